Background: an optimization exercise with open tools, aiming at small area, a short achievable clock period and few clock cycles per item. Do not read the settings as production practice. RTL that was checked went through simulation tests only; none was proved equivalent to the original. Order is by start time. A run may have started before the one above it ended, and the first run may already hold edits. Some runs may be left out. An edit can pass the tests and still lose a function that they never use. No functional check of the RTL was part of runs 4 and 9 to 19. No activity file was given, so power comes from the tool's default toggle rates.

==> design/flow/run.sh <==
#!/bin/bash
# synth_recipe.tcl (not shown) runs the flow's synth.tcl, then flattens the netlist and writes it again
# the make line also repeats each setting of config.mk as NAME=value (left out here)
make -C /OpenROAD-flow-scripts/flow DESIGN_CONFIG=/design/flow/config.mk WORK_HOME=/design/flow/orfs CLKGATE_MAP_FILE= SYNTH_SCRIPT=/design/flow/synth_recipe.tcl finish
==> design/flow/config.mk <==
export PLATFORM = sky130hd
export DESIGN_NAME = execute_top
export DESIGN_NICKNAME = execute_top
export VERILOG_FILES = /design/flow/design.v
export SDC_FILE = /design/flow/constraint.sdc
export NUM_CORES = 4
export LEC_CHECK = 0
export CAP_MARGIN = 20
export CORE_MARGIN = 2
export CORE_UTILIZATION = 40
export SLEW_MARGIN = 20
==> design/flow/constraint.sdc <==
create_clock -name core_clock -period 10.0 [get_ports {clk}]
set_input_delay 2.0000 -clock core_clock [delete_from_list [all_inputs] [get_ports {clk}]]
set_output_delay 2.0000 -clock core_clock [all_outputs]
set_load 0.01 [all_outputs]
==> design/flow/design.v <==
`timescale 1ns/1ps
`default_nettype none
package exec_pkg;
    typedef enum logic [6:0] {
        op_lui   = 7'b0110111,
        op_auipc = 7'b0010111,
        op_imm   = 7'b0010011,
        op_reg   = 7'b0110011,
        op_jal   = 7'b1101111,
        op_jalr  = 7'b1100111,
        op_br    = 7'b1100011
    } opcode_e;
    typedef enum logic [2:0] {
        alu_add = 3'b000,
        alu_sll = 3'b001,
        alu_sra = 3'b010,
        alu_sub = 3'b011,
        alu_xor = 3'b100,
        alu_srl = 3'b101,
        alu_or  = 3'b110,
        alu_and = 3'b111
    } alu_op_e;
    typedef enum logic [2:0] {
        cmp_beq  = 3'b000,
        cmp_bne  = 3'b001,
        cmp_blt  = 3'b100,
        cmp_bge  = 3'b101,
        cmp_bltu = 3'b110,
        cmp_bgeu = 3'b111
    } cmp_op_e;
    typedef enum logic [2:0] {
        mul_mul    = 3'b000,
        mul_mulh   = 3'b001,
        mul_mulhsu = 3'b010,
        mul_mulhu  = 3'b011
    } mul_op_e;
    typedef struct packed {
        opcode_e                  op_code;
        logic [2:0]               funct3;
        logic [6:0]               funct7;
        logic [32-1:0]    imm;
        logic [32-1:0]    pc;
        logic [32-1:0]    rs1_v;
        logic [32-1:0]    rs2_v;
        logic [6-1:0]  pd;
        logic [4:0]               rd;
        logic [5-1:0]   rob_entry;
        logic                     pred_taken;
        logic [32-1:0]    btb_pc_next;
    } issue_entry_t;
    typedef struct packed {
        logic [32-1:0]    pv;
        logic [6-1:0]  pd;
        logic [4:0]               rd;
        logic [32-1:0]    pc;
        logic [5-1:0]   rob_entry;
        logic                     regf_we;
        logic [32-1:0]    pc_next;
        logic                     update_pc_next;
        logic                     branch_taken;
    } exec_result_t;
endpackage
`default_nettype wire
`timescale 1ns/1ps
`default_nettype none
module alu_core (
    input  logic [32-1:0] a,
    input  logic [32-1:0] b,
    input  exec_pkg::alu_op_e     alu_op,
    input  exec_pkg::cmp_op_e     cmp_op,
    output logic [32-1:0] alu_out,
    output logic                  cmp_true
);
    logic [4:0] shamt;
    assign shamt = b[4:0];
    always_comb begin
        case (alu_op)
            exec_pkg::alu_add: alu_out = a + b;
            exec_pkg::alu_sll: alu_out = a << shamt;
            exec_pkg::alu_sra: alu_out = $unsigned($signed(a) >>> shamt);
            exec_pkg::alu_sub: alu_out = a - b;
            exec_pkg::alu_xor: alu_out = a ^ b;
            exec_pkg::alu_srl: alu_out = a >> shamt;
            exec_pkg::alu_or:  alu_out = a | b;
            default:           alu_out = a & b;
        endcase
    end
    always_comb begin
        case (cmp_op)
            exec_pkg::cmp_beq:  cmp_true = (a == b);
            exec_pkg::cmp_bne:  cmp_true = (a != b);
            exec_pkg::cmp_blt:  cmp_true = ($signed(a) < $signed(b));
            exec_pkg::cmp_bge:  cmp_true = ($signed(a) >= $signed(b));
            exec_pkg::cmp_bltu: cmp_true = (a < b);
            default:            cmp_true = (a >= b);
        endcase
    end
endmodule
`default_nettype wire
`timescale 1ns/1ps
`default_nettype none
module alu_unit (
    input  logic                   clk,
    input  logic                   rst,
    input  logic                   flush,
    input  logic                   issue,
    input  exec_pkg::issue_entry_t entry,
    output logic                   wb_valid,
    output exec_pkg::exec_result_t result
);
    logic                   issue_q;
    exec_pkg::issue_entry_t entry_q;
    logic [32-1:0]  op_a;
    logic [32-1:0]  op_b;
    exec_pkg::alu_op_e      alu_op;
    exec_pkg::cmp_op_e      cmp_op;
    logic [32-1:0]  alu_out;
    logic                   cmp_true;
    logic [32-1:0]  pc_plus4;
    logic [32-1:0]  pc_plus_imm;
    logic [32-1:0]  br_next;
    logic                   br_redirect;
    always_ff @(posedge clk) begin
        if (rst || flush) begin
            issue_q <= 1'b0;
            entry_q <= '0;
        end else begin
            issue_q <= issue;
            entry_q <= entry;
        end
    end
    alu_core u_alu_core (
        .a        (op_a),
        .b        (op_b),
        .alu_op   (alu_op),
        .cmp_op   (cmp_op),
        .alu_out  (alu_out),
        .cmp_true (cmp_true)
    );
    assign pc_plus4    = entry_q.pc + 32'(4);
    assign pc_plus_imm = entry_q.pc + entry_q.imm;
    assign br_next     = cmp_true ? pc_plus_imm : pc_plus4;
    assign br_redirect = (cmp_true != entry_q.pred_taken) || (entry_q.btb_pc_next != br_next);
    assign wb_valid = issue_q;
    always_comb begin
        op_a   = entry_q.rs1_v;
        op_b   = entry_q.imm;
        alu_op = exec_pkg::alu_add;
        cmp_op = exec_pkg::cmp_blt;
        result                = '0;
        result.pd             = entry_q.pd;
        result.rd             = entry_q.rd;
        result.pc             = entry_q.pc;
        result.rob_entry      = entry_q.rob_entry;
        result.regf_we        = issue_q;
        case (entry_q.op_code)
            exec_pkg::op_lui: begin
                result.pv = entry_q.imm;
            end
            exec_pkg::op_auipc: begin
                result.pv = pc_plus_imm;
            end
            exec_pkg::op_imm, exec_pkg::op_reg: begin
                if (entry_q.op_code == exec_pkg::op_reg) begin
                    op_b = entry_q.rs2_v;
                end
                result.pv = alu_out;
                case (entry_q.funct3)
                    3'b010: begin
                        cmp_op    = exec_pkg::cmp_blt;
                        result.pv = {{(32-1){1'b0}}, cmp_true};
                    end
                    3'b011: begin
                        cmp_op    = exec_pkg::cmp_bltu;
                        result.pv = {{(32-1){1'b0}}, cmp_true};
                    end
                    3'b101: begin
                        alu_op = entry_q.funct7[5] ? exec_pkg::alu_sra : exec_pkg::alu_srl;
                    end
                    3'b000: begin
                        if (entry_q.op_code == exec_pkg::op_reg && entry_q.funct7[5]) begin
                            alu_op = exec_pkg::alu_sub;
                        end
                    end
                    default: begin
                        alu_op = exec_pkg::alu_op_e'(entry_q.funct3);
                    end
                endcase
            end
            exec_pkg::op_jal: begin
                op_a           = entry_q.pc;
                result.pv      = pc_plus4;
                result.pc_next = alu_out;
            end
            exec_pkg::op_jalr: begin
                result.pv             = pc_plus4;
                result.pc_next        = {alu_out[32-1:1], 1'b0};
                result.update_pc_next = 1'b1;
            end
            exec_pkg::op_br: begin
                op_b                  = entry_q.rs2_v;
                cmp_op                = exec_pkg::cmp_op_e'(entry_q.funct3);
                result.branch_taken   = cmp_true;
                result.update_pc_next = br_redirect;
                result.pc_next        = br_redirect ? br_next : '0;
            end
            default: begin
            end
        endcase
    end
endmodule
`default_nettype wire
`timescale 1ns/1ps
`default_nettype none
module booth_mul (
    input  logic                   clk,
    input  logic                   rst,
    input  logic                   flush,
    input  logic                   issue,
    input  exec_pkg::issue_entry_t entry,
    output logic                   ready,
    output logic                   wb_valid,
    output exec_pkg::exec_result_t result
);
    typedef enum logic [1:0] {
        st_idle,
        st_busy,
        st_done
    } mul_state_e;
    localparam int CNT_W = $clog2(33 + 1);
    mul_state_e               state;
    logic [CNT_W-1:0]         step_cnt;
    logic                     discard;
    logic                     stepping;
    exec_pkg::mul_op_e        in_op;
    logic                     a_signed;
    logic                     b_signed;
    logic [33-1:0]   mcand_ext;
    logic [33-1:0]   mplier_ext;
    logic [33-1:0]   mcand;
    logic [33:0]     acc;
    logic [33:0]     acc_sum;
    logic [33-1:0]   mq;
    logic                     q_prev;
    logic [66-1:0]  product;
    exec_pkg::mul_op_e        op_q;
    logic [6-1:0]  pd_q;
    logic [4:0]               rd_q;
    logic [5-1:0]   rob_q;
    logic [32-1:0]    pc_q;
    assign in_op      = exec_pkg::mul_op_e'(entry.funct3);
    assign a_signed   = (in_op != exec_pkg::mul_mulhu);
    assign b_signed   = (in_op == exec_pkg::mul_mul) || (in_op == exec_pkg::mul_mulh);
    assign mcand_ext  = {a_signed & entry.rs1_v[32-1], entry.rs1_v};
    assign mplier_ext = {b_signed & entry.rs2_v[32-1], entry.rs2_v};
    assign stepping = (state == st_busy) && (step_cnt != CNT_W'(33));
    always_comb begin
        case ({mq[0], q_prev})
            2'b01:   acc_sum = acc + {mcand[33-1], mcand};
            2'b10:   acc_sum = acc - {mcand[33-1], mcand};
            default: acc_sum = acc;
        endcase
    end
    always_ff @(posedge clk) begin
        if (rst) begin
            state    <= st_idle;
            step_cnt <= '0;
            discard  <= 1'b0;
        end else begin
            case (state)
                st_idle: begin
                    if (issue) begin
                        state    <= st_busy;
                        step_cnt <= '0;
                        discard  <= flush;
                    end
                end
                st_busy: begin
                    if (flush) begin
                        discard <= 1'b1;
                    end
                    if (stepping) begin
                        step_cnt <= step_cnt + 1'b1;
                    end else begin
                        state <= st_done;
                    end
                end
                default: begin
                    state <= st_idle;
                end
            endcase
        end
    end
    always_ff @(posedge clk) begin
        if (state == st_idle && issue) begin
            mcand  <= mcand_ext;
            mq     <= mplier_ext;
            acc    <= '0;
            q_prev <= 1'b0;
            op_q   <= in_op;
            pd_q   <= entry.pd;
            rd_q   <= entry.rd;
            rob_q  <= entry.rob_entry;
            pc_q   <= entry.pc;
        end else if (stepping) begin
            {acc, mq, q_prev} <= {acc_sum[33], acc_sum, mq};
        end
    end
    assign product  = {acc[33-1:0], mq};
    assign ready    = (state == st_idle);
    assign wb_valid = (state == st_done) && !discard;
    always_comb begin
        result           = '0;
        result.pd        = pd_q;
        result.rd        = rd_q;
        result.pc        = pc_q;
        result.rob_entry = rob_q;
        result.regf_we   = wb_valid;
        if (op_q == exec_pkg::mul_mul) begin
            result.pv = product[32-1:0];
        end else begin
            result.pv = product[2*32-1:32];
        end
    end
endmodule
`default_nettype wire
`timescale 1ns/1ps
`default_nettype none
module execute (
    input  logic                   clk,
    input  logic                   rst,
    input  logic                   flush,
    input  logic                   alu_issue,
    input  exec_pkg::issue_entry_t alu_entry,
    input  logic                   mul_issue,
    input  exec_pkg::issue_entry_t mul_entry,
    output logic                   mul_ready,
    output logic                   alu_wb_valid,
    output exec_pkg::exec_result_t alu_result,
    output logic                   mul_wb_valid,
    output exec_pkg::exec_result_t mul_result
);
    alu_unit u_alu_unit (
        .clk      (clk),
        .rst      (rst),
        .flush    (flush),
        .issue    (alu_issue),
        .entry    (alu_entry),
        .wb_valid (alu_wb_valid),
        .result   (alu_result)
    );
    booth_mul u_booth_mul (
        .clk      (clk),
        .rst      (rst),
        .flush    (flush),
        .issue    (mul_issue),
        .entry    (mul_entry),
        .ready    (mul_ready),
        .wb_valid (mul_wb_valid),
        .result   (mul_result)
    );
endmodule
`default_nettype wire
`timescale 1ns/1ps
`default_nettype none
module execute_top (
    input  logic        clk,
    input  logic        rst,
    input  logic        flush,
    input  logic        alu_issue,
    input  logic [6:0]  alu_op_code,
    input  logic [2:0]  alu_funct3,
    input  logic [6:0]  alu_funct7,
    input  logic [31:0] alu_imm,
    input  logic [31:0] alu_pc,
    input  logic [31:0] alu_rs1,
    input  logic [31:0] alu_rs2,
    input  logic [5:0]  alu_pd,
    input  logic [4:0]  alu_rd,
    input  logic [4:0]  alu_rob,
    input  logic        alu_pred_taken,
    input  logic [31:0] alu_btb_pc_next,
    input  logic        mul_issue,
    input  logic [2:0]  mul_funct3,
    input  logic [31:0] mul_rs1,
    input  logic [31:0] mul_rs2,
    input  logic [5:0]  mul_pd,
    input  logic [4:0]  mul_rd,
    input  logic [4:0]  mul_rob,
    input  logic [31:0] mul_pc,
    output logic        mul_ready,
    output logic        alu_wb_valid,
    output logic [31:0] alu_pv,
    output logic [5:0]  alu_wb_pd,
    output logic [4:0]  alu_wb_rd,
    output logic [31:0] alu_wb_pc,
    output logic [4:0]  alu_wb_rob,
    output logic [31:0] alu_pc_next,
    output logic        alu_update_pc_next,
    output logic        alu_branch_taken,
    output logic        mul_wb_valid,
    output logic [31:0] mul_pv,
    output logic [5:0]  mul_wb_pd,
    output logic [4:0]  mul_wb_rd,
    output logic [31:0] mul_wb_pc,
    output logic [4:0]  mul_wb_rob
);
    exec_pkg::issue_entry_t alu_entry;
    exec_pkg::issue_entry_t mul_entry;
    exec_pkg::exec_result_t alu_result;
    exec_pkg::exec_result_t mul_result;
    always_comb begin
        alu_entry             = '0;
        alu_entry.op_code     = exec_pkg::opcode_e'(alu_op_code);
        alu_entry.funct3      = alu_funct3;
        alu_entry.funct7      = alu_funct7;
        alu_entry.imm         = alu_imm;
        alu_entry.pc          = alu_pc;
        alu_entry.rs1_v       = alu_rs1;
        alu_entry.rs2_v       = alu_rs2;
        alu_entry.pd          = alu_pd;
        alu_entry.rd          = alu_rd;
        alu_entry.rob_entry   = alu_rob;
        alu_entry.pred_taken  = alu_pred_taken;
        alu_entry.btb_pc_next = alu_btb_pc_next;
    end
    always_comb begin
        mul_entry           = '0;
        mul_entry.op_code   = exec_pkg::op_reg;
        mul_entry.funct3    = mul_funct3;
        mul_entry.funct7    = 7'b0000001;
        mul_entry.pc        = mul_pc;
        mul_entry.rs1_v     = mul_rs1;
        mul_entry.rs2_v     = mul_rs2;
        mul_entry.pd        = mul_pd;
        mul_entry.rd        = mul_rd;
        mul_entry.rob_entry = mul_rob;
    end
    execute u_execute (
        .clk          (clk),
        .rst          (rst),
        .flush        (flush),
        .alu_issue    (alu_issue),
        .alu_entry    (alu_entry),
        .mul_issue    (mul_issue),
        .mul_entry    (mul_entry),
        .mul_ready    (mul_ready),
        .alu_wb_valid (alu_wb_valid),
        .alu_result   (alu_result),
        .mul_wb_valid (mul_wb_valid),
        .mul_result   (mul_result)
    );
    assign alu_pv             = alu_result.pv;
    assign alu_wb_pd          = alu_result.pd;
    assign alu_wb_rd          = alu_result.rd;
    assign alu_wb_pc          = alu_result.pc;
    assign alu_wb_rob         = alu_result.rob_entry;
    assign alu_pc_next        = alu_result.pc_next;
    assign alu_update_pc_next = alu_result.update_pc_next;
    assign alu_branch_taken   = alu_result.branch_taken;
    assign mul_pv     = mul_result.pv;
    assign mul_wb_pd  = mul_result.pd;
    assign mul_wb_rd  = mul_result.rd;
    assign mul_wb_pc  = mul_result.pc;
    assign mul_wb_rob = mul_result.rob_entry;
endmodule
`default_nettype wire
==> results of run 1 <==
final cells by class:
type	count	area [um2]
Clock buffer	64	1170
Sequential cell	349	8160
Timing Repair Buffer	648	6150
Clock inverter	9	109
Antenna cell	6	15.0
Multi-Input combinational cell	2648	18100
Fill cell	6735	33300
Tap cell	931	1160
Inverter	140	528
timing repair:
action | 4_1_cts | 5_1_grt
endpoints found under the setup margin | 29 | 30
setup buffers | 0 | 4
resized for setup | 2 | 10
pin swaps | 0 | 2
state kept, by name, summed over array words and instances (netlist names):
register                        cells
u_execute.u_booth_mul.pd_q          6
u_execute.u_alu_unit.issue_q        1
u_execute.u_booth_mul.acc          33
u_execute.u_booth_mul.rd_q          5
u_execute.u_booth_mul.discard       1
u_execute.u_booth_mul.pc_q         32
u_execute.u_alu_unit.entry_q      188
u_execute.u_booth_mul.rob_q         5
u_execute.u_booth_mul.mcand        33
u_execute.u_booth_mul.op_q          3
u_execute.u_booth_mul.q_prev        1
u_execute.u_booth_mul.state         2
u_execute.u_booth_mul.step_cnt      6
u_execute.u_booth_mul.mq           33
layer usage:
| layer | vias up | GRT usage | wire, um | share of wire |
|---|---|---|---|---|
| li1 | 13000 | - | - | - |
| met1 | 13600 | 0.469 | 54800 | 0.41 |
| met4 | 18 | 0.162 | 6920 | 0.052 |
| met5 | - | 0 | 112 | 0.00084 |
| met2 | 1585 | 0.538 | 56200 | 0.42 |
| met3 | 269 | 0.0993 | 14500 | 0.11 |
layout by cell type (no fill, tap or decap), drive strengths merged, types with 26 or more instances in the layout:
cell           instances
and2                 203
mux2i                151
clkdlybuf4s50        503
mux2                 111
a21o                  46
o21ai                223
dfxtp                232
or3                   27
o22ai                 37
clkbuf                64
nor2                 292
nand2b                28
xnor2                104
ha                   166
nand3                 95
a211oi                38
o221ai                40
nor3                  83
a31oi                 26
o211ai                38
edfxtp               117
inv                  139
xor2                  53
o21bai                27
nand2                308
a21oi                230
buf                  144
through the flow:
stage,power [mW],hold WS [ns],util
2_1_floorplan,2.90,0.422,-
3_3_place_gp,3.61,0.443,0.495
3_5_place_dp,3.61,0.442,0.495
4_1_cts,5.08,0.456,0.514
5_1_grt,5.33,0.496,0.515
6_report,5.08,0.459,0.515
power by group through the flow:
| stage | clock network [mW] | logic [mW] | registers (mW) |
|---|---|---|---|
| detailed placement | 0 | 1.81 | 1.80 |
| floorplan | 0 | 1.17 | 1.73 |
| global route | 1.54 | 2.00 | 1.79 |
| CTS | 1.49 | 1.82 | 1.77 |
| finish | 1.46 | 1.85 | 1.78 |
| global placement | 0 | 1.81 | 1.80 |
kinds of logic (layout without fill, tap and decap cells):
family,Yosys count,in the layout,synth area share
and+or+nand+nor,1158,1158,0.202
AOI/OAI and AO/OA,896,896,0.214
buffers and inverters,375,861,0.0598
DFF,349,349,0.294
muxes,265,265,0.102
adders and majority gates,170,170,0.0776
xor gates and xnor gates,159,159,0.0512
other,0,6,0
worst max path at each step:
stage / start / cells after the start / slack, ns / to
6_report: u_execute.u_alu_unit.entry_q[191] / 22 / 0.23 / alu_pc_next[11]
5_1_grt: u_execute.u_alu_unit.entry_q[193] / 22 / 0.01 / alu_pc_next[11]
4_1_cts: u_execute.u_alu_unit.entry_q[191] / 21 / 0.15 / alu_pc_next[3]
3_5_place_dp: u_execute.u_alu_unit.entry_q[191] / 22 / 0.51 / alu_pc_next[3]
3_3_place_gp: u_execute.u_alu_unit.entry_q[191] / 22 / 0.51 / alu_pc_next[13]
2_1_floorplan: u_execute.u_alu_unit.entry_q[191] / 24 / 1.52 / alu_pc_next[21]
==> reports/metrics.yaml, run 1 <==
outcome:
  outcome: "finished clean"
synthesis:
  ys_top_cells_by_area: "dfxtp_1 (17%), edfxtp_1 (13%), ha_1 (7.5%)"
  avgSynthCellArea_um2: 8.24
  synth_most_common_cell: "nand2_1"
  async_flop_share: 0
  yosysWarnings: 4
  yosysTopAreaCellShare: 0.167
  synth_area_um2: 27800
  synth_seq_cells: 349
  synth_edf_count: 117
  yosysTopAreaCell: "dfxtp_1"
  ys_seq_area_frac: 0.294
  synth.distinct_cells: 95
  syn_nets: 3856
  postSynthCellCount: 3372
  synth_ff_type: "dfxtp_1"
  netlist_top_cells_count: "nand2_1 (308), nor2_1 (292), dfxtp_1 (232), a21oi_1 (229), o21ai_0 (208)"
placement:
  place_hpwl_mm: 106
  port_buffers: 504
  place_area_um2: 34000
  pre_cts_slack_ns: 0.515
  finalWeightedCongestion: 1.04
  dp.cells: 4712
pwr:
  ir_drop_mv: 0.127
  pwr-share-clk: 0.287
  intPower_mw: 3.30
  seq_power_share: 0.350
  power_switching_share: 0.351
  p_sw_mw: 1.78
  powerDensity_nw_per_um2: 144
  p_leak_nw: 14.5
  p_comb_frac: 0.364
floorplanning:
  ioPinCount: 511
  die_width_um: 268
  core_area_um2: 68700
  die-area_um2: 71600
  die_height_um: 268
  fp-row-count: 96
  start_util: 0.404
routing:
  ant_nets: 0
  vias: 28500
  vias_per_cell: 5.94
  first_pass_iters: 6
  drc_errors: 0
  first_iter_violations: 3341
  detail_route.wl_per_cell_um: 27.6
  totalWireLength_mm: 133
cts:
  numCtsBuffers: 40
  root_buffer: "clkbuf_16"
  holdBufCountCts: 0
  clkSinkCount: 349
  clkTransAtPathRegs_ns: 0.06
  cts_tree: "done"
  clockBufferDepth: 3
  clock_latency_ns: 0.59
  ctsHtreeMaxLevel: 2
worst_hold_path:
  whs_path_depth: 1
  hp-class: "reg2reg"
  worstHoldStart: "u_execute.u_booth_mul.state[1]"
  hold-path-endpoint: "u_execute.u_booth_mul.state[1]"
worst_setup_path:
  r2r-start: "u_execute.u_booth_mul.mcand[12]"
  cp_num_buf_inv: 5
  crit_family: "simple AND/OR/NAND/NOR gates"
  worst-setup-path-type: "reg2out"
  crit_arrival_ns: 7.77
  r2r_slack_ns: 4.85
  ff2ff_path_depth: 17
  slowest_stage: "or4_4"
  cp_cell_sequence: "nand3b_1, or3_4, buf_4, mux2i_1, buf_4, inv_1, ha_1, or4_4, or4_4, nor4_4, o22ai_1, a211oi_1, o211a_1, a21o_4, mux2i_1, xnor2_1, o2111ai_1, or4b_4, o31ai_4, buf_6, o21ai_0, clkdlybuf4s50_1"
  crit_path_end_kind: "output pin"
  cp.required_ns: 8.00
  cp_max_fo: 12
  rr_endpoint: "u_execute.u_booth_mul.acc[32]"
  cp-start-kind: "register"
  slowest_delay_ns: 0.63
sta:
  worst_slew_pin_slew_ns: 1.21
  layout_min_cycle_time_ns: 9.77
  slew_headroom: 0.193
  post-route-period-util: 0.977
  rsz0062_at_grt: "no"
  setup_viol: 0
  slew_violations: 0
  clock.fmax_mhz: 102
  finalHoldViolCount: 0
  finClkSkew_ns: 0.0162
  worst_slack_ns: 0.234
  fin_tns_setup_ns: 0
global_routing:
  grt_max_degree: 109
  grt_pass1_wl_mm: 185
  grt_usage: 0.356
  antenna_found_initial: 15
  grt_pass1_vias: 26300
  globalRouteOverflowTotal: 0
finish:
  stdcell_count: 4795
  area_growth_pct: 27.3
  drive_gt1_frac: 0.100
  layout.nets: 4311
  finish.instance_area_um2: 35400
job:
  drv_cap: 0
Testbench counts, summed over its fixed seeds: cycles 18,432, muls 512.
## Run 2: large edit since run 1, in outline
design/flow/design.v: 467 -> 2259 lines; modules unchanged: 2
  alu_core: edited, 33 -> 123 lines
  alu_unit: edited, 110 -> 55 lines
  booth_mul: edited, 111 -> 74 lines
  mul_tree: new, 1794 lines, shown in part
==> module alu_core as of run 2 <==
module alu_core (
    input  exec_pkg::issue_entry_t  entry,
    output logic [32-1:0]   pv,
    output logic [32-1:0]   pc_next,
    output logic                    update_pc_next,
    output logic                    branch_taken
);
    localparam int XL = 32;
    logic [6:0]    op;
    logic [2:0]    f3;
    logic          f7_5;
    logic [XL-1:0] a, b, imm, pc, btb;
    logic is_lui, is_auipc, is_alu, is_op, is_jal, is_jalr, is_br;
    logic use_rs2, sub;
    assign op   = entry.op_code;
    assign f3   = entry.funct3;
    assign f7_5 = entry.funct7[5];
    assign imm  = entry.imm;
    assign pc   = entry.pc;
    assign btb  = entry.btb_pc_next;
    assign a    = entry.rs1_v;
    assign is_br    = op[6] & ~op[2];
    assign is_jal   = op[6] & op[3];
    assign is_jalr  = op[6] & op[2] & ~op[3];
    assign is_lui   = ~op[6] & op[2] & op[5];
    assign is_auipc = ~op[6] & op[2] & ~op[5];
    assign is_alu   = ~op[6] & ~op[2];
    assign is_op    = ~op[6] & ~op[2] & op[5];
    assign use_rs2  = op[5] & ~op[2];
    assign b   = use_rs2 ? entry.rs2_v : imm;
    assign sub = ~op[2] & (op[6] | (f3[2:1] == 2'b01) | (op[5] & f7_5 & (f3 == 3'b000)));
    logic [XL:0]   sum_c;
    logic [XL-1:0] sum;
    logic          ltu, lt, eq;
    assign sum_c = {1'b0, a} + {1'b0, b ^ {XL{sub}}} + {{XL{1'b0}}, sub};
    assign sum   = sum_c[XL-1:0];
    assign ltu   = ~sum_c[XL];
    assign lt    = (a[XL-1] ^ b[XL-1]) ? a[XL-1] : sum[XL-1];
    assign eq    = (a == b);
    logic          left;
    logic [XL-1:0] sh_in, sh_rev, sh_out, sh_res;
    logic          fill;
    assign left = ~f3[2];
    always_comb begin
        for (int i = 0; i < XL; i++) begin
            sh_rev[i] = a[XL-1-i];
        end
    end
    assign sh_in = left ? sh_rev : a;
    assign fill  = ~left & f7_5 & a[XL-1];
    logic [2*XL-1:0] sh_wide;
    assign sh_wide = {{XL{fill}}, sh_in} >> b[4:0];
    assign sh_out  = sh_wide[XL-1:0];
    always_comb begin
        for (int i = 0; i < XL; i++) begin
            sh_res[i] = left ? sh_out[XL-1-i] : sh_out[i];
        end
    end
    logic [XL-1:0] pc_imm, pc_4;
    assign pc_imm = pc + imm;
    assign pc_4   = {pc[XL-1:2] + 1'b1, pc[1:0]};
    logic [XL-1:0] need_i, gen_i, prop_i;
    logic          eq_imm;
    assign prop_i = pc ^ imm;
    assign gen_i  = pc & imm;
    assign need_i = prop_i ^ btb;
    always_comb begin
        eq_imm = ~need_i[0];
        for (int i = 1; i < XL; i++) begin
            eq_imm = eq_imm & (need_i[i] == (gen_i[i-1] | (need_i[i-1] & prop_i[i-1])));
        end
    end
    logic eq_4;
    assign eq_4 = (btb == pc_4);
    logic taken, redirect;
    always_comb begin
        case (f3)
            3'b000:  taken = eq;
            3'b001:  taken = ~eq;
            3'b100:  taken = lt;
            3'b101:  taken = ~lt;
            3'b110:  taken = ltu;
            default: taken = ~ltu;
        endcase
    end
    assign redirect = taken ? (~entry.pred_taken | ~eq_imm) : (entry.pred_taken | ~eq_4);
    logic [XL-1:0] alu_out;
    always_comb begin
        case (f3)
            3'b000:  alu_out = sum;
            3'b001:  alu_out = sh_res;
            3'b010:  alu_out = {{(XL-1){1'b0}}, lt};
            3'b011:  alu_out = {{(XL-1){1'b0}}, ltu};
            3'b100:  alu_out = a ^ b;
            3'b101:  alu_out = sh_res;
            3'b110:  alu_out = a | b;
            default: alu_out = a & b;
        endcase
    end
    always_comb begin
        pv             = '0;
        pc_next        = '0;
        update_pc_next = 1'b0;
        branch_taken   = 1'b0;
        if (is_lui)   pv = imm;
        if (is_auipc) pv = pc_imm;
        if (is_alu)   pv = alu_out;
        if (is_jal) begin
            pv      = pc_4;
            pc_next = pc_imm;
        end
        if (is_jalr) begin
            pv             = pc_4;
            pc_next        = {sum[XL-1:1], 1'b0};
            update_pc_next = 1'b1;
        end
        if (is_br) begin
            branch_taken   = taken;
            update_pc_next = redirect;
            pc_next        = redirect ? (taken ? pc_imm : pc_4) : '0;
        end
    end
endmodule
==> module alu_unit as of run 2 <==
module alu_unit (
    input  logic                   clk,
    input  logic                   rst,
    input  logic                   flush,
    input  logic                   issue,
    input  exec_pkg::issue_entry_t entry,
    output logic                   wb_valid,
    output exec_pkg::exec_result_t result
);
    logic [32-1:0] pv, pc_next;
    logic                  update_pc_next, branch_taken;
    alu_core u_alu_core (
        .entry          (entry),
        .pv             (pv),
        .pc_next        (pc_next),
        .update_pc_next (update_pc_next),
        .branch_taken   (branch_taken)
    );
    logic                  valid_q;
    logic [32-1:0] pv_q, pc_q, pc_next_q;
    logic [6-1:0] pd_q;
    logic [4:0]            rd_q;
    logic [5-1:0] rob_q;
    logic                  update_q, taken_q;
    always_ff @(posedge clk) begin
        if (rst) begin
            valid_q <= 1'b0;
        end else begin
            valid_q <= issue & ~flush;
        end
    end
    always_ff @(posedge clk) begin
        pv_q      <= pv;
        pd_q      <= entry.pd;
        rd_q      <= entry.rd;
        pc_q      <= entry.pc;
        rob_q     <= entry.rob_entry;
        pc_next_q <= pc_next;
        update_q  <= update_pc_next;
        taken_q   <= branch_taken;
    end
    assign wb_valid = valid_q;
    always_comb begin
        result                = '0;
        result.pv             = pv_q;
        result.pd             = pd_q;
        result.rd             = rd_q;
        result.pc             = pc_q;
        result.rob_entry      = rob_q;
        result.regf_we        = valid_q;
        result.pc_next        = pc_next_q;
        result.update_pc_next = update_q;
        result.branch_taken   = taken_q;
    end
endmodule
==> module booth_mul as of run 2 <==
module booth_mul (
    input  logic                   clk,
    input  logic                   rst,
    input  logic                   flush,
    input  logic                   issue,
    input  exec_pkg::issue_entry_t entry,
    output logic                   ready,
    output logic                   wb_valid,
    output exec_pkg::exec_result_t result
);
    logic                     v1;
    logic [32-1:0]    a1, b1;
    logic                     sa1, sb1, lo1;
    logic [6-1:0]  pd1;
    logic [4:0]               rd1;
    logic [5-1:0]   rob1;
    logic [32-1:0]    pc1;
    logic                     v2;
    logic [32-1:0]    pv2;
    logic [6-1:0]  pd2;
    logic [4:0]               rd2;
    logic [5-1:0]   rob2;
    logic [32-1:0]    pc2;
    exec_pkg::mul_op_e        in_op;
    assign in_op = exec_pkg::mul_op_e'(entry.funct3);
    always_ff @(posedge clk) begin
        if (rst) begin
            v1 <= 1'b0;
            v2 <= 1'b0;
        end else begin
            v1 <= issue;
            v2 <= v1;
        end
    end
    always_ff @(posedge clk) begin
        a1   <= entry.rs1_v;
        b1   <= entry.rs2_v;
        sa1  <= (in_op != exec_pkg::mul_mulhu);
        sb1  <= (in_op == exec_pkg::mul_mul) || (in_op == exec_pkg::mul_mulh);
        lo1  <= (in_op == exec_pkg::mul_mul);
        pd1  <= entry.pd;
        rd1  <= entry.rd;
        rob1 <= entry.rob_entry;
        pc1  <= entry.pc;
    end
    logic [2*32-1:0] sx, sy, prod;
    mul_tree u_mul_tree (
        .a  (a1),
        .b  (b1),
        .sa (sa1),
        .sb (sb1),
        .x  (sx),
        .y  (sy)
    );
    assign prod = sx + sy;
    always_ff @(posedge clk) begin
        pv2  <= lo1 ? prod[32-1:0] : prod[2*32-1:32];
        pd2  <= pd1;
        rd2  <= rd1;
        rob2 <= rob1;
        pc2  <= pc1;
    end
    assign ready    = 1'b1;
    assign wb_valid = v2;
    always_comb begin
        result           = '0;
        result.pv        = pv2;
        result.pd        = pd2;
        result.rd        = rd2;
        result.pc        = pc2;
        result.rob_entry = rob2;
        result.regf_we   = v2;
    end
endmodule
==> module mul_tree as of run 2, first 23 of 1794 lines <==
module mul_tree (
    input  logic [31:0] a,
    input  logic [31:0] b,
    input  logic        sa,
    input  logic        sb,
    output logic [63:0] x,
    output logic [63:0] y
);
    logic ax, bx, e16;
    logic [15:0] neg, one, two;
    logic pp1, pp2, pp3, pp4, pp5, pp6, pp7, pp8, pp9, pp10, pp11, pp12, pp13, pp14, pp15, pp16;
    logic pp17, pp18, pp19, pp20, pp21, pp22, pp23, pp24, pp25, pp26, pp27, pp28, pp29, pp30, pp31, pp32;
    logic pp33, pp34, pp35, pp36, pp37, pp38, pp39, pp40, pp41, pp42, pp43, pp44, pp45, pp46, pp47, pp48;
    logic pp49, pp50, pp51, pp52, pp53, pp54, pp55, pp56, pp57, pp58, pp59, pp60, pp61, pp62, pp63, pp64;
    logic pp65, pp66, pp67, pp68, pp69, pp70, pp71, pp72, pp73, pp74, pp75, pp76, pp77, pp78, pp79, pp80;
    logic pp81, pp82, pp83, pp84, pp85, pp86, pp87, pp88, pp89, pp90, pp91, pp92, pp93, pp94, pp95, pp96;
    logic pp97, pp98, pp99, pp100, pp101, pp102, pp103, pp104, pp105, pp106, pp107, pp108, pp109, pp110, pp111, pp112;
    logic pp113, pp114, pp115, pp116, pp117, pp118, pp119, pp120, pp121, pp122, pp123, pp124, pp125, pp126, pp127, pp128;
    logic pp129, pp130, pp131, pp132, pp133, pp134, pp135, pp136, pp137, pp138, pp139, pp140, pp141, pp142, pp143, pp144;
    logic pp145, pp146, pp147, pp148, pp149, pp150, pp151, pp152, pp153, pp154, pp155, pp156, pp157, pp158, pp159, pp160;
    logic pp161, pp162, pp163, pp164, pp165, pp166, pp167, pp168, pp169, pp170, pp171, pp172, pp173, pp174, pp175, pp176;
    logic pp177, pp178, pp179, pp180, pp181, pp182, pp183, pp184, pp185, pp186, pp187, pp188, pp189, pp190, pp191, pp192;
    logic pp193, pp194, pp195, pp196, pp197, pp198, pp199, pp200, pp201, pp202, pp203, pp204, pp205, pp206, pp207, pp208;
==> reports/metrics.yaml, run 2 <==
synthesis:
  syn_nets: 8102
  synth_most_common_cell: "nand2_1"
  synth_edf_count: 0
  synth_ff_type: "dfxtp_1"
  yosysWarnings: 4
  ys_seq_area_frac: 0.120
  yosysTopAreaCell: "fa_1"
  postSynthCellCount: 7045
  ys_top_cells_by_area: "fa_1 (19%), dfxtp_1 (12%), a21oi_1 (6.6%)"
  yosysTopAreaCellShare: 0.193
  synth_seq_cells: 312
  avgSynthCellArea_um2: 7.36
  synth_area_um2: 51900
  synth.distinct_cells: 86
  netlist_top_cells_count: "nand2_1 (798), a21oi_1 (682), inv_1 (654), clkbuf_1 (616), nor2_1 (549)"
  async_flop_share: 0
routing:
  ant_nets: 0
  drc_errors: 0
  highest_layer: "met5"
  first_iter_violations: 7821
  route.met3.wl_mm: 29.1
  detail_route.wl_per_cell_um: 28.2
  vias_per_cell: 6.27
  first_pass_iters: 7
  vias: 55200
  totalWireLength_mm: 248
  met2_length_mm: 108
  wl_met1_mm: 97.2
job:
  drv_cap: 0
worst_setup_path:
  cpMostUsedCell: "fa_1"
  cp_max_fo: 18
  crit_arrival_ns: 9.06
  slowest_delay_ns: 0.68
  crit_path_end_kind: "register"
  cp-start-kind: "register"
  r2r_slack_ns: 1.51
  cp.required_ns: 10.57
  worst-setup-path-type: "reg2reg"
  slowest_stage: "and2_1"
global_routing:
  antenna_found_initial: 11
  grt_max_degree: 116
  grt_pass1_wl_mm: 356
  globalRouteOverflowTotal: 0
  grt_usage: 0.362
  grt_pass1_vias: 51000
sta:
  worst_slack_ns: 1.51
  layout_min_cycle_time_ns: 8.49
  fin_tns_setup_ns: 0
  slew_headroom: 0.173
  worst_slew_pin_slew_ns: 1.24
  whs_ns: 0.297
  rsz0062_at_grt: "no"
  post-route-period-util: 0.849
  clock.fmax_mhz: 118
  setup_viol: 0
  finalHoldViolCount: 0
  slew_violations: 0
  finClkSkew_ns: 0.0697
cts:
  cts_resized: 0
  cts_setup_buffers: 0
  clkSinkCount: 312
  clock_latency_ns: 0.65
  cts_tree: "done"
  root_buffer: "clkbuf_16"
  clockBufferDepth: 3
  numCtsBuffers: 41
  ctsHtreeMaxLevel: 2
  holdBufCountCts: 0
  clkTransAtPathRegs_ns: 0.07
floorplanning:
  die_width_um: 364
  fp-row-count: 132
  core_area_um2: 129000
  ioPinCount: 511
  die_height_um: 364
  die-area_um2: 133000
  start_util: 0.402
finish:
  stdcell_count: 8802
  drive_gt1_frac: 0.0638
  area_growth_pct: 14.2
  layout.nets: 8083
  final_common_cell: "nand2_1"
  mostFrequentLayoutCells: "nand2_1 (797), a21oi_1 (681), inv_1 (654), o21ai_0 (537), nor2_1 (533)"
placement:
  port_buffers: 500
  pre_cts_slack_ns: 1.46
  place_hpwl_mm: 189
  finalWeightedCongestion: 1.06
  dp.cells: 8725
outcome:
  outcome: "finished clean"
worst_hold_path:
  hp-class: "reg2reg"
==> run 2: changes by cell type after synthesis, moves of 257 or more <==
| cell | delta |
|---|---|
| fa_1 | +497 |
| o21ai_0 | +329 |
| a21oi_1 | +453 |
| inv_1 | +516 |
| nand2_1 | +490 |
| nor2_1 | +257 |
| a22oi_1 | +295 |
| clkbuf_1 | +466 |
==> run 2: area by class of cell <==
cell class,instances,area (um2)
clock inverters,18,183
diodes,3,7.51
inverters,659,2470
fillers,13000,69900
well taps,1742,2180
repair buffers,694,6470
flip-flops and latches,312,6330
multi-input cells,5318,40500
clock buffers,56,1160
==> run 2: path summary, 6_finish.rpt <==
| kind | from | to | cells after the start |
|---|---|---|---|
| max | u_execute.u_booth_mul.b1[7] | u_execute.u_booth_mul.pv2[30] | 26 |
| min | u_execute.u_booth_mul.pc1[2] | u_execute.u_booth_mul.pc2[2] | 0 |
| max reg2reg | u_execute.u_booth_mul.b1[7] | u_execute.u_booth_mul.pv2[30] | 26 |
| min reg2reg | u_execute.u_booth_mul.pc1[2] | u_execute.u_booth_mul.pc2[2] | 0 |
==> run 2: cells by family after synthesis <==
| logic type | after synthesis | synth area share |
|---|---|---|
| mux | 218 | 0.0490 |
| buf+inv | 1415 | 0.103 |
| compound gates | 2368 | 0.287 |
| xor+xnor | 265 | 0.0447 |
| other cells | 1 | 0.0000723 |
| simple gates | 1696 | 0.138 |
| flops | 312 | 0.120 |
| fa+ha+maj | 770 | 0.257 |
==> run 2: critical path, delay by kind of cell (launching register included) <==
kind / cells / cell delay (ns)
buffers and inverters: 4 / 0.56
adders and majority gates: 7 / 3.21
DFF: 1 / 0.57
and+or+nand+nor: 3 / 1.57
AOI/OAI and AO/OA: 11 / 2.26
xor gates and xnor gates: 1 / 0.21
==> run 2: per-layer routing <==
| metal | track usage | vias to the layer above |
|---|---|---|
| met2 | 0.563 | 3594 |
| met4 | 0.167 | 8 |
| met3 | 0.0821 | 541 |
| met5 | 0 | - |
| met1 | 0.476 | 26800 |
| li1 | - | 24300 |
==> run 2: per-stage QoR <==
step	utilization	instance area (um2)
global route	0.459	59300
floorplan	-	51900
finish	0.459	59300
global placement	0.448	57900
CTS	0.459	59300
detailed placement	0.448	57900
Testbench counts for the RTL of run 2, summed over its fixed seeds: cycles 528, muls 512.
Power of run 2 is not shown: the default activity estimate is doubtful for this run.
==> inputs of run 3 (changes only) <==
--- a/design/flow/config.mk
+++ b/design/flow/config.mk
@@ -5,6 +5,7 @@
 export SDC_FILE = /design/flow/constraint.sdc
 export NUM_CORES = 4
 export LEC_CHECK = 0
+export ABC_AREA = 1
 export CAP_MARGIN = 20
 export CORE_MARGIN = 2
 export CORE_UTILIZATION = 40
==> reports/metrics.yaml, run 3 <==
outcome:
  outcome: "finished clean"
synthesis:
  yosysTopAreaCellShare: 0.222
  synth_edf_count: 0
  netlist_top_cells_count: "inv_1 (975), nand2_1 (941), xor2_1 (626), o22ai_1 (546), fa_1 (501)"
  synthMuxAreaShare: 0.000221
  async_flop_share: 0
  synth_most_common_cell: "inv_1"
  ys_seq_area_frac: 0.138
  postSynthCellCount: 6068
  synth_seq_cells: 312
  ys_top_cells_by_area: "fa_1 (22%), dfxtp_1 (14%), xor2_1 (12%)"
  avgSynthCellArea_um2: 7.45
  synth_compound_area_frac: 0.184
  synthXorXnorAreaFrac: 0.129
  synth.distinct_cells: 56
  yosysTopAreaCell: "fa_1"
  synth_ff_type: "dfxtp_1"
  synthAdderAreaFrac: 0.289
  syn_nets: 7125
  yosysWarnings: 4
  synth_comb_area_leader: "adder cells"
  synth_area_um2: 45200
  yosys.area_share.simple: 0.146
routing:
  drc_errors: 0
  vias_per_cell: 5.84
  totalWireLength_mm: 220
  first_pass_iters: 7
  first_iter_violations: 4992
  ant_nets: 0
  vias: 46200
  detail_route.wl_per_cell_um: 27.8
sta:
  fin_tns_setup_ns: 0
  worst_slew_pin_slew_ns: 1.10
  rsz0062_at_grt: "no"
  layout_min_cycle_time_ns: 8.25
  slew_headroom: 0.257
  clock.fmax_mhz: 121
  post-route-period-util: 0.825
  finalHoldViolCount: 0
  setup_viol: 0
  finClkSkew_ns: 0.0637
  slew_violations: 0
cts:
  clkTransAtPathRegs_ns: 0.06
  holdBufCountCts: 0
  clkSinkCount: 312
  numCtsBuffers: 37
  cts_setup_buffers: 0
  clock_latency_ns: 0.64
  clockBufferDepth: 3
  cts_resized: 0
  root_buffer: "clkbuf_16"
  cts_tree: "done"
  ctsHtreeMaxLevel: 2
global_routing:
  grt_pass1_vias: 45600
  grt_pass1_wl_mm: 316
  antenna_found_initial: 7
  globalRouteOverflowTotal: 0
  grt_max_degree: 69
  grt_usage: 0.372
finish:
  area_growth_pct: 17.3
  layout.nets: 7437
  finish.instance_area_um2: 53000
  final_common_cell: "inv_1"
  drive_gt1_frac: 0.0521
  mostFrequentLayoutCells: "inv_1 (960), nand2_1 (933), xor2_1 (626), o22ai_1 (546), fa_1 (501)"
floorplanning:
  core_area_um2: 112000
  die_height_um: 340
  fp-row-count: 123
  ioPinCount: 511
  die-area_um2: 116000
  start_util: 0.402
  die_width_um: 340
placement:
  place_hpwl_mm: 171
  place_area_um2: 51800
  port_buffers: 500
  finalWeightedCongestion: 1.04
worst_setup_path:
  cpMostUsedCell: "fa_1"
  slowest_delay_ns: 0.94
  cp_max_fo: 28
  crit_path_end_kind: "register"
  cp.required_ns: 10.44
  slowest_stage: "dfxtp_1"
  worst-setup-path-type: "reg2reg"
  crit_arrival_ns: 8.69
  cp-start-kind: "register"
job:
  drv_cap: 0
worst_hold_path:
  hp-class: "reg2reg"
[run 3: cell families after synthesis]
logic type / after synthesis
AOI/OAI and AO/OA: 1404
xor gates and xnor gates: 664
adders and majority gates: 743
buffers and inverters: 1359
DFF: 312
muxes: 1
other: 1
and+or+nand+nor: 1584
[run 3: final timing paths]
| kind | slack (ns) | to | depth (start not counted) | from |
|---|---|---|---|---|
| hold reg to reg | 0.27 | u_execute.u_booth_mul.pc2[7] | 0 | u_execute.u_booth_mul.pc1[7] |
| setup / recovery | 1.75 | u_execute.u_booth_mul.pv2[20] | 26 | u_execute.u_booth_mul.b1[17] |
| setup reg to reg | 1.75 | u_execute.u_booth_mul.pv2[20] | 26 | u_execute.u_booth_mul.b1[17] |
| hold / removal | 0.27 | u_execute.u_booth_mul.pc2[7] | 0 | u_execute.u_booth_mul.pc1[7] |
[run 3: final cells by class]
type	instances	area (um2)
diodes	6	15.0
clock buffers	48	1020
well taps	1500	1880
repair buffers	632	5990
clock inverters	17	218
flip-flops and latches	312	6250
fillers	11400	59300
inverters	1000	3750
multi-input cells	4397	33900
[run 3: critical path, delay by kind of cell, from the launching register on]
| kind | cells | cell delay, ns |
|---|---|---|
| xor+xnor | 1 | 0.22 |
| buf+inv | 8 | 1.04 |
| fa+ha+maj | 7 | 3.34 |
| compound gates | 10 | 2.47 |
| flops | 1 | 0.94 |
[run 3: per-stage QoR]
stage,worst slack [ns],util,hold slack [ns],instances
finish,1.75,0.472,0.272,7912
floorplan,3.75,-,0.310,6068
global placement,1.85,0.461,0.310,7840
detailed placement,1.85,0.461,0.312,7840
global route,1.56,0.472,0.301,7907
CTS,2.07,0.472,0.266,7905
[run 3: routing by layer]
metal,vias up,track usage,share of wire
li1,20300,-,-
met1,22200,0.452,0.36
met2,3032,0.596,0.45
met3,702,0.0845,0.11
met4,2,0.234,0.079
met5,-,0,0.000050
Power of run 3 is not shown: default switching activity piles up to over one toggle a cycle in this logic, so the estimate is an artifact.
==> inputs of run 4 (changes only) <==
--- a/design/flow/design.v
+++ b/design/flow/design.v
@@ -65,8 +65,12 @@
 `default_nettype none
 module alu_core (
     input  exec_pkg::issue_entry_t  entry,
-    output logic [32-1:0]   pv,
-    output logic [32-1:0]   pc_next,
+    output logic [32-1:0]   pv_raw,
+    output logic [32-1:0]   tgt,
+    output logic                    zero_hi,     
+    output logic                    zero_lo,     
+    output logic                    sel_pv,      
+    output logic                    sel_tgt,     
     output logic                    update_pc_next,
     output logic                    branch_taken
 );
@@ -75,8 +79,6 @@
     logic [2:0]    f3;
     logic          f7_5;
     logic [XL-1:0] a, b, imm, pc, btb;
-    logic is_lui, is_auipc, is_alu, is_op, is_jal, is_jalr, is_br;
-    logic use_rs2, sub;
     assign op   = entry.op_code;
     assign f3   = entry.funct3;
     assign f7_5 = entry.funct7[5];
@@ -84,36 +86,44 @@
     assign pc   = entry.pc;
     assign btb  = entry.btb_pc_next;
     assign a    = entry.rs1_v;
-    assign is_br    = op[6] & ~op[2];
-    assign is_jal   = op[6] & op[3];
-    assign is_jalr  = op[6] & op[2] & ~op[3];
-    assign is_lui   = ~op[6] & op[2] & op[5];
-    assign is_auipc = ~op[6] & op[2] & ~op[5];
-    assign is_alu   = ~op[6] & ~op[2];
-    assign is_op    = ~op[6] & ~op[2] & op[5];
-    assign use_rs2  = op[5] & ~op[2];
-    assign b   = use_rs2 ? entry.rs2_v : imm;
-    assign sub = ~op[2] & (op[6] | (f3[2:1] == 2'b01) | (op[5] & f7_5 & (f3 == 3'b000)));
-    logic [XL:0]   sum_c;
+    logic is_br, is_jal, is_jalr, is_alu, is_op, use_rs2;
+    assign is_br   = op[6] & ~op[2];
+    assign is_jal  = op[6] & op[3];
+    assign is_jalr = op[6] & op[2] & ~op[3];
+    assign is_alu  = ~op[6] & ~op[2];
+    assign is_op   = ~op[6] & ~op[2] & op[5];
+    assign use_rs2 = op[5] & ~op[2];
+    assign b = use_rs2 ? entry.rs2_v : imm;
+    logic          sub_ri, sub_rr;
+    logic [XL:0]   ri_c, rr_c;
+    logic [XL-1:0] ri, rr, rs2;
+    assign rs2    = entry.rs2_v;
+    assign sub_ri = ~op[2] & f3[1];
+    assign sub_rr = op[6] | f3[1] | f7_5;
+    assign ri_c   = {1'b0, a} + {1'b0, imm ^ {XL{sub_ri}}} + {{XL{1'b0}}, sub_ri};
+    assign rr_c   = {1'b0, a} + {1'b0, rs2 ^ {XL{sub_rr}}} + {{XL{1'b0}}, sub_rr};
+    assign ri     = ri_c[XL-1:0];
+    assign rr     = rr_c[XL-1:0];
+    logic ltu_ri, lt_ri, ltu_rr, lt_rr, ltu, lt, eq;
+    assign ltu_ri = ~ri_c[XL];
+    assign lt_ri  = (a[XL-1] ^ imm[XL-1]) ? a[XL-1] : ri[XL-1];
+    assign ltu_rr = ~rr_c[XL];
+    assign lt_rr  = (a[XL-1] ^ rs2[XL-1]) ? a[XL-1] : rr[XL-1];
+    assign ltu    = use_rs2 ? ltu_rr : ltu_ri;
+    assign lt     = use_rs2 ? lt_rr : lt_ri;
+    assign eq     = (a == rs2);
     logic [XL-1:0] sum;
-    logic          ltu, lt, eq;
-    assign sum_c = {1'b0, a} + {1'b0, b ^ {XL{sub}}} + {{XL{1'b0}}, sub};
-    assign sum   = sum_c[XL-1:0];
-    assign ltu   = ~sum_c[XL];
-    assign lt    = (a[XL-1] ^ b[XL-1]) ? a[XL-1] : sum[XL-1];
-    assign eq    = (a == b);
-    logic          left;
-    logic [XL-1:0] sh_in, sh_rev, sh_out, sh_res;
-    logic          fill;
+    assign sum = is_op ? rr : ri;
+    logic          left, fill;
+    logic [XL-1:0] sh_in, sh_out, sh_res;
+    logic [2*XL-1:0] sh_wide;
     assign left = ~f3[2];
+    assign fill = ~left & f7_5 & a[XL-1];
     always_comb begin
         for (int i = 0; i < XL; i++) begin
-            sh_rev[i] = a[XL-1-i];
+            sh_in[i] = left ? a[XL-1-i] : a[i];
         end
     end
-    assign sh_in = left ? sh_rev : a;
-    assign fill  = ~left & f7_5 & a[XL-1];
-    logic [2*XL-1:0] sh_wide;
     assign sh_wide = {{XL{fill}}, sh_in} >> b[4:0];
     assign sh_out  = sh_wide[XL-1:0];
     always_comb begin
@@ -125,7 +135,7 @@
     assign pc_imm = pc + imm;
     assign pc_4   = {pc[XL-1:2] + 1'b1, pc[1:0]};
     logic [XL-1:0] need_i, gen_i, prop_i;
-    logic          eq_imm;
+    logic          eq_imm, eq_4;
     assign prop_i = pc ^ imm;
     assign gen_i  = pc & imm;
     assign need_i = prop_i ^ btb;
@@ -135,17 +145,16 @@
             eq_imm = eq_imm & (need_i[i] == (gen_i[i-1] | (need_i[i-1] & prop_i[i-1])));
         end
     end
-    logic eq_4;
     assign eq_4 = (btb == pc_4);
     logic taken, redirect;
     always_comb begin
         case (f3)
             3'b000:  taken = eq;
             3'b001:  taken = ~eq;
-            3'b100:  taken = lt;
-            3'b101:  taken = ~lt;
-            3'b110:  taken = ltu;
-            default: taken = ~ltu;
+            3'b100:  taken = lt_rr;
+            3'b101:  taken = ~lt_rr;
+            3'b110:  taken = ltu_rr;
+            default: taken = ~ltu_rr;
         endcase
     end
     assign redirect = taken ? (~entry.pred_taken | ~eq_imm) : (entry.pred_taken | ~eq_4);
@@ -154,37 +163,22 @@
         case (f3)
             3'b000:  alu_out = sum;
             3'b001:  alu_out = sh_res;
-            3'b010:  alu_out = {{(XL-1){1'b0}}, lt};
-            3'b011:  alu_out = {{(XL-1){1'b0}}, ltu};
+            3'b010:  alu_out = {sum[XL-1:1], lt};
+            3'b011:  alu_out = {sum[XL-1:1], ltu};
             3'b100:  alu_out = a ^ b;
             3'b101:  alu_out = sh_res;
             3'b110:  alu_out = a | b;
             default: alu_out = a & b;
         endcase
     end
-    always_comb begin
-        pv             = '0;
-        pc_next        = '0;
-        update_pc_next = 1'b0;
-        branch_taken   = 1'b0;
-        if (is_lui)   pv = imm;
-        if (is_auipc) pv = pc_imm;
-        if (is_alu)   pv = alu_out;
-        if (is_jal) begin
-            pv      = pc_4;
-            pc_next = pc_imm;
-        end
-        if (is_jalr) begin
-            pv             = pc_4;
-            pc_next        = {sum[XL-1:1], 1'b0};
-            update_pc_next = 1'b1;
-        end
-        if (is_br) begin
-            branch_taken   = taken;
-            update_pc_next = redirect;
-            pc_next        = redirect ? (taken ? pc_imm : pc_4) : '0;
-        end
-    end
+    assign pv_raw = op[6] ? pc_4 : (op[2] ? (op[5] ? imm : pc_imm) : alu_out);
+    assign tgt    = is_jalr ? {ri[XL-1:1], 1'b0} : pc_imm;
+    assign zero_hi        = is_br | (is_alu & (f3[2:1] == 2'b01));
+    assign zero_lo        = is_br;
+    assign sel_pv         = is_br & redirect & ~taken;
+    assign sel_tgt        = is_jal | is_jalr | (is_br & redirect & taken);
+    assign update_pc_next = is_jalr | (is_br & redirect);
+    assign branch_taken   = is_br & taken;
 endmodule
 `default_nettype wire
 `timescale 1ns/1ps
@@ -198,21 +192,27 @@
     output logic                   wb_valid,
     output exec_pkg::exec_result_t result
 );
-    logic [32-1:0] pv, pc_next;
+    logic [32-1:0] pv_raw, tgt;
+    logic                  zero_hi, zero_lo, sel_pv, sel_tgt;
     logic                  update_pc_next, branch_taken;
     alu_core u_alu_core (
         .entry          (entry),
-        .pv             (pv),
-        .pc_next        (pc_next),
+        .pv_raw         (pv_raw),
+        .tgt            (tgt),
+        .zero_hi        (zero_hi),
+        .zero_lo        (zero_lo),
+        .sel_pv         (sel_pv),
+        .sel_tgt        (sel_tgt),
         .update_pc_next (update_pc_next),
         .branch_taken   (branch_taken)
     );
-    logic                  valid_q;
-    logic [32-1:0] pv_q, pc_q, pc_next_q;
+    logic                    valid_q;
+    logic [32-1:0]   pv_q, tgt_q, pc_q;
     logic [6-1:0] pd_q;
-    logic [4:0]            rd_q;
-    logic [5-1:0] rob_q;
-    logic                  update_q, taken_q;
+    logic [4:0]              rd_q;
+    logic [5-1:0]  rob_q;
+    logic                    zero_hi_q, zero_lo_q, sel_pv_q, sel_tgt_q;
+    logic                    update_q, taken_q;
     always_ff @(posedge clk) begin
         if (rst) begin
             valid_q <= 1'b0;
@@ -221,25 +221,30 @@
         end
     end
     always_ff @(posedge clk) begin
-        pv_q      <= pv;
+        pv_q      <= pv_raw;
+        tgt_q     <= tgt;
         pd_q      <= entry.pd;
         rd_q      <= entry.rd;
         pc_q      <= entry.pc;
         rob_q     <= entry.rob_entry;
-        pc_next_q <= pc_next;
+        zero_hi_q <= zero_hi;
+        zero_lo_q <= zero_lo;
+        sel_pv_q  <= sel_pv;
+        sel_tgt_q <= sel_tgt;
         update_q  <= update_pc_next;
         taken_q   <= branch_taken;
     end
     assign wb_valid = valid_q;
     always_comb begin
         result                = '0;
-        result.pv             = pv_q;
+        result.pv             = {pv_q[32-1:1] & {(32-1){~zero_hi_q}},
+                                 pv_q[0] & ~zero_lo_q};
         result.pd             = pd_q;
         result.rd             = rd_q;
         result.pc             = pc_q;
         result.rob_entry      = rob_q;
         result.regf_we        = valid_q;
-        result.pc_next        = pc_next_q;
+        result.pc_next        = ({32{sel_pv_q}} & pv_q) | ({32{sel_tgt_q}} & tgt_q);
         result.update_pc_next = update_q;
         result.branch_taken   = taken_q;
     end
@@ -257,80 +262,99 @@
     output logic                   wb_valid,
     output exec_pkg::exec_result_t result
 );
-    logic                     v1;
-    logic [32-1:0]    a1, b1;
-    logic                     sa1, sb1, lo1;
-    logic [6-1:0]  pd1;
-    logic [4:0]               rd1;
-    logic [5-1:0]   rob1;
-    logic [32-1:0]    pc1;
-    logic                     v2;
-    logic [32-1:0]    pv2;
-    logic [6-1:0]  pd2;
-    logic [4:0]               rd2;
-    logic [5-1:0]   rob2;
-    logic [32-1:0]    pc2;
-    exec_pkg::mul_op_e        in_op;
+    localparam int XL = 32;
+    localparam int TW = 6 + 5 + 5 + XL;    
+    exec_pkg::mul_op_e in_op;
+    logic              sa, sb;
+    logic [XL+1:0]     bx;           
+    logic [15:0]       neg, one, two;
+    logic              e16;
+    logic [TW-1:0]     tag;
     assign in_op = exec_pkg::mul_op_e'(entry.funct3);
+    assign sa    = (in_op != exec_pkg::mul_mulhu);
+    assign sb    = (in_op == exec_pkg::mul_mul) || (in_op == exec_pkg::mul_mulh);
+    assign bx    = {sb & entry.rs2_v[XL-1], entry.rs2_v, 1'b0};
+    always_comb begin
+        for (int i = 0; i < 16; i++) begin
+            neg[i] = bx[2*i+2];
+            one[i] = bx[2*i+1] ^ bx[2*i];
+            two[i] = (bx[2*i+2] & ~bx[2*i+1] & ~bx[2*i]) | (~bx[2*i+2] & bx[2*i+1] & bx[2*i]);
+        end
+    end
+    assign e16 = entry.rs2_v[XL-1] & ~sb;
+    assign tag = {entry.pd, entry.rd, entry.rob_entry, entry.pc};
+    logic              v1, lo1, ax1, e16_1;
+    logic [XL-1:0]     a1;
+    logic [15:0]       neg1, one1, two1;
+    logic [TW-1:0]     tag1;
+    logic              v2, lo2;
+    logic [2*XL-1:0]   x2, y2;
+    logic [TW-1:0]     tag2;
+    logic              v3;
+    logic [XL-1:0]     pv3;
+    logic [TW-1:0]     tag3;
     always_ff @(posedge clk) begin
         if (rst) begin
             v1 <= 1'b0;
             v2 <= 1'b0;
+            v3 <= 1'b0;
         end else begin
             v1 <= issue;
             v2 <= v1;
+            v3 <= v2;
         end
     end
     always_ff @(posedge clk) begin
-        a1   <= entry.rs1_v;
-        b1   <= entry.rs2_v;
-        sa1  <= (in_op != exec_pkg::mul_mulhu);
-        sb1  <= (in_op == exec_pkg::mul_mul) || (in_op == exec_pkg::mul_mulh);
-        lo1  <= (in_op == exec_pkg::mul_mul);
-        pd1  <= entry.pd;
-        rd1  <= entry.rd;
-        rob1 <= entry.rob_entry;
-        pc1  <= entry.pc;
+        lo1   <= (in_op == exec_pkg::mul_mul);
+        a1    <= entry.rs1_v;
+        ax1   <= sa & entry.rs1_v[XL-1];
+        neg1  <= neg;
+        one1  <= one;
+        two1  <= two;
+        e16_1 <= e16;
+        tag1  <= tag;
     end
-    logic [2*32-1:0] sx, sy, prod;
+    logic [2*XL-1:0] sx, sy, prod;
     mul_tree u_mul_tree (
-        .a  (a1),
-        .b  (b1),
-        .sa (sa1),
-        .sb (sb1),
-        .x  (sx),
-        .y  (sy)
+        .a   (a1),
+        .ax  (ax1),
+        .neg (neg1),
+        .one (one1),
+        .two (two1),
+        .e16 (e16_1),
+        .x   (sx),
+        .y   (sy)
     );
-    assign prod = sx + sy;
     always_ff @(posedge clk) begin
-        pv2  <= lo1 ? prod[32-1:0] : prod[2*32-1:32];
-        pd2  <= pd1;
-        rd2  <= rd1;
-        rob2 <= rob1;
-        pc2  <= pc1;
+        lo2  <= lo1;
+        x2   <= sx;
+        y2   <= sy;
+        tag2 <= tag1;
+    end
+    assign prod = x2 + y2;
+    always_ff @(posedge clk) begin
+        pv3  <= lo2 ? prod[XL-1:0] : prod[2*XL-1:XL];
+        tag3 <= tag2;
     end
     assign ready    = 1'b1;
-    assign wb_valid = v2;
+    assign wb_valid = v3;
     always_comb begin
-        result           = '0;
-        result.pv        = pv2;
-        result.pd        = pd2;
-        result.rd        = rd2;
-        result.pc        = pc2;
-        result.rob_entry = rob2;
-        result.regf_we   = v2;
+        result = '0;
+        {result.pd, result.rd, result.rob_entry, result.pc} = tag3;
+        result.pv      = pv3;
+        result.regf_we = v3;
     end
 endmodule
 module mul_tree (
     input  logic [31:0] a,
-    input  logic [31:0] b,
-    input  logic        sa,
-    input  logic        sb,
+    input  logic        ax,
+    input  logic [15:0] neg,
+    input  logic [15:0] one,
+    input  logic [15:0] two,
+    input  logic        e16,
     output logic [63:0] x,
     output logic [63:0] y
 );
-    logic ax, bx, e16;
-    logic [15:0] neg, one, two;
     logic pp1, pp2, pp3, pp4, pp5, pp6, pp7, pp8, pp9, pp10, pp11, pp12, pp13, pp14, pp15, pp16;
     logic pp17, pp18, pp19, pp20, pp21, pp22, pp23, pp24, pp25, pp26, pp27, pp28, pp29, pp30, pp31, pp32;
     logic pp33, pp34, pp35, pp36, pp37, pp38, pp39, pp40, pp41, pp42, pp43, pp44, pp45, pp46, pp47, pp48;
@@ -433,11 +457,6 @@
     logic s1585, c1586, s1587, c1588, s1589, c1590, s1591, c1592, s1593, c1594, s1595, c1596, s1597, c1598, s1599, c1600;
     logic s1601, c1602, s1603, c1604, s1605, c1606, s1607, c1608, s1609, c1610, s1611, c1612, s1613, c1614, s1615, c1616;
     logic s1617, c1618, s1619, c1620, s1621, c1622, s1623, c1624, s1625, c1626, s1627, c1628;
-    assign ax = sa & a[31];
-    assign bx = sb & b[31];
-    assign neg[0] = b[1];
-    assign one[0] = b[0] ^ 1'b0;
-    assign two[0] = (b[1] & ~b[0] & ~1'b0) | (~b[1] & b[0] & 1'b0);
     assign pp1 = ((one[0] & a[0])) ^ neg[0];
     assign pp2 = ((one[0] & a[1]) | (two[0] & a[0])) ^ neg[0];
     assign pp3 = ((one[0] & a[2]) | (two[0] & a[1])) ^ neg[0];
@@ -472,9 +491,6 @@
     assign pp32 = ((one[0] & a[31]) | (two[0] & a[30])) ^ neg[0];
     assign pp33 = ((one[0] & ax) | (two[0] & a[31])) ^ neg[0];
     assign pp34 = ~(((one[0] & ax) | (two[0] & ax)) ^ neg[0]);
-    assign neg[1] = b[3];
-    assign one[1] = b[2] ^ b[1];
-    assign two[1] = (b[3] & ~b[2] & ~b[1]) | (~b[3] & b[2] & b[1]);
     assign pp35 = ((one[1] & a[0])) ^ neg[1];
     assign pp36 = ((one[1] & a[1]) | (two[1] & a[0])) ^ neg[1];
     assign pp37 = ((one[1] & a[2]) | (two[1] & a[1])) ^ neg[1];
@@ -509,9 +525,6 @@
     assign pp66 = ((one[1] & a[31]) | (two[1] & a[30])) ^ neg[1];
     assign pp67 = ((one[1] & ax) | (two[1] & a[31])) ^ neg[1];
     assign pp68 = ~(((one[1] & ax) | (two[1] & ax)) ^ neg[1]);
-    assign neg[2] = b[5];
-    assign one[2] = b[4] ^ b[3];
-    assign two[2] = (b[5] & ~b[4] & ~b[3]) | (~b[5] & b[4] & b[3]);
     assign pp69 = ((one[2] & a[0])) ^ neg[2];
     assign pp70 = ((one[2] & a[1]) | (two[2] & a[0])) ^ neg[2];
     assign pp71 = ((one[2] & a[2]) | (two[2] & a[1])) ^ neg[2];
@@ -546,9 +559,6 @@
     assign pp100 = ((one[2] & a[31]) | (two[2] & a[30])) ^ neg[2];
     assign pp101 = ((one[2] & ax) | (two[2] & a[31])) ^ neg[2];
     assign pp102 = ~(((one[2] & ax) | (two[2] & ax)) ^ neg[2]);
-    assign neg[3] = b[7];
-    assign one[3] = b[6] ^ b[5];
-    assign two[3] = (b[7] & ~b[6] & ~b[5]) | (~b[7] & b[6] & b[5]);
     assign pp103 = ((one[3] & a[0])) ^ neg[3];
     assign pp104 = ((one[3] & a[1]) | (two[3] & a[0])) ^ neg[3];
     assign pp105 = ((one[3] & a[2]) | (two[3] & a[1])) ^ neg[3];
@@ -583,9 +593,6 @@
     assign pp134 = ((one[3] & a[31]) | (two[3] & a[30])) ^ neg[3];
     assign pp135 = ((one[3] & ax) | (two[3] & a[31])) ^ neg[3];
     assign pp136 = ~(((one[3] & ax) | (two[3] & ax)) ^ neg[3]);
-    assign neg[4] = b[9];
-    assign one[4] = b[8] ^ b[7];
-    assign two[4] = (b[9] & ~b[8] & ~b[7]) | (~b[9] & b[8] & b[7]);
     assign pp137 = ((one[4] & a[0])) ^ neg[4];
     assign pp138 = ((one[4] & a[1]) | (two[4] & a[0])) ^ neg[4];
     assign pp139 = ((one[4] & a[2]) | (two[4] & a[1])) ^ neg[4];
@@ -620,9 +627,6 @@
     assign pp168 = ((one[4] & a[31]) | (two[4] & a[30])) ^ neg[4];
     assign pp169 = ((one[4] & ax) | (two[4] & a[31])) ^ neg[4];
     assign pp170 = ~(((one[4] & ax) | (two[4] & ax)) ^ neg[4]);
-    assign neg[5] = b[11];
-    assign one[5] = b[10] ^ b[9];
-    assign two[5] = (b[11] & ~b[10] & ~b[9]) | (~b[11] & b[10] & b[9]);
     assign pp171 = ((one[5] & a[0])) ^ neg[5];
     assign pp172 = ((one[5] & a[1]) | (two[5] & a[0])) ^ neg[5];
     assign pp173 = ((one[5] & a[2]) | (two[5] & a[1])) ^ neg[5];
@@ -657,9 +661,6 @@
     assign pp202 = ((one[5] & a[31]) | (two[5] & a[30])) ^ neg[5];
     assign pp203 = ((one[5] & ax) | (two[5] & a[31])) ^ neg[5];
     assign pp204 = ~(((one[5] & ax) | (two[5] & ax)) ^ neg[5]);
-    assign neg[6] = b[13];
-    assign one[6] = b[12] ^ b[11];
-    assign two[6] = (b[13] & ~b[12] & ~b[11]) | (~b[13] & b[12] & b[11]);
     assign pp205 = ((one[6] & a[0])) ^ neg[6];
     assign pp206 = ((one[6] & a[1]) | (two[6] & a[0])) ^ neg[6];
     assign pp207 = ((one[6] & a[2]) | (two[6] & a[1])) ^ neg[6];
@@ -694,9 +695,6 @@
     assign pp236 = ((one[6] & a[31]) | (two[6] & a[30])) ^ neg[6];
     assign pp237 = ((one[6] & ax) | (two[6] & a[31])) ^ neg[6];
     assign pp238 = ~(((one[6] & ax) | (two[6] & ax)) ^ neg[6]);
-    assign neg[7] = b[15];
-    assign one[7] = b[14] ^ b[13];
-    assign two[7] = (b[15] & ~b[14] & ~b[13]) | (~b[15] & b[14] & b[13]);
     assign pp239 = ((one[7] & a[0])) ^ neg[7];
     assign pp240 = ((one[7] & a[1]) | (two[7] & a[0])) ^ neg[7];
     assign pp241 = ((one[7] & a[2]) | (two[7] & a[1])) ^ neg[7];
@@ -731,9 +729,6 @@
     assign pp270 = ((one[7] & a[31]) | (two[7] & a[30])) ^ neg[7];
     assign pp271 = ((one[7] & ax) | (two[7] & a[31])) ^ neg[7];
     assign pp272 = ~(((one[7] & ax) | (two[7] & ax)) ^ neg[7]);
-    assign neg[8] = b[17];
-    assign one[8] = b[16] ^ b[15];
-    assign two[8] = (b[17] & ~b[16] & ~b[15]) | (~b[17] & b[16] & b[15]);
     assign pp273 = ((one[8] & a[0])) ^ neg[8];
     assign pp274 = ((one[8] & a[1]) | (two[8] & a[0])) ^ neg[8];
     assign pp275 = ((one[8] & a[2]) | (two[8] & a[1])) ^ neg[8];
@@ -768,9 +763,6 @@
     assign pp304 = ((one[8] & a[31]) | (two[8] & a[30])) ^ neg[8];
     assign pp305 = ((one[8] & ax) | (two[8] & a[31])) ^ neg[8];
     assign pp306 = ~(((one[8] & ax) | (two[8] & ax)) ^ neg[8]);
-    assign neg[9] = b[19];
-    assign one[9] = b[18] ^ b[17];
-    assign two[9] = (b[19] & ~b[18] & ~b[17]) | (~b[19] & b[18] & b[17]);
     assign pp307 = ((one[9] & a[0])) ^ neg[9];
     assign pp308 = ((one[9] & a[1]) | (two[9] & a[0])) ^ neg[9];
     assign pp309 = ((one[9] & a[2]) | (two[9] & a[1])) ^ neg[9];
@@ -805,9 +797,6 @@
     assign pp338 = ((one[9] & a[31]) | (two[9] & a[30])) ^ neg[9];
     assign pp339 = ((one[9] & ax) | (two[9] & a[31])) ^ neg[9];
     assign pp340 = ~(((one[9] & ax) | (two[9] & ax)) ^ neg[9]);
-    assign neg[10] = b[21];
-    assign one[10] = b[20] ^ b[19];
-    assign two[10] = (b[21] & ~b[20] & ~b[19]) | (~b[21] & b[20] & b[19]);
     assign pp341 = ((one[10] & a[0])) ^ neg[10];
     assign pp342 = ((one[10] & a[1]) | (two[10] & a[0])) ^ neg[10];
     assign pp343 = ((one[10] & a[2]) | (two[10] & a[1])) ^ neg[10];
@@ -842,9 +831,6 @@
     assign pp372 = ((one[10] & a[31]) | (two[10] & a[30])) ^ neg[10];
     assign pp373 = ((one[10] & ax) | (two[10] & a[31])) ^ neg[10];
     assign pp374 = ~(((one[10] & ax) | (two[10] & ax)) ^ neg[10]);
-    assign neg[11] = b[23];
-    assign one[11] = b[22] ^ b[21];
-    assign two[11] = (b[23] & ~b[22] & ~b[21]) | (~b[23] & b[22] & b[21]);
     assign pp375 = ((one[11] & a[0])) ^ neg[11];
     assign pp376 = ((one[11] & a[1]) | (two[11] & a[0])) ^ neg[11];
     assign pp377 = ((one[11] & a[2]) | (two[11] & a[1])) ^ neg[11];
@@ -879,9 +865,6 @@
     assign pp406 = ((one[11] & a[31]) | (two[11] & a[30])) ^ neg[11];
     assign pp407 = ((one[11] & ax) | (two[11] & a[31])) ^ neg[11];
     assign pp408 = ~(((one[11] & ax) | (two[11] & ax)) ^ neg[11]);
-    assign neg[12] = b[25];
-    assign one[12] = b[24] ^ b[23];
-    assign two[12] = (b[25] & ~b[24] & ~b[23]) | (~b[25] & b[24] & b[23]);
     assign pp409 = ((one[12] & a[0])) ^ neg[12];
     assign pp410 = ((one[12] & a[1]) | (two[12] & a[0])) ^ neg[12];
     assign pp411 = ((one[12] & a[2]) | (two[12] & a[1])) ^ neg[12];
@@ -916,9 +899,6 @@
     assign pp440 = ((one[12] & a[31]) | (two[12] & a[30])) ^ neg[12];
     assign pp441 = ((one[12] & ax) | (two[12] & a[31])) ^ neg[12];
     assign pp442 = ~(((one[12] & ax) | (two[12] & ax)) ^ neg[12]);
-    assign neg[13] = b[27];
-    assign one[13] = b[26] ^ b[25];
-    assign two[13] = (b[27] & ~b[26] & ~b[25]) | (~b[27] & b[26] & b[25]);
     assign pp443 = ((one[13] & a[0])) ^ neg[13];
     assign pp444 = ((one[13] & a[1]) | (two[13] & a[0])) ^ neg[13];
     assign pp445 = ((one[13] & a[2]) | (two[13] & a[1])) ^ neg[13];
@@ -953,9 +933,6 @@
     assign pp474 = ((one[13] & a[31]) | (two[13] & a[30])) ^ neg[13];
     assign pp475 = ((one[13] & ax) | (two[13] & a[31])) ^ neg[13];
     assign pp476 = ~(((one[13] & ax) | (two[13] & ax)) ^ neg[13]);
-    assign neg[14] = b[29];
-    assign one[14] = b[28] ^ b[27];
-    assign two[14] = (b[29] & ~b[28] & ~b[27]) | (~b[29] & b[28] & b[27]);
     assign pp477 = ((one[14] & a[0])) ^ neg[14];
     assign pp478 = ((one[14] & a[1]) | (two[14] & a[0])) ^ neg[14];
     assign pp479 = ((one[14] & a[2]) | (two[14] & a[1])) ^ neg[14];
@@ -990,9 +967,6 @@
     assign pp508 = ((one[14] & a[31]) | (two[14] & a[30])) ^ neg[14];
     assign pp509 = ((one[14] & ax) | (two[14] & a[31])) ^ neg[14];
     assign pp510 = ~(((one[14] & ax) | (two[14] & ax)) ^ neg[14]);
-    assign neg[15] = b[31];
-    assign one[15] = b[30] ^ b[29];
-    assign two[15] = (b[31] & ~b[30] & ~b[29]) | (~b[31] & b[30] & b[29]);
     assign pp511 = ((one[15] & a[0])) ^ neg[15];
     assign pp512 = ((one[15] & a[1]) | (two[15] & a[0])) ^ neg[15];
     assign pp513 = ((one[15] & a[2]) | (two[15] & a[1])) ^ neg[15];
@@ -1027,7 +1001,6 @@
     assign pp542 = ((one[15] & a[31]) | (two[15] & a[30])) ^ neg[15];
     assign pp543 = ((one[15] & ax) | (two[15] & a[31])) ^ neg[15];
     assign pp544 = ~(((one[15] & ax) | (two[15] & ax)) ^ neg[15]);
-    assign e16 = b[31] & ~sb;
     assign pp545 = e16 & a[0];
     assign pp546 = e16 & a[1];
     assign pp547 = e16 & a[2];
--- a/design/flow/config.mk
+++ b/design/flow/config.mk
@@ -5,8 +5,8 @@
 export SDC_FILE = /design/flow/constraint.sdc
 export NUM_CORES = 4
 export LEC_CHECK = 0
-export ABC_AREA = 1
 export CAP_MARGIN = 20
 export CORE_MARGIN = 2
 export CORE_UTILIZATION = 40
+export SETUP_SLACK_MARGIN = 5
 export SLEW_MARGIN = 20
==> reports/metrics.yaml, run 4 <==
outcome:
  outcome: "finished clean"
cts:
  numCtsBuffers: 57
  root_buffer: "clkbuf_16"
  holdBufCountCts: 0
  clkSinkCount: 509
  clkTransAtPathRegs_ns: 0.06
  clock_latency_ns: 0.71
  ctsHtreeMaxLevel: 2
  cts_tree: "done"
  clockBufferDepth: 3
placement:
  pre_cts_slack_ns: 2.55
  port_buffers: 500
  place_area_um2: 59100
  place_hpwl_mm: 159
  finalWeightedCongestion: 1.01
sta:
  fin_tns_setup_ns: 0
  setup_viol: 0
  finClkSkew_ns: 0.0436
  whs_ns: 0.300
  layout_min_cycle_time_ns: 5.04
  rsz0062_at_grt: "yes"
  post-route-period-util: 0.504
  clock.fmax_mhz: 198
  finalHoldViolCount: 0
  worst_slew_pin_slew_ns: 1.24
  worst_slack_ns: 4.96
  slew_violations: 0
  slew_headroom: 0.176
synthesis:
  synth_area_um2: 52800
  postSynthCellCount: 5963
  syn_nets: 7052
  synth_ff_type: "dfxtp_1"
  synth.distinct_cells: 101
  avgSynthCellArea_um2: 8.86
  ys_seq_area_frac: 0.193
  synth_most_common_cell: "inv_1"
  synth_seq_cells: 509
  async_flop_share: 0
  yosysWarnings: 4
  synth_edf_count: 0
  yosysTopAreaCell: "dfxtp_1"
  netlist_top_cells_count: "inv_1 (655), a22oi_1 (533), dfxtp_1 (509), fa_1 (502), xnor2_1 (480)"
  ys_top_cells_by_area: "dfxtp_1 (19%), fa_1 (19%), xnor2_1 (8.0%)"
  yosysTopAreaCellShare: 0.193
routing:
  first_pass_iters: 8
  totalWireLength_mm: 227
  ant_nets: 0
  drc_errors: 0
  vias: 48000
  first_iter_violations: 5259
  detail_route.wl_per_cell_um: 28.2
  vias_per_cell: 5.98
job:
  drv_cap: 0
global_routing:
  grt_util_met3: 0.0696
  grt_max_degree: 62
  grt_pass1_wl_mm: 328
  globalRouteOverflowTotal: 0
  grt_usage: 0.326
  grt_pass1_vias: 48200
  grt_busiest_layer: "met2"
  grtUsageMet2: 0.518
  antenna_found_initial: 2
  use_met1: 0.397
finish:
  largest_reg_flops: 64
  area_growth_pct: 18.3
  reg_top3: "u_execute.u_booth_mul.x2 x64, u_execute.u_booth_mul.y2 x63"
  final_common_cell: "inv_1"
  top_register: "u_execute.u_booth_mul.x2"
  layout.nets: 7312
  finish.instance_area_um2: 62500
  mostFrequentLayoutCells: "inv_1 (653), a22oi_1 (532), fa_1 (500), dfxtp_1 (484), xnor2_1 (470)"
  drive_gt1_frac: 0.0833
pwr:
  ir_drop_mv: 0.496
  p_leak_nw: 26.5
  powerDensity_nw_per_um2: 292
worst_setup_path:
  cp_cell_sequence: "buf_6, nor3_4, buf_6, buf_8, xnor2_2, ha_1, o21a_1, a211oi_4, a211oi_4, a211oi_2, buf_4, a221oi_4, o311ai_2, a211oi_2, o311a_4, nor2_4, a211o_1"
  worst-setup-path-type: "in2reg"
  cp-start-kind: "input port"
  ff2ff_path_depth: 11
  cp.required_ns: 10.60
  r2r_slack_ns: 5.20
  crit_arrival_ns: 5.64
  slowest_delay_ns: 0.46
  rr_endpoint: "u_execute.u_booth_mul.x2[37]"
  crit_path_end_kind: "register"
  cp_max_fo: 7
  slowest_stage: "a221oi_4"
  r2r-start: "u_execute.u_booth_mul.one1[9]"
floorplanning:
  die-area_um2: 135000
  ioPinCount: 511
  fp-row-count: 133
  die_height_um: 367
  die_width_um: 367
  start_util: 0.402
  core_area_um2: 131000
worst_hold_path:
  worstHoldStart: "u_execute.u_booth_mul.tag2[44]"
  hp-class: "reg2reg"
  whs_path_depth: 0
  hold-path-endpoint: "u_execute.u_booth_mul.tag3[44]"
==> run 4: changes by cell type in the layout (fill, tap and decap cells not counted), moves of 173 or more <==
cell     before  now
nand2_1     933  311
dfxtp_1     311  484
xnor2_1      38  470
o22ai_1     546   17
xor2_1      626  381
a22oi_1       7  532
inv_1       960  653
==> run 4: timing repair <==
action,4_1_cts,5_1_grt
pin swaps,23,38
endpoints found under the setup margin,58,33
gates cloned,5,1
gates resized for setup,133,121
setup buffers,26,33
==> run 4: critical path: cells and delay by family <==
family | cells | cell delay, ns
simple gates | 2 | 0.25
xor+xnor | 1 | 0.07
buf+inv | 4 | 0.58
compound gates | 9 | 2.35
fa+ha+maj | 1 | 0.36
==> run 4: worst max path at each step <==
stage                     cells after the start      startpoint                       endpoint  slack (ns)
after floorplan                              18   alu_funct3[1]  u_execute.u_alu_unit.update_q        4.63
after global placement                       15   alu_funct7[5]  u_execute.u_alu_unit.update_q        2.58
after detailed placement                     15   alu_funct7[5]  u_execute.u_alu_unit.update_q        2.55
after CTS                                    11       alu_pc[7]  u_execute.u_alu_unit.update_q        4.90
after global routing                         17  alu_op_code[6]  u_execute.u_alu_unit.update_q        4.91
final                                        17   alu_funct7[5]  u_execute.u_alu_unit.update_q        4.96
==> run 4: per-layer routing <==
metal  vias to the layer above  share of wire
met5                         -       0.000057
met4                         2          0.079
met3                       820          0.099
met2                      3052           0.45
met1                     23300           0.37
li1                      20800              -
==> run 4: stage by stage <==
step	power [mW]	util	cells
after floorplan	10.3	-	5963
after global placement	15.3	0.450	7854
after detailed placement	15.4	0.450	7854
after CTS	17.9	0.471	7987
after global routing	19.6	0.476	8021
final	18.3	0.476	8023
==> run 4: cell families after synthesis <==
logic type      after synthesis  synth area share
compound gates             1513             0.196
buf+inv                    1144            0.0841
simple gates                997            0.0923
xor+xnor                    865             0.143
fa+ha+maj                   778             0.255
flops                       509             0.193
mux                         156            0.0359
other cells                   1         0.0000710
==> run 4: cell type report <==
| cell class | instances | area (um2) |
|---|---|---|
| Fill cell | 12600 | 68800 |
| Clock buffer | 68 | 1550 |
| Clock inverter | 34 | 529 |
| Multi-Input combinational cell | 4312 | 38900 |
| Timing Repair inverter | 2 | 10.0 |
| Timing Repair Buffer | 677 | 6550 |
| Inverter | 664 | 2510 |
| Sequential cell | 509 | 10200 |
| Tap cell | 1755 | 2200 |
| Antenna cell | 2 | 5.00 |
==> run 4: where the power goes <==
part           switching, mW  total [mW]  internal, mW
logic                   8.01        13.0          5.01
clock network          0.964        2.32          1.35
registers              0.213        2.92          2.71
total                   9.19        18.3          9.06
==> inputs of run 5 (changes only) <==
--- a/design/flow/design.v
+++ b/design/flow/design.v
@@ -65,10 +65,11 @@
 `default_nettype none
 module alu_core (
     input  exec_pkg::issue_entry_t  entry,
-    output logic [32-1:0]   pv_raw,
+    output logic [32-1:0]   pv_a,
+    output logic [32-1:0]   pv_b,
     output logic [32-1:0]   tgt,
-    output logic                    zero_hi,     
-    output logic                    zero_lo,     
+    output logic                    sel_a,       
+    output logic                    sel_b,       
     output logic                    sel_pv,      
     output logic                    sel_tgt,     
     output logic                    update_pc_next,
@@ -78,7 +79,7 @@
     logic [6:0]    op;
     logic [2:0]    f3;
     logic          f7_5;
-    logic [XL-1:0] a, b, imm, pc, btb;
+    logic [XL-1:0] a, rs2, imm, pc, btb, b;
     assign op   = entry.op_code;
     assign f3   = entry.funct3;
     assign f7_5 = entry.funct7[5];
@@ -86,54 +87,62 @@
     assign pc   = entry.pc;
     assign btb  = entry.btb_pc_next;
     assign a    = entry.rs1_v;
-    logic is_br, is_jal, is_jalr, is_alu, is_op, use_rs2;
-    assign is_br   = op[6] & ~op[2];
-    assign is_jal  = op[6] & op[3];
-    assign is_jalr = op[6] & op[2] & ~op[3];
-    assign is_alu  = ~op[6] & ~op[2];
-    assign is_op   = ~op[6] & ~op[2] & op[5];
-    assign use_rs2 = op[5] & ~op[2];
-    assign b = use_rs2 ? entry.rs2_v : imm;
-    logic          sub_ri, sub_rr;
-    logic [XL:0]   ri_c, rr_c;
-    logic [XL-1:0] ri, rr, rs2;
-    assign rs2    = entry.rs2_v;
-    assign sub_ri = ~op[2] & f3[1];
-    assign sub_rr = op[6] | f3[1] | f7_5;
-    assign ri_c   = {1'b0, a} + {1'b0, imm ^ {XL{sub_ri}}} + {{XL{1'b0}}, sub_ri};
-    assign rr_c   = {1'b0, a} + {1'b0, rs2 ^ {XL{sub_rr}}} + {{XL{1'b0}}, sub_rr};
-    assign ri     = ri_c[XL-1:0];
-    assign rr     = rr_c[XL-1:0];
-    logic ltu_ri, lt_ri, ltu_rr, lt_rr, ltu, lt, eq;
-    assign ltu_ri = ~ri_c[XL];
-    assign lt_ri  = (a[XL-1] ^ imm[XL-1]) ? a[XL-1] : ri[XL-1];
-    assign ltu_rr = ~rr_c[XL];
-    assign lt_rr  = (a[XL-1] ^ rs2[XL-1]) ? a[XL-1] : rr[XL-1];
-    assign ltu    = use_rs2 ? ltu_rr : ltu_ri;
-    assign lt     = use_rs2 ? lt_rr : lt_ri;
-    assign eq     = (a == rs2);
-    logic [XL-1:0] sum;
-    assign sum = is_op ? rr : ri;
+    assign rs2  = entry.rs2_v;
+    logic is_br, is_jal, is_jalr, is_lui, is_auipc, is_alu, is_op, use_rs2;
+    assign is_br    = op[6] & ~op[2];
+    assign is_jal   = op[6] & op[3];
+    assign is_jalr  = op[6] & op[2] & ~op[3];
+    assign is_lui   = ~op[6] & op[2] & op[5];
+    assign is_auipc = ~op[6] & op[2] & ~op[5];
+    assign is_alu   = ~op[6] & ~op[2];
+    assign is_op    = ~op[6] & ~op[2] & op[5];
+    assign use_rs2  = op[5] & ~op[2];
+    assign b = use_rs2 ? rs2 : imm;
+    logic [XL-1:0] rr, ri, pc_imm, pc_4;
+    logic          rr_co, ri_co, pi_co;
+    pfx_add #(.W(XL)) u_rr (
+        .a (a), .b (rs2 ^ {XL{f7_5}}), .cin (f7_5), .s (rr), .cout (rr_co)
+    );
+    pfx_add #(.W(XL)) u_ri (
+        .a (a), .b (imm), .cin (1'b0), .s (ri), .cout (ri_co)
+    );
+    pfx_add #(.W(XL)) u_pi (
+        .a (pc), .b (imm), .cin (1'b0), .s (pc_imm), .cout (pi_co)
+    );
+    assign pc_4 = {pc[XL-1:2] + 1'b1, pc[1:0]};
+    logic [XL-1:0] c_rr_s, c_ri_s;
+    logic          c_rr_co, c_ri_co;
+    pfx_add #(.W(XL)) u_c_rr (
+        .a (a), .b (~rs2), .cin (1'b1), .s (c_rr_s), .cout (c_rr_co)
+    );
+    pfx_add #(.W(XL)) u_c_ri (
+        .a (a), .b (~imm), .cin (1'b1), .s (c_ri_s), .cout (c_ri_co)
+    );
+    logic ltu_rr, lt_rr, ltu_ri, lt_ri, eq_rr;
+    assign ltu_rr = ~c_rr_co;
+    assign lt_rr  = (a[XL-1] ^ rs2[XL-1]) ? a[XL-1] : ltu_rr;
+    assign ltu_ri = ~c_ri_co;
+    assign lt_ri  = (a[XL-1] ^ imm[XL-1]) ? a[XL-1] : ltu_ri;
+    assign eq_rr  = (a == rs2);
     logic          left, fill;
+    logic [4:0]    shamt;
     logic [XL-1:0] sh_in, sh_out, sh_res;
     logic [2*XL-1:0] sh_wide;
-    assign left = ~f3[2];
-    assign fill = ~left & f7_5 & a[XL-1];
+    assign left  = ~f3[2];
+    assign fill  = ~left & f7_5 & a[XL-1];
+    assign shamt = use_rs2 ? rs2[4:0] : imm[4:0];
     always_comb begin
         for (int i = 0; i < XL; i++) begin
             sh_in[i] = left ? a[XL-1-i] : a[i];
         end
     end
-    assign sh_wide = {{XL{fill}}, sh_in} >> b[4:0];
+    assign sh_wide = {{XL{fill}}, sh_in} >> shamt;
     assign sh_out  = sh_wide[XL-1:0];
     always_comb begin
         for (int i = 0; i < XL; i++) begin
             sh_res[i] = left ? sh_out[XL-1-i] : sh_out[i];
         end
     end
-    logic [XL-1:0] pc_imm, pc_4;
-    assign pc_imm = pc + imm;
-    assign pc_4   = {pc[XL-1:2] + 1'b1, pc[1:0]};
     logic [XL-1:0] need_i, gen_i, prop_i;
     logic          eq_imm, eq_4;
     assign prop_i = pc ^ imm;
@@ -149,8 +158,8 @@
     logic taken, redirect;
     always_comb begin
         case (f3)
-            3'b000:  taken = eq;
-            3'b001:  taken = ~eq;
+            3'b000:  taken = eq_rr;
+            3'b001:  taken = ~eq_rr;
             3'b100:  taken = lt_rr;
             3'b101:  taken = ~lt_rr;
             3'b110:  taken = ltu_rr;
@@ -158,28 +167,92 @@
         endcase
     end
     assign redirect = taken ? (~entry.pred_taken | ~eq_imm) : (entry.pred_taken | ~eq_4);
-    logic [XL-1:0] alu_out;
     always_comb begin
-        case (f3)
-            3'b000:  alu_out = sum;
-            3'b001:  alu_out = sh_res;
-            3'b010:  alu_out = {sum[XL-1:1], lt};
-            3'b011:  alu_out = {sum[XL-1:1], ltu};
-            3'b100:  alu_out = a ^ b;
-            3'b101:  alu_out = sh_res;
-            3'b110:  alu_out = a | b;
-            default: alu_out = a & b;
-        endcase
+        if (op[6])             pv_a = pc_4;
+        else if (op[2])        pv_a = pc_imm;
+        else if (op[5])        pv_a = rr;
+        else                   pv_a = ri;
+    end
+    always_comb begin
+        if (op[2]) begin
+            pv_b = imm;
+        end else begin
+            case (f3)
+                3'b010:  pv_b = {{(XL-1){1'b0}}, use_rs2 ? lt_rr : lt_ri};
+                3'b011:  pv_b = {{(XL-1){1'b0}}, use_rs2 ? ltu_rr : ltu_ri};
+                3'b100:  pv_b = a ^ b;
+                3'b110:  pv_b = a | b;
+                3'b111:  pv_b = a & b;
+                default: pv_b = sh_res;
+            endcase
+        end
     end
-    assign pv_raw = op[6] ? pc_4 : (op[2] ? (op[5] ? imm : pc_imm) : alu_out);
-    assign tgt    = is_jalr ? {ri[XL-1:1], 1'b0} : pc_imm;
-    assign zero_hi        = is_br | (is_alu & (f3[2:1] == 2'b01));
-    assign zero_lo        = is_br;
+    assign sel_a   = (op[6] & op[2]) | is_auipc | (is_alu & (f3 == 3'b000));
+    assign sel_b   = is_lui | (is_alu & (f3 != 3'b000));
+    assign tgt            = is_jalr ? {ri[XL-1:1], 1'b0} : pc_imm;
     assign sel_pv         = is_br & redirect & ~taken;
     assign sel_tgt        = is_jal | is_jalr | (is_br & redirect & taken);
     assign update_pc_next = is_jalr | (is_br & redirect);
     assign branch_taken   = is_br & taken;
 endmodule
+module pfx_add #(
+    parameter int W      = 32,
+    parameter int SPARSE = 0
+) (
+    input  logic [W-1:0] a,
+    input  logic [W-1:0] b,
+    input  logic         cin,
+    output logic [W-1:0] s,
+    output logic         cout
+);
+    localparam int N  = W + 1;    
+    localparam int LG = $clog2(N);
+    logic [N-1:0] g, p;
+    always_comb begin
+        logic [N-1:0] gg, pp;
+        gg[0] = cin;
+        pp[0] = 1'b0;
+        for (int i = 0; i < W; i++) begin
+            gg[i+1] = a[i] & b[i];
+            pp[i+1] = a[i] ^ b[i];
+        end
+        p = pp;
+        if (SPARSE == 0) begin
+            for (int k = 0; k < LG; k++) begin
+                for (int i = 0; i < N; i++) begin
+                    if (((i >> k) & 1) != 0) begin
+                        gg[i] = gg[i] | (pp[i] & gg[((i >> k) << k) - 1]);
+                        pp[i] = pp[i] & pp[((i >> k) << k) - 1];
+                    end
+                end
+            end
+        end else begin
+            for (int k = 0; k < LG; k++) begin
+                for (int i = 0; i < N; i++) begin
+                    if (i % (2 << k) == (2 << k) - 1) begin
+                        gg[i] = gg[i] | (pp[i] & gg[i - (1 << k)]);
+                        pp[i] = pp[i] & pp[i - (1 << k)];
+                    end
+                end
+            end
+            for (int k = LG - 1; k >= 0; k--) begin
+                for (int i = 0; i < N; i++) begin
+                    if (i >= (3 << k) - 1 && i % (2 << k) == (1 << k) - 1) begin
+                        gg[i] = gg[i] | (pp[i] & gg[i - (1 << k)]);
+                        pp[i] = pp[i] & pp[i - (1 << k)];
+                    end
+                end
+            end
+        end
+        g = gg;
+    end
+    always_comb begin
+        for (int i = 0; i < W; i++) begin
+            s[i] = p[i+1] ^ g[i];
+        end
+    end
+    assign cout = g[W];
+endmodule
 `default_nettype wire
 `timescale 1ns/1ps
 `default_nettype none
@@ -192,26 +265,27 @@
     output logic                   wb_valid,
     output exec_pkg::exec_result_t result
 );
-    logic [32-1:0] pv_raw, tgt;
-    logic                  zero_hi, zero_lo, sel_pv, sel_tgt;
+    logic [32-1:0] pv_a, pv_b, tgt;
+    logic                  sel_a, sel_b, sel_pv, sel_tgt;
     logic                  update_pc_next, branch_taken;
     alu_core u_alu_core (
         .entry          (entry),
-        .pv_raw         (pv_raw),
+        .pv_a           (pv_a),
+        .pv_b           (pv_b),
         .tgt            (tgt),
-        .zero_hi        (zero_hi),
-        .zero_lo        (zero_lo),
+        .sel_a          (sel_a),
+        .sel_b          (sel_b),
         .sel_pv         (sel_pv),
         .sel_tgt        (sel_tgt),
         .update_pc_next (update_pc_next),
         .branch_taken   (branch_taken)
     );
     logic                    valid_q;
-    logic [32-1:0]   pv_q, tgt_q, pc_q;
+    logic [32-1:0]   pva_q, pvb_q, tgt_q, pc_q;
     logic [6-1:0] pd_q;
     logic [4:0]              rd_q;
     logic [5-1:0]  rob_q;
-    logic                    zero_hi_q, zero_lo_q, sel_pv_q, sel_tgt_q;
+    logic                    sel_a_q, sel_b_q, sel_pv_q, sel_tgt_q;
     logic                    update_q, taken_q;
     always_ff @(posedge clk) begin
         if (rst) begin
@@ -221,14 +295,15 @@
         end
     end
     always_ff @(posedge clk) begin
-        pv_q      <= pv_raw;
+        pva_q     <= pv_a;
+        pvb_q     <= pv_b;
         tgt_q     <= tgt;
         pd_q      <= entry.pd;
         rd_q      <= entry.rd;
         pc_q      <= entry.pc;
         rob_q     <= entry.rob_entry;
-        zero_hi_q <= zero_hi;
-        zero_lo_q <= zero_lo;
+        sel_a_q   <= sel_a;
+        sel_b_q   <= sel_b;
         sel_pv_q  <= sel_pv;
         sel_tgt_q <= sel_tgt;
         update_q  <= update_pc_next;
@@ -237,14 +312,13 @@
     assign wb_valid = valid_q;
     always_comb begin
         result                = '0;
-        result.pv             = {pv_q[32-1:1] & {(32-1){~zero_hi_q}},
-                                 pv_q[0] & ~zero_lo_q};
+        result.pv             = ({32{sel_a_q}} & pva_q) | ({32{sel_b_q}} & pvb_q);
         result.pd             = pd_q;
         result.rd             = rd_q;
         result.pc             = pc_q;
         result.rob_entry      = rob_q;
         result.regf_we        = valid_q;
-        result.pc_next        = ({32{sel_pv_q}} & pv_q) | ({32{sel_tgt_q}} & tgt_q);
+        result.pc_next        = ({32{sel_pv_q}} & pva_q) | ({32{sel_tgt_q}} & tgt_q);
         result.update_pc_next = update_q;
         result.branch_taken   = taken_q;
     end
@@ -331,7 +405,10 @@
         y2   <= sy;
         tag2 <= tag1;
     end
-    assign prod = x2 + y2;
+    logic prod_co;
+    pfx_add #(.W(2*XL), .SPARSE(1)) u_final (
+        .a (x2), .b (y2), .cin (1'b0), .s (prod), .cout (prod_co)
+    );
     always_ff @(posedge clk) begin
         pv3  <= lo2 ? prod[XL-1:0] : prod[2*XL-1:XL];
         tag3 <= tag2;
--- a/design/flow/config.mk
+++ b/design/flow/config.mk
@@ -5,6 +5,7 @@
 export SDC_FILE = /design/flow/constraint.sdc
 export NUM_CORES = 4
 export LEC_CHECK = 0
+export ABC_AREA = 1
 export CAP_MARGIN = 20
 export CORE_MARGIN = 2
 export CORE_UTILIZATION = 40
==> reports/metrics.yaml, run 5 <==
synthesis:
  synthXorXnorAreaFrac: 0.111
  synth_area_um2: 51600
  synthAdderAreaFrac: 0.291
  yosysWarnings: 6
  synthMuxAreaShare: 0.00325
  synth_edf_count: 0
  netlist_top_cells_count: "inv_1 (1,025), nand2_1 (1,007), xor2_1 (621), dfxtp_1 (541), fa_1 (541)"
  synth_seq_cells: 541
  async_flop_share: 0
  ys_top_cells_by_area: "dfxtp_1 (21%), fa_1 (21%), xor2_1 (11%)"
  synth.distinct_cells: 53
  synth_comb_area_leader: "adder cells"
  avgSynthCellArea_um2: 8.01
  yosys.area_share.simple: 0.152
  syn_nets: 7635
  yosysTopAreaCell: "dfxtp_1"
  yosysTopAreaCellShare: 0.210
  synth_compound_area_frac: 0.127
  synth_ff_type: "dfxtp_1"
  synth_most_common_cell: "inv_1"
  ys_seq_area_frac: 0.210
  postSynthCellCount: 6444
worst_setup_path:
  r2r-start: "u_execute.u_booth_mul.two1[5]"
  cp.required_ns: 8.00
  cp_max_fo: 32
  worst-setup-path-type: "reg2out"
  ff2ff_path_depth: 13
  crit_arrival_ns: 3.09
  crit_path_end_kind: "output pin"
  r2r_slack_ns: 5.12
  cp-start-kind: "register"
  rr_endpoint: "u_execute.u_booth_mul.x2[40]"
cts:
  numCtsBuffers: 59
  cts_tree: "done"
  clockBufferDepth: 3
  clkTransAtPathRegs_ns: 0.06
  cts_setup_buffers: 0
  root_buffer: "clkbuf_16"
  clock_latency_ns: 0.70
  ctsHtreeMaxLevel: 2
  clkSinkCount: 541
finish:
  drive_gt1_frac: 0.0427
  fill_cells: 12600
  top_register: "u_execute.u_booth_mul.x2"
  area_growth_pct: 16.6
  reg_top3: "u_execute.u_booth_mul.x2 x64, u_execute.u_booth_mul.y2 x63"
  finish.instance_area_um2: 60200
  final_common_cell: "inv_1"
  layout.nets: 7932
  largest_reg_flops: 64
  mostFrequentLayoutCells: "inv_1 (1,007), nand2_1 (1,005), xor2_1 (621), fa_1 (541), dfxtp_1 (539)"
placement:
  finalWeightedCongestion: 0.981
  place_hpwl_mm: 159
  place_area_um2: 58000
  pre_cts_slack_ns: 3.87
  port_buffers: 500
worst_hold_path:
  hold-path-endpoint: "u_execute.u_booth_mul.lo2"
  worstHoldStart: "u_execute.u_booth_mul.lo1"
  whs_path_depth: 0
  hp-class: "reg2reg"
routing:
  vias: 47900
  met2_length_mm: 96.5
  wl_met1_mm: 80.0
  route.met3.wl_mm: 21.1
  ant_nets: 0
  first_iter_violations: 5094
  highest_layer: "met5"
  totalWireLength_mm: 213
  drc_errors: 0
  detail_route.wl_per_cell_um: 25.2
  vias_per_cell: 5.66
  first_pass_iters: 8
sta:
  clock.fmax_mhz: 196
  slew_headroom: 0.248
  layout_min_cycle_time_ns: 5.09
  worst_slew_pin_slew_ns: 1.12
  fin_tns_setup_ns: 0
  setup_viol: 0
  finalHoldViolCount: 0
  post-route-period-util: 0.509
  slew_violations: 0
  finClkSkew_ns: 0.0491
  rsz0062_at_grt: "yes"
  worst_slack_ns: 4.91
floorplanning:
  die_height_um: 363
  ioPinCount: 511
  fp-row-count: 131
  die-area_um2: 132000
  start_util: 0.404
  die_width_um: 363
  core_area_um2: 128000
global_routing:
  grt_max_degree: 82
  antenna_found_initial: 9
  grt_pass1_wl_mm: 309
  grt_usage: 0.316
  grt_pass1_vias: 47300
  globalRouteOverflowTotal: 0
pwr:
  p_leak_nw: 28.6
  powerDensity_nw_per_um2: 262
  totalPowerFinal_mw: 15.7
  p_sw_mw: 7.53
  p_comb_frac: 0.657
  intPower_mw: 8.22
  seq_power_share: 0.194
  pwr-share-clk: 0.149
  ir_drop_mv: 0.226
  power_switching_share: 0.478
job:
  drv_cap: 0
outcome:
  outcome: "finished clean"
## run 5: cell families after synthesis
logic type / Yosys count
AND/OR/NAND/NOR: 1846
adder cells (fa/ha/maj): 877
other: 1
flip-flops: 541
XOR/XNOR: 655
buffers and inverters: 1414
multiplexers: 15
AO/OA/AOI/OAI: 1095
## run 5: how the worst max path moves through the flow
stage	endpoint	startpoint	depth (start not counted)	slack (ns)
5_1_grt	u_execute.u_alu_unit.pva_q[16]	alu_rs1[12]	11	4.88
3_3_place_gp	u_execute.u_alu_unit.pva_q[16]	alu_imm[2]	14	3.91
3_5_place_dp	u_execute.u_alu_unit.pva_q[16]	alu_imm[2]	14	3.87
4_1_cts	u_execute.u_alu_unit.pva_q[16]	alu_imm[2]	14	4.79
6_report	alu_pc_next[30]	u_execute.u_alu_unit.sel_pv_q	3	4.91
2_1_floorplan	u_execute.u_alu_unit.pva_q[16]	alu_funct7[5]	17	5.30
## run 5: stage by stage
step	hold slack [ns]	instances	util
detailed placement	0.312	8342	0.454
floorplan	0.310	6444	-
global route	0.301	8448	0.471
finish	0.303	8451	0.471
CTS	0.309	8448	0.470
global placement	0.310	8342	0.454
## run 5: repair_timing
item,in CTS,in global routing
resized for setup,3,22
hold buffers,0,0
endpoints found under the setup margin,32,44
pin swaps,0,0
gates cloned,0,0
## run 5: cell type report
class / count / area, um2 / share of cell area
clock buffers: 83 / 1710 / 0.0284
flip-flops and latches: 541 / 10800 / 0.180
clock inverters: 23 / 393 / 0.00653
repair buffers: 606 / 5800 / 0.0963
multi-input cells: 4489 / 35400 / 0.589
diodes: 3 / 7.51 / 0.000125
inverters: 1044 / 3940 / 0.0654
well taps: 1662 / 2080 / 0.0346
## run 5: worst max-delay path, stage by stage (launching register included)
cell             delay [ns]
dfxtp_1                0.35
clkinvlp_4             0.55
o21ai_0                0.82
clkdlybuf4s50_1        0.67
## run 5: per-layer routing
metal  global-route usage  vias to the layer above
met5                    0                        -
met4                0.190                        4
met3               0.0695                      665
met2                0.510                     2778
met1                0.387                    23000
li1                     -                    21400
## run 5: power groups by stage
stage	Sequential [mW]	Combinational, mW	Clock [mW]
final	3.05	10.3	2.35
after global routing	3.09	11.6	2.50
after CTS	3.05	10.2	2.40
after detailed placement	3.09	10.2	0
after global placement	3.08	10.0	0
after floorplan	3.07	6.13	0
Testbench counts for the RTL of run 5, summed over its fixed seeds: cycles 536, muls 512.
==> inputs of run 6 (changes only) <==
==> design/flow/flow/run.sh (new file) <==
#!/bin/bash
set -o pipefail
export SETUP_SLACK_MARGIN=6
bash standard.sh > standard.log 2>&1
==> design/flow/standard.sh (new file) <==
#!/bin/bash
# synth_recipe.tcl (not shown) runs the flow's synth.tcl, then flattens the netlist and writes it again
# the make line also repeats each setting of config.mk as NAME=value (left out here)
make -C /OpenROAD-flow-scripts/flow DESIGN_CONFIG=/design/flow/config.mk WORK_HOME=/design/flow/orfs CLKGATE_MAP_FILE= SYNTH_SCRIPT=/design/flow/synth_recipe.tcl "${@:-finish}"
--- a/design/flow/config.mk
+++ b/design/flow/config.mk
@@ -9,5 +9,4 @@
 export CAP_MARGIN = 20
 export CORE_MARGIN = 2
 export CORE_UTILIZATION = 40
-export SETUP_SLACK_MARGIN = 5
 export SLEW_MARGIN = 20
removed: design/flow/run.sh
==> reports/metrics.yaml, run 6 <==
cts:
  numCtsBuffers: 61
  cts_tree: "done"
  clockBufferDepth: 3
  root_buffer: "clkbuf_16"
  clkSinkCount: 541
  clock_latency_ns: 0.72
  ctsHtreeMaxLevel: 2
  clkTransAtPathRegs_ns: 0.06
finish:
  mostFrequentLayoutCells: "nand2_1 (987), inv_1 (939), xor2_1 (600), dfxtp_1 (505), nand3_1 (504)"
  drive_gt1_frac: 0.127
  fill_cells: 12100
  area_growth_pct: 26.0
  largest_reg_flops: 64
  reg_top3: "u_execute.u_booth_mul.x2 x64, u_execute.u_booth_mul.y2 x63"
  top_register: "u_execute.u_booth_mul.x2"
  layout.nets: 8118
  final_common_cell: "nand2_1"
sta:
  worst_slack_ns: 5.82
  setup_viol: 0
  slew_headroom: 0.300
  slew_violations: 0
  clock.fmax_mhz: 239
  rsz0062_at_grt: "yes"
  worst_slew_pin_slew_ns: 1.05
  finalHoldViolCount: 0
  layout_min_cycle_time_ns: 4.18
  finClkSkew_ns: 0.0671
  fin_tns_setup_ns: 0
  post-route-period-util: 0.418
synthesis:
  ys_top_cells_by_area: "dfxtp_1 (21%), fa_1 (21%), xor2_1 (11%)"
  syn_nets: 7635
  synth_seq_cells: 541
  postSynthCellCount: 6444
  avgSynthCellArea_um2: 8.01
  yosysWarnings: 6
  ys_seq_area_frac: 0.210
  synth.distinct_cells: 53
  async_flop_share: 0
  synth_edf_count: 0
  synth_most_common_cell: "inv_1"
  synth_area_um2: 51600
  yosysTopAreaCellShare: 0.210
  netlist_top_cells_count: "inv_1 (1,025), nand2_1 (1,007), xor2_1 (621), dfxtp_1 (541), fa_1 (541)"
  synth_ff_type: "dfxtp_1"
  yosysTopAreaCell: "dfxtp_1"
floorplanning:
  die-area_um2: 132000
  die_width_um: 363
  ioPinCount: 511
  die_height_um: 363
  start_util: 0.404
  core_area_um2: 128000
  fp-row-count: 131
global_routing:
  use_met1: 0.399
  grt_pass1_vias: 48800
  grt_busiest_layer: "met2"
  antenna_found_initial: 15
  grt_util_met3: 0.0672
  grt_pass1_wl_mm: 322
  grt_usage: 0.332
  grt_max_degree: 54
  globalRouteOverflowTotal: 0
  grtUsageMet2: 0.540
outcome:
  outcome: "finished clean"
worst_setup_path:
  cp_max_fo: 5
  crit_path_end_kind: "register"
  cp.required_ns: 10.55
  r2r_slack_ns: 5.82
  worst-setup-path-type: "reg2reg"
  ff2ff_path_depth: 14
  crit_arrival_ns: 4.73
  cp-start-kind: "register"
routing:
  ant_nets: 0
  first_iter_violations: 5356
  first_pass_iters: 8
  detail_route.wl_per_cell_um: 26.2
  vias_per_cell: 5.71
  totalWireLength_mm: 226
  vias: 49400
  drc_errors: 0
worst_hold_path:
  hp-class: "reg2reg"
  whs_path_depth: 0
pwr:
  powerDensity_nw_per_um2: 251
  ir_drop_mv: 0.245
  p_leak_nw: 31.1
placement:
  pre_cts_slack_ns: 4.01
  place_hpwl_mm: 160
  finalWeightedCongestion: 0.991
  port_buffers: 500
job:
  drv_cap: 0
[run 6: cell counts after synthesis]
Identical to the previous run, type by type.
[run 6: path summary, 6_finish.rpt]
kind / start / end
worst min register to register: u_execute.u_booth_mul.tag1[36] / u_execute.u_booth_mul.tag2[36]
worst max-delay path: u_execute.u_booth_mul.one1[5] / u_execute.u_booth_mul.x2[40]
worst min-delay path: u_execute.u_booth_mul.tag1[36] / u_execute.u_booth_mul.tag2[36]
worst max register to register: u_execute.u_booth_mul.one1[5] / u_execute.u_booth_mul.x2[40]
[run 6: cells by family (layout without fill, tap and decap cells)]
family | after synthesis | count (layout) | synth area share
AO/OA/AOI/OAI | 1095 | 1095 | 0.127
AND/OR/NAND/NOR | 1846 | 1850 | 0.152
adder cells (fa/ha/maj) | 877 | 877 | 0.291
multiplexers | 15 | 15 | 0.00325
XOR/XNOR | 655 | 655 | 0.111
flip-flops | 541 | 541 | 0.210
other | 1 | 4 | 0.0000727
buffers and inverters | 1414 | 1940 | 0.105
[run 6: final cells by class]
type                    instances  area [um2]  area share
clock buffers                  83        1670      0.0257
multi-input cells            4493       37100       0.571
clock inverters                27         433     0.00666
flip-flops and latches        541       10900       0.168
inverters                    1044        4170      0.0641
well taps                    1662        2080      0.0320
diodes                          3        7.51    0.000115
repair inverters                4        30.0    0.000462
repair buffers                782        8580       0.132
[run 6: worst max-delay path, stage by stage, from the launching register on]
cell        delay, ns
dfxtp_4          0.37
clkinvlp_4       0.19
buf_12           0.22
buf_12           0.13
o22ai_4          0.15
xor2_2           0.09
fa_2             0.34
inv_2            0.06
fa_1             0.45
fa_1             0.56
inv_2            0.05
fa_2             0.45
fa_2             0.53
inv_1            0.05
fa_1             0.42
[run 6: stage by stage]
stage          total power, mW   util  hold slack (ns)  area [um2]  instances
3_3_place_gp              12.9  0.455            0.310       58200       8347
3_5_place_dp              13.1  0.455            0.312       58200       8347
4_1_cts                   15.8  0.496            0.320       63400       8571
2_1_floorplan             9.22      -            0.310       51800       6444
6_report                  16.3  0.508            0.321       65000       8639
5_1_grt                   17.6  0.508            0.327       65000       8636
[run 6: power breakdown]
part	internal (mW)	switching, mW	leakage (nW)	total [mW]
Clock	1.40	0.983	1.00	2.39
Sequential	2.83	0.244	4.57	3.07
Combinational	4.33	6.50	25.6	10.8
[run 6: metal layers]
metal,up-vias,share of wire
met2,2970,0.45
li1,21800,-
met3,835,0.099
met4,8,0.081
met5,-,0.00025
met1,23800,0.37
[run 6: timing repair]
action                     in CTS  in global routing
hold buffers                    0                  0
setup endpoints to repair     219                156
gates cloned                   25                  7
gates resized for setup       678                396
setup buffers                  89                 58
pin swaps                      56                106
==> inputs of run 7 (changes only) <==
==> design/flow/flow/run.sh (replaced) <==
#!/bin/bash
set -o pipefail
export SETUP_SLACK_MARGIN=6.5
export BUFFER_PORTS_ARGS="-buffer_cell sky130_fd_sc_hd__buf_2"
bash standard.sh > standard.log 2>&1
==> reports/metrics.yaml, run 7 <==
finish:
  drive_gt1_frac: 0.286
  mostFrequentLayoutCells: "nand2_1 (913), inv_1 (876), xor2_1 (569), dfxtp_1 (482), fa_1 (453)"
  final_util: 0.539
  final_common_cell: "nand2_1"
  layout.nets: 8253
  largest_reg_flops: 64
  top_register: "u_execute.u_booth_mul.x2"
  stdcell_count: 8781
  reg_top3: "u_execute.u_booth_mul.x2 x64, u_execute.u_booth_mul.y2 x63"
  area_growth_pct: 33.4
synthesis:
  synth_seq_cells: 541
  synth_most_common_cell: "inv_1"
  synth_ff_type: "dfxtp_1"
  yosysTopAreaCell: "dfxtp_1"
  synth_edf_count: 0
  postSynthCellCount: 6444
  avgSynthCellArea_um2: 8.01
  synth.distinct_cells: 53
  netlist_top_cells_count: "inv_1 (1,025), nand2_1 (1,007), xor2_1 (621), dfxtp_1 (541), fa_1 (541)"
  syn_nets: 7635
  synth_area_um2: 51600
  ys_seq_area_frac: 0.210
  yosysWarnings: 6
  async_flop_share: 0
  yosysTopAreaCellShare: 0.210
  ys_top_cells_by_area: "dfxtp_1 (21%), fa_1 (21%), xor2_1 (11%)"
sta:
  finalHoldViolCount: 0
  fin_tns_setup_ns: 0
  finClkSkew_ns: 0.0521
  worst_slew_pin_slew_ns: 0.970
  clock.fmax_mhz: 246
  whs_ns: 0.324
  rsz0062_at_grt: "yes"
  post-route-period-util: 0.406
  slew_violations: 0
  setup_viol: 0
  slew_headroom: 0.353
  layout_min_cycle_time_ns: 4.06
routing:
  first_pass_iters: 8
  ant_nets: 0
  vias_per_cell: 5.83
  vias: 51200
  detail_route.wl_per_cell_um: 26.7
  totalWireLength_mm: 235
  first_iter_violations: 6123
  drc_errors: 0
placement:
  finalWeightedCongestion: 1.07
  place_hpwl_mm: 157
  dp.cells: 8320
  port_buffers: 500
cts:
  clockBufferDepth: 3
  clock_latency_ns: 0.67
  clkTransAtPathRegs_ns: 0.06
  holdBufCountCts: 0
  clkSinkCount: 541
  root_buffer: "clkbuf_16"
  ctsHtreeMaxLevel: 2
  cts_tree: "done"
  numCtsBuffers: 58
pwr:
  p_comb_frac: 0.672
  totalPowerFinal_mw: 16.5
  power_switching_share: 0.476
  p_sw_mw: 7.83
  ir_drop_mv: 0.301
  pwr-share-clk: 0.141
  intPower_mw: 8.63
  seq_power_share: 0.187
  powerDensity_nw_per_um2: 239
  p_leak_nw: 32.3
job:
  drv_cap: 0
global_routing:
  grt_pass1_wl_mm: 326
  grt_max_degree: 63
  grt_pass1_vias: 49200
  grt_usage: 0.335
  globalRouteOverflowTotal: 0
  antenna_found_initial: 18
floorplanning:
  fp-row-count: 131
  die_height_um: 363
  die-area_um2: 132000
  core_area_um2: 128000
  ioPinCount: 511
  start_util: 0.404
  die_width_um: 363
worst_hold_path:
  hp-class: "reg2reg"
worst_setup_path:
  cp-start-kind: "register"
  crit_arrival_ns: 4.67
  worst-setup-path-type: "reg2reg"
  cp.required_ns: 10.61
  cp_max_fo: 6
  cp_cell_sequence: "inv_8, buf_12, buf_6, o22ai_2, xor2_1, ha_2, fa_2, fa_1, inv_1, fa_2, fa_2, inv_2, fa_2"
  slowest_delay_ns: 0.56
  cpMostUsedCell: "fa_2"
  slowest_stage: "fa_2"
  crit_path_end_kind: "register"
outcome:
  outcome: "finished clean"
run 7: cell families after synthesis:
group           after synthesis  synth area share
compound gates             1095             0.127
xor+xnor                    655             0.111
fa+ha+maj                   877             0.291
buf+inv                    1414             0.105
flops                       541             0.210
mux                          15           0.00325
other cells                   1         0.0000727
simple gates               1846             0.152
run 7: final timing paths:
| path | end | cells after the start | startpoint | slack (ns) |
|---|---|---|---|---|
| setup / recovery | u_execute.u_booth_mul.x2[40] | 13 | u_execute.u_booth_mul.a1[30] | 5.94 |
| hold reg to reg | u_execute.u_booth_mul.tag2[37] | 0 | u_execute.u_booth_mul.tag1[37] | 0.32 |
| setup reg to reg | u_execute.u_booth_mul.x2[40] | 13 | u_execute.u_booth_mul.a1[30] | 5.94 |
| hold / removal | u_execute.u_booth_mul.tag2[37] | 0 | u_execute.u_booth_mul.tag1[37] | 0.32 |
run 7: cell type report:
cell class,count,area [um2]
tap,1662,2080
timing repair inverter,17,155
clock inverter,32,402
inverter,1044,4640
antenna,12,30.0
fill,11600,59000
multi-input combinational,4495,40200
clock buffer,73,1640
timing repair buffer,905,8690
sequential,541,11000
run 7: power groups by stage:
stage / combinational, mW / clock, mW / sequential [mW]
final: 11.1 / 2.32 / 3.08
after global routing: 12.3 / 2.43 / 3.12
after CTS: 10.4 / 2.35 / 3.07
after detailed placement: 9.75 / 0 / 3.11
after global placement: 9.51 / 0 / 3.10
after floorplan: 6.35 / 0 / 3.08
run 7: layer usage:
layer | part of all wire | vias to the layer above | track usage
li1 | - | 22100 | -
met1 | 0.35 | 24600 | 0.401
met2 | 0.45 | 3536 | 0.531
met3 | 0.11 | 1030 | 0.0771
met4 | 0.090 | 4 | 0.240
met5 | 0.00011 | - | 0
run 7: per-stage QoR:
stage	instance area, um2	setup slack [ns]
after floorplan	54200	5.72
final	68900	5.94
after detailed placement	56600	4.50
after global routing	68800	5.83
after CTS	64600	5.97
after global placement	56600	4.51
run 7: what timing repair did:
item / CTS / global route
gates cloned: 44 / 32
gates resized for setup: 1010 / 681
pin swaps: 172 / 236
setup buffers: 157 / 111
endpoints found under the setup margin: 262 / 227
run 7: worst max-delay path: cells and delay by family, from the launching register on:
kind | cells | cell delay, ns
buf+inv | 5 | 0.48
xor+xnor | 1 | 0.19
compound gates | 1 | 0.17
fa+ha+maj | 6 | 2.78
flops | 1 | 0.38
==> inputs of run 8 (changes only) <==
==> design/flow/flow/run.sh (replaced) <==
#!/bin/bash
set -o pipefail
export SETUP_SLACK_MARGIN=6
export BUFFER_PORTS_ARGS="-buffer_cell sky130_fd_sc_hd__buf_2"
bash standard.sh > standard.log 2>&1
==> reports/metrics.yaml, run 8 <==
outcome:
  outcome: "finished clean"
global_routing:
  grt_usage: 0.321
  grt_pass1_wl_mm: 313
  antenna_found_initial: 16
  grt_pass1_vias: 47800
  globalRouteOverflowTotal: 0
  grt_max_degree: 68
cts:
  ctsHtreeMaxLevel: 2
  cts_tree: "done"
  clkTransAtPathRegs_ns: 0.06
  root_buffer: "clkbuf_16"
  clkSinkCount: 541
  clockBufferDepth: 3
  clock_latency_ns: 0.69
  numCtsBuffers: 59
  holdBufCountCts: 0
synthesis:
  syn_nets: 7635
  avgSynthCellArea_um2: 8.01
  synth_edf_count: 0
  postSynthCellCount: 6444
  async_flop_share: 0
  synth_most_common_cell: "inv_1"
  synth_ff_type: "dfxtp_1"
  synth.distinct_cells: 53
  synth_seq_cells: 541
  ys_top_cells_by_area: "dfxtp_1 (21%), fa_1 (21%), xor2_1 (11%)"
  ys_seq_area_frac: 0.210
  yosysWarnings: 6
  synth_area_um2: 51600
  yosysTopAreaCell: "dfxtp_1"
  netlist_top_cells_count: "inv_1 (1,025), nand2_1 (1,007), xor2_1 (621), dfxtp_1 (541), fa_1 (541)"
  yosysTopAreaCellShare: 0.210
worst_setup_path:
  cp.required_ns: 10.50
  crit_path_end_kind: "register"
  rr_endpoint: "u_execute.u_booth_mul.x2[30]"
  r2r-start: "u_execute.u_booth_mul.one1[0]"
  cp-start-kind: "register"
  cp_cell_sequence: "clkinvlp_4, o22ai_2, xor2_1, fa_1, inv_2, fa_1, fa_1, inv_1, fa_1, inv_1, fa_1, inv_1, fa_1"
  r2r_slack_ns: 5.80
  crit_family: "adder cells"
  slowest_delay_ns: 0.57
  cp_max_fo: 5
  slowest_stage: "fa_1"
  crit_arrival_ns: 4.71
  worst-setup-path-type: "reg2reg"
  cpMostUsedCell: "fa_1"
  cp_num_buf_inv: 5
  ff2ff_path_depth: 13
sta:
  clock.fmax_mhz: 238
  slew_headroom: 0.369
  finClkSkew_ns: 0.0463
  worst_slack_ns: 5.80
  layout_min_cycle_time_ns: 4.20
  rsz0062_at_grt: "yes"
  whs_ns: 0.322
  slew_violations: 0
  finalHoldViolCount: 0
  post-route-period-util: 0.420
  fin_tns_setup_ns: 0
  worst_slew_pin_slew_ns: 0.945
  setup_viol: 0
worst_hold_path:
  worstHoldStart: "u_execute.u_booth_mul.tag2[5]"
  hp-class: "reg2reg"
  whs_path_depth: 0
  hold-path-endpoint: "u_execute.u_booth_mul.tag3[5]"
routing:
  wl_met1_mm: 79.9
  route.met3.wl_mm: 23.2
  met2_length_mm: 97.7
  first_pass_iters: 7
  totalWireLength_mm: 219
  vias: 49100
  first_iter_violations: 5759
  detail_route.wl_per_cell_um: 25.4
  vias_per_cell: 5.69
  ant_nets: 0
  highest_layer: "met5"
  drc_errors: 0
floorplanning:
  die_height_um: 363
  ioPinCount: 511
  core_area_um2: 128000
  die-area_um2: 132000
  die_width_um: 363
  fp-row-count: 131
  start_util: 0.404
pwr:
  p_leak_nw: 30.1
  ir_drop_mv: 0.226
  powerDensity_nw_per_um2: 254
placement:
  place_hpwl_mm: 157
  pre_cts_slack_ns: 4.51
  dp.cells: 8342
  port_buffers: 500
  finalWeightedCongestion: 1.06
finish:
  final_common_cell: "nand2_1"
  mostFrequentLayoutCells: "nand2_1 (996), inv_1 (933), xor2_1 (594), nand3_1 (507), fa_1 (500)"
  layout.nets: 8097
  drive_gt1_frac: 0.183
  area_growth_pct: 19.7
  stdcell_count: 8627
  top_register: "u_execute.u_booth_mul.x2"
  fill_cells: 12400
  largest_reg_flops: 64
  reg_top3: "u_execute.u_booth_mul.x2 x64, u_execute.u_booth_mul.y2 x63"
job:
  drv_cap: 0
run 8: cells by family after synthesis:
| family | synth area share |
|---|---|
| simple gates | 0.152 |
| buf+inv | 0.105 |
| compound gates | 0.127 |
| fa+ha+maj | 0.291 |
| xor+xnor | 0.111 |
| flops | 0.210 |
| mux | 0.00325 |
| other cells | 0.0000727 |
run 8: per-layer routing:
metal,GRT usage,vias up
met5,0,-
met1,0.384,23500
met2,0.509,3051
met4,0.226,2
met3,0.0756,832
li1,-,21700
run 8: how the worst max path moves through the flow:
stage               slack (ns)                             end                     startpoint  cells after the start
global route              5.75    u_execute.u_booth_mul.x2[29]  u_execute.u_booth_mul.one1[0]                     13
detailed placement        4.51   u_execute.u_alu_unit.pvb_q[8]                 alu_op_code[5]                     16
CTS                       5.86    u_execute.u_booth_mul.x2[34]  u_execute.u_booth_mul.one1[1]                     14
floorplan                 5.72  u_execute.u_alu_unit.pva_q[16]                  alu_funct7[5]                     15
global placement          4.50   u_execute.u_alu_unit.pvb_q[8]                 alu_op_code[5]                     16
finish                    5.80    u_execute.u_booth_mul.x2[30]  u_execute.u_booth_mul.one1[0]                     13
run 8: repair_timing:
action / in CTS / in global routing
pin swaps: 40 / 96
setup buffers: 91 / 46
hold endpoints to repair: 0 / 0
gates cloned: 24 / 4
resized for setup: 393 / 257
endpoints found under the setup margin: 187 / 134
run 8: worst reg2reg max path: cells and delay by family, from the launching register on:
kind                       cells  cell delay (ns)
DFF                            1             0.39
xor gates and xnor gates       1             0.13
AOI/OAI and AO/OA              1             0.24
buffers and inverters          5             0.49
adders and majority gates      6             2.77
run 8: final cells by class:
| type | count | area [um2] | share of cell area |
|---|---|---|---|
| clock inverters | 29 | 322 | 0.00521 |
| flip-flops and latches | 541 | 10900 | 0.177 |
| clock buffers | 82 | 1680 | 0.0272 |
| repair inverters | 6 | 42.5 | 0.000689 |
| repair buffers | 764 | 5900 | 0.0956 |
| multi-input cells | 4490 | 36700 | 0.594 |
| diodes | 9 | 22.5 | 0.000365 |
| inverters | 1044 | 4140 | 0.0669 |
| well taps | 1662 | 2080 | 0.0337 |
run 8: where the power goes:
| group | leakage [nW] | switching, mW | internal [mW] |
|---|---|---|---|
| Sequential | 4.57 | 0.233 | 2.83 |
| Clock | 0.981 | 0.973 | 1.29 |
| Combinational | 24.6 | 6.34 | 4.04 |
| Total | 30.1 | 7.54 | 8.15 |
run 8: through the flow:
step           area, um2  power (mW)  utilization
3_3_place_gp       55600        12.6        0.435
3_5_place_dp       55700        12.8        0.435
5_1_grt            61800        17.0        0.483
6_report           61800        15.7        0.483
2_1_floorplan      51800        9.22            -
4_1_cts            60300        15.3        0.472
==> inputs of run 9 (changes only) <==
--- a/design/flow/design.v
+++ b/design/flow/design.v
@@ -362,7 +362,7 @@
     logic [15:0]       neg1, one1, two1;
     logic [TW-1:0]     tag1;
     logic              v2, lo2;
-    logic [2*XL-1:0]   x2, y2;
+    logic [2*XL-1:0]   x2, y2, z2;
     logic [TW-1:0]     tag2;
     logic              v3;
     logic [XL-1:0]     pv3;
@@ -388,7 +388,7 @@
         e16_1 <= e16;
         tag1  <= tag;
     end
-    logic [2*XL-1:0] sx, sy, prod;
+    logic [2*XL-1:0] sx, sy, sz, prod;
     mul_tree u_mul_tree (
         .a   (a1),
         .ax  (ax1),
@@ -397,17 +397,23 @@
         .two (two1),
         .e16 (e16_1),
         .x   (sx),
-        .y   (sy)
+        .y   (sy),
+        .z   (sz)
     );
     always_ff @(posedge clk) begin
         lo2  <= lo1;
         x2   <= sx;
         y2   <= sy;
+        z2   <= sz;
         tag2 <= tag1;
     end
-    logic prod_co;
+    logic [2*XL-1:0] cs_s, cs_c;
+    logic            prod_co;
+    assign cs_s = x2 ^ y2 ^ z2;
+    assign cs_c = {(x2[2*XL-2:0] & y2[2*XL-2:0]) | (x2[2*XL-2:0] & z2[2*XL-2:0])
+                   | (y2[2*XL-2:0] & z2[2*XL-2:0]), 1'b0};
     pfx_add #(.W(2*XL), .SPARSE(1)) u_final (
-        .a (x2), .b (y2), .cin (1'b0), .s (prod), .cout (prod_co)
+        .a (cs_s), .b (cs_c), .cin (1'b0), .s (prod), .cout (prod_co)
     );
     always_ff @(posedge clk) begin
         pv3  <= lo2 ? prod[XL-1:0] : prod[2*XL-1:XL];
@@ -430,7 +436,8 @@
     input  logic [15:0] two,
     input  logic        e16,
     output logic [63:0] x,
-    output logic [63:0] y
+    output logic [63:0] y,
+    output logic [63:0] z
 );
     logic pp1, pp2, pp3, pp4, pp5, pp6, pp7, pp8, pp9, pp10, pp11, pp12, pp13, pp14, pp15, pp16;
     logic pp17, pp18, pp19, pp20, pp21, pp22, pp23, pp24, pp25, pp26, pp27, pp28, pp29, pp30, pp31, pp32;
@@ -526,14 +533,6 @@
     logic s1457, c1458, s1459, c1460, s1461, c1462, s1463, c1464, s1465, c1466, s1467, c1468, s1469, c1470, s1471, c1472;
     logic s1473, c1474, s1475, c1476, s1477, c1478, s1479, c1480, s1481, c1482, s1483, c1484, s1485, c1486, s1487, c1488;
     logic s1489, c1490, s1491, c1492, s1493, c1494, s1495, c1496, s1497, c1498, s1499, c1500, s1501, c1502, s1503, c1504;
-    logic s1505, c1506, s1507, c1508, s1509, c1510, s1511, c1512, s1513, c1514, s1515, c1516, s1517, c1518, s1519, c1520;
-    logic s1521, c1522, s1523, c1524, s1525, c1526, s1527, c1528, s1529, c1530, s1531, c1532, s1533, c1534, s1535, c1536;
-    logic s1537, c1538, s1539, c1540, s1541, c1542, s1543, c1544, s1545, c1546, s1547, c1548, s1549, c1550, s1551, c1552;
-    logic s1553, c1554, s1555, c1556, s1557, c1558, s1559, c1560, s1561, c1562, s1563, c1564, s1565, c1566, s1567, c1568;
-    logic s1569, c1570, s1571, c1572, s1573, c1574, s1575, c1576, s1577, c1578, s1579, c1580, s1581, c1582, s1583, c1584;
-    logic s1585, c1586, s1587, c1588, s1589, c1590, s1591, c1592, s1593, c1594, s1595, c1596, s1597, c1598, s1599, c1600;
-    logic s1601, c1602, s1603, c1604, s1605, c1606, s1607, c1608, s1609, c1610, s1611, c1612, s1613, c1614, s1615, c1616;
-    logic s1617, c1618, s1619, c1620, s1621, c1622, s1623, c1624, s1625, c1626, s1627, c1628;
     assign pp1 = ((one[0] & a[0])) ^ neg[0];
     assign pp2 = ((one[0] & a[1]) | (two[0] & a[0])) ^ neg[0];
     assign pp3 = ((one[0] & a[2]) | (two[0] & a[1])) ^ neg[0];
@@ -2038,132 +2037,9 @@
     assign c1502 = (pp574 & pp510) | (pp574 & pp542) | (pp510 & pp542);
     assign s1503 = 1'b1 ^ pp575;
     assign c1504 = 1'b1 & pp575;
-    assign s1505 = neg[1] ^ pp3;
-    assign c1506 = neg[1] & pp3;
-    assign s1507 = pp4 ^ pp36;
-    assign c1508 = pp4 & pp36;
-    assign s1509 = pp37 ^ pp69 ^ s1387;
-    assign c1510 = (pp37 & pp69) | (pp37 & s1387) | (pp69 & s1387);
-    assign s1511 = pp70 ^ c1388 ^ s1389;
-    assign c1512 = (pp70 & c1388) | (pp70 & s1389) | (c1388 & s1389);
-    assign s1513 = c1390 ^ s1175 ^ s1391;
-    assign c1514 = (c1390 & s1175) | (c1390 & s1391) | (s1175 & s1391);
-    assign s1515 = s1177 ^ c1392 ^ s1393;
-    assign c1516 = (s1177 & c1392) | (s1177 & s1393) | (c1392 & s1393);
-    assign s1517 = s1179 ^ c1394 ^ s1395;
-    assign c1518 = (s1179 & c1394) | (s1179 & s1395) | (c1394 & s1395);
-    assign s1519 = s1183 ^ c1396 ^ s1397;
-    assign c1520 = (s1183 & c1396) | (s1183 & s1397) | (c1396 & s1397);
-    assign s1521 = s1189 ^ c1398 ^ s1399;
-    assign c1522 = (s1189 & c1398) | (s1189 & s1399) | (c1398 & s1399);
-    assign s1523 = s1193 ^ c1400 ^ s1401;
-    assign c1524 = (s1193 & c1400) | (s1193 & s1401) | (c1400 & s1401);
-    assign s1525 = s1197 ^ c1402 ^ s1403;
-    assign c1526 = (s1197 & c1402) | (s1197 & s1403) | (c1402 & s1403);
-    assign s1527 = s1201 ^ c1404 ^ s1405;
-    assign c1528 = (s1201 & c1404) | (s1201 & s1405) | (c1404 & s1405);
-    assign s1529 = s1205 ^ c1406 ^ s1407;
-    assign c1530 = (s1205 & c1406) | (s1205 & s1407) | (c1406 & s1407);
-    assign s1531 = s1209 ^ c1408 ^ s1409;
-    assign c1532 = (s1209 & c1408) | (s1209 & s1409) | (c1408 & s1409);
-    assign s1533 = c1410 ^ s1213 ^ s1411;
-    assign c1534 = (c1410 & s1213) | (c1410 & s1411) | (s1213 & s1411);
-    assign s1535 = c1412 ^ s1217 ^ s1413;
-    assign c1536 = (c1412 & s1217) | (c1412 & s1413) | (s1217 & s1413);
-    assign s1537 = s1221 ^ c1414 ^ s1415;
-    assign c1538 = (s1221 & c1414) | (s1221 & s1415) | (c1414 & s1415);
-    assign s1539 = s1225 ^ c1416 ^ s1417;
-    assign c1540 = (s1225 & c1416) | (s1225 & s1417) | (c1416 & s1417);
-    assign s1541 = s1229 ^ c1418 ^ s1419;
-    assign c1542 = (s1229 & c1418) | (s1229 & s1419) | (c1418 & s1419);
-    assign s1543 = s1233 ^ c1420 ^ s1421;
-    assign c1544 = (s1233 & c1420) | (s1233 & s1421) | (c1420 & s1421);
-    assign s1545 = s1237 ^ c1422 ^ s1423;
-    assign c1546 = (s1237 & c1422) | (s1237 & s1423) | (c1422 & s1423);
-    assign s1547 = s1241 ^ c1424 ^ s1425;
-    assign c1548 = (s1241 & c1424) | (s1241 & s1425) | (c1424 & s1425);
-    assign s1549 = s1245 ^ c1426 ^ s1427;
-    assign c1550 = (s1245 & c1426) | (s1245 & s1427) | (c1426 & s1427);
-    assign s1551 = s1249 ^ c1428 ^ s1429;
-    assign c1552 = (s1249 & c1428) | (s1249 & s1429) | (c1428 & s1429);
-    assign s1553 = s1253 ^ c1430 ^ s1431;
-    assign c1554 = (s1253 & c1430) | (s1253 & s1431) | (c1430 & s1431);
-    assign s1555 = s1257 ^ c1432 ^ s1433;
-    assign c1556 = (s1257 & c1432) | (s1257 & s1433) | (c1432 & s1433);
-    assign s1557 = s1261 ^ c1434 ^ s1435;
-    assign c1558 = (s1261 & c1434) | (s1261 & s1435) | (c1434 & s1435);
-    assign s1559 = s1265 ^ c1436 ^ s1437;
-    assign c1560 = (s1265 & c1436) | (s1265 & s1437) | (c1436 & s1437);
-    assign s1561 = s1269 ^ c1438 ^ s1439;
-    assign c1562 = (s1269 & c1438) | (s1269 & s1439) | (c1438 & s1439);
-    assign s1563 = s1273 ^ c1440 ^ s1441;
-    assign c1564 = (s1273 & c1440) | (s1273 & s1441) | (c1440 & s1441);
-    assign s1565 = s1277 ^ c1442 ^ s1443;
-    assign c1566 = (s1277 & c1442) | (s1277 & s1443) | (c1442 & s1443);
-    assign s1567 = s1281 ^ c1444 ^ s1445;
-    assign c1568 = (s1281 & c1444) | (s1281 & s1445) | (c1444 & s1445);
-    assign s1569 = s1285 ^ c1446 ^ s1447;
-    assign c1570 = (s1285 & c1446) | (s1285 & s1447) | (c1446 & s1447);
-    assign s1571 = s1289 ^ c1448 ^ s1449;
-    assign c1572 = (s1289 & c1448) | (s1289 & s1449) | (c1448 & s1449);
-    assign s1573 = s1293 ^ c1450 ^ s1451;
-    assign c1574 = (s1293 & c1450) | (s1293 & s1451) | (c1450 & s1451);
-    assign s1575 = s1297 ^ c1452 ^ s1453;
-    assign c1576 = (s1297 & c1452) | (s1297 & s1453) | (c1452 & s1453);
-    assign s1577 = s1301 ^ c1454 ^ s1455;
-    assign c1578 = (s1301 & c1454) | (s1301 & s1455) | (c1454 & s1455);
-    assign s1579 = s1305 ^ c1456 ^ s1457;
-    assign c1580 = (s1305 & c1456) | (s1305 & s1457) | (c1456 & s1457);
-    assign s1581 = c1306 ^ c1458 ^ s1459;
-    assign c1582 = (c1306 & c1458) | (c1306 & s1459) | (c1458 & s1459);
-    assign s1583 = s1313 ^ s1461 ^ c1460;
-    assign c1584 = (s1313 & s1461) | (s1313 & c1460) | (s1461 & c1460);
-    assign s1585 = c1314 ^ c1462 ^ s1463;
-    assign c1586 = (c1314 & c1462) | (c1314 & s1463) | (c1462 & s1463);
-    assign s1587 = c1318 ^ c1464 ^ s1465;
-    assign c1588 = (c1318 & c1464) | (c1318 & s1465) | (c1464 & s1465);
-    assign s1589 = c1322 ^ s1467 ^ c1466;
-    assign c1590 = (c1322 & s1467) | (c1322 & c1466) | (s1467 & c1466);
-    assign s1591 = s1329 ^ s1469 ^ c1468;
-    assign c1592 = (s1329 & s1469) | (s1329 & c1468) | (s1469 & c1468);
-    assign s1593 = s1333 ^ c1470 ^ s1471;
-    assign c1594 = (s1333 & c1470) | (s1333 & s1471) | (c1470 & s1471);
-    assign s1595 = s1337 ^ c1472 ^ s1473;
-    assign c1596 = (s1337 & c1472) | (s1337 & s1473) | (c1472 & s1473);
-    assign s1597 = s1341 ^ c1474 ^ s1475;
-    assign c1598 = (s1341 & c1474) | (s1341 & s1475) | (c1474 & s1475);
-    assign s1599 = s1345 ^ c1476 ^ s1477;
-    assign c1600 = (s1345 & c1476) | (s1345 & s1477) | (c1476 & s1477);
-    assign s1601 = c1346 ^ c1478 ^ s1479;
-    assign c1602 = (c1346 & c1478) | (c1346 & s1479) | (c1478 & s1479);
-    assign s1603 = s1353 ^ s1481 ^ c1480;
-    assign c1604 = (s1353 & s1481) | (s1353 & c1480) | (s1481 & c1480);
-    assign s1605 = c1354 ^ s1483 ^ c1482;
-    assign c1606 = (c1354 & s1483) | (c1354 & c1482) | (s1483 & c1482);
-    assign s1607 = s1361 ^ s1485 ^ c1484;
-    assign c1608 = (s1361 & s1485) | (s1361 & c1484) | (s1485 & c1484);
-    assign s1609 = s1365 ^ c1486 ^ s1487;
-    assign c1610 = (s1365 & c1486) | (s1365 & s1487) | (c1486 & s1487);
-    assign s1611 = s1369 ^ c1488 ^ s1489;
-    assign c1612 = (s1369 & c1488) | (s1369 & s1489) | (c1488 & s1489);
-    assign s1613 = c1370 ^ c1490 ^ s1491;
-    assign c1614 = (c1370 & c1490) | (c1370 & s1491) | (c1490 & s1491);
-    assign s1615 = c1374 ^ s1493 ^ c1492;
-    assign c1616 = (c1374 & s1493) | (c1374 & c1492) | (s1493 & c1492);
-    assign s1617 = s1379 ^ s1495 ^ c1494;
-    assign c1618 = (s1379 & s1495) | (s1379 & c1494) | (s1495 & c1494);
-    assign s1619 = s1383 ^ c1496 ^ s1497;
-    assign c1620 = (s1383 & c1496) | (s1383 & s1497) | (c1496 & s1497);
-    assign s1621 = c1384 ^ s1499 ^ c1498;
-    assign c1622 = (c1384 & s1499) | (c1384 & c1498) | (s1499 & c1498);
-    assign s1623 = c1386 ^ s1501 ^ c1500;
-    assign c1624 = (c1386 & s1501) | (c1386 & c1500) | (s1501 & c1500);
-    assign s1625 = pp543 ^ s1503 ^ c1502;
-    assign c1626 = (pp543 & s1503) | (pp543 & c1502) | (s1503 & c1502);
-    assign s1627 = pp576 ^ pp544 ^ c1504;
-    assign c1628 = (pp576 & pp544) | (pp576 & c1504) | (pp544 & c1504);
-    assign x = {s1627, s1625, s1623, s1621, s1619, s1617, s1615, s1613, s1611, s1609, s1607, s1605, s1603, s1601, s1599, s1597, s1595, s1593, s1591, s1589, s1587, s1585, s1583, s1581, s1579, s1577, s1575, s1573, s1571, s1569, s1567, s1565, s1563, s1561, s1559, s1557, s1555, s1553, s1551, s1549, s1547, s1545, s1543, s1541, s1539, s1537, s1535, s1533, s1531, s1529, s1527, s1525, s1523, s1521, s1519, s1517, s1515, s1513, s1511, s1509, s1507, pp35, pp2, neg[0]};
-    assign y = {c1626, c1624, c1622, c1620, c1618, c1616, c1614, c1612, c1610, c1608, c1606, c1604, c1602, c1600, c1598, c1596, c1594, c1592, c1590, c1588, c1586, c1584, c1582, c1580, c1578, c1576, c1574, c1572, c1570, c1568, c1566, c1564, c1562, c1560, c1558, c1556, c1554, c1552, c1550, c1548, c1546, c1544, c1542, c1540, c1538, c1536, c1534, c1532, c1530, c1528, c1526, c1524, c1522, c1520, c1518, c1516, c1514, c1512, c1510, c1508, c1506, s1505, 1'b0, pp1};
+    assign x = {pp576, pp543, c1386, c1384, s1383, s1379, c1374, c1370, s1369, s1365, s1361, c1354, s1353, c1346, s1345, s1341, s1337, s1333, s1329, c1322, c1318, c1314, s1313, c1306, s1305, s1301, s1297, s1293, s1289, s1285, s1281, s1277, s1273, s1269, s1265, s1261, s1257, s1253, s1249, s1245, s1241, s1237, s1233, s1229, s1225, s1221, s1217, s1213, s1209, s1205, s1201, s1197, s1193, s1189, s1183, s1179, s1177, s1175, pp70, pp37, pp4, neg[1], pp2, neg[0]};
+    assign y = {pp544, s1503, s1501, s1499, s1497, s1495, s1493, s1491, s1489, s1487, s1485, s1483, s1481, s1479, s1477, s1475, s1473, s1471, s1469, s1467, s1465, s1463, s1461, s1459, s1457, s1455, s1453, s1451, s1449, s1447, s1445, s1443, s1441, s1439, s1437, s1435, s1433, s1431, s1429, s1427, s1425, s1423, s1421, s1419, s1417, s1415, s1413, s1411, s1409, s1407, s1405, s1403, s1401, s1399, s1397, s1395, s1393, s1391, s1389, pp69, pp36, pp3, 1'b0, pp1};
+    assign z = {c1504, c1502, c1500, c1498, c1496, c1494, c1492, c1490, c1488, c1486, c1484, c1482, c1480, c1478, c1476, c1474, c1472, c1470, c1468, c1466, c1464, c1462, c1460, c1458, c1456, c1454, c1452, c1450, c1448, c1446, c1444, c1442, c1440, c1438, c1436, c1434, c1432, c1430, c1428, c1426, c1424, c1422, c1420, c1418, c1416, c1414, c1412, c1410, c1408, c1406, c1404, c1402, c1400, c1398, c1396, c1394, c1392, c1390, c1388, s1387, 1'b0, pp35, 1'b0, 1'b0};
 endmodule
 `default_nettype wire
 `timescale 1ns/1ps
==> reports/metrics.yaml, run 9 <==
outcome:
  outcome: "finished clean"
routing:
  first_pass_iters: 6
  totalWireLength_mm: 212
  first_iter_violations: 5375
  detail_route.wl_per_cell_um: 24.5
  vias_per_cell: 5.62
  drc_errors: 0
  vias: 48600
  ant_nets: 0
worst_setup_path:
  r2r-start: "u_execute.u_booth_mul.one1[2]"
  rr_endpoint: "u_execute.u_booth_mul.y2[38]"
  cp_max_fo: 16
  worst-setup-path-type: "reg2out"
  ff2ff_path_depth: 11
  cp.required_ns: 8.00
  r2r_slack_ns: 6.04
  cp-start-kind: "register"
  crit_path_end_kind: "output pin"
  crit_arrival_ns: 2.07
floorplanning:
  die_width_um: 367
  die_height_um: 367
  die-area_um2: 134000
  fp-row-count: 133
  ioPinCount: 511
  start_util: 0.402
  core_area_um2: 131000
synthesis:
  avgSynthCellArea_um2: 8.13
  ys_top_cells_by_area: "dfxtp_1 (23%), fa_1 (21%), xor2_1 (10%)"
  synth_edf_count: 0
  syn_nets: 7664
  yosysWarnings: 6
  synth.distinct_cells: 54
  yosysTopAreaCell: "dfxtp_1"
  synth_ff_type: "dfxtp_1"
  postSynthCellCount: 6473
  yosysTopAreaCellShare: 0.229
  synth_most_common_cell: "nand2_1"
  synth_seq_cells: 602
  synth_area_um2: 52600
  netlist_top_cells_count: "nand2_1 (1,073), inv_1 (916), xor2_1 (614), dfxtp_1 (602), fa_1 (542)"
  async_flop_share: 0
  ys_seq_area_frac: 0.229
sta:
  post-route-period-util: 0.407
  clock.fmax_mhz: 246
  layout_min_cycle_time_ns: 4.07
  slew_headroom: 0.279
  slew_violations: 0
  setup_viol: 0
  finClkSkew_ns: 0.0210
  whs_ns: 0.322
  worst_slack_ns: 5.93
  finalHoldViolCount: 0
  rsz0062_at_grt: "yes"
  worst_slew_pin_slew_ns: 1.08
  fin_tns_setup_ns: 0
cts:
  holdBufCountCts: 0
  clock_latency_ns: 0.68
  ctsHtreeMaxLevel: 3
  root_buffer: "clkbuf_16"
  cts_tree: "done"
  clkTransAtPathRegs_ns: 0.06
  clockBufferDepth: 3
  clkSinkCount: 602
  numCtsBuffers: 69
finish:
  reg_top3: "u_execute.u_booth_mul.x2 x64, u_execute.u_booth_mul.y2 x63, u_execute.u_booth_mul.z2 x61"
  mostFrequentLayoutCells: "nand2_1 (1,059), inv_1 (901), xor2_1 (613), dfxtp_1 (597), fa_1 (539)"
  final_common_cell: "nand2_1"
  largest_reg_flops: 64
  area_growth_pct: 14.5
  top_register: "u_execute.u_booth_mul.x2"
  drive_gt1_frac: 0.137
  fill_cells: 13000
  seq_area_um2: 12100
  layout.nets: 8022
  finish.instance_area_um2: 60200
  multi_input_area_um2: 36200
worst_hold_path:
  hold-path-endpoint: "u_execute.u_booth_mul.tag3[16]"
  hp-class: "reg2reg"
  whs_path_depth: 0
  worstHoldStart: "u_execute.u_booth_mul.tag2[16]"
pwr:
  seq_power_share: 0.207
  powerDensity_nw_per_um2: 271
  intPower_mw: 8.62
  pwr-share-clk: 0.159
  p_comb_frac: 0.634
  p_sw_mw: 7.71
  p_leak_nw: 29.3
  power_switching_share: 0.472
  ir_drop_mv: 0.295
global_routing:
  globalRouteOverflowTotal: 0
  grt_usage: 0.305
  antenna_found_initial: 8
  grt_max_degree: 77
  grt_pass1_vias: 47300
  grt_pass1_wl_mm: 307
placement:
  port_buffers: 500
  place_area_um2: 56700
  finalWeightedCongestion: 0.985
  pre_cts_slack_ns: 4.01
  place_hpwl_mm: 155
job:
  drv_cap: 0
==> run 9: cell types whose count changed after synthesis, sizes merged, moves of 7 or more <==
cell,change
nand2,+70
buf,+7
nor2,+31
a21oi,-15
xor2,-7
nand3,+12
inv,-112
a31oi,-8
dfxtp,+61
==> run 9: metal layers <==
metal | vias up | global-route usage | share of wire
met5 | - | 0 | 0.00022
met4 | 10 | 0.185 | 0.074
met3 | 742 | 0.0566 | 0.091
met2 | 2848 | 0.507 | 0.46
met1 | 23300 | 0.368 | 0.37
li1 | 21700 | - | -
==> run 9: kinds of logic after synthesis <==
| kind of cell | count (synthesis) | synth area share |
|---|---|---|
| buffers and inverters | 1313 | 0.0956 |
| flip-flops | 602 | 0.229 |
| AO/OA/AOI/OAI | 1061 | 0.121 |
| XOR/XNOR | 647 | 0.108 |
| AND/OR/NAND/NOR | 1957 | 0.157 |
| adder cells (fa/ha/maj) | 877 | 0.286 |
| multiplexers | 15 | 0.00319 |
| other | 1 | 0.0000713 |
==> run 9: layout make-up <==
| cell class | count | area share |
|---|---|---|
| diodes | 1 | 0.0000415 |
| clock buffers | 89 | 0.0304 |
| clock inverters | 35 | 0.00766 |
| inverters | 938 | 0.0601 |
| multi-input cells | 4562 | 0.601 |
| flip-flops and latches | 602 | 0.200 |
| well taps | 1755 | 0.0365 |
| repair buffers | 653 | 0.0640 |
| repair inverters | 5 | 0.000623 |
==> run 9: power by group through the flow <==
stage | combinational [mW] | sequential, mW | clock, mW
5_1_grt | 11.6 | 3.44 | 2.75
6_report | 10.4 | 3.38 | 2.59
4_1_cts | 10.3 | 3.39 | 2.66
3_5_place_dp | 10.0 | 3.43 | 0
2_1_floorplan | 6.28 | 3.41 | 0
3_3_place_gp | 9.90 | 3.43 | 0
==> run 9: how the worst max path moves through the flow <==
stage | from | to | slack (ns) | cells past startpoint
finish | u_execute.u_alu_unit.sel_a_q | alu_pv[27] | 5.93 | 4
global route | alu_imm[27] | u_execute.u_alu_unit.pvb_q[0] | 5.91 | 16
CTS | alu_funct3[2] | u_execute.u_alu_unit.pvb_q[0] | 5.73 | 12
detailed placement | alu_op_code[2] | u_execute.u_alu_unit.pvb_q[0] | 4.01 | 13
global placement | alu_op_code[2] | u_execute.u_alu_unit.pvb_q[0] | 3.99 | 13
floorplan | alu_funct7[5] | u_execute.u_alu_unit.pva_q[16] | 5.59 | 14
==> run 9: repair_timing <==
action,in CTS,in global routing
setup buffers,33,8
resized for setup,127,92
gates cloned,6,5
setup endpoints to repair,219,138
pin swaps,8,14
==> run 9: worst max-delay path, cell delays in order (launching register included) <==
cell and delay (ns):
dfxtp_2 0.41, clkinvlp_4 0.13, buf_12 0.17, o21ai_1 0.42, buf_2 0.24
==> run 9: metrics by stage <==
| step | std cells | util | power (mW) |
|---|---|---|---|
| 2_1_floorplan | 6473 | - | 9.69 |
| 3_3_place_gp | 8463 | 0.433 | 13.3 |
| 3_5_place_dp | 8463 | 0.433 | 13.5 |
| 4_1_cts | 8626 | 0.456 | 16.3 |
| 5_1_grt | 8639 | 0.460 | 17.7 |
| 6_report | 8640 | 0.460 | 16.3 |
--- run 10: outline of the changes from run 9 ---
design/flow/design.v: 2185 -> 1726 lines; modules unchanged: 5
  booth_mul: edited, 102 -> 110 lines
  mul_tree: edited, 1613 -> 1146 lines, shown in part
==> module booth_mul as of run 10 <==
module booth_mul (
    input  logic                   clk,
    input  logic                   rst,
    input  logic                   flush,
    input  logic                   issue,
    input  exec_pkg::issue_entry_t entry,
    output logic                   ready,
    output logic                   wb_valid,
    output exec_pkg::exec_result_t result
);
    localparam int XL = 32;
    localparam int TW = 6 + 5 + 5 + XL;    
    exec_pkg::mul_op_e in_op;
    logic              sa, sb, ax;
    logic [XL+3:0]     bx;           
    logic [10:0]       neg, m1, m2, m3, m4;
    logic [XL+2:0]     ae, a3;       
    logic [TW-1:0]     tag;
    assign in_op = exec_pkg::mul_op_e'(entry.funct3);
    assign sa    = (in_op != exec_pkg::mul_mulhu);
    assign sb    = (in_op == exec_pkg::mul_mul) || (in_op == exec_pkg::mul_mulh);
    assign ax    = sa & entry.rs1_v[XL-1];
    assign bx    = {{3{sb & entry.rs2_v[XL-1]}}, entry.rs2_v, 1'b0};
    assign ae    = {{3{ax}}, entry.rs1_v};
    always_comb begin
        for (int i = 0; i < 11; i++) begin
            logic [3:0] g;
            g      = bx[3*i +: 4];
            neg[i] = g[3] & ~(g[2] & g[1] & g[0]);
            m1[i]  = (g[1] ^ g[0]) & ~(g[3] ^ g[2]);
            m2[i]  = ~(g[1] ^ g[0]) & (g[2] ^ g[1]);
            m3[i]  = (g[1] ^ g[0]) & (g[3] ^ g[2]);
            m4[i]  = ~(g[1] ^ g[0]) & ~(g[2] ^ g[1]) & (g[3] ^ g[2]);
        end
    end
    logic a3_co;
    pfx_add #(.W(XL+3)) u_a3 (
        .a (ae), .b ({ae[XL+1:0], 1'b0}), .cin (1'b0), .s (a3), .cout (a3_co)
    );
    assign tag = {entry.pd, entry.rd, entry.rob_entry, entry.pc};
    logic              v1, lo1, ax1;
    logic [XL-1:0]     a1;
    logic [XL+2:0]     a3_1;
    logic [10:0]       neg1, m1_1, m2_1, m3_1, m4_1;
    logic [TW-1:0]     tag1;
    logic              v2, lo2;
    logic [2*XL-1:0]   x2, y2;
    logic [TW-1:0]     tag2;
    logic              v3;
    logic [XL-1:0]     pv3;
    logic [TW-1:0]     tag3;
    always_ff @(posedge clk) begin
        if (rst) begin
            v1 <= 1'b0;
            v2 <= 1'b0;
            v3 <= 1'b0;
        end else begin
            v1 <= issue;
            v2 <= v1;
            v3 <= v2;
        end
    end
    always_ff @(posedge clk) begin
        lo1   <= (in_op == exec_pkg::mul_mul);
        a1    <= entry.rs1_v;
        ax1   <= ax;
        a3_1  <= a3;
        neg1  <= neg;
        m1_1  <= m1;
        m2_1  <= m2;
        m3_1  <= m3;
        m4_1  <= m4;
        tag1  <= tag;
    end
    logic [2*XL-1:0] sx, sy, prod;
    mul_tree u_mul_tree (
        .a   (a1),
        .ax  (ax1),
        .t   (a3_1),
        .neg (neg1),
        .m1  (m1_1),
        .m2  (m2_1),
        .m3  (m3_1),
        .m4  (m4_1),
        .x   (sx),
        .y   (sy)
    );
    always_ff @(posedge clk) begin
        lo2  <= lo1;
        x2   <= sx;
        y2   <= sy;
        tag2 <= tag1;
    end
    logic prod_co;
    pfx_add #(.W(2*XL), .SPARSE(1)) u_final (
        .a (x2), .b (y2), .cin (1'b0), .s (prod), .cout (prod_co)
    );
    always_ff @(posedge clk) begin
        pv3  <= lo2 ? prod[XL-1:0] : prod[2*XL-1:XL];
        tag3 <= tag2;
    end
    assign ready    = 1'b1;
    assign wb_valid = v3;
    always_comb begin
        result = '0;
        {result.pd, result.rd, result.rob_entry, result.pc} = tag3;
        result.pv      = pv3;
        result.regf_we = v3;
    end
endmodule
==> module mul_tree, changes in run 10, first 30 of 2659 lines <==
@@ -1,13 +1,14 @@
 module mul_tree (
     input  logic [31:0] a,
     input  logic        ax,
-    input  logic [15:0] neg,
-    input  logic [15:0] one,
-    input  logic [15:0] two,
-    input  logic        e16,
+    input  logic [34:0] t,
+    input  logic [10:0] neg,
+    input  logic [10:0] m1,
+    input  logic [10:0] m2,
+    input  logic [10:0] m3,
+    input  logic [10:0] m4,
     output logic [63:0] x,
-    output logic [63:0] y,
-    output logic [63:0] z
+    output logic [63:0] y
 );
     logic pp1, pp2, pp3, pp4, pp5, pp6, pp7, pp8, pp9, pp10, pp11, pp12, pp13, pp14, pp15, pp16;
     logic pp17, pp18, pp19, pp20, pp21, pp22, pp23, pp24, pp25, pp26, pp27, pp28, pp29, pp30, pp31, pp32;
@@ -33,18 +34,18 @@
     logic pp337, pp338, pp339, pp340, pp341, pp342, pp343, pp344, pp345, pp346, pp347, pp348, pp349, pp350, pp351, pp352;
     logic pp353, pp354, pp355, pp356, pp357, pp358, pp359, pp360, pp361, pp362, pp363, pp364, pp365, pp366, pp367, pp368;
     logic pp369, pp370, pp371, pp372, pp373, pp374, pp375, pp376, pp377, pp378, pp379, pp380, pp381, pp382, pp383, pp384;
-    logic pp385, pp386, pp387, pp388, pp389, pp390, pp391, pp392, pp393, pp394, pp395, pp396, pp397, pp398, pp399, pp400;
-    logic pp401, pp402, pp403, pp404, pp405, pp406, pp407, pp408, pp409, pp410, pp411, pp412, pp413, pp414, pp415, pp416;
-    logic pp417, pp418, pp419, pp420, pp421, pp422, pp423, pp424, pp425, pp426, pp427, pp428, pp429, pp430, pp431, pp432;
-    logic pp433, pp434, pp435, pp436, pp437, pp438, pp439, pp440, pp441, pp442, pp443, pp444, pp445, pp446, pp447, pp448;
-    logic pp449, pp450, pp451, pp452, pp453, pp454, pp455, pp456, pp457, pp458, pp459, pp460, pp461, pp462, pp463, pp464;
==> reports/metrics.yaml, run 10 <==
cts:
  cts_tree: "done"
  clockBufferDepth: 3
  holdBufCountCts: 0
  ctsHtreeMaxLevel: 3
  clkTransAtPathRegs_ns: 0.06
  clkSinkCount: 579
  clock_latency_ns: 0.69
  numCtsBuffers: 72
  root_buffer: "clkbuf_16"
synthesis:
  postSynthCellCount: 6406
  syn_nets: 7451
  synthMuxAreaShare: 0.000199
  yosys.area_share.simple: 0.161
  synth_edf_count: 0
  ys_top_cells_by_area: "dfxtp_1 (23%), fa_1 (14%), ha_1 (9.3%)"
  yosysTopAreaCell: "dfxtp_1"
  async_flop_share: 0
  netlist_top_cells_count: "nand2_1 (1,041), inv_1 (842), dfxtp_1 (579), xor2_1 (462), nand3_1 (458)"
  avgSynthCellArea_um2: 7.86
  synth_ff_type: "dfxtp_1"
  synth.distinct_cells: 61
  yosysWarnings: 7
  ys_seq_area_frac: 0.230
  synthAdderAreaFrac: 0.235
  yosysTopAreaCellShare: 0.230
  synth_seq_cells: 579
  synth_comb_area_leader: "adder cells"
  synth_most_common_cell: "nand2_1"
  synthXorXnorAreaFrac: 0.0915
  synth_area_um2: 50300
  synth_compound_area_frac: 0.183
sta:
  post-route-period-util: 0.406
  slew_headroom: 0.334
  finClkSkew_ns: 0.0369
  worst_slack_ns: 5.94
  clock.fmax_mhz: 246
  setup_viol: 0
  slew_violations: 0
  finalHoldViolCount: 0
  fin_tns_setup_ns: 0
  rsz0062_at_grt: "yes"
  worst_slew_pin_slew_ns: 0.998
  whs_ns: 0.310
  layout_min_cycle_time_ns: 4.06
worst_setup_path:
  cpMostUsedCell: "fa_1"
  crit_arrival_ns: 4.62
  r2r_slack_ns: 5.94
  r2r-start: "u_execute.u_booth_mul.m2_1[2]"
  cp-start-kind: "register"
  rr_endpoint: "u_execute.u_booth_mul.x2[29]"
  cp_max_fo: 17
  cp_num_buf_inv: 5
  worst-setup-path-type: "reg2reg"
  slowest_delay_ns: 0.55
  crit_start: "u_execute.u_booth_mul.m2_1[2]"
  ff2ff_path_depth: 13
  slowest_stage: "fa_1"
  cp.required_ns: 10.57
  crit_path_end_kind: "register"
  cp_cell_sequence: "inv_2, buf_12, o22ai_1, a221oi_1, xor2_1, fa_1, fa_1, inv_1, fa_1, inv_1, fa_1, inv_1, fa_1"
  crit_family: "adder cells"
routing:
  vias: 50600
  ant_nets: 0
  first_pass_iters: 14
  totalWireLength_mm: 224
  first_iter_violations: 6698
  vias_per_cell: 5.95
  detail_route.wl_per_cell_um: 26.3
  drc_errors: 0
finish:
  final_util: 0.474
  drive_gt1_frac: 0.170
  final_common_cell: "nand2_1"
  top_register: "u_execute.u_booth_mul.x2"
  layout.nets: 7821
  area_growth_pct: 17.9
  reg_top3: "u_execute.u_booth_mul.x2 x64, u_execute.u_booth_mul.y2 x62"
  stdcell_count: 8502
  finish.instance_area_um2: 59300
  largest_reg_flops: 64
  mostFrequentLayoutCells: "nand2_1 (1,029), inv_1 (792), dfxtp_1 (527), buf_2 (495), xor2_1 (455)"
global_routing:
  grt_max_degree: 51
  antenna_found_initial: 27
  grt_pass1_vias: 47700
  grt_pass1_wl_mm: 315
  globalRouteOverflowTotal: 0
  grt_usage: 0.330
floorplanning:
  die-area_um2: 129000
  die_width_um: 359
  fp-row-count: 130
  core_area_um2: 125000
  start_util: 0.402
  die_height_um: 359
  ioPinCount: 511
pwr:
  totalPowerFinal_mw: 15.6
  p_leak_nw: 27.6
  powerDensity_nw_per_um2: 263
  ir_drop_mv: 0.197
placement:
  pre_cts_slack_ns: 4.29
  dp.cells: 8202
  place_hpwl_mm: 159
  place_area_um2: 54000
  port_buffers: 500
  finalWeightedCongestion: 1.01
worst_hold_path:
  worstHoldStart: "u_execute.u_booth_mul.tag2[33]"
  hold-path-endpoint: "u_execute.u_booth_mul.tag3[33]"
  hp-class: "reg2reg"
  whs_path_depth: 0
job:
  drv_cap: 0
outcome:
  outcome: "finished clean"
run 10: cell types whose count changed after synthesis, sizes merged, moves of 40 or more:
cell	before	now
a221oi	5	356
fa	542	356
o22ai	513	342
xor2	614	462
inv	931	858
nand3	522	460
a21oi	148	199
buf	77	126
ha	335	375
run 10: cells by family after synthesis:
family                     after synthesis
AOI/OAI and AO/OA                     1361
xor gates and xnor gates               526
adders and majority gates              731
buffers and inverters                 1300
DFF                                    579
muxes                                    1
other                                    1
and+or+nand+nor                       1907
run 10: worst max path at each step:
stage | depth (start not counted) | end | slack [ns]
2_1_floorplan | 16 | u_execute.u_alu_unit.pva_q[16] | 5.60
3_3_place_gp | 12 | u_execute.u_alu_unit.pva_q[16] | 4.31
3_5_place_dp | 12 | u_execute.u_alu_unit.pva_q[16] | 4.29
4_1_cts | 12 | u_execute.u_alu_unit.pva_q[16] | 5.87
5_1_grt | 12 | u_execute.u_alu_unit.pva_q[16] | 5.89
6_report | 13 | u_execute.u_booth_mul.x2[29] | 5.94
run 10: area by class of cell:
type                    count  area, um2
inverters                 863       3450
repair inverters           25        170
fillers                 12400      65900
flip-flops and latches    579      11700
multi-input cells        4530      34600
clock inverters            36        459
repair buffers            705       4860
clock buffers              94       1970
diodes                     20       50.0
well taps                1650       2060
run 10: power breakdown:
group	switching, mW	internal (mW)	total (mW)
clock network	1.12	1.55	2.68
registers	0.495	2.97	3.46
logic	5.85	3.64	9.48
run 10: timing repair:
action	in CTS	in global routing
gates cloned	27	15
setup buffers	44	64
gates resized for setup	221	217
endpoints found under the hold margin	0	0
setup endpoints to repair	203	129
pin swaps	6	20
run 10: layer usage:
| metal | track usage | part of all wire | vias to the layer above |
|---|---|---|---|
| met1 | 0.394 | 0.37 | 23700 |
| met5 | 0 | 0.00054 | - |
| li1 | - | - | 22400 |
| met3 | 0.112 | 0.12 | 1066 |
| met4 | 0.198 | 0.082 | 16 |
| met2 | 0.511 | 0.43 | 3450 |
==> inputs of run 11 (changes only) <==
--- a/design/flow/design.v
+++ b/design/flow/design.v
@@ -67,11 +67,7 @@
     input  exec_pkg::issue_entry_t  entry,
     output logic [32-1:0]   pv_a,
     output logic [32-1:0]   pv_b,
-    output logic [32-1:0]   tgt,
-    output logic                    sel_a,       
-    output logic                    sel_b,       
-    output logic                    sel_pv,      
-    output logic                    sel_tgt,     
+    output logic [32-1:0]   pc_next,
     output logic                    update_pc_next,
     output logic                    branch_taken
 );
@@ -167,32 +163,33 @@
         endcase
     end
     assign redirect = taken ? (~entry.pred_taken | ~eq_imm) : (entry.pred_taken | ~eq_4);
+    logic sel_pc4, sel_pi, sel_rr, sel_ri, sel_lui, sel_b;
+    assign sel_pc4 = op[6] & op[2];
+    assign sel_pi  = is_auipc;
+    assign sel_rr  = is_op & (f3 == 3'b000);
+    assign sel_ri  = is_alu & ~op[5] & (f3 == 3'b000);
+    assign sel_lui = is_lui;
+    assign sel_b   = is_alu & (f3 != 3'b000);
+    assign pv_a = ({XL{sel_pc4}} & pc_4) | ({XL{sel_pi}} & pc_imm)
+                | ({XL{sel_rr}} & rr) | ({XL{sel_ri}} & ri);
+    logic [XL-1:0] alu_b;
     always_comb begin
-        if (op[6])             pv_a = pc_4;
-        else if (op[2])        pv_a = pc_imm;
-        else if (op[5])        pv_a = rr;
-        else                   pv_a = ri;
-    end
-    always_comb begin
-        if (op[2]) begin
-            pv_b = imm;
-        end else begin
-            case (f3)
-                3'b010:  pv_b = {{(XL-1){1'b0}}, use_rs2 ? lt_rr : lt_ri};
-                3'b011:  pv_b = {{(XL-1){1'b0}}, use_rs2 ? ltu_rr : ltu_ri};
-                3'b100:  pv_b = a ^ b;
-                3'b110:  pv_b = a | b;
-                3'b111:  pv_b = a & b;
-                default: pv_b = sh_res;
-            endcase
-        end
+        case (f3)
+            3'b010:  alu_b = {{(XL-1){1'b0}}, use_rs2 ? lt_rr : lt_ri};
+            3'b011:  alu_b = {{(XL-1){1'b0}}, use_rs2 ? ltu_rr : ltu_ri};
+            3'b100:  alu_b = a ^ b;
+            3'b110:  alu_b = a | b;
+            3'b111:  alu_b = a & b;
+            default: alu_b = sh_res;
+        endcase
     end
-    assign sel_a   = (op[6] & op[2]) | is_auipc | (is_alu & (f3 == 3'b000));
-    assign sel_b   = is_lui | (is_alu & (f3 != 3'b000));
-    assign tgt            = is_jalr ? {ri[XL-1:1], 1'b0} : pc_imm;
-    assign sel_pv         = is_br & redirect & ~taken;
-    assign sel_tgt        = is_jal | is_jalr | (is_br & redirect & taken);
-    assign update_pc_next = is_jalr | (is_br & redirect);
+    assign pv_b = ({XL{sel_lui}} & imm) | ({XL{sel_b}} & alu_b);
+    logic br_redir;
+    assign br_redir = is_br & redirect;
+    assign pc_next  = ({XL{is_jal | (br_redir & taken)}} & pc_imm)
+                    | ({XL{is_jalr}} & {ri[XL-1:1], 1'b0})
+                    | ({XL{br_redir & ~taken}} & pc_4);
+    assign update_pc_next = is_jalr | br_redir;
     assign branch_taken   = is_br & taken;
 endmodule
 module pfx_add #(
@@ -265,27 +262,21 @@
     output logic                   wb_valid,
     output exec_pkg::exec_result_t result
 );
-    logic [32-1:0] pv_a, pv_b, tgt;
-    logic                  sel_a, sel_b, sel_pv, sel_tgt;
+    logic [32-1:0] pv_a, pv_b, pc_next;
     logic                  update_pc_next, branch_taken;
     alu_core u_alu_core (
         .entry          (entry),
         .pv_a           (pv_a),
         .pv_b           (pv_b),
-        .tgt            (tgt),
-        .sel_a          (sel_a),
-        .sel_b          (sel_b),
-        .sel_pv         (sel_pv),
-        .sel_tgt        (sel_tgt),
+        .pc_next        (pc_next),
         .update_pc_next (update_pc_next),
         .branch_taken   (branch_taken)
     );
     logic                    valid_q;
-    logic [32-1:0]   pva_q, pvb_q, tgt_q, pc_q;
+    logic [32-1:0]   pva_q, pvb_q, pcn_q, pc_q;
     logic [6-1:0] pd_q;
     logic [4:0]              rd_q;
     logic [5-1:0]  rob_q;
-    logic                    sel_a_q, sel_b_q, sel_pv_q, sel_tgt_q;
     logic                    update_q, taken_q;
     always_ff @(posedge clk) begin
         if (rst) begin
@@ -297,28 +288,24 @@
     always_ff @(posedge clk) begin
         pva_q     <= pv_a;
         pvb_q     <= pv_b;
-        tgt_q     <= tgt;
+        pcn_q     <= pc_next;
         pd_q      <= entry.pd;
         rd_q      <= entry.rd;
         pc_q      <= entry.pc;
         rob_q     <= entry.rob_entry;
-        sel_a_q   <= sel_a;
-        sel_b_q   <= sel_b;
-        sel_pv_q  <= sel_pv;
-        sel_tgt_q <= sel_tgt;
         update_q  <= update_pc_next;
         taken_q   <= branch_taken;
     end
     assign wb_valid = valid_q;
     always_comb begin
         result                = '0;
-        result.pv             = ({32{sel_a_q}} & pva_q) | ({32{sel_b_q}} & pvb_q);
+        result.pv             = pva_q | pvb_q;
         result.pd             = pd_q;
         result.rd             = rd_q;
         result.pc             = pc_q;
         result.rob_entry      = rob_q;
         result.regf_we        = valid_q;
-        result.pc_next        = ({32{sel_pv_q}} & pva_q) | ({32{sel_tgt_q}} & tgt_q);
+        result.pc_next        = pcn_q;
         result.update_pc_next = update_q;
         result.branch_taken   = taken_q;
     end
==> reports/metrics.yaml, run 11 <==
global_routing:
  globalRouteOverflowTotal: 0
  grt_usage: 0.337
  grt_max_degree: 100
  grt_pass1_wl_mm: 324
  antenna_found_initial: 29
  grt_pass1_vias: 48000
cts:
  cts_tree: "done"
  holdBufCountCts: 0
  clkTransAtPathRegs_ns: 0.07
  root_buffer: "clkbuf_16"
  numCtsBuffers: 60
  clock_latency_ns: 0.71
  ctsHtreeMaxLevel: 2
  clockBufferDepth: 3
  clkSinkCount: 575
floorplanning:
  start_util: 0.402
  die_height_um: 359
  fp-row-count: 130
  ioPinCount: 511
  core_area_um2: 125000
  die-area_um2: 129000
  die_width_um: 359
routing:
  detail_route.wl_per_cell_um: 27.1
  first_iter_violations: 6834
  ant_nets: 0
  totalWireLength_mm: 229
  vias: 50400
  first_pass_iters: 13
  drc_errors: 0
  vias_per_cell: 5.98
worst_hold_path:
  hp-class: "reg2reg"
  whs_path_depth: 0
pwr:
  ir_drop_mv: 0.203
  p_leak_nw: 27.5
  powerDensity_nw_per_um2: 260
placement:
  port_buffers: 500
  place_hpwl_mm: 164
  pre_cts_slack_ns: 4.58
  dp.cells: 8178
  finalWeightedCongestion: 0.970
synthesis:
  synth_compound_area_frac: 0.176
  postSynthCellCount: 6365
  yosysTopAreaCellShare: 0.228
  avgSynthCellArea_um2: 7.92
  synthXorXnorAreaFrac: 0.0926
  synth_edf_count: 0
  netlist_top_cells_count: "nand2_1 (954), inv_1 (900), dfxtp_1 (575), nand3_1 (458), xor2_1 (458)"
  synth_most_common_cell: "nand2_1"
  synth_seq_cells: 575
  yosys.area_share.simple: 0.165
  yosysWarnings: 7
  async_flop_share: 0
  synth_area_um2: 50400
  synthMuxAreaShare: 0.000199
  ys_seq_area_frac: 0.228
  yosysTopAreaCell: "dfxtp_1"
  synth.distinct_cells: 60
  ys_top_cells_by_area: "dfxtp_1 (23%), fa_1 (14%), ha_1 (9.3%)"
  syn_nets: 7410
  synthAdderAreaFrac: 0.235
  synth_ff_type: "dfxtp_1"
  synth_comb_area_leader: "adder cells"
sta:
  slew_violations: 0
  finalHoldViolCount: 0
  worst_slack_ns: 5.91
  fin_tns_setup_ns: 0
  layout_min_cycle_time_ns: 4.09
  slew_headroom: 0.349
  finClkSkew_ns: 0.0408
  setup_viol: 0
  worst_slew_pin_slew_ns: 0.975
  rsz0062_at_grt: "yes"
  clock.fmax_mhz: 245
  post-route-period-util: 0.409
worst_setup_path:
  cp_max_fo: 13
  crit_path_end_kind: "register"
  worst-setup-path-type: "reg2reg"
  cp.required_ns: 10.52
  crit_arrival_ns: 4.60
  cp-start-kind: "register"
  ff2ff_path_depth: 11
job:
  drv_cap: 0
finish:
  top_register: "u_execute.u_booth_mul.x2"
  fill_cells: 12400
  drive_gt1_frac: 0.173
  largest_reg_flops: 64
  stdcell_count: 8428
  area_growth_pct: 17.1
  final_common_cell: "nand2_1"
  mostFrequentLayoutCells: "nand2_1 (944), inv_1 (859), dfxtp_1 (533), buf_2 (490), nand3_1 (453)"
  layout.nets: 7760
  reg_top3: "u_execute.u_booth_mul.x2 x64, u_execute.u_booth_mul.y2 x62"
  final_util: 0.470
outcome:
  outcome: "finished clean"
==> run 11: cell count changes after synthesis, moves of 12 or more <==
| cell | change |
|---|---|
| o221ai_1 | +33 |
| a211oi_1 | -26 |
| o21ai_1 | +33 |
| o21ai_0 | -59 |
| nor2_1 | -50 |
| nand4_1 | +30 |
| inv_1 | +58 |
| a21oi_1 | -27 |
| nor2_2 | +12 |
| o21bai_1 | -18 |
| or2_2 | +26 |
| nand2_1 | -87 |
==> run 11: logic make-up (layout without fill, tap and decap cells) <==
kind of cell               Yosys count  after routing
muxes                                1              1
other                                1             14
xor gates and xnor gates           528            528
adders and majority gates          731            731
buffers and inverters             1358           1753
and+or+nand+nor                   1881           1885
AOI/OAI and AO/OA                 1290           1291
DFF                                575            575
==> run 11: critical path, cell delays in order, from the launching register on <==
cell and delay, ns:
dfxtp_2 0.66, clkinvlp_2 0.68, o22ai_1 0.30, a221oi_1 0.09, xor2_1 0.21, fa_1 0.50
inv_1 0.05, fa_1 0.37, inv_1 0.10, fa_1 0.41, inv_1 0.08, fa_1 0.49
==> run 11: final cells by class <==
class	instances	area [um2]	share of cell area
Timing Repair inverter	24	155	0.00263
Inverter	923	3640	0.0617
Multi-Input combinational cell	4437	34700	0.588
Clock inverter	35	479	0.00812
Antenna cell	13	32.5	0.000551
Clock buffer	77	1650	0.0279
Timing Repair Buffer	694	4660	0.0791
Tap cell	1650	2060	0.0350
Sequential cell	575	11600	0.197
==> run 11: metal layers <==
| metal | routed length (um) | GRT usage | vias up |
|---|---|---|---|
| met4 | 18400 | 0.203 | 18 |
| met3 | 27700 | 0.113 | 1063 |
| met2 | 98400 | 0.528 | 3424 |
| li1 | - | - | 22200 |
| met5 | 286 | 0.00592 | - |
| met1 | 83800 | 0.400 | 23700 |
==> run 11: power breakdown <==
group / leakage (nW) / internal, mW / switching [mW] / total, mW
combinational: 21.6 / 3.62 / 5.90 / 9.52
clock: 1.04 / 1.40 / 1.02 / 2.43
sequential: 4.84 / 2.93 / 0.450 / 3.38
==> run 11: path summary, 6_finish.rpt <==
path                                                      end  slack, ns                           from
worst min register to register  u_execute.u_booth_mul.tag3[0]       0.32  u_execute.u_booth_mul.tag2[0]
worst max register to register   u_execute.u_booth_mul.x2[23]       5.91    u_execute.u_booth_mul.a1[7]
worst min-delay path            u_execute.u_booth_mul.tag3[0]       0.32  u_execute.u_booth_mul.tag2[0]
worst max-delay path             u_execute.u_booth_mul.x2[23]       5.91    u_execute.u_booth_mul.a1[7]
==> run 11: repair_timing <==
action                                  4_1_cts  5_1_grt
gates resized for setup                     158      217
endpoints found under the setup margin      160      147
gates cloned                                 23       16
pin swaps                                     6       32
setup buffers                                44       42
endpoints found under the hold margin         0        0
==> run 11: through the flow <==
stage          power, mW  area (um2)  hold WS, ns
2_1_floorplan       8.70       50600        0.310
3_3_place_gp        12.3       54200        0.310
3_5_place_dp        12.5       54200        0.312
4_1_cts             15.0       57400        0.323
5_1_grt             16.4       59000        0.327
6_report            15.3       59000        0.320
==> inputs of run 12 (changes only) <==
--- a/design/flow/design.v
+++ b/design/flow/design.v
@@ -359,7 +359,7 @@
     logic [10:0]       neg1, m1_1, m2_1, m3_1, m4_1;
     logic [TW-1:0]     tag1;
     logic              v2, lo2;
-    logic [2*XL-1:0]   x2, y2;
+    logic [2*XL-1:0]   x2, y2, z2;
     logic [TW-1:0]     tag2;
     logic              v3;
     logic [XL-1:0]     pv3;
@@ -387,7 +387,7 @@
         m4_1  <= m4;
         tag1  <= tag;
     end
-    logic [2*XL-1:0] sx, sy, prod;
+    logic [2*XL-1:0] sx, sy, sz, prod;
     mul_tree u_mul_tree (
         .a   (a1),
         .ax  (ax1),
@@ -398,17 +398,23 @@
         .m3  (m3_1),
         .m4  (m4_1),
         .x   (sx),
-        .y   (sy)
+        .y   (sy),
+        .z   (sz)
     );
     always_ff @(posedge clk) begin
         lo2  <= lo1;
         x2   <= sx;
         y2   <= sy;
+        z2   <= sz;
         tag2 <= tag1;
     end
-    logic prod_co;
+    logic [2*XL-1:0] cs_s, cs_c;
+    logic            prod_co;
+    assign cs_s = x2 ^ y2 ^ z2;
+    assign cs_c = {(x2[2*XL-2:0] & y2[2*XL-2:0]) | (x2[2*XL-2:0] & z2[2*XL-2:0])
+                   | (y2[2*XL-2:0] & z2[2*XL-2:0]), 1'b0};
     pfx_add #(.W(2*XL), .SPARSE(1)) u_final (
-        .a (x2), .b (y2), .cin (1'b0), .s (prod), .cout (prod_co)
+        .a (cs_s), .b (cs_c), .cin (1'b0), .s (prod), .cout (prod_co)
     );
     always_ff @(posedge clk) begin
         pv3  <= lo2 ? prod[XL-1:0] : prod[2*XL-1:XL];
@@ -433,7 +439,8 @@
     input  logic [10:0] m3,
     input  logic [10:0] m4,
     output logic [63:0] x,
-    output logic [63:0] y
+    output logic [63:0] y,
+    output logic [63:0] z
 );
     logic pp1, pp2, pp3, pp4, pp5, pp6, pp7, pp8, pp9, pp10, pp11, pp12, pp13, pp14, pp15, pp16;
     logic pp17, pp18, pp19, pp20, pp21, pp22, pp23, pp24, pp25, pp26, pp27, pp28, pp29, pp30, pp31, pp32;
@@ -493,15 +500,7 @@
     logic s881, c882, s883, c884, s885, c886, s887, c888, s889, c890, s891, c892, s893, c894, s895, c896;
     logic s897, c898, s899, c900, s901, c902, s903, c904, s905, c906, s907, c908, s909, c910, s911, c912;
     logic s913, c914, s915, c916, s917, c918, s919, c920, s921, c922, s923, c924, s925, c926, s927, c928;
-    logic s929, c930, s931, c932, s933, c934, s935, c936, s937, c938, s939, c940, s941, c942, s943, c944;
-    logic s945, c946, s947, c948, s949, c950, s951, c952, s953, c954, s955, c956, s957, c958, s959, c960;
-    logic s961, c962, s963, c964, s965, c966, s967, c968, s969, c970, s971, c972, s973, c974, s975, c976;
-    logic s977, c978, s979, c980, s981, c982, s983, c984, s985, c986, s987, c988, s989, c990, s991, c992;
-    logic s993, c994, s995, c996, s997, c998, s999, c1000, s1001, c1002, s1003, c1004, s1005, c1006, s1007, c1008;
-    logic s1009, c1010, s1011, c1012, s1013, c1014, s1015, c1016, s1017, c1018, s1019, c1020, s1021, c1022, s1023, c1024;
-    logic s1025, c1026, s1027, c1028, s1029, c1030, s1031, c1032, s1033, c1034, s1035, c1036, s1037, c1038, s1039, c1040;
-    logic s1041, c1042, s1043, c1044, s1045, c1046, s1047, c1048, s1049, c1050, s1051, c1052, s1053, c1054, s1055, c1056;
-    logic s1057, c1058, s1059, c1060, s1061, c1062, s1063, c1064;
+    logic s929, c930, s931, c932, s933, c934, s935, c936, s937, c938, s939, c940, s941, c942;
     assign pp1 = ((m1[0] & a[0]) | (m3[0] & t[0])) ^ neg[0];
     assign pp2 = ((m1[0] & a[1]) | (m2[0] & a[0]) | (m3[0] & t[1])) ^ neg[0];
     assign pp3 = ((m1[0] & a[2]) | (m2[0] & a[1]) | (m3[0] & t[2]) | (m4[0] & a[0])) ^ neg[0];
@@ -1444,130 +1443,9 @@
     assign c940 = 1'b1 & pp348;
     assign s941 = 1'b1 ^ pp349;
     assign c942 = 1'b1 & pp349;
-    assign s943 = neg[1] ^ pp4;
-    assign c944 = neg[1] & pp4;
-    assign s945 = pp5 ^ pp37;
-    assign c946 = pp5 & pp37;
-    assign s947 = pp6 ^ pp38;
-    assign c948 = pp6 & pp38;
-    assign s949 = pp39 ^ pp71 ^ s833;
-    assign c950 = (pp39 & pp71) | (pp39 & s833) | (pp71 & s833);
-    assign s951 = pp72 ^ c834 ^ s835;
-    assign c952 = (pp72 & c834) | (pp72 & s835) | (c834 & s835);
-    assign s953 = pp73 ^ c836 ^ s837;
-    assign c954 = (pp73 & c836) | (pp73 & s837) | (c836 & s837);
-    assign s955 = c838 ^ s649 ^ s839;
-    assign c956 = (c838 & s649) | (c838 & s839) | (s649 & s839);
-    assign s957 = s651 ^ c840 ^ s841;
-    assign c958 = (s651 & c840) | (s651 & s841) | (c840 & s841);
-    assign s959 = s653 ^ c842 ^ s843;
-    assign c960 = (s653 & c842) | (s653 & s843) | (c842 & s843);
-    assign s961 = s655 ^ c844 ^ s845;
-    assign c962 = (s655 & c844) | (s655 & s845) | (c844 & s845);
-    assign s963 = s659 ^ c846 ^ s847;
-    assign c964 = (s659 & c846) | (s659 & s847) | (c846 & s847);
-    assign s965 = s663 ^ c848 ^ s849;
-    assign c966 = (s663 & c848) | (s663 & s849) | (c848 & s849);
-    assign s967 = s669 ^ c850 ^ s851;
-    assign c968 = (s669 & c850) | (s669 & s851) | (c850 & s851);
-    assign s969 = s673 ^ c852 ^ s853;
-    assign c970 = (s673 & c852) | (s673 & s853) | (c852 & s853);
-    assign s971 = s677 ^ c854 ^ s855;
-    assign c972 = (s677 & c854) | (s677 & s855) | (c854 & s855);
-    assign s973 = s681 ^ c856 ^ s857;
-    assign c974 = (s681 & c856) | (s681 & s857) | (c856 & s857);
-    assign s975 = s685 ^ c858 ^ s859;
-    assign c976 = (s685 & c858) | (s685 & s859) | (c858 & s859);
-    assign s977 = s689 ^ c860 ^ s861;
-    assign c978 = (s689 & c860) | (s689 & s861) | (c860 & s861);
-    assign s979 = s693 ^ c862 ^ s863;
-    assign c980 = (s693 & c862) | (s693 & s863) | (c862 & s863);
-    assign s981 = s697 ^ c864 ^ s865;
-    assign c982 = (s697 & c864) | (s697 & s865) | (c864 & s865);
-    assign s983 = s701 ^ c866 ^ s867;
-    assign c984 = (s701 & c866) | (s701 & s867) | (c866 & s867);
-    assign s985 = s705 ^ c868 ^ s869;
-    assign c986 = (s705 & c868) | (s705 & s869) | (c868 & s869);
-    assign s987 = s709 ^ c870 ^ s871;
-    assign c988 = (s709 & c870) | (s709 & s871) | (c870 & s871);
-    assign s989 = s713 ^ c872 ^ s873;
-    assign c990 = (s713 & c872) | (s713 & s873) | (c872 & s873);
-    assign s991 = s717 ^ c874 ^ s875;
-    assign c992 = (s717 & c874) | (s717 & s875) | (c874 & s875);
-    assign s993 = s721 ^ c876 ^ s877;
-    assign c994 = (s721 & c876) | (s721 & s877) | (c876 & s877);
-    assign s995 = s725 ^ c878 ^ s879;
-    assign c996 = (s725 & c878) | (s725 & s879) | (c878 & s879);
-    assign s997 = s729 ^ c880 ^ s881;
-    assign c998 = (s729 & c880) | (s729 & s881) | (c880 & s881);
-    assign s999 = s733 ^ c882 ^ s883;
-    assign c1000 = (s733 & c882) | (s733 & s883) | (c882 & s883);
-    assign s1001 = s737 ^ c884 ^ s885;
-    assign c1002 = (s737 & c884) | (s737 & s885) | (c884 & s885);
-    assign s1003 = s741 ^ c886 ^ s887;
-    assign c1004 = (s741 & c886) | (s741 & s887) | (c886 & s887);
-    assign s1005 = s745 ^ c888 ^ s889;
-    assign c1006 = (s745 & c888) | (s745 & s889) | (c888 & s889);
-    assign s1007 = s749 ^ c890 ^ s891;
-    assign c1008 = (s749 & c890) | (s749 & s891) | (c890 & s891);
-    assign s1009 = s753 ^ c892 ^ s893;
-    assign c1010 = (s753 & c892) | (s753 & s893) | (c892 & s893);
-    assign s1011 = s757 ^ c894 ^ s895;
-    assign c1012 = (s757 & c894) | (s757 & s895) | (c894 & s895);
-    assign s1013 = s761 ^ c896 ^ s897;
-    assign c1014 = (s761 & c896) | (s761 & s897) | (c896 & s897);
-    assign s1015 = s765 ^ c898 ^ s899;
-    assign c1016 = (s765 & c898) | (s765 & s899) | (c898 & s899);
-    assign s1017 = s769 ^ c900 ^ s901;
-    assign c1018 = (s769 & c900) | (s769 & s901) | (c900 & s901);
-    assign s1019 = c770 ^ c902 ^ s903;
-    assign c1020 = (c770 & c902) | (c770 & s903) | (c902 & s903);
-    assign s1021 = c774 ^ s905 ^ c904;
-    assign c1022 = (c774 & s905) | (c774 & c904) | (s905 & c904);
-    assign s1023 = s781 ^ s907 ^ c906;
-    assign c1024 = (s781 & s907) | (s781 & c906) | (s907 & c906);
-    assign s1025 = c782 ^ c908 ^ s909;
-    assign c1026 = (c782 & c908) | (c782 & s909) | (c908 & s909);
-    assign s1027 = c786 ^ s911 ^ c910;
-    assign c1028 = (c786 & s911) | (c786 & c910) | (s911 & c910);
-    assign s1029 = s793 ^ s913 ^ c912;
-    assign c1030 = (s793 & s913) | (s793 & c912) | (s913 & c912);
-    assign s1031 = s797 ^ c914 ^ s915;
-    assign c1032 = (s797 & c914) | (s797 & s915) | (c914 & s915);
-    assign s1033 = s801 ^ c916 ^ s917;
-    assign c1034 = (s801 & c916) | (s801 & s917) | (c916 & s917);
-    assign s1035 = s805 ^ c918 ^ s919;
-    assign c1036 = (s805 & c918) | (s805 & s919) | (c918 & s919);
-    assign s1037 = c806 ^ c920 ^ s921;
-    assign c1038 = (c806 & c920) | (c806 & s921) | (c920 & s921);
-    assign s1039 = c810 ^ s923 ^ c922;
-    assign c1040 = (c810 & s923) | (c810 & c922) | (s923 & c922);
-    assign s1041 = s817 ^ s925 ^ c924;
-    assign c1042 = (s817 & s925) | (s817 & c924) | (s925 & c924);
-    assign s1043 = c818 ^ s927 ^ c926;
-    assign c1044 = (c818 & s927) | (c818 & c926) | (s927 & c926);
-    assign s1045 = s823 ^ s929 ^ c928;
-    assign c1046 = (s823 & s929) | (s823 & c928) | (s929 & c928);
-    assign s1047 = s827 ^ c930 ^ s931;
-    assign c1048 = (s827 & c930) | (s827 & s931) | (c930 & s931);
-    assign s1049 = c828 ^ s933 ^ c932;
-    assign c1050 = (c828 & s933) | (c828 & c932) | (s933 & c932);
-    assign s1051 = s831 ^ c934 ^ s935;
-    assign c1052 = (s831 & c934) | (s831 & s935) | (c934 & s935);
-    assign s1053 = c832 ^ s937 ^ c936;
-    assign c1054 = (c832 & s937) | (c832 & c936) | (s937 & c936);
-    assign s1055 = pp380 ^ s939 ^ c938;
-    assign c1056 = (pp380 & s939) | (pp380 & c938) | (s939 & c938);
-    assign s1057 = pp381 ^ c940 ^ s941;
-    assign c1058 = (pp381 & c940) | (pp381 & s941) | (c940 & s941);
-    assign s1059 = pp350 ^ pp382 ^ c942;
-    assign c1060 = (pp350 & pp382) | (pp350 & c942) | (pp382 & c942);
-    assign s1061 = 1'b1 ^ pp383;
-    assign c1062 = 1'b1 & pp383;
-    assign s1063 = 1'b1 ^ pp384;
-    assign c1064 = 1'b1 & pp384;
-    assign x = {s1063, s1061, s1059, s1057, s1055, s1053, s1051, s1049, s1047, s1045, s1043, s1041, s1039, s1037, s1035, s1033, s1031, s1029, s1027, s1025, s1023, s1021, s1019, s1017, s1015, s1013, s1011, s1009, s1007, s1005, s1003, s1001, s999, s997, s995, s993, s991, s989, s987, s985, s983, s981, s979, s977, s975, s973, s971, s969, s967, s965, s963, s961, s959, s957, s955, s953, s951, s949, s947, s945, pp36, pp3, pp2, neg[0]};
-    assign y = {c1062, c1060, c1058, c1056, c1054, c1052, c1050, c1048, c1046, c1044, c1042, c1040, c1038, c1036, c1034, c1032, c1030, c1028, c1026, c1024, c1022, c1020, c1018, c1016, c1014, c1012, c1010, c1008, c1006, c1004, c1002, c1000, c998, c996, c994, c992, c990, c988, c986, c984, c982, c980, c978, c976, c974, c972, c970, c968, c966, c964, c962, c960, c958, c956, c954, c952, c950, c948, c946, c944, s943, 1'b0, 1'b0, pp1};
+    assign x = {1'b1, 1'b1, pp350, pp381, pp380, c832, s831, c828, s827, s823, c818, s817, c810, c806, s805, s801, s797, s793, c786, c782, s781, c774, c770, s769, s765, s761, s757, s753, s749, s745, s741, s737, s733, s729, s725, s721, s717, s713, s709, s705, s701, s697, s693, s689, s685, s681, s677, s673, s669, s663, s659, s655, s653, s651, s649, pp73, pp72, pp39, pp6, pp5, neg[1], pp3, pp2, neg[0]};
+    assign y = {pp384, pp383, pp382, s941, s939, s937, s935, s933, s931, s929, s927, s925, s923, s921, s919, s917, s915, s913, s911, s909, s907, s905, s903, s901, s899, s897, s895, s893, s891, s889, s887, s885, s883, s881, s879, s877, s875, s873, s871, s869, s867, s865, s863, s861, s859, s857, s855, s853, s851, s849, s847, s845, s843, s841, s839, s837, s835, pp71, pp38, pp37, pp4, 1'b0, 1'b0, pp1};
+    assign z = {1'b0, 1'b0, c942, c940, c938, c936, c934, c932, c930, c928, c926, c924, c922, c920, c918, c916, c914, c912, c910, c908, c906, c904, c902, c900, c898, c896, c894, c892, c890, c888, c886, c884, c882, c880, c878, c876, c874, c872, c870, c868, c866, c864, c862, c860, c858, c856, c854, c852, c850, c848, c846, c844, c842, c840, c838, c836, c834, s833, 1'b0, 1'b0, pp36, 1'b0, 1'b0, 1'b0};
 endmodule
 `default_nettype wire
 `timescale 1ns/1ps
==> reports/metrics.yaml, run 12 <==
placement:
  finalWeightedCongestion: 1.00
  port_buffers: 500
  place_hpwl_mm: 167
  place_area_um2: 55200
synthesis:
  synth_compound_area_frac: 0.170
  synth_most_common_cell: "nand2_1"
  synthMuxAreaShare: 0.000390
  async_flop_share: 0
  synth_comb_area_leader: "adder cells"
  synth.distinct_cells: 57
  synthXorXnorAreaFrac: 0.0903
  ys_top_cells_by_area: "dfxtp_1 (25%), fa_1 (14%), ha_1 (9.1%)"
  synth_seq_cells: 630
  postSynthCellCount: 6405
  synth_edf_count: 0
  ys_seq_area_frac: 0.245
  yosysTopAreaCellShare: 0.245
  synthAdderAreaFrac: 0.230
  synth_area_um2: 51400
  yosysWarnings: 7
  avgSynthCellArea_um2: 8.02
  yosysTopAreaCell: "dfxtp_1"
  yosys.area_share.simple: 0.167
  netlist_top_cells_count: "nand2_1 (1,002), inv_1 (833), dfxtp_1 (630), xor2_1 (466), nand3_1 (447)"
  synth_ff_type: "dfxtp_1"
  syn_nets: 7450
worst_setup_path:
  cp.required_ns: 10.54
  cp-start-kind: "register"
  r2r_slack_ns: 5.88
  cp_max_fo: 13
  ff2ff_path_depth: 8
  worst-setup-path-type: "reg2reg"
  rr_endpoint: "u_execute.u_booth_mul.y2[23]"
  r2r-start: "u_execute.u_booth_mul.a1[7]"
  crit_path_end_kind: "register"
  crit_arrival_ns: 4.66
worst_hold_path:
  whs_path_depth: 0
  hold-path-endpoint: "u_execute.u_booth_mul.tag2[30]"
  hp-class: "reg2reg"
  worstHoldStart: "u_execute.u_booth_mul.tag1[30]"
cts:
  clkTransAtPathRegs_ns: 0.06
  cts_tree: "done"
  root_buffer: "clkbuf_16"
  clkSinkCount: 630
  clock_latency_ns: 0.70
  holdBufCountCts: 0
  ctsHtreeMaxLevel: 3
  clockBufferDepth: 3
  numCtsBuffers: 77
sta:
  finClkSkew_ns: 0.0477
  slew_headroom: 0.250
  clock.fmax_mhz: 243
  setup_viol: 0
  worst_slew_pin_slew_ns: 1.13
  finalHoldViolCount: 0
  layout_min_cycle_time_ns: 4.12
  rsz0062_at_grt: "yes"
  post-route-period-util: 0.412
  slew_violations: 0
  fin_tns_setup_ns: 0
global_routing:
  grt_pass1_vias: 47800
  grt_usage: 0.337
  grt_pass1_wl_mm: 327
  grt_max_degree: 60
  globalRouteOverflowTotal: 0
  antenna_found_initial: 24
floorplanning:
  die-area_um2: 131000
  die_width_um: 362
  start_util: 0.403
  die_height_um: 362
  ioPinCount: 511
  core_area_um2: 128000
  fp-row-count: 131
routing:
  totalWireLength_mm: 229
  first_iter_violations: 6144
  drc_errors: 0
  first_pass_iters: 9
  vias: 50000
  vias_per_cell: 5.93
  detail_route.wl_per_cell_um: 27.2
  ant_nets: 0
pwr:
  powerDensity_nw_per_um2: 291
  p_leak_nw: 27.3
  ir_drop_mv: 0.323
  totalPowerFinal_mw: 17.2
finish:
  final_util: 0.463
  seq_area_um2: 12600
  drive_gt1_frac: 0.155
  multi_input_area_um2: 34500
  fill_cells: 12600
  area_growth_pct: 15.0
  layout.nets: 7747
  mostFrequentLayoutCells: "nand2_1 (976), inv_1 (803), dfxtp_1 (607), buf_2 (482), xor2_1 (462)"
  finish.instance_area_um2: 59100
  final_common_cell: "nand2_1"
  reg_top3: "u_execute.u_booth_mul.x2 x62, u_execute.u_booth_mul.y2 x62, u_execute.u_booth_mul.z2 x57"
job:
  drv_cap: 0
outcome:
  outcome: "finished clean"
## run 12: changes by cell type in the layout (fill, tap and decap cells not counted), moves of 14 or more
| cell | before | now |
|---|---|---|
| inv_1 | 859 | 803 |
| buf_12 | 33 | 9 |
| nand3_1 | 453 | 436 |
| nand2_1 | 944 | 976 |
| dfxtp_1 | 533 | 607 |
| buf_4 | 136 | 119 |
| nand4_1 | 70 | 85 |
| dfxtp_4 | 26 | 1 |
| a221oi_1 | 316 | 352 |
| clkinvlp_4 | 49 | 35 |
| xor2_1 | 446 | 462 |
| nor2_1 | 202 | 217 |
| a221oi_2 | 38 | 1 |
## run 12: cell families (layout without fill, tap and decap cells)
kind of cell / Yosys count / in the layout
AOI/OAI and AO/OA: 1269 / 1269
xor gates and xnor gates: 528 / 528
adders and majority gates: 731 / 731
buffers and inverters: 1293 / 1643
DFF: 630 / 630
muxes: 2 / 2
other: 1 / 9
and+or+nand+nor: 1951 / 1956
## run 12: critical path, cell delays in order, from the launching register on
cell	delay, ns
dfxtp_1	0.92
clkinvlp_2	0.89
o22ai_1	0.30
a221oi_1	0.10
xor2_1	0.21
fa_1	0.50
inv_1	0.05
fa_1	0.50
fa_1	0.48
## run 12: stage by stage
stage | hold WS (ns) | instances | setup slack, ns
6_report | 0.318 | 8430 | 5.88
5_1_grt | 0.327 | 8422 | 5.94
4_1_cts | 0.318 | 8386 | 5.96
3_5_place_dp | 0.312 | 8227 | 4.19
3_3_place_gp | 0.310 | 8227 | 4.25
2_1_floorplan | 0.310 | 6405 | 5.51
## run 12: per-layer routing
layer	track usage	share of wire
met5	0	0.00085
met3	0.120	0.12
met2	0.529	0.44
met4	0.183	0.070
met1	0.402	0.37
## run 12: where the power goes
group	total [mW]	switching (mW)	internal, mW
clock	2.83	1.23	1.60
combinational	10.6	6.77	3.87
sequential	3.72	0.515	3.21
total	17.2	8.52	8.68
## run 12: what timing repair did
item | 4_1_cts | 5_1_grt
endpoints found under the setup margin | 137 | 121
setup buffers | 11 | 26
gates resized for setup | 77 | 125
pin swaps | 15 | 16
gates cloned | 11 | 10
## run 12: layout make-up
cell class,instances,area share
Clock buffer,95,0.0355
Antenna cell,8,0.000339
Timing Repair inverter,14,0.00140
Tap cell,1662,0.0352
Multi-Input combinational cell,4487,0.585
Sequential cell,630,0.214
Timing Repair Buffer,634,0.0636
Clock inverter,42,0.00850
Inverter,858,0.0564
## run 12: worst max-delay path by stage
| stage | start | slack (ns) | endpoint | depth (start not counted) |
|---|---|---|---|---|
| finish | u_execute.u_booth_mul.a1[7] | 5.88 | u_execute.u_booth_mul.y2[23] | 8 |
| global route | u_execute.u_booth_mul.a1[7] | 5.94 | u_execute.u_booth_mul.y2[23] | 8 |
| CTS | u_execute.u_booth_mul.a1[10] | 5.96 | u_execute.u_booth_mul.y2[41] | 9 |
| detailed placement | alu_pc[2] | 4.19 | u_execute.u_alu_unit.pcn_q[29] | 17 |
| global placement | alu_imm[0] | 4.25 | u_execute.u_alu_unit.pcn_q[0] | 14 |
| floorplan | alu_funct7[5] | 5.51 | u_execute.u_alu_unit.pva_q[16] | 14 |
==> inputs of run 13 (changes only) <==
--- a/design/flow/config.mk
+++ b/design/flow/config.mk
@@ -9,4 +9,4 @@
 export CAP_MARGIN = 20
 export CORE_MARGIN = 2
 export CORE_UTILIZATION = 40
-export SLEW_MARGIN = 20
+export SLEW_MARGIN = 60
==> reports/metrics.yaml, run 13 <==
synthesis:
  postSynthCellCount: 6405
  synth_edf_count: 0
  yosysTopAreaCell: "dfxtp_1"
  netlist_top_cells_count: "nand2_1 (1,002), inv_1 (833), dfxtp_1 (630), xor2_1 (466), nand3_1 (447)"
  synth.distinct_cells: 57
  synth_seq_cells: 630
  synth_most_common_cell: "nand2_1"
  ys_top_cells_by_area: "dfxtp_1 (25%), fa_1 (14%), ha_1 (9.1%)"
  yosysTopAreaCellShare: 0.245
  ys_seq_area_frac: 0.245
  syn_nets: 7450
  synth_area_um2: 51400
  synth_ff_type: "dfxtp_1"
  avgSynthCellArea_um2: 8.02
  yosysWarnings: 7
  async_flop_share: 0
sta:
  layout_min_cycle_time_ns: 3.99
  slew_violations: 0
  clock.fmax_mhz: 251
  finClkSkew_ns: 0.0494
  setup_viol: 0
  worst_slew_pin_slew_ns: 0.712
  rsz0062_at_grt: "no"
  post-route-period-util: 0.399
  fin_tns_setup_ns: 0
  slew_headroom: 0.525
  finalHoldViolCount: 0
  worst_slack_ns: 6.01
  whs_ns: 0.290
finish:
  drive_gt1_frac: 0.162
  mostFrequentLayoutCells: "nand2_1 (982), inv_1 (795), dfxtp_1 (564), buf_2 (490), xor2_1 (447)"
  fill_cells: 12700
  multi_input_area_um2: 34700
  layout.nets: 7721
  final_util: 0.464
  stdcell_count: 8417
  seq_area_um2: 12700
  area_growth_pct: 15.2
  reg_top3: "u_execute.u_booth_mul.x2 x62, u_execute.u_booth_mul.y2 x62, u_execute.u_booth_mul.z2 x57"
  final_common_cell: "nand2_1"
cts:
  root_buffer: "clkbuf_16"
  clockBufferDepth: 3
  clock_latency_ns: 0.70
  numCtsBuffers: 76
  cts_tree: "done"
  ctsHtreeMaxLevel: 3
  clkTransAtPathRegs_ns: 0.06
  clkSinkCount: 630
worst_hold_path:
  worstHoldStart: "u_execute.u_booth_mul.tag2[37]"
  hold-path-endpoint: "u_execute.u_booth_mul.tag3[37]"
  whs_path_depth: 0
  hp-class: "reg2reg"
floorplanning:
  core_area_um2: 128000
  die-area_um2: 131000
  die_height_um: 362
  ioPinCount: 511
  start_util: 0.403
  die_width_um: 362
  fp-row-count: 131
pwr:
  intPower_mw: 8.92
  pwr-share-clk: 0.169
  p_comb_frac: 0.618
  p_leak_nw: 27.5
  powerDensity_nw_per_um2: 296
  power_switching_share: 0.491
  p_sw_mw: 8.62
  ir_drop_mv: 0.286
  seq_power_share: 0.213
worst_setup_path:
  r2r-start: "u_execute.u_booth_mul.m1_1[7]"
  rr_endpoint: "u_execute.u_booth_mul.y2[35]"
  crit_path_end_kind: "register"
  r2r_slack_ns: 6.01
  ff2ff_path_depth: 10
  crit_arrival_ns: 4.48
  cp-start-kind: "register"
  worst-setup-path-type: "reg2reg"
  cp.required_ns: 10.50
  cp_max_fo: 16
routing:
  detail_route.wl_per_cell_um: 27.1
  totalWireLength_mm: 228
  vias_per_cell: 5.89
  vias: 49600
  drc_errors: 0
  first_pass_iters: 9
  first_iter_violations: 6224
  ant_nets: 0
placement:
  dp.cells: 8233
  port_buffers: 500
  place_hpwl_mm: 167
  pre_cts_slack_ns: 4.37
  finalWeightedCongestion: 1.00
outcome:
  outcome: "finished clean"
global_routing:
  grt_usage: 0.335
  grt_pass1_wl_mm: 326
  antenna_found_initial: 26
  globalRouteOverflowTotal: 0
  grt_max_degree: 60
  grt_pass1_vias: 47700
job:
  drv_cap: 0
[run 13: repair_timing]
item | 4_1_cts | 5_1_grt
hold buffers | 0 | 0
cloned | 2 | 4
pin swaps | 10 | 14
setup endpoints to repair | 82 | 105
gates resized for setup | 43 | 86
setup buffers | 6 | 11
[run 13: metal layers]
metal	GRT usage	wire [um]
met1	0.403	84900
met5	0	146
met4	0.176	15400
met3	0.116	27900
met2	0.527	99400
[run 13: cell families (layout without fill, tap and decap cells)]
logic type	after synthesis	count (layout)	share of synthesized area
mux	2	2	0.000390
xor+xnor	528	528	0.0903
compound gates	1269	1269	0.170
buf+inv	1293	1621	0.0967
fa+ha+maj	731	731	0.230
other cells	1	19	0.0000730
flops	630	630	0.245
simple gates	1951	1955	0.167
[run 13: stage by stage]
step / cell area, um2 / power [mW]
floorplan: 51600 / 9.44
global placement: 55200 / 13.9
detailed placement: 55600 / 14.3
CTS: 58500 / 17.4
global route: 59100 / 18.7
finish: 59200 / 17.5
[run 13: final cells by class]
type	instances	area share
diodes	18	0.000761
clock buffers	94	0.0353
clock inverters	45	0.0108
inverters	858	0.0556
multi-input cells	4486	0.586
flip-flops and latches	630	0.215
well taps	1662	0.0351
repair buffers	624	0.0614
[run 13: power groups by stage]
stage | clock network, mW | logic (mW) | registers (mW)
5_1_grt | 3.12 | 11.8 | 3.76
3_3_place_gp | 0 | 10.2 | 3.72
2_1_floorplan | 0 | 5.92 | 3.52
6_report | 2.97 | 10.8 | 3.73
4_1_cts | 3.03 | 10.7 | 3.69
3_5_place_dp | 0 | 10.6 | 3.75
[run 13: how the worst max path moves through the flow]
| stage | depth (start not counted) | startpoint | to | slack (ns) |
|---|---|---|---|---|
| finish | 10 | u_execute.u_booth_mul.m1_1[7] | u_execute.u_booth_mul.y2[35] | 6.01 |
| global route | 17 | alu_funct3[2] | u_execute.u_alu_unit.pvb_q[31] | 6.00 |
| CTS | 14 | alu_imm[0] | u_execute.u_alu_unit.pcn_q[17] | 6.00 |
| detailed placement | 18 | alu_pc[2] | u_execute.u_alu_unit.pcn_q[20] | 4.37 |
| global placement | 14 | alu_imm[0] | u_execute.u_alu_unit.pcn_q[0] | 4.25 |
| floorplan | 14 | alu_funct7[5] | u_execute.u_alu_unit.pva_q[16] | 5.51 |
[run 13: critical path, stage by stage, from the launching register on]
cell      delay (ns)
dfxtp_1         0.43
inv_2           0.38
buf_4           0.34
o22ai_1         0.12
a221oi_1        0.26
xor2_1          0.28
fa_1            0.48
fa_1            0.49
inv_1           0.05
fa_1            0.40
fa_1            0.54
==> inputs of run 14 (changes only) <==
--- a/design/flow/design.v
+++ b/design/flow/design.v
@@ -354,7 +354,8 @@
     );
     assign tag = {entry.pd, entry.rd, entry.rob_entry, entry.pc};
     logic              v1, lo1, ax1;
-    logic [XL-1:0]     a1;
+    logic [XL-1:0]     a1, an1;       
+    logic              axn1;
     logic [XL+2:0]     a3_1;
     logic [10:0]       neg1, m1_1, m2_1, m3_1, m4_1;
     logic [TW-1:0]     tag1;
@@ -379,6 +380,8 @@
         lo1   <= (in_op == exec_pkg::mul_mul);
         a1    <= entry.rs1_v;
         ax1   <= ax;
+        an1   <= ~entry.rs1_v;
+        axn1  <= ~ax;
         a3_1  <= a3;
         neg1  <= neg;
         m1_1  <= m1;
@@ -391,6 +394,8 @@
     mul_tree u_mul_tree (
         .a   (a1),
         .ax  (ax1),
+        .an  (an1),
+        .axn (axn1),
         .t   (a3_1),
         .neg (neg1),
         .m1  (m1_1),
@@ -432,6 +437,8 @@
 module mul_tree (
     input  logic [31:0] a,
     input  logic        ax,
+    input  logic [31:0] an,
+    input  logic        axn,
     input  logic [34:0] t,
     input  logic [10:0] neg,
     input  logic [10:0] m1,
@@ -711,180 +718,180 @@
     assign pp208 = ((m1[5] & ax) | (m2[5] & a[31]) | (m3[5] & t[32]) | (m4[5] & a[30])) ^ neg[5];
     assign pp209 = ((m1[5] & ax) | (m2[5] & ax) | (m3[5] & t[33]) | (m4[5] & a[31])) ^ neg[5];
     assign pp210 = ~(((m1[5] & ax) | (m2[5] & ax) | (m3[5] & t[34]) | (m4[5] & ax)) ^ neg[5]);
-    assign pp211 = ((m1[6] & a[0]) | (m3[6] & t[0])) ^ neg[6];
-    assign pp212 = ((m1[6] & a[1]) | (m2[6] & a[0]) | (m3[6] & t[1])) ^ neg[6];
-    assign pp213 = ((m1[6] & a[2]) | (m2[6] & a[1]) | (m3[6] & t[2]) | (m4[6] & a[0])) ^ neg[6];
-    assign pp214 = ((m1[6] & a[3]) | (m2[6] & a[2]) | (m3[6] & t[3]) | (m4[6] & a[1])) ^ neg[6];
-    assign pp215 = ((m1[6] & a[4]) | (m2[6] & a[3]) | (m3[6] & t[4]) | (m4[6] & a[2])) ^ neg[6];
-    assign pp216 = ((m1[6] & a[5]) | (m2[6] & a[4]) | (m3[6] & t[5]) | (m4[6] & a[3])) ^ neg[6];
-    assign pp217 = ((m1[6] & a[6]) | (m2[6] & a[5]) | (m3[6] & t[6]) | (m4[6] & a[4])) ^ neg[6];
-    assign pp218 = ((m1[6] & a[7]) | (m2[6] & a[6]) | (m3[6] & t[7]) | (m4[6] & a[5])) ^ neg[6];
-    assign pp219 = ((m1[6] & a[8]) | (m2[6] & a[7]) | (m3[6] & t[8]) | (m4[6] & a[6])) ^ neg[6];
-    assign pp220 = ((m1[6] & a[9]) | (m2[6] & a[8]) | (m3[6] & t[9]) | (m4[6] & a[7])) ^ neg[6];
-    assign pp221 = ((m1[6] & a[10]) | (m2[6] & a[9]) | (m3[6] & t[10]) | (m4[6] & a[8])) ^ neg[6];
-    assign pp222 = ((m1[6] & a[11]) | (m2[6] & a[10]) | (m3[6] & t[11]) | (m4[6] & a[9])) ^ neg[6];
-    assign pp223 = ((m1[6] & a[12]) | (m2[6] & a[11]) | (m3[6] & t[12]) | (m4[6] & a[10])) ^ neg[6];
-    assign pp224 = ((m1[6] & a[13]) | (m2[6] & a[12]) | (m3[6] & t[13]) | (m4[6] & a[11])) ^ neg[6];
-    assign pp225 = ((m1[6] & a[14]) | (m2[6] & a[13]) | (m3[6] & t[14]) | (m4[6] & a[12])) ^ neg[6];
-    assign pp226 = ((m1[6] & a[15]) | (m2[6] & a[14]) | (m3[6] & t[15]) | (m4[6] & a[13])) ^ neg[6];
-    assign pp227 = ((m1[6] & a[16]) | (m2[6] & a[15]) | (m3[6] & t[16]) | (m4[6] & a[14])) ^ neg[6];
-    assign pp228 = ((m1[6] & a[17]) | (m2[6] & a[16]) | (m3[6] & t[17]) | (m4[6] & a[15])) ^ neg[6];
-    assign pp229 = ((m1[6] & a[18]) | (m2[6] & a[17]) | (m3[6] & t[18]) | (m4[6] & a[16])) ^ neg[6];
-    assign pp230 = ((m1[6] & a[19]) | (m2[6] & a[18]) | (m3[6] & t[19]) | (m4[6] & a[17])) ^ neg[6];
-    assign pp231 = ((m1[6] & a[20]) | (m2[6] & a[19]) | (m3[6] & t[20]) | (m4[6] & a[18])) ^ neg[6];
-    assign pp232 = ((m1[6] & a[21]) | (m2[6] & a[20]) | (m3[6] & t[21]) | (m4[6] & a[19])) ^ neg[6];
-    assign pp233 = ((m1[6] & a[22]) | (m2[6] & a[21]) | (m3[6] & t[22]) | (m4[6] & a[20])) ^ neg[6];
-    assign pp234 = ((m1[6] & a[23]) | (m2[6] & a[22]) | (m3[6] & t[23]) | (m4[6] & a[21])) ^ neg[6];
-    assign pp235 = ((m1[6] & a[24]) | (m2[6] & a[23]) | (m3[6] & t[24]) | (m4[6] & a[22])) ^ neg[6];
-    assign pp236 = ((m1[6] & a[25]) | (m2[6] & a[24]) | (m3[6] & t[25]) | (m4[6] & a[23])) ^ neg[6];
-    assign pp237 = ((m1[6] & a[26]) | (m2[6] & a[25]) | (m3[6] & t[26]) | (m4[6] & a[24])) ^ neg[6];
-    assign pp238 = ((m1[6] & a[27]) | (m2[6] & a[26]) | (m3[6] & t[27]) | (m4[6] & a[25])) ^ neg[6];
-    assign pp239 = ((m1[6] & a[28]) | (m2[6] & a[27]) | (m3[6] & t[28]) | (m4[6] & a[26])) ^ neg[6];
-    assign pp240 = ((m1[6] & a[29]) | (m2[6] & a[28]) | (m3[6] & t[29]) | (m4[6] & a[27])) ^ neg[6];
-    assign pp241 = ((m1[6] & a[30]) | (m2[6] & a[29]) | (m3[6] & t[30]) | (m4[6] & a[28])) ^ neg[6];
-    assign pp242 = ((m1[6] & a[31]) | (m2[6] & a[30]) | (m3[6] & t[31]) | (m4[6] & a[29])) ^ neg[6];
-    assign pp243 = ((m1[6] & ax) | (m2[6] & a[31]) | (m3[6] & t[32]) | (m4[6] & a[30])) ^ neg[6];
-    assign pp244 = ((m1[6] & ax) | (m2[6] & ax) | (m3[6] & t[33]) | (m4[6] & a[31])) ^ neg[6];
-    assign pp245 = ~(((m1[6] & ax) | (m2[6] & ax) | (m3[6] & t[34]) | (m4[6] & ax)) ^ neg[6]);
-    assign pp246 = ((m1[7] & a[0]) | (m3[7] & t[0])) ^ neg[7];
-    assign pp247 = ((m1[7] & a[1]) | (m2[7] & a[0]) | (m3[7] & t[1])) ^ neg[7];
-    assign pp248 = ((m1[7] & a[2]) | (m2[7] & a[1]) | (m3[7] & t[2]) | (m4[7] & a[0])) ^ neg[7];
-    assign pp249 = ((m1[7] & a[3]) | (m2[7] & a[2]) | (m3[7] & t[3]) | (m4[7] & a[1])) ^ neg[7];
-    assign pp250 = ((m1[7] & a[4]) | (m2[7] & a[3]) | (m3[7] & t[4]) | (m4[7] & a[2])) ^ neg[7];
-    assign pp251 = ((m1[7] & a[5]) | (m2[7] & a[4]) | (m3[7] & t[5]) | (m4[7] & a[3])) ^ neg[7];
-    assign pp252 = ((m1[7] & a[6]) | (m2[7] & a[5]) | (m3[7] & t[6]) | (m4[7] & a[4])) ^ neg[7];
-    assign pp253 = ((m1[7] & a[7]) | (m2[7] & a[6]) | (m3[7] & t[7]) | (m4[7] & a[5])) ^ neg[7];
-    assign pp254 = ((m1[7] & a[8]) | (m2[7] & a[7]) | (m3[7] & t[8]) | (m4[7] & a[6])) ^ neg[7];
-    assign pp255 = ((m1[7] & a[9]) | (m2[7] & a[8]) | (m3[7] & t[9]) | (m4[7] & a[7])) ^ neg[7];
-    assign pp256 = ((m1[7] & a[10]) | (m2[7] & a[9]) | (m3[7] & t[10]) | (m4[7] & a[8])) ^ neg[7];
-    assign pp257 = ((m1[7] & a[11]) | (m2[7] & a[10]) | (m3[7] & t[11]) | (m4[7] & a[9])) ^ neg[7];
-    assign pp258 = ((m1[7] & a[12]) | (m2[7] & a[11]) | (m3[7] & t[12]) | (m4[7] & a[10])) ^ neg[7];
-    assign pp259 = ((m1[7] & a[13]) | (m2[7] & a[12]) | (m3[7] & t[13]) | (m4[7] & a[11])) ^ neg[7];
-    assign pp260 = ((m1[7] & a[14]) | (m2[7] & a[13]) | (m3[7] & t[14]) | (m4[7] & a[12])) ^ neg[7];
-    assign pp261 = ((m1[7] & a[15]) | (m2[7] & a[14]) | (m3[7] & t[15]) | (m4[7] & a[13])) ^ neg[7];
-    assign pp262 = ((m1[7] & a[16]) | (m2[7] & a[15]) | (m3[7] & t[16]) | (m4[7] & a[14])) ^ neg[7];
-    assign pp263 = ((m1[7] & a[17]) | (m2[7] & a[16]) | (m3[7] & t[17]) | (m4[7] & a[15])) ^ neg[7];
-    assign pp264 = ((m1[7] & a[18]) | (m2[7] & a[17]) | (m3[7] & t[18]) | (m4[7] & a[16])) ^ neg[7];
-    assign pp265 = ((m1[7] & a[19]) | (m2[7] & a[18]) | (m3[7] & t[19]) | (m4[7] & a[17])) ^ neg[7];
-    assign pp266 = ((m1[7] & a[20]) | (m2[7] & a[19]) | (m3[7] & t[20]) | (m4[7] & a[18])) ^ neg[7];
-    assign pp267 = ((m1[7] & a[21]) | (m2[7] & a[20]) | (m3[7] & t[21]) | (m4[7] & a[19])) ^ neg[7];
-    assign pp268 = ((m1[7] & a[22]) | (m2[7] & a[21]) | (m3[7] & t[22]) | (m4[7] & a[20])) ^ neg[7];
-    assign pp269 = ((m1[7] & a[23]) | (m2[7] & a[22]) | (m3[7] & t[23]) | (m4[7] & a[21])) ^ neg[7];
-    assign pp270 = ((m1[7] & a[24]) | (m2[7] & a[23]) | (m3[7] & t[24]) | (m4[7] & a[22])) ^ neg[7];
-    assign pp271 = ((m1[7] & a[25]) | (m2[7] & a[24]) | (m3[7] & t[25]) | (m4[7] & a[23])) ^ neg[7];
-    assign pp272 = ((m1[7] & a[26]) | (m2[7] & a[25]) | (m3[7] & t[26]) | (m4[7] & a[24])) ^ neg[7];
-    assign pp273 = ((m1[7] & a[27]) | (m2[7] & a[26]) | (m3[7] & t[27]) | (m4[7] & a[25])) ^ neg[7];
-    assign pp274 = ((m1[7] & a[28]) | (m2[7] & a[27]) | (m3[7] & t[28]) | (m4[7] & a[26])) ^ neg[7];
-    assign pp275 = ((m1[7] & a[29]) | (m2[7] & a[28]) | (m3[7] & t[29]) | (m4[7] & a[27])) ^ neg[7];
-    assign pp276 = ((m1[7] & a[30]) | (m2[7] & a[29]) | (m3[7] & t[30]) | (m4[7] & a[28])) ^ neg[7];
-    assign pp277 = ((m1[7] & a[31]) | (m2[7] & a[30]) | (m3[7] & t[31]) | (m4[7] & a[29])) ^ neg[7];
-    assign pp278 = ((m1[7] & ax) | (m2[7] & a[31]) | (m3[7] & t[32]) | (m4[7] & a[30])) ^ neg[7];
-    assign pp279 = ((m1[7] & ax) | (m2[7] & ax) | (m3[7] & t[33]) | (m4[7] & a[31])) ^ neg[7];
-    assign pp280 = ~(((m1[7] & ax) | (m2[7] & ax) | (m3[7] & t[34]) | (m4[7] & ax)) ^ neg[7]);
-    assign pp281 = ((m1[8] & a[0]) | (m3[8] & t[0])) ^ neg[8];
-    assign pp282 = ((m1[8] & a[1]) | (m2[8] & a[0]) | (m3[8] & t[1])) ^ neg[8];
-    assign pp283 = ((m1[8] & a[2]) | (m2[8] & a[1]) | (m3[8] & t[2]) | (m4[8] & a[0])) ^ neg[8];
-    assign pp284 = ((m1[8] & a[3]) | (m2[8] & a[2]) | (m3[8] & t[3]) | (m4[8] & a[1])) ^ neg[8];
-    assign pp285 = ((m1[8] & a[4]) | (m2[8] & a[3]) | (m3[8] & t[4]) | (m4[8] & a[2])) ^ neg[8];
-    assign pp286 = ((m1[8] & a[5]) | (m2[8] & a[4]) | (m3[8] & t[5]) | (m4[8] & a[3])) ^ neg[8];
-    assign pp287 = ((m1[8] & a[6]) | (m2[8] & a[5]) | (m3[8] & t[6]) | (m4[8] & a[4])) ^ neg[8];
-    assign pp288 = ((m1[8] & a[7]) | (m2[8] & a[6]) | (m3[8] & t[7]) | (m4[8] & a[5])) ^ neg[8];
-    assign pp289 = ((m1[8] & a[8]) | (m2[8] & a[7]) | (m3[8] & t[8]) | (m4[8] & a[6])) ^ neg[8];
-    assign pp290 = ((m1[8] & a[9]) | (m2[8] & a[8]) | (m3[8] & t[9]) | (m4[8] & a[7])) ^ neg[8];
-    assign pp291 = ((m1[8] & a[10]) | (m2[8] & a[9]) | (m3[8] & t[10]) | (m4[8] & a[8])) ^ neg[8];
-    assign pp292 = ((m1[8] & a[11]) | (m2[8] & a[10]) | (m3[8] & t[11]) | (m4[8] & a[9])) ^ neg[8];
-    assign pp293 = ((m1[8] & a[12]) | (m2[8] & a[11]) | (m3[8] & t[12]) | (m4[8] & a[10])) ^ neg[8];
-    assign pp294 = ((m1[8] & a[13]) | (m2[8] & a[12]) | (m3[8] & t[13]) | (m4[8] & a[11])) ^ neg[8];
-    assign pp295 = ((m1[8] & a[14]) | (m2[8] & a[13]) | (m3[8] & t[14]) | (m4[8] & a[12])) ^ neg[8];
-    assign pp296 = ((m1[8] & a[15]) | (m2[8] & a[14]) | (m3[8] & t[15]) | (m4[8] & a[13])) ^ neg[8];
-    assign pp297 = ((m1[8] & a[16]) | (m2[8] & a[15]) | (m3[8] & t[16]) | (m4[8] & a[14])) ^ neg[8];
-    assign pp298 = ((m1[8] & a[17]) | (m2[8] & a[16]) | (m3[8] & t[17]) | (m4[8] & a[15])) ^ neg[8];
-    assign pp299 = ((m1[8] & a[18]) | (m2[8] & a[17]) | (m3[8] & t[18]) | (m4[8] & a[16])) ^ neg[8];
-    assign pp300 = ((m1[8] & a[19]) | (m2[8] & a[18]) | (m3[8] & t[19]) | (m4[8] & a[17])) ^ neg[8];
-    assign pp301 = ((m1[8] & a[20]) | (m2[8] & a[19]) | (m3[8] & t[20]) | (m4[8] & a[18])) ^ neg[8];
-    assign pp302 = ((m1[8] & a[21]) | (m2[8] & a[20]) | (m3[8] & t[21]) | (m4[8] & a[19])) ^ neg[8];
-    assign pp303 = ((m1[8] & a[22]) | (m2[8] & a[21]) | (m3[8] & t[22]) | (m4[8] & a[20])) ^ neg[8];
-    assign pp304 = ((m1[8] & a[23]) | (m2[8] & a[22]) | (m3[8] & t[23]) | (m4[8] & a[21])) ^ neg[8];
-    assign pp305 = ((m1[8] & a[24]) | (m2[8] & a[23]) | (m3[8] & t[24]) | (m4[8] & a[22])) ^ neg[8];
-    assign pp306 = ((m1[8] & a[25]) | (m2[8] & a[24]) | (m3[8] & t[25]) | (m4[8] & a[23])) ^ neg[8];
-    assign pp307 = ((m1[8] & a[26]) | (m2[8] & a[25]) | (m3[8] & t[26]) | (m4[8] & a[24])) ^ neg[8];
-    assign pp308 = ((m1[8] & a[27]) | (m2[8] & a[26]) | (m3[8] & t[27]) | (m4[8] & a[25])) ^ neg[8];
-    assign pp309 = ((m1[8] & a[28]) | (m2[8] & a[27]) | (m3[8] & t[28]) | (m4[8] & a[26])) ^ neg[8];
-    assign pp310 = ((m1[8] & a[29]) | (m2[8] & a[28]) | (m3[8] & t[29]) | (m4[8] & a[27])) ^ neg[8];
-    assign pp311 = ((m1[8] & a[30]) | (m2[8] & a[29]) | (m3[8] & t[30]) | (m4[8] & a[28])) ^ neg[8];
-    assign pp312 = ((m1[8] & a[31]) | (m2[8] & a[30]) | (m3[8] & t[31]) | (m4[8] & a[29])) ^ neg[8];
-    assign pp313 = ((m1[8] & ax) | (m2[8] & a[31]) | (m3[8] & t[32]) | (m4[8] & a[30])) ^ neg[8];
-    assign pp314 = ((m1[8] & ax) | (m2[8] & ax) | (m3[8] & t[33]) | (m4[8] & a[31])) ^ neg[8];
-    assign pp315 = ~(((m1[8] & ax) | (m2[8] & ax) | (m3[8] & t[34]) | (m4[8] & ax)) ^ neg[8]);
-    assign pp316 = ((m1[9] & a[0]) | (m3[9] & t[0])) ^ neg[9];
-    assign pp317 = ((m1[9] & a[1]) | (m2[9] & a[0]) | (m3[9] & t[1])) ^ neg[9];
-    assign pp318 = ((m1[9] & a[2]) | (m2[9] & a[1]) | (m3[9] & t[2]) | (m4[9] & a[0])) ^ neg[9];
-    assign pp319 = ((m1[9] & a[3]) | (m2[9] & a[2]) | (m3[9] & t[3]) | (m4[9] & a[1])) ^ neg[9];
-    assign pp320 = ((m1[9] & a[4]) | (m2[9] & a[3]) | (m3[9] & t[4]) | (m4[9] & a[2])) ^ neg[9];
-    assign pp321 = ((m1[9] & a[5]) | (m2[9] & a[4]) | (m3[9] & t[5]) | (m4[9] & a[3])) ^ neg[9];
-    assign pp322 = ((m1[9] & a[6]) | (m2[9] & a[5]) | (m3[9] & t[6]) | (m4[9] & a[4])) ^ neg[9];
-    assign pp323 = ((m1[9] & a[7]) | (m2[9] & a[6]) | (m3[9] & t[7]) | (m4[9] & a[5])) ^ neg[9];
-    assign pp324 = ((m1[9] & a[8]) | (m2[9] & a[7]) | (m3[9] & t[8]) | (m4[9] & a[6])) ^ neg[9];
-    assign pp325 = ((m1[9] & a[9]) | (m2[9] & a[8]) | (m3[9] & t[9]) | (m4[9] & a[7])) ^ neg[9];
-    assign pp326 = ((m1[9] & a[10]) | (m2[9] & a[9]) | (m3[9] & t[10]) | (m4[9] & a[8])) ^ neg[9];
-    assign pp327 = ((m1[9] & a[11]) | (m2[9] & a[10]) | (m3[9] & t[11]) | (m4[9] & a[9])) ^ neg[9];
-    assign pp328 = ((m1[9] & a[12]) | (m2[9] & a[11]) | (m3[9] & t[12]) | (m4[9] & a[10])) ^ neg[9];
-    assign pp329 = ((m1[9] & a[13]) | (m2[9] & a[12]) | (m3[9] & t[13]) | (m4[9] & a[11])) ^ neg[9];
-    assign pp330 = ((m1[9] & a[14]) | (m2[9] & a[13]) | (m3[9] & t[14]) | (m4[9] & a[12])) ^ neg[9];
-    assign pp331 = ((m1[9] & a[15]) | (m2[9] & a[14]) | (m3[9] & t[15]) | (m4[9] & a[13])) ^ neg[9];
-    assign pp332 = ((m1[9] & a[16]) | (m2[9] & a[15]) | (m3[9] & t[16]) | (m4[9] & a[14])) ^ neg[9];
-    assign pp333 = ((m1[9] & a[17]) | (m2[9] & a[16]) | (m3[9] & t[17]) | (m4[9] & a[15])) ^ neg[9];
-    assign pp334 = ((m1[9] & a[18]) | (m2[9] & a[17]) | (m3[9] & t[18]) | (m4[9] & a[16])) ^ neg[9];
-    assign pp335 = ((m1[9] & a[19]) | (m2[9] & a[18]) | (m3[9] & t[19]) | (m4[9] & a[17])) ^ neg[9];
-    assign pp336 = ((m1[9] & a[20]) | (m2[9] & a[19]) | (m3[9] & t[20]) | (m4[9] & a[18])) ^ neg[9];
-    assign pp337 = ((m1[9] & a[21]) | (m2[9] & a[20]) | (m3[9] & t[21]) | (m4[9] & a[19])) ^ neg[9];
-    assign pp338 = ((m1[9] & a[22]) | (m2[9] & a[21]) | (m3[9] & t[22]) | (m4[9] & a[20])) ^ neg[9];
-    assign pp339 = ((m1[9] & a[23]) | (m2[9] & a[22]) | (m3[9] & t[23]) | (m4[9] & a[21])) ^ neg[9];
-    assign pp340 = ((m1[9] & a[24]) | (m2[9] & a[23]) | (m3[9] & t[24]) | (m4[9] & a[22])) ^ neg[9];
-    assign pp341 = ((m1[9] & a[25]) | (m2[9] & a[24]) | (m3[9] & t[25]) | (m4[9] & a[23])) ^ neg[9];
-    assign pp342 = ((m1[9] & a[26]) | (m2[9] & a[25]) | (m3[9] & t[26]) | (m4[9] & a[24])) ^ neg[9];
-    assign pp343 = ((m1[9] & a[27]) | (m2[9] & a[26]) | (m3[9] & t[27]) | (m4[9] & a[25])) ^ neg[9];
-    assign pp344 = ((m1[9] & a[28]) | (m2[9] & a[27]) | (m3[9] & t[28]) | (m4[9] & a[26])) ^ neg[9];
-    assign pp345 = ((m1[9] & a[29]) | (m2[9] & a[28]) | (m3[9] & t[29]) | (m4[9] & a[27])) ^ neg[9];
-    assign pp346 = ((m1[9] & a[30]) | (m2[9] & a[29]) | (m3[9] & t[30]) | (m4[9] & a[28])) ^ neg[9];
-    assign pp347 = ((m1[9] & a[31]) | (m2[9] & a[30]) | (m3[9] & t[31]) | (m4[9] & a[29])) ^ neg[9];
-    assign pp348 = ((m1[9] & ax) | (m2[9] & a[31]) | (m3[9] & t[32]) | (m4[9] & a[30])) ^ neg[9];
-    assign pp349 = ((m1[9] & ax) | (m2[9] & ax) | (m3[9] & t[33]) | (m4[9] & a[31])) ^ neg[9];
-    assign pp350 = ~(((m1[9] & ax) | (m2[9] & ax) | (m3[9] & t[34]) | (m4[9] & ax)) ^ neg[9]);
-    assign pp351 = ((m1[10] & a[0]) | (m3[10] & t[0])) ^ neg[10];
-    assign pp352 = ((m1[10] & a[1]) | (m2[10] & a[0]) | (m3[10] & t[1])) ^ neg[10];
-    assign pp353 = ((m1[10] & a[2]) | (m2[10] & a[1]) | (m3[10] & t[2]) | (m4[10] & a[0])) ^ neg[10];
-    assign pp354 = ((m1[10] & a[3]) | (m2[10] & a[2]) | (m3[10] & t[3]) | (m4[10] & a[1])) ^ neg[10];
-    assign pp355 = ((m1[10] & a[4]) | (m2[10] & a[3]) | (m3[10] & t[4]) | (m4[10] & a[2])) ^ neg[10];
-    assign pp356 = ((m1[10] & a[5]) | (m2[10] & a[4]) | (m3[10] & t[5]) | (m4[10] & a[3])) ^ neg[10];
-    assign pp357 = ((m1[10] & a[6]) | (m2[10] & a[5]) | (m3[10] & t[6]) | (m4[10] & a[4])) ^ neg[10];
-    assign pp358 = ((m1[10] & a[7]) | (m2[10] & a[6]) | (m3[10] & t[7]) | (m4[10] & a[5])) ^ neg[10];
-    assign pp359 = ((m1[10] & a[8]) | (m2[10] & a[7]) | (m3[10] & t[8]) | (m4[10] & a[6])) ^ neg[10];
-    assign pp360 = ((m1[10] & a[9]) | (m2[10] & a[8]) | (m3[10] & t[9]) | (m4[10] & a[7])) ^ neg[10];
-    assign pp361 = ((m1[10] & a[10]) | (m2[10] & a[9]) | (m3[10] & t[10]) | (m4[10] & a[8])) ^ neg[10];
-    assign pp362 = ((m1[10] & a[11]) | (m2[10] & a[10]) | (m3[10] & t[11]) | (m4[10] & a[9])) ^ neg[10];
-    assign pp363 = ((m1[10] & a[12]) | (m2[10] & a[11]) | (m3[10] & t[12]) | (m4[10] & a[10])) ^ neg[10];
-    assign pp364 = ((m1[10] & a[13]) | (m2[10] & a[12]) | (m3[10] & t[13]) | (m4[10] & a[11])) ^ neg[10];
-    assign pp365 = ((m1[10] & a[14]) | (m2[10] & a[13]) | (m3[10] & t[14]) | (m4[10] & a[12])) ^ neg[10];
-    assign pp366 = ((m1[10] & a[15]) | (m2[10] & a[14]) | (m3[10] & t[15]) | (m4[10] & a[13])) ^ neg[10];
-    assign pp367 = ((m1[10] & a[16]) | (m2[10] & a[15]) | (m3[10] & t[16]) | (m4[10] & a[14])) ^ neg[10];
-    assign pp368 = ((m1[10] & a[17]) | (m2[10] & a[16]) | (m3[10] & t[17]) | (m4[10] & a[15])) ^ neg[10];
-    assign pp369 = ((m1[10] & a[18]) | (m2[10] & a[17]) | (m3[10] & t[18]) | (m4[10] & a[16])) ^ neg[10];
-    assign pp370 = ((m1[10] & a[19]) | (m2[10] & a[18]) | (m3[10] & t[19]) | (m4[10] & a[17])) ^ neg[10];
-    assign pp371 = ((m1[10] & a[20]) | (m2[10] & a[19]) | (m3[10] & t[20]) | (m4[10] & a[18])) ^ neg[10];
-    assign pp372 = ((m1[10] & a[21]) | (m2[10] & a[20]) | (m3[10] & t[21]) | (m4[10] & a[19])) ^ neg[10];
-    assign pp373 = ((m1[10] & a[22]) | (m2[10] & a[21]) | (m3[10] & t[22]) | (m4[10] & a[20])) ^ neg[10];
-    assign pp374 = ((m1[10] & a[23]) | (m2[10] & a[22]) | (m3[10] & t[23]) | (m4[10] & a[21])) ^ neg[10];
-    assign pp375 = ((m1[10] & a[24]) | (m2[10] & a[23]) | (m3[10] & t[24]) | (m4[10] & a[22])) ^ neg[10];
-    assign pp376 = ((m1[10] & a[25]) | (m2[10] & a[24]) | (m3[10] & t[25]) | (m4[10] & a[23])) ^ neg[10];
-    assign pp377 = ((m1[10] & a[26]) | (m2[10] & a[25]) | (m3[10] & t[26]) | (m4[10] & a[24])) ^ neg[10];
-    assign pp378 = ((m1[10] & a[27]) | (m2[10] & a[26]) | (m3[10] & t[27]) | (m4[10] & a[25])) ^ neg[10];
-    assign pp379 = ((m1[10] & a[28]) | (m2[10] & a[27]) | (m3[10] & t[28]) | (m4[10] & a[26])) ^ neg[10];
-    assign pp380 = ((m1[10] & a[29]) | (m2[10] & a[28]) | (m3[10] & t[29]) | (m4[10] & a[27])) ^ neg[10];
-    assign pp381 = ((m1[10] & a[30]) | (m2[10] & a[29]) | (m3[10] & t[30]) | (m4[10] & a[28])) ^ neg[10];
-    assign pp382 = ((m1[10] & a[31]) | (m2[10] & a[30]) | (m3[10] & t[31]) | (m4[10] & a[29])) ^ neg[10];
-    assign pp383 = ((m1[10] & ax) | (m2[10] & a[31]) | (m3[10] & t[32]) | (m4[10] & a[30])) ^ neg[10];
-    assign pp384 = ((m1[10] & ax) | (m2[10] & ax) | (m3[10] & t[33]) | (m4[10] & a[31])) ^ neg[10];
+    assign pp211 = ((m1[6] & ~an[0]) | (m3[6] & t[0])) ^ neg[6];
+    assign pp212 = ((m1[6] & ~an[1]) | (m2[6] & ~an[0]) | (m3[6] & t[1])) ^ neg[6];
+    assign pp213 = ((m1[6] & ~an[2]) | (m2[6] & ~an[1]) | (m3[6] & t[2]) | (m4[6] & ~an[0])) ^ neg[6];
+    assign pp214 = ((m1[6] & ~an[3]) | (m2[6] & ~an[2]) | (m3[6] & t[3]) | (m4[6] & ~an[1])) ^ neg[6];
+    assign pp215 = ((m1[6] & ~an[4]) | (m2[6] & ~an[3]) | (m3[6] & t[4]) | (m4[6] & ~an[2])) ^ neg[6];
+    assign pp216 = ((m1[6] & ~an[5]) | (m2[6] & ~an[4]) | (m3[6] & t[5]) | (m4[6] & ~an[3])) ^ neg[6];
+    assign pp217 = ((m1[6] & ~an[6]) | (m2[6] & ~an[5]) | (m3[6] & t[6]) | (m4[6] & ~an[4])) ^ neg[6];
+    assign pp218 = ((m1[6] & ~an[7]) | (m2[6] & ~an[6]) | (m3[6] & t[7]) | (m4[6] & ~an[5])) ^ neg[6];
+    assign pp219 = ((m1[6] & ~an[8]) | (m2[6] & ~an[7]) | (m3[6] & t[8]) | (m4[6] & ~an[6])) ^ neg[6];
+    assign pp220 = ((m1[6] & ~an[9]) | (m2[6] & ~an[8]) | (m3[6] & t[9]) | (m4[6] & ~an[7])) ^ neg[6];
+    assign pp221 = ((m1[6] & ~an[10]) | (m2[6] & ~an[9]) | (m3[6] & t[10]) | (m4[6] & ~an[8])) ^ neg[6];
+    assign pp222 = ((m1[6] & ~an[11]) | (m2[6] & ~an[10]) | (m3[6] & t[11]) | (m4[6] & ~an[9])) ^ neg[6];
+    assign pp223 = ((m1[6] & ~an[12]) | (m2[6] & ~an[11]) | (m3[6] & t[12]) | (m4[6] & ~an[10])) ^ neg[6];
+    assign pp224 = ((m1[6] & ~an[13]) | (m2[6] & ~an[12]) | (m3[6] & t[13]) | (m4[6] & ~an[11])) ^ neg[6];
+    assign pp225 = ((m1[6] & ~an[14]) | (m2[6] & ~an[13]) | (m3[6] & t[14]) | (m4[6] & ~an[12])) ^ neg[6];
+    assign pp226 = ((m1[6] & ~an[15]) | (m2[6] & ~an[14]) | (m3[6] & t[15]) | (m4[6] & ~an[13])) ^ neg[6];
+    assign pp227 = ((m1[6] & ~an[16]) | (m2[6] & ~an[15]) | (m3[6] & t[16]) | (m4[6] & ~an[14])) ^ neg[6];
+    assign pp228 = ((m1[6] & ~an[17]) | (m2[6] & ~an[16]) | (m3[6] & t[17]) | (m4[6] & ~an[15])) ^ neg[6];
+    assign pp229 = ((m1[6] & ~an[18]) | (m2[6] & ~an[17]) | (m3[6] & t[18]) | (m4[6] & ~an[16])) ^ neg[6];
+    assign pp230 = ((m1[6] & ~an[19]) | (m2[6] & ~an[18]) | (m3[6] & t[19]) | (m4[6] & ~an[17])) ^ neg[6];
+    assign pp231 = ((m1[6] & ~an[20]) | (m2[6] & ~an[19]) | (m3[6] & t[20]) | (m4[6] & ~an[18])) ^ neg[6];
+    assign pp232 = ((m1[6] & ~an[21]) | (m2[6] & ~an[20]) | (m3[6] & t[21]) | (m4[6] & ~an[19])) ^ neg[6];
+    assign pp233 = ((m1[6] & ~an[22]) | (m2[6] & ~an[21]) | (m3[6] & t[22]) | (m4[6] & ~an[20])) ^ neg[6];
+    assign pp234 = ((m1[6] & ~an[23]) | (m2[6] & ~an[22]) | (m3[6] & t[23]) | (m4[6] & ~an[21])) ^ neg[6];
+    assign pp235 = ((m1[6] & ~an[24]) | (m2[6] & ~an[23]) | (m3[6] & t[24]) | (m4[6] & ~an[22])) ^ neg[6];
+    assign pp236 = ((m1[6] & ~an[25]) | (m2[6] & ~an[24]) | (m3[6] & t[25]) | (m4[6] & ~an[23])) ^ neg[6];
+    assign pp237 = ((m1[6] & ~an[26]) | (m2[6] & ~an[25]) | (m3[6] & t[26]) | (m4[6] & ~an[24])) ^ neg[6];
+    assign pp238 = ((m1[6] & ~an[27]) | (m2[6] & ~an[26]) | (m3[6] & t[27]) | (m4[6] & ~an[25])) ^ neg[6];
+    assign pp239 = ((m1[6] & ~an[28]) | (m2[6] & ~an[27]) | (m3[6] & t[28]) | (m4[6] & ~an[26])) ^ neg[6];
+    assign pp240 = ((m1[6] & ~an[29]) | (m2[6] & ~an[28]) | (m3[6] & t[29]) | (m4[6] & ~an[27])) ^ neg[6];
+    assign pp241 = ((m1[6] & ~an[30]) | (m2[6] & ~an[29]) | (m3[6] & t[30]) | (m4[6] & ~an[28])) ^ neg[6];
+    assign pp242 = ((m1[6] & ~an[31]) | (m2[6] & ~an[30]) | (m3[6] & t[31]) | (m4[6] & ~an[29])) ^ neg[6];
+    assign pp243 = ((m1[6] & ~axn) | (m2[6] & ~an[31]) | (m3[6] & t[32]) | (m4[6] & ~an[30])) ^ neg[6];
+    assign pp244 = ((m1[6] & ~axn) | (m2[6] & ~axn) | (m3[6] & t[33]) | (m4[6] & ~an[31])) ^ neg[6];
+    assign pp245 = ~(((m1[6] & ~axn) | (m2[6] & ~axn) | (m3[6] & t[34]) | (m4[6] & ~axn)) ^ neg[6]);
+    assign pp246 = ((m1[7] & ~an[0]) | (m3[7] & t[0])) ^ neg[7];
+    assign pp247 = ((m1[7] & ~an[1]) | (m2[7] & ~an[0]) | (m3[7] & t[1])) ^ neg[7];
+    assign pp248 = ((m1[7] & ~an[2]) | (m2[7] & ~an[1]) | (m3[7] & t[2]) | (m4[7] & ~an[0])) ^ neg[7];
+    assign pp249 = ((m1[7] & ~an[3]) | (m2[7] & ~an[2]) | (m3[7] & t[3]) | (m4[7] & ~an[1])) ^ neg[7];
+    assign pp250 = ((m1[7] & ~an[4]) | (m2[7] & ~an[3]) | (m3[7] & t[4]) | (m4[7] & ~an[2])) ^ neg[7];
+    assign pp251 = ((m1[7] & ~an[5]) | (m2[7] & ~an[4]) | (m3[7] & t[5]) | (m4[7] & ~an[3])) ^ neg[7];
+    assign pp252 = ((m1[7] & ~an[6]) | (m2[7] & ~an[5]) | (m3[7] & t[6]) | (m4[7] & ~an[4])) ^ neg[7];
+    assign pp253 = ((m1[7] & ~an[7]) | (m2[7] & ~an[6]) | (m3[7] & t[7]) | (m4[7] & ~an[5])) ^ neg[7];
+    assign pp254 = ((m1[7] & ~an[8]) | (m2[7] & ~an[7]) | (m3[7] & t[8]) | (m4[7] & ~an[6])) ^ neg[7];
+    assign pp255 = ((m1[7] & ~an[9]) | (m2[7] & ~an[8]) | (m3[7] & t[9]) | (m4[7] & ~an[7])) ^ neg[7];
+    assign pp256 = ((m1[7] & ~an[10]) | (m2[7] & ~an[9]) | (m3[7] & t[10]) | (m4[7] & ~an[8])) ^ neg[7];
+    assign pp257 = ((m1[7] & ~an[11]) | (m2[7] & ~an[10]) | (m3[7] & t[11]) | (m4[7] & ~an[9])) ^ neg[7];
+    assign pp258 = ((m1[7] & ~an[12]) | (m2[7] & ~an[11]) | (m3[7] & t[12]) | (m4[7] & ~an[10])) ^ neg[7];
+    assign pp259 = ((m1[7] & ~an[13]) | (m2[7] & ~an[12]) | (m3[7] & t[13]) | (m4[7] & ~an[11])) ^ neg[7];
+    assign pp260 = ((m1[7] & ~an[14]) | (m2[7] & ~an[13]) | (m3[7] & t[14]) | (m4[7] & ~an[12])) ^ neg[7];
+    assign pp261 = ((m1[7] & ~an[15]) | (m2[7] & ~an[14]) | (m3[7] & t[15]) | (m4[7] & ~an[13])) ^ neg[7];
+    assign pp262 = ((m1[7] & ~an[16]) | (m2[7] & ~an[15]) | (m3[7] & t[16]) | (m4[7] & ~an[14])) ^ neg[7];
+    assign pp263 = ((m1[7] & ~an[17]) | (m2[7] & ~an[16]) | (m3[7] & t[17]) | (m4[7] & ~an[15])) ^ neg[7];
+    assign pp264 = ((m1[7] & ~an[18]) | (m2[7] & ~an[17]) | (m3[7] & t[18]) | (m4[7] & ~an[16])) ^ neg[7];
+    assign pp265 = ((m1[7] & ~an[19]) | (m2[7] & ~an[18]) | (m3[7] & t[19]) | (m4[7] & ~an[17])) ^ neg[7];
+    assign pp266 = ((m1[7] & ~an[20]) | (m2[7] & ~an[19]) | (m3[7] & t[20]) | (m4[7] & ~an[18])) ^ neg[7];
+    assign pp267 = ((m1[7] & ~an[21]) | (m2[7] & ~an[20]) | (m3[7] & t[21]) | (m4[7] & ~an[19])) ^ neg[7];
+    assign pp268 = ((m1[7] & ~an[22]) | (m2[7] & ~an[21]) | (m3[7] & t[22]) | (m4[7] & ~an[20])) ^ neg[7];
+    assign pp269 = ((m1[7] & ~an[23]) | (m2[7] & ~an[22]) | (m3[7] & t[23]) | (m4[7] & ~an[21])) ^ neg[7];
+    assign pp270 = ((m1[7] & ~an[24]) | (m2[7] & ~an[23]) | (m3[7] & t[24]) | (m4[7] & ~an[22])) ^ neg[7];
+    assign pp271 = ((m1[7] & ~an[25]) | (m2[7] & ~an[24]) | (m3[7] & t[25]) | (m4[7] & ~an[23])) ^ neg[7];
+    assign pp272 = ((m1[7] & ~an[26]) | (m2[7] & ~an[25]) | (m3[7] & t[26]) | (m4[7] & ~an[24])) ^ neg[7];
+    assign pp273 = ((m1[7] & ~an[27]) | (m2[7] & ~an[26]) | (m3[7] & t[27]) | (m4[7] & ~an[25])) ^ neg[7];
+    assign pp274 = ((m1[7] & ~an[28]) | (m2[7] & ~an[27]) | (m3[7] & t[28]) | (m4[7] & ~an[26])) ^ neg[7];
+    assign pp275 = ((m1[7] & ~an[29]) | (m2[7] & ~an[28]) | (m3[7] & t[29]) | (m4[7] & ~an[27])) ^ neg[7];
+    assign pp276 = ((m1[7] & ~an[30]) | (m2[7] & ~an[29]) | (m3[7] & t[30]) | (m4[7] & ~an[28])) ^ neg[7];
+    assign pp277 = ((m1[7] & ~an[31]) | (m2[7] & ~an[30]) | (m3[7] & t[31]) | (m4[7] & ~an[29])) ^ neg[7];
+    assign pp278 = ((m1[7] & ~axn) | (m2[7] & ~an[31]) | (m3[7] & t[32]) | (m4[7] & ~an[30])) ^ neg[7];
+    assign pp279 = ((m1[7] & ~axn) | (m2[7] & ~axn) | (m3[7] & t[33]) | (m4[7] & ~an[31])) ^ neg[7];
+    assign pp280 = ~(((m1[7] & ~axn) | (m2[7] & ~axn) | (m3[7] & t[34]) | (m4[7] & ~axn)) ^ neg[7]);
+    assign pp281 = ((m1[8] & ~an[0]) | (m3[8] & t[0])) ^ neg[8];
+    assign pp282 = ((m1[8] & ~an[1]) | (m2[8] & ~an[0]) | (m3[8] & t[1])) ^ neg[8];
+    assign pp283 = ((m1[8] & ~an[2]) | (m2[8] & ~an[1]) | (m3[8] & t[2]) | (m4[8] & ~an[0])) ^ neg[8];
+    assign pp284 = ((m1[8] & ~an[3]) | (m2[8] & ~an[2]) | (m3[8] & t[3]) | (m4[8] & ~an[1])) ^ neg[8];
+    assign pp285 = ((m1[8] & ~an[4]) | (m2[8] & ~an[3]) | (m3[8] & t[4]) | (m4[8] & ~an[2])) ^ neg[8];
+    assign pp286 = ((m1[8] & ~an[5]) | (m2[8] & ~an[4]) | (m3[8] & t[5]) | (m4[8] & ~an[3])) ^ neg[8];
+    assign pp287 = ((m1[8] & ~an[6]) | (m2[8] & ~an[5]) | (m3[8] & t[6]) | (m4[8] & ~an[4])) ^ neg[8];
+    assign pp288 = ((m1[8] & ~an[7]) | (m2[8] & ~an[6]) | (m3[8] & t[7]) | (m4[8] & ~an[5])) ^ neg[8];
+    assign pp289 = ((m1[8] & ~an[8]) | (m2[8] & ~an[7]) | (m3[8] & t[8]) | (m4[8] & ~an[6])) ^ neg[8];
+    assign pp290 = ((m1[8] & ~an[9]) | (m2[8] & ~an[8]) | (m3[8] & t[9]) | (m4[8] & ~an[7])) ^ neg[8];
+    assign pp291 = ((m1[8] & ~an[10]) | (m2[8] & ~an[9]) | (m3[8] & t[10]) | (m4[8] & ~an[8])) ^ neg[8];
+    assign pp292 = ((m1[8] & ~an[11]) | (m2[8] & ~an[10]) | (m3[8] & t[11]) | (m4[8] & ~an[9])) ^ neg[8];
+    assign pp293 = ((m1[8] & ~an[12]) | (m2[8] & ~an[11]) | (m3[8] & t[12]) | (m4[8] & ~an[10])) ^ neg[8];
+    assign pp294 = ((m1[8] & ~an[13]) | (m2[8] & ~an[12]) | (m3[8] & t[13]) | (m4[8] & ~an[11])) ^ neg[8];
+    assign pp295 = ((m1[8] & ~an[14]) | (m2[8] & ~an[13]) | (m3[8] & t[14]) | (m4[8] & ~an[12])) ^ neg[8];
+    assign pp296 = ((m1[8] & ~an[15]) | (m2[8] & ~an[14]) | (m3[8] & t[15]) | (m4[8] & ~an[13])) ^ neg[8];
+    assign pp297 = ((m1[8] & ~an[16]) | (m2[8] & ~an[15]) | (m3[8] & t[16]) | (m4[8] & ~an[14])) ^ neg[8];
+    assign pp298 = ((m1[8] & ~an[17]) | (m2[8] & ~an[16]) | (m3[8] & t[17]) | (m4[8] & ~an[15])) ^ neg[8];
+    assign pp299 = ((m1[8] & ~an[18]) | (m2[8] & ~an[17]) | (m3[8] & t[18]) | (m4[8] & ~an[16])) ^ neg[8];
+    assign pp300 = ((m1[8] & ~an[19]) | (m2[8] & ~an[18]) | (m3[8] & t[19]) | (m4[8] & ~an[17])) ^ neg[8];
+    assign pp301 = ((m1[8] & ~an[20]) | (m2[8] & ~an[19]) | (m3[8] & t[20]) | (m4[8] & ~an[18])) ^ neg[8];
+    assign pp302 = ((m1[8] & ~an[21]) | (m2[8] & ~an[20]) | (m3[8] & t[21]) | (m4[8] & ~an[19])) ^ neg[8];
+    assign pp303 = ((m1[8] & ~an[22]) | (m2[8] & ~an[21]) | (m3[8] & t[22]) | (m4[8] & ~an[20])) ^ neg[8];
+    assign pp304 = ((m1[8] & ~an[23]) | (m2[8] & ~an[22]) | (m3[8] & t[23]) | (m4[8] & ~an[21])) ^ neg[8];
+    assign pp305 = ((m1[8] & ~an[24]) | (m2[8] & ~an[23]) | (m3[8] & t[24]) | (m4[8] & ~an[22])) ^ neg[8];
+    assign pp306 = ((m1[8] & ~an[25]) | (m2[8] & ~an[24]) | (m3[8] & t[25]) | (m4[8] & ~an[23])) ^ neg[8];
+    assign pp307 = ((m1[8] & ~an[26]) | (m2[8] & ~an[25]) | (m3[8] & t[26]) | (m4[8] & ~an[24])) ^ neg[8];
+    assign pp308 = ((m1[8] & ~an[27]) | (m2[8] & ~an[26]) | (m3[8] & t[27]) | (m4[8] & ~an[25])) ^ neg[8];
+    assign pp309 = ((m1[8] & ~an[28]) | (m2[8] & ~an[27]) | (m3[8] & t[28]) | (m4[8] & ~an[26])) ^ neg[8];
+    assign pp310 = ((m1[8] & ~an[29]) | (m2[8] & ~an[28]) | (m3[8] & t[29]) | (m4[8] & ~an[27])) ^ neg[8];
+    assign pp311 = ((m1[8] & ~an[30]) | (m2[8] & ~an[29]) | (m3[8] & t[30]) | (m4[8] & ~an[28])) ^ neg[8];
+    assign pp312 = ((m1[8] & ~an[31]) | (m2[8] & ~an[30]) | (m3[8] & t[31]) | (m4[8] & ~an[29])) ^ neg[8];
+    assign pp313 = ((m1[8] & ~axn) | (m2[8] & ~an[31]) | (m3[8] & t[32]) | (m4[8] & ~an[30])) ^ neg[8];
+    assign pp314 = ((m1[8] & ~axn) | (m2[8] & ~axn) | (m3[8] & t[33]) | (m4[8] & ~an[31])) ^ neg[8];
+    assign pp315 = ~(((m1[8] & ~axn) | (m2[8] & ~axn) | (m3[8] & t[34]) | (m4[8] & ~axn)) ^ neg[8]);
+    assign pp316 = ((m1[9] & ~an[0]) | (m3[9] & t[0])) ^ neg[9];
+    assign pp317 = ((m1[9] & ~an[1]) | (m2[9] & ~an[0]) | (m3[9] & t[1])) ^ neg[9];
+    assign pp318 = ((m1[9] & ~an[2]) | (m2[9] & ~an[1]) | (m3[9] & t[2]) | (m4[9] & ~an[0])) ^ neg[9];
+    assign pp319 = ((m1[9] & ~an[3]) | (m2[9] & ~an[2]) | (m3[9] & t[3]) | (m4[9] & ~an[1])) ^ neg[9];
+    assign pp320 = ((m1[9] & ~an[4]) | (m2[9] & ~an[3]) | (m3[9] & t[4]) | (m4[9] & ~an[2])) ^ neg[9];
+    assign pp321 = ((m1[9] & ~an[5]) | (m2[9] & ~an[4]) | (m3[9] & t[5]) | (m4[9] & ~an[3])) ^ neg[9];
+    assign pp322 = ((m1[9] & ~an[6]) | (m2[9] & ~an[5]) | (m3[9] & t[6]) | (m4[9] & ~an[4])) ^ neg[9];
+    assign pp323 = ((m1[9] & ~an[7]) | (m2[9] & ~an[6]) | (m3[9] & t[7]) | (m4[9] & ~an[5])) ^ neg[9];
+    assign pp324 = ((m1[9] & ~an[8]) | (m2[9] & ~an[7]) | (m3[9] & t[8]) | (m4[9] & ~an[6])) ^ neg[9];
+    assign pp325 = ((m1[9] & ~an[9]) | (m2[9] & ~an[8]) | (m3[9] & t[9]) | (m4[9] & ~an[7])) ^ neg[9];
+    assign pp326 = ((m1[9] & ~an[10]) | (m2[9] & ~an[9]) | (m3[9] & t[10]) | (m4[9] & ~an[8])) ^ neg[9];
+    assign pp327 = ((m1[9] & ~an[11]) | (m2[9] & ~an[10]) | (m3[9] & t[11]) | (m4[9] & ~an[9])) ^ neg[9];
+    assign pp328 = ((m1[9] & ~an[12]) | (m2[9] & ~an[11]) | (m3[9] & t[12]) | (m4[9] & ~an[10])) ^ neg[9];
+    assign pp329 = ((m1[9] & ~an[13]) | (m2[9] & ~an[12]) | (m3[9] & t[13]) | (m4[9] & ~an[11])) ^ neg[9];
+    assign pp330 = ((m1[9] & ~an[14]) | (m2[9] & ~an[13]) | (m3[9] & t[14]) | (m4[9] & ~an[12])) ^ neg[9];
+    assign pp331 = ((m1[9] & ~an[15]) | (m2[9] & ~an[14]) | (m3[9] & t[15]) | (m4[9] & ~an[13])) ^ neg[9];
+    assign pp332 = ((m1[9] & ~an[16]) | (m2[9] & ~an[15]) | (m3[9] & t[16]) | (m4[9] & ~an[14])) ^ neg[9];
+    assign pp333 = ((m1[9] & ~an[17]) | (m2[9] & ~an[16]) | (m3[9] & t[17]) | (m4[9] & ~an[15])) ^ neg[9];
+    assign pp334 = ((m1[9] & ~an[18]) | (m2[9] & ~an[17]) | (m3[9] & t[18]) | (m4[9] & ~an[16])) ^ neg[9];
+    assign pp335 = ((m1[9] & ~an[19]) | (m2[9] & ~an[18]) | (m3[9] & t[19]) | (m4[9] & ~an[17])) ^ neg[9];
+    assign pp336 = ((m1[9] & ~an[20]) | (m2[9] & ~an[19]) | (m3[9] & t[20]) | (m4[9] & ~an[18])) ^ neg[9];
+    assign pp337 = ((m1[9] & ~an[21]) | (m2[9] & ~an[20]) | (m3[9] & t[21]) | (m4[9] & ~an[19])) ^ neg[9];
+    assign pp338 = ((m1[9] & ~an[22]) | (m2[9] & ~an[21]) | (m3[9] & t[22]) | (m4[9] & ~an[20])) ^ neg[9];
+    assign pp339 = ((m1[9] & ~an[23]) | (m2[9] & ~an[22]) | (m3[9] & t[23]) | (m4[9] & ~an[21])) ^ neg[9];
+    assign pp340 = ((m1[9] & ~an[24]) | (m2[9] & ~an[23]) | (m3[9] & t[24]) | (m4[9] & ~an[22])) ^ neg[9];
+    assign pp341 = ((m1[9] & ~an[25]) | (m2[9] & ~an[24]) | (m3[9] & t[25]) | (m4[9] & ~an[23])) ^ neg[9];
+    assign pp342 = ((m1[9] & ~an[26]) | (m2[9] & ~an[25]) | (m3[9] & t[26]) | (m4[9] & ~an[24])) ^ neg[9];
+    assign pp343 = ((m1[9] & ~an[27]) | (m2[9] & ~an[26]) | (m3[9] & t[27]) | (m4[9] & ~an[25])) ^ neg[9];
+    assign pp344 = ((m1[9] & ~an[28]) | (m2[9] & ~an[27]) | (m3[9] & t[28]) | (m4[9] & ~an[26])) ^ neg[9];
+    assign pp345 = ((m1[9] & ~an[29]) | (m2[9] & ~an[28]) | (m3[9] & t[29]) | (m4[9] & ~an[27])) ^ neg[9];
+    assign pp346 = ((m1[9] & ~an[30]) | (m2[9] & ~an[29]) | (m3[9] & t[30]) | (m4[9] & ~an[28])) ^ neg[9];
+    assign pp347 = ((m1[9] & ~an[31]) | (m2[9] & ~an[30]) | (m3[9] & t[31]) | (m4[9] & ~an[29])) ^ neg[9];
+    assign pp348 = ((m1[9] & ~axn) | (m2[9] & ~an[31]) | (m3[9] & t[32]) | (m4[9] & ~an[30])) ^ neg[9];
+    assign pp349 = ((m1[9] & ~axn) | (m2[9] & ~axn) | (m3[9] & t[33]) | (m4[9] & ~an[31])) ^ neg[9];
+    assign pp350 = ~(((m1[9] & ~axn) | (m2[9] & ~axn) | (m3[9] & t[34]) | (m4[9] & ~axn)) ^ neg[9]);
+    assign pp351 = ((m1[10] & ~an[0]) | (m3[10] & t[0])) ^ neg[10];
+    assign pp352 = ((m1[10] & ~an[1]) | (m2[10] & ~an[0]) | (m3[10] & t[1])) ^ neg[10];
+    assign pp353 = ((m1[10] & ~an[2]) | (m2[10] & ~an[1]) | (m3[10] & t[2]) | (m4[10] & ~an[0])) ^ neg[10];
+    assign pp354 = ((m1[10] & ~an[3]) | (m2[10] & ~an[2]) | (m3[10] & t[3]) | (m4[10] & ~an[1])) ^ neg[10];
+    assign pp355 = ((m1[10] & ~an[4]) | (m2[10] & ~an[3]) | (m3[10] & t[4]) | (m4[10] & ~an[2])) ^ neg[10];
+    assign pp356 = ((m1[10] & ~an[5]) | (m2[10] & ~an[4]) | (m3[10] & t[5]) | (m4[10] & ~an[3])) ^ neg[10];
+    assign pp357 = ((m1[10] & ~an[6]) | (m2[10] & ~an[5]) | (m3[10] & t[6]) | (m4[10] & ~an[4])) ^ neg[10];
+    assign pp358 = ((m1[10] & ~an[7]) | (m2[10] & ~an[6]) | (m3[10] & t[7]) | (m4[10] & ~an[5])) ^ neg[10];
+    assign pp359 = ((m1[10] & ~an[8]) | (m2[10] & ~an[7]) | (m3[10] & t[8]) | (m4[10] & ~an[6])) ^ neg[10];
+    assign pp360 = ((m1[10] & ~an[9]) | (m2[10] & ~an[8]) | (m3[10] & t[9]) | (m4[10] & ~an[7])) ^ neg[10];
+    assign pp361 = ((m1[10] & ~an[10]) | (m2[10] & ~an[9]) | (m3[10] & t[10]) | (m4[10] & ~an[8])) ^ neg[10];
+    assign pp362 = ((m1[10] & ~an[11]) | (m2[10] & ~an[10]) | (m3[10] & t[11]) | (m4[10] & ~an[9])) ^ neg[10];
+    assign pp363 = ((m1[10] & ~an[12]) | (m2[10] & ~an[11]) | (m3[10] & t[12]) | (m4[10] & ~an[10])) ^ neg[10];
+    assign pp364 = ((m1[10] & ~an[13]) | (m2[10] & ~an[12]) | (m3[10] & t[13]) | (m4[10] & ~an[11])) ^ neg[10];
+    assign pp365 = ((m1[10] & ~an[14]) | (m2[10] & ~an[13]) | (m3[10] & t[14]) | (m4[10] & ~an[12])) ^ neg[10];
+    assign pp366 = ((m1[10] & ~an[15]) | (m2[10] & ~an[14]) | (m3[10] & t[15]) | (m4[10] & ~an[13])) ^ neg[10];
+    assign pp367 = ((m1[10] & ~an[16]) | (m2[10] & ~an[15]) | (m3[10] & t[16]) | (m4[10] & ~an[14])) ^ neg[10];
+    assign pp368 = ((m1[10] & ~an[17]) | (m2[10] & ~an[16]) | (m3[10] & t[17]) | (m4[10] & ~an[15])) ^ neg[10];
+    assign pp369 = ((m1[10] & ~an[18]) | (m2[10] & ~an[17]) | (m3[10] & t[18]) | (m4[10] & ~an[16])) ^ neg[10];
+    assign pp370 = ((m1[10] & ~an[19]) | (m2[10] & ~an[18]) | (m3[10] & t[19]) | (m4[10] & ~an[17])) ^ neg[10];
+    assign pp371 = ((m1[10] & ~an[20]) | (m2[10] & ~an[19]) | (m3[10] & t[20]) | (m4[10] & ~an[18])) ^ neg[10];
+    assign pp372 = ((m1[10] & ~an[21]) | (m2[10] & ~an[20]) | (m3[10] & t[21]) | (m4[10] & ~an[19])) ^ neg[10];
+    assign pp373 = ((m1[10] & ~an[22]) | (m2[10] & ~an[21]) | (m3[10] & t[22]) | (m4[10] & ~an[20])) ^ neg[10];
+    assign pp374 = ((m1[10] & ~an[23]) | (m2[10] & ~an[22]) | (m3[10] & t[23]) | (m4[10] & ~an[21])) ^ neg[10];
+    assign pp375 = ((m1[10] & ~an[24]) | (m2[10] & ~an[23]) | (m3[10] & t[24]) | (m4[10] & ~an[22])) ^ neg[10];
+    assign pp376 = ((m1[10] & ~an[25]) | (m2[10] & ~an[24]) | (m3[10] & t[25]) | (m4[10] & ~an[23])) ^ neg[10];
+    assign pp377 = ((m1[10] & ~an[26]) | (m2[10] & ~an[25]) | (m3[10] & t[26]) | (m4[10] & ~an[24])) ^ neg[10];
+    assign pp378 = ((m1[10] & ~an[27]) | (m2[10] & ~an[26]) | (m3[10] & t[27]) | (m4[10] & ~an[25])) ^ neg[10];
+    assign pp379 = ((m1[10] & ~an[28]) | (m2[10] & ~an[27]) | (m3[10] & t[28]) | (m4[10] & ~an[26])) ^ neg[10];
+    assign pp380 = ((m1[10] & ~an[29]) | (m2[10] & ~an[28]) | (m3[10] & t[29]) | (m4[10] & ~an[27])) ^ neg[10];
+    assign pp381 = ((m1[10] & ~an[30]) | (m2[10] & ~an[29]) | (m3[10] & t[30]) | (m4[10] & ~an[28])) ^ neg[10];
+    assign pp382 = ((m1[10] & ~an[31]) | (m2[10] & ~an[30]) | (m3[10] & t[31]) | (m4[10] & ~an[29])) ^ neg[10];
+    assign pp383 = ((m1[10] & ~axn) | (m2[10] & ~an[31]) | (m3[10] & t[32]) | (m4[10] & ~an[30])) ^ neg[10];
+    assign pp384 = ((m1[10] & ~axn) | (m2[10] & ~axn) | (m3[10] & t[33]) | (m4[10] & ~an[31])) ^ neg[10];
     assign s385 = neg[8] ^ pp25;
     assign c386 = neg[8] & pp25;
     assign s387 = pp26 ^ pp58;
--- a/design/flow/config.mk
+++ b/design/flow/config.mk
@@ -9,4 +9,4 @@
 export CAP_MARGIN = 20
 export CORE_MARGIN = 2
 export CORE_UTILIZATION = 40
-export SLEW_MARGIN = 60
+export SLEW_MARGIN = 20
==> reports/metrics.yaml, run 14 <==
worst_setup_path:
  slowest_delay_ns: 0.34
  cp-start-kind: "input port"
  cp.required_ns: 10.57
  cp_cell_sequence: "buf_4, buf_12, buf_8, buf_4, xor2_1, ha_1, a21o_1, a21oi_2, o21bai_2, a21boi_2, buf_4, o21bai_4, a21boi_2, nand3b_1, nand3_1, nand3_1"
  crit_arrival_ns: 4.54
  slowest_stage: "ha_1"
  cp_num_buf_inv: 5
  cp_max_fo: 8
  crit_path_end_kind: "register"
  cpMostUsedCell: "buf_4"
  crit_family: "compound AO/OA/AOI/OAI gates"
  worst-setup-path-type: "in2reg"
synthesis:
  synth_most_common_cell: "nand2_1"
  netlist_top_cells_count: "nand2_1 (1,003), inv_1 (906), dfxtp_1 (663), o22ai_1 (492), nand3_1 (468)"
  ys_seq_area_frac: 0.255
  yosysTopAreaCell: "dfxtp_1"
  ys_top_cells_by_area: "dfxtp_1 (25%), fa_1 (14%), ha_1 (9.0%)"
  avgSynthCellArea_um2: 7.92
  synth_edf_count: 0
  synth_area_um2: 52100
  synth_seq_cells: 663
  async_flop_share: 0
  postSynthCellCount: 6581
  syn_nets: 7626
  synth.distinct_cells: 56
  synth_ff_type: "dfxtp_1"
  yosysTopAreaCellShare: 0.255
  yosysWarnings: 7
outcome:
  outcome: "finished clean"
pwr:
  totalPowerFinal_mw: 17.0
  p_leak_nw: 28.2
  ir_drop_mv: 0.235
  powerDensity_nw_per_um2: 284
global_routing:
  grt_pass1_wl_mm: 308
  grt_usage: 0.309
  globalRouteOverflowTotal: 0
  grt_max_degree: 69
  antenna_found_initial: 37
  grt_pass1_vias: 47000
finish:
  final_util: 0.463
  mostFrequentLayoutCells: "nand2_1 (984), inv_1 (894), dfxtp_1 (659), o22ai_1 (492), buf_2 (491)"
  drive_gt1_frac: 0.140
  layout.nets: 7956
  reg_top3: "u_execute.u_booth_mul.x2 x62, u_execute.u_booth_mul.y2 x62, u_execute.u_booth_mul.z2 x57"
  area_growth_pct: 15.0
  final_common_cell: "nand2_1"
routing:
  detail_route.wl_per_cell_um: 24.5
  vias: 49800
  first_pass_iters: 9
  ant_nets: 0
  drc_errors: 0
  totalWireLength_mm: 214
  first_iter_violations: 6403
  vias_per_cell: 5.70
sta:
  post-route-period-util: 0.397
  setup_viol: 0
  slew_headroom: 0.220
  worst_slew_pin_slew_ns: 1.17
  layout_min_cycle_time_ns: 3.97
  rsz0062_at_grt: "yes"
  finClkSkew_ns: 0.0376
  finalHoldViolCount: 0
  fin_tns_setup_ns: 0
  slew_violations: 0
  clock.fmax_mhz: 252
cts:
  clock_latency_ns: 0.69
  clkTransAtPathRegs_ns: 0.07
  clkSinkCount: 663
  ctsHtreeMaxLevel: 3
  cts_tree: "done"
  root_buffer: "clkbuf_16"
  numCtsBuffers: 77
  clockBufferDepth: 3
placement:
  port_buffers: 500
  place_hpwl_mm: 166
  finalWeightedCongestion: 1.02
floorplanning:
  ioPinCount: 511
  die_width_um: 365
  fp-row-count: 132
  start_util: 0.403
  core_area_um2: 129000
  die-area_um2: 133000
  die_height_um: 365
worst_hold_path:
  hp-class: "reg2reg"
job:
  drv_cap: 0
## run 14: changes by cell type in the layout (fill, tap and decap cells not counted), sizes merged, moves of 9 or more
cell and delta:
a221oi -144, nor2 +141, nand4 -12, dfxtp +33
inv +69, nand3 +20, nand2 -9, o22ai +148
o221ai +9
## run 14: where the power goes
group	internal (mW)	switching, mW
Clock	1.72	1.25
Sequential	3.35	0.424
Combinational	3.83	6.43
Total	8.90	8.11
## run 14: per-stage QoR
stage,instances,instance area [um2],hold WS [ns],worst slack (ns)
2_1_floorplan,6581,52300,0.310,5.55
3_3_place_gp,8537,56200,0.309,4.29
3_5_place_dp,8537,56200,0.312,4.30
4_1_cts,8691,59200,0.319,6.01
5_1_grt,8720,59900,0.328,5.94
6_report,8734,59900,0.319,6.03
## run 14: layout make-up
cell class,instances,area [um2]
antenna,18,45.0
clock buffer,94,2110
clock inverter,48,589
fill,12800,69400
inverter,930,3530
multi-input combinational,4625,34500
sequential,663,13300
tap,1742,2180
timing repair buffer,612,3630
timing repair inverter,2,12.5
## run 14: final timing paths
check	start	end	slack, ns	depth (start not counted)
worst min register to register	u_execute.u_booth_mul.tag1[17]	u_execute.u_booth_mul.tag2[17]	0.32	0
worst max-delay path	alu_funct7[5]	u_execute.u_alu_unit.pva_q[28]	6.03	16
worst min-delay path	u_execute.u_booth_mul.tag1[17]	u_execute.u_booth_mul.tag2[17]	0.32	0
worst max register to register	u_execute.u_booth_mul.m1_1[5]	u_execute.u_booth_mul.y2[36]	6.05	10
## run 14: what timing repair did
| action | CTS | global route |
|---|---|---|
| gates cloned | 4 | 8 |
| pin swaps | 5 | 15 |
| setup buffers | 8 | 17 |
| gates resized for setup | 60 | 88 |
| hold buffers | 0 | 0 |
| setup endpoints to repair | 87 | 109 |
| hold endpoints to repair | 0 | 0 |
## run 14: metal layers
layer / up-vias / GRT usage / wire [um]
li1: 22800 / - / -
met1: 23400 / 0.390 / 83700
met2: 2996 / 0.488 / 93900
met3: 627 / 0.0779 / 23000
met4: 14 / 0.158 / 13200
met5: - / 0 / 134
## run 14: worst register-to-register path, cell delays in order (launching register included)
cell and delay [ns]:
dfxtp_1 0.37, inv_1 0.07, buf_4 0.40, o22ai_1 0.19
a221oi_1 0.57, xor2_1 0.20, fa_1 0.49, fa_1 0.62
inv_1 0.07, fa_1 0.40, fa_1 0.45
## run 14: cell families (layout without fill, tap and decap cells)
kind of cell | count (synthesis) | count (layout) | share of synthesized area
other | 1 | 19 | 0.0000720
AND/OR/NAND/NOR | 2097 | 2098 | 0.175
buffers and inverters | 1297 | 1686 | 0.0952
flip-flops | 663 | 663 | 0.255
AO/OA/AOI/OAI | 1271 | 1274 | 0.161
multiplexers | 2 | 2 | 0.000384
adder cells (fa/ha/maj) | 731 | 731 | 0.227
XOR/XNOR | 519 | 519 | 0.0872
==> inputs of run 15 (changes only) <==
--- a/design/flow/design.v
+++ b/design/flow/design.v
@@ -84,7 +84,7 @@
     assign btb  = entry.btb_pc_next;
     assign a    = entry.rs1_v;
     assign rs2  = entry.rs2_v;
-    logic is_br, is_jal, is_jalr, is_lui, is_auipc, is_alu, is_op, use_rs2;
+    logic is_br, is_jal, is_jalr, is_lui, is_auipc, is_alu, is_op;
     assign is_br    = op[6] & ~op[2];
     assign is_jal   = op[6] & op[3];
     assign is_jalr  = op[6] & op[2] & ~op[3];
@@ -92,28 +92,25 @@
     assign is_auipc = ~op[6] & op[2] & ~op[5];
     assign is_alu   = ~op[6] & ~op[2];
     assign is_op    = ~op[6] & ~op[2] & op[5];
-    assign use_rs2  = op[5] & ~op[2];
-    assign b = use_rs2 ? rs2 : imm;
-    logic [XL-1:0] rr, ri, pc_imm, pc_4;
-    logic          rr_co, ri_co, pi_co;
-    pfx_add #(.W(XL)) u_rr (
-        .a (a), .b (rs2 ^ {XL{f7_5}}), .cin (f7_5), .s (rr), .cout (rr_co)
+    assign b = op[5] ? rs2 : imm;
+    logic [XL-1:0] add_rr, sub_rr, ri, pc_imm, pc_4, c_ri_s;
+    logic          add_rr_co, c_rr_co, ri_co, pi_co, c_ri_co;
+    pfx_add #(.W(XL)) u_add_rr (
+        .a (a), .b (rs2), .cin (1'b0), .s (add_rr), .cout (add_rr_co)
+    );
+    pfx_add #(.W(XL)) u_sub_rr (
+        .a (a), .b (~rs2), .cin (1'b1), .s (sub_rr), .cout (c_rr_co)
     );
     pfx_add #(.W(XL)) u_ri (
         .a (a), .b (imm), .cin (1'b0), .s (ri), .cout (ri_co)
     );
+    pfx_add #(.W(XL)) u_c_ri (
+        .a (a), .b (~imm), .cin (1'b1), .s (c_ri_s), .cout (c_ri_co)
+    );
     pfx_add #(.W(XL)) u_pi (
         .a (pc), .b (imm), .cin (1'b0), .s (pc_imm), .cout (pi_co)
     );
     assign pc_4 = {pc[XL-1:2] + 1'b1, pc[1:0]};
-    logic [XL-1:0] c_rr_s, c_ri_s;
-    logic          c_rr_co, c_ri_co;
-    pfx_add #(.W(XL)) u_c_rr (
-        .a (a), .b (~rs2), .cin (1'b1), .s (c_rr_s), .cout (c_rr_co)
-    );
-    pfx_add #(.W(XL)) u_c_ri (
-        .a (a), .b (~imm), .cin (1'b1), .s (c_ri_s), .cout (c_ri_co)
-    );
     logic ltu_rr, lt_rr, ltu_ri, lt_ri, eq_rr;
     assign ltu_rr = ~c_rr_co;
     assign lt_rr  = (a[XL-1] ^ rs2[XL-1]) ? a[XL-1] : ltu_rr;
@@ -126,7 +123,7 @@
     logic [2*XL-1:0] sh_wide;
     assign left  = ~f3[2];
     assign fill  = ~left & f7_5 & a[XL-1];
-    assign shamt = use_rs2 ? rs2[4:0] : imm[4:0];
+    assign shamt = op[5] ? rs2[4:0] : imm[4:0];
     always_comb begin
         for (int i = 0; i < XL; i++) begin
             sh_in[i] = left ? a[XL-1-i] : a[i];
@@ -163,20 +160,22 @@
         endcase
     end
     assign redirect = taken ? (~entry.pred_taken | ~eq_imm) : (entry.pred_taken | ~eq_4);
-    logic sel_pc4, sel_pi, sel_rr, sel_ri, sel_lui, sel_b;
+    logic sel_pc4, sel_pi, sel_add, sel_sub, sel_ri, sel_lui, sel_b;
     assign sel_pc4 = op[6] & op[2];
     assign sel_pi  = is_auipc;
-    assign sel_rr  = is_op & (f3 == 3'b000);
+    assign sel_add = is_op & (f3 == 3'b000) & ~f7_5;
+    assign sel_sub = is_op & (f3 == 3'b000) & f7_5;
     assign sel_ri  = is_alu & ~op[5] & (f3 == 3'b000);
     assign sel_lui = is_lui;
     assign sel_b   = is_alu & (f3 != 3'b000);
     assign pv_a = ({XL{sel_pc4}} & pc_4) | ({XL{sel_pi}} & pc_imm)
-                | ({XL{sel_rr}} & rr) | ({XL{sel_ri}} & ri);
+                | ({XL{sel_add}} & add_rr) | ({XL{sel_sub}} & sub_rr)
+                | ({XL{sel_ri}} & ri);
     logic [XL-1:0] alu_b;
     always_comb begin
         case (f3)
-            3'b010:  alu_b = {{(XL-1){1'b0}}, use_rs2 ? lt_rr : lt_ri};
-            3'b011:  alu_b = {{(XL-1){1'b0}}, use_rs2 ? ltu_rr : ltu_ri};
+            3'b010:  alu_b = {{(XL-1){1'b0}}, op[5] ? lt_rr : lt_ri};
+            3'b011:  alu_b = {{(XL-1){1'b0}}, op[5] ? ltu_rr : ltu_ri};
             3'b100:  alu_b = a ^ b;
             3'b110:  alu_b = a | b;
             3'b111:  alu_b = a & b;
--- a/design/flow/config.mk
+++ b/design/flow/config.mk
@@ -9,4 +9,4 @@
 export CAP_MARGIN = 20
 export CORE_MARGIN = 2
 export CORE_UTILIZATION = 40
-export SLEW_MARGIN = 20
+export SLEW_MARGIN = 60
==> reports/metrics.yaml, run 15 <==
finish:
  reg_top3: "u_execute.u_booth_mul.x2 x62, u_execute.u_booth_mul.y2 x62, u_execute.u_booth_mul.z2 x57"
  final_util: 0.472
  mostFrequentLayoutCells: "nand2_1 (980), inv_1 (881), dfxtp_1 (625), o22ai_1 (493), buf_2 (475)"
  stdcell_count: 8815
  area_growth_pct: 17.1
  layout.nets: 8057
  finish.instance_area_um2: 61100
  drive_gt1_frac: 0.163
  final_common_cell: "nand2_1"
placement:
  dp.cells: 8582
  pre_cts_slack_ns: 3.71
  place_hpwl_mm: 165
  finalWeightedCongestion: 1.03
  place_area_um2: 56600
  port_buffers: 500
synthesis:
  ys_top_cells_by_area: "dfxtp_1 (25%), fa_1 (14%), ha_1 (9.0%)"
  yosysTopAreaCell: "dfxtp_1"
  avgSynthCellArea_um2: 7.88
  synth_most_common_cell: "nand2_1"
  yosysTopAreaCellShare: 0.254
  synth_edf_count: 0
  synth_seq_cells: 663
  synth.distinct_cells: 61
  netlist_top_cells_count: "nand2_1 (1,035), inv_1 (909), dfxtp_1 (663), o22ai_1 (493), xor2_1 (439)"
  postSynthCellCount: 6631
  async_flop_share: 0
  ys_seq_area_frac: 0.254
  syn_nets: 7683
  synth_area_um2: 52200
  yosysWarnings: 7
  synth_ff_type: "dfxtp_1"
sta:
  worst_slack_ns: 4.77
  layout_min_cycle_time_ns: 5.23
  slew_headroom: 0.536
  finClkSkew_ns: 0.0300
  whs_ns: 0.324
  finalHoldViolCount: 0
  fin_tns_setup_ns: 0
  slew_violations: 0
  clock.fmax_mhz: 191
  setup_viol: 0
  rsz0062_at_grt: "yes"
  worst_slew_pin_slew_ns: 0.696
  post-route-period-util: 0.523
floorplanning:
  core_area_um2: 129000
  start_util: 0.403
  die-area_um2: 133000
  die_height_um: 365
  ioPinCount: 511
  fp-row-count: 132
  die_width_um: 365
worst_setup_path:
  crit_family: "buffers and inverters"
  cp-start-kind: "input port"
  crit_arrival_ns: 5.75
  slowest_stage: "ha_4"
  cp_num_buf_inv: 25
  cp_max_fo: 4
  slowest_delay_ns: 0.28
  worst-setup-path-type: "in2reg"
  cpMostUsedCell: "buf_4"
  ff2ff_path_depth: 11
  crit_path_end_kind: "register"
  r2r_slack_ns: 6.10
  critical_path_depth: 33
  cp.required_ns: 10.53
routing:
  drc_errors: 0
  detail_route.wl_per_cell_um: 24.2
  totalWireLength_mm: 213
  vias_per_cell: 5.68
  vias: 50000
  first_iter_violations: 6502
  first_pass_iters: 7
  ant_nets: 0
global_routing:
  grtUsageMet2: 0.490
  use_met1: 0.388
  antenna_found_initial: 19
  grt_usage: 0.310
  grt_pass1_vias: 47800
  grt_max_degree: 63
  grt_pass1_wl_mm: 310
  globalRouteOverflowTotal: 0
  grt_util_met3: 0.0773
  grt_busiest_layer: "met2"
pwr:
  ir_drop_mv: 0.283
  power_switching_share: 0.467
  p_comb_frac: 0.597
  intPower_mw: 8.99
  totalPowerFinal_mw: 16.9
  powerDensity_nw_per_um2: 276
  seq_power_share: 0.224
  p_sw_mw: 7.88
  p_leak_nw: 28.8
  pwr-share-clk: 0.179
worst_hold_path:
  whs_path_depth: 0
  hp-class: "reg2reg"
cts:
  clockBufferDepth: 3
  clock_latency_ns: 0.66
  clkTransAtPathRegs_ns: 0.06
  root_buffer: "clkbuf_16"
  ctsHtreeMaxLevel: 3
  numCtsBuffers: 76
  cts_tree: "done"
  clkSinkCount: 663
outcome:
  outcome: "finished clean"
job:
  drv_cap: 0
==> run 15: cell types whose count changed after synthesis, sizes merged, moves of 13 or more <==
cell and change:
nand2 +33, o211ai -21, nor2 +50, nand3 -55
a21oi +24, nand3b -13, o21ai +40, xor2 -24
==> run 15: cell type report <==
class	instances	area, um2
Clock buffer	94	2070
Sequential cell	663	13300
Inverter	929	3570
Fill cell	12900	68300
Tap cell	1742	2180
Timing Repair Buffer	664	4120
Clock inverter	44	621
Antenna cell	8	20.0
Multi-Input combinational cell	4671	35200
==> run 15: what timing repair did <==
item,CTS,global route
hold buffers,0,0
setup buffers,46,31
gates cloned,4,1
pin swaps,37,63
endpoints found under the setup margin,79,96
resized for setup,131,165
==> run 15: path summary, 6_finish.rpt <==
kind                                                      from                              to
worst max-delay path                                alu_rs2[2]   u_execute.u_alu_unit.pva_q[5]
worst min-delay path            u_execute.u_booth_mul.tag2[10]  u_execute.u_booth_mul.tag3[10]
worst max register to register   u_execute.u_booth_mul.m1_1[1]    u_execute.u_booth_mul.y2[31]
worst min register to register  u_execute.u_booth_mul.tag2[10]  u_execute.u_booth_mul.tag3[10]
==> run 15: layer usage <==
layer  routed length, um  vias up
met4               14200       10
met5                  82        -
met3               22300      667
li1                    -    22900
met2               93700     2977
met1               83300    23500
==> run 15: power by group through the flow <==
| stage | combinational (mW) | clock (mW) | sequential [mW] |
|---|---|---|---|
| 6_report | 10.1 | 3.02 | 3.78 |
| 5_1_grt | 11.1 | 3.18 | 3.82 |
| 4_1_cts | 9.92 | 3.09 | 3.76 |
| 3_5_place_dp | 9.80 | 0 | 3.82 |
| 3_3_place_gp | 9.50 | 0 | 3.80 |
| 2_1_floorplan | 5.83 | 0 | 3.70 |
==> run 15: kinds of logic (layout without fill, tap and decap cells) <==
group	count (synthesis)	in the layout	share of synthesized area
buf+inv	1299	1731	0.0954
other cells	1	9	0.0000718
flops	663	663	0.254
xor+xnor	503	503	0.0845
fa+ha+maj	738	738	0.229
compound gates	1323	1323	0.165
simple gates	2097	2099	0.171
mux	7	7	0.00134
==> inputs of run 16 (changes only) <==
--- a/design/flow/design.v
+++ b/design/flow/design.v
@@ -93,24 +93,26 @@
     assign is_alu   = ~op[6] & ~op[2];
     assign is_op    = ~op[6] & ~op[2] & op[5];
     assign b = op[5] ? rs2 : imm;
-    logic [XL-1:0] add_rr, sub_rr, ri, pc_imm, pc_4, c_ri_s;
-    logic          add_rr_co, c_rr_co, ri_co, pi_co, c_ri_co;
-    pfx_add #(.W(XL)) u_add_rr (
-        .a (a), .b (rs2), .cin (1'b0), .s (add_rr), .cout (add_rr_co)
-    );
-    pfx_add #(.W(XL)) u_sub_rr (
-        .a (a), .b (~rs2), .cin (1'b1), .s (sub_rr), .cout (c_rr_co)
+    logic [XL-1:0] rr, ri, pc_imm, pc_4;
+    logic          rr_co, ri_co, pi_co;
+    pfx_add #(.W(XL)) u_rr (
+        .a (a), .b (rs2 ^ {XL{f7_5}}), .cin (f7_5), .s (rr), .cout (rr_co)
     );
     pfx_add #(.W(XL)) u_ri (
         .a (a), .b (imm), .cin (1'b0), .s (ri), .cout (ri_co)
     );
-    pfx_add #(.W(XL)) u_c_ri (
-        .a (a), .b (~imm), .cin (1'b1), .s (c_ri_s), .cout (c_ri_co)
-    );
     pfx_add #(.W(XL)) u_pi (
         .a (pc), .b (imm), .cin (1'b0), .s (pc_imm), .cout (pi_co)
     );
     assign pc_4 = {pc[XL-1:2] + 1'b1, pc[1:0]};
+    logic [XL-1:0] c_rr_s, c_ri_s;
+    logic          c_rr_co, c_ri_co;
+    pfx_add #(.W(XL)) u_c_rr (
+        .a (a), .b (~rs2), .cin (1'b1), .s (c_rr_s), .cout (c_rr_co)
+    );
+    pfx_add #(.W(XL)) u_c_ri (
+        .a (a), .b (~imm), .cin (1'b1), .s (c_ri_s), .cout (c_ri_co)
+    );
     logic ltu_rr, lt_rr, ltu_ri, lt_ri, eq_rr;
     assign ltu_rr = ~c_rr_co;
     assign lt_rr  = (a[XL-1] ^ rs2[XL-1]) ? a[XL-1] : ltu_rr;
@@ -160,17 +162,15 @@
         endcase
     end
     assign redirect = taken ? (~entry.pred_taken | ~eq_imm) : (entry.pred_taken | ~eq_4);
-    logic sel_pc4, sel_pi, sel_add, sel_sub, sel_ri, sel_lui, sel_b;
+    logic sel_pc4, sel_pi, sel_rr, sel_ri, sel_lui, sel_b;
     assign sel_pc4 = op[6] & op[2];
     assign sel_pi  = is_auipc;
-    assign sel_add = is_op & (f3 == 3'b000) & ~f7_5;
-    assign sel_sub = is_op & (f3 == 3'b000) & f7_5;
+    assign sel_rr  = is_op & (f3 == 3'b000);
     assign sel_ri  = is_alu & ~op[5] & (f3 == 3'b000);
     assign sel_lui = is_lui;
     assign sel_b   = is_alu & (f3 != 3'b000);
     assign pv_a = ({XL{sel_pc4}} & pc_4) | ({XL{sel_pi}} & pc_imm)
-                | ({XL{sel_add}} & add_rr) | ({XL{sel_sub}} & sub_rr)
-                | ({XL{sel_ri}} & ri);
+                | ({XL{sel_rr}} & rr) | ({XL{sel_ri}} & ri);
     logic [XL-1:0] alu_b;
     always_comb begin
         case (f3)
==> reports/metrics.yaml, run 16 <==
placement:
  place_area_um2: 56100
  place_hpwl_mm: 167
  port_buffers: 500
  finalWeightedCongestion: 1.01
worst_hold_path:
  hp-class: "reg2reg"
global_routing:
  antenna_found_initial: 28
  grt_pass1_wl_mm: 308
  globalRouteOverflowTotal: 0
  grt_usage: 0.313
  grt_max_degree: 74
  grt_pass1_vias: 46900
routing:
  detail_route.wl_per_cell_um: 25.0
  first_pass_iters: 6
  vias_per_cell: 5.76
  ant_nets: 0
  vias: 49600
  totalWireLength_mm: 215
  first_iter_violations: 6499
  drc_errors: 0
synthesis:
  synth_edf_count: 0
  netlist_top_cells_count: "nand2_1 (932), inv_1 (902), dfxtp_1 (663), o22ai_1 (490), xor2_1 (473)"
  async_flop_share: 0
  synth_ff_type: "dfxtp_1"
  ys_top_cells_by_area: "dfxtp_1 (26%), fa_1 (14%), ha_1 (9.1%)"
  avgSynthCellArea_um2: 7.98
  yosysWarnings: 7
  synth_area_um2: 51700
  yosysTopAreaCellShare: 0.257
  postSynthCellCount: 6484
  synth.distinct_cells: 57
  yosysTopAreaCell: "dfxtp_1"
  ys_seq_area_frac: 0.257
  syn_nets: 7529
  synth_most_common_cell: "nand2_1"
  synth_seq_cells: 663
cts:
  root_buffer: "clkbuf_16"
  clkTransAtPathRegs_ns: 0.06
  ctsHtreeMaxLevel: 3
  clkSinkCount: 663
  clock_latency_ns: 0.68
  holdBufCountCts: 0
  cts_tree: "done"
  clockBufferDepth: 3
  numCtsBuffers: 72
sta:
  layout_min_cycle_time_ns: 4.04
  worst_slew_pin_slew_ns: 0.610
  slew_violations: 0
  finClkSkew_ns: 0.0374
  slew_headroom: 0.593
  rsz0062_at_grt: "yes"
  setup_viol: 0
  finalHoldViolCount: 0
  post-route-period-util: 0.404
  whs_ns: 0.314
  fin_tns_setup_ns: 0
  clock.fmax_mhz: 247
finish:
  layout.nets: 7876
  final_common_cell: "nand2_1"
  area_growth_pct: 15.2
  final_util: 0.466
  drive_gt1_frac: 0.147
  finish.instance_area_um2: 59600
  mostFrequentLayoutCells: "nand2_1 (913), inv_1 (887), dfxtp_1 (628), buf_2 (493), o22ai_1 (490)"
  reg_top3: "u_execute.u_booth_mul.x2 x62, u_execute.u_booth_mul.y2 x62, u_execute.u_booth_mul.z2 x57"
floorplanning:
  die-area_um2: 132000
  die_height_um: 364
  ioPinCount: 511
  start_util: 0.404
  core_area_um2: 128000
  fp-row-count: 131
  die_width_um: 364
worst_setup_path:
  slowest_stage: "or2_2"
  cp_max_fo: 10
  worst-setup-path-type: "in2reg"
  cpMostUsedCell: "nand3_1"
  cp.required_ns: 10.55
  cp_cell_sequence: "buf_2, clkinvlp_4, o21ai_4, buf_6, nand2_1, o21ai_1, o21ai_0, or2_2, nand3_1, nand3_1, nand3_1, nand3_1, nand3_1, o21ai_1"
  r2r_slack_ns: 6.10
  slowest_delay_ns: 0.32
  cp-start-kind: "input port"
  crit_family: "simple AND/OR/NAND/NOR gates"
  crit_arrival_ns: 4.59
  crit_path_end_kind: "register"
  cp_num_buf_inv: 3
outcome:
  outcome: "finished clean"
pwr:
  powerDensity_nw_per_um2: 285
  p_leak_nw: 27.9
  ir_drop_mv: 0.279
job:
  drv_cap: 0
[run 16: layer usage]
metal / wire (um) / global-route usage / vias to the layer above
li1: - / - / 22500
met3: 22300 / 0.0752 / 685
met2: 95800 / 0.501 / 3070
met5: 65 / 0 / -
met1: 83200 / 0.388 / 23400
met4: 14100 / 0.167 / 10
[run 16: worst reg2reg max path: stages, from the launching register on]
cell and delay (ns):
dfxtp_1 0.31, buf_4 0.41, clkinv_2 0.56, xor2_1 0.34, fa_1 0.52, inv_1 0.05, fa_1 0.66, inv_1 0.10
fa_1 0.39, fa_1 0.43
[run 16: timing repair]
action,4_1_cts,5_1_grt
gates resized for setup,25,104
gates cloned,1,7
setup buffers,2,35
setup endpoints to repair,82,105
pin swaps,3,28
[run 16: power breakdown]
part | total, mW | internal, mW | switching [mW]
Clock | 2.78 | 1.62 | 1.15
Combinational | 10.4 | 3.86 | 6.56
Sequential | 3.79 | 3.35 | 0.440
Total | 17.0 | 8.83 | 8.15
[run 16: metrics by stage]
step,std cells,setup WS [ns],power [mW]
CTS,8572,5.94,16.8
detailed placement,8439,4.86,14.0
finish,8624,5.96,17.0
global placement,8429,4.74,13.7
global route,8618,5.95,18.1
floorplan,6484,5.52,9.57
[run 16: final timing paths]
kind | depth (start not counted) | startpoint | end
setup reg to reg | 9 | u_execute.u_booth_mul.neg1[2] | u_execute.u_booth_mul.y2[38]
setup / recovery | 14 | alu_imm[0] | u_execute.u_alu_unit.pvb_q[14]
hold / removal | 0 | u_execute.u_booth_mul.tag1[7] | u_execute.u_booth_mul.tag2[7]
hold reg to reg | 0 | u_execute.u_booth_mul.tag1[7] | u_execute.u_booth_mul.tag2[7]
[run 16: layout make-up]
cell class	instances	area (um2)
Antenna cell	8	20.0
Clock buffer	99	2080
Clock inverter	31	392
Fill cell	12700	68400
Inverter	926	3530
Multi-Input combinational cell	4534	34300
Sequential cell	663	13300
Tap cell	1729	2160
Timing Repair Buffer	634	3830
[run 16: logic make-up after synthesis]
kind of cell    after synthesis  synth area share
fa+ha+maj                   731             0.229
other cells                   1         0.0000725
simple gates               1974             0.165
buf+inv                    1289            0.0952
xor+xnor                    535            0.0909
compound gates             1286             0.162
mux                           5          0.000968
flops                       663             0.257
==> inputs of run 17 (changes only) <==
==> design/flow/flow/run.sh (replaced) <==
#!/bin/bash
set -o pipefail
export SETUP_SLACK_MARGIN=6.3
export BUFFER_PORTS_ARGS="-buffer_cell sky130_fd_sc_hd__buf_2"
bash standard.sh > standard.log 2>&1
==> reports/metrics.yaml, run 17 <==
worst_setup_path:
  worst-setup-path-type: "in2reg"
  crit_family: "simple AND/OR/NAND/NOR gates"
  ff2ff_path_depth: 10
  crit_path_end_kind: "register"
  slowest_delay_ns: 0.31
  crit_arrival_ns: 4.45
  slowest_stage: "nand4_1"
  cp_cell_sequence: "buf_8, nand2_4, nor2_4, nand2_4, xor2_2, xor2_1, nand4_1, nor2_4, nand4_4, buf_6, buf_12, nand4_1, nand3_4"
  r2r-start: "u_execute.u_booth_mul.a1[23]"
  cp_max_fo: 7
  critical_path_depth: 13
  cp_num_buf_inv: 3
  r2r_slack_ns: 6.26
  cp-start-kind: "input port"
  cp.required_ns: 10.55
  rr_endpoint: "u_execute.u_booth_mul.y2[34]"
floorplanning:
  ioPinCount: 511
  core_area_um2: 128000
  fp-row-count: 131
  start_util: 0.404
  die_width_um: 364
  die_height_um: 364
  die-area_um2: 132000
synthesis:
  synth_most_common_cell: "nand2_1"
  ys_top_cells_by_area: "dfxtp_1 (26%), fa_1 (14%), ha_1 (9.1%)"
  synth_ff_type: "dfxtp_1"
  synth_edf_count: 0
  synthMuxAreaShare: 0.000968
  syn_nets: 7529
  synthXorXnorAreaFrac: 0.0909
  yosys.area_share.simple: 0.165
  synth.distinct_cells: 57
  ys_seq_area_frac: 0.257
  synth_seq_cells: 663
  async_flop_share: 0
  synth_comb_area_leader: "adder cells"
  synthAdderAreaFrac: 0.229
  yosysTopAreaCellShare: 0.257
  synth_area_um2: 51700
  netlist_top_cells_count: "nand2_1 (932), inv_1 (902), dfxtp_1 (663), o22ai_1 (490), xor2_1 (473)"
  yosysTopAreaCell: "dfxtp_1"
  yosysWarnings: 7
  avgSynthCellArea_um2: 7.98
  synth_compound_area_frac: 0.162
  postSynthCellCount: 6484
pwr:
  p_leak_nw: 29.1
  ir_drop_mv: 0.252
  powerDensity_nw_per_um2: 284
  totalPowerFinal_mw: 18.0
routing:
  ant_nets: 0
  first_pass_iters: 9
  detail_route.wl_per_cell_um: 26.2
  vias_per_cell: 5.78
  vias: 50500
  first_iter_violations: 5865
  drc_errors: 0
  totalWireLength_mm: 229
sta:
  clock.fmax_mhz: 257
  slew_headroom: 0.577
  slew_violations: 0
  post-route-period-util: 0.390
  rsz0062_at_grt: "yes"
  setup_viol: 0
  layout_min_cycle_time_ns: 3.90
  fin_tns_setup_ns: 0
  worst_slack_ns: 6.10
  worst_slew_pin_slew_ns: 0.633
  finalHoldViolCount: 0
  whs_ns: 0.324
  finClkSkew_ns: 0.0432
worst_hold_path:
  hp-class: "reg2reg"
  whs_path_depth: 0
  worstHoldStart: "u_execute.u_booth_mul.tag2[33]"
  hold-path-endpoint: "u_execute.u_booth_mul.tag3[33]"
finish:
  area_growth_pct: 22.4
  drive_gt1_frac: 0.216
  fill_cells: 12400
  final_util: 0.495
  finish.instance_area_um2: 63300
  stdcell_count: 8723
  layout.nets: 7974
  reg_top3: "u_execute.u_booth_mul.x2 x62, u_execute.u_booth_mul.y2 x62, u_execute.u_booth_mul.z2 x57"
  mostFrequentLayoutCells: "inv_1 (837), nand2_1 (805), dfxtp_1 (615), o22ai_1 (489), xor2_1 (450)"
  final_common_cell: "inv_1"
placement:
  finalWeightedCongestion: 1.02
  place_hpwl_mm: 173
  port_buffers: 500
  dp.cells: 8437
  pre_cts_slack_ns: 4.49
  place_area_um2: 56400
cts:
  cts_tree: "done"
  clock_latency_ns: 0.70
  ctsHtreeMaxLevel: 3
  root_buffer: "clkbuf_16"
  clkSinkCount: 663
  clkTransAtPathRegs_ns: 0.06
  numCtsBuffers: 78
  clockBufferDepth: 3
outcome:
  outcome: "finished clean"
global_routing:
  globalRouteOverflowTotal: 0
  grt_pass1_wl_mm: 325
  grt_pass1_vias: 47900
  antenna_found_initial: 12
  grt_max_degree: 51
  grt_usage: 0.333
job:
  drv_cap: 0
==> run 17: worst reg2reg max path: cells and delay by family, from the launching register on <==
kind                     cells  cell delay (ns)
XOR/XNOR                     1             0.19
AO/OA/AOI/OAI                2             0.30
adder cells (fa/ha/maj)      4             2.07
flip-flops                   1             0.61
buffers and inverters        3             0.44
==> run 17: final cells by class <==
cell class              instances  area [um2]  area share
diodes                          3        7.51    0.000119
clock buffers                  95        2100      0.0331
clock inverters                47         473     0.00747
inverters                     926        3620      0.0572
multi-input cells            4536       36400       0.574
flip-flops and latches        663       13300       0.211
well taps                    1729        2160      0.0342
repair buffers                724        5250      0.0829
==> run 17: what timing repair did <==
item	CTS	global route
cloned	10	9
setup endpoints to repair	131	139
pin swaps	54	132
gates resized for setup	243	510
setup buffers	36	81
hold buffers	0	0
==> run 17: how the worst max path moves through the flow <==
stage	start	end	slack, ns
2_1_floorplan	alu_funct7[5]	u_execute.u_alu_unit.pva_q[16]	5.52
3_3_place_gp	alu_pc[2]	u_execute.u_alu_unit.pcn_q[22]	4.30
3_5_place_dp	alu_pc[2]	u_execute.u_alu_unit.pcn_q[13]	4.49
4_1_cts	alu_imm[26]	u_execute.u_alu_unit.pcn_q[27]	6.14
5_1_grt	alu_pc[6]	u_execute.u_alu_unit.pcn_q[22]	6.13
6_report	alu_pc[6]	u_execute.u_alu_unit.pcn_q[28]	6.10
==> run 17: report_power, final <==
part / total [mW] / leakage, nW / internal [mW] / switching (mW)
clock: 2.88 / 1.24 / 1.60 / 1.28
combinational: 11.3 / 22.3 / 4.24 / 7.06
sequential: 3.80 / 5.58 / 3.35 / 0.452
==> run 17: metal layers <==
metal / vias up / global-route usage / routed length (um)
li1: 22700 / - / -
met4: 8 / 0.195 / 17400
met3: 718 / 0.0875 / 24000
met5: - / 0 / 53
met2: 3026 / 0.517 / 98500
met1: 24000 / 0.415 / 88700
==> run 17: cells by family (layout without fill, tap and decap cells) <==
family          Yosys count  after routing
other cells               1              4
simple gates           1974           1978
xor+xnor                535            535
flops                   663            663
mux                       5              5
buf+inv                1289           1792
fa+ha+maj               731            731
compound gates         1286           1286
==> inputs of run 18 (changes only) <==
==> design/flow/flow/run.sh (replaced) <==
#!/bin/bash
set -o pipefail
export SETUP_SLACK_MARGIN=6
export BUFFER_PORTS_ARGS="-buffer_cell sky130_fd_sc_hd__buf_2"
bash standard.sh > standard.log 2>&1
--- a/design/flow/config.mk
+++ b/design/flow/config.mk
@@ -9,4 +9,6 @@
 export CAP_MARGIN = 20
 export CORE_MARGIN = 2
 export CORE_UTILIZATION = 40
+export CTS_BUF_LIST = sky130_fd_sc_hd__clkbuf_8
+export CTS_CLUSTER_SIZE = 25
 export SLEW_MARGIN = 60
==> reports/metrics.yaml, run 18 <==
floorplanning:
  die-area_um2: 132000
  ioPinCount: 511
  die_height_um: 364
  die_width_um: 364
  fp-row-count: 131
  core_area_um2: 128000
  start_util: 0.404
outcome:
  outcome: "finished clean"
cts:
  root_buffer: "clkbuf_8"
  cts_tree: "done"
  clockBufferDepth: 3
  ctsHtreeMaxLevel: 3
  clock_latency_ns: 0.82
  clkTransAtPathRegs_ns: 0.06
  clkSinkCount: 663
  numCtsBuffers: 110
worst_hold_path:
  worstHoldStart: "u_execute.u_booth_mul.tag2[45]"
  whs_path_depth: 0
  hold-path-endpoint: "u_execute.u_booth_mul.tag3[45]"
  hp-class: "reg2reg"
sta:
  fin_tns_setup_ns: 0
  layout_min_cycle_time_ns: 3.97
  clock.fmax_mhz: 252
  finClkSkew_ns: 0.0347
  worst_slew_pin_slew_ns: 0.645
  rsz0062_at_grt: "no"
  slew_headroom: 0.570
  slew_violations: 0
  setup_viol: 0
  post-route-period-util: 0.397
  finalHoldViolCount: 0
routing:
  vias: 49400
  totalWireLength_mm: 213
  vias_per_cell: 5.70
  ant_nets: 0
  first_iter_violations: 6308
  first_pass_iters: 7
  detail_route.wl_per_cell_um: 24.6
  drc_errors: 0
job:
  drv_cap: 0
synthesis:
  synth_seq_cells: 663
  synth.distinct_cells: 57
  async_flop_share: 0
  postSynthCellCount: 6484
  avgSynthCellArea_um2: 7.98
  ys_top_cells_by_area: "dfxtp_1 (26%), fa_1 (14%), ha_1 (9.1%)"
  ys_seq_area_frac: 0.257
  syn_nets: 7529
  synth_most_common_cell: "nand2_1"
  yosysTopAreaCell: "dfxtp_1"
  yosysTopAreaCellShare: 0.257
  yosysWarnings: 7
  netlist_top_cells_count: "nand2_1 (932), inv_1 (902), dfxtp_1 (663), o22ai_1 (490), xor2_1 (473)"
  synth_area_um2: 51700
  synth_edf_count: 0
  synth_ff_type: "dfxtp_1"
worst_setup_path:
  r2r-start: "u_execute.u_booth_mul.m1_1[0]"
  crit_arrival_ns: 4.66
  cp-start-kind: "input port"
  cp.required_ns: 10.70
  r2r_slack_ns: 6.06
  crit_path_end_kind: "register"
  ff2ff_path_depth: 10
  worst-setup-path-type: "in2reg"
  cp_max_fo: 37
  rr_endpoint: "u_execute.u_booth_mul.y2[32]"
finish:
  mostFrequentLayoutCells: "nand2_1 (918), inv_1 (917), dfxtp_1 (627), buf_2 (496), o22ai_1 (490)"
  final_util: 0.461
  drive_gt1_frac: 0.145
  area_growth_pct: 14.1
  final_common_cell: "nand2_1"
  fill_cells: 12800
  layout.nets: 7878
  reg_top3: "u_execute.u_booth_mul.x2 x62, u_execute.u_booth_mul.y2 x62, u_execute.u_booth_mul.z2 x57"
global_routing:
  antenna_found_initial: 31
  globalRouteOverflowTotal: 0
  grt_max_degree: 74
  grt_pass1_vias: 47000
  grt_pass1_wl_mm: 307
  grt_usage: 0.312
pwr:
  p_leak_nw: 27.8
  powerDensity_nw_per_um2: 286
  ir_drop_mv: 0.303
placement:
  port_buffers: 500
  place_hpwl_mm: 167
  finalWeightedCongestion: 1.01
## run 18: changes by cell type in the layout (fill, tap and decap cells not counted), sizes merged
cell / change
inv: +42
bufbuf: -4
clkbuf: +14
clkinvlp: -19
clkinv: -7
buf: -95
nand2: -4
diode: +10
bufinv: +9
nand4: +1
dlymetal6s2s: -2
## run 18: power breakdown
group	internal (mW)	switching [mW]	leakage [nW]	total [mW]
Sequential	3.35	0.437	5.57	3.79
Combinational	3.83	6.56	20.8	10.4
Clock	1.54	1.18	1.39	2.72
Total	8.72	8.17	27.8	16.9
## run 18: layer usage
metal / track usage / part of all wire / routed length, um / up-vias
met2: 0.499 / 0.45 / 95000 / 2954
met3: 0.0808 / 0.11 / 22400 / 680
li1: - / - / - / 22500
met4: 0.166 / 0.064 / 13600 / 14
met1: 0.386 / 0.38 / 82000 / 23200
met5: 0 / 0.00044 / 94 / -
## run 18: area by class of cell
| type | count | area [um2] | share of cell area |
|---|---|---|---|
| well taps | 1729 | 2160 | 0.0367 |
| repair buffers | 599 | 3380 | 0.0573 |
| inverters | 926 | 3520 | 0.0596 |
| diodes | 13 | 32.5 | 0.000551 |
| clock inverters | 72 | 722 | 0.0122 |
| clock buffers | 133 | 1830 | 0.0310 |
| flip-flops and latches | 663 | 13300 | 0.226 |
| multi-input cells | 4533 | 34000 | 0.577 |
## run 18: cell families after synthesis
kind of cell / Yosys count / synth area share
flops: 663 / 0.257
xor+xnor: 535 / 0.0909
simple gates: 1974 / 0.165
other cells: 1 / 0.0000725
compound gates: 1286 / 0.162
buf+inv: 1289 / 0.0952
mux: 5 / 0.000968
fa+ha+maj: 731 / 0.229
## run 18: what timing repair did
item,CTS,global route
pin swaps,1,5
hold buffers,0,0
cloned,1,1
gates resized for setup,12,44
endpoints found under the setup margin,36,74
setup buffers,0,8
## run 18: how the worst max path moves through the flow
stage                        start                             end  slack [ns]  cells past startpoint
finish              alu_op_code[5]  u_execute.u_alu_unit.pvb_q[14]        6.03                     15
global route           alu_rs1[30]   u_execute.u_alu_unit.pcn_q[3]        6.00                     18
CTS                      alu_pc[2]  u_execute.u_alu_unit.pcn_q[27]        5.97                     17
detailed placement   alu_funct7[5]  u_execute.u_alu_unit.pva_q[16]        4.86                     13
global placement    alu_op_code[5]  u_execute.u_alu_unit.pvb_q[13]        4.74                     17
floorplan            alu_funct7[5]  u_execute.u_alu_unit.pva_q[16]        5.52                     14
## run 18: through the flow
stage                     hold WS, ns  cell area (um2)  cells  power (mW)  setup slack [ns]
after floorplan                 0.310            52000   6484        9.57              5.52
after global placement          0.310            55800   8429        13.7              4.74
after detailed placement        0.312            56100   8439        14.0              4.86
after CTS                       0.314            58700   8645        16.7              5.97
after global routing            0.320            59000   8660        18.1              6.00
final                           0.313            59000   8668        16.9              6.03
## run 18: critical path: stages
cell and delay (ns):
buf_2 0.19, buf_12 0.24, nand2_1 0.07, o21ai_1 0.07
buf_4 0.33, o21ai_0 0.26, nand2_1 0.11, o21ai_0 0.15
or2_2 0.33, nand3_1 0.12, nand3_1 0.14, nand3_1 0.11
nand3_1 0.22, nand3_1 0.19, o21ai_1 0.07
==> inputs of run 19 (changes only) <==
--- a/design/flow/config.mk
+++ b/design/flow/config.mk
@@ -12,3 +12,4 @@
 export CTS_BUF_LIST = sky130_fd_sc_hd__clkbuf_8
 export CTS_CLUSTER_SIZE = 25
 export SLEW_MARGIN = 60
+export TNS_END_PERCENT = 30
==> reports/metrics.yaml, run 19 <==
synthesis:
  netlist_top_cells_count: "nand2_1 (932), inv_1 (902), dfxtp_1 (663), o22ai_1 (490), xor2_1 (473)"
  synth_most_common_cell: "nand2_1"
  ys_seq_area_frac: 0.257
  synth_ff_type: "dfxtp_1"
  syn_nets: 7529
  postSynthCellCount: 6484
  yosysTopAreaCellShare: 0.257
  synth_area_um2: 51700
  ys_top_cells_by_area: "dfxtp_1 (26%), fa_1 (14%), ha_1 (9.1%)"
  async_flop_share: 0
  yosysTopAreaCell: "dfxtp_1"
  synth.distinct_cells: 57
  synth_seq_cells: 663
  synth_edf_count: 0
  avgSynthCellArea_um2: 7.98
  yosysWarnings: 7
floorplanning:
  die_height_um: 364
  start_util: 0.404
  die_width_um: 364
  die-area_um2: 132000
  ioPinCount: 511
  fp-row-count: 131
  core_area_um2: 128000
placement:
  finalWeightedCongestion: 1.02
  dp.cells: 8433
  place_hpwl_mm: 168
  port_buffers: 500
finish:
  drive_gt1_frac: 0.142
  layout.nets: 7881
  final_common_cell: "inv_1"
  reg_top3: "u_execute.u_booth_mul.x2 x62, u_execute.u_booth_mul.y2 x62, u_execute.u_booth_mul.z2 x57"
  mostFrequentLayoutCells: "inv_1 (922), nand2_1 (919), dfxtp_1 (623), buf_2 (494), o22ai_1 (490)"
  final_util: 0.461
  area_growth_pct: 14.0
  stdcell_count: 8672
worst_setup_path:
  worst-setup-path-type: "reg2reg"
  crit_arrival_ns: 4.69
  slowest_delay_ns: 0.65
  cp.required_ns: 10.70
  crit_path_end_kind: "register"
  crit_family: "adder cells"
  cpMostUsedCell: "fa_1"
  cp-start-kind: "register"
  cp_cell_sequence: "inv_1, buf_4, o22ai_1, a221oi_1, xor2_1, fa_1, fa_1, inv_1, fa_1, fa_1"
  slowest_stage: "fa_1"
  cp_num_buf_inv: 3
  cp_max_fo: 32
sta:
  slew_violations: 0
  layout_min_cycle_time_ns: 3.99
  finClkSkew_ns: 0.0813
  post-route-period-util: 0.399
  rsz0062_at_grt: "yes"
  worst_slew_pin_slew_ns: 0.611
  fin_tns_setup_ns: 0
  setup_viol: 0
  finalHoldViolCount: 0
  slew_headroom: 0.592
  clock.fmax_mhz: 251
cts:
  root_buffer: "clkbuf_8"
  ctsHtreeMaxLevel: 3
  cts_tree: "done"
  holdBufCountCts: 0
  clkTransAtPathRegs_ns: 0.06
  numCtsBuffers: 111
  clock_latency_ns: 0.88
  clkSinkCount: 663
  clockBufferDepth: 3
routing:
  drc_errors: 0
  detail_route.wl_per_cell_um: 24.9
  first_iter_violations: 6659
  vias_per_cell: 5.71
  ant_nets: 0
  totalWireLength_mm: 216
  vias: 49500
  first_pass_iters: 9
global_routing:
  antenna_found_initial: 34
  grt_pass1_wl_mm: 310
  globalRouteOverflowTotal: 0
  grt_pass1_vias: 47000
  grt_usage: 0.316
  grt_max_degree: 72
pwr:
  p_comb_frac: 0.616
  powerDensity_nw_per_um2: 288
  ir_drop_mv: 0.272
  pwr-share-clk: 0.162
  intPower_mw: 8.73
  seq_power_share: 0.223
  p_sw_mw: 8.28
  power_switching_share: 0.487
  p_leak_nw: 27.8
job:
  drv_cap: 0
worst_hold_path:
  hp-class: "reg2reg"
outcome:
  outcome: "finished clean"
-- run 19: cell counts after synthesis --
Identical to the previous run, type by type.
-- run 19: power by group through the flow --
stage                     sequential, mW  combinational [mW]  clock [mW]
after global routing                3.83                11.4        2.92
after CTS                           3.77                10.3        2.81
after detailed placement            3.83                10.2           0
after global placement              3.80                9.94           0
final                               3.79                10.5        2.75
after floorplan                     3.70                5.86           0
-- run 19: path summary, 6_finish.rpt --
| kind | start | end | slack (ns) | depth (start not counted) |
|---|---|---|---|---|
| worst max-delay path | u_execute.u_booth_mul.m1_1[1] | u_execute.u_booth_mul.y2[33] | 6.01 | 10 |
| worst max register to register | u_execute.u_booth_mul.m1_1[1] | u_execute.u_booth_mul.y2[33] | 6.01 | 10 |
| worst min register to register | u_execute.u_booth_mul.tag1[18] | u_execute.u_booth_mul.tag2[18] | 0.29 | 0 |
| worst min-delay path | u_execute.u_booth_mul.tag1[18] | u_execute.u_booth_mul.tag2[18] | 0.29 | 0 |
-- run 19: layout make-up --
type / count / area, um2
Inverter: 926 / 3500
Timing Repair Buffer: 602 / 3430
Sequential cell: 663 / 13300
Fill cell: 12900 / 69000
Clock buffer: 133 / 1830
Tap cell: 1729 / 2160
Clock inverter: 68 / 724
Multi-Input combinational cell: 4532 / 33900
Antenna cell: 19 / 47.5
-- run 19: cells by family after synthesis --
family,after synthesis,synth area share
compound gates,1286,0.162
fa+ha+maj,731,0.229
flops,663,0.257
other cells,1,0.0000725
xor+xnor,535,0.0909
mux,5,0.000968
simple gates,1974,0.165
buf+inv,1289,0.0952
-- run 19: repair_timing --
item,CTS,global route
setup endpoints to repair,14,85
resized for setup,11,32
pin swaps,0,6
setup buffers,0,11
cloned,0,3
-- run 19: layer usage --
layer	global-route usage	vias up	wire length (um)
li1	-	22500	-
met1	0.392	23300	82000
met2	0.506	3030	96500
met3	0.0743	688	22800
met4	0.174	10	14500
met5	0	-	82
-- run 19: metrics by stage --
step | total power [mW] | instance area [um2] | setup WS [ns] | hold WS (ns)
4_1_cts | 16.9 | 58500 | 5.97 | 0.278
5_1_grt | 18.1 | 58900 | 5.92 | 0.285
3_3_place_gp | 13.7 | 55600 | 4.38 | 0.310
2_1_floorplan | 9.56 | 51800 | 5.52 | 0.310
3_5_place_dp | 14.0 | 55900 | 4.90 | 0.312
6_report | 17.0 | 59000 | 6.01 | 0.292
==> inputs of run 20 (changes only) <==
--- a/design/flow/design.v
+++ b/design/flow/design.v
@@ -353,8 +353,7 @@
     );
     assign tag = {entry.pd, entry.rd, entry.rob_entry, entry.pc};
     logic              v1, lo1, ax1;
-    logic [XL-1:0]     a1, an1;       
-    logic              axn1;
+    logic [XL-1:0]     a1;
     logic [XL+2:0]     a3_1;
     logic [10:0]       neg1, m1_1, m2_1, m3_1, m4_1;
     logic [TW-1:0]     tag1;
@@ -379,8 +378,6 @@
         lo1   <= (in_op == exec_pkg::mul_mul);
         a1    <= entry.rs1_v;
         ax1   <= ax;
-        an1   <= ~entry.rs1_v;
-        axn1  <= ~ax;
         a3_1  <= a3;
         neg1  <= neg;
         m1_1  <= m1;
@@ -393,8 +390,6 @@
     mul_tree u_mul_tree (
         .a   (a1),
         .ax  (ax1),
-        .an  (an1),
-        .axn (axn1),
         .t   (a3_1),
         .neg (neg1),
         .m1  (m1_1),
@@ -436,8 +431,6 @@
 module mul_tree (
     input  logic [31:0] a,
     input  logic        ax,
-    input  logic [31:0] an,
-    input  logic        axn,
     input  logic [34:0] t,
     input  logic [10:0] neg,
     input  logic [10:0] m1,
@@ -717,180 +710,180 @@
     assign pp208 = ((m1[5] & ax) | (m2[5] & a[31]) | (m3[5] & t[32]) | (m4[5] & a[30])) ^ neg[5];
     assign pp209 = ((m1[5] & ax) | (m2[5] & ax) | (m3[5] & t[33]) | (m4[5] & a[31])) ^ neg[5];
     assign pp210 = ~(((m1[5] & ax) | (m2[5] & ax) | (m3[5] & t[34]) | (m4[5] & ax)) ^ neg[5]);
-    assign pp211 = ((m1[6] & ~an[0]) | (m3[6] & t[0])) ^ neg[6];
-    assign pp212 = ((m1[6] & ~an[1]) | (m2[6] & ~an[0]) | (m3[6] & t[1])) ^ neg[6];
-    assign pp213 = ((m1[6] & ~an[2]) | (m2[6] & ~an[1]) | (m3[6] & t[2]) | (m4[6] & ~an[0])) ^ neg[6];
-    assign pp214 = ((m1[6] & ~an[3]) | (m2[6] & ~an[2]) | (m3[6] & t[3]) | (m4[6] & ~an[1])) ^ neg[6];
-    assign pp215 = ((m1[6] & ~an[4]) | (m2[6] & ~an[3]) | (m3[6] & t[4]) | (m4[6] & ~an[2])) ^ neg[6];
-    assign pp216 = ((m1[6] & ~an[5]) | (m2[6] & ~an[4]) | (m3[6] & t[5]) | (m4[6] & ~an[3])) ^ neg[6];
-    assign pp217 = ((m1[6] & ~an[6]) | (m2[6] & ~an[5]) | (m3[6] & t[6]) | (m4[6] & ~an[4])) ^ neg[6];
-    assign pp218 = ((m1[6] & ~an[7]) | (m2[6] & ~an[6]) | (m3[6] & t[7]) | (m4[6] & ~an[5])) ^ neg[6];
-    assign pp219 = ((m1[6] & ~an[8]) | (m2[6] & ~an[7]) | (m3[6] & t[8]) | (m4[6] & ~an[6])) ^ neg[6];
-    assign pp220 = ((m1[6] & ~an[9]) | (m2[6] & ~an[8]) | (m3[6] & t[9]) | (m4[6] & ~an[7])) ^ neg[6];
-    assign pp221 = ((m1[6] & ~an[10]) | (m2[6] & ~an[9]) | (m3[6] & t[10]) | (m4[6] & ~an[8])) ^ neg[6];
-    assign pp222 = ((m1[6] & ~an[11]) | (m2[6] & ~an[10]) | (m3[6] & t[11]) | (m4[6] & ~an[9])) ^ neg[6];
-    assign pp223 = ((m1[6] & ~an[12]) | (m2[6] & ~an[11]) | (m3[6] & t[12]) | (m4[6] & ~an[10])) ^ neg[6];
-    assign pp224 = ((m1[6] & ~an[13]) | (m2[6] & ~an[12]) | (m3[6] & t[13]) | (m4[6] & ~an[11])) ^ neg[6];
-    assign pp225 = ((m1[6] & ~an[14]) | (m2[6] & ~an[13]) | (m3[6] & t[14]) | (m4[6] & ~an[12])) ^ neg[6];
-    assign pp226 = ((m1[6] & ~an[15]) | (m2[6] & ~an[14]) | (m3[6] & t[15]) | (m4[6] & ~an[13])) ^ neg[6];
-    assign pp227 = ((m1[6] & ~an[16]) | (m2[6] & ~an[15]) | (m3[6] & t[16]) | (m4[6] & ~an[14])) ^ neg[6];
-    assign pp228 = ((m1[6] & ~an[17]) | (m2[6] & ~an[16]) | (m3[6] & t[17]) | (m4[6] & ~an[15])) ^ neg[6];
-    assign pp229 = ((m1[6] & ~an[18]) | (m2[6] & ~an[17]) | (m3[6] & t[18]) | (m4[6] & ~an[16])) ^ neg[6];
-    assign pp230 = ((m1[6] & ~an[19]) | (m2[6] & ~an[18]) | (m3[6] & t[19]) | (m4[6] & ~an[17])) ^ neg[6];
-    assign pp231 = ((m1[6] & ~an[20]) | (m2[6] & ~an[19]) | (m3[6] & t[20]) | (m4[6] & ~an[18])) ^ neg[6];
-    assign pp232 = ((m1[6] & ~an[21]) | (m2[6] & ~an[20]) | (m3[6] & t[21]) | (m4[6] & ~an[19])) ^ neg[6];
-    assign pp233 = ((m1[6] & ~an[22]) | (m2[6] & ~an[21]) | (m3[6] & t[22]) | (m4[6] & ~an[20])) ^ neg[6];
-    assign pp234 = ((m1[6] & ~an[23]) | (m2[6] & ~an[22]) | (m3[6] & t[23]) | (m4[6] & ~an[21])) ^ neg[6];
-    assign pp235 = ((m1[6] & ~an[24]) | (m2[6] & ~an[23]) | (m3[6] & t[24]) | (m4[6] & ~an[22])) ^ neg[6];
-    assign pp236 = ((m1[6] & ~an[25]) | (m2[6] & ~an[24]) | (m3[6] & t[25]) | (m4[6] & ~an[23])) ^ neg[6];
-    assign pp237 = ((m1[6] & ~an[26]) | (m2[6] & ~an[25]) | (m3[6] & t[26]) | (m4[6] & ~an[24])) ^ neg[6];
-    assign pp238 = ((m1[6] & ~an[27]) | (m2[6] & ~an[26]) | (m3[6] & t[27]) | (m4[6] & ~an[25])) ^ neg[6];
-    assign pp239 = ((m1[6] & ~an[28]) | (m2[6] & ~an[27]) | (m3[6] & t[28]) | (m4[6] & ~an[26])) ^ neg[6];
-    assign pp240 = ((m1[6] & ~an[29]) | (m2[6] & ~an[28]) | (m3[6] & t[29]) | (m4[6] & ~an[27])) ^ neg[6];
-    assign pp241 = ((m1[6] & ~an[30]) | (m2[6] & ~an[29]) | (m3[6] & t[30]) | (m4[6] & ~an[28])) ^ neg[6];
-    assign pp242 = ((m1[6] & ~an[31]) | (m2[6] & ~an[30]) | (m3[6] & t[31]) | (m4[6] & ~an[29])) ^ neg[6];
-    assign pp243 = ((m1[6] & ~axn) | (m2[6] & ~an[31]) | (m3[6] & t[32]) | (m4[6] & ~an[30])) ^ neg[6];
-    assign pp244 = ((m1[6] & ~axn) | (m2[6] & ~axn) | (m3[6] & t[33]) | (m4[6] & ~an[31])) ^ neg[6];
-    assign pp245 = ~(((m1[6] & ~axn) | (m2[6] & ~axn) | (m3[6] & t[34]) | (m4[6] & ~axn)) ^ neg[6]);
-    assign pp246 = ((m1[7] & ~an[0]) | (m3[7] & t[0])) ^ neg[7];
-    assign pp247 = ((m1[7] & ~an[1]) | (m2[7] & ~an[0]) | (m3[7] & t[1])) ^ neg[7];
-    assign pp248 = ((m1[7] & ~an[2]) | (m2[7] & ~an[1]) | (m3[7] & t[2]) | (m4[7] & ~an[0])) ^ neg[7];
-    assign pp249 = ((m1[7] & ~an[3]) | (m2[7] & ~an[2]) | (m3[7] & t[3]) | (m4[7] & ~an[1])) ^ neg[7];
-    assign pp250 = ((m1[7] & ~an[4]) | (m2[7] & ~an[3]) | (m3[7] & t[4]) | (m4[7] & ~an[2])) ^ neg[7];
-    assign pp251 = ((m1[7] & ~an[5]) | (m2[7] & ~an[4]) | (m3[7] & t[5]) | (m4[7] & ~an[3])) ^ neg[7];
-    assign pp252 = ((m1[7] & ~an[6]) | (m2[7] & ~an[5]) | (m3[7] & t[6]) | (m4[7] & ~an[4])) ^ neg[7];
-    assign pp253 = ((m1[7] & ~an[7]) | (m2[7] & ~an[6]) | (m3[7] & t[7]) | (m4[7] & ~an[5])) ^ neg[7];
-    assign pp254 = ((m1[7] & ~an[8]) | (m2[7] & ~an[7]) | (m3[7] & t[8]) | (m4[7] & ~an[6])) ^ neg[7];
-    assign pp255 = ((m1[7] & ~an[9]) | (m2[7] & ~an[8]) | (m3[7] & t[9]) | (m4[7] & ~an[7])) ^ neg[7];
-    assign pp256 = ((m1[7] & ~an[10]) | (m2[7] & ~an[9]) | (m3[7] & t[10]) | (m4[7] & ~an[8])) ^ neg[7];
-    assign pp257 = ((m1[7] & ~an[11]) | (m2[7] & ~an[10]) | (m3[7] & t[11]) | (m4[7] & ~an[9])) ^ neg[7];
-    assign pp258 = ((m1[7] & ~an[12]) | (m2[7] & ~an[11]) | (m3[7] & t[12]) | (m4[7] & ~an[10])) ^ neg[7];
-    assign pp259 = ((m1[7] & ~an[13]) | (m2[7] & ~an[12]) | (m3[7] & t[13]) | (m4[7] & ~an[11])) ^ neg[7];
-    assign pp260 = ((m1[7] & ~an[14]) | (m2[7] & ~an[13]) | (m3[7] & t[14]) | (m4[7] & ~an[12])) ^ neg[7];
-    assign pp261 = ((m1[7] & ~an[15]) | (m2[7] & ~an[14]) | (m3[7] & t[15]) | (m4[7] & ~an[13])) ^ neg[7];
-    assign pp262 = ((m1[7] & ~an[16]) | (m2[7] & ~an[15]) | (m3[7] & t[16]) | (m4[7] & ~an[14])) ^ neg[7];
-    assign pp263 = ((m1[7] & ~an[17]) | (m2[7] & ~an[16]) | (m3[7] & t[17]) | (m4[7] & ~an[15])) ^ neg[7];
-    assign pp264 = ((m1[7] & ~an[18]) | (m2[7] & ~an[17]) | (m3[7] & t[18]) | (m4[7] & ~an[16])) ^ neg[7];
-    assign pp265 = ((m1[7] & ~an[19]) | (m2[7] & ~an[18]) | (m3[7] & t[19]) | (m4[7] & ~an[17])) ^ neg[7];
-    assign pp266 = ((m1[7] & ~an[20]) | (m2[7] & ~an[19]) | (m3[7] & t[20]) | (m4[7] & ~an[18])) ^ neg[7];
-    assign pp267 = ((m1[7] & ~an[21]) | (m2[7] & ~an[20]) | (m3[7] & t[21]) | (m4[7] & ~an[19])) ^ neg[7];
-    assign pp268 = ((m1[7] & ~an[22]) | (m2[7] & ~an[21]) | (m3[7] & t[22]) | (m4[7] & ~an[20])) ^ neg[7];
-    assign pp269 = ((m1[7] & ~an[23]) | (m2[7] & ~an[22]) | (m3[7] & t[23]) | (m4[7] & ~an[21])) ^ neg[7];
-    assign pp270 = ((m1[7] & ~an[24]) | (m2[7] & ~an[23]) | (m3[7] & t[24]) | (m4[7] & ~an[22])) ^ neg[7];
-    assign pp271 = ((m1[7] & ~an[25]) | (m2[7] & ~an[24]) | (m3[7] & t[25]) | (m4[7] & ~an[23])) ^ neg[7];
-    assign pp272 = ((m1[7] & ~an[26]) | (m2[7] & ~an[25]) | (m3[7] & t[26]) | (m4[7] & ~an[24])) ^ neg[7];
-    assign pp273 = ((m1[7] & ~an[27]) | (m2[7] & ~an[26]) | (m3[7] & t[27]) | (m4[7] & ~an[25])) ^ neg[7];
-    assign pp274 = ((m1[7] & ~an[28]) | (m2[7] & ~an[27]) | (m3[7] & t[28]) | (m4[7] & ~an[26])) ^ neg[7];
-    assign pp275 = ((m1[7] & ~an[29]) | (m2[7] & ~an[28]) | (m3[7] & t[29]) | (m4[7] & ~an[27])) ^ neg[7];
-    assign pp276 = ((m1[7] & ~an[30]) | (m2[7] & ~an[29]) | (m3[7] & t[30]) | (m4[7] & ~an[28])) ^ neg[7];
-    assign pp277 = ((m1[7] & ~an[31]) | (m2[7] & ~an[30]) | (m3[7] & t[31]) | (m4[7] & ~an[29])) ^ neg[7];
-    assign pp278 = ((m1[7] & ~axn) | (m2[7] & ~an[31]) | (m3[7] & t[32]) | (m4[7] & ~an[30])) ^ neg[7];
-    assign pp279 = ((m1[7] & ~axn) | (m2[7] & ~axn) | (m3[7] & t[33]) | (m4[7] & ~an[31])) ^ neg[7];
-    assign pp280 = ~(((m1[7] & ~axn) | (m2[7] & ~axn) | (m3[7] & t[34]) | (m4[7] & ~axn)) ^ neg[7]);
-    assign pp281 = ((m1[8] & ~an[0]) | (m3[8] & t[0])) ^ neg[8];
-    assign pp282 = ((m1[8] & ~an[1]) | (m2[8] & ~an[0]) | (m3[8] & t[1])) ^ neg[8];
-    assign pp283 = ((m1[8] & ~an[2]) | (m2[8] & ~an[1]) | (m3[8] & t[2]) | (m4[8] & ~an[0])) ^ neg[8];
-    assign pp284 = ((m1[8] & ~an[3]) | (m2[8] & ~an[2]) | (m3[8] & t[3]) | (m4[8] & ~an[1])) ^ neg[8];
-    assign pp285 = ((m1[8] & ~an[4]) | (m2[8] & ~an[3]) | (m3[8] & t[4]) | (m4[8] & ~an[2])) ^ neg[8];
-    assign pp286 = ((m1[8] & ~an[5]) | (m2[8] & ~an[4]) | (m3[8] & t[5]) | (m4[8] & ~an[3])) ^ neg[8];
-    assign pp287 = ((m1[8] & ~an[6]) | (m2[8] & ~an[5]) | (m3[8] & t[6]) | (m4[8] & ~an[4])) ^ neg[8];
-    assign pp288 = ((m1[8] & ~an[7]) | (m2[8] & ~an[6]) | (m3[8] & t[7]) | (m4[8] & ~an[5])) ^ neg[8];
-    assign pp289 = ((m1[8] & ~an[8]) | (m2[8] & ~an[7]) | (m3[8] & t[8]) | (m4[8] & ~an[6])) ^ neg[8];
-    assign pp290 = ((m1[8] & ~an[9]) | (m2[8] & ~an[8]) | (m3[8] & t[9]) | (m4[8] & ~an[7])) ^ neg[8];
-    assign pp291 = ((m1[8] & ~an[10]) | (m2[8] & ~an[9]) | (m3[8] & t[10]) | (m4[8] & ~an[8])) ^ neg[8];
-    assign pp292 = ((m1[8] & ~an[11]) | (m2[8] & ~an[10]) | (m3[8] & t[11]) | (m4[8] & ~an[9])) ^ neg[8];
-    assign pp293 = ((m1[8] & ~an[12]) | (m2[8] & ~an[11]) | (m3[8] & t[12]) | (m4[8] & ~an[10])) ^ neg[8];
-    assign pp294 = ((m1[8] & ~an[13]) | (m2[8] & ~an[12]) | (m3[8] & t[13]) | (m4[8] & ~an[11])) ^ neg[8];
-    assign pp295 = ((m1[8] & ~an[14]) | (m2[8] & ~an[13]) | (m3[8] & t[14]) | (m4[8] & ~an[12])) ^ neg[8];
-    assign pp296 = ((m1[8] & ~an[15]) | (m2[8] & ~an[14]) | (m3[8] & t[15]) | (m4[8] & ~an[13])) ^ neg[8];
-    assign pp297 = ((m1[8] & ~an[16]) | (m2[8] & ~an[15]) | (m3[8] & t[16]) | (m4[8] & ~an[14])) ^ neg[8];
-    assign pp298 = ((m1[8] & ~an[17]) | (m2[8] & ~an[16]) | (m3[8] & t[17]) | (m4[8] & ~an[15])) ^ neg[8];
-    assign pp299 = ((m1[8] & ~an[18]) | (m2[8] & ~an[17]) | (m3[8] & t[18]) | (m4[8] & ~an[16])) ^ neg[8];
-    assign pp300 = ((m1[8] & ~an[19]) | (m2[8] & ~an[18]) | (m3[8] & t[19]) | (m4[8] & ~an[17])) ^ neg[8];
-    assign pp301 = ((m1[8] & ~an[20]) | (m2[8] & ~an[19]) | (m3[8] & t[20]) | (m4[8] & ~an[18])) ^ neg[8];
-    assign pp302 = ((m1[8] & ~an[21]) | (m2[8] & ~an[20]) | (m3[8] & t[21]) | (m4[8] & ~an[19])) ^ neg[8];
-    assign pp303 = ((m1[8] & ~an[22]) | (m2[8] & ~an[21]) | (m3[8] & t[22]) | (m4[8] & ~an[20])) ^ neg[8];
-    assign pp304 = ((m1[8] & ~an[23]) | (m2[8] & ~an[22]) | (m3[8] & t[23]) | (m4[8] & ~an[21])) ^ neg[8];
-    assign pp305 = ((m1[8] & ~an[24]) | (m2[8] & ~an[23]) | (m3[8] & t[24]) | (m4[8] & ~an[22])) ^ neg[8];
-    assign pp306 = ((m1[8] & ~an[25]) | (m2[8] & ~an[24]) | (m3[8] & t[25]) | (m4[8] & ~an[23])) ^ neg[8];
-    assign pp307 = ((m1[8] & ~an[26]) | (m2[8] & ~an[25]) | (m3[8] & t[26]) | (m4[8] & ~an[24])) ^ neg[8];
-    assign pp308 = ((m1[8] & ~an[27]) | (m2[8] & ~an[26]) | (m3[8] & t[27]) | (m4[8] & ~an[25])) ^ neg[8];
-    assign pp309 = ((m1[8] & ~an[28]) | (m2[8] & ~an[27]) | (m3[8] & t[28]) | (m4[8] & ~an[26])) ^ neg[8];
-    assign pp310 = ((m1[8] & ~an[29]) | (m2[8] & ~an[28]) | (m3[8] & t[29]) | (m4[8] & ~an[27])) ^ neg[8];
-    assign pp311 = ((m1[8] & ~an[30]) | (m2[8] & ~an[29]) | (m3[8] & t[30]) | (m4[8] & ~an[28])) ^ neg[8];
-    assign pp312 = ((m1[8] & ~an[31]) | (m2[8] & ~an[30]) | (m3[8] & t[31]) | (m4[8] & ~an[29])) ^ neg[8];
-    assign pp313 = ((m1[8] & ~axn) | (m2[8] & ~an[31]) | (m3[8] & t[32]) | (m4[8] & ~an[30])) ^ neg[8];
-    assign pp314 = ((m1[8] & ~axn) | (m2[8] & ~axn) | (m3[8] & t[33]) | (m4[8] & ~an[31])) ^ neg[8];
-    assign pp315 = ~(((m1[8] & ~axn) | (m2[8] & ~axn) | (m3[8] & t[34]) | (m4[8] & ~axn)) ^ neg[8]);
-    assign pp316 = ((m1[9] & ~an[0]) | (m3[9] & t[0])) ^ neg[9];
-    assign pp317 = ((m1[9] & ~an[1]) | (m2[9] & ~an[0]) | (m3[9] & t[1])) ^ neg[9];
-    assign pp318 = ((m1[9] & ~an[2]) | (m2[9] & ~an[1]) | (m3[9] & t[2]) | (m4[9] & ~an[0])) ^ neg[9];
-    assign pp319 = ((m1[9] & ~an[3]) | (m2[9] & ~an[2]) | (m3[9] & t[3]) | (m4[9] & ~an[1])) ^ neg[9];
-    assign pp320 = ((m1[9] & ~an[4]) | (m2[9] & ~an[3]) | (m3[9] & t[4]) | (m4[9] & ~an[2])) ^ neg[9];
-    assign pp321 = ((m1[9] & ~an[5]) | (m2[9] & ~an[4]) | (m3[9] & t[5]) | (m4[9] & ~an[3])) ^ neg[9];
-    assign pp322 = ((m1[9] & ~an[6]) | (m2[9] & ~an[5]) | (m3[9] & t[6]) | (m4[9] & ~an[4])) ^ neg[9];
-    assign pp323 = ((m1[9] & ~an[7]) | (m2[9] & ~an[6]) | (m3[9] & t[7]) | (m4[9] & ~an[5])) ^ neg[9];
-    assign pp324 = ((m1[9] & ~an[8]) | (m2[9] & ~an[7]) | (m3[9] & t[8]) | (m4[9] & ~an[6])) ^ neg[9];
-    assign pp325 = ((m1[9] & ~an[9]) | (m2[9] & ~an[8]) | (m3[9] & t[9]) | (m4[9] & ~an[7])) ^ neg[9];
-    assign pp326 = ((m1[9] & ~an[10]) | (m2[9] & ~an[9]) | (m3[9] & t[10]) | (m4[9] & ~an[8])) ^ neg[9];
-    assign pp327 = ((m1[9] & ~an[11]) | (m2[9] & ~an[10]) | (m3[9] & t[11]) | (m4[9] & ~an[9])) ^ neg[9];
-    assign pp328 = ((m1[9] & ~an[12]) | (m2[9] & ~an[11]) | (m3[9] & t[12]) | (m4[9] & ~an[10])) ^ neg[9];
-    assign pp329 = ((m1[9] & ~an[13]) | (m2[9] & ~an[12]) | (m3[9] & t[13]) | (m4[9] & ~an[11])) ^ neg[9];
-    assign pp330 = ((m1[9] & ~an[14]) | (m2[9] & ~an[13]) | (m3[9] & t[14]) | (m4[9] & ~an[12])) ^ neg[9];
-    assign pp331 = ((m1[9] & ~an[15]) | (m2[9] & ~an[14]) | (m3[9] & t[15]) | (m4[9] & ~an[13])) ^ neg[9];
-    assign pp332 = ((m1[9] & ~an[16]) | (m2[9] & ~an[15]) | (m3[9] & t[16]) | (m4[9] & ~an[14])) ^ neg[9];
-    assign pp333 = ((m1[9] & ~an[17]) | (m2[9] & ~an[16]) | (m3[9] & t[17]) | (m4[9] & ~an[15])) ^ neg[9];
-    assign pp334 = ((m1[9] & ~an[18]) | (m2[9] & ~an[17]) | (m3[9] & t[18]) | (m4[9] & ~an[16])) ^ neg[9];
-    assign pp335 = ((m1[9] & ~an[19]) | (m2[9] & ~an[18]) | (m3[9] & t[19]) | (m4[9] & ~an[17])) ^ neg[9];
-    assign pp336 = ((m1[9] & ~an[20]) | (m2[9] & ~an[19]) | (m3[9] & t[20]) | (m4[9] & ~an[18])) ^ neg[9];
-    assign pp337 = ((m1[9] & ~an[21]) | (m2[9] & ~an[20]) | (m3[9] & t[21]) | (m4[9] & ~an[19])) ^ neg[9];
-    assign pp338 = ((m1[9] & ~an[22]) | (m2[9] & ~an[21]) | (m3[9] & t[22]) | (m4[9] & ~an[20])) ^ neg[9];
-    assign pp339 = ((m1[9] & ~an[23]) | (m2[9] & ~an[22]) | (m3[9] & t[23]) | (m4[9] & ~an[21])) ^ neg[9];
-    assign pp340 = ((m1[9] & ~an[24]) | (m2[9] & ~an[23]) | (m3[9] & t[24]) | (m4[9] & ~an[22])) ^ neg[9];
-    assign pp341 = ((m1[9] & ~an[25]) | (m2[9] & ~an[24]) | (m3[9] & t[25]) | (m4[9] & ~an[23])) ^ neg[9];
-    assign pp342 = ((m1[9] & ~an[26]) | (m2[9] & ~an[25]) | (m3[9] & t[26]) | (m4[9] & ~an[24])) ^ neg[9];
-    assign pp343 = ((m1[9] & ~an[27]) | (m2[9] & ~an[26]) | (m3[9] & t[27]) | (m4[9] & ~an[25])) ^ neg[9];
-    assign pp344 = ((m1[9] & ~an[28]) | (m2[9] & ~an[27]) | (m3[9] & t[28]) | (m4[9] & ~an[26])) ^ neg[9];
-    assign pp345 = ((m1[9] & ~an[29]) | (m2[9] & ~an[28]) | (m3[9] & t[29]) | (m4[9] & ~an[27])) ^ neg[9];
-    assign pp346 = ((m1[9] & ~an[30]) | (m2[9] & ~an[29]) | (m3[9] & t[30]) | (m4[9] & ~an[28])) ^ neg[9];
-    assign pp347 = ((m1[9] & ~an[31]) | (m2[9] & ~an[30]) | (m3[9] & t[31]) | (m4[9] & ~an[29])) ^ neg[9];
-    assign pp348 = ((m1[9] & ~axn) | (m2[9] & ~an[31]) | (m3[9] & t[32]) | (m4[9] & ~an[30])) ^ neg[9];
-    assign pp349 = ((m1[9] & ~axn) | (m2[9] & ~axn) | (m3[9] & t[33]) | (m4[9] & ~an[31])) ^ neg[9];
-    assign pp350 = ~(((m1[9] & ~axn) | (m2[9] & ~axn) | (m3[9] & t[34]) | (m4[9] & ~axn)) ^ neg[9]);
-    assign pp351 = ((m1[10] & ~an[0]) | (m3[10] & t[0])) ^ neg[10];
-    assign pp352 = ((m1[10] & ~an[1]) | (m2[10] & ~an[0]) | (m3[10] & t[1])) ^ neg[10];
-    assign pp353 = ((m1[10] & ~an[2]) | (m2[10] & ~an[1]) | (m3[10] & t[2]) | (m4[10] & ~an[0])) ^ neg[10];
-    assign pp354 = ((m1[10] & ~an[3]) | (m2[10] & ~an[2]) | (m3[10] & t[3]) | (m4[10] & ~an[1])) ^ neg[10];
-    assign pp355 = ((m1[10] & ~an[4]) | (m2[10] & ~an[3]) | (m3[10] & t[4]) | (m4[10] & ~an[2])) ^ neg[10];
-    assign pp356 = ((m1[10] & ~an[5]) | (m2[10] & ~an[4]) | (m3[10] & t[5]) | (m4[10] & ~an[3])) ^ neg[10];
-    assign pp357 = ((m1[10] & ~an[6]) | (m2[10] & ~an[5]) | (m3[10] & t[6]) | (m4[10] & ~an[4])) ^ neg[10];
-    assign pp358 = ((m1[10] & ~an[7]) | (m2[10] & ~an[6]) | (m3[10] & t[7]) | (m4[10] & ~an[5])) ^ neg[10];
-    assign pp359 = ((m1[10] & ~an[8]) | (m2[10] & ~an[7]) | (m3[10] & t[8]) | (m4[10] & ~an[6])) ^ neg[10];
-    assign pp360 = ((m1[10] & ~an[9]) | (m2[10] & ~an[8]) | (m3[10] & t[9]) | (m4[10] & ~an[7])) ^ neg[10];
-    assign pp361 = ((m1[10] & ~an[10]) | (m2[10] & ~an[9]) | (m3[10] & t[10]) | (m4[10] & ~an[8])) ^ neg[10];
-    assign pp362 = ((m1[10] & ~an[11]) | (m2[10] & ~an[10]) | (m3[10] & t[11]) | (m4[10] & ~an[9])) ^ neg[10];
-    assign pp363 = ((m1[10] & ~an[12]) | (m2[10] & ~an[11]) | (m3[10] & t[12]) | (m4[10] & ~an[10])) ^ neg[10];
-    assign pp364 = ((m1[10] & ~an[13]) | (m2[10] & ~an[12]) | (m3[10] & t[13]) | (m4[10] & ~an[11])) ^ neg[10];
-    assign pp365 = ((m1[10] & ~an[14]) | (m2[10] & ~an[13]) | (m3[10] & t[14]) | (m4[10] & ~an[12])) ^ neg[10];
-    assign pp366 = ((m1[10] & ~an[15]) | (m2[10] & ~an[14]) | (m3[10] & t[15]) | (m4[10] & ~an[13])) ^ neg[10];
-    assign pp367 = ((m1[10] & ~an[16]) | (m2[10] & ~an[15]) | (m3[10] & t[16]) | (m4[10] & ~an[14])) ^ neg[10];
-    assign pp368 = ((m1[10] & ~an[17]) | (m2[10] & ~an[16]) | (m3[10] & t[17]) | (m4[10] & ~an[15])) ^ neg[10];
-    assign pp369 = ((m1[10] & ~an[18]) | (m2[10] & ~an[17]) | (m3[10] & t[18]) | (m4[10] & ~an[16])) ^ neg[10];
-    assign pp370 = ((m1[10] & ~an[19]) | (m2[10] & ~an[18]) | (m3[10] & t[19]) | (m4[10] & ~an[17])) ^ neg[10];
-    assign pp371 = ((m1[10] & ~an[20]) | (m2[10] & ~an[19]) | (m3[10] & t[20]) | (m4[10] & ~an[18])) ^ neg[10];
-    assign pp372 = ((m1[10] & ~an[21]) | (m2[10] & ~an[20]) | (m3[10] & t[21]) | (m4[10] & ~an[19])) ^ neg[10];
-    assign pp373 = ((m1[10] & ~an[22]) | (m2[10] & ~an[21]) | (m3[10] & t[22]) | (m4[10] & ~an[20])) ^ neg[10];
-    assign pp374 = ((m1[10] & ~an[23]) | (m2[10] & ~an[22]) | (m3[10] & t[23]) | (m4[10] & ~an[21])) ^ neg[10];
-    assign pp375 = ((m1[10] & ~an[24]) | (m2[10] & ~an[23]) | (m3[10] & t[24]) | (m4[10] & ~an[22])) ^ neg[10];
-    assign pp376 = ((m1[10] & ~an[25]) | (m2[10] & ~an[24]) | (m3[10] & t[25]) | (m4[10] & ~an[23])) ^ neg[10];
-    assign pp377 = ((m1[10] & ~an[26]) | (m2[10] & ~an[25]) | (m3[10] & t[26]) | (m4[10] & ~an[24])) ^ neg[10];
-    assign pp378 = ((m1[10] & ~an[27]) | (m2[10] & ~an[26]) | (m3[10] & t[27]) | (m4[10] & ~an[25])) ^ neg[10];
-    assign pp379 = ((m1[10] & ~an[28]) | (m2[10] & ~an[27]) | (m3[10] & t[28]) | (m4[10] & ~an[26])) ^ neg[10];
-    assign pp380 = ((m1[10] & ~an[29]) | (m2[10] & ~an[28]) | (m3[10] & t[29]) | (m4[10] & ~an[27])) ^ neg[10];
-    assign pp381 = ((m1[10] & ~an[30]) | (m2[10] & ~an[29]) | (m3[10] & t[30]) | (m4[10] & ~an[28])) ^ neg[10];
-    assign pp382 = ((m1[10] & ~an[31]) | (m2[10] & ~an[30]) | (m3[10] & t[31]) | (m4[10] & ~an[29])) ^ neg[10];
-    assign pp383 = ((m1[10] & ~axn) | (m2[10] & ~an[31]) | (m3[10] & t[32]) | (m4[10] & ~an[30])) ^ neg[10];
-    assign pp384 = ((m1[10] & ~axn) | (m2[10] & ~axn) | (m3[10] & t[33]) | (m4[10] & ~an[31])) ^ neg[10];
+    assign pp211 = ((m1[6] & a[0]) | (m3[6] & t[0])) ^ neg[6];
+    assign pp212 = ((m1[6] & a[1]) | (m2[6] & a[0]) | (m3[6] & t[1])) ^ neg[6];
+    assign pp213 = ((m1[6] & a[2]) | (m2[6] & a[1]) | (m3[6] & t[2]) | (m4[6] & a[0])) ^ neg[6];
+    assign pp214 = ((m1[6] & a[3]) | (m2[6] & a[2]) | (m3[6] & t[3]) | (m4[6] & a[1])) ^ neg[6];
+    assign pp215 = ((m1[6] & a[4]) | (m2[6] & a[3]) | (m3[6] & t[4]) | (m4[6] & a[2])) ^ neg[6];
+    assign pp216 = ((m1[6] & a[5]) | (m2[6] & a[4]) | (m3[6] & t[5]) | (m4[6] & a[3])) ^ neg[6];
+    assign pp217 = ((m1[6] & a[6]) | (m2[6] & a[5]) | (m3[6] & t[6]) | (m4[6] & a[4])) ^ neg[6];
+    assign pp218 = ((m1[6] & a[7]) | (m2[6] & a[6]) | (m3[6] & t[7]) | (m4[6] & a[5])) ^ neg[6];
+    assign pp219 = ((m1[6] & a[8]) | (m2[6] & a[7]) | (m3[6] & t[8]) | (m4[6] & a[6])) ^ neg[6];
+    assign pp220 = ((m1[6] & a[9]) | (m2[6] & a[8]) | (m3[6] & t[9]) | (m4[6] & a[7])) ^ neg[6];
+    assign pp221 = ((m1[6] & a[10]) | (m2[6] & a[9]) | (m3[6] & t[10]) | (m4[6] & a[8])) ^ neg[6];
+    assign pp222 = ((m1[6] & a[11]) | (m2[6] & a[10]) | (m3[6] & t[11]) | (m4[6] & a[9])) ^ neg[6];
+    assign pp223 = ((m1[6] & a[12]) | (m2[6] & a[11]) | (m3[6] & t[12]) | (m4[6] & a[10])) ^ neg[6];
+    assign pp224 = ((m1[6] & a[13]) | (m2[6] & a[12]) | (m3[6] & t[13]) | (m4[6] & a[11])) ^ neg[6];
+    assign pp225 = ((m1[6] & a[14]) | (m2[6] & a[13]) | (m3[6] & t[14]) | (m4[6] & a[12])) ^ neg[6];
+    assign pp226 = ((m1[6] & a[15]) | (m2[6] & a[14]) | (m3[6] & t[15]) | (m4[6] & a[13])) ^ neg[6];
+    assign pp227 = ((m1[6] & a[16]) | (m2[6] & a[15]) | (m3[6] & t[16]) | (m4[6] & a[14])) ^ neg[6];
+    assign pp228 = ((m1[6] & a[17]) | (m2[6] & a[16]) | (m3[6] & t[17]) | (m4[6] & a[15])) ^ neg[6];
+    assign pp229 = ((m1[6] & a[18]) | (m2[6] & a[17]) | (m3[6] & t[18]) | (m4[6] & a[16])) ^ neg[6];
+    assign pp230 = ((m1[6] & a[19]) | (m2[6] & a[18]) | (m3[6] & t[19]) | (m4[6] & a[17])) ^ neg[6];
+    assign pp231 = ((m1[6] & a[20]) | (m2[6] & a[19]) | (m3[6] & t[20]) | (m4[6] & a[18])) ^ neg[6];
+    assign pp232 = ((m1[6] & a[21]) | (m2[6] & a[20]) | (m3[6] & t[21]) | (m4[6] & a[19])) ^ neg[6];
+    assign pp233 = ((m1[6] & a[22]) | (m2[6] & a[21]) | (m3[6] & t[22]) | (m4[6] & a[20])) ^ neg[6];
+    assign pp234 = ((m1[6] & a[23]) | (m2[6] & a[22]) | (m3[6] & t[23]) | (m4[6] & a[21])) ^ neg[6];
+    assign pp235 = ((m1[6] & a[24]) | (m2[6] & a[23]) | (m3[6] & t[24]) | (m4[6] & a[22])) ^ neg[6];
+    assign pp236 = ((m1[6] & a[25]) | (m2[6] & a[24]) | (m3[6] & t[25]) | (m4[6] & a[23])) ^ neg[6];
+    assign pp237 = ((m1[6] & a[26]) | (m2[6] & a[25]) | (m3[6] & t[26]) | (m4[6] & a[24])) ^ neg[6];
+    assign pp238 = ((m1[6] & a[27]) | (m2[6] & a[26]) | (m3[6] & t[27]) | (m4[6] & a[25])) ^ neg[6];
+    assign pp239 = ((m1[6] & a[28]) | (m2[6] & a[27]) | (m3[6] & t[28]) | (m4[6] & a[26])) ^ neg[6];
+    assign pp240 = ((m1[6] & a[29]) | (m2[6] & a[28]) | (m3[6] & t[29]) | (m4[6] & a[27])) ^ neg[6];
+    assign pp241 = ((m1[6] & a[30]) | (m2[6] & a[29]) | (m3[6] & t[30]) | (m4[6] & a[28])) ^ neg[6];
+    assign pp242 = ((m1[6] & a[31]) | (m2[6] & a[30]) | (m3[6] & t[31]) | (m4[6] & a[29])) ^ neg[6];
+    assign pp243 = ((m1[6] & ax) | (m2[6] & a[31]) | (m3[6] & t[32]) | (m4[6] & a[30])) ^ neg[6];
+    assign pp244 = ((m1[6] & ax) | (m2[6] & ax) | (m3[6] & t[33]) | (m4[6] & a[31])) ^ neg[6];
+    assign pp245 = ~(((m1[6] & ax) | (m2[6] & ax) | (m3[6] & t[34]) | (m4[6] & ax)) ^ neg[6]);
+    assign pp246 = ((m1[7] & a[0]) | (m3[7] & t[0])) ^ neg[7];
+    assign pp247 = ((m1[7] & a[1]) | (m2[7] & a[0]) | (m3[7] & t[1])) ^ neg[7];
+    assign pp248 = ((m1[7] & a[2]) | (m2[7] & a[1]) | (m3[7] & t[2]) | (m4[7] & a[0])) ^ neg[7];
+    assign pp249 = ((m1[7] & a[3]) | (m2[7] & a[2]) | (m3[7] & t[3]) | (m4[7] & a[1])) ^ neg[7];
+    assign pp250 = ((m1[7] & a[4]) | (m2[7] & a[3]) | (m3[7] & t[4]) | (m4[7] & a[2])) ^ neg[7];
+    assign pp251 = ((m1[7] & a[5]) | (m2[7] & a[4]) | (m3[7] & t[5]) | (m4[7] & a[3])) ^ neg[7];
+    assign pp252 = ((m1[7] & a[6]) | (m2[7] & a[5]) | (m3[7] & t[6]) | (m4[7] & a[4])) ^ neg[7];
+    assign pp253 = ((m1[7] & a[7]) | (m2[7] & a[6]) | (m3[7] & t[7]) | (m4[7] & a[5])) ^ neg[7];
+    assign pp254 = ((m1[7] & a[8]) | (m2[7] & a[7]) | (m3[7] & t[8]) | (m4[7] & a[6])) ^ neg[7];
+    assign pp255 = ((m1[7] & a[9]) | (m2[7] & a[8]) | (m3[7] & t[9]) | (m4[7] & a[7])) ^ neg[7];
+    assign pp256 = ((m1[7] & a[10]) | (m2[7] & a[9]) | (m3[7] & t[10]) | (m4[7] & a[8])) ^ neg[7];
+    assign pp257 = ((m1[7] & a[11]) | (m2[7] & a[10]) | (m3[7] & t[11]) | (m4[7] & a[9])) ^ neg[7];
+    assign pp258 = ((m1[7] & a[12]) | (m2[7] & a[11]) | (m3[7] & t[12]) | (m4[7] & a[10])) ^ neg[7];
+    assign pp259 = ((m1[7] & a[13]) | (m2[7] & a[12]) | (m3[7] & t[13]) | (m4[7] & a[11])) ^ neg[7];
+    assign pp260 = ((m1[7] & a[14]) | (m2[7] & a[13]) | (m3[7] & t[14]) | (m4[7] & a[12])) ^ neg[7];
+    assign pp261 = ((m1[7] & a[15]) | (m2[7] & a[14]) | (m3[7] & t[15]) | (m4[7] & a[13])) ^ neg[7];
+    assign pp262 = ((m1[7] & a[16]) | (m2[7] & a[15]) | (m3[7] & t[16]) | (m4[7] & a[14])) ^ neg[7];
+    assign pp263 = ((m1[7] & a[17]) | (m2[7] & a[16]) | (m3[7] & t[17]) | (m4[7] & a[15])) ^ neg[7];
+    assign pp264 = ((m1[7] & a[18]) | (m2[7] & a[17]) | (m3[7] & t[18]) | (m4[7] & a[16])) ^ neg[7];
+    assign pp265 = ((m1[7] & a[19]) | (m2[7] & a[18]) | (m3[7] & t[19]) | (m4[7] & a[17])) ^ neg[7];
+    assign pp266 = ((m1[7] & a[20]) | (m2[7] & a[19]) | (m3[7] & t[20]) | (m4[7] & a[18])) ^ neg[7];
+    assign pp267 = ((m1[7] & a[21]) | (m2[7] & a[20]) | (m3[7] & t[21]) | (m4[7] & a[19])) ^ neg[7];
+    assign pp268 = ((m1[7] & a[22]) | (m2[7] & a[21]) | (m3[7] & t[22]) | (m4[7] & a[20])) ^ neg[7];
+    assign pp269 = ((m1[7] & a[23]) | (m2[7] & a[22]) | (m3[7] & t[23]) | (m4[7] & a[21])) ^ neg[7];
+    assign pp270 = ((m1[7] & a[24]) | (m2[7] & a[23]) | (m3[7] & t[24]) | (m4[7] & a[22])) ^ neg[7];
+    assign pp271 = ((m1[7] & a[25]) | (m2[7] & a[24]) | (m3[7] & t[25]) | (m4[7] & a[23])) ^ neg[7];
+    assign pp272 = ((m1[7] & a[26]) | (m2[7] & a[25]) | (m3[7] & t[26]) | (m4[7] & a[24])) ^ neg[7];
+    assign pp273 = ((m1[7] & a[27]) | (m2[7] & a[26]) | (m3[7] & t[27]) | (m4[7] & a[25])) ^ neg[7];
+    assign pp274 = ((m1[7] & a[28]) | (m2[7] & a[27]) | (m3[7] & t[28]) | (m4[7] & a[26])) ^ neg[7];
+    assign pp275 = ((m1[7] & a[29]) | (m2[7] & a[28]) | (m3[7] & t[29]) | (m4[7] & a[27])) ^ neg[7];
+    assign pp276 = ((m1[7] & a[30]) | (m2[7] & a[29]) | (m3[7] & t[30]) | (m4[7] & a[28])) ^ neg[7];
+    assign pp277 = ((m1[7] & a[31]) | (m2[7] & a[30]) | (m3[7] & t[31]) | (m4[7] & a[29])) ^ neg[7];
+    assign pp278 = ((m1[7] & ax) | (m2[7] & a[31]) | (m3[7] & t[32]) | (m4[7] & a[30])) ^ neg[7];
+    assign pp279 = ((m1[7] & ax) | (m2[7] & ax) | (m3[7] & t[33]) | (m4[7] & a[31])) ^ neg[7];
+    assign pp280 = ~(((m1[7] & ax) | (m2[7] & ax) | (m3[7] & t[34]) | (m4[7] & ax)) ^ neg[7]);
+    assign pp281 = ((m1[8] & a[0]) | (m3[8] & t[0])) ^ neg[8];
+    assign pp282 = ((m1[8] & a[1]) | (m2[8] & a[0]) | (m3[8] & t[1])) ^ neg[8];
+    assign pp283 = ((m1[8] & a[2]) | (m2[8] & a[1]) | (m3[8] & t[2]) | (m4[8] & a[0])) ^ neg[8];
+    assign pp284 = ((m1[8] & a[3]) | (m2[8] & a[2]) | (m3[8] & t[3]) | (m4[8] & a[1])) ^ neg[8];
+    assign pp285 = ((m1[8] & a[4]) | (m2[8] & a[3]) | (m3[8] & t[4]) | (m4[8] & a[2])) ^ neg[8];
+    assign pp286 = ((m1[8] & a[5]) | (m2[8] & a[4]) | (m3[8] & t[5]) | (m4[8] & a[3])) ^ neg[8];
+    assign pp287 = ((m1[8] & a[6]) | (m2[8] & a[5]) | (m3[8] & t[6]) | (m4[8] & a[4])) ^ neg[8];
+    assign pp288 = ((m1[8] & a[7]) | (m2[8] & a[6]) | (m3[8] & t[7]) | (m4[8] & a[5])) ^ neg[8];
+    assign pp289 = ((m1[8] & a[8]) | (m2[8] & a[7]) | (m3[8] & t[8]) | (m4[8] & a[6])) ^ neg[8];
+    assign pp290 = ((m1[8] & a[9]) | (m2[8] & a[8]) | (m3[8] & t[9]) | (m4[8] & a[7])) ^ neg[8];
+    assign pp291 = ((m1[8] & a[10]) | (m2[8] & a[9]) | (m3[8] & t[10]) | (m4[8] & a[8])) ^ neg[8];
+    assign pp292 = ((m1[8] & a[11]) | (m2[8] & a[10]) | (m3[8] & t[11]) | (m4[8] & a[9])) ^ neg[8];
+    assign pp293 = ((m1[8] & a[12]) | (m2[8] & a[11]) | (m3[8] & t[12]) | (m4[8] & a[10])) ^ neg[8];
+    assign pp294 = ((m1[8] & a[13]) | (m2[8] & a[12]) | (m3[8] & t[13]) | (m4[8] & a[11])) ^ neg[8];
+    assign pp295 = ((m1[8] & a[14]) | (m2[8] & a[13]) | (m3[8] & t[14]) | (m4[8] & a[12])) ^ neg[8];
+    assign pp296 = ((m1[8] & a[15]) | (m2[8] & a[14]) | (m3[8] & t[15]) | (m4[8] & a[13])) ^ neg[8];
+    assign pp297 = ((m1[8] & a[16]) | (m2[8] & a[15]) | (m3[8] & t[16]) | (m4[8] & a[14])) ^ neg[8];
+    assign pp298 = ((m1[8] & a[17]) | (m2[8] & a[16]) | (m3[8] & t[17]) | (m4[8] & a[15])) ^ neg[8];
+    assign pp299 = ((m1[8] & a[18]) | (m2[8] & a[17]) | (m3[8] & t[18]) | (m4[8] & a[16])) ^ neg[8];
+    assign pp300 = ((m1[8] & a[19]) | (m2[8] & a[18]) | (m3[8] & t[19]) | (m4[8] & a[17])) ^ neg[8];
+    assign pp301 = ((m1[8] & a[20]) | (m2[8] & a[19]) | (m3[8] & t[20]) | (m4[8] & a[18])) ^ neg[8];
+    assign pp302 = ((m1[8] & a[21]) | (m2[8] & a[20]) | (m3[8] & t[21]) | (m4[8] & a[19])) ^ neg[8];
+    assign pp303 = ((m1[8] & a[22]) | (m2[8] & a[21]) | (m3[8] & t[22]) | (m4[8] & a[20])) ^ neg[8];
+    assign pp304 = ((m1[8] & a[23]) | (m2[8] & a[22]) | (m3[8] & t[23]) | (m4[8] & a[21])) ^ neg[8];
+    assign pp305 = ((m1[8] & a[24]) | (m2[8] & a[23]) | (m3[8] & t[24]) | (m4[8] & a[22])) ^ neg[8];
+    assign pp306 = ((m1[8] & a[25]) | (m2[8] & a[24]) | (m3[8] & t[25]) | (m4[8] & a[23])) ^ neg[8];
+    assign pp307 = ((m1[8] & a[26]) | (m2[8] & a[25]) | (m3[8] & t[26]) | (m4[8] & a[24])) ^ neg[8];
+    assign pp308 = ((m1[8] & a[27]) | (m2[8] & a[26]) | (m3[8] & t[27]) | (m4[8] & a[25])) ^ neg[8];
+    assign pp309 = ((m1[8] & a[28]) | (m2[8] & a[27]) | (m3[8] & t[28]) | (m4[8] & a[26])) ^ neg[8];
+    assign pp310 = ((m1[8] & a[29]) | (m2[8] & a[28]) | (m3[8] & t[29]) | (m4[8] & a[27])) ^ neg[8];
+    assign pp311 = ((m1[8] & a[30]) | (m2[8] & a[29]) | (m3[8] & t[30]) | (m4[8] & a[28])) ^ neg[8];
+    assign pp312 = ((m1[8] & a[31]) | (m2[8] & a[30]) | (m3[8] & t[31]) | (m4[8] & a[29])) ^ neg[8];
+    assign pp313 = ((m1[8] & ax) | (m2[8] & a[31]) | (m3[8] & t[32]) | (m4[8] & a[30])) ^ neg[8];
+    assign pp314 = ((m1[8] & ax) | (m2[8] & ax) | (m3[8] & t[33]) | (m4[8] & a[31])) ^ neg[8];
+    assign pp315 = ~(((m1[8] & ax) | (m2[8] & ax) | (m3[8] & t[34]) | (m4[8] & ax)) ^ neg[8]);
+    assign pp316 = ((m1[9] & a[0]) | (m3[9] & t[0])) ^ neg[9];
+    assign pp317 = ((m1[9] & a[1]) | (m2[9] & a[0]) | (m3[9] & t[1])) ^ neg[9];
+    assign pp318 = ((m1[9] & a[2]) | (m2[9] & a[1]) | (m3[9] & t[2]) | (m4[9] & a[0])) ^ neg[9];
+    assign pp319 = ((m1[9] & a[3]) | (m2[9] & a[2]) | (m3[9] & t[3]) | (m4[9] & a[1])) ^ neg[9];
+    assign pp320 = ((m1[9] & a[4]) | (m2[9] & a[3]) | (m3[9] & t[4]) | (m4[9] & a[2])) ^ neg[9];
+    assign pp321 = ((m1[9] & a[5]) | (m2[9] & a[4]) | (m3[9] & t[5]) | (m4[9] & a[3])) ^ neg[9];
+    assign pp322 = ((m1[9] & a[6]) | (m2[9] & a[5]) | (m3[9] & t[6]) | (m4[9] & a[4])) ^ neg[9];
+    assign pp323 = ((m1[9] & a[7]) | (m2[9] & a[6]) | (m3[9] & t[7]) | (m4[9] & a[5])) ^ neg[9];
+    assign pp324 = ((m1[9] & a[8]) | (m2[9] & a[7]) | (m3[9] & t[8]) | (m4[9] & a[6])) ^ neg[9];
+    assign pp325 = ((m1[9] & a[9]) | (m2[9] & a[8]) | (m3[9] & t[9]) | (m4[9] & a[7])) ^ neg[9];
+    assign pp326 = ((m1[9] & a[10]) | (m2[9] & a[9]) | (m3[9] & t[10]) | (m4[9] & a[8])) ^ neg[9];
+    assign pp327 = ((m1[9] & a[11]) | (m2[9] & a[10]) | (m3[9] & t[11]) | (m4[9] & a[9])) ^ neg[9];
+    assign pp328 = ((m1[9] & a[12]) | (m2[9] & a[11]) | (m3[9] & t[12]) | (m4[9] & a[10])) ^ neg[9];
+    assign pp329 = ((m1[9] & a[13]) | (m2[9] & a[12]) | (m3[9] & t[13]) | (m4[9] & a[11])) ^ neg[9];
+    assign pp330 = ((m1[9] & a[14]) | (m2[9] & a[13]) | (m3[9] & t[14]) | (m4[9] & a[12])) ^ neg[9];
+    assign pp331 = ((m1[9] & a[15]) | (m2[9] & a[14]) | (m3[9] & t[15]) | (m4[9] & a[13])) ^ neg[9];
+    assign pp332 = ((m1[9] & a[16]) | (m2[9] & a[15]) | (m3[9] & t[16]) | (m4[9] & a[14])) ^ neg[9];
+    assign pp333 = ((m1[9] & a[17]) | (m2[9] & a[16]) | (m3[9] & t[17]) | (m4[9] & a[15])) ^ neg[9];
+    assign pp334 = ((m1[9] & a[18]) | (m2[9] & a[17]) | (m3[9] & t[18]) | (m4[9] & a[16])) ^ neg[9];
+    assign pp335 = ((m1[9] & a[19]) | (m2[9] & a[18]) | (m3[9] & t[19]) | (m4[9] & a[17])) ^ neg[9];
+    assign pp336 = ((m1[9] & a[20]) | (m2[9] & a[19]) | (m3[9] & t[20]) | (m4[9] & a[18])) ^ neg[9];
+    assign pp337 = ((m1[9] & a[21]) | (m2[9] & a[20]) | (m3[9] & t[21]) | (m4[9] & a[19])) ^ neg[9];
+    assign pp338 = ((m1[9] & a[22]) | (m2[9] & a[21]) | (m3[9] & t[22]) | (m4[9] & a[20])) ^ neg[9];
+    assign pp339 = ((m1[9] & a[23]) | (m2[9] & a[22]) | (m3[9] & t[23]) | (m4[9] & a[21])) ^ neg[9];
+    assign pp340 = ((m1[9] & a[24]) | (m2[9] & a[23]) | (m3[9] & t[24]) | (m4[9] & a[22])) ^ neg[9];
+    assign pp341 = ((m1[9] & a[25]) | (m2[9] & a[24]) | (m3[9] & t[25]) | (m4[9] & a[23])) ^ neg[9];
+    assign pp342 = ((m1[9] & a[26]) | (m2[9] & a[25]) | (m3[9] & t[26]) | (m4[9] & a[24])) ^ neg[9];
+    assign pp343 = ((m1[9] & a[27]) | (m2[9] & a[26]) | (m3[9] & t[27]) | (m4[9] & a[25])) ^ neg[9];
+    assign pp344 = ((m1[9] & a[28]) | (m2[9] & a[27]) | (m3[9] & t[28]) | (m4[9] & a[26])) ^ neg[9];
+    assign pp345 = ((m1[9] & a[29]) | (m2[9] & a[28]) | (m3[9] & t[29]) | (m4[9] & a[27])) ^ neg[9];
+    assign pp346 = ((m1[9] & a[30]) | (m2[9] & a[29]) | (m3[9] & t[30]) | (m4[9] & a[28])) ^ neg[9];
+    assign pp347 = ((m1[9] & a[31]) | (m2[9] & a[30]) | (m3[9] & t[31]) | (m4[9] & a[29])) ^ neg[9];
+    assign pp348 = ((m1[9] & ax) | (m2[9] & a[31]) | (m3[9] & t[32]) | (m4[9] & a[30])) ^ neg[9];
+    assign pp349 = ((m1[9] & ax) | (m2[9] & ax) | (m3[9] & t[33]) | (m4[9] & a[31])) ^ neg[9];
+    assign pp350 = ~(((m1[9] & ax) | (m2[9] & ax) | (m3[9] & t[34]) | (m4[9] & ax)) ^ neg[9]);
+    assign pp351 = ((m1[10] & a[0]) | (m3[10] & t[0])) ^ neg[10];
+    assign pp352 = ((m1[10] & a[1]) | (m2[10] & a[0]) | (m3[10] & t[1])) ^ neg[10];
+    assign pp353 = ((m1[10] & a[2]) | (m2[10] & a[1]) | (m3[10] & t[2]) | (m4[10] & a[0])) ^ neg[10];
+    assign pp354 = ((m1[10] & a[3]) | (m2[10] & a[2]) | (m3[10] & t[3]) | (m4[10] & a[1])) ^ neg[10];
+    assign pp355 = ((m1[10] & a[4]) | (m2[10] & a[3]) | (m3[10] & t[4]) | (m4[10] & a[2])) ^ neg[10];
+    assign pp356 = ((m1[10] & a[5]) | (m2[10] & a[4]) | (m3[10] & t[5]) | (m4[10] & a[3])) ^ neg[10];
+    assign pp357 = ((m1[10] & a[6]) | (m2[10] & a[5]) | (m3[10] & t[6]) | (m4[10] & a[4])) ^ neg[10];
+    assign pp358 = ((m1[10] & a[7]) | (m2[10] & a[6]) | (m3[10] & t[7]) | (m4[10] & a[5])) ^ neg[10];
+    assign pp359 = ((m1[10] & a[8]) | (m2[10] & a[7]) | (m3[10] & t[8]) | (m4[10] & a[6])) ^ neg[10];
+    assign pp360 = ((m1[10] & a[9]) | (m2[10] & a[8]) | (m3[10] & t[9]) | (m4[10] & a[7])) ^ neg[10];
+    assign pp361 = ((m1[10] & a[10]) | (m2[10] & a[9]) | (m3[10] & t[10]) | (m4[10] & a[8])) ^ neg[10];
+    assign pp362 = ((m1[10] & a[11]) | (m2[10] & a[10]) | (m3[10] & t[11]) | (m4[10] & a[9])) ^ neg[10];
+    assign pp363 = ((m1[10] & a[12]) | (m2[10] & a[11]) | (m3[10] & t[12]) | (m4[10] & a[10])) ^ neg[10];
+    assign pp364 = ((m1[10] & a[13]) | (m2[10] & a[12]) | (m3[10] & t[13]) | (m4[10] & a[11])) ^ neg[10];
+    assign pp365 = ((m1[10] & a[14]) | (m2[10] & a[13]) | (m3[10] & t[14]) | (m4[10] & a[12])) ^ neg[10];
+    assign pp366 = ((m1[10] & a[15]) | (m2[10] & a[14]) | (m3[10] & t[15]) | (m4[10] & a[13])) ^ neg[10];
+    assign pp367 = ((m1[10] & a[16]) | (m2[10] & a[15]) | (m3[10] & t[16]) | (m4[10] & a[14])) ^ neg[10];
+    assign pp368 = ((m1[10] & a[17]) | (m2[10] & a[16]) | (m3[10] & t[17]) | (m4[10] & a[15])) ^ neg[10];
+    assign pp369 = ((m1[10] & a[18]) | (m2[10] & a[17]) | (m3[10] & t[18]) | (m4[10] & a[16])) ^ neg[10];
+    assign pp370 = ((m1[10] & a[19]) | (m2[10] & a[18]) | (m3[10] & t[19]) | (m4[10] & a[17])) ^ neg[10];
+    assign pp371 = ((m1[10] & a[20]) | (m2[10] & a[19]) | (m3[10] & t[20]) | (m4[10] & a[18])) ^ neg[10];
+    assign pp372 = ((m1[10] & a[21]) | (m2[10] & a[20]) | (m3[10] & t[21]) | (m4[10] & a[19])) ^ neg[10];
+    assign pp373 = ((m1[10] & a[22]) | (m2[10] & a[21]) | (m3[10] & t[22]) | (m4[10] & a[20])) ^ neg[10];
+    assign pp374 = ((m1[10] & a[23]) | (m2[10] & a[22]) | (m3[10] & t[23]) | (m4[10] & a[21])) ^ neg[10];
+    assign pp375 = ((m1[10] & a[24]) | (m2[10] & a[23]) | (m3[10] & t[24]) | (m4[10] & a[22])) ^ neg[10];
+    assign pp376 = ((m1[10] & a[25]) | (m2[10] & a[24]) | (m3[10] & t[25]) | (m4[10] & a[23])) ^ neg[10];
+    assign pp377 = ((m1[10] & a[26]) | (m2[10] & a[25]) | (m3[10] & t[26]) | (m4[10] & a[24])) ^ neg[10];
+    assign pp378 = ((m1[10] & a[27]) | (m2[10] & a[26]) | (m3[10] & t[27]) | (m4[10] & a[25])) ^ neg[10];
+    assign pp379 = ((m1[10] & a[28]) | (m2[10] & a[27]) | (m3[10] & t[28]) | (m4[10] & a[26])) ^ neg[10];
+    assign pp380 = ((m1[10] & a[29]) | (m2[10] & a[28]) | (m3[10] & t[29]) | (m4[10] & a[27])) ^ neg[10];
+    assign pp381 = ((m1[10] & a[30]) | (m2[10] & a[29]) | (m3[10] & t[30]) | (m4[10] & a[28])) ^ neg[10];
+    assign pp382 = ((m1[10] & a[31]) | (m2[10] & a[30]) | (m3[10] & t[31]) | (m4[10] & a[29])) ^ neg[10];
+    assign pp383 = ((m1[10] & ax) | (m2[10] & a[31]) | (m3[10] & t[32]) | (m4[10] & a[30])) ^ neg[10];
+    assign pp384 = ((m1[10] & ax) | (m2[10] & ax) | (m3[10] & t[33]) | (m4[10] & a[31])) ^ neg[10];
     assign s385 = neg[8] ^ pp25;
     assign c386 = neg[8] & pp25;
     assign s387 = pp26 ^ pp58;
--- a/design/flow/config.mk
+++ b/design/flow/config.mk
@@ -12,4 +12,3 @@
 export CTS_BUF_LIST = sky130_fd_sc_hd__clkbuf_8
 export CTS_CLUSTER_SIZE = 25
 export SLEW_MARGIN = 60
-export TNS_END_PERCENT = 30
==> reports/metrics.yaml, run 20 <==
sta:
  rsz0062_at_grt: "yes"
  finClkSkew_ns: 0.0800
  worst_slew_pin_slew_ns: 0.660
  fin_tns_setup_ns: 0
  setup_viol: 0
  layout_min_cycle_time_ns: 3.98
  finalHoldViolCount: 0
  post-route-period-util: 0.398
  slew_headroom: 0.556
  whs_ns: 0.307
  clock.fmax_mhz: 252
  slew_violations: 0
worst_setup_path:
  crit_path_end_kind: "register"
  cp_cell_sequence: "buf_4, buf_6, o21ai_4, buf_4, nor2_1, buf_4, clkinvlp_4, nand3_1, nand3_1, nand3_1, o21ai_0"
  cp_max_fo: 53
  crit_arrival_ns: 4.66
  worst-setup-path-type: "in2reg"
  cp-start-kind: "input port"
  slowest_stage: "buf_6"
  cp.required_ns: 10.68
  slowest_delay_ns: 0.42
pwr:
  power_switching_share: 0.491
  p_comb_frac: 0.622
  p_sw_mw: 8.29
  pwr-share-clk: 0.157
  ir_drop_mv: 0.257
  seq_power_share: 0.221
  intPower_mw: 8.61
  powerDensity_nw_per_um2: 290
  p_leak_nw: 27.1
floorplanning:
  ioPinCount: 511
  die_height_um: 361
  die-area_um2: 130000
  fp-row-count: 131
  core_area_um2: 127000
  start_util: 0.402
  die_width_um: 361
finish:
  reg_top3: "u_execute.u_booth_mul.x2 x62, u_execute.u_booth_mul.y2 x62, u_execute.u_booth_mul.z2 x57"
  mostFrequentLayoutCells: "nand2_1 (880), inv_1 (818), dfxtp_1 (565), buf_2 (497), xor2_1 (448)"
  area_growth_pct: 14.2
  final_common_cell: "nand2_1"
  layout.nets: 7661
  final_util: 0.459
  multi_input_area_um2: 34100
  drive_gt1_frac: 0.166
  seq_area_um2: 12700
  fill_cells: 12600
routing:
  drc_errors: 0
  first_iter_violations: 6083
  ant_nets: 0
  vias_per_cell: 5.94
  first_pass_iters: 10
  vias: 49800
  detail_route.wl_per_cell_um: 27.7
  totalWireLength_mm: 232
cts:
  holdBufCountCts: 0
  ctsHtreeMaxLevel: 3
  numCtsBuffers: 108
  root_buffer: "clkbuf_8"
  clockBufferDepth: 3
  cts_tree: "done"
  clkSinkCount: 630
  clkTransAtPathRegs_ns: 0.06
  clock_latency_ns: 0.86
synthesis:
  synth_area_um2: 51000
  async_flop_share: 0
  yosysWarnings: 7
  ys_top_cells_by_area: "dfxtp_1 (25%), fa_1 (14%), ha_1 (9.2%)"
  synth.distinct_cells: 59
  avgSynthCellArea_um2: 8.09
  syn_nets: 7349
  synth_seq_cells: 630
  netlist_top_cells_count: "nand2_1 (892), inv_1 (823), dfxtp_1 (630), xor2_1 (465), nand3_1 (428)"
  synth_most_common_cell: "nand2_1"
  synth_ff_type: "dfxtp_1"
  yosysTopAreaCell: "dfxtp_1"
  yosysTopAreaCellShare: 0.247
  ys_seq_area_frac: 0.247
  postSynthCellCount: 6304
  synth_edf_count: 0
job:
  drv_cap: 0
placement:
  finalWeightedCongestion: 1.04
  port_buffers: 500
  place_hpwl_mm: 172
global_routing:
  globalRouteOverflowTotal: 0
  antenna_found_initial: 31
  grt_usage: 0.342
  grt_max_degree: 102
  grt_pass1_vias: 47300
  grt_pass1_wl_mm: 328
outcome:
  outcome: "finished clean"
worst_hold_path:
  hp-class: "reg2reg"
## run 20: changes by cell type in the layout (fill, tap and decap cells not counted), moves of 20 or more
cell	previous run	this run
nor2_1	359	204
o22ai_1	490	343
a221oi_1	207	350
inv_1	922	818
dfxtp_1	623	565
nand2_1	919	880
buf_4	80	112
nand3_1	442	420
o21ai_0	205	226
inv_2	14	34
## run 20: kinds of logic (layout without fill, tap and decap cells)
family | count (synthesis) | in the layout | share of synthesized area
and+or+nand+nor | 1810 | 1811 | 0.158
AOI/OAI and AO/OA | 1317 | 1317 | 0.175
buffers and inverters | 1281 | 1679 | 0.0960
adders and majority gates | 731 | 731 | 0.232
DFF | 630 | 630 | 0.247
xor gates and xnor gates | 529 | 529 | 0.0911
muxes | 5 | 5 | 0.000981
other | 1 | 13 | 0.0000735
## run 20: through the flow
| stage | cell area, um2 | setup slack (ns) | std cells | total power, mW |
|---|---|---|---|---|
| 3_5_place_dp | 55300 | 4.83 | 8145 | 14.1 |
| 2_1_floorplan | 51300 | 5.53 | 6304 | 9.42 |
| 4_1_cts | 57900 | 6.01 | 8346 | 16.8 |
| 5_1_grt | 58300 | 5.92 | 8371 | 18.0 |
| 6_report | 58300 | 6.02 | 8377 | 16.9 |
| 3_3_place_gp | 54900 | 4.15 | 8132 | 13.8 |
## run 20: final timing paths
check	start	endpoint	slack (ns)	depth (start not counted)
worst max register to register	u_execute.u_booth_mul.m1_1[0]	u_execute.u_booth_mul.y2[32]	6.11	10
worst min-delay path	u_execute.u_booth_mul.tag2[47]	u_execute.u_booth_mul.tag3[47]	0.31	0
worst max-delay path	alu_op_code[5]	u_execute.u_alu_unit.pvb_q[18]	6.02	11
worst min register to register	u_execute.u_booth_mul.tag2[47]	u_execute.u_booth_mul.tag3[47]	0.31	0
## run 20: metal layers
layer,share of wire,track usage
met5,0.0011,0.00629
met4,0.061,0.163
met3,0.12,0.113
met2,0.44,0.539
met1,0.38,0.420
## run 20: final cells by class
type,instances,area share
diodes,12,0.000515
clock buffers,137,0.0324
clock inverters,60,0.0105
inverters,848,0.0556
multi-input cells,4394,0.585
flip-flops and latches,630,0.218
well taps,1662,0.0357
repair buffers,634,0.0625
## run 20: worst max-delay path, delay by kind of cell
| family | cells | cell delay, ns |
|---|---|---|
| simple gates | 4 | 0.72 |
| compound gates | 2 | 0.32 |
| buf+inv | 5 | 1.52 |
## run 20: power groups by stage
| stage | combinational [mW] | sequential (mW) | clock (mW) |
|---|---|---|---|
| after global routing | 11.4 | 3.76 | 2.81 |
| after floorplan | 5.90 | 3.52 | 0 |
| after CTS | 10.4 | 3.69 | 2.71 |
| after detailed placement | 10.3 | 3.75 | 0 |
| after global placement | 10.1 | 3.73 | 0 |
| final | 10.5 | 3.73 | 2.65 |
## run 20: timing repair
item,4_1_cts,5_1_grt
setup buffers,3,15
endpoints found under the setup margin,52,85
gates resized for setup,11,40
cloned,1,3
endpoints found under the hold margin,0,0
pin swaps,2,5
Testbench counts for the RTL of run 20, summed over its fixed seeds: cycles 536, muls 512.
==> inputs of run 21 (changes only) <==
--- a/design/flow/config.mk
+++ b/design/flow/config.mk
@@ -12,3 +12,4 @@
 export CTS_BUF_LIST = sky130_fd_sc_hd__clkbuf_8
 export CTS_CLUSTER_SIZE = 25
 export SLEW_MARGIN = 60
+export TNS_END_PERCENT = 30
==> reports/metrics.yaml, run 21 <==
floorplanning:
  fp-row-count: 131
  die-area_um2: 130000
  die_height_um: 361
  die_width_um: 361
  start_util: 0.402
  core_area_um2: 127000
  ioPinCount: 511
sta:
  fin_tns_setup_ns: 0
  finClkSkew_ns: 0.0797
  post-route-period-util: 0.401
  clock.fmax_mhz: 249
  slew_headroom: 0.586
  worst_slew_pin_slew_ns: 0.620
  setup_viol: 0
  rsz0062_at_grt: "yes"
  slew_violations: 0
  whs_ns: 0.307
  finalHoldViolCount: 0
  layout_min_cycle_time_ns: 4.01
synthesis:
  synth_seq_cells: 630
  synth_most_common_cell: "nand2_1"
  synthXorXnorAreaFrac: 0.0911
  async_flop_share: 0
  synth.distinct_cells: 59
  synth_ff_type: "dfxtp_1"
  postSynthCellCount: 6304
  yosysTopAreaCell: "dfxtp_1"
  yosysWarnings: 7
  synth_compound_area_frac: 0.175
  syn_nets: 7349
  synthMuxAreaShare: 0.000981
  avgSynthCellArea_um2: 8.09
  netlist_top_cells_count: "nand2_1 (892), inv_1 (823), dfxtp_1 (630), xor2_1 (465), nand3_1 (428)"
  synth_comb_area_leader: "adder cells"
  yosys.area_share.simple: 0.158
  ys_seq_area_frac: 0.247
  synthAdderAreaFrac: 0.232
  synth_area_um2: 51000
  yosysTopAreaCellShare: 0.247
  synth_edf_count: 0
  ys_top_cells_by_area: "dfxtp_1 (25%), fa_1 (14%), ha_1 (9.2%)"
cts:
  cts_tree: "done"
  holdBufCountCts: 0
  clkSinkCount: 630
  root_buffer: "clkbuf_8"
  clkTransAtPathRegs_ns: 0.06
  numCtsBuffers: 107
  clockBufferDepth: 3
  ctsHtreeMaxLevel: 3
  clock_latency_ns: 0.86
routing:
  vias: 49300
  drc_errors: 0
  first_pass_iters: 9
  totalWireLength_mm: 221
  ant_nets: 0
  vias_per_cell: 5.89
  first_iter_violations: 6631
  detail_route.wl_per_cell_um: 26.4
finish:
  seq_area_um2: 12700
  finish.instance_area_um2: 58100
  area_growth_pct: 14.0
  reg_top3: "u_execute.u_booth_mul.x2 x62, u_execute.u_booth_mul.y2 x62, u_execute.u_booth_mul.z2 x57"
  drive_gt1_frac: 0.165
  multi_input_area_um2: 34000
  fill_cells: 12700
  final_common_cell: "nand2_1"
  layout.nets: 7659
  stdcell_count: 8368
  mostFrequentLayoutCells: "nand2_1 (884), inv_1 (808), dfxtp_1 (566), buf_2 (490), xor2_1 (448)"
pwr:
  ir_drop_mv: 0.304
  intPower_mw: 8.54
  totalPowerFinal_mw: 16.9
  p_comb_frac: 0.629
  powerDensity_nw_per_um2: 291
  p_leak_nw: 27.1
  p_sw_mw: 8.36
  pwr-share-clk: 0.151
  power_switching_share: 0.495
  seq_power_share: 0.220
global_routing:
  grt_pass1_vias: 47300
  globalRouteOverflowTotal: 0
  grt_pass1_wl_mm: 317
  antenna_found_initial: 21
  grt_max_degree: 73
  grt_usage: 0.327
worst_setup_path:
  cp_cell_sequence: "inv_1, buf_6, o22ai_1, a221oi_1, xor2_1, fa_1, fa_1, inv_1, fa_1, fa_1"
  worst-setup-path-type: "reg2reg"
  slowest_stage: "fa_1"
  cp_max_fo: 32
  cp-start-kind: "register"
  slowest_delay_ns: 0.68
  crit_path_end_kind: "register"
  crit_arrival_ns: 4.68
  cpMostUsedCell: "fa_1"
  cp_num_buf_inv: 3
  crit_family: "adder cells"
  cp.required_ns: 10.66
placement:
  dp.cells: 8140
  place_area_um2: 55100
  place_hpwl_mm: 162
  port_buffers: 500
  finalWeightedCongestion: 1.02
worst_hold_path:
  hp-class: "reg2reg"
job:
  drv_cap: 0
outcome:
  outcome: "finished clean"
## run 21: final timing paths
| path | slack, ns | cells past startpoint | start | end |
|---|---|---|---|---|
| min | 0.31 | 0 | u_execute.u_booth_mul.tag2[5] | u_execute.u_booth_mul.tag3[5] |
| max reg2reg | 5.99 | 10 | u_execute.u_booth_mul.m1_1[1] | u_execute.u_booth_mul.y2[32] |
| min reg2reg | 0.31 | 0 | u_execute.u_booth_mul.tag2[5] | u_execute.u_booth_mul.tag3[5] |
| max | 5.99 | 10 | u_execute.u_booth_mul.m1_1[1] | u_execute.u_booth_mul.y2[32] |
## run 21: cells by family after synthesis
family | count (synthesis)
adder cells (fa/ha/maj) | 731
flip-flops | 630
other | 1
buffers and inverters | 1281
AO/OA/AOI/OAI | 1317
AND/OR/NAND/NOR | 1810
multiplexers | 5
XOR/XNOR | 529
## run 21: worst reg2reg max path: stages (launching register included)
cell and delay (ns):
dfxtp_1 0.51, inv_1 0.15, buf_6 0.35, o22ai_1 0.17
a221oi_1 0.29, xor2_1 0.23, fa_1 0.49, fa_1 0.68
inv_1 0.10, fa_1 0.44, fa_1 0.44
## run 21: per-layer routing
metal / GRT usage / vias up / share of wire
li1: - / 22000 / -
met1: 0.394 / 23200 / 0.38
met2: 0.514 / 3198 / 0.44
met3: 0.110 / 881 / 0.12
met4: 0.172 / 22 / 0.066
met5: 0.00185 / - / 0.00075
## run 21: through the flow
step / utilization / setup slack, ns
2_1_floorplan: - / 5.53
3_3_place_gp: 0.430 / 4.37
3_5_place_dp: 0.434 / 4.47
4_1_cts: 0.454 / 5.90
5_1_grt: 0.458 / 5.90
6_report: 0.458 / 5.99
## run 21: what timing repair did
item,CTS,global route
resized for setup,18,65
gates cloned,0,5
endpoints found under the hold margin,0,0
setup buffers,2,20
setup endpoints to repair,82,112
pin swaps,1,9
## run 21: final cells by class
cell class | instances | area share
antenna | 6 | 0.000258
clock buffer | 133 | 0.0315
clock inverter | 62 | 0.00947
inverter | 848 | 0.0555
multi-input combinational | 4394 | 0.585
sequential | 630 | 0.218
tap | 1662 | 0.0358
timing repair buffer | 633 | 0.0644
## run 21: power by group through the flow
stage          clock network, mW  logic [mW]  registers, mW
2_1_floorplan                  0        5.88           3.52
3_3_place_gp                   0        10.0           3.70
3_5_place_dp                   0        10.4           3.73
4_1_cts                     2.62        10.4           3.67
5_1_grt                     2.72        11.6           3.74
6_report                    2.56        10.6           3.72
==> inputs of run 22 (changes only) <==
--- a/design/flow/config.mk
+++ b/design/flow/config.mk
@@ -11,5 +11,5 @@
 export CORE_UTILIZATION = 40
 export CTS_BUF_LIST = sky130_fd_sc_hd__clkbuf_8
 export CTS_CLUSTER_SIZE = 25
-export SLEW_MARGIN = 60
+export SLEW_MARGIN = 75
 export TNS_END_PERCENT = 30
==> reports/metrics.yaml, run 22 <==
outcome:
  outcome: "finished clean"
finish:
  final_common_cell: "nand2_1"
  seq_area_um2: 12800
  reg_top3: "u_execute.u_booth_mul.x2 x62, u_execute.u_booth_mul.y2 x62, u_execute.u_booth_mul.z2 x57"
  area_growth_pct: 17.6
  drive_gt1_frac: 0.180
  fill_cells: 12400
  multi_input_area_um2: 34800
  layout.nets: 7716
  stdcell_count: 8427
  mostFrequentLayoutCells: "nand2_1 (883), inv_1 (801), dfxtp_1 (559), buf_2 (499), xor2_1 (432)"
cts:
  cts_tree: "done"
  numCtsBuffers: 109
  clkSinkCount: 630
  root_buffer: "clkbuf_8"
  ctsHtreeMaxLevel: 3
  clkTransAtPathRegs_ns: 0.06
  clock_latency_ns: 0.87
  holdBufCountCts: 0
  clockBufferDepth: 3
routing:
  totalWireLength_mm: 219
  first_pass_iters: 13
  first_iter_violations: 6276
  ant_nets: 0
  vias_per_cell: 5.87
  detail_route.wl_per_cell_um: 26.0
  vias: 49500
  drc_errors: 0
pwr:
  powerDensity_nw_per_um2: 290
  ir_drop_mv: 0.293
  p_leak_nw: 27.6
global_routing:
  grt_pass1_wl_mm: 318
  globalRouteOverflowTotal: 0
  grt_max_degree: 54
  antenna_found_initial: 28
  grt_usage: 0.327
  grt_pass1_vias: 48200
sta:
  layout_min_cycle_time_ns: 4.00
  finClkSkew_ns: 0.0922
  post-route-period-util: 0.400
  slew_violations: 0
  rsz0062_at_grt: "yes"
  setup_viol: 0
  finalHoldViolCount: 0
  fin_tns_setup_ns: 0
  clock.fmax_mhz: 250
placement:
  place_hpwl_mm: 163
  finalWeightedCongestion: 1.02
  dp.cells: 8198
  port_buffers: 500
worst_setup_path:
  worst-setup-path-type: "reg2reg"
  slowest_stage: "clkdlybuf4s50_1"
  slowest_delay_ns: 0.59
  cp.required_ns: 10.74
  cp_max_fo: 21
  cp-start-kind: "register"
  cp_cell_sequence: "inv_2, buf_4, o22ai_1, a221oi_1, clkdlybuf4s50_1, xor2_1, fa_1, inv_1, fa_1, inv_1, fa_1"
  crit_arrival_ns: 4.75
  cpMostUsedCell: "fa_1"
  crit_family: "adder cells"
  crit_path_end_kind: "register"
  cp_num_buf_inv: 5
synthesis:
  yosysTopAreaCellShare: 0.247
  ys_top_cells_by_area: "dfxtp_1 (25%), fa_1 (14%), ha_1 (9.2%)"
  netlist_top_cells_count: "nand2_1 (892), inv_1 (823), dfxtp_1 (630), xor2_1 (465), nand3_1 (428)"
  synth_most_common_cell: "nand2_1"
  syn_nets: 7349
  synth_edf_count: 0
  async_flop_share: 0
  postSynthCellCount: 6304
  avgSynthCellArea_um2: 8.09
  ys_seq_area_frac: 0.247
  synth_seq_cells: 630
  synth_ff_type: "dfxtp_1"
  yosysTopAreaCell: "dfxtp_1"
  synth.distinct_cells: 59
  yosysWarnings: 7
  synth_area_um2: 51000
floorplanning:
  die_height_um: 361
  die_width_um: 361
  core_area_um2: 127000
  die-area_um2: 130000
  ioPinCount: 511
  fp-row-count: 131
  start_util: 0.402
worst_hold_path:
  hp-class: "reg2reg"
job:
  drv_cap: 0
-- run 22: layout make-up --
| class | count | area share |
|---|---|---|
| clock inverters | 62 | 0.00957 |
| diodes | 10 | 0.000417 |
| inverters | 848 | 0.0557 |
| well taps | 1662 | 0.0346 |
| repair buffers | 689 | 0.0755 |
| multi-input cells | 4393 | 0.580 |
| flip-flops and latches | 630 | 0.214 |
| clock buffers | 133 | 0.0305 |
-- run 22: path summary, 6_finish.rpt --
path | startpoint | endpoint | slack [ns] | cells after the start
worst min register to register | u_execute.u_booth_mul.tag1[15] | u_execute.u_booth_mul.tag2[15] | 0.30 | 0
worst max register to register | u_execute.u_booth_mul.m1_1[8] | u_execute.u_booth_mul.y2[37] | 6.00 | 11
worst min-delay path | u_execute.u_booth_mul.tag1[15] | u_execute.u_booth_mul.tag2[15] | 0.30 | 0
worst max-delay path | u_execute.u_booth_mul.m1_1[8] | u_execute.u_booth_mul.y2[37] | 6.00 | 11
-- run 22: worst reg2reg max path, cell delays in order, from the launching register on --
cell and delay [ns]:
dfxtp_1 0.43, inv_2 0.29, buf_4 0.36, o22ai_1 0.16, a221oi_1 0.29, clkdlybuf4s50_1 0.59, xor2_1 0.10, fa_1 0.52
inv_1 0.06, fa_1 0.56, inv_1 0.09, fa_1 0.45
-- run 22: power by group --
part	internal, mW	switching [mW]	total (mW)
Clock	1.41	1.17	2.58
Sequential	3.22	0.498	3.72
Combinational	4.26	6.86	11.1
-- run 22: layer usage --
| metal | track usage | wire length (um) |
|---|---|---|
| met4 | 0.191 | 15900 |
| met5 | 0 | 90 |
| met3 | 0.112 | 25600 |
| met1 | 0.390 | 82900 |
| met2 | 0.511 | 94700 |
-- run 22: logic make-up (layout without fill, tap and decap cells) --
family,count (synthesis),in the layout,share of synthesized area
AND/OR/NAND/NOR,1810,1810,0.158
adder cells (fa/ha/maj),731,731,0.232
AO/OA/AOI/OAI,1317,1317,0.175
XOR/XNOR,529,529,0.0911
buffers and inverters,1281,1732,0.0960
multiplexers,5,5,0.000981
other,1,11,0.0000735
flip-flops,630,630,0.247
-- run 22: timing repair --
action | in CTS | in global routing
endpoints found under the setup margin | 33 | 89
resized for setup | 6 | 70
gates cloned | 0 | 1
pin swaps | 0 | 6
setup buffers | 1 | 10
-- run 22: stage by stage --
step	util	area [um2]	total power, mW	setup slack, ns	hold WS, ns
after floorplan	-	51100	9.41	5.53	0.310
final	0.473	60000	17.4	6.00	0.300
after global routing	0.472	60000	18.5	5.95	0.321
after CTS	0.467	59300	17.2	5.95	0.312
after detailed placement	0.447	56800	14.6	4.89	0.312
after global placement	0.430	54700	13.7	4.37	0.310
==> inputs of run 23 (changes only) <==
--- a/design/flow/config.mk
+++ b/design/flow/config.mk
@@ -11,5 +11,6 @@
 export CORE_UTILIZATION = 40
 export CTS_BUF_LIST = sky130_fd_sc_hd__clkbuf_8
 export CTS_CLUSTER_SIZE = 25
-export SLEW_MARGIN = 75
+export PLACE_DENSITY = 0.72
+export SLEW_MARGIN = 60
 export TNS_END_PERCENT = 30
==> reports/metrics.yaml, run 23 <==
outcome:
  outcome: "finished clean"
floorplanning:
  die_width_um: 361
  fp-row-count: 131
  start_util: 0.402
  ioPinCount: 511
  core_area_um2: 127000
  die_height_um: 361
  die-area_um2: 130000
worst_hold_path:
  whs_path_depth: 0
  worstHoldStart: "u_execute.u_booth_mul.tag2[3]"
  hp-class: "reg2reg"
  hold-path-endpoint: "u_execute.u_booth_mul.tag3[3]"
sta:
  rsz0062_at_grt: "yes"
  setup_viol: 0
  worst_slew_pin_slew_ns: 0.666
  finalHoldViolCount: 0
  slew_headroom: 0.555
  layout_min_cycle_time_ns: 4.03
  slew_violations: 0
  clock.fmax_mhz: 248
  fin_tns_setup_ns: 0
  post-route-period-util: 0.403
  finClkSkew_ns: 0.0403
  worst_slack_ns: 5.97
pwr:
  ir_drop_mv: 0.303
  powerDensity_nw_per_um2: 288
  p_leak_nw: 26.9
worst_setup_path:
  cp_max_fo: 20
  rr_endpoint: "u_execute.u_booth_mul.y2[35]"
  cp-start-kind: "register"
  ff2ff_path_depth: 10
  crit_arrival_ns: 4.65
  worst-setup-path-type: "reg2reg"
  r2r-start: "u_execute.u_booth_mul.m1_1[7]"
  cp.required_ns: 10.63
  r2r_slack_ns: 5.97
  crit_path_end_kind: "register"
routing:
  vias_per_cell: 6.11
  totalWireLength_mm: 220
  first_pass_iters: 13
  ant_nets: 0
  drc_errors: 0
  detail_route.wl_per_cell_um: 26.4
  first_iter_violations: 8401
  vias: 51000
cts:
  cts_tree: "done"
  clock_latency_ns: 0.78
  clockBufferDepth: 3
  ctsHtreeMaxLevel: 3
  numCtsBuffers: 103
  clkSinkCount: 630
  clkTransAtPathRegs_ns: 0.06
  holdBufCountCts: 0
  root_buffer: "clkbuf_8"
synthesis:
  yosysWarnings: 7
  synth_seq_cells: 630
  ys_top_cells_by_area: "dfxtp_1 (25%), fa_1 (14%), ha_1 (9.2%)"
  synth_edf_count: 0
  synth_area_um2: 51000
  ys_seq_area_frac: 0.247
  synth_most_common_cell: "nand2_1"
  async_flop_share: 0
  netlist_top_cells_count: "nand2_1 (892), inv_1 (823), dfxtp_1 (630), xor2_1 (465), nand3_1 (428)"
  syn_nets: 7349
  yosysTopAreaCellShare: 0.247
  avgSynthCellArea_um2: 8.09
  synth.distinct_cells: 59
  yosysTopAreaCell: "dfxtp_1"
  postSynthCellCount: 6304
  synth_ff_type: "dfxtp_1"
finish:
  area_growth_pct: 13.0
  mostFrequentLayoutCells: "nand2_1 (886), inv_1 (825), dfxtp_1 (563), buf_2 (494), xor2_1 (454)"
  drive_gt1_frac: 0.157
  layout.nets: 7639
  reg_top3: "u_execute.u_booth_mul.x2 x62, u_execute.u_booth_mul.y2 x62, u_execute.u_booth_mul.z2 x57"
  final_common_cell: "nand2_1"
placement:
  finalWeightedCongestion: 1.06
  place_hpwl_mm: 161
  port_buffers: 500
  pre_cts_slack_ns: 4.78
global_routing:
  grt_pass1_vias: 48800
  antenna_found_initial: 33
  globalRouteOverflowTotal: 0
  grt_usage: 0.325
  grt_pass1_wl_mm: 317
  grt_max_degree: 59
job:
  drv_cap: 0
## run 23: changes by cell type in the layout (fill, tap and decap cells not counted), sizes merged
cell and delta:
inv +12, clkinvlp -3, nand4 +1, clkinv -6, clkdlybuf4s15 +1, clkdlybuf4s50 -30, clkbuf -24, diode +7
clkdlybuf4s25 -4, buf -25
## run 23: metal layers
metal,part of all wire,GRT usage,vias to the layer above
met5,0.0019,0.0152,-
met4,0.084,0.203,22
met3,0.14,0.125,1154
met2,0.41,0.481,4029
met1,0.37,0.394,23800
li1,-,-,22000
## run 23: layout make-up
class | count | area [um2]
Antenna cell | 17 | 42.5
Fill cell | 12400 | 69400
Timing Repair Buffer | 617 | 3500
Sequential cell | 630 | 12700
Clock inverter | 65 | 499
Inverter | 848 | 3210
Clock buffer | 123 | 1690
Multi-Input combinational cell | 4394 | 33900
Tap cell | 1662 | 2080
## run 23: per-stage QoR
stage | power, mW | hold WS, ns | util | area (um2) | instances
3_3_place_gp | 13.3 | 0.310 | 0.430 | 54700 | 8127
6_report | 16.6 | 0.291 | 0.454 | 57600 | 8356
5_1_grt | 17.6 | 0.302 | 0.453 | 57600 | 8340
4_1_cts | 16.2 | 0.282 | 0.451 | 57300 | 8328
3_5_place_dp | 13.7 | 0.312 | 0.433 | 55000 | 8133
2_1_floorplan | 9.41 | 0.310 | - | 51100 | 6304
## run 23: timing repair
action,in CTS,in global routing
setup buffers,6,9
resized for setup,12,43
setup endpoints to repair,74,100
gates cloned,1,0
pin swaps,2,5
## run 23: worst max path at each step
stage / start / to / slack, ns / cells after the start
after global routing: u_execute.u_booth_mul.x2[20] / u_execute.u_booth_mul.pv3[30] / 5.95 / 19
after detailed placement: mul_rs1[0] / u_execute.u_booth_mul.a3_1[31] / 4.78 / 16
final: u_execute.u_booth_mul.m1_1[7] / u_execute.u_booth_mul.y2[35] / 5.97 / 10
after floorplan: alu_funct7[5] / u_execute.u_alu_unit.pva_q[16] / 5.53 / 14
after global placement: alu_funct7[5] / u_execute.u_alu_unit.pva_q[28] / 4.64 / 13
after CTS: alu_imm[4] / u_execute.u_alu_unit.pva_q[15] / 5.95 / 14
## run 23: logic make-up (layout without fill, tap and decap cells)
kind of cell | after synthesis | count (layout) | share of synthesized area
adder cells (fa/ha/maj) | 731 | 731 | 0.232
multiplexers | 5 | 5 | 0.000981
other | 1 | 18 | 0.0000735
buffers and inverters | 1281 | 1653 | 0.0960
AO/OA/AOI/OAI | 1317 | 1317 | 0.175
XOR/XNOR | 529 | 529 | 0.0911
AND/OR/NAND/NOR | 1810 | 1811 | 0.158
flip-flops | 630 | 630 | 0.247
## run 23: worst max-delay path, stage by stage (launching register included)
cell	delay, ns
dfxtp_1	0.42
inv_1	0.42
buf_4	0.39
o22ai_1	0.13
a221oi_1	0.29
xor2_1	0.23
fa_1	0.47
fa_1	0.50
inv_1	0.05
fa_1	0.51
fa_1	0.46
## run 23: report_power, final
part | internal (mW) | switching [mW]
clock network | 1.30 | 1.10
logic | 3.86 | 6.53
registers | 3.22 | 0.559
total | 8.38 | 8.19
==> inputs of run 24 (changes only) <==
--- a/design/flow/config.mk
+++ b/design/flow/config.mk
@@ -11,6 +11,5 @@
 export CORE_UTILIZATION = 40
 export CTS_BUF_LIST = sky130_fd_sc_hd__clkbuf_8
 export CTS_CLUSTER_SIZE = 25
-export PLACE_DENSITY = 0.72
 export SLEW_MARGIN = 60
-export TNS_END_PERCENT = 30
+export TNS_END_PERCENT = 10
==> reports/metrics.yaml, run 24 <==
floorplanning:
  start_util: 0.402
  core_area_um2: 127000
  die_width_um: 361
  fp-row-count: 131
  die-area_um2: 130000
  ioPinCount: 511
  die_height_um: 361
synthesis:
  yosysTopAreaCellShare: 0.247
  ys_top_cells_by_area: "dfxtp_1 (25%), fa_1 (14%), ha_1 (9.2%)"
  syn_nets: 7349
  synth_area_um2: 51000
  synth_seq_cells: 630
  postSynthCellCount: 6304
  synth.distinct_cells: 59
  avgSynthCellArea_um2: 8.09
  ys_seq_area_frac: 0.247
  async_flop_share: 0
  synth_most_common_cell: "nand2_1"
  yosysTopAreaCell: "dfxtp_1"
  synth_ff_type: "dfxtp_1"
  netlist_top_cells_count: "nand2_1 (892), inv_1 (823), dfxtp_1 (630), xor2_1 (465), nand3_1 (428)"
  yosysWarnings: 7
  synth_edf_count: 0
worst_setup_path:
  rr_endpoint: "u_execute.u_booth_mul.y2[30]"
  r2r_slack_ns: 5.98
  cp_max_fo: 34
  crit_start: "alu_rs1[22]"
  r2r-start: "u_execute.u_booth_mul.m1_1[1]"
  worst-setup-path-type: "in2reg"
  crit_arrival_ns: 4.79
  ff2ff_path_depth: 10
  crit_path_end_kind: "register"
  critPathCapture: "u_execute.u_alu_unit.update_q"
  cp-start-kind: "input port"
  cp.required_ns: 10.72
routing:
  drc_errors: 0
  first_iter_violations: 6152
  totalWireLength_mm: 210
  vias_per_cell: 5.89
  vias: 49300
  first_pass_iters: 15
  ant_nets: 0
  detail_route.wl_per_cell_um: 25.1
global_routing:
  grt_pass1_vias: 47700
  grt_max_degree: 74
  antenna_found_initial: 18
  grt_usage: 0.312
  globalRouteOverflowTotal: 0
  grt_pass1_wl_mm: 307
pwr:
  powerDensity_nw_per_um2: 285
  ir_drop_mv: 0.250
  totalPowerFinal_mw: 16.5
  p_leak_nw: 27.0
cts:
  numCtsBuffers: 111
  clkTransAtPathRegs_ns: 0.06
  clockBufferDepth: 3
  root_buffer: "clkbuf_8"
  ctsHtreeMaxLevel: 3
  clock_latency_ns: 0.92
  cts_tree: "done"
  clkSinkCount: 630
  holdBufCountCts: 0
job:
  drv_cap: 0
sta:
  worst_slack_ns: 5.92
  setup_viol: 0
  finClkSkew_ns: 0.123
  rsz0062_at_grt: "yes"
  worst_slew_pin_slew_ns: 0.656
  layout_min_cycle_time_ns: 4.08
  slew_headroom: 0.562
  slew_violations: 0
  clock.fmax_mhz: 245
  fin_tns_setup_ns: 0
  finalHoldViolCount: 0
  post-route-period-util: 0.408
finish:
  final_util: 0.455
  seq_area_um2: 12700
  multi_input_area_um2: 33800
  area_growth_pct: 13.3
  reg_top3: "u_execute.u_booth_mul.x2 x62, u_execute.u_booth_mul.y2 x62, u_execute.u_booth_mul.z2 x57"
  final_common_cell: "nand2_1"
  layout.nets: 7642
  mostFrequentLayoutCells: "nand2_1 (887), inv_1 (821), dfxtp_1 (567), buf_2 (501), xor2_1 (458)"
  fill_cells: 12600
  drive_gt1_frac: 0.158
placement:
  finalWeightedCongestion: 1.06
  pre_cts_slack_ns: 4.56
  port_buffers: 500
  place_hpwl_mm: 155
worst_hold_path:
  hp-class: "reg2reg"
outcome:
  outcome: "finished clean"
run 24: cell families (layout without fill, tap and decap cells):
family / after synthesis / in the layout / synth area share
xor gates and xnor gates: 529 / 529 / 0.0911
AOI/OAI and AO/OA: 1317 / 1317 / 0.175
adders and majority gates: 731 / 731 / 0.232
DFF: 630 / 630 / 0.247
muxes: 5 / 5 / 0.000981
and+or+nand+nor: 1810 / 1810 / 0.158
buffers and inverters: 1281 / 1659 / 0.0960
other: 1 / 20 / 0.0000735
run 24: metal layers:
metal,vias up,share of wire,global-route usage
li1,22000,-,-
met1,22900,0.38,0.372
met2,3325,0.42,0.477
met3,968,0.13,0.116
met4,20,0.076,0.188
met5,-,0.00072,0.00370
run 24: critical path: stages:
cell	delay, ns
buf_2	0.28
ha_1	0.30
nand2_1	0.24
nor2_1	0.09
nor2_1	0.15
nand2_1	0.11
a21oi_1	0.35
nand4_1	0.23
nand3_1	0.15
nand3_1	0.10
nor2_2	0.18
buf_12	0.25
nand3_1	0.12
nand2_1	0.14
nand2_1	0.08
run 24: area by class of cell:
type                    count  area share
diodes                     19    0.000823
clock buffers             136      0.0324
clock inverters            62     0.00935
inverters                 848      0.0557
multi-input cells        4393       0.586
flip-flops and latches    630       0.220
well taps                1662      0.0360
repair buffers            613      0.0603
run 24: power breakdown:
group / switching (mW) / internal (mW)
combinational: 6.36 / 3.83
sequential: 0.482 / 3.22
clock: 1.22 / 1.38
total: 8.06 / 8.43
run 24: timing repair:
action,CTS,global route
endpoints found under the hold margin,0,0
setup endpoints to repair,49,93
pin swaps,1,1
setup buffers,1,4
gates resized for setup,5,33
gates cloned,0,2
run 24: worst min path at each step:
stage | from | end | slack [ns] | depth (start not counted)
6_report | u_execute.u_booth_mul.tag1[10] | u_execute.u_booth_mul.tag2[10] | 0.30 | 0
5_1_grt | u_execute.u_booth_mul.tag1[10] | u_execute.u_booth_mul.tag2[10] | 0.31 | 0
4_1_cts | u_execute.u_booth_mul.tag1[10] | u_execute.u_booth_mul.tag2[10] | 0.31 | 0
3_5_place_dp | u_execute.u_booth_mul.tag1[38] | u_execute.u_booth_mul.tag2[38] | 0.31 | 0
3_3_place_gp | u_execute.u_booth_mul.tag1[32] | u_execute.u_booth_mul.tag2[32] | 0.31 | 0
2_1_floorplan | u_execute.u_booth_mul.lo1 | u_execute.u_booth_mul.lo2 | 0.31 | 0
run 24: through the flow:
stage	hold slack [ns]	instances	area, um2
after floorplan	0.310	6304	51100
after global placement	0.310	8127	54700
after detailed placement	0.312	8138	55000
after CTS	0.311	8337	57500
after global routing	0.310	8347	57700
final	0.298	8363	57800
==> inputs of run 25 (changes only) <==
==> design/flow/flow/run.sh (replaced) <==
#!/bin/bash
set -o pipefail
export SETUP_SLACK_MARGIN=6.1
export BUFFER_PORTS_ARGS="-buffer_cell sky130_fd_sc_hd__buf_2"
bash standard.sh > standard.log 2>&1
--- a/design/flow/config.mk
+++ b/design/flow/config.mk
@@ -12,4 +12,4 @@
 export CTS_BUF_LIST = sky130_fd_sc_hd__clkbuf_8
 export CTS_CLUSTER_SIZE = 25
 export SLEW_MARGIN = 60
-export TNS_END_PERCENT = 10
+export TNS_END_PERCENT = 30
==> reports/metrics.yaml, run 25 <==
outcome:
  outcome: "finished clean"
pwr:
  p_leak_nw: 27.2
  power_switching_share: 0.486
  powerDensity_nw_per_um2: 288
  p_sw_mw: 8.18
  intPower_mw: 8.63
  p_comb_frac: 0.622
  ir_drop_mv: 0.227
  seq_power_share: 0.219
  pwr-share-clk: 0.159
worst_setup_path:
  slowest_delay_ns: 0.41
  cp_cell_sequence: "clkbuf_4, buf_12, xor2_1, ha_1, a21o_1, a221oi_2, o21ai_4, nand3_1, nand2_4, fa_2, or2_4, nand3_2, o2111ai_1"
  crit_path_end_kind: "register"
  worst-setup-path-type: "in2reg"
  slowest_stage: "fa_2"
  cp.required_ns: 10.70
  cp_max_fo: 7
  cp-start-kind: "input port"
  crit_arrival_ns: 4.70
floorplanning:
  ioPinCount: 511
  core_area_um2: 127000
  die-area_um2: 130000
  start_util: 0.402
  fp-row-count: 131
  die_width_um: 361
  die_height_um: 361
global_routing:
  antenna_found_initial: 33
  grt_usage: 0.335
  grt_pass1_vias: 47100
  globalRouteOverflowTotal: 0
  grt_pass1_wl_mm: 322
  grt_max_degree: 102
sta:
  worst_slew_pin_slew_ns: 0.657
  worst_slack_ns: 6.00
  finalHoldViolCount: 0
  setup_viol: 0
  fin_tns_setup_ns: 0
  layout_min_cycle_time_ns: 4.00
  rsz0062_at_grt: "yes"
  finClkSkew_ns: 0.0677
  post-route-period-util: 0.400
  slew_violations: 0
  clock.fmax_mhz: 250
  slew_headroom: 0.557
synthesis:
  avgSynthCellArea_um2: 8.09
  yosysWarnings: 7
  yosysTopAreaCellShare: 0.247
  synth_ff_type: "dfxtp_1"
  netlist_top_cells_count: "nand2_1 (892), inv_1 (823), dfxtp_1 (630), xor2_1 (465), nand3_1 (428)"
  synth.distinct_cells: 59
  synth_most_common_cell: "nand2_1"
  async_flop_share: 0
  postSynthCellCount: 6304
  ys_seq_area_frac: 0.247
  synth_area_um2: 51000
  ys_top_cells_by_area: "dfxtp_1 (25%), fa_1 (14%), ha_1 (9.2%)"
  yosysTopAreaCell: "dfxtp_1"
  synth_seq_cells: 630
  synth_edf_count: 0
  syn_nets: 7349
finish:
  drive_gt1_frac: 0.165
  final_common_cell: "nand2_1"
  multi_input_area_um2: 34000
  seq_area_um2: 12700
  area_growth_pct: 14.3
  reg_top3: "u_execute.u_booth_mul.x2 x62, u_execute.u_booth_mul.y2 x62, u_execute.u_booth_mul.z2 x57"
  layout.nets: 7672
  fill_cells: 12700
  mostFrequentLayoutCells: "nand2_1 (883), inv_1 (816), dfxtp_1 (572), buf_2 (491), xor2_1 (454)"
routing:
  detail_route.wl_per_cell_um: 27.1
  vias_per_cell: 5.94
  drc_errors: 0
  ant_nets: 0
  totalWireLength_mm: 227
  first_iter_violations: 5843
  vias: 49800
  first_pass_iters: 11
cts:
  numCtsBuffers: 108
  clockBufferDepth: 3
  cts_tree: "done"
  holdBufCountCts: 0
  clkTransAtPathRegs_ns: 0.06
  ctsHtreeMaxLevel: 3
  clock_latency_ns: 0.84
  clkSinkCount: 630
  root_buffer: "clkbuf_8"
placement:
  pre_cts_slack_ns: 4.73
  place_hpwl_mm: 169
  finalWeightedCongestion: 1.01
  port_buffers: 500
worst_hold_path:
  hp-class: "reg2reg"
job:
  drv_cap: 0
[run 25: cell counts after synthesis]
No cell type changed its count.
[run 25: kinds of logic after synthesis]
group	after synthesis	synth area share
buffers and inverters	1281	0.0960
flip-flops	630	0.247
AO/OA/AOI/OAI	1317	0.175
adder cells (fa/ha/maj)	731	0.232
multiplexers	5	0.000981
XOR/XNOR	529	0.0911
other	1	0.0000735
AND/OR/NAND/NOR	1810	0.158
[run 25: critical path, delay by kind of cell]
family,cells,cell delay (ns)
compound gates,4,0.76
xor+xnor,1,0.16
fa+ha+maj,2,0.75
buf+inv,2,0.39
simple gates,4,0.62
[run 25: through the flow]
stage	util	hold WS [ns]	cells	total power, mW	area [um2]
detailed placement	0.434	0.312	8146	13.9	55100
finish	0.459	0.317	8382	16.8	58300
CTS	0.454	0.317	8344	16.6	57700
global route	0.459	0.315	8374	17.9	58300
global placement	0.431	0.310	8137	13.6	54800
floorplan	-	0.310	6304	9.41	51100
[run 25: layout make-up]
class | count | share of cell area
flip-flops and latches | 630 | 0.218
diodes | 10 | 0.000429
well taps | 1662 | 0.0356
repair buffers | 646 | 0.0659
clock inverters | 61 | 0.0116
multi-input cells | 4393 | 0.582
clock buffers | 132 | 0.0311
inverters | 848 | 0.0556
[run 25: final timing paths]
check,cells after the start,slack [ns],end,startpoint
worst max-delay path,13,6.00,u_execute.u_alu_unit.pva_q[16],alu_funct7[5]
worst min-delay path,0,0.32,u_execute.u_booth_mul.tag3[43],u_execute.u_booth_mul.tag2[43]
worst max register to register,10,6.02,u_execute.u_booth_mul.y2[41],u_execute.u_booth_mul.neg1[4]
worst min register to register,0,0.32,u_execute.u_booth_mul.tag3[43],u_execute.u_booth_mul.tag2[43]
[run 25: power by group through the flow]
stage	Sequential, mW	Combinational (mW)	Clock (mW)
after detailed placement	3.71	10.2	0
after CTS	3.65	10.3	2.73
after global placement	3.68	9.95	0
final	3.68	10.5	2.68
after floorplan	3.52	5.88	0
after global routing	3.71	11.3	2.85
[run 25: what timing repair did]
item / 4_1_cts / 5_1_grt
setup buffers: 5 / 20
pin swaps: 3 / 11
gates cloned: 0 / 4
endpoints found under the setup margin: 74 / 120
resized for setup: 20 / 86
[run 25: routing by layer]
metal | global-route usage | share of wire
met1 | 0.413 | 0.39
met2 | 0.519 | 0.43
met3 | 0.107 | 0.11
met4 | 0.180 | 0.071
met5 | 0 | 0.00046
==> inputs of run 26 (changes only) <==
--- a/design/flow/design.v
+++ b/design/flow/design.v
@@ -358,7 +358,7 @@
     logic [10:0]       neg1, m1_1, m2_1, m3_1, m4_1;
     logic [TW-1:0]     tag1;
     logic              v2, lo2;
-    logic [2*XL-1:0]   x2, y2, z2;
+    logic [2*XL-1:0]   x2, y2;
     logic [TW-1:0]     tag2;
     logic              v3;
     logic [XL-1:0]     pv3;
@@ -386,7 +386,7 @@
         m4_1  <= m4;
         tag1  <= tag;
     end
-    logic [2*XL-1:0] sx, sy, sz, prod;
+    logic [2*XL-1:0] sx, sy, prod;
     mul_tree u_mul_tree (
         .a   (a1),
         .ax  (ax1),
@@ -397,23 +397,17 @@
         .m3  (m3_1),
         .m4  (m4_1),
         .x   (sx),
-        .y   (sy),
-        .z   (sz)
+        .y   (sy)
     );
     always_ff @(posedge clk) begin
         lo2  <= lo1;
         x2   <= sx;
         y2   <= sy;
-        z2   <= sz;
         tag2 <= tag1;
     end
-    logic [2*XL-1:0] cs_s, cs_c;
-    logic            prod_co;
-    assign cs_s = x2 ^ y2 ^ z2;
-    assign cs_c = {(x2[2*XL-2:0] & y2[2*XL-2:0]) | (x2[2*XL-2:0] & z2[2*XL-2:0])
-                   | (y2[2*XL-2:0] & z2[2*XL-2:0]), 1'b0};
+    logic prod_co;
     pfx_add #(.W(2*XL), .SPARSE(1)) u_final (
-        .a (cs_s), .b (cs_c), .cin (1'b0), .s (prod), .cout (prod_co)
+        .a (x2), .b (y2), .cin (1'b0), .s (prod), .cout (prod_co)
     );
     always_ff @(posedge clk) begin
         pv3  <= lo2 ? prod[XL-1:0] : prod[2*XL-1:XL];
@@ -438,8 +432,7 @@
     input  logic [10:0] m3,
     input  logic [10:0] m4,
     output logic [63:0] x,
-    output logic [63:0] y,
-    output logic [63:0] z
+    output logic [63:0] y
 );
     logic pp1, pp2, pp3, pp4, pp5, pp6, pp7, pp8, pp9, pp10, pp11, pp12, pp13, pp14, pp15, pp16;
     logic pp17, pp18, pp19, pp20, pp21, pp22, pp23, pp24, pp25, pp26, pp27, pp28, pp29, pp30, pp31, pp32;
@@ -499,7 +492,15 @@
     logic s881, c882, s883, c884, s885, c886, s887, c888, s889, c890, s891, c892, s893, c894, s895, c896;
     logic s897, c898, s899, c900, s901, c902, s903, c904, s905, c906, s907, c908, s909, c910, s911, c912;
     logic s913, c914, s915, c916, s917, c918, s919, c920, s921, c922, s923, c924, s925, c926, s927, c928;
-    logic s929, c930, s931, c932, s933, c934, s935, c936, s937, c938, s939, c940, s941, c942;
+    logic s929, c930, s931, c932, s933, c934, s935, c936, s937, c938, s939, c940, s941, c942, s943, c944;
+    logic s945, c946, s947, c948, s949, c950, s951, c952, s953, c954, s955, c956, s957, c958, s959, c960;
+    logic s961, c962, s963, c964, s965, c966, s967, c968, s969, c970, s971, c972, s973, c974, s975, c976;
+    logic s977, c978, s979, c980, s981, c982, s983, c984, s985, c986, s987, c988, s989, c990, s991, c992;
+    logic s993, c994, s995, c996, s997, c998, s999, c1000, s1001, c1002, s1003, c1004, s1005, c1006, s1007, c1008;
+    logic s1009, c1010, s1011, c1012, s1013, c1014, s1015, c1016, s1017, c1018, s1019, c1020, s1021, c1022, s1023, c1024;
+    logic s1025, c1026, s1027, c1028, s1029, c1030, s1031, c1032, s1033, c1034, s1035, c1036, s1037, c1038, s1039, c1040;
+    logic s1041, c1042, s1043, c1044, s1045, c1046, s1047, c1048, s1049, c1050, s1051, c1052, s1053, c1054, s1055, c1056;
+    logic s1057, c1058, s1059, c1060, s1061, c1062, s1063, c1064;
     assign pp1 = ((m1[0] & a[0]) | (m3[0] & t[0])) ^ neg[0];
     assign pp2 = ((m1[0] & a[1]) | (m2[0] & a[0]) | (m3[0] & t[1])) ^ neg[0];
     assign pp3 = ((m1[0] & a[2]) | (m2[0] & a[1]) | (m3[0] & t[2]) | (m4[0] & a[0])) ^ neg[0];
@@ -1442,9 +1443,130 @@
     assign c940 = 1'b1 & pp348;
     assign s941 = 1'b1 ^ pp349;
     assign c942 = 1'b1 & pp349;
-    assign x = {1'b1, 1'b1, pp350, pp381, pp380, c832, s831, c828, s827, s823, c818, s817, c810, c806, s805, s801, s797, s793, c786, c782, s781, c774, c770, s769, s765, s761, s757, s753, s749, s745, s741, s737, s733, s729, s725, s721, s717, s713, s709, s705, s701, s697, s693, s689, s685, s681, s677, s673, s669, s663, s659, s655, s653, s651, s649, pp73, pp72, pp39, pp6, pp5, neg[1], pp3, pp2, neg[0]};
-    assign y = {pp384, pp383, pp382, s941, s939, s937, s935, s933, s931, s929, s927, s925, s923, s921, s919, s917, s915, s913, s911, s909, s907, s905, s903, s901, s899, s897, s895, s893, s891, s889, s887, s885, s883, s881, s879, s877, s875, s873, s871, s869, s867, s865, s863, s861, s859, s857, s855, s853, s851, s849, s847, s845, s843, s841, s839, s837, s835, pp71, pp38, pp37, pp4, 1'b0, 1'b0, pp1};
-    assign z = {1'b0, 1'b0, c942, c940, c938, c936, c934, c932, c930, c928, c926, c924, c922, c920, c918, c916, c914, c912, c910, c908, c906, c904, c902, c900, c898, c896, c894, c892, c890, c888, c886, c884, c882, c880, c878, c876, c874, c872, c870, c868, c866, c864, c862, c860, c858, c856, c854, c852, c850, c848, c846, c844, c842, c840, c838, c836, c834, s833, 1'b0, 1'b0, pp36, 1'b0, 1'b0, 1'b0};
+    assign s943 = neg[1] ^ pp4;
+    assign c944 = neg[1] & pp4;
+    assign s945 = pp5 ^ pp37;
+    assign c946 = pp5 & pp37;
+    assign s947 = pp6 ^ pp38;
+    assign c948 = pp6 & pp38;
+    assign s949 = pp39 ^ pp71 ^ s833;
+    assign c950 = (pp39 & pp71) | (pp39 & s833) | (pp71 & s833);
+    assign s951 = pp72 ^ c834 ^ s835;
+    assign c952 = (pp72 & c834) | (pp72 & s835) | (c834 & s835);
+    assign s953 = pp73 ^ c836 ^ s837;
+    assign c954 = (pp73 & c836) | (pp73 & s837) | (c836 & s837);
+    assign s955 = c838 ^ s649 ^ s839;
+    assign c956 = (c838 & s649) | (c838 & s839) | (s649 & s839);
+    assign s957 = s651 ^ c840 ^ s841;
+    assign c958 = (s651 & c840) | (s651 & s841) | (c840 & s841);
+    assign s959 = s653 ^ c842 ^ s843;
+    assign c960 = (s653 & c842) | (s653 & s843) | (c842 & s843);
+    assign s961 = s655 ^ c844 ^ s845;
+    assign c962 = (s655 & c844) | (s655 & s845) | (c844 & s845);
+    assign s963 = s659 ^ c846 ^ s847;
+    assign c964 = (s659 & c846) | (s659 & s847) | (c846 & s847);
+    assign s965 = s663 ^ c848 ^ s849;
+    assign c966 = (s663 & c848) | (s663 & s849) | (c848 & s849);
+    assign s967 = s669 ^ c850 ^ s851;
+    assign c968 = (s669 & c850) | (s669 & s851) | (c850 & s851);
+    assign s969 = s673 ^ c852 ^ s853;
+    assign c970 = (s673 & c852) | (s673 & s853) | (c852 & s853);
+    assign s971 = s677 ^ c854 ^ s855;
+    assign c972 = (s677 & c854) | (s677 & s855) | (c854 & s855);
+    assign s973 = s681 ^ c856 ^ s857;
+    assign c974 = (s681 & c856) | (s681 & s857) | (c856 & s857);
+    assign s975 = s685 ^ c858 ^ s859;
+    assign c976 = (s685 & c858) | (s685 & s859) | (c858 & s859);
+    assign s977 = s689 ^ c860 ^ s861;
+    assign c978 = (s689 & c860) | (s689 & s861) | (c860 & s861);
+    assign s979 = s693 ^ c862 ^ s863;
+    assign c980 = (s693 & c862) | (s693 & s863) | (c862 & s863);
+    assign s981 = s697 ^ c864 ^ s865;
+    assign c982 = (s697 & c864) | (s697 & s865) | (c864 & s865);
+    assign s983 = s701 ^ c866 ^ s867;
+    assign c984 = (s701 & c866) | (s701 & s867) | (c866 & s867);
+    assign s985 = s705 ^ c868 ^ s869;
+    assign c986 = (s705 & c868) | (s705 & s869) | (c868 & s869);
+    assign s987 = s709 ^ c870 ^ s871;
+    assign c988 = (s709 & c870) | (s709 & s871) | (c870 & s871);
+    assign s989 = s713 ^ c872 ^ s873;
+    assign c990 = (s713 & c872) | (s713 & s873) | (c872 & s873);
+    assign s991 = s717 ^ c874 ^ s875;
+    assign c992 = (s717 & c874) | (s717 & s875) | (c874 & s875);
+    assign s993 = s721 ^ c876 ^ s877;
+    assign c994 = (s721 & c876) | (s721 & s877) | (c876 & s877);
+    assign s995 = s725 ^ c878 ^ s879;
+    assign c996 = (s725 & c878) | (s725 & s879) | (c878 & s879);
+    assign s997 = s729 ^ c880 ^ s881;
+    assign c998 = (s729 & c880) | (s729 & s881) | (c880 & s881);
+    assign s999 = s733 ^ c882 ^ s883;
+    assign c1000 = (s733 & c882) | (s733 & s883) | (c882 & s883);
+    assign s1001 = s737 ^ c884 ^ s885;
+    assign c1002 = (s737 & c884) | (s737 & s885) | (c884 & s885);
+    assign s1003 = s741 ^ c886 ^ s887;
+    assign c1004 = (s741 & c886) | (s741 & s887) | (c886 & s887);
+    assign s1005 = s745 ^ c888 ^ s889;
+    assign c1006 = (s745 & c888) | (s745 & s889) | (c888 & s889);
+    assign s1007 = s749 ^ c890 ^ s891;
+    assign c1008 = (s749 & c890) | (s749 & s891) | (c890 & s891);
+    assign s1009 = s753 ^ c892 ^ s893;
+    assign c1010 = (s753 & c892) | (s753 & s893) | (c892 & s893);
+    assign s1011 = s757 ^ c894 ^ s895;
+    assign c1012 = (s757 & c894) | (s757 & s895) | (c894 & s895);
+    assign s1013 = s761 ^ c896 ^ s897;
+    assign c1014 = (s761 & c896) | (s761 & s897) | (c896 & s897);
+    assign s1015 = s765 ^ c898 ^ s899;
+    assign c1016 = (s765 & c898) | (s765 & s899) | (c898 & s899);
+    assign s1017 = s769 ^ c900 ^ s901;
+    assign c1018 = (s769 & c900) | (s769 & s901) | (c900 & s901);
+    assign s1019 = c770 ^ c902 ^ s903;
+    assign c1020 = (c770 & c902) | (c770 & s903) | (c902 & s903);
+    assign s1021 = c774 ^ s905 ^ c904;
+    assign c1022 = (c774 & s905) | (c774 & c904) | (s905 & c904);
+    assign s1023 = s781 ^ s907 ^ c906;
+    assign c1024 = (s781 & s907) | (s781 & c906) | (s907 & c906);
+    assign s1025 = c782 ^ c908 ^ s909;
+    assign c1026 = (c782 & c908) | (c782 & s909) | (c908 & s909);
+    assign s1027 = c786 ^ s911 ^ c910;
+    assign c1028 = (c786 & s911) | (c786 & c910) | (s911 & c910);
+    assign s1029 = s793 ^ s913 ^ c912;
+    assign c1030 = (s793 & s913) | (s793 & c912) | (s913 & c912);
+    assign s1031 = s797 ^ c914 ^ s915;
+    assign c1032 = (s797 & c914) | (s797 & s915) | (c914 & s915);
+    assign s1033 = s801 ^ c916 ^ s917;
+    assign c1034 = (s801 & c916) | (s801 & s917) | (c916 & s917);
+    assign s1035 = s805 ^ c918 ^ s919;
+    assign c1036 = (s805 & c918) | (s805 & s919) | (c918 & s919);
+    assign s1037 = c806 ^ c920 ^ s921;
+    assign c1038 = (c806 & c920) | (c806 & s921) | (c920 & s921);
+    assign s1039 = c810 ^ s923 ^ c922;
+    assign c1040 = (c810 & s923) | (c810 & c922) | (s923 & c922);
+    assign s1041 = s817 ^ s925 ^ c924;
+    assign c1042 = (s817 & s925) | (s817 & c924) | (s925 & c924);
+    assign s1043 = c818 ^ s927 ^ c926;
+    assign c1044 = (c818 & s927) | (c818 & c926) | (s927 & c926);
+    assign s1045 = s823 ^ s929 ^ c928;
+    assign c1046 = (s823 & s929) | (s823 & c928) | (s929 & c928);
+    assign s1047 = s827 ^ c930 ^ s931;
+    assign c1048 = (s827 & c930) | (s827 & s931) | (c930 & s931);
+    assign s1049 = c828 ^ s933 ^ c932;
+    assign c1050 = (c828 & s933) | (c828 & c932) | (s933 & c932);
+    assign s1051 = s831 ^ c934 ^ s935;
+    assign c1052 = (s831 & c934) | (s831 & s935) | (c934 & s935);
+    assign s1053 = c832 ^ s937 ^ c936;
+    assign c1054 = (c832 & s937) | (c832 & c936) | (s937 & c936);
+    assign s1055 = pp380 ^ s939 ^ c938;
+    assign c1056 = (pp380 & s939) | (pp380 & c938) | (s939 & c938);
+    assign s1057 = pp381 ^ c940 ^ s941;
+    assign c1058 = (pp381 & c940) | (pp381 & s941) | (c940 & s941);
+    assign s1059 = pp350 ^ pp382 ^ c942;
+    assign c1060 = (pp350 & pp382) | (pp350 & c942) | (pp382 & c942);
+    assign s1061 = 1'b1 ^ pp383;
+    assign c1062 = 1'b1 & pp383;
+    assign s1063 = 1'b1 ^ pp384;
+    assign c1064 = 1'b1 & pp384;
+    assign x = {s1063, s1061, s1059, s1057, s1055, s1053, s1051, s1049, s1047, s1045, s1043, s1041, s1039, s1037, s1035, s1033, s1031, s1029, s1027, s1025, s1023, s1021, s1019, s1017, s1015, s1013, s1011, s1009, s1007, s1005, s1003, s1001, s999, s997, s995, s993, s991, s989, s987, s985, s983, s981, s979, s977, s975, s973, s971, s969, s967, s965, s963, s961, s959, s957, s955, s953, s951, s949, s947, s945, pp36, pp3, pp2, neg[0]};
+    assign y = {c1062, c1060, c1058, c1056, c1054, c1052, c1050, c1048, c1046, c1044, c1042, c1040, c1038, c1036, c1034, c1032, c1030, c1028, c1026, c1024, c1022, c1020, c1018, c1016, c1014, c1012, c1010, c1008, c1006, c1004, c1002, c1000, c998, c996, c994, c992, c990, c988, c986, c984, c982, c980, c978, c976, c974, c972, c970, c968, c966, c964, c962, c960, c958, c956, c954, c952, c950, c948, c946, c944, s943, 1'b0, 1'b0, pp1};
 endmodule
 `default_nettype wire
 `timescale 1ns/1ps
==> design/flow/flow/run.sh (replaced) <==
#!/bin/bash
set -o pipefail
export SETUP_SLACK_MARGIN=6
export BUFFER_PORTS_ARGS="-buffer_cell sky130_fd_sc_hd__buf_2"
bash standard.sh > standard.log 2>&1
==> reports/metrics.yaml, run 26 <==
synthesis:
  yosysTopAreaCellShare: 0.229
  synth_ff_type: "dfxtp_1"
  postSynthCellCount: 6363
  synth_edf_count: 0
  async_flop_share: 0
  ys_top_cells_by_area: "dfxtp_1 (23%), fa_1 (14%), ha_1 (9.4%)"
  synth.distinct_cells: 63
  yosysTopAreaCell: "dfxtp_1"
  syn_nets: 7408
  synth_seq_cells: 575
  ys_seq_area_frac: 0.229
  synth_most_common_cell: "nand2_1"
  netlist_top_cells_count: "nand2_1 (976), inv_1 (900), dfxtp_1 (575), xor2_1 (455), nand3_1 (438)"
  avgSynthCellArea_um2: 7.89
  yosysWarnings: 7
  synth_area_um2: 50200
sta:
  clock.fmax_mhz: 245
  worst_slew_pin_slew_ns: 0.748
  finalHoldViolCount: 0
  layout_min_cycle_time_ns: 4.08
  finClkSkew_ns: 0.0545
  setup_viol: 0
  post-route-period-util: 0.408
  rsz0062_at_grt: "yes"
  slew_headroom: 0.501
  fin_tns_setup_ns: 0
  slew_violations: 0
pwr:
  ir_drop_mv: 0.190
  p_comb_frac: 0.613
  seq_power_share: 0.228
  power_switching_share: 0.479
  powerDensity_nw_per_um2: 258
  pwr-share-clk: 0.158
  p_sw_mw: 7.15
  intPower_mw: 7.76
  p_leak_nw: 27.2
finish:
  final_common_cell: "nand2_1"
  top_register: "u_execute.u_booth_mul.x2"
  largest_reg_flops: 64
  mostFrequentLayoutCells: "nand2_1 (971), inv_1 (872), dfxtp_1 (512), buf_2 (498), xor2_1 (441)"
  finish.instance_area_um2: 57900
  drive_gt1_frac: 0.166
  layout.nets: 7720
  area_growth_pct: 15.3
  reg_top3: "u_execute.u_booth_mul.x2 x64, u_execute.u_booth_mul.y2 x62"
worst_setup_path:
  worst-setup-path-type: "reg2reg"
  crit_start: "u_execute.u_booth_mul.m3_1[2]"
  cp_max_fo: 35
  r2r-start: "u_execute.u_booth_mul.m3_1[2]"
  crit_path_end_kind: "register"
  cp-start-kind: "register"
  cp.required_ns: 10.65
  crit_arrival_ns: 4.73
routing:
  totalWireLength_mm: 216
  first_iter_violations: 6804
  vias_per_cell: 5.93
  first_pass_iters: 15
  detail_route.wl_per_cell_um: 25.8
  drc_errors: 0
  ant_nets: 0
  vias: 49800
placement:
  finalWeightedCongestion: 1.03
  place_hpwl_mm: 159
  port_buffers: 500
  place_area_um2: 54200
cts:
  clockBufferDepth: 3
  ctsHtreeMaxLevel: 3
  numCtsBuffers: 95
  clkSinkCount: 575
  holdBufCountCts: 0
  clkTransAtPathRegs_ns: 0.07
  root_buffer: "clkbuf_8"
  cts_tree: "done"
  clock_latency_ns: 0.80
global_routing:
  grt_pass1_wl_mm: 307
  grt_max_degree: 73
  grt_usage: 0.322
  globalRouteOverflowTotal: 0
  antenna_found_initial: 17
  grt_pass1_vias: 47300
worst_hold_path:
  worstHoldStart: "u_execute.u_booth_mul.tag2[42]"
  hp-class: "reg2reg"
floorplanning:
  ioPinCount: 511
  die_height_um: 358
  fp-row-count: 129
  die_width_um: 358
  start_util: 0.404
  die-area_um2: 128000
  core_area_um2: 124000
job:
  drv_cap: 0
outcome:
  outcome: "finished clean"
-- run 26: changes by cell type after synthesis, sizes merged, moves of 12 or more --
| cell | change |
|---|---|
| nand2 | +71 |
| inv | +70 |
| dfxtp | -55 |
| or2 | -20 |
| nor2 | +18 |
| nand3b | +13 |
| nand3 | +12 |
-- run 26: cells by family after synthesis --
group / synth area share
compound gates: 0.175
mux: 0.000598
xor+xnor: 0.0913
fa+ha+maj: 0.236
buf+inv: 0.103
flops: 0.229
other cells: 0.0000747
simple gates: 0.165
-- run 26: path summary, 6_finish.rpt --
check / end / slack, ns / cells after the start
worst min-delay path: u_execute.u_booth_mul.tag3[42] / 0.32 / 0
worst min register to register: u_execute.u_booth_mul.tag3[42] / 0.32 / 0
worst max register to register: u_execute.u_booth_mul.x2[41] / 5.92 / 11
worst max-delay path: u_execute.u_booth_mul.x2[41] / 5.92 / 11
-- run 26: routing by layer --
| metal | track usage | wire length, um |
|---|---|---|
| met1 | 0.384 | 79600 |
| met4 | 0.199 | 17200 |
| met3 | 0.118 | 27300 |
| met2 | 0.492 | 92300 |
| met5 | 0.00296 | 100 |
-- run 26: final cells by class --
cell class / count / area [um2]
multi-input cells: 4435 / 34200
repair buffers: 648 / 4160
clock buffers: 120 / 1650
clock inverters: 51 / 523
inverters: 920 / 3610
well taps: 1637 / 2050
fillers: 12300 / 66300
flip-flops and latches: 575 / 11600
diodes: 17 / 42.5
-- run 26: repair_timing --
item	4_1_cts	5_1_grt
resized for setup	78	173
setup endpoints to repair	97	133
cloned	2	9
setup buffers	5	19
pin swaps	4	14
-- run 26: worst max-delay path, cell delays in order, from the launching register on --
cell and delay, ns:
dfxtp_1 0.29, buf_4 0.29, o41ai_4 0.46, buf_2 0.25
xor2_4 0.29, fa_1 0.46, fa_1 0.40, fa_1 0.49
inv_1 0.05, fa_1 0.47, inv_1 0.05, fa_1 0.44
-- run 26: power by group through the flow --
stage | combinational [mW] | clock, mW | sequential, mW
after global placement | 8.61 | 0 | 3.38
final | 9.14 | 2.36 | 3.41
after detailed placement | 8.83 | 0 | 3.40
after floorplan | 5.46 | 0 | 3.20
after CTS | 8.88 | 2.42 | 3.36
after global routing | 10.1 | 2.51 | 3.42
-- run 26: metrics by stage --
stage	setup WS, ns	hold WS (ns)	util	total power, mW	cells
floorplan	5.51	0.310	-	8.67	6363
global placement	4.55	0.310	0.434	12.0	8170
detailed placement	4.72	0.312	0.437	12.2	8180
CTS	5.87	0.304	0.457	14.7	8358
global route	5.91	0.320	0.466	16.0	8392
finish	5.92	0.318	0.466	14.9	8403
Testbench counts for the RTL of run 26, summed over its fixed seeds: cycles 536, muls 512.

## re-timing with driven ports
How much do the figures lean on ideal ports? The routed layouts below were timed once more, with nothing changed but the port constraints.
Step 1 assumes that a clkbuf_16 drives the clock port and a buf_2 every other input.
Step 2 moves the port delays by t, midway between the first and last clock arrival at a register: inputs arrive t later, outputs are due t later. That takes back most of the time a late clock gives input paths.
Three values: ideal, step 1, step 2; two values: the first two.
run	t (ns)	setup slack, ns	slew at the worst register clock pin (ns)
run 1	0.646	0.234 / 0.168 / 0.814	0.06 / 0.06
run 2	0.689	1.511 / 1.511 / 1.167	0.07 / 0.07
run 3	0.685	1.745 / 1.745 / 1.503	0.07 / 0.07
run 4	0.762	4.957 / 4.975 / 4.213	0.07 / 0.07
run 5	0.753	4.911 / 4.834 / 4.254	0.07 / 0.07
run 6	0.770	5.817 / 5.817 / 5.299	0.07 / 0.07
run 7	0.715	5.940 / 5.940 / 5.456	0.07 / 0.07
run 8	0.746	5.796 / 5.796 / 5.348	0.07 / 0.07
run 9	0.742	5.934 / 5.857 / 5.311	0.07 / 0.07
run 10	0.753	5.942 / 5.942 / 5.312	0.07 / 0.07
run 11	0.762	5.914 / 5.914 / 5.288	0.07 / 0.07
run 12	0.763	5.882 / 5.882 / 5.260	0.06 / 0.06
run 13	0.770	6.013 / 6.013 / 5.267	0.07 / 0.07
run 14	0.760	6.029 / 6.038 / 5.277	0.07 / 0.07
run 15	0.734	4.772 / 4.776 / 4.042	0.07 / 0.07
run 16	0.750	5.959 / 5.967 / 5.217	0.08 / 0.08
run 17	0.759	6.103 / 6.121 / 5.362	0.08 / 0.08
run 18	0.910	6.033 / 6.065 / 5.176	0.08 / 0.08
run 19	0.931	6.013 / 6.013 / 5.110	0.08 / 0.08
run 20	0.897	6.025 / 5.961 / 5.063	0.07 / 0.07
run 21	0.896	5.986 / 5.986 / 5.206	0.07 / 0.07
run 22	0.901	5.997 / 5.990 / 5.089	0.07 / 0.07
run 23	0.845	5.974 / 5.974 / 5.198	0.07 / 0.07
run 24	0.937	5.923 / 5.925 / 4.988	0.10 / 0.10
run 25	0.905	6.004 / 6.025 / 5.152	0.08 / 0.08
run 26	0.863	5.920 / 5.920 / 5.230	0.07 / 0.07
After both steps setup and hold are still met in every run listed. For run 20, which loses most, drivers alone change the setup slack by -0.064 ns; drivers and shift together by -0.962 ns.
